Context: an optimization exercise on an open-source flow, tuned for small area, a short achievable clock period and few clock cycles per item. The choices shown serve that exercise and are no tape-out recipe.
The RTL was checked by simulation tests, not by an equivalence proof against the original design.
Order is by start time. A run may have started before the one above it ended, and the first run may already hold edits.
The series may have gaps, and a smaller design here may also do less where the tests do not look.

==> flow/design.v <==
package asin_pkg;
    localparam int FP_WIDTH  = 32;
    localparam int EXP_WIDTH = 8;
    localparam int MNT_WIDTH = 23;
    localparam logic [EXP_WIDTH-1:0] EXP_BIAS = 8'd127;
    localparam logic [EXP_WIDTH-1:0] EXP_MAX  = 8'd255;
    typedef union packed {
        logic [FP_WIDTH-1:0] bits;
        struct packed {
            logic                 sign;
            logic [EXP_WIDTH-1:0] exp;
            logic [MNT_WIDTH-1:0] mnt;
        } fields;
    } fp_word_t;
    localparam fp_word_t FP_ZERO  = 32'h0000_0000;
    localparam fp_word_t FP_THREE = 32'h4040_0000;
    localparam fp_word_t FP_SIX   = 32'h40C0_0000;
    localparam fp_word_t FP_FORTY = 32'h4220_0000;
endpackage
`timescale 1ns/1ps
module asin_top
(
    input  logic        clock,
    input  logic        i_rst,
    input  logic        i_valid,
    output logic        o_ready,
    input  logic [31:0] i_x,
    output logic        o_valid,
    input  logic        i_ready,
    output logic [31:0] o_asin
);
    function automatic logic [31:0] fmul(input logic [31:0] a, input logic [31:0] b);
        logic [47:0] p;
        logic [7:0]  e;
        logic [22:0] m;
        p = {1'b1, a[22:0]} * {1'b1, b[22:0]};
        e = a[30:23] + b[30:23] - 8'd126 - {7'd0, !p[47]};
        m = p[47] ? p[46:24] : {p[45:24], 1'b0};
        if (a[30:0] == '0 || b[30:0] == '0)
            fmul = '0;
        else
            fmul = {a[31] ^ b[31], e, m};
    endfunction
    function automatic logic [31:0] fsqr(input logic [31:0] a);
        logic [23:0] ma;
        logic [47:0] p;
        logic [47:0] row;
        logic [7:0]  e;
        logic [22:0] m;
        ma = {1'b1, a[22:0]};
        p = '0;
        for (int i = 0; i < 24; i++)
        begin
            row = '0;
            row[2*i] = 1'b1;
            for (int j = i + 1; j < 24; j++)
                row[i+j+1] = ma[j];
            p = p + (ma[i] ? row : 48'd0);
        end
        e = {a[29:23], 1'b0} - 8'd126 - {7'd0, !p[47]};
        m = p[47] ? p[46:24] : {p[45:24], 1'b0};
        if (a[30:0] == '0)
            fsqr = '0;
        else
            fsqr = {1'b0, e, m};
    endfunction
    function automatic logic [31:0] fmul3(input logic [31:0] a);
        logic [25:0] t;
        logic [7:0]  e;
        logic [22:0] m;
        t = {2'b01, a[22:0]} + {1'b1, a[22:0], 1'b0};
        e = a[30:23] + 8'd2 - {7'd0, !t[25]};
        m = t[25] ? t[24:2] : {t[23:2], 1'b0};
        if (a[30:0] == '0)
            fmul3 = '0;
        else
            fmul3 = {a[31], e, m};
    endfunction
    function automatic logic [25:0] div3(input logic [23:0] n);
        logic [1:0]  r;
        logic [5:0]  v;
        logic [23:0] q;
        r = '0;
        for (int k = 5; k >= 0; k--)
        begin
            v = {r, n[4*k +: 4]};
            q[4*k +: 4] = 4'(v / 6'd3);
            r = 2'(v % 6'd3);
        end
        div3 = {r, q};
    endfunction
    function automatic logic [26:0] div5(input logic [23:0] n);
        logic [2:0]  r;
        logic [6:0]  v;
        logic [23:0] q;
        r = '0;
        for (int k = 5; k >= 0; k--)
        begin
            v = {r, n[4*k +: 4]};
            q[4*k +: 4] = 4'(v / 7'd5);
            r = 3'(v % 7'd5);
        end
        div5 = {r, q};
    endfunction
    function automatic logic [31:0] fdiv6(input logic [31:0] a);
        logic [25:0] d;
        logic [22:0] a3;
        logic [2:0]  lo;
        logic [8:0]  e;
        logic [7:0]  eo;
        logic [22:0] m;
        d  = div3({1'b1, a[22:0]});
        a3 = d[22:0];
        case (d[25:24])
            2'd0:    lo = 3'd1;
            2'd1:    lo = 3'd3;
            default: lo = 3'd6;
        endcase
        m  = a3[22] ? {a3[21:0], lo[2]} : {a3[20:0], lo[2:1]};
        e  = {1'b0, a[30:23]} - 9'd2 - {8'd0, !a3[22]};
        eo = e[7:0];
        if (e[8])
        begin
            eo = '0;
            m  = '0;
        end
        if (a[30:23] == 8'hff)
        begin
            eo = 8'hff;
            m  = '0;
        end
        fdiv6 = {a[31], eo, m};
    endfunction
    function automatic logic [31:0] fdiv40(input logic [31:0] a);
        logic [26:0] d;
        logic [21:0] a5;
        logic [3:0]  lo;
        logic [8:0]  e;
        logic [7:0]  eo;
        logic [22:0] m;
        d  = div5({1'b1, a[22:0]});
        a5 = d[21:0];
        case (d[26:24])
            3'd0:    lo = 4'd1;
            3'd1:    lo = 4'd4;
            3'd2:    lo = 4'd7;
            3'd3:    lo = 4'd10;
            default: lo = 4'd13;
        endcase
        m  = a5[21] ? {a5[20:0], lo[3:2]} : {a5[19:0], lo[3:1]};
        e  = {1'b0, a[30:23]} - 9'd5 - {8'd0, !a5[21]};
        eo = e[7:0];
        if (e[8])
        begin
            eo = '0;
            m  = '0;
        end
        if (a[30:23] == 8'hff)
        begin
            eo = 8'hff;
            m  = '0;
        end
        fdiv40 = {a[31], eo, m};
    endfunction
    function automatic logic [31:0] fadd(input logic [31:0] a, input logic [31:0] b);
        logic        a_big;
        logic [7:0]  d;
        logic [23:0] big;
        logic [23:0] sml;
        logic [24:0] s;
        logic [7:0]  e;
        logic [22:0] m;
        a_big = a[30:23] >= b[30:23];
        d     = a_big ? a[30:23] - b[30:23] : b[30:23] - a[30:23];
        big   = a_big ? {1'b1, a[22:0]} : {1'b1, b[22:0]};
        sml   = a_big ? {1'b1, b[22:0]} : {1'b1, a[22:0]};
        sml   = (d > 8'd23) ? 24'd0 : sml >> d[4:0];
        s     = big + sml;
        e     = (a_big ? a[30:23] : b[30:23]) + 8'd1 - {7'd0, !s[24]};
        m     = s[24] ? s[23:1] : s[22:0];
        if (a[30:0] == '0)
            fadd = b;
        else if (b[30:0] == '0)
            fadd = a;
        else
            fadd = {a[31], e, m};
    endfunction
    logic [5:0]  v;
    logic [5:0]  h;
    logic [31:0] x0, x1, x2, x3, x4, x5;
    logic [31:0] p2_1, p2_2;
    logic [31:0] p3_2;
    logic [31:0] c3, c4;
    logic [31:0] p5_3;
    logic [31:0] q4;
    logic [31:0] s5;
    logic [31:0] res;
    logic        skid_v;
    logic        skid_h;
    logic [31:0] skid_x;
    logic        head_mode;
    logic        accept;
    logic        r_free;
    logic        deliver;
    logic        recirc;
    logic        head_mode_d;
    assign accept  = i_valid && o_ready;
    assign res     = fadd(x5, s5);
    assign r_free  = !o_valid || i_ready;
    assign deliver = v[5] && r_free && (!head_mode || h[5]);
    assign recirc  = v[5] && !deliver;
    always_comb
    begin
        head_mode_d = head_mode;
        if (recirc && !head_mode)
            head_mode_d = 1'b1;
        else if (deliver && h[5])
            head_mode_d = 1'b0;
    end
    always_ff @(posedge clock)
    begin
        if (i_rst)
        begin
            v         <= '0;
            skid_v    <= 1'b0;
            head_mode <= 1'b0;
            o_valid   <= 1'b0;
            o_ready   <= 1'b1;
        end
        else
        begin
            v         <= {v[4:0], accept || skid_v};
            skid_v    <= recirc;
            head_mode <= head_mode_d;
            o_ready   <= !recirc && !head_mode_d;
            if (deliver)
                o_valid <= 1'b1;
            else if (i_ready)
                o_valid <= 1'b0;
        end
        h      <= {h[4:0], skid_v && skid_h};
        skid_h <= head_mode ? h[5] : 1'b1;
        skid_x <= x5;
        x0   <= skid_v ? skid_x : i_x;
        x1   <= x0;
        p2_1 <= fsqr(x0);
        x2   <= x1;
        p2_2 <= p2_1;
        p3_2 <= fmul(p2_1, x1);
        x3   <= x2;
        p5_3 <= fmul(p2_2, p3_2);
        c3   <= fdiv6(p3_2);
        x4   <= x3;
        c4   <= c3;
        q4   <= fdiv40(fmul3(p5_3));
        x5   <= x4;
        s5   <= fadd(c4, q4);
        if (deliver)
            o_asin <= res;
    end
endmodule
==> flow/run.sh <==
#!/bin/bash
# synth_recipe.tcl (not shown) runs the flow's synth.tcl, then flattens the netlist and writes it again
# the make line also repeats each setting of config.mk as NAME=value (left out here)
make -C /OpenROAD-flow-scripts/flow DESIGN_CONFIG=/design/flow/config.mk WORK_HOME=/design/flow/orfs CLKGATE_MAP_FILE= SYNTH_SCRIPT=/design/flow/synth_recipe.tcl finish
==> flow/config.mk <==
export PLATFORM = sky130hd
export DESIGN_NAME = asin_top
export DESIGN_NICKNAME = asin_top
export VERILOG_FILES = /design/flow/design.v
export SDC_FILE = /design/flow/constraint.sdc
export NUM_CORES = 4
export LEC_CHECK = 0
export CAP_MARGIN = 20
export CORE_MARGIN = 2
export CORE_UTILIZATION = 40
export SLEW_MARGIN = 20
==> flow/constraint.sdc <==
create_clock -name core_clock -period 27.0 [get_ports {clock}]
set_input_delay 5.4000 -clock core_clock [delete_from_list [all_inputs] [get_ports {clock}]]
set_output_delay 5.4000 -clock core_clock [all_outputs]
set_load 0.01 [all_outputs]
==> results_tabular.tex, run 1 <==
\begin{tabular}{lr}
\hline
Metric & Value \\
\hline
\multicolumn{2}{l}{\textbf{GRT}} \\
\quad Total overflow reported by the global router & 0 \\
\quad Antenna violations before repair & 6 \\
\quad Via count of the first global-routing pass & 59400 \\
\quad Maximum number of pins on one net before global-route repair & 64 \\
\quad Gr usage total & 22.4\% \\
\quad First-pass GRT wire length & 339 mm \\
\multicolumn{2}{l}{\textbf{Die}} \\
\quad Die height & 436 µm \\
\quad Number of top-level design ports & 70 \\
\quad Effective utilization at floorplan & 40.2\% \\
\quad Floorplan core area & 185000 µm² \\
\quad Chip width & 436 µm \\
\quad Number of placement rows & 158 \\
\quad Die Area & 190000 µm² \\
\multicolumn{2}{l}{\textbf{Cells and area}} \\
\quad Share of final-layout standard cells stronger than drive strength 1 & 5.98\% \\
\quad Final \#Nets & 10000 \\
\quad Area occupied by multi-input gates & 57400 µm² \\
\quad Filler instances & 18100 \\
\quad FF/Latch Area & 10900 µm² \\
\quad Post-synthesis to final-layout area growth & 7.45\% \\
\multicolumn{2}{l}{\textbf{Yosys}} \\
\quad Post-synthesis instance area & 74500 µm² \\
\quad Fraction of registers with async set/reset & 0\% \\
\quad Cell taking the most area after synthesis & sky130\_fd\_sc\_hd\_\_fa\_1 \\
\quad Gate Count Post-Synth & 8236 \\
\quad Post-synth top flop & sky130\_fd\_sc\_hd\_\_dfxtp\_1 \\
\quad Post-synth top cells & 1257 x sky130\_fd\_sc\_hd\_\_inv\_1, 1181 x sky130\_fd\_sc\_hd\_\_fa\_1, 1019 x sky130\_fd\_sc\_hd\_\_nand2\_1 \\
\quad Synthesized area per cell & 9.05 µm² \\
\quad Syn. warnings & 1 \\
\quad Synth top area cells & sky130\_fd\_sc\_hd\_\_fa\_1 32\%, sky130\_fd\_sc\_hd\_\_dfxtp\_1 13\%, sky130\_fd\_sc\_hd\_\_ha\_1 12\% \\
\quad Count of different cell masters after synthesis & 125 \\
\quad Sequential element share of the synthesized area & 14.6\% \\
\quad Number of enable-type register cells in the synthesized netlist & 32 \\
\quad Count leader, synth & sky130\_fd\_sc\_hd\_\_inv\_1 \\
\quad Synth top area share & 31.7\% \\
\quad Number of synthesized register bits & 527 \\
\multicolumn{2}{l}{\textbf{Placement}} \\
\quad Number of buffers inserted by port buffering & 69 \\
\quad Post-DP HPWL & 154 mm \\
\quad Global placer's final weighted congestion & 0.899 \\
\multicolumn{2}{l}{\textbf{Clock tree}} \\
\quad Number of gates resized after cts & 0 \\
\quad Clock buffer count from CTS & 59 \\
\quad Insertion delay of the later-clocked pin in the worst-skew pair & 0.71 ns \\
\quad Sink count of the clock tree & 527 \\
\quad Root buffer selected by CTS & sky130\_fd\_sc\_hd\_\_clkbuf\_16 \\
\quad Hold-fix buffer count after cts & 0 \\
\quad TritonCTS clock tree & done \\
\quad Max Root-Sink Buffers & 3 \\
\quad Post-CTS setup-driven buffer insertion count & 0 \\
\quad CTS H-Tree Depth & 2 \\
\quad Clock transition at the registers of the reported paths & 0.06 ns \\
\multicolumn{2}{l}{\textbf{Detailed routing}} \\
\quad Drt drc & 0 \\
\quad Aggregate routed wire length & 210 mm \\
\quad Via-to-Cell Ratio & 5.33 \\
\quad Detailed-router iteration count before antenna repair & 5 \\
\quad Total number of vias & 56700 \\
\quad Routed length per instance & 19.8 µm \\
\quad Detail Route Antenna Nets & 0 \\
\quad Initial DRC Count & 3674 \\
\multicolumn{2}{l}{\textbf{Critical path}} \\
\quad Setup Crit Path Kind & register to register \\
\quad Endpoint required time on the critical path & 27.56 ns \\
\quad Startpoint types & register \\
\quad CP dominant cell by count & sky130\_fd\_sc\_hd\_\_ha\_1 \\
\quad Worst Setup End Kind & register \\
\quad Worst Path Arrival & 24.26 ns \\
\quad Worst stage delay on the critical path & 0.87 ns \\
\quad Critical Path Fanout Max & 25 \\
\quad Slowest library cell on the worst path & sky130\_fd\_sc\_hd\_\_o31ai\_2 \\
\quad Reg2Reg Setup Slack & 3.29 ns \\
\multicolumn{2}{l}{\textbf{Timing}} \\
\quad Max Freq & 42.2 MHz \\
\quad Measured slew at the worst slew-check pin & 1.01 ns \\
\quad Hold violation count in the final report & 0 \\
\quad Setup TNS after final layout & 0 ns \\
\quad Unrepaired setup endpoints after global routing & no \\
\quad Final setup violating endpoints & 0 \\
\quad Period minus WS final & 23.71 ns \\
\quad Clock skew after layout & 0.0859 ns \\
\quad Max-slew violation count & 0 \\
\quad Portion of the clock cycle consumed by the worst path in the final layout & 87.8\% \\
\quad Worst slew margin relative to its limit & 32.2\% \\
\multicolumn{2}{l}{\textbf{Worst hold path}} \\
\quad Type of the worst min-delay path & register to register \\
\multicolumn{2}{l}{\textbf{Outcome}} \\
\quad Result of the run & finished clean \\
\multicolumn{2}{l}{\textbf{Job}} \\
\quad Number of max-capacitance violations reported & 0 \\
\hline
\end{tabular}
[per-layer routing]
| layer | up-vias | GRT usage [%] | share of wire [%] |
|---|---|---|---|
| met3 | 342 | 3.63 | 6.2 |
| met5 | - | 0 | 0 |
| met2 | 1651 | 36.7 | 46 |
| li1 | 26100 | - | - |
| met1 | 28600 | 30.6 | 45 |
| met4 | 0 | 5.65 | 2.7 |
[cell families (layout without fill, tap and decap cells)]
group                    Yosys count  in the layout  share of synthesized area, %
flip-flops                       527            527                          14.6
other                              0              4                             0
AND/OR/NAND/NOR                 2561           2561                          16.7
buffers and inverters           1669           1588                          8.51
adder cells (fa/ha/maj)         1876           1876                          43.4
multiplexers                     396            396                          5.54
XOR/XNOR                         147            147                          1.74
AO/OA/AOI/OAI                   1060           1060                          9.53
[worst paths after layout]
kind,end,cells past startpoint,startpoint
max,q4[0]$_SDFF_PP0_,97,p5_3[21]$_SDFF_PP0_
min,x3[20]$_DFF_P_,0,x2[20]$_DFF_P_
max reg2reg,q4[0]$_SDFF_PP0_,97,p5_3[21]$_SDFF_PP0_
min reg2reg,x3[20]$_DFF_P_,0,x2[20]$_DFF_P_
[through the flow]
step	area [µm²]	instances	worst slack [ns]	hold slack (ns)	util (%)
2_1_floorplan	74500	8236	7.31	0.310	-
4_1_cts	80000	10600	3.69	0.281	43.2
5_1_grt	80100	10600	1.40	0.282	43.2
3_3_place_gp	77900	10500	3.97	0.310	42.1
6_report	80100	10600	3.29	0.279	43.2
3_5_place_dp	77900	10500	3.76	0.312	42.1
[critical path, delay by kind of cell (launching register included)]
family,cells,cell delay [ns]
flops,1,0.43
compound gates,34,9.73
mux,6,1.43
fa+ha+maj,11,3.08
simple gates,37,7.62
xor+xnor,2,0.49
buf+inv,7,0.71
[final cells by class]
type                            instances  area share, %
Multi-Input combinational cell       6040           71.7
Inverter                             1263           5.92
Clock inverter                         42          0.666
Sequential cell                       527           13.6
Tap cell                             2480           3.88
Antenna cell                            4         0.0125
Timing Repair Buffer                  214           2.22
Clock buffer                           69           1.97
[state kept, by name (all words and copies together), names as in the netlist]
signal,count
head_mode,1
x5,32
x4,32
h,6
v,6
c3,32
p3_2,32
x3,32
o_ready,1
x1,32
x0,32
o_asin,32
c4,32
o_valid,1
p5_3,32
p2_2,31
s5,32
q4,32
skid_h,1
p2_1,31
skid_v,1
x2,32
skid_x,32
[cells in the final DEF, fill, tap and decap left out, drive strengths merged, types with 71 or more instances in the layout]
master     n
buf      145
o21ai    209
nand2   1020
a21o      90
mux2i    289
xnor2    116
inv     1268
a21oi    311
nor2     392
fa      1181
a211oi    84
mux2     106
nor4      71
and2     615
nor3     138
ha       694
dfxtp    495
Testbench counts, summed over its fixed seeds: cycles 4,856, items 4,800.
Power of run 1 is not shown: default switching activity piles up to over one toggle a cycle in this logic, so the estimate is an artifact.
==> run 2: too many edits to list; what changed since run 1 <==
flow/design.v: 261 -> 2085 lines; modules unchanged: 0
  mant_mul: new, 912 lines, shown in part
  mant_sqr: new, 634 lines, not shown
  asin_top: edited, 241 -> 518 lines
  code outside the modules changed too, not shown
==> module mant_mul as of run 2, first 30 of 912 lines <==
module mant_mul
(
    input  logic [22:0] i_a,
    input  logic [22:0] i_b,
    output logic [47:0] o_p
);
    function automatic logic [1:0] fadd3(input logic a, input logic b, input logic c);
        fadd3 = {(a & b) | (c & (a ^ b)), a ^ b ^ c};
    endfunction
    logic [23:0] a;
    logic [23:0] b;
    logic [505:0] fs, fc;
    logic [47:0] row_x, row_y;
    assign a = {1'b1, i_a};
    assign b = {1'b1, i_b};
    assign {fc[0], fs[0]} = {(a[0] & b[19]) & (a[1] & b[18]), (a[0] & b[19]) ^ (a[1] & b[18])};
    assign {fc[1], fs[1]} = fadd3((a[0] & b[20]), (a[1] & b[19]), (a[2] & b[18]));
    assign {fc[2], fs[2]} = {(a[3] & b[17]) & (a[4] & b[16]), (a[3] & b[17]) ^ (a[4] & b[16])};
    assign {fc[3], fs[3]} = fadd3((a[0] & b[21]), (a[1] & b[20]), (a[2] & b[19]));
    assign {fc[4], fs[4]} = fadd3((a[3] & b[18]), (a[4] & b[17]), (a[5] & b[16]));
    assign {fc[5], fs[5]} = {(a[6] & b[15]) & (a[7] & b[14]), (a[6] & b[15]) ^ (a[7] & b[14])};
    assign {fc[6], fs[6]} = fadd3((a[0] & b[22]), (a[1] & b[21]), (a[2] & b[20]));
    assign {fc[7], fs[7]} = fadd3((a[3] & b[19]), (a[4] & b[18]), (a[5] & b[17]));
    assign {fc[8], fs[8]} = fadd3((a[6] & b[16]), (a[7] & b[15]), (a[8] & b[14]));
    assign {fc[9], fs[9]} = {(a[9] & b[13]) & (a[10] & b[12]), (a[9] & b[13]) ^ (a[10] & b[12])};
    assign {fc[10], fs[10]} = fadd3(a[0], (a[1] & b[22]), (a[2] & b[21]));
    assign {fc[11], fs[11]} = fadd3((a[3] & b[20]), (a[4] & b[19]), (a[5] & b[18]));
    assign {fc[12], fs[12]} = fadd3((a[6] & b[17]), (a[7] & b[16]), (a[8] & b[15]));
    assign {fc[13], fs[13]} = fadd3((a[9] & b[14]), (a[10] & b[13]), (a[11] & b[12]));
    assign {fc[14], fs[14]} = {(a[12] & b[11]) & (a[13] & b[10]), (a[12] & b[11]) ^ (a[13] & b[10])};
==> module asin_top as of run 2 <==
module asin_top
(
    input  logic        clock,
    input  logic        i_rst,
    input  logic        i_valid,
    output logic        o_ready,
    input  logic [31:0] i_x,
    output logic        o_valid,
    input  logic        i_ready,
    output logic [31:0] o_asin
);
    function automatic logic [31:0] fnorm(input logic sign, input logic [7:0] e0,
                                          input logic [47:0] p, input logic zero);
        logic [7:0]  e1;
        e1 = e0 - 8'd1;
        if (zero)
            fnorm = '0;
        else
            fnorm = {sign, p[47] ? e0 : e1, p[47] ? p[46:24] : {p[45:24], 1'b0}};
    endfunction
    function automatic logic [31:0] fmul3(input logic [31:0] a);
        logic [25:0] t;
        logic [7:0]  e1;
        logic [7:0]  e2;
        t  = {2'b01, a[22:0]} + {1'b1, a[22:0], 1'b0};
        e2 = a[30:23] + 8'd2;
        e1 = a[30:23] + 8'd1;
        if (a[30:0] == '0)
            fmul3 = '0;
        else
            fmul3 = {a[31], t[25] ? e2 : e1, t[25] ? t[24:2] : {t[23:2], 1'b0}};
    endfunction
    function automatic logic [1:0] add3(input logic [3:0] v);
        case (v)
            4'd0: add3 = 2'd0;
            4'd1: add3 = 2'd1;
            4'd2: add3 = 2'd2;
            4'd3: add3 = 2'd0;
            4'd4: add3 = 2'd1;
            4'd5: add3 = 2'd2;
            4'd6: add3 = 2'd0;
            4'd7: add3 = 2'd0;
            4'd8: add3 = 2'd2;
            4'd9: add3 = 2'd0;
            4'd10: add3 = 2'd1;
            4'd11: add3 = 2'd0;
            4'd12: add3 = 2'd0;
            4'd13: add3 = 2'd0;
            4'd14: add3 = 2'd0;
            4'd15: add3 = 2'd0;
            default: add3 = 2'd0;
        endcase
    endfunction
    function automatic logic [1:0] qd3(input logic [3:0] v);
        case (v)
            4'd0: qd3 = 2'd0;
            4'd1: qd3 = 2'd0;
            4'd2: qd3 = 2'd0;
            4'd3: qd3 = 2'd1;
            4'd4: qd3 = 2'd1;
            4'd5: qd3 = 2'd1;
            4'd6: qd3 = 2'd2;
            4'd7: qd3 = 2'd2;
            4'd8: qd3 = 2'd2;
            4'd9: qd3 = 2'd3;
            4'd10: qd3 = 2'd3;
            4'd11: qd3 = 2'd3;
            4'd12: qd3 = 2'd0;
            4'd13: qd3 = 2'd0;
            4'd14: qd3 = 2'd0;
            4'd15: qd3 = 2'd0;
            default: qd3 = 2'd0;
        endcase
    endfunction
    function automatic logic [2:0] res5(input logic [3:0] v);
        case (v)
            4'd0: res5 = 3'd0;
            4'd1: res5 = 3'd1;
            4'd2: res5 = 3'd2;
            4'd3: res5 = 3'd3;
            4'd4: res5 = 3'd4;
            4'd5: res5 = 3'd0;
            4'd6: res5 = 3'd1;
            4'd7: res5 = 3'd2;
            4'd8: res5 = 3'd3;
            4'd9: res5 = 3'd4;
            4'd10: res5 = 3'd0;
            4'd11: res5 = 3'd1;
            4'd12: res5 = 3'd2;
            4'd13: res5 = 3'd3;
            4'd14: res5 = 3'd4;
            4'd15: res5 = 3'd0;
            default: res5 = 3'd0;
        endcase
    endfunction
    function automatic logic [2:0] add5(input logic [5:0] v);
        case (v)
            6'd0: add5 = 3'd0;
            6'd1: add5 = 3'd1;
            6'd2: add5 = 3'd2;
            6'd3: add5 = 3'd3;
            6'd4: add5 = 3'd4;
            6'd5: add5 = 3'd0;
            6'd6: add5 = 3'd0;
            6'd7: add5 = 3'd0;
            6'd8: add5 = 3'd1;
            6'd9: add5 = 3'd2;
            6'd10: add5 = 3'd3;
            6'd11: add5 = 3'd4;
            6'd12: add5 = 3'd0;
            6'd13: add5 = 3'd0;
            6'd14: add5 = 3'd0;
            6'd15: add5 = 3'd0;
            6'd16: add5 = 3'd2;
            6'd17: add5 = 3'd3;
            6'd18: add5 = 3'd4;
            6'd19: add5 = 3'd0;
            6'd20: add5 = 3'd1;
            6'd21: add5 = 3'd0;
            6'd22: add5 = 3'd0;
            6'd23: add5 = 3'd0;
            6'd24: add5 = 3'd3;
            6'd25: add5 = 3'd4;
            6'd26: add5 = 3'd0;
            6'd27: add5 = 3'd1;
            6'd28: add5 = 3'd2;
            6'd29: add5 = 3'd0;
            6'd30: add5 = 3'd0;
            6'd31: add5 = 3'd0;
            6'd32: add5 = 3'd4;
            6'd33: add5 = 3'd0;
            6'd34: add5 = 3'd1;
            6'd35: add5 = 3'd2;
            6'd36: add5 = 3'd3;
            6'd37: add5 = 3'd0;
            6'd38: add5 = 3'd0;
            6'd39: add5 = 3'd0;
            6'd40: add5 = 3'd0;
            6'd41: add5 = 3'd0;
            6'd42: add5 = 3'd0;
            6'd43: add5 = 3'd0;
            6'd44: add5 = 3'd0;
            6'd45: add5 = 3'd0;
            6'd46: add5 = 3'd0;
            6'd47: add5 = 3'd0;
            6'd48: add5 = 3'd0;
            6'd49: add5 = 3'd0;
            6'd50: add5 = 3'd0;
            6'd51: add5 = 3'd0;
            6'd52: add5 = 3'd0;
            6'd53: add5 = 3'd0;
            6'd54: add5 = 3'd0;
            6'd55: add5 = 3'd0;
            6'd56: add5 = 3'd0;
            6'd57: add5 = 3'd0;
            6'd58: add5 = 3'd0;
            6'd59: add5 = 3'd0;
            6'd60: add5 = 3'd0;
            6'd61: add5 = 3'd0;
            6'd62: add5 = 3'd0;
            6'd63: add5 = 3'd0;
            default: add5 = 3'd0;
        endcase
    endfunction
    function automatic logic [3:0] qd5(input logic [6:0] v);
        case (v)
            7'd0: qd5 = 4'd0;
            7'd1: qd5 = 4'd0;
            7'd2: qd5 = 4'd0;
            7'd3: qd5 = 4'd0;
            7'd4: qd5 = 4'd0;
            7'd5: qd5 = 4'd1;
            7'd6: qd5 = 4'd1;
            7'd7: qd5 = 4'd1;
            7'd8: qd5 = 4'd1;
            7'd9: qd5 = 4'd1;
            7'd10: qd5 = 4'd2;
            7'd11: qd5 = 4'd2;
            7'd12: qd5 = 4'd2;
            7'd13: qd5 = 4'd2;
            7'd14: qd5 = 4'd2;
            7'd15: qd5 = 4'd3;
            7'd16: qd5 = 4'd3;
            7'd17: qd5 = 4'd3;
            7'd18: qd5 = 4'd3;
            7'd19: qd5 = 4'd3;
            7'd20: qd5 = 4'd4;
            7'd21: qd5 = 4'd4;
            7'd22: qd5 = 4'd4;
            7'd23: qd5 = 4'd4;
            7'd24: qd5 = 4'd4;
            7'd25: qd5 = 4'd5;
            7'd26: qd5 = 4'd5;
            7'd27: qd5 = 4'd5;
            7'd28: qd5 = 4'd5;
            7'd29: qd5 = 4'd5;
            7'd30: qd5 = 4'd6;
            7'd31: qd5 = 4'd6;
            7'd32: qd5 = 4'd6;
            7'd33: qd5 = 4'd6;
            7'd34: qd5 = 4'd6;
            7'd35: qd5 = 4'd7;
            7'd36: qd5 = 4'd7;
            7'd37: qd5 = 4'd7;
            7'd38: qd5 = 4'd7;
            7'd39: qd5 = 4'd7;
            7'd40: qd5 = 4'd8;
            7'd41: qd5 = 4'd8;
            7'd42: qd5 = 4'd8;
            7'd43: qd5 = 4'd8;
            7'd44: qd5 = 4'd8;
            7'd45: qd5 = 4'd9;
            7'd46: qd5 = 4'd9;
            7'd47: qd5 = 4'd9;
            7'd48: qd5 = 4'd9;
            7'd49: qd5 = 4'd9;
            7'd50: qd5 = 4'd10;
            7'd51: qd5 = 4'd10;
            7'd52: qd5 = 4'd10;
            7'd53: qd5 = 4'd10;
            7'd54: qd5 = 4'd10;
            7'd55: qd5 = 4'd11;
            7'd56: qd5 = 4'd11;
            7'd57: qd5 = 4'd11;
            7'd58: qd5 = 4'd11;
            7'd59: qd5 = 4'd11;
            7'd60: qd5 = 4'd12;
            7'd61: qd5 = 4'd12;
            7'd62: qd5 = 4'd12;
            7'd63: qd5 = 4'd12;
            7'd64: qd5 = 4'd12;
            7'd65: qd5 = 4'd13;
            7'd66: qd5 = 4'd13;
            7'd67: qd5 = 4'd13;
            7'd68: qd5 = 4'd13;
            7'd69: qd5 = 4'd13;
            7'd70: qd5 = 4'd14;
            7'd71: qd5 = 4'd14;
            7'd72: qd5 = 4'd14;
            7'd73: qd5 = 4'd14;
            7'd74: qd5 = 4'd14;
            7'd75: qd5 = 4'd15;
            7'd76: qd5 = 4'd15;
            7'd77: qd5 = 4'd15;
            7'd78: qd5 = 4'd15;
            7'd79: qd5 = 4'd15;
            7'd80: qd5 = 4'd0;
            7'd81: qd5 = 4'd0;
            7'd82: qd5 = 4'd0;
            7'd83: qd5 = 4'd0;
            7'd84: qd5 = 4'd0;
            7'd85: qd5 = 4'd0;
            7'd86: qd5 = 4'd0;
            7'd87: qd5 = 4'd0;
            7'd88: qd5 = 4'd0;
            7'd89: qd5 = 4'd0;
            7'd90: qd5 = 4'd0;
            7'd91: qd5 = 4'd0;
            7'd92: qd5 = 4'd0;
            7'd93: qd5 = 4'd0;
            7'd94: qd5 = 4'd0;
            7'd95: qd5 = 4'd0;
            7'd96: qd5 = 4'd0;
            7'd97: qd5 = 4'd0;
            7'd98: qd5 = 4'd0;
            7'd99: qd5 = 4'd0;
            7'd100: qd5 = 4'd0;
            7'd101: qd5 = 4'd0;
            7'd102: qd5 = 4'd0;
            7'd103: qd5 = 4'd0;
            7'd104: qd5 = 4'd0;
            7'd105: qd5 = 4'd0;
            7'd106: qd5 = 4'd0;
            7'd107: qd5 = 4'd0;
            7'd108: qd5 = 4'd0;
            7'd109: qd5 = 4'd0;
            7'd110: qd5 = 4'd0;
            7'd111: qd5 = 4'd0;
            7'd112: qd5 = 4'd0;
            7'd113: qd5 = 4'd0;
            7'd114: qd5 = 4'd0;
            7'd115: qd5 = 4'd0;
            7'd116: qd5 = 4'd0;
            7'd117: qd5 = 4'd0;
            7'd118: qd5 = 4'd0;
            7'd119: qd5 = 4'd0;
            7'd120: qd5 = 4'd0;
            7'd121: qd5 = 4'd0;
            7'd122: qd5 = 4'd0;
            7'd123: qd5 = 4'd0;
            7'd124: qd5 = 4'd0;
            7'd125: qd5 = 4'd0;
            7'd126: qd5 = 4'd0;
            7'd127: qd5 = 4'd0;
            default: qd5 = 4'd0;
        endcase
    endfunction
    function automatic logic [25:0] div3(input logic [23:0] n);
        logic [23:0] t;
        logic [23:0] nt;
        logic [1:0]  d;
        logic [1:0]  r;
        logic [3:0]  v;
        logic [23:0] q;
        for (int k = 0; k < 12; k++)
        begin
            d = n[2*k +: 2];
            t[2*k +: 2] = (d == 2'd3) ? 2'd0 : d;
        end
        for (int l = 1; l < 12; l = l * 2)
        begin
            nt = t;
            for (int k = 0; k + l < 12; k++)
                nt[2*k +: 2] = add3({t[2*k +: 2], t[2*(k+l) +: 2]});
            t = nt;
        end
        for (int k = 0; k < 12; k++)
        begin
            r = (k == 11) ? 2'd0 : t[2*(k+1) +: 2];
            v = {r, n[2*k +: 2]};
            q[2*k +: 2] = qd3(v);
        end
        div3 = {t[1:0], q};
    endfunction
    function automatic logic [26:0] div5(input logic [23:0] n);
        logic [17:0] t;
        logic [17:0] nt;
        logic [3:0]  d;
        logic [2:0]  r;
        logic [6:0]  v;
        logic [23:0] q;
        for (int k = 0; k < 6; k++)
        begin
            d = n[4*k +: 4];
            t[3*k +: 3] = res5(d);
        end
        for (int l = 1; l < 6; l = l * 2)
        begin
            nt = t;
            for (int k = 0; k + l < 6; k++)
                nt[3*k +: 3] = add5({t[3*k +: 3], t[3*(k+l) +: 3]});
            t = nt;
        end
        for (int k = 0; k < 6; k++)
        begin
            r = (k == 5) ? 3'd0 : t[3*(k+1) +: 3];
            v = {r, n[4*k +: 4]};
            q[4*k +: 4] = qd5(v);
        end
        div5 = {t[2:0], q};
    endfunction
    function automatic logic [31:0] fdiv6(input logic [31:0] a);
        logic [25:0] d;
        logic [22:0] a3;
        logic [2:0]  lo;
        logic [8:0]  e;
        logic [7:0]  eo;
        logic [22:0] m;
        d  = div3({1'b1, a[22:0]});
        a3 = d[22:0];
        case (d[25:24])
            2'd0:    lo = 3'd1;
            2'd1:    lo = 3'd3;
            default: lo = 3'd6;
        endcase
        m  = a3[22] ? {a3[21:0], lo[2]} : {a3[20:0], lo[2:1]};
        e  = {1'b0, a[30:23]} - 9'd2 - {8'd0, !a3[22]};
        eo = e[7:0];
        if (e[8])
        begin
            eo = '0;
            m  = '0;
        end
        if (a[30:23] == 8'hff)
        begin
            eo = 8'hff;
            m  = '0;
        end
        fdiv6 = {a[31], eo, m};
    endfunction
    function automatic logic [31:0] fdiv40(input logic [31:0] a);
        logic [26:0] d;
        logic [21:0] a5;
        logic [3:0]  lo;
        logic [8:0]  e;
        logic [7:0]  eo;
        logic [22:0] m;
        d  = div5({1'b1, a[22:0]});
        a5 = d[21:0];
        case (d[26:24])
            3'd0:    lo = 4'd1;
            3'd1:    lo = 4'd4;
            3'd2:    lo = 4'd7;
            3'd3:    lo = 4'd10;
            default: lo = 4'd13;
        endcase
        m  = a5[21] ? {a5[20:0], lo[3:2]} : {a5[19:0], lo[3:1]};
        e  = {1'b0, a[30:23]} - 9'd5 - {8'd0, !a5[21]};
        eo = e[7:0];
        if (e[8])
        begin
            eo = '0;
            m  = '0;
        end
        if (a[30:23] == 8'hff)
        begin
            eo = 8'hff;
            m  = '0;
        end
        fdiv40 = {a[31], eo, m};
    endfunction
    function automatic logic [31:0] fadd(input logic [31:0] a, input logic [31:0] b);
        logic        a_big;
        logic [7:0]  d;
        logic [23:0] big;
        logic [23:0] sml;
        logic [24:0] s;
        logic [7:0]  e;
        logic [7:0]  emax;
        logic [22:0] m;
        a_big = a[30:23] >= b[30:23];
        d     = a_big ? a[30:23] - b[30:23] : b[30:23] - a[30:23];
        big   = a_big ? {1'b1, a[22:0]} : {1'b1, b[22:0]};
        sml   = a_big ? {1'b1, b[22:0]} : {1'b1, a[22:0]};
        sml   = (d > 8'd23) ? 24'd0 : sml >> d[4:0];
        s     = big + sml;
        emax  = a_big ? a[30:23] : b[30:23];
        e     = s[24] ? emax + 8'd1 : emax;
        m     = s[24] ? s[23:1] : s[22:0];
        if (a[30:0] == '0)
            fadd = b;
        else if (b[30:0] == '0)
            fadd = a;
        else
            fadd = {a[31], e, m};
    endfunction
    logic [5:0]  v;
    logic [5:0]  h;
    logic [31:0] x0, x1, x2, x3, x4, x5;
    logic [31:0] p2_1, p2_2;
    logic [31:0] p3_2;
    logic [31:0] c3, c4;
    logic [31:0] p5_3;
    logic [31:0] q4;
    logic [31:0] s5;
    logic [31:0] res;
    logic        skid_v;
    logic        skid_h;
    logic [31:0] skid_x;
    logic        head_mode;
    logic        accept;
    logic        r_free;
    logic        deliver;
    logic        recirc;
    logic        head_mode_d;
    logic [47:0] sq_p;
    logic [47:0] m3_p;
    logic [47:0] m5_p;
    mant_sqr u_sq (.i_a(x0[22:0]), .o_p(sq_p));
    mant_mul u_m3 (.i_a(p2_1[22:0]), .i_b(x1[22:0]), .o_p(m3_p));
    mant_mul u_m5 (.i_a(p2_2[22:0]), .i_b(p3_2[22:0]), .o_p(m5_p));
    assign accept  = i_valid && o_ready;
    assign res     = fadd(x5, s5);
    assign r_free  = !o_valid || i_ready;
    assign deliver = v[5] && r_free && (!head_mode || h[5]);
    assign recirc  = v[5] && !deliver;
    always_comb
    begin
        head_mode_d = head_mode;
        if (recirc && !head_mode)
            head_mode_d = 1'b1;
        else if (deliver && h[5])
            head_mode_d = 1'b0;
    end
    always_ff @(posedge clock)
    begin
        if (i_rst)
        begin
            v         <= '0;
            skid_v    <= 1'b0;
            head_mode <= 1'b0;
            o_valid   <= 1'b0;
            o_ready   <= 1'b1;
        end
        else
        begin
            v         <= {v[4:0], accept || skid_v};
            skid_v    <= recirc;
            head_mode <= head_mode_d;
            o_ready   <= !recirc && !head_mode_d;
            if (deliver)
                o_valid <= 1'b1;
            else if (i_ready)
                o_valid <= 1'b0;
        end
        h      <= {h[4:0], skid_v && skid_h};
        skid_h <= head_mode ? h[5] : 1'b1;
        skid_x <= x5;
        x0   <= skid_v ? skid_x : i_x;
        x1   <= x0;
        p2_1 <= fnorm(1'b0, {x0[29:23], 1'b0} - 8'd126, sq_p, x0[30:0] == '0);
        x2   <= x1;
        p2_2 <= p2_1;
        p3_2 <= fnorm(p2_1[31] ^ x1[31], p2_1[30:23] + x1[30:23] - 8'd126, m3_p,
                      p2_1[30:0] == '0 || x1[30:0] == '0);
        x3   <= x2;
        p5_3 <= fnorm(p2_2[31] ^ p3_2[31], p2_2[30:23] + p3_2[30:23] - 8'd126, m5_p,
                      p2_2[30:0] == '0 || p3_2[30:0] == '0);
        c3   <= fdiv6(p3_2);
        x4   <= x3;
        c4   <= c3;
        q4   <= fdiv40(fmul3(p5_3));
        x5   <= x4;
        s5   <= fadd(c4, q4);
        if (deliver)
            o_asin <= res;
    end
endmodule
--- a/flow/config.mk
+++ b/flow/config.mk
@@ -6,6 +6,8 @@
 export NUM_CORES = 4
 export LEC_CHECK = 0
+export ABC_CLOCK_PERIOD_IN_PS = 5000
 export CAP_MARGIN = 20
 export CORE_MARGIN = 2
-export CORE_UTILIZATION = 40
+export CORE_UTILIZATION = 55
+export PLACE_DENSITY = 0.65
 export SLEW_MARGIN = 20
==> results_tabular.tex, run 2 <==
\begin{tabular}{lr}
\hline
Metric & Value \\
\hline
\multicolumn{2}{l}{\textbf{Clock tree}} \\
\quad Insertion delay of the later-clocked pin in the worst-skew pair & 0.69 ns (-0.02 ns) \\
\quad Number of gates resized after cts & 0 (unchanged) \\
\quad Root buffer selected by CTS & sky130\_fd\_sc\_hd\_\_clkbuf\_16 \\
\quad Post-CTS setup-driven buffer insertion count & 0 (unchanged) \\
\quad Clock buffer count from CTS & 58 (-1.7\%) \\
\quad Sink count of the clock tree & 527 (unchanged) \\
\quad Clock transition at the registers of the reported paths & 0.06 ns (about the same) \\
\quad CTS H-Tree Depth & 2 (unchanged) \\
\quad TritonCTS clock tree & done \\
\quad Hold-fix buffer count after cts & 0 (unchanged) \\
\quad Max Root-Sink Buffers & 3 (unchanged) \\
\multicolumn{2}{l}{\textbf{Yosys}} \\
\quad Cell taking the most area after synthesis & sky130\_fd\_sc\_hd\_\_fa\_1 \\
\quad Post-synth top flop & sky130\_fd\_sc\_hd\_\_dfxtp\_1 \\
\quad Synth top area cells & sky130\_fd\_sc\_hd\_\_fa\_1 32\%, sky130\_fd\_sc\_hd\_\_dfxtp\_1 13\%, sky130\_fd\_sc\_hd\_\_ha\_1 7.3\% \\
\quad Post-synth top cells & 1438 x sky130\_fd\_sc\_hd\_\_inv\_1, 1255 x sky130\_fd\_sc\_hd\_\_nand2\_1, 1189 x sky130\_fd\_sc\_hd\_\_fa\_1 \\
\quad Synth top area share & 32.0\% (+0.31 points) \\
\quad Post-synthesis instance area & 74300 µm² (-0.29\%) \\
\quad Number of enable-type register cells in the synthesized netlist & 32 (unchanged) \\
\quad Synthesized area per cell & 8.42 µm² (-6.9\%) \\
\quad Syn. warnings & 3 (+2) \\
\quad Count of different cell masters after synthesis & 119 (-4.8\%) \\
\quad Fraction of registers with async set/reset & 0\% (unchanged) \\
\quad Gate Count Post-Synth & 8821 (+7.1\%) \\
\quad Count leader, synth & sky130\_fd\_sc\_hd\_\_inv\_1 \\
\quad Number of synthesized register bits & 527 (unchanged) \\
\quad Sequential element share of the synthesized area & 14.6\% (+0.042 points) \\
\multicolumn{2}{l}{\textbf{Placement}} \\
\quad Post-Place Cells & 10400 (-1.4\%) \\
\quad Post-DP HPWL & 177 mm (+15\%) \\
\quad Number of buffers inserted by port buffering & 69 (unchanged) \\
\quad Post-Place Worst Slack & 16.74 ns (+12.97 ns) \\
\quad Global placer's final weighted congestion & 0.974 (+8.3\%) \\
\multicolumn{2}{l}{\textbf{Timing}} \\
\quad Final setup violating endpoints & 0 (unchanged) \\
\quad Post-layout worst setup margin & 16.36 ns (+13.06 ns) \\
\quad Period minus WS final & 10.64 ns (-13.06 ns) \\
\quad Measured slew at the worst slew-check pin & 1.20 ns (+0.191 ns) \\
\quad Hold violation count in the final report & 0 (unchanged) \\
\quad Clock skew after layout & 0.0555 ns (-0.0304 ns) \\
\quad Worst slew margin relative to its limit & 19.7\% (-13 points) \\
\quad Portion of the clock cycle consumed by the worst path in the final layout & 39.4\% (-48 points) \\
\quad Max Freq & 94.0 MHz (+120\%) \\
\quad Unrepaired setup endpoints after global routing & no \\
\quad Max-slew violation count & 0 (unchanged) \\
\quad Setup TNS after final layout & 0 ns (unchanged) \\
\multicolumn{2}{l}{\textbf{GRT}} \\
\quad Via count of the first global-routing pass & 63100 (+6.2\%) \\
\quad Maximum number of pins on one net before global-route repair & 62 (-3.1\%) \\
\quad Antenna violations before repair & 3 (-3) \\
\quad Gr usage total & 35.3\% (+13 points) \\
\quad Total overflow reported by the global router & 0 (unchanged) \\
\quad First-pass GRT wire length & 373 mm (+10\%) \\
\multicolumn{2}{l}{\textbf{Job}} \\
\quad Number of max-capacitance violations reported & 0 (unchanged) \\
\multicolumn{2}{l}{\textbf{Critical path}} \\
\quad Worst R2R End & o\_asin[29]\$\_DFFE\_PP\_ \\
\quad Startpoint types & register \\
\quad Worst stage delay on the critical path & 0.60 ns (-0.27 ns) \\
\quad Critical Path Fanout Max & 61 (+140\%) \\
\quad Path length in cells of the critical path & 43 (-56\%) \\
\quad Endpoint required time on the critical path & 27.40 ns (-0.16 ns) \\
\quad Slowest library cell on the worst path & sky130\_fd\_sc\_hd\_\_buf\_4 \\
\quad Worst Path Arrival & 11.05 ns (-13.21 ns) \\
\quad Worst setup path startpoint & x5[23]\$\_DFF\_P\_ \\
\quad Critical Path End & o\_asin[29]\$\_DFFE\_PP\_ \\
\quad Largest delay share family, worst path & compound AO/OA/AOI/OAI gates \\
\quad Count of buffering cells on the critical path with inverters included & 6 (-1) \\
\quad Setup Crit Path Kind & register to register \\
\quad R2r worst-path depth & 43 (-56\%) \\
\quad Worst reg2reg startpoint & x5[23]\$\_DFF\_P\_ \\
\quad Worst Setup End Kind & register \\
\quad Reg2Reg Setup Slack & 16.36 ns (+13.06 ns) \\
\multicolumn{2}{l}{\textbf{Cells and area}} \\
\quad Post-synthesis to final-layout area growth & 6.16\% \\
\quad Final instance count without filler cells & 10500 (-1.4\%) \\
\quad Share of final-layout standard cells stronger than drive strength 1 & 5.10\% (-0.88 points) \\
\quad Final \#Nets & 10300 (+3.1\%) \\
\quad Highest-count cells in the layout ignoring fill and taps & 1438 x sky130\_fd\_sc\_hd\_\_inv\_1, 1255 x sky130\_fd\_sc\_hd\_\_nand2\_1, 1189 x sky130\_fd\_sc\_hd\_\_fa\_1, 732 x sky130\_fd\_sc\_hd\_\_nor2\_1, 481 x sky130\_fd\_sc\_hd\_\_dfxtp\_1 \\
\quad Most common library cell in the layout ignoring fill and taps & sky130\_fd\_sc\_hd\_\_inv\_1 \\
\quad Filler instances & 12300 (-32\%) \\
\multicolumn{2}{l}{\textbf{Detailed routing}} \\
\quad Detailed-router iteration count before antenna repair & 6 (+1) \\
\quad Total number of vias & 62400 (+10\%) \\
\quad Via-to-Cell Ratio & 5.95 (+12\%) \\
\quad Initial DRC Count & 5874 (+60\%) \\
\quad Routed length per instance & 23.0 µm (+16\%) \\
\quad Detail Route Antenna Nets & 0 (unchanged) \\
\quad Aggregate routed wire length & 241 mm (+15\%) \\
\quad Drt drc & 0 (unchanged) \\
\multicolumn{2}{l}{\textbf{Outcome}} \\
\quad Result of the run & finished clean \\
\multicolumn{2}{l}{\textbf{Die}} \\
\quad Die height & 372 µm (-15\%) \\
\quad Floorplan core area & 134000 µm² (-28\%) \\
\quad Die Area & 138000 µm² (-27\%) \\
\quad Number of top-level design ports & 70 (unchanged) \\
\quad Chip width & 372 µm (-15\%) \\
\quad Number of placement rows & 134 (-15\%) \\
\quad Effective utilization at floorplan & 55.5\% (+15 points) \\
\multicolumn{2}{l}{\textbf{Worst hold path}} \\
\quad Type of the worst min-delay path & register to register \\
\hline
\end{tabular}
run 2: cell count changes in the layout (fill, tap and decap cells not counted), sizes merged, moves of 23 or more:
cell | before | now
ha | 694 | 434
nor2 | 392 | 738
nand2 | 1020 | 1257
and2 | 615 | 408
mux2i | 289 | 258
o21ai | 209 | 320
mux2 | 106 | 56
o21bai | 55 | 11
inv | 1268 | 1456
nand3 | 59 | 106
o22ai | 15 | 38
run 2: worst min path at each step:
stage          slack [ns]              start              to  cells past startpoint
2_1_floorplan        0.31   c3[0]$_SDFF_PP0_   c4[0]$_DFF_P_                      0
3_3_place_gp         0.31     x4[29]$_DFF_P_  x5[29]$_DFF_P_                      0
3_5_place_dp         0.31   c3[0]$_SDFF_PP0_   c4[0]$_DFF_P_                      0
4_1_cts              0.28  c3[27]$_SDFF_PN1_  c4[27]$_DFF_P_                      0
5_1_grt              0.29  c3[30]$_SDFF_PN1_  c4[30]$_DFF_P_                      0
6_report             0.28  c3[27]$_SDFF_PN1_  c4[27]$_DFF_P_                      0
run 2: logic make-up after synthesis:
| group | count (synthesis) | synth area share, % |
|---|---|---|
| and+or+nand+nor | 2982 | 18.2 |
| buffers and inverters | 1899 | 9.72 |
| adders and majority gates | 1626 | 39.4 |
| AOI/OAI and AO/OA | 1323 | 11.9 |
| DFF | 527 | 14.6 |
| muxes | 314 | 4.33 |
| xor gates and xnor gates | 150 | 1.77 |
run 2: cell type report:
type	count	area [µm²]	area share (%)
diodes	2	5.00	0.00635
clock buffers	73	1600	2.03
clock inverters	36	429	0.544
inverters	1460	5490	6.96
multi-input cells	6395	56300	71.4
flip-flops and latches	527	10900	13.8
well taps	1768	2210	2.80
repair buffers	230	1940	2.46
run 2: per-layer routing:
metal | wire length, µm | global-route usage, % | vias up
li1 | - | - | 27900
met1 | 98600 | 47.9 | 31000
met2 | 111000 | 57.5 | 2945
met3 | 21200 | 5.27 | 596
met4 | 9960 | 12.6 | 4
met5 | 26 | 0 | -
run 2: through the flow:
step | instance area (µm²) | hold WS [ns] | utilization, %
final | 78900 | 0.280 | 58.9
after global routing | 78900 | 0.295 | 58.9
after CTS | 78800 | 0.278 | 58.9
after detailed placement | 76800 | 0.312 | 57.4
after global placement | 76800 | 0.311 | 57.4
after floorplan | 74300 | 0.310 | -
Testbench counts for the RTL of run 2, summed over its fixed seeds: cycles 4,856, items 4,800.
Power of run 2 is left out for the same reason.
==> inputs of run 3 (changes only) <==
--- a/flow/design.v
+++ b/flow/design.v
@@ -34,24 +34,24 @@
     assign a = {1'b1, i_a};
     assign b = {1'b1, i_b};
-    assign {fc[0], fs[0]} = {(a[0] & b[19]) & (a[1] & b[18]), (a[0] & b[19]) ^ (a[1] & b[18])};
+    assign {fc[0], fs[0]} = {((a[0] & b[19])) & ((a[1] & b[18])), ((a[0] & b[19])) ^ ((a[1] & b[18]))};
     assign {fc[1], fs[1]} = fadd3((a[0] & b[20]), (a[1] & b[19]), (a[2] & b[18]));
-    assign {fc[2], fs[2]} = {(a[3] & b[17]) & (a[4] & b[16]), (a[3] & b[17]) ^ (a[4] & b[16])};
+    assign {fc[2], fs[2]} = {((a[3] & b[17])) & ((a[4] & b[16])), ((a[3] & b[17])) ^ ((a[4] & b[16]))};
     assign {fc[3], fs[3]} = fadd3((a[0] & b[21]), (a[1] & b[20]), (a[2] & b[19]));
     assign {fc[4], fs[4]} = fadd3((a[3] & b[18]), (a[4] & b[17]), (a[5] & b[16]));
-    assign {fc[5], fs[5]} = {(a[6] & b[15]) & (a[7] & b[14]), (a[6] & b[15]) ^ (a[7] & b[14])};
+    assign {fc[5], fs[5]} = {((a[6] & b[15])) & ((a[7] & b[14])), ((a[6] & b[15])) ^ ((a[7] & b[14]))};
     assign {fc[6], fs[6]} = fadd3((a[0] & b[22]), (a[1] & b[21]), (a[2] & b[20]));
     assign {fc[7], fs[7]} = fadd3((a[3] & b[19]), (a[4] & b[18]), (a[5] & b[17]));
     assign {fc[8], fs[8]} = fadd3((a[6] & b[16]), (a[7] & b[15]), (a[8] & b[14]));
-    assign {fc[9], fs[9]} = {(a[9] & b[13]) & (a[10] & b[12]), (a[9] & b[13]) ^ (a[10] & b[12])};
+    assign {fc[9], fs[9]} = {((a[9] & b[13])) & ((a[10] & b[12])), ((a[9] & b[13])) ^ ((a[10] & b[12]))};
     assign {fc[10], fs[10]} = fadd3(a[0], (a[1] & b[22]), (a[2] & b[21]));
     assign {fc[11], fs[11]} = fadd3((a[3] & b[20]), (a[4] & b[19]), (a[5] & b[18]));
     assign {fc[12], fs[12]} = fadd3((a[6] & b[17]), (a[7] & b[16]), (a[8] & b[15]));
     assign {fc[13], fs[13]} = fadd3((a[9] & b[14]), (a[10] & b[13]), (a[11] & b[12]));
-    assign {fc[14], fs[14]} = {(a[12] & b[11]) & (a[13] & b[10]), (a[12] & b[11]) ^ (a[13] & b[10])};
+    assign {fc[14], fs[14]} = {((a[12] & b[11])) & ((a[13] & b[10])), ((a[12] & b[11])) ^ ((a[13] & b[10]))};
     assign {fc[15], fs[15]} = fadd3(a[1], (a[2] & b[22]), (a[3] & b[21]));
     assign {fc[16], fs[16]} = fadd3((a[4] & b[20]), (a[5] & b[19]), (a[6] & b[18]));
     assign {fc[17], fs[17]} = fadd3((a[7] & b[17]), (a[8] & b[16]), (a[9] & b[15]));
     assign {fc[18], fs[18]} = fadd3((a[10] & b[14]), (a[11] & b[13]), (a[12] & b[12]));
-    assign {fc[19], fs[19]} = {(a[13] & b[11]) & (a[14] & b[10]), (a[13] & b[11]) ^ (a[14] & b[10])};
+    assign {fc[19], fs[19]} = {((a[13] & b[11])) & ((a[14] & b[10])), ((a[13] & b[11])) ^ ((a[14] & b[10]))};
     assign {fc[20], fs[20]} = fadd3(a[2], (a[3] & b[22]), (a[4] & b[21]));
     assign {fc[21], fs[21]} = fadd3((a[5] & b[20]), (a[6] & b[19]), (a[7] & b[18]));
@@ -64,19 +64,19 @@
     assign {fc[28], fs[28]} = fadd3((a[7] & b[20]), (a[8] & b[19]), (a[9] & b[18]));
     assign {fc[29], fs[29]} = fadd3(a[5], (a[6] & b[22]), (a[7] & b[21]));
-    assign {fc[30], fs[30]} = {(a[0] & b[13]) & (a[1] & b[12]), (a[0] & b[13]) ^ (a[1] & b[12])};
+    assign {fc[30], fs[30]} = {((a[0] & b[13])) & ((a[1] & b[12])), ((a[0] & b[13])) ^ ((a[1] & b[12]))};
     assign {fc[31], fs[31]} = fadd3((a[0] & b[14]), (a[1] & b[13]), (a[2] & b[12]));
-    assign {fc[32], fs[32]} = {(a[3] & b[11]) & (a[4] & b[10]), (a[3] & b[11]) ^ (a[4] & b[10])};
+    assign {fc[32], fs[32]} = {((a[3] & b[11])) & ((a[4] & b[10])), ((a[3] & b[11])) ^ ((a[4] & b[10]))};
     assign {fc[33], fs[33]} = fadd3((a[0] & b[15]), (a[1] & b[14]), (a[2] & b[13]));
     assign {fc[34], fs[34]} = fadd3((a[3] & b[12]), (a[4] & b[11]), (a[5] & b[10]));
-    assign {fc[35], fs[35]} = {(a[6] & b[9]) & (a[7] & b[8]), (a[6] & b[9]) ^ (a[7] & b[8])};
+    assign {fc[35], fs[35]} = {((a[6] & b[9])) & ((a[7] & b[8])), ((a[6] & b[9])) ^ ((a[7] & b[8]))};
     assign {fc[36], fs[36]} = fadd3((a[0] & b[16]), (a[1] & b[15]), (a[2] & b[14]));
     assign {fc[37], fs[37]} = fadd3((a[3] & b[13]), (a[4] & b[12]), (a[5] & b[11]));
     assign {fc[38], fs[38]} = fadd3((a[6] & b[10]), (a[7] & b[9]), (a[8] & b[8]));
-    assign {fc[39], fs[39]} = {(a[9] & b[7]) & (a[10] & b[6]), (a[9] & b[7]) ^ (a[10] & b[6])};
+    assign {fc[39], fs[39]} = {((a[9] & b[7])) & ((a[10] & b[6])), ((a[9] & b[7])) ^ ((a[10] & b[6]))};
     assign {fc[40], fs[40]} = fadd3((a[0] & b[17]), (a[1] & b[16]), (a[2] & b[15]));
     assign {fc[41], fs[41]} = fadd3((a[3] & b[14]), (a[4] & b[13]), (a[5] & b[12]));
     assign {fc[42], fs[42]} = fadd3((a[6] & b[11]), (a[7] & b[10]), (a[8] & b[9]));
     assign {fc[43], fs[43]} = fadd3((a[9] & b[8]), (a[10] & b[7]), (a[11] & b[6]));
-    assign {fc[44], fs[44]} = {(a[12] & b[5]) & (a[13] & b[4]), (a[12] & b[5]) ^ (a[13] & b[4])};
+    assign {fc[44], fs[44]} = {((a[12] & b[5])) & ((a[13] & b[4])), ((a[12] & b[5])) ^ ((a[13] & b[4]))};
     assign {fc[45], fs[45]} = fadd3((a[0] & b[18]), (a[1] & b[17]), (a[2] & b[16]));
     assign {fc[46], fs[46]} = fadd3((a[3] & b[15]), (a[4] & b[14]), (a[5] & b[13]));
@@ -84,5 +84,5 @@
     assign {fc[48], fs[48]} = fadd3((a[9] & b[9]), (a[10] & b[8]), (a[11] & b[7]));
     assign {fc[49], fs[49]} = fadd3((a[12] & b[6]), (a[13] & b[5]), (a[14] & b[4]));
-    assign {fc[50], fs[50]} = {(a[15] & b[3]) & (a[16] & b[2]), (a[15] & b[3]) ^ (a[16] & b[2])};
+    assign {fc[50], fs[50]} = {((a[15] & b[3])) & ((a[16] & b[2])), ((a[15] & b[3])) ^ ((a[16] & b[2]))};
     assign {fc[51], fs[51]} = fadd3(fs[0], (a[2] & b[17]), (a[3] & b[16]));
     assign {fc[52], fs[52]} = fadd3((a[4] & b[15]), (a[5] & b[14]), (a[6] & b[13]));
@@ -166,14 +166,14 @@
     assign {fc[130], fs[130]} = fadd3((a[13] & b[20]), (a[14] & b[19]), (a[15] & b[18]));
     assign {fc[131], fs[131]} = fadd3(a[11], (a[12] & b[22]), (a[13] & b[21]));
-    assign {fc[132], fs[132]} = {(a[0] & b[9]) & (a[1] & b[8]), (a[0] & b[9]) ^ (a[1] & b[8])};
+    assign {fc[132], fs[132]} = {((a[0] & b[9])) & ((a[1] & b[8])), ((a[0] & b[9])) ^ ((a[1] & b[8]))};
     assign {fc[133], fs[133]} = fadd3((a[0] & b[10]), (a[1] & b[9]), (a[2] & b[8]));
-    assign {fc[134], fs[134]} = {(a[3] & b[7]) & (a[4] & b[6]), (a[3] & b[7]) ^ (a[4] & b[6])};
+    assign {fc[134], fs[134]} = {((a[3] & b[7])) & ((a[4] & b[6])), ((a[3] & b[7])) ^ ((a[4] & b[6]))};
     assign {fc[135], fs[135]} = fadd3((a[0] & b[11]), (a[1] & b[10]), (a[2] & b[9]));
     assign {fc[136], fs[136]} = fadd3((a[3] & b[8]), (a[4] & b[7]), (a[5] & b[6]));
-    assign {fc[137], fs[137]} = {(a[6] & b[5]) & (a[7] & b[4]), (a[6] & b[5]) ^ (a[7] & b[4])};
+    assign {fc[137], fs[137]} = {((a[6] & b[5])) & ((a[7] & b[4])), ((a[6] & b[5])) ^ ((a[7] & b[4]))};
     assign {fc[138], fs[138]} = fadd3((a[0] & b[12]), (a[1] & b[11]), (a[2] & b[10]));
     assign {fc[139], fs[139]} = fadd3((a[3] & b[9]), (a[4] & b[8]), (a[5] & b[7]));
     assign {fc[140], fs[140]} = fadd3((a[6] & b[6]), (a[7] & b[5]), (a[8] & b[4]));
-    assign {fc[141], fs[141]} = {(a[9] & b[3]) & (a[10] & b[2]), (a[9] & b[3]) ^ (a[10] & b[2])};
+    assign {fc[141], fs[141]} = {((a[9] & b[3])) & ((a[10] & b[2])), ((a[9] & b[3])) ^ ((a[10] & b[2]))};
     assign {fc[142], fs[142]} = fadd3(fs[30], (a[2] & b[11]), (a[3] & b[10]));
     assign {fc[143], fs[143]} = fadd3((a[4] & b[9]), (a[5] & b[8]), (a[6] & b[7]));
@@ -274,10 +274,10 @@
     assign {fc[238], fs[238]} = fadd3((a[17] & b[20]), (a[18] & b[19]), (a[19] & b[18]));
     assign {fc[239], fs[239]} = fadd3(a[15], (a[16] & b[22]), (a[17] & b[21]));
-    assign {fc[240], fs[240]} = {(a[0] & b[6]) & (a[1] & b[5]), (a[0] & b[6]) ^ (a[1] & b[5])};
+    assign {fc[240], fs[240]} = {((a[0] & b[6])) & ((a[1] & b[5])), ((a[0] & b[6])) ^ ((a[1] & b[5]))};
     assign {fc[241], fs[241]} = fadd3((a[0] & b[7]), (a[1] & b[6]), (a[2] & b[5]));
-    assign {fc[242], fs[242]} = {(a[3] & b[4]) & (a[4] & b[3]), (a[3] & b[4]) ^ (a[4] & b[3])};
+    assign {fc[242], fs[242]} = {((a[3] & b[4])) & ((a[4] & b[3])), ((a[3] & b[4])) ^ ((a[4] & b[3]))};
     assign {fc[243], fs[243]} = fadd3((a[0] & b[8]), (a[1] & b[7]), (a[2] & b[6]));
     assign {fc[244], fs[244]} = fadd3((a[3] & b[5]), (a[4] & b[4]), (a[5] & b[3]));
-    assign {fc[245], fs[245]} = {(a[6] & b[2]) & (a[7] & b[1]), (a[6] & b[2]) ^ (a[7] & b[1])};
+    assign {fc[245], fs[245]} = {((a[6] & b[2])) & ((a[7] & b[1])), ((a[6] & b[2])) ^ ((a[7] & b[1]))};
     assign {fc[246], fs[246]} = fadd3(fs[132], (a[2] & b[7]), (a[3] & b[6]));
     assign {fc[247], fs[247]} = fadd3((a[4] & b[5]), (a[5] & b[4]), (a[6] & b[3]));
@@ -376,7 +376,7 @@
     assign {fc[340], fs[340]} = fadd3((a[20] & b[20]), (a[21] & b[19]), (a[22] & b[18]));
     assign {fc[341], fs[341]} = fadd3(a[18], (a[19] & b[22]), (a[20] & b[21]));
-    assign {fc[342], fs[342]} = {(a[0] & b[4]) & (a[1] & b[3]), (a[0] & b[4]) ^ (a[1] & b[3])};
+    assign {fc[342], fs[342]} = {((a[0] & b[4])) & ((a[1] & b[3])), ((a[0] & b[4])) ^ ((a[1] & b[3]))};
     assign {fc[343], fs[343]} = fadd3((a[0] & b[5]), (a[1] & b[4]), (a[2] & b[3]));
-    assign {fc[344], fs[344]} = {(a[3] & b[2]) & (a[4] & b[1]), (a[3] & b[2]) ^ (a[4] & b[1])};
+    assign {fc[344], fs[344]} = {((a[3] & b[2])) & ((a[4] & b[1])), ((a[3] & b[2])) ^ ((a[4] & b[1]))};
     assign {fc[345], fs[345]} = fadd3(fs[240], (a[2] & b[4]), (a[3] & b[3]));
     assign {fc[346], fs[346]} = fadd3((a[4] & b[2]), (a[5] & b[1]), (a[6] & b[0]));
@@ -454,5 +454,5 @@
     assign {fc[418], fs[418]} = fadd3((a[21] & b[21]), (a[22] & b[20]), b[19]);
     assign {fc[419], fs[419]} = fadd3(a[20], (a[21] & b[22]), (a[22] & b[21]));
-    assign {fc[420], fs[420]} = {(a[0] & b[3]) & (a[1] & b[2]), (a[0] & b[3]) ^ (a[1] & b[2])};
+    assign {fc[420], fs[420]} = {((a[0] & b[3])) & ((a[1] & b[2])), ((a[0] & b[3])) ^ ((a[1] & b[2]))};
     assign {fc[421], fs[421]} = fadd3(fs[342], (a[2] & b[2]), (a[3] & b[1]));
     assign {fc[422], fs[422]} = fadd3(fc[342], fs[343], fs[344]);
@@ -496,5 +496,5 @@
     assign {fc[460], fs[460]} = fadd3(fc[417], fc[418], fs[419]);
     assign {fc[461], fs[461]} = fadd3(fc[419], a[21], (a[22] & b[22]));
-    assign {fc[462], fs[462]} = {(a[0] & b[2]) & (a[1] & b[1]), (a[0] & b[2]) ^ (a[1] & b[1])};
+    assign {fc[462], fs[462]} = {((a[0] & b[2])) & ((a[1] & b[1])), ((a[0] & b[2])) ^ ((a[1] & b[1]))};
     assign {fc[463], fs[463]} = fadd3(fs[420], (a[2] & b[1]), (a[3] & b[0]));
     assign {fc[464], fs[464]} = fadd3(fc[420], fs[421], (a[4] & b[0]));
@@ -931,4 +931,535 @@
     assign o_p = {pp[47] ^ sg126, pp[46] ^ sg125, pp[45] ^ sg124, pp[44] ^ sg123, pp[43] ^ sg122, pp[42] ^ sg121, pp[41] ^ sg120, pp[40] ^ sg119, pp[39] ^ sg118, pp[38] ^ sg117, pp[37] ^ sg116, pp[36] ^ sg115, pp[35] ^ sg114, pp[34] ^ sg113, pp[33] ^ sg112, pp[32] ^ sg111, pp[31] ^ sg110, pp[30] ^ sg109, pp[29] ^ sg108, pp[28] ^ sg107, pp[27] ^ sg106, pp[26] ^ sg105, pp[25] ^ sg104, pp[24] ^ sg103, pp[23] ^ sg102, pp[22] ^ sg101, pp[21] ^ sg100, pp[20] ^ sg99, pp[19] ^ sg98, pp[18] ^ sg97, pp[17] ^ sg96, pp[16] ^ sg79, pp[15] ^ sg78, pp[14] ^ sg77, pp[13] ^ sg76, pp[12] ^ sg75, pp[11] ^ sg74, pp[10] ^ sg73, pp[9] ^ sg72, pp[8] ^ sg51, pp[7] ^ sg50, pp[6] ^ sg49, pp[5] ^ sg48, pp[4] ^ sg25, pp[3] ^ sg24, pp[2] ^ sg0, pp[1] ^ gg[0], pp[0]};
 endmodule
+module mant_mul_cs
+(
+    input  logic [22:0] i_a,
+    input  logic [22:0] i_b,
+    output logic [23:0] o_x,
+    output logic [23:0] o_y,
+    output logic        o_c
+);
+    function automatic logic [1:0] fadd3(input logic a, input logic b, input logic c);
+        fadd3 = {(a & b) | (c & (a ^ b)), a ^ b ^ c};
+    endfunction
+    logic [23:0] a;
+    logic [23:0] b;
+    logic [505:0] fs, fc;
+    logic [47:0] row_x, row_y;
+    assign a = {1'b1, i_a};
+    assign b = {1'b1, i_b};
+    assign {fc[0], fs[0]} = {((a[0] & b[19])) & ((a[1] & b[18])), ((a[0] & b[19])) ^ ((a[1] & b[18]))};
+    assign {fc[1], fs[1]} = fadd3((a[0] & b[20]), (a[1] & b[19]), (a[2] & b[18]));
+    assign {fc[2], fs[2]} = {((a[3] & b[17])) & ((a[4] & b[16])), ((a[3] & b[17])) ^ ((a[4] & b[16]))};
+    assign {fc[3], fs[3]} = fadd3((a[0] & b[21]), (a[1] & b[20]), (a[2] & b[19]));
+    assign {fc[4], fs[4]} = fadd3((a[3] & b[18]), (a[4] & b[17]), (a[5] & b[16]));
+    assign {fc[5], fs[5]} = {((a[6] & b[15])) & ((a[7] & b[14])), ((a[6] & b[15])) ^ ((a[7] & b[14]))};
+    assign {fc[6], fs[6]} = fadd3((a[0] & b[22]), (a[1] & b[21]), (a[2] & b[20]));
+    assign {fc[7], fs[7]} = fadd3((a[3] & b[19]), (a[4] & b[18]), (a[5] & b[17]));
+    assign {fc[8], fs[8]} = fadd3((a[6] & b[16]), (a[7] & b[15]), (a[8] & b[14]));
+    assign {fc[9], fs[9]} = {((a[9] & b[13])) & ((a[10] & b[12])), ((a[9] & b[13])) ^ ((a[10] & b[12]))};
+    assign {fc[10], fs[10]} = fadd3(a[0], (a[1] & b[22]), (a[2] & b[21]));
+    assign {fc[11], fs[11]} = fadd3((a[3] & b[20]), (a[4] & b[19]), (a[5] & b[18]));
+    assign {fc[12], fs[12]} = fadd3((a[6] & b[17]), (a[7] & b[16]), (a[8] & b[15]));
+    assign {fc[13], fs[13]} = fadd3((a[9] & b[14]), (a[10] & b[13]), (a[11] & b[12]));
+    assign {fc[14], fs[14]} = {((a[12] & b[11])) & ((a[13] & b[10])), ((a[12] & b[11])) ^ ((a[13] & b[10]))};
+    assign {fc[15], fs[15]} = fadd3(a[1], (a[2] & b[22]), (a[3] & b[21]));
+    assign {fc[16], fs[16]} = fadd3((a[4] & b[20]), (a[5] & b[19]), (a[6] & b[18]));
+    assign {fc[17], fs[17]} = fadd3((a[7] & b[17]), (a[8] & b[16]), (a[9] & b[15]));
+    assign {fc[18], fs[18]} = fadd3((a[10] & b[14]), (a[11] & b[13]), (a[12] & b[12]));
+    assign {fc[19], fs[19]} = {((a[13] & b[11])) & ((a[14] & b[10])), ((a[13] & b[11])) ^ ((a[14] & b[10]))};
+    assign {fc[20], fs[20]} = fadd3(a[2], (a[3] & b[22]), (a[4] & b[21]));
+    assign {fc[21], fs[21]} = fadd3((a[5] & b[20]), (a[6] & b[19]), (a[7] & b[18]));
+    assign {fc[22], fs[22]} = fadd3((a[8] & b[17]), (a[9] & b[16]), (a[10] & b[15]));
+    assign {fc[23], fs[23]} = fadd3((a[11] & b[14]), (a[12] & b[13]), (a[13] & b[12]));
+    assign {fc[24], fs[24]} = fadd3(a[3], (a[4] & b[22]), (a[5] & b[21]));
+    assign {fc[25], fs[25]} = fadd3((a[6] & b[20]), (a[7] & b[19]), (a[8] & b[18]));
+    assign {fc[26], fs[26]} = fadd3((a[9] & b[17]), (a[10] & b[16]), (a[11] & b[15]));
+    assign {fc[27], fs[27]} = fadd3(a[4], (a[5] & b[22]), (a[6] & b[21]));
+    assign {fc[28], fs[28]} = fadd3((a[7] & b[20]), (a[8] & b[19]), (a[9] & b[18]));
+    assign {fc[29], fs[29]} = fadd3(a[5], (a[6] & b[22]), (a[7] & b[21]));
+    assign {fc[30], fs[30]} = {((a[0] & b[13])) & ((a[1] & b[12])), ((a[0] & b[13])) ^ ((a[1] & b[12]))};
+    assign {fc[31], fs[31]} = fadd3((a[0] & b[14]), (a[1] & b[13]), (a[2] & b[12]));
+    assign {fc[32], fs[32]} = {((a[3] & b[11])) & ((a[4] & b[10])), ((a[3] & b[11])) ^ ((a[4] & b[10]))};
+    assign {fc[33], fs[33]} = fadd3((a[0] & b[15]), (a[1] & b[14]), (a[2] & b[13]));
+    assign {fc[34], fs[34]} = fadd3((a[3] & b[12]), (a[4] & b[11]), (a[5] & b[10]));
+    assign {fc[35], fs[35]} = {((a[6] & b[9])) & ((a[7] & b[8])), ((a[6] & b[9])) ^ ((a[7] & b[8]))};
+    assign {fc[36], fs[36]} = fadd3((a[0] & b[16]), (a[1] & b[15]), (a[2] & b[14]));
+    assign {fc[37], fs[37]} = fadd3((a[3] & b[13]), (a[4] & b[12]), (a[5] & b[11]));
+    assign {fc[38], fs[38]} = fadd3((a[6] & b[10]), (a[7] & b[9]), (a[8] & b[8]));
+    assign {fc[39], fs[39]} = {((a[9] & b[7])) & ((a[10] & b[6])), ((a[9] & b[7])) ^ ((a[10] & b[6]))};
+    assign {fc[40], fs[40]} = fadd3((a[0] & b[17]), (a[1] & b[16]), (a[2] & b[15]));
+    assign {fc[41], fs[41]} = fadd3((a[3] & b[14]), (a[4] & b[13]), (a[5] & b[12]));
+    assign {fc[42], fs[42]} = fadd3((a[6] & b[11]), (a[7] & b[10]), (a[8] & b[9]));
+    assign {fc[43], fs[43]} = fadd3((a[9] & b[8]), (a[10] & b[7]), (a[11] & b[6]));
+    assign {fc[44], fs[44]} = {((a[12] & b[5])) & ((a[13] & b[4])), ((a[12] & b[5])) ^ ((a[13] & b[4]))};
+    assign {fc[45], fs[45]} = fadd3((a[0] & b[18]), (a[1] & b[17]), (a[2] & b[16]));
+    assign {fc[46], fs[46]} = fadd3((a[3] & b[15]), (a[4] & b[14]), (a[5] & b[13]));
+    assign {fc[47], fs[47]} = fadd3((a[6] & b[12]), (a[7] & b[11]), (a[8] & b[10]));
+    assign {fc[48], fs[48]} = fadd3((a[9] & b[9]), (a[10] & b[8]), (a[11] & b[7]));
+    assign {fc[49], fs[49]} = fadd3((a[12] & b[6]), (a[13] & b[5]), (a[14] & b[4]));
+    assign {fc[50], fs[50]} = {((a[15] & b[3])) & ((a[16] & b[2])), ((a[15] & b[3])) ^ ((a[16] & b[2]))};
+    assign {fc[51], fs[51]} = fadd3(fs[0], (a[2] & b[17]), (a[3] & b[16]));
+    assign {fc[52], fs[52]} = fadd3((a[4] & b[15]), (a[5] & b[14]), (a[6] & b[13]));
+    assign {fc[53], fs[53]} = fadd3((a[7] & b[12]), (a[8] & b[11]), (a[9] & b[10]));
+    assign {fc[54], fs[54]} = fadd3((a[10] & b[9]), (a[11] & b[8]), (a[12] & b[7]));
+    assign {fc[55], fs[55]} = fadd3((a[13] & b[6]), (a[14] & b[5]), (a[15] & b[4]));
+    assign {fc[56], fs[56]} = fadd3((a[16] & b[3]), (a[17] & b[2]), (a[18] & b[1]));
+    assign {fc[57], fs[57]} = fadd3(fc[0], fs[1], fs[2]);
+    assign {fc[58], fs[58]} = fadd3((a[5] & b[15]), (a[6] & b[14]), (a[7] & b[13]));
+    assign {fc[59], fs[59]} = fadd3((a[8] & b[12]), (a[9] & b[11]), (a[10] & b[10]));
+    assign {fc[60], fs[60]} = fadd3((a[11] & b[9]), (a[12] & b[8]), (a[13] & b[7]));
+    assign {fc[61], fs[61]} = fadd3((a[14] & b[6]), (a[15] & b[5]), (a[16] & b[4]));
+    assign {fc[62], fs[62]} = fadd3((a[17] & b[3]), (a[18] & b[2]), (a[19] & b[1]));
+    assign {fc[63], fs[63]} = fadd3(fc[1], fc[2], fs[3]);
+    assign {fc[64], fs[64]} = fadd3(fs[4], fs[5], (a[8] & b[13]));
+    assign {fc[65], fs[65]} = fadd3((a[9] & b[12]), (a[10] & b[11]), (a[11] & b[10]));
+    assign {fc[66], fs[66]} = fadd3((a[12] & b[9]), (a[13] & b[8]), (a[14] & b[7]));
+    assign {fc[67], fs[67]} = fadd3((a[15] & b[6]), (a[16] & b[5]), (a[17] & b[4]));
+    assign {fc[68], fs[68]} = fadd3((a[18] & b[3]), (a[19] & b[2]), (a[20] & b[1]));
+    assign {fc[69], fs[69]} = fadd3(fc[3], fc[4], fc[5]);
+    assign {fc[70], fs[70]} = fadd3(fs[6], fs[7], fs[8]);
+    assign {fc[71], fs[71]} = fadd3(fs[9], (a[11] & b[11]), (a[12] & b[10]));
+    assign {fc[72], fs[72]} = fadd3((a[13] & b[9]), (a[14] & b[8]), (a[15] & b[7]));
+    assign {fc[73], fs[73]} = fadd3((a[16] & b[6]), (a[17] & b[5]), (a[18] & b[4]));
+    assign {fc[74], fs[74]} = fadd3((a[19] & b[3]), (a[20] & b[2]), (a[21] & b[1]));
+    assign {fc[75], fs[75]} = fadd3(fc[6], fc[7], fc[8]);
+    assign {fc[76], fs[76]} = fadd3(fc[9], fs[10], fs[11]);
+    assign {fc[77], fs[77]} = fadd3(fs[12], fs[13], fs[14]);
+    assign {fc[78], fs[78]} = fadd3((a[14] & b[9]), (a[15] & b[8]), (a[16] & b[7]));
+    assign {fc[79], fs[79]} = fadd3((a[17] & b[6]), (a[18] & b[5]), (a[19] & b[4]));
+    assign {fc[80], fs[80]} = fadd3((a[20] & b[3]), (a[21] & b[2]), (a[22] & b[1]));
+    assign {fc[81], fs[81]} = fadd3(fc[10], fc[11], fc[12]);
+    assign {fc[82], fs[82]} = fadd3(fc[13], fc[14], fs[15]);
+    assign {fc[83], fs[83]} = fadd3(fs[16], fs[17], fs[18]);
+    assign {fc[84], fs[84]} = fadd3(fs[19], (a[15] & b[9]), (a[16] & b[8]));
+    assign {fc[85], fs[85]} = fadd3((a[17] & b[7]), (a[18] & b[6]), (a[19] & b[5]));
+    assign {fc[86], fs[86]} = fadd3((a[20] & b[4]), (a[21] & b[3]), (a[22] & b[2]));
+    assign {fc[87], fs[87]} = fadd3(fc[15], fc[16], fc[17]);
+    assign {fc[88], fs[88]} = fadd3(fc[18], fc[19], fs[20]);
+    assign {fc[89], fs[89]} = fadd3(fs[21], fs[22], fs[23]);
+    assign {fc[90], fs[90]} = fadd3((a[14] & b[11]), (a[15] & b[10]), (a[16] & b[9]));
+    assign {fc[91], fs[91]} = fadd3((a[17] & b[8]), (a[18] & b[7]), (a[19] & b[6]));
+    assign {fc[92], fs[92]} = fadd3((a[20] & b[5]), (a[21] & b[4]), (a[22] & b[3]));
+    assign {fc[93], fs[93]} = fadd3(fc[20], fc[21], fc[22]);
+    assign {fc[94], fs[94]} = fadd3(fc[23], fs[24], fs[25]);
+    assign {fc[95], fs[95]} = fadd3(fs[26], (a[12] & b[14]), (a[13] & b[13]));
+    assign {fc[96], fs[96]} = fadd3((a[14] & b[12]), (a[15] & b[11]), (a[16] & b[10]));
+    assign {fc[97], fs[97]} = fadd3((a[17] & b[9]), (a[18] & b[8]), (a[19] & b[7]));
+    assign {fc[98], fs[98]} = fadd3((a[20] & b[6]), (a[21] & b[5]), (a[22] & b[4]));
+    assign {fc[99], fs[99]} = fadd3(fc[24], fc[25], fc[26]);
+    assign {fc[100], fs[100]} = fadd3(fs[27], fs[28], (a[10] & b[17]));
+    assign {fc[101], fs[101]} = fadd3((a[11] & b[16]), (a[12] & b[15]), (a[13] & b[14]));
+    assign {fc[102], fs[102]} = fadd3((a[14] & b[13]), (a[15] & b[12]), (a[16] & b[11]));
+    assign {fc[103], fs[103]} = fadd3((a[17] & b[10]), (a[18] & b[9]), (a[19] & b[8]));
+    assign {fc[104], fs[104]} = fadd3((a[20] & b[7]), (a[21] & b[6]), (a[22] & b[5]));
+    assign {fc[105], fs[105]} = fadd3(fc[27], fc[28], fs[29]);
+    assign {fc[106], fs[106]} = fadd3((a[8] & b[20]), (a[9] & b[19]), (a[10] & b[18]));
+    assign {fc[107], fs[107]} = fadd3((a[11] & b[17]), (a[12] & b[16]), (a[13] & b[15]));
+    assign {fc[108], fs[108]} = fadd3((a[14] & b[14]), (a[15] & b[13]), (a[16] & b[12]));
+    assign {fc[109], fs[109]} = fadd3((a[17] & b[11]), (a[18] & b[10]), (a[19] & b[9]));
+    assign {fc[110], fs[110]} = fadd3((a[20] & b[8]), (a[21] & b[7]), (a[22] & b[6]));
+    assign {fc[111], fs[111]} = fadd3(fc[29], a[6], (a[7] & b[22]));
+    assign {fc[112], fs[112]} = fadd3((a[8] & b[21]), (a[9] & b[20]), (a[10] & b[19]));
+    assign {fc[113], fs[113]} = fadd3((a[11] & b[18]), (a[12] & b[17]), (a[13] & b[16]));
+    assign {fc[114], fs[114]} = fadd3((a[14] & b[15]), (a[15] & b[14]), (a[16] & b[13]));
+    assign {fc[115], fs[115]} = fadd3((a[17] & b[12]), (a[18] & b[11]), (a[19] & b[10]));
+    assign {fc[116], fs[116]} = fadd3((a[20] & b[9]), (a[21] & b[8]), (a[22] & b[7]));
+    assign {fc[117], fs[117]} = fadd3(a[7], (a[8] & b[22]), (a[9] & b[21]));
+    assign {fc[118], fs[118]} = fadd3((a[10] & b[20]), (a[11] & b[19]), (a[12] & b[18]));
+    assign {fc[119], fs[119]} = fadd3((a[13] & b[17]), (a[14] & b[16]), (a[15] & b[15]));
+    assign {fc[120], fs[120]} = fadd3((a[16] & b[14]), (a[17] & b[13]), (a[18] & b[12]));
+    assign {fc[121], fs[121]} = fadd3((a[19] & b[11]), (a[20] & b[10]), (a[21] & b[9]));
+    assign {fc[122], fs[122]} = fadd3(a[8], (a[9] & b[22]), (a[10] & b[21]));
+    assign {fc[123], fs[123]} = fadd3((a[11] & b[20]), (a[12] & b[19]), (a[13] & b[18]));
+    assign {fc[124], fs[124]} = fadd3((a[14] & b[17]), (a[15] & b[16]), (a[16] & b[15]));
+    assign {fc[125], fs[125]} = fadd3((a[17] & b[14]), (a[18] & b[13]), (a[19] & b[12]));
+    assign {fc[126], fs[126]} = fadd3(a[9], (a[10] & b[22]), (a[11] & b[21]));
+    assign {fc[127], fs[127]} = fadd3((a[12] & b[20]), (a[13] & b[19]), (a[14] & b[18]));
+    assign {fc[128], fs[128]} = fadd3((a[15] & b[17]), (a[16] & b[16]), (a[17] & b[15]));
+    assign {fc[129], fs[129]} = fadd3(a[10], (a[11] & b[22]), (a[12] & b[21]));
+    assign {fc[130], fs[130]} = fadd3((a[13] & b[20]), (a[14] & b[19]), (a[15] & b[18]));
+    assign {fc[131], fs[131]} = fadd3(a[11], (a[12] & b[22]), (a[13] & b[21]));
+    assign {fc[132], fs[132]} = {((a[0] & b[9])) & ((a[1] & b[8])), ((a[0] & b[9])) ^ ((a[1] & b[8]))};
+    assign {fc[133], fs[133]} = fadd3((a[0] & b[10]), (a[1] & b[9]), (a[2] & b[8]));
+    assign {fc[134], fs[134]} = {((a[3] & b[7])) & ((a[4] & b[6])), ((a[3] & b[7])) ^ ((a[4] & b[6]))};
+    assign {fc[135], fs[135]} = fadd3((a[0] & b[11]), (a[1] & b[10]), (a[2] & b[9]));
+    assign {fc[136], fs[136]} = fadd3((a[3] & b[8]), (a[4] & b[7]), (a[5] & b[6]));
+    assign {fc[137], fs[137]} = {((a[6] & b[5])) & ((a[7] & b[4])), ((a[6] & b[5])) ^ ((a[7] & b[4]))};
+    assign {fc[138], fs[138]} = fadd3((a[0] & b[12]), (a[1] & b[11]), (a[2] & b[10]));
+    assign {fc[139], fs[139]} = fadd3((a[3] & b[9]), (a[4] & b[8]), (a[5] & b[7]));
+    assign {fc[140], fs[140]} = fadd3((a[6] & b[6]), (a[7] & b[5]), (a[8] & b[4]));
+    assign {fc[141], fs[141]} = {((a[9] & b[3])) & ((a[10] & b[2])), ((a[9] & b[3])) ^ ((a[10] & b[2]))};
+    assign {fc[142], fs[142]} = fadd3(fs[30], (a[2] & b[11]), (a[3] & b[10]));
+    assign {fc[143], fs[143]} = fadd3((a[4] & b[9]), (a[5] & b[8]), (a[6] & b[7]));
+    assign {fc[144], fs[144]} = fadd3((a[7] & b[6]), (a[8] & b[5]), (a[9] & b[4]));
+    assign {fc[145], fs[145]} = fadd3((a[10] & b[3]), (a[11] & b[2]), (a[12] & b[1]));
+    assign {fc[146], fs[146]} = fadd3(fc[30], fs[31], fs[32]);
+    assign {fc[147], fs[147]} = fadd3((a[5] & b[9]), (a[6] & b[8]), (a[7] & b[7]));
+    assign {fc[148], fs[148]} = fadd3((a[8] & b[6]), (a[9] & b[5]), (a[10] & b[4]));
+    assign {fc[149], fs[149]} = fadd3((a[11] & b[3]), (a[12] & b[2]), (a[13] & b[1]));
+    assign {fc[150], fs[150]} = fadd3(fc[31], fc[32], fs[33]);
+    assign {fc[151], fs[151]} = fadd3(fs[34], fs[35], (a[8] & b[7]));
+    assign {fc[152], fs[152]} = fadd3((a[9] & b[6]), (a[10] & b[5]), (a[11] & b[4]));
+    assign {fc[153], fs[153]} = fadd3((a[12] & b[3]), (a[13] & b[2]), (a[14] & b[1]));
+    assign {fc[154], fs[154]} = fadd3(fc[33], fc[34], fc[35]);
+    assign {fc[155], fs[155]} = fadd3(fs[36], fs[37], fs[38]);
+    assign {fc[156], fs[156]} = fadd3(fs[39], (a[11] & b[5]), (a[12] & b[4]));
+    assign {fc[157], fs[157]} = fadd3((a[13] & b[3]), (a[14] & b[2]), (a[15] & b[1]));
+    assign {fc[158], fs[158]} = fadd3(fc[36], fc[37], fc[38]);
+    assign {fc[159], fs[159]} = fadd3(fc[39], fs[40], fs[41]);
+    assign {fc[160], fs[160]} = fadd3(fs[42], fs[43], fs[44]);
+    assign {fc[161], fs[161]} = fadd3((a[14] & b[3]), (a[15] & b[2]), (a[16] & b[1]));
+    assign {fc[162], fs[162]} = fadd3(fc[40], fc[41], fc[42]);
+    assign {fc[163], fs[163]} = fadd3(fc[43], fc[44], fs[45]);
+    assign {fc[164], fs[164]} = fadd3(fs[46], fs[47], fs[48]);
+    assign {fc[165], fs[165]} = fadd3(fs[49], fs[50], (a[17] & b[1]));
+    assign {fc[166], fs[166]} = fadd3(fc[45], fc[46], fc[47]);
+    assign {fc[167], fs[167]} = fadd3(fc[48], fc[49], fc[50]);
+    assign {fc[168], fs[168]} = fadd3(fs[51], fs[52], fs[53]);
+    assign {fc[169], fs[169]} = fadd3(fs[54], fs[55], fs[56]);
+    assign {fc[170], fs[170]} = fadd3(fc[51], fc[52], fc[53]);
+    assign {fc[171], fs[171]} = fadd3(fc[54], fc[55], fc[56]);
+    assign {fc[172], fs[172]} = fadd3(fs[57], fs[58], fs[59]);
+    assign {fc[173], fs[173]} = fadd3(fs[60], fs[61], fs[62]);
+    assign {fc[174], fs[174]} = fadd3(fc[57], fc[58], fc[59]);
+    assign {fc[175], fs[175]} = fadd3(fc[60], fc[61], fc[62]);
+    assign {fc[176], fs[176]} = fadd3(fs[63], fs[64], fs[65]);
+    assign {fc[177], fs[177]} = fadd3(fs[66], fs[67], fs[68]);
+    assign {fc[178], fs[178]} = fadd3(fc[63], fc[64], fc[65]);
+    assign {fc[179], fs[179]} = fadd3(fc[66], fc[67], fc[68]);
+    assign {fc[180], fs[180]} = fadd3(fs[69], fs[70], fs[71]);
+    assign {fc[181], fs[181]} = fadd3(fs[72], fs[73], fs[74]);
+    assign {fc[182], fs[182]} = fadd3(fc[69], fc[70], fc[71]);
+    assign {fc[183], fs[183]} = fadd3(fc[72], fc[73], fc[74]);
+    assign {fc[184], fs[184]} = fadd3(fs[75], fs[76], fs[77]);
+    assign {fc[185], fs[185]} = fadd3(fs[78], fs[79], fs[80]);
+    assign {fc[186], fs[186]} = fadd3(fc[75], fc[76], fc[77]);
+    assign {fc[187], fs[187]} = fadd3(fc[78], fc[79], fc[80]);
+    assign {fc[188], fs[188]} = fadd3(fs[81], fs[82], fs[83]);
+    assign {fc[189], fs[189]} = fadd3(fs[84], fs[85], fs[86]);
+    assign {fc[190], fs[190]} = fadd3(fc[81], fc[82], fc[83]);
+    assign {fc[191], fs[191]} = fadd3(fc[84], fc[85], fc[86]);
+    assign {fc[192], fs[192]} = fadd3(fs[87], fs[88], fs[89]);
+    assign {fc[193], fs[193]} = fadd3(fs[90], fs[91], fs[92]);
+    assign {fc[194], fs[194]} = fadd3(fc[87], fc[88], fc[89]);
+    assign {fc[195], fs[195]} = fadd3(fc[90], fc[91], fc[92]);
+    assign {fc[196], fs[196]} = fadd3(fs[93], fs[94], fs[95]);
+    assign {fc[197], fs[197]} = fadd3(fs[96], fs[97], fs[98]);
+    assign {fc[198], fs[198]} = fadd3(fc[93], fc[94], fc[95]);
+    assign {fc[199], fs[199]} = fadd3(fc[96], fc[97], fc[98]);
+    assign {fc[200], fs[200]} = fadd3(fs[99], fs[100], fs[101]);
+    assign {fc[201], fs[201]} = fadd3(fs[102], fs[103], fs[104]);
+    assign {fc[202], fs[202]} = fadd3(fc[99], fc[100], fc[101]);
+    assign {fc[203], fs[203]} = fadd3(fc[102], fc[103], fc[104]);
+    assign {fc[204], fs[204]} = fadd3(fs[105], fs[106], fs[107]);
+    assign {fc[205], fs[205]} = fadd3(fs[108], fs[109], fs[110]);
+    assign {fc[206], fs[206]} = fadd3(fc[105], fc[106], fc[107]);
+    assign {fc[207], fs[207]} = fadd3(fc[108], fc[109], fc[110]);
+    assign {fc[208], fs[208]} = fadd3(fs[111], fs[112], fs[113]);
+    assign {fc[209], fs[209]} = fadd3(fs[114], fs[115], fs[116]);
+    assign {fc[210], fs[210]} = fadd3(fc[111], fc[112], fc[113]);
+    assign {fc[211], fs[211]} = fadd3(fc[114], fc[115], fc[116]);
+    assign {fc[212], fs[212]} = fadd3(fs[117], fs[118], fs[119]);
+    assign {fc[213], fs[213]} = fadd3(fs[120], fs[121], (a[22] & b[8]));
+    assign {fc[214], fs[214]} = fadd3(fc[117], fc[118], fc[119]);
+    assign {fc[215], fs[215]} = fadd3(fc[120], fc[121], fs[122]);
+    assign {fc[216], fs[216]} = fadd3(fs[123], fs[124], fs[125]);
+    assign {fc[217], fs[217]} = fadd3((a[20] & b[11]), (a[21] & b[10]), (a[22] & b[9]));
+    assign {fc[218], fs[218]} = fadd3(fc[122], fc[123], fc[124]);
+    assign {fc[219], fs[219]} = fadd3(fc[125], fs[126], fs[127]);
+    assign {fc[220], fs[220]} = fadd3(fs[128], (a[18] & b[14]), (a[19] & b[13]));
+    assign {fc[221], fs[221]} = fadd3((a[20] & b[12]), (a[21] & b[11]), (a[22] & b[10]));
+    assign {fc[222], fs[222]} = fadd3(fc[126], fc[127], fc[128]);
+    assign {fc[223], fs[223]} = fadd3(fs[129], fs[130], (a[16] & b[17]));
+    assign {fc[224], fs[224]} = fadd3((a[17] & b[16]), (a[18] & b[15]), (a[19] & b[14]));
+    assign {fc[225], fs[225]} = fadd3((a[20] & b[13]), (a[21] & b[12]), (a[22] & b[11]));
+    assign {fc[226], fs[226]} = fadd3(fc[129], fc[130], fs[131]);
+    assign {fc[227], fs[227]} = fadd3((a[14] & b[20]), (a[15] & b[19]), (a[16] & b[18]));
+    assign {fc[228], fs[228]} = fadd3((a[17] & b[17]), (a[18] & b[16]), (a[19] & b[15]));
+    assign {fc[229], fs[229]} = fadd3((a[20] & b[14]), (a[21] & b[13]), (a[22] & b[12]));
+    assign {fc[230], fs[230]} = fadd3(fc[131], a[12], (a[13] & b[22]));
+    assign {fc[231], fs[231]} = fadd3((a[14] & b[21]), (a[15] & b[20]), (a[16] & b[19]));
+    assign {fc[232], fs[232]} = fadd3((a[17] & b[18]), (a[18] & b[17]), (a[19] & b[16]));
+    assign {fc[233], fs[233]} = fadd3((a[20] & b[15]), (a[21] & b[14]), (a[22] & b[13]));
+    assign {fc[234], fs[234]} = fadd3(a[13], (a[14] & b[22]), (a[15] & b[21]));
+    assign {fc[235], fs[235]} = fadd3((a[16] & b[20]), (a[17] & b[19]), (a[18] & b[18]));
+    assign {fc[236], fs[236]} = fadd3((a[19] & b[17]), (a[20] & b[16]), (a[21] & b[15]));
+    assign {fc[237], fs[237]} = fadd3(a[14], (a[15] & b[22]), (a[16] & b[21]));
+    assign {fc[238], fs[238]} = fadd3((a[17] & b[20]), (a[18] & b[19]), (a[19] & b[18]));
+    assign {fc[239], fs[239]} = fadd3(a[15], (a[16] & b[22]), (a[17] & b[21]));
+    assign {fc[240], fs[240]} = {((a[0] & b[6])) & ((a[1] & b[5])), ((a[0] & b[6])) ^ ((a[1] & b[5]))};
+    assign {fc[241], fs[241]} = fadd3((a[0] & b[7]), (a[1] & b[6]), (a[2] & b[5]));
+    assign {fc[242], fs[242]} = {((a[3] & b[4])) & ((a[4] & b[3])), ((a[3] & b[4])) ^ ((a[4] & b[3]))};
+    assign {fc[243], fs[243]} = fadd3((a[0] & b[8]), (a[1] & b[7]), (a[2] & b[6]));
+    assign {fc[244], fs[244]} = fadd3((a[3] & b[5]), (a[4] & b[4]), (a[5] & b[3]));
+    assign {fc[245], fs[245]} = {((a[6] & b[2])) & ((a[7] & b[1])), ((a[6] & b[2])) ^ ((a[7] & b[1]))};
+    assign {fc[246], fs[246]} = fadd3(fs[132], (a[2] & b[7]), (a[3] & b[6]));
+    assign {fc[247], fs[247]} = fadd3((a[4] & b[5]), (a[5] & b[4]), (a[6] & b[3]));
+    assign {fc[248], fs[248]} = fadd3((a[7] & b[2]), (a[8] & b[1]), (a[9] & b[0]));
+    assign {fc[249], fs[249]} = fadd3(fc[132], fs[133], fs[134]);
+    assign {fc[250], fs[250]} = fadd3((a[5] & b[5]), (a[6] & b[4]), (a[7] & b[3]));
+    assign {fc[251], fs[251]} = fadd3((a[8] & b[2]), (a[9] & b[1]), (a[10] & b[0]));
+    assign {fc[252], fs[252]} = fadd3(fc[133], fc[134], fs[135]);
+    assign {fc[253], fs[253]} = fadd3(fs[136], fs[137], (a[8] & b[3]));
+    assign {fc[254], fs[254]} = fadd3((a[9] & b[2]), (a[10] & b[1]), (a[11] & b[0]));
+    assign {fc[255], fs[255]} = fadd3(fc[135], fc[136], fc[137]);
+    assign {fc[256], fs[256]} = fadd3(fs[138], fs[139], fs[140]);
+    assign {fc[257], fs[257]} = fadd3(fs[141], (a[11] & b[1]), (a[12] & b[0]));
+    assign {fc[258], fs[258]} = fadd3(fc[138], fc[139], fc[140]);
+    assign {fc[259], fs[259]} = fadd3(fc[141], fs[142], fs[143]);
+    assign {fc[260], fs[260]} = fadd3(fs[144], fs[145], (a[13] & b[0]));
+    assign {fc[261], fs[261]} = fadd3(fc[142], fc[143], fc[144]);
+    assign {fc[262], fs[262]} = fadd3(fc[145], fs[146], fs[147]);
+    assign {fc[263], fs[263]} = fadd3(fs[148], fs[149], (a[14] & b[0]));
+    assign {fc[264], fs[264]} = fadd3(fc[146], fc[147], fc[148]);
+    assign {fc[265], fs[265]} = fadd3(fc[149], fs[150], fs[151]);
+    assign {fc[266], fs[266]} = fadd3(fs[152], fs[153], (a[15] & b[0]));
+    assign {fc[267], fs[267]} = fadd3(fc[150], fc[151], fc[152]);
+    assign {fc[268], fs[268]} = fadd3(fc[153], fs[154], fs[155]);
+    assign {fc[269], fs[269]} = fadd3(fs[156], fs[157], (a[16] & b[0]));
+    assign {fc[270], fs[270]} = fadd3(fc[154], fc[155], fc[156]);
+    assign {fc[271], fs[271]} = fadd3(fc[157], fs[158], fs[159]);
+    assign {fc[272], fs[272]} = fadd3(fs[160], fs[161], (a[17] & b[0]));
+    assign {fc[273], fs[273]} = fadd3(fc[158], fc[159], fc[160]);
+    assign {fc[274], fs[274]} = fadd3(fc[161], fs[162], fs[163]);
+    assign {fc[275], fs[275]} = fadd3(fs[164], fs[165], (a[18] & b[0]));
+    assign {fc[276], fs[276]} = fadd3(fc[162], fc[163], fc[164]);
+    assign {fc[277], fs[277]} = fadd3(fc[165], fs[166], fs[167]);
+    assign {fc[278], fs[278]} = fadd3(fs[168], fs[169], (a[19] & b[0]));
+    assign {fc[279], fs[279]} = fadd3(fc[166], fc[167], fc[168]);
+    assign {fc[280], fs[280]} = fadd3(fc[169], fs[170], fs[171]);
+    assign {fc[281], fs[281]} = fadd3(fs[172], fs[173], (a[20] & b[0]));
+    assign {fc[282], fs[282]} = fadd3(fc[170], fc[171], fc[172]);
+    assign {fc[283], fs[283]} = fadd3(fc[173], fs[174], fs[175]);
+    assign {fc[284], fs[284]} = fadd3(fs[176], fs[177], (a[21] & b[0]));
+    assign {fc[285], fs[285]} = fadd3(fc[174], fc[175], fc[176]);
+    assign {fc[286], fs[286]} = fadd3(fc[177], fs[178], fs[179]);
+    assign {fc[287], fs[287]} = fadd3(fs[180], fs[181], (a[22] & b[0]));
+    assign {fc[288], fs[288]} = fadd3(fc[178], fc[179], fc[180]);
+    assign {fc[289], fs[289]} = fadd3(fc[181], fs[182], fs[183]);
+    assign {fc[290], fs[290]} = fadd3(fs[184], fs[185], b[0]);
+    assign {fc[291], fs[291]} = fadd3(fc[182], fc[183], fc[184]);
+    assign {fc[292], fs[292]} = fadd3(fc[185], fs[186], fs[187]);
+    assign {fc[293], fs[293]} = fadd3(fs[188], fs[189], b[1]);
+    assign {fc[294], fs[294]} = fadd3(fc[186], fc[187], fc[188]);
+    assign {fc[295], fs[295]} = fadd3(fc[189], fs[190], fs[191]);
+    assign {fc[296], fs[296]} = fadd3(fs[192], fs[193], b[2]);
+    assign {fc[297], fs[297]} = fadd3(fc[190], fc[191], fc[192]);
+    assign {fc[298], fs[298]} = fadd3(fc[193], fs[194], fs[195]);
+    assign {fc[299], fs[299]} = fadd3(fs[196], fs[197], b[3]);
+    assign {fc[300], fs[300]} = fadd3(fc[194], fc[195], fc[196]);
+    assign {fc[301], fs[301]} = fadd3(fc[197], fs[198], fs[199]);
+    assign {fc[302], fs[302]} = fadd3(fs[200], fs[201], b[4]);
+    assign {fc[303], fs[303]} = fadd3(fc[198], fc[199], fc[200]);
+    assign {fc[304], fs[304]} = fadd3(fc[201], fs[202], fs[203]);
+    assign {fc[305], fs[305]} = fadd3(fs[204], fs[205], b[5]);
+    assign {fc[306], fs[306]} = fadd3(fc[202], fc[203], fc[204]);
+    assign {fc[307], fs[307]} = fadd3(fc[205], fs[206], fs[207]);
+    assign {fc[308], fs[308]} = fadd3(fs[208], fs[209], b[6]);
+    assign {fc[309], fs[309]} = fadd3(fc[206], fc[207], fc[208]);
+    assign {fc[310], fs[310]} = fadd3(fc[209], fs[210], fs[211]);
+    assign {fc[311], fs[311]} = fadd3(fs[212], fs[213], b[7]);
+    assign {fc[312], fs[312]} = fadd3(fc[210], fc[211], fc[212]);
+    assign {fc[313], fs[313]} = fadd3(fc[213], fs[214], fs[215]);
+    assign {fc[314], fs[314]} = fadd3(fs[216], fs[217], b[8]);
+    assign {fc[315], fs[315]} = fadd3(fc[214], fc[215], fc[216]);
+    assign {fc[316], fs[316]} = fadd3(fc[217], fs[218], fs[219]);
+    assign {fc[317], fs[317]} = fadd3(fs[220], fs[221], b[9]);
+    assign {fc[318], fs[318]} = fadd3(fc[218], fc[219], fc[220]);
+    assign {fc[319], fs[319]} = fadd3(fc[221], fs[222], fs[223]);
+    assign {fc[320], fs[320]} = fadd3(fs[224], fs[225], b[10]);
+    assign {fc[321], fs[321]} = fadd3(fc[222], fc[223], fc[224]);
+    assign {fc[322], fs[322]} = fadd3(fc[225], fs[226], fs[227]);
+    assign {fc[323], fs[323]} = fadd3(fs[228], fs[229], b[11]);
+    assign {fc[324], fs[324]} = fadd3(fc[226], fc[227], fc[228]);
+    assign {fc[325], fs[325]} = fadd3(fc[229], fs[230], fs[231]);
+    assign {fc[326], fs[326]} = fadd3(fs[232], fs[233], b[12]);
+    assign {fc[327], fs[327]} = fadd3(fc[230], fc[231], fc[232]);
+    assign {fc[328], fs[328]} = fadd3(fc[233], fs[234], fs[235]);
+    assign {fc[329], fs[329]} = fadd3(fs[236], (a[22] & b[14]), b[13]);
+    assign {fc[330], fs[330]} = fadd3(fc[234], fc[235], fc[236]);
+    assign {fc[331], fs[331]} = fadd3(fs[237], fs[238], (a[20] & b[17]));
+    assign {fc[332], fs[332]} = fadd3((a[21] & b[16]), (a[22] & b[15]), b[14]);
+    assign {fc[333], fs[333]} = fadd3(fc[237], fc[238], fs[239]);
+    assign {fc[334], fs[334]} = fadd3((a[18] & b[20]), (a[19] & b[19]), (a[20] & b[18]));
+    assign {fc[335], fs[335]} = fadd3((a[21] & b[17]), (a[22] & b[16]), b[15]);
+    assign {fc[336], fs[336]} = fadd3(fc[239], a[16], (a[17] & b[22]));
+    assign {fc[337], fs[337]} = fadd3((a[18] & b[21]), (a[19] & b[20]), (a[20] & b[19]));
+    assign {fc[338], fs[338]} = fadd3((a[21] & b[18]), (a[22] & b[17]), b[16]);
+    assign {fc[339], fs[339]} = fadd3(a[17], (a[18] & b[22]), (a[19] & b[21]));
+    assign {fc[340], fs[340]} = fadd3((a[20] & b[20]), (a[21] & b[19]), (a[22] & b[18]));
+    assign {fc[341], fs[341]} = fadd3(a[18], (a[19] & b[22]), (a[20] & b[21]));
+    assign {fc[342], fs[342]} = {((a[0] & b[4])) & ((a[1] & b[3])), ((a[0] & b[4])) ^ ((a[1] & b[3]))};
+    assign {fc[343], fs[343]} = fadd3((a[0] & b[5]), (a[1] & b[4]), (a[2] & b[3]));
+    assign {fc[344], fs[344]} = {((a[3] & b[2])) & ((a[4] & b[1])), ((a[3] & b[2])) ^ ((a[4] & b[1]))};
+    assign {fc[345], fs[345]} = fadd3(fs[240], (a[2] & b[4]), (a[3] & b[3]));
+    assign {fc[346], fs[346]} = fadd3((a[4] & b[2]), (a[5] & b[1]), (a[6] & b[0]));
+    assign {fc[347], fs[347]} = fadd3(fc[240], fs[241], fs[242]);
+    assign {fc[348], fs[348]} = fadd3((a[5] & b[2]), (a[6] & b[1]), (a[7] & b[0]));
+    assign {fc[349], fs[349]} = fadd3(fc[241], fc[242], fs[243]);
+    assign {fc[350], fs[350]} = fadd3(fs[244], fs[245], (a[8] & b[0]));
+    assign {fc[351], fs[351]} = fadd3(fc[243], fc[244], fc[245]);
+    assign {fc[352], fs[352]} = fadd3(fs[246], fs[247], fs[248]);
+    assign {fc[353], fs[353]} = fadd3(fc[246], fc[247], fc[248]);
+    assign {fc[354], fs[354]} = fadd3(fs[249], fs[250], fs[251]);
+    assign {fc[355], fs[355]} = fadd3(fc[249], fc[250], fc[251]);
+    assign {fc[356], fs[356]} = fadd3(fs[252], fs[253], fs[254]);
+    assign {fc[357], fs[357]} = fadd3(fc[252], fc[253], fc[254]);
+    assign {fc[358], fs[358]} = fadd3(fs[255], fs[256], fs[257]);
+    assign {fc[359], fs[359]} = fadd3(fc[255], fc[256], fc[257]);
+    assign {fc[360], fs[360]} = fadd3(fs[258], fs[259], fs[260]);
+    assign {fc[361], fs[361]} = fadd3(fc[258], fc[259], fc[260]);
+    assign {fc[362], fs[362]} = fadd3(fs[261], fs[262], fs[263]);
+    assign {fc[363], fs[363]} = fadd3(fc[261], fc[262], fc[263]);
+    assign {fc[364], fs[364]} = fadd3(fs[264], fs[265], fs[266]);
+    assign {fc[365], fs[365]} = fadd3(fc[264], fc[265], fc[266]);
+    assign {fc[366], fs[366]} = fadd3(fs[267], fs[268], fs[269]);
+    assign {fc[367], fs[367]} = fadd3(fc[267], fc[268], fc[269]);
+    assign {fc[368], fs[368]} = fadd3(fs[270], fs[271], fs[272]);
+    assign {fc[369], fs[369]} = fadd3(fc[270], fc[271], fc[272]);
+    assign {fc[370], fs[370]} = fadd3(fs[273], fs[274], fs[275]);
+    assign {fc[371], fs[371]} = fadd3(fc[273], fc[274], fc[275]);
+    assign {fc[372], fs[372]} = fadd3(fs[276], fs[277], fs[278]);
+    assign {fc[373], fs[373]} = fadd3(fc[276], fc[277], fc[278]);
+    assign {fc[374], fs[374]} = fadd3(fs[279], fs[280], fs[281]);
+    assign {fc[375], fs[375]} = fadd3(fc[279], fc[280], fc[281]);
+    assign {fc[376], fs[376]} = fadd3(fs[282], fs[283], fs[284]);
+    assign {fc[377], fs[377]} = fadd3(fc[282], fc[283], fc[284]);
+    assign {fc[378], fs[378]} = fadd3(fs[285], fs[286], fs[287]);
+    assign {fc[379], fs[379]} = fadd3(fc[285], fc[286], fc[287]);
+    assign {fc[380], fs[380]} = fadd3(fs[288], fs[289], fs[290]);
+    assign {fc[381], fs[381]} = fadd3(fc[288], fc[289], fc[290]);
+    assign {fc[382], fs[382]} = fadd3(fs[291], fs[292], fs[293]);
+    assign {fc[383], fs[383]} = fadd3(fc[291], fc[292], fc[293]);
+    assign {fc[384], fs[384]} = fadd3(fs[294], fs[295], fs[296]);
+    assign {fc[385], fs[385]} = fadd3(fc[294], fc[295], fc[296]);
+    assign {fc[386], fs[386]} = fadd3(fs[297], fs[298], fs[299]);
+    assign {fc[387], fs[387]} = fadd3(fc[297], fc[298], fc[299]);
+    assign {fc[388], fs[388]} = fadd3(fs[300], fs[301], fs[302]);
+    assign {fc[389], fs[389]} = fadd3(fc[300], fc[301], fc[302]);
+    assign {fc[390], fs[390]} = fadd3(fs[303], fs[304], fs[305]);
+    assign {fc[391], fs[391]} = fadd3(fc[303], fc[304], fc[305]);
+    assign {fc[392], fs[392]} = fadd3(fs[306], fs[307], fs[308]);
+    assign {fc[393], fs[393]} = fadd3(fc[306], fc[307], fc[308]);
+    assign {fc[394], fs[394]} = fadd3(fs[309], fs[310], fs[311]);
+    assign {fc[395], fs[395]} = fadd3(fc[309], fc[310], fc[311]);
+    assign {fc[396], fs[396]} = fadd3(fs[312], fs[313], fs[314]);
+    assign {fc[397], fs[397]} = fadd3(fc[312], fc[313], fc[314]);
+    assign {fc[398], fs[398]} = fadd3(fs[315], fs[316], fs[317]);
+    assign {fc[399], fs[399]} = fadd3(fc[315], fc[316], fc[317]);
+    assign {fc[400], fs[400]} = fadd3(fs[318], fs[319], fs[320]);
+    assign {fc[401], fs[401]} = fadd3(fc[318], fc[319], fc[320]);
+    assign {fc[402], fs[402]} = fadd3(fs[321], fs[322], fs[323]);
+    assign {fc[403], fs[403]} = fadd3(fc[321], fc[322], fc[323]);
+    assign {fc[404], fs[404]} = fadd3(fs[324], fs[325], fs[326]);
+    assign {fc[405], fs[405]} = fadd3(fc[324], fc[325], fc[326]);
+    assign {fc[406], fs[406]} = fadd3(fs[327], fs[328], fs[329]);
+    assign {fc[407], fs[407]} = fadd3(fc[327], fc[328], fc[329]);
+    assign {fc[408], fs[408]} = fadd3(fs[330], fs[331], fs[332]);
+    assign {fc[409], fs[409]} = fadd3(fc[330], fc[331], fc[332]);
+    assign {fc[410], fs[410]} = fadd3(fs[333], fs[334], fs[335]);
+    assign {fc[411], fs[411]} = fadd3(fc[333], fc[334], fc[335]);
+    assign {fc[412], fs[412]} = fadd3(fs[336], fs[337], fs[338]);
+    assign {fc[413], fs[413]} = fadd3(fc[336], fc[337], fc[338]);
+    assign {fc[414], fs[414]} = fadd3(fs[339], fs[340], b[17]);
+    assign {fc[415], fs[415]} = fadd3(fc[339], fc[340], fs[341]);
+    assign {fc[416], fs[416]} = fadd3((a[21] & b[20]), (a[22] & b[19]), b[18]);
+    assign {fc[417], fs[417]} = fadd3(fc[341], a[19], (a[20] & b[22]));
+    assign {fc[418], fs[418]} = fadd3((a[21] & b[21]), (a[22] & b[20]), b[19]);
+    assign {fc[419], fs[419]} = fadd3(a[20], (a[21] & b[22]), (a[22] & b[21]));
+    assign {fc[420], fs[420]} = {((a[0] & b[3])) & ((a[1] & b[2])), ((a[0] & b[3])) ^ ((a[1] & b[2]))};
+    assign {fc[421], fs[421]} = fadd3(fs[342], (a[2] & b[2]), (a[3] & b[1]));
+    assign {fc[422], fs[422]} = fadd3(fc[342], fs[343], fs[344]);
+    assign {fc[423], fs[423]} = fadd3(fc[343], fc[344], fs[345]);
+    assign {fc[424], fs[424]} = fadd3(fc[345], fc[346], fs[347]);
+    assign {fc[425], fs[425]} = fadd3(fc[347], fc[348], fs[349]);
+    assign {fc[426], fs[426]} = fadd3(fc[349], fc[350], fs[351]);
+    assign {fc[427], fs[427]} = fadd3(fc[351], fc[352], fs[353]);
+    assign {fc[428], fs[428]} = fadd3(fc[353], fc[354], fs[355]);
+    assign {fc[429], fs[429]} = fadd3(fc[355], fc[356], fs[357]);
+    assign {fc[430], fs[430]} = fadd3(fc[357], fc[358], fs[359]);
+    assign {fc[431], fs[431]} = fadd3(fc[359], fc[360], fs[361]);
+    assign {fc[432], fs[432]} = fadd3(fc[361], fc[362], fs[363]);
+    assign {fc[433], fs[433]} = fadd3(fc[363], fc[364], fs[365]);
+    assign {fc[434], fs[434]} = fadd3(fc[365], fc[366], fs[367]);
+    assign {fc[435], fs[435]} = fadd3(fc[367], fc[368], fs[369]);
+    assign {fc[436], fs[436]} = fadd3(fc[369], fc[370], fs[371]);
+    assign {fc[437], fs[437]} = fadd3(fc[371], fc[372], fs[373]);
+    assign {fc[438], fs[438]} = fadd3(fc[373], fc[374], fs[375]);
+    assign {fc[439], fs[439]} = fadd3(fc[375], fc[376], fs[377]);
+    assign {fc[440], fs[440]} = fadd3(fc[377], fc[378], fs[379]);
+    assign {fc[441], fs[441]} = fadd3(fc[379], fc[380], fs[381]);
+    assign {fc[442], fs[442]} = fadd3(fc[381], fc[382], fs[383]);
+    assign {fc[443], fs[443]} = fadd3(fc[383], fc[384], fs[385]);
+    assign {fc[444], fs[444]} = fadd3(fc[385], fc[386], fs[387]);
+    assign {fc[445], fs[445]} = fadd3(fc[387], fc[388], fs[389]);
+    assign {fc[446], fs[446]} = fadd3(fc[389], fc[390], fs[391]);
+    assign {fc[447], fs[447]} = fadd3(fc[391], fc[392], fs[393]);
+    assign {fc[448], fs[448]} = fadd3(fc[393], fc[394], fs[395]);
+    assign {fc[449], fs[449]} = fadd3(fc[395], fc[396], fs[397]);
+    assign {fc[450], fs[450]} = fadd3(fc[397], fc[398], fs[399]);
+    assign {fc[451], fs[451]} = fadd3(fc[399], fc[400], fs[401]);
+    assign {fc[452], fs[452]} = fadd3(fc[401], fc[402], fs[403]);
+    assign {fc[453], fs[453]} = fadd3(fc[403], fc[404], fs[405]);
+    assign {fc[454], fs[454]} = fadd3(fc[405], fc[406], fs[407]);
+    assign {fc[455], fs[455]} = fadd3(fc[407], fc[408], fs[409]);
+    assign {fc[456], fs[456]} = fadd3(fc[409], fc[410], fs[411]);
+    assign {fc[457], fs[457]} = fadd3(fc[411], fc[412], fs[413]);
+    assign {fc[458], fs[458]} = fadd3(fc[413], fc[414], fs[415]);
+    assign {fc[459], fs[459]} = fadd3(fc[415], fc[416], fs[417]);
+    assign {fc[460], fs[460]} = fadd3(fc[417], fc[418], fs[419]);
+    assign {fc[461], fs[461]} = fadd3(fc[419], a[21], (a[22] & b[22]));
+    assign {fc[462], fs[462]} = {((a[0] & b[2])) & ((a[1] & b[1])), ((a[0] & b[2])) ^ ((a[1] & b[1]))};
+    assign {fc[463], fs[463]} = fadd3(fs[420], (a[2] & b[1]), (a[3] & b[0]));
+    assign {fc[464], fs[464]} = fadd3(fc[420], fs[421], (a[4] & b[0]));
+    assign {fc[465], fs[465]} = fadd3(fc[421], fs[422], (a[5] & b[0]));
+    assign {fc[466], fs[466]} = fadd3(fc[422], fs[423], fs[346]);
+    assign {fc[467], fs[467]} = fadd3(fc[423], fs[424], fs[348]);
+    assign {fc[468], fs[468]} = fadd3(fc[424], fs[425], fs[350]);
+    assign {fc[469], fs[469]} = fadd3(fc[425], fs[426], fs[352]);
+    assign {fc[470], fs[470]} = fadd3(fc[426], fs[427], fs[354]);
+    assign {fc[471], fs[471]} = fadd3(fc[427], fs[428], fs[356]);
+    assign {fc[472], fs[472]} = fadd3(fc[428], fs[429], fs[358]);
+    assign {fc[473], fs[473]} = fadd3(fc[429], fs[430], fs[360]);
+    assign {fc[474], fs[474]} = fadd3(fc[430], fs[431], fs[362]);
+    assign {fc[475], fs[475]} = fadd3(fc[431], fs[432], fs[364]);
+    assign {fc[476], fs[476]} = fadd3(fc[432], fs[433], fs[366]);
+    assign {fc[477], fs[477]} = fadd3(fc[433], fs[434], fs[368]);
+    assign {fc[478], fs[478]} = fadd3(fc[434], fs[435], fs[370]);
+    assign {fc[479], fs[479]} = fadd3(fc[435], fs[436], fs[372]);
+    assign {fc[480], fs[480]} = fadd3(fc[436], fs[437], fs[374]);
+    assign {fc[481], fs[481]} = fadd3(fc[437], fs[438], fs[376]);
+    assign {fc[482], fs[482]} = fadd3(fc[438], fs[439], fs[378]);
+    assign {fc[483], fs[483]} = fadd3(fc[439], fs[440], fs[380]);
+    assign {fc[484], fs[484]} = fadd3(fc[440], fs[441], fs[382]);
+    assign {fc[485], fs[485]} = fadd3(fc[441], fs[442], fs[384]);
+    assign {fc[486], fs[486]} = fadd3(fc[442], fs[443], fs[386]);
+    assign {fc[487], fs[487]} = fadd3(fc[443], fs[444], fs[388]);
+    assign {fc[488], fs[488]} = fadd3(fc[444], fs[445], fs[390]);
+    assign {fc[489], fs[489]} = fadd3(fc[445], fs[446], fs[392]);
+    assign {fc[490], fs[490]} = fadd3(fc[446], fs[447], fs[394]);
+    assign {fc[491], fs[491]} = fadd3(fc[447], fs[448], fs[396]);
+    assign {fc[492], fs[492]} = fadd3(fc[448], fs[449], fs[398]);
+    assign {fc[493], fs[493]} = fadd3(fc[449], fs[450], fs[400]);
+    assign {fc[494], fs[494]} = fadd3(fc[450], fs[451], fs[402]);
+    assign {fc[495], fs[495]} = fadd3(fc[451], fs[452], fs[404]);
+    assign {fc[496], fs[496]} = fadd3(fc[452], fs[453], fs[406]);
+    assign {fc[497], fs[497]} = fadd3(fc[453], fs[454], fs[408]);
+    assign {fc[498], fs[498]} = fadd3(fc[454], fs[455], fs[410]);
+    assign {fc[499], fs[499]} = fadd3(fc[455], fs[456], fs[412]);
+    assign {fc[500], fs[500]} = fadd3(fc[456], fs[457], fs[414]);
+    assign {fc[501], fs[501]} = fadd3(fc[457], fs[458], fs[416]);
+    assign {fc[502], fs[502]} = fadd3(fc[458], fs[459], fs[418]);
+    assign {fc[503], fs[503]} = fadd3(fc[459], fs[460], b[20]);
+    assign {fc[504], fs[504]} = fadd3(fc[460], fs[461], b[21]);
+    assign {fc[505], fs[505]} = fadd3(fc[461], a[22], b[22]);
+    assign row_x = {1'b0, fc[505], fc[504], fc[503], fc[502], fc[501], fc[500], fc[499], fc[498], fc[497], fc[496], fc[495], fc[494], fc[493], fc[492], fc[491], fc[490], fc[489], fc[488], fc[487], fc[486], fc[485], fc[484], fc[483], fc[482], fc[481], fc[480], fc[479], fc[478], fc[477], fc[476], fc[475], fc[474], fc[473], fc[472], fc[471], fc[470], fc[469], fc[468], fc[467], fc[466], fc[465], fc[464], fc[463], fc[462], fs[462], (a[0] & b[1]), (a[0] & b[0])};
+    assign row_y = {1'b0, 1'b1, fs[505], fs[504], fs[503], fs[502], fs[501], fs[500], fs[499], fs[498], fs[497], fs[496], fs[495], fs[494], fs[493], fs[492], fs[491], fs[490], fs[489], fs[488], fs[487], fs[486], fs[485], fs[484], fs[483], fs[482], fs[481], fs[480], fs[479], fs[478], fs[477], fs[476], fs[475], fs[474], fs[473], fs[472], fs[471], fs[470], fs[469], fs[468], fs[467], fs[466], fs[465], fs[464], fs[463], (a[2] & b[0]), (a[1] & b[0]), 1'b0};
+    logic [24:0] lo;
+    assign lo = {1'b0, row_x[23:0]} + {1'b0, row_y[23:0]};
+    assign o_x = row_x[47:24];
+    assign o_y = row_y[47:24];
+    assign o_c = lo[24];
+endmodule
 module mant_sqr
 (
@@ -943,20 +1474,20 @@
     logic [47:0] row_x, row_y;
     assign a = {1'b1, i_a};
-    assign {fc[0], fs[0]} = {(a[0] & a[17]) & (a[1] & a[16]), (a[0] & a[17]) ^ (a[1] & a[16])};
-    assign {fc[1], fs[1]} = {(a[0] & a[18]) & (a[1] & a[17]), (a[0] & a[18]) ^ (a[1] & a[17])};
+    assign {fc[0], fs[0]} = {((a[0] & a[17])) & ((a[1] & a[16])), ((a[0] & a[17])) ^ ((a[1] & a[16]))};
+    assign {fc[1], fs[1]} = {((a[0] & a[18])) & ((a[1] & a[17])), ((a[0] & a[18])) ^ ((a[1] & a[17]))};
     assign {fc[2], fs[2]} = fadd3((a[0] & a[19]), (a[1] & a[18]), (a[2] & a[17]));
-    assign {fc[3], fs[3]} = {(a[3] & a[16]) & (a[4] & a[15]), (a[3] & a[16]) ^ (a[4] & a[15])};
+    assign {fc[3], fs[3]} = {((a[3] & a[16])) & ((a[4] & a[15])), ((a[3] & a[16])) ^ ((a[4] & a[15]))};
     assign {fc[4], fs[4]} = fadd3((a[0] & a[20]), (a[1] & a[19]), (a[2] & a[18]));
-    assign {fc[5], fs[5]} = {(a[3] & a[17]) & (a[4] & a[16]), (a[3] & a[17]) ^ (a[4] & a[16])};
+    assign {fc[5], fs[5]} = {((a[3] & a[17])) & ((a[4] & a[16])), ((a[3] & a[17])) ^ ((a[4] & a[16]))};
     assign {fc[6], fs[6]} = fadd3((a[0] & a[21]), (a[1] & a[20]), (a[2] & a[19]));
     assign {fc[7], fs[7]} = fadd3((a[3] & a[18]), (a[4] & a[17]), (a[5] & a[16]));
-    assign {fc[8], fs[8]} = {(a[6] & a[15]) & (a[7] & a[14]), (a[6] & a[15]) ^ (a[7] & a[14])};
+    assign {fc[8], fs[8]} = {((a[6] & a[15])) & ((a[7] & a[14])), ((a[6] & a[15])) ^ ((a[7] & a[14]))};
     assign {fc[9], fs[9]} = fadd3((a[0] & a[22]), (a[1] & a[21]), (a[2] & a[20]));
     assign {fc[10], fs[10]} = fadd3((a[3] & a[19]), (a[4] & a[18]), (a[5] & a[17]));
-    assign {fc[11], fs[11]} = {(a[6] & a[16]) & (a[7] & a[15]), (a[6] & a[16]) ^ (a[7] & a[15])};
+    assign {fc[11], fs[11]} = {((a[6] & a[16])) & ((a[7] & a[15])), ((a[6] & a[16])) ^ ((a[7] & a[15]))};
     assign {fc[12], fs[12]} = fadd3(a[0], (a[1] & a[22]), (a[2] & a[21]));
     assign {fc[13], fs[13]} = fadd3((a[3] & a[20]), (a[4] & a[19]), (a[5] & a[18]));
     assign {fc[14], fs[14]} = fadd3((a[6] & a[17]), (a[7] & a[16]), (a[8] & a[15]));
-    assign {fc[15], fs[15]} = {(a[9] & a[14]) & (a[10] & a[13]), (a[9] & a[14]) ^ (a[10] & a[13])};
+    assign {fc[15], fs[15]} = {((a[9] & a[14])) & ((a[10] & a[13])), ((a[9] & a[14])) ^ ((a[10] & a[13]))};
     assign {fc[16], fs[16]} = fadd3(a[1], (a[2] & a[22]), (a[3] & a[21]));
     assign {fc[17], fs[17]} = fadd3((a[4] & a[20]), (a[5] & a[19]), (a[6] & a[18]));
@@ -971,16 +1502,16 @@
     assign {fc[26], fs[26]} = fadd3(a[5], (a[6] & a[22]), (a[7] & a[21]));
     assign {fc[27], fs[27]} = fadd3(a[6], (a[7] & a[22]), (a[8] & a[21]));
-    assign {fc[28], fs[28]} = {(a[0] & a[11]) & (a[1] & a[10]), (a[0] & a[11]) ^ (a[1] & a[10])};
-    assign {fc[29], fs[29]} = {(a[0] & a[12]) & (a[1] & a[11]), (a[0] & a[12]) ^ (a[1] & a[11])};
+    assign {fc[28], fs[28]} = {((a[0] & a[11])) & ((a[1] & a[10])), ((a[0] & a[11])) ^ ((a[1] & a[10]))};
+    assign {fc[29], fs[29]} = {((a[0] & a[12])) & ((a[1] & a[11])), ((a[0] & a[12])) ^ ((a[1] & a[11]))};
     assign {fc[30], fs[30]} = fadd3((a[0] & a[13]), (a[1] & a[12]), (a[2] & a[11]));
-    assign {fc[31], fs[31]} = {(a[3] & a[10]) & (a[4] & a[9]), (a[3] & a[10]) ^ (a[4] & a[9])};
+    assign {fc[31], fs[31]} = {((a[3] & a[10])) & ((a[4] & a[9])), ((a[3] & a[10])) ^ ((a[4] & a[9]))};
     assign {fc[32], fs[32]} = fadd3((a[0] & a[14]), (a[1] & a[13]), (a[2] & a[12]));
-    assign {fc[33], fs[33]} = {(a[3] & a[11]) & (a[4] & a[10]), (a[3] & a[11]) ^ (a[4] & a[10])};
+    assign {fc[33], fs[33]} = {((a[3] & a[11])) & ((a[4] & a[10])), ((a[3] & a[11])) ^ ((a[4] & a[10]))};
     assign {fc[34], fs[34]} = fadd3((a[0] & a[15]), (a[1] & a[14]), (a[2] & a[13]));
     assign {fc[35], fs[35]} = fadd3((a[3] & a[12]), (a[4] & a[11]), (a[5] & a[10]));
-    assign {fc[36], fs[36]} = {(a[6] & a[9]) & (a[7] & a[8]), (a[6] & a[9]) ^ (a[7] & a[8])};
+    assign {fc[36], fs[36]} = {((a[6] & a[9])) & ((a[7] & a[8])), ((a[6] & a[9])) ^ ((a[7] & a[8]))};
     assign {fc[37], fs[37]} = fadd3((a[0] & a[16]), (a[1] & a[15]), (a[2] & a[14]));
     assign {fc[38], fs[38]} = fadd3((a[3] & a[13]), (a[4] & a[12]), (a[5] & a[11]));
-    assign {fc[39], fs[39]} = {(a[6] & a[10]) & (a[7] & a[9]), (a[6] & a[10]) ^ (a[7] & a[9])};
+    assign {fc[39], fs[39]} = {((a[6] & a[10])) & ((a[7] & a[9])), ((a[6] & a[10])) ^ ((a[7] & a[9]))};
     assign {fc[40], fs[40]} = fadd3(fs[0], (a[2] & a[15]), (a[3] & a[14]));
     assign {fc[41], fs[41]} = fadd3((a[4] & a[13]), (a[5] & a[12]), (a[6] & a[11]));
@@ -1034,10 +1565,10 @@
     assign {fc[89], fs[89]} = fadd3(a[11], (a[12] & a[22]), (a[13] & a[21]));
     assign {fc[90], fs[90]} = fadd3(a[12], (a[13] & a[22]), (a[14] & a[21]));
-    assign {fc[91], fs[91]} = {(a[0] & a[7]) & (a[1] & a[6]), (a[0] & a[7]) ^ (a[1] & a[6])};
-    assign {fc[92], fs[92]} = {(a[0] & a[8]) & (a[1] & a[7]), (a[0] & a[8]) ^ (a[1] & a[7])};
+    assign {fc[91], fs[91]} = {((a[0] & a[7])) & ((a[1] & a[6])), ((a[0] & a[7])) ^ ((a[1] & a[6]))};
+    assign {fc[92], fs[92]} = {((a[0] & a[8])) & ((a[1] & a[7])), ((a[0] & a[8])) ^ ((a[1] & a[7]))};
     assign {fc[93], fs[93]} = fadd3((a[0] & a[9]), (a[1] & a[8]), (a[2] & a[7]));
-    assign {fc[94], fs[94]} = {(a[3] & a[6]) & (a[4] & a[5]), (a[3] & a[6]) ^ (a[4] & a[5])};
+    assign {fc[94], fs[94]} = {((a[3] & a[6])) & ((a[4] & a[5])), ((a[3] & a[6])) ^ ((a[4] & a[5]))};
     assign {fc[95], fs[95]} = fadd3((a[0] & a[10]), (a[1] & a[9]), (a[2] & a[8]));
-    assign {fc[96], fs[96]} = {(a[3] & a[7]) & (a[4] & a[6]), (a[3] & a[7]) ^ (a[4] & a[6])};
+    assign {fc[96], fs[96]} = {((a[3] & a[7])) & ((a[4] & a[6])), ((a[3] & a[7])) ^ ((a[4] & a[6]))};
     assign {fc[97], fs[97]} = fadd3(fs[28], (a[2] & a[9]), (a[3] & a[8]));
     assign {fc[98], fs[98]} = fadd3((a[4] & a[7]), (a[5] & a[6]), a[6]);
@@ -1096,6 +1627,6 @@
     assign {fc[151], fs[151]} = fadd3(a[15], (a[16] & a[22]), (a[17] & a[21]));
     assign {fc[152], fs[152]} = fadd3(a[16], (a[17] & a[22]), (a[18] & a[21]));
-    assign {fc[153], fs[153]} = {(a[0] & a[5]) & (a[1] & a[4]), (a[0] & a[5]) ^ (a[1] & a[4])};
-    assign {fc[154], fs[154]} = {(a[0] & a[6]) & (a[1] & a[5]), (a[0] & a[6]) ^ (a[1] & a[5])};
+    assign {fc[153], fs[153]} = {((a[0] & a[5])) & ((a[1] & a[4])), ((a[0] & a[5])) ^ ((a[1] & a[4]))};
+    assign {fc[154], fs[154]} = {((a[0] & a[6])) & ((a[1] & a[5])), ((a[0] & a[6])) ^ ((a[1] & a[5]))};
     assign {fc[155], fs[155]} = fadd3(fs[91], (a[2] & a[5]), (a[3] & a[4]));
     assign {fc[156], fs[156]} = fadd3(fc[91], fs[92], (a[2] & a[6]));
@@ -1133,6 +1664,6 @@
     assign {fc[188], fs[188]} = fadd3(fc[152], a[17], (a[18] & a[22]));
     assign {fc[189], fs[189]} = fadd3(a[18], (a[19] & a[22]), (a[20] & a[21]));
-    assign {fc[190], fs[190]} = {(a[0] & a[3]) & (a[1] & a[2]), (a[0] & a[3]) ^ (a[1] & a[2])};
-    assign {fc[191], fs[191]} = {(a[0] & a[4]) & (a[1] & a[3]), (a[0] & a[4]) ^ (a[1] & a[3])};
+    assign {fc[190], fs[190]} = {((a[0] & a[3])) & ((a[1] & a[2])), ((a[0] & a[3])) ^ ((a[1] & a[2]))};
+    assign {fc[191], fs[191]} = {((a[0] & a[4])) & ((a[1] & a[3])), ((a[0] & a[4])) ^ ((a[1] & a[3]))};
     assign {fc[192], fs[192]} = fadd3(fs[153], (a[2] & a[3]), a[3]);
     assign {fc[193], fs[193]} = fadd3(fc[153], fs[154], (a[2] & a[4]));
@@ -1578,5 +2109,5 @@
 );
     function automatic logic [31:0] fnorm(input logic sign, input logic [7:0] e0,
-                                          input logic [47:0] p, input logic zero);
+                                          input logic [23:0] ph, input logic zero);
         logic [7:0]  e1;
         e1 = e0 - 8'd1;
@@ -1584,5 +2115,31 @@
             fnorm = '0;
         else
-            fnorm = {sign, p[47] ? e0 : e1, p[47] ? p[46:24] : {p[45:24], 1'b0}};
+            fnorm = {sign, ph[23] ? e0 : e1, ph[23] ? ph[22:0] : {ph[21:0], 1'b0}};
+    endfunction
+    function automatic logic [24:0] add24(input logic [23:0] a, input logic [23:0] b,
+                                          input logic ci);
+        logic [23:0] g;
+        logic [23:0] p;
+        logic [23:0] gn;
+        logic [23:0] pn;
+        logic [24:0] c;
+        g = a & b;
+        p = a ^ b;
+        g[0] = g[0] | (p[0] & ci);
+        for (int span = 1; span < 24; span = span * 2)
+        begin
+            gn = g;
+            pn = p;
+            for (int i = 0; i < 24; i++)
+                if ((i / span) % 2 == 1)
+                begin
+                    gn[i] = g[i] | (p[i] & g[(i / span) * span - 1]);
+                    pn[i] = p[i] & p[(i / span) * span - 1];
+                end
+            g = gn;
+            p = pn;
+        end
+        c = {g, ci};
+        add24 = {c[24], (a ^ b) ^ c[23:0]};
     endfunction
     function automatic logic [31:0] fmul3(input logic [31:0] a);
@@ -1991,5 +2548,5 @@
         sml   = a_big ? {1'b1, b[22:0]} : {1'b1, a[22:0]};
         sml   = (d > 8'd23) ? 24'd0 : sml >> d[4:0];
-        s     = big + sml;
+        s     = add24(big, sml, 1'b0);
         emax  = a_big ? a[30:23] : b[30:23];
         e     = s[24] ? emax + 8'd1 : emax;
@@ -2002,14 +2559,33 @@
             fadd = {a[31], e, m};
     endfunction
-    logic [5:0]  v;
-    logic [5:0]  h;
-    logic [31:0] x0, x1, x2, x3, x4, x5;
-    logic [31:0] p2_1, p2_2;
-    logic [31:0] p3_2;
-    logic [31:0] c3, c4;
-    logic [31:0] p5_3;
-    logic [31:0] q4;
-    logic [31:0] s5;
+    localparam int L = 8;
+    logic [L-1:0] v;
+    logic [L-1:0] h;
+    logic [31:0] x0, x1, x2, x3, x4, x5, x6, x7;
+    logic [31:0] sq1, sq2, sq3;
+    logic [23:0] m3x, m3y;
+    logic        m3c;
+    logic [7:0]  m3e;
+    logic        m3s;
+    logic        m3z;
+    logic [31:0] cu3;
+    logic [23:0] m5x, m5y;
+    logic        m5c;
+    logic [7:0]  m5e;
+    logic        m5s;
+    logic        m5z;
+    logic [31:0] c4, c5, c6;
+    logic [31:0] t5;
+    logic [31:0] q6;
+    logic [31:0] s7;
     logic [31:0] res;
+    logic [47:0] sq_p;
+    logic [23:0] m3_x, m3_y;
+    logic        m3_c;
+    logic [23:0] m5_x, m5_y;
+    logic        m5_c;
+    mant_sqr    u_sq (.i_a(x0[22:0]), .o_p(sq_p));
+    mant_mul_cs u_m3 (.i_a(sq1[22:0]), .i_b(x1[22:0]), .o_x(m3_x), .o_y(m3_y), .o_c(m3_c));
+    mant_mul_cs u_m5 (.i_a(sq3[22:0]), .i_b(cu3[22:0]), .o_x(m5_x), .o_y(m5_y), .o_c(m5_c));
     logic        skid_v;
     logic        skid_h;
@@ -2021,15 +2597,9 @@
     logic        recirc;
     logic        head_mode_d;
-    logic [47:0] sq_p;
-    logic [47:0] m3_p;
-    logic [47:0] m5_p;
-    mant_sqr u_sq (.i_a(x0[22:0]), .o_p(sq_p));
-    mant_mul u_m3 (.i_a(p2_1[22:0]), .i_b(x1[22:0]), .o_p(m3_p));
-    mant_mul u_m5 (.i_a(p2_2[22:0]), .i_b(p3_2[22:0]), .o_p(m5_p));
     assign accept  = i_valid && o_ready;
-    assign res     = fadd(x5, s5);
+    assign res     = fadd(x7, s7);
     assign r_free  = !o_valid || i_ready;
-    assign deliver = v[5] && r_free && (!head_mode || h[5]);
-    assign recirc  = v[5] && !deliver;
+    assign deliver = v[L-1] && r_free && (!head_mode || h[L-1]);
+    assign recirc  = v[L-1] && !deliver;
     always_comb
     begin
@@ -2037,5 +2607,5 @@
         if (recirc && !head_mode)
             head_mode_d = 1'b1;
-        else if (deliver && h[5])
+        else if (deliver && h[L-1])
             head_mode_d = 1'b0;
     end
@@ -2052,5 +2622,5 @@
         else
         begin
-            v         <= {v[4:0], accept || skid_v};
+            v         <= {v[L-2:0], accept || skid_v};
             skid_v    <= recirc;
             head_mode <= head_mode_d;
@@ -2061,23 +2631,37 @@
                 o_valid <= 1'b0;
         end
-        h      <= {h[4:0], skid_v && skid_h};
-        skid_h <= head_mode ? h[5] : 1'b1;
-        skid_x <= x5;
-        x0   <= skid_v ? skid_x : i_x;
-        x1   <= x0;
-        p2_1 <= fnorm(1'b0, {x0[29:23], 1'b0} - 8'd126, sq_p, x0[30:0] == '0);
-        x2   <= x1;
-        p2_2 <= p2_1;
-        p3_2 <= fnorm(p2_1[31] ^ x1[31], p2_1[30:23] + x1[30:23] - 8'd126, m3_p,
-                      p2_1[30:0] == '0 || x1[30:0] == '0);
-        x3   <= x2;
-        p5_3 <= fnorm(p2_2[31] ^ p3_2[31], p2_2[30:23] + p3_2[30:23] - 8'd126, m5_p,
-                      p2_2[30:0] == '0 || p3_2[30:0] == '0);
-        c3   <= fdiv6(p3_2);
-        x4   <= x3;
-        c4   <= c3;
-        q4   <= fdiv40(fmul3(p5_3));
-        x5   <= x4;
-        s5   <= fadd(c4, q4);
+        h      <= {h[L-2:0], skid_v && skid_h};
+        skid_h <= head_mode ? h[L-1] : 1'b1;
+        skid_x <= x7;
+        x0  <= skid_v ? skid_x : i_x;
+        x1  <= x0;
+        sq1 <= fnorm(1'b0, {x0[29:23], 1'b0} - 8'd126, sq_p[47:24], x0[30:0] == '0);
+        x2  <= x1;
+        sq2 <= sq1;
+        m3x <= m3_x;
+        m3y <= m3_y;
+        m3c <= m3_c;
+        m3e <= sq1[30:23] + x1[30:23] - 8'd126;
+        m3s <= sq1[31] ^ x1[31];
+        m3z <= sq1[30:0] == '0 || x1[30:0] == '0;
+        x3  <= x2;
+        sq3 <= sq2;
+        cu3 <= fnorm(m3s, m3e, 24'(add24(m3x, m3y, m3c)), m3z);
+        x4  <= x3;
+        c4  <= fdiv6(cu3);
+        m5x <= m5_x;
+        m5y <= m5_y;
+        m5c <= m5_c;
+        m5e <= sq3[30:23] + cu3[30:23] - 8'd126;
+        m5s <= sq3[31] ^ cu3[31];
+        m5z <= sq3[30:0] == '0 || cu3[30:0] == '0;
+        x5  <= x4;
+        c5  <= c4;
+        t5  <= fmul3(fnorm(m5s, m5e, 24'(add24(m5x, m5y, m5c)), m5z));
+        x6  <= x5;
+        c6  <= c5;
+        q6  <= fdiv40(t5);
+        x7  <= x6;
+        s7  <= fadd(c6, q6);
         if (deliver)
             o_asin <= res;
==> results_tabular.tex, run 3 <==
\begin{tabular}{lr}
\hline
Metric & Value \\
\hline
\multicolumn{2}{l}{\textbf{Yosys}} \\
\quad Synth top area cells & sky130\_fd\_sc\_hd\_\_fa\_1 30\%, sky130\_fd\_sc\_hd\_\_dfxtp\_1 19\%, sky130\_fd\_sc\_hd\_\_ha\_1 6.7\% \\
\quad Post-synthesis instance area & 80300 µm² (+8.1\%) \\
\quad Post-synth top cells & 1424 x sky130\_fd\_sc\_hd\_\_inv\_1, 1207 x sky130\_fd\_sc\_hd\_\_fa\_1, 835 x sky130\_fd\_sc\_hd\_\_nand2\_1 \\
\quad Number of enable-type register cells in the synthesized netlist & 32 (unchanged) \\
\quad Synth top area share & 30.1\% (-2.0 points) \\
\quad Number of synthesized register bits & 780 (+48\%) \\
\quad Synthesized area per cell & 8.98 µm² (+6.6\%) \\
\quad Count of different cell masters after synthesis & 108 (-9.2\%) \\
\quad Sequential element share of the synthesized area & 19.8\% (+5.2 points) \\
\quad Syn. warnings & 3 (unchanged) \\
\quad Gate Count Post-Synth & 8949 (+1.5\%) \\
\quad Post-synth top flop & sky130\_fd\_sc\_hd\_\_dfxtp\_1 \\
\quad Cell taking the most area after synthesis & sky130\_fd\_sc\_hd\_\_fa\_1 \\
\quad Fraction of registers with async set/reset & 0\% (unchanged) \\
\quad Count leader, synth & sky130\_fd\_sc\_hd\_\_inv\_1 \\
\multicolumn{2}{l}{\textbf{Cells and area}} \\
\quad Filler instances & 12900 (+4.3\%) \\
\quad Highest-count cells in the layout ignoring fill and taps & 1424 x sky130\_fd\_sc\_hd\_\_inv\_1, 1207 x sky130\_fd\_sc\_hd\_\_fa\_1, 835 x sky130\_fd\_sc\_hd\_\_nand2\_1, 831 x sky130\_fd\_sc\_hd\_\_and2\_1, 740 x sky130\_fd\_sc\_hd\_\_dfxtp\_1 \\
\quad Post-synthesis to final-layout area growth & 6.79\% \\
\quad Final \#Nets & 10500 (+1.5\%) \\
\quad Share of final-layout standard cells stronger than drive strength 1 & 5.32\% (+0.22 points) \\
\quad Most common library cell in the layout ignoring fill and taps & sky130\_fd\_sc\_hd\_\_inv\_1 \\
\quad Post-layout utilization of the core & 59.0\% (about the same) \\
\multicolumn{2}{l}{\textbf{Detailed routing}} \\
\quad Uppermost routed layer & met5 \\
\quad Detail Route Antenna Nets & 0 (unchanged) \\
\quad Via-to-Cell Ratio & 5.78 (-2.8\%) \\
\quad Initial DRC Count & 4864 (-17\%) \\
\quad Routed length on met2 & 108 mm (-3.4\%) \\
\quad Met3 routed wirelength & 18.0 mm (-15\%) \\
\quad Total number of vias & 62400 (+0.12\%) \\
\quad Detailed-router iteration count before antenna repair & 7 (+1) \\
\quad Drt drc & 0 (unchanged) \\
\quad Met1 WL & 99.3 mm (+0.67\%) \\
\quad Aggregate routed wire length & 235 mm (-2.4\%) \\
\quad Routed length per instance & 21.8 µm (-5.2\%) \\
\multicolumn{2}{l}{\textbf{GRT}} \\
\quad First-pass GRT wire length & 367 mm (-1.7\%) \\
\quad Gr usage total & 31.9\% (-3.4 points) \\
\quad Total overflow reported by the global router & 0 (unchanged) \\
\quad Antenna violations before repair & 11 (+8) \\
\quad Maximum number of pins on one net before global-route repair & 65 (+4.8\%) \\
\quad Via count of the first global-routing pass & 63100 (-0.046\%) \\
\multicolumn{2}{l}{\textbf{Placement}} \\
\quad Global placer's final weighted congestion & 0.910 (-6.5\%) \\
\quad Post-DP HPWL & 170 mm (-4.0\%) \\
\quad Number of buffers inserted by port buffering & 69 (unchanged) \\
\multicolumn{2}{l}{\textbf{Clock tree}} \\
\quad Clock transition at the registers of the reported paths & 0.06 ns (about the same) \\
\quad CTS H-Tree Depth & 3 (+1) \\
\quad Number of gates resized after cts & 0 (unchanged) \\
\quad Root buffer selected by CTS & sky130\_fd\_sc\_hd\_\_clkbuf\_16 \\
\quad TritonCTS clock tree & done \\
\quad Post-CTS setup-driven buffer insertion count & 0 (unchanged) \\
\quad Max Root-Sink Buffers & 3 (unchanged) \\
\quad Insertion delay of the later-clocked pin in the worst-skew pair & 0.71 ns (+0.02 ns) \\
\quad Clock buffer count from CTS & 84 (+45\%) \\
\quad Sink count of the clock tree & 780 (+48\%) \\
\quad Hold-fix buffer count after cts & 0 (unchanged) \\
\multicolumn{2}{l}{\textbf{Critical path}} \\
\quad Worst Setup End Kind & register \\
\quad Setup Crit Path Kind & register to register \\
\quad Endpoint required time on the critical path & 27.46 ns (+0.06 ns) \\
\quad Worst stage delay on the critical path & 0.68 ns (+0.08 ns) \\
\quad Reg2Reg Setup Slack & 18.08 ns (+1.73 ns) \\
\quad Worst setup path startpoint & x7[23]\$\_DFF\_P\_ \\
\quad Critical Path End & o\_asin[30]\$\_DFFE\_PP\_ \\
\quad Critical Path Fanout Max & 58 (-4.9\%) \\
\quad Worst reg2reg startpoint & x7[23]\$\_DFF\_P\_ \\
\quad Startpoint types & register \\
\quad R2r worst-path depth & 33 (-23\%) \\
\quad Worst R2R End & o\_asin[30]\$\_DFFE\_PP\_ \\
\quad Slowest library cell on the worst path & sky130\_fd\_sc\_hd\_\_buf\_4 \\
\quad Worst Path Arrival & 9.38 ns (-1.67 ns) \\
\multicolumn{2}{l}{\textbf{Timing}} \\
\quad Period minus WS final & 8.92 ns (-1.73 ns) \\
\quad Worst hold-check slack & 0.290 ns (+0.0101 ns) \\
\quad Max Freq & 112 MHz (+19\%) \\
\quad Setup TNS after final layout & 0 ns (unchanged) \\
\quad Final setup violating endpoints & 0 (unchanged) \\
\quad Clock skew after layout & 0.0579 ns (+0.00235 ns) \\
\quad Hold violation count in the final report & 0 (unchanged) \\
\quad Worst slew margin relative to its limit & 24.0\% (+4.4 points) \\
\quad Measured slew at the worst slew-check pin & 1.14 ns (-0.0671 ns) \\
\quad Portion of the clock cycle consumed by the worst path in the final layout & 33.0\% (-6.4 points) \\
\quad Unrepaired setup endpoints after global routing & no \\
\quad Max-slew violation count & 0 (unchanged) \\
\multicolumn{2}{l}{\textbf{Die}} \\
\quad Chip width & 386 µm (+3.9\%) \\
\quad Effective utilization at floorplan & 55.3\% (-0.28 points) \\
\quad Number of top-level design ports & 70 (unchanged) \\
\quad Number of placement rows & 140 (+4.5\%) \\
\quad Die height & 386 µm (+3.9\%) \\
\quad Die Area & 149000 µm² (+8.0\%) \\
\quad Floorplan core area & 145000 µm² (+8.7\%) \\
\multicolumn{2}{l}{\textbf{Job}} \\
\quad Number of max-capacitance violations reported & 0 (unchanged) \\
\multicolumn{2}{l}{\textbf{Outcome}} \\
\quad Result of the run & finished clean \\
\multicolumn{2}{l}{\textbf{Worst hold path}} \\
\quad Type of the worst min-delay path & register to register \\
\hline
\end{tabular}
==> run 3: cell types whose count changed after synthesis, sizes merged, moves of 27 or more <==
cell    delta
nand2b    +34
o21ai     -70
and2     +424
nor2     -157
dfxtp    +253
nor2b     +27
nand2    -422
mux2i     -41
xor2      +30
==> run 3: logic make-up after synthesis <==
logic type | count (synthesis) | synth area share (%)
buffers and inverters | 1887 | 8.86
muxes | 301 | 3.97
DFF | 780 | 19.8
adders and majority gates | 1645 | 36.9
xor gates and xnor gates | 167 | 1.83
AOI/OAI and AO/OA | 1250 | 10.4
and+or+nand+nor | 2919 | 18.2
==> run 3: final cells by class <==
class                   instances  area (µm²)  area share (%)
diodes                          4        10.0          0.0117
clock buffers                 107        2290            2.67
clock inverters                47         536           0.624
inverters                    1447        5430            6.33
multi-input cells            6282       57300            66.9
flip-flops and latches        780       15900            18.6
well taps                    1917        2400            2.80
repair buffers                220        1820            2.13
==> run 3: how the worst min path moves through the flow <==
| stage | start | endpoint | cells past startpoint |
|---|---|---|---|
| 6_report | c4[14]$_SDFF_PP0_ | c5[14]$_DFF_P_ | 0 |
| 5_1_grt | c4[14]$_SDFF_PP0_ | c5[14]$_DFF_P_ | 0 |
| 4_1_cts | c4[14]$_SDFF_PP0_ | c5[14]$_DFF_P_ | 0 |
| 3_5_place_dp | c4[20]$_SDFF_PP0_ | c5[20]$_DFF_P_ | 0 |
| 3_3_place_gp | x2[22]$_DFF_P_ | x3[22]$_DFF_P_ | 0 |
| 2_1_floorplan | cu3[31]$_SDFF_PP0_ | c4[31]$_DFF_P_ | 0 |
==> run 3: per-layer routing <==
layer  GRT usage, %  vias up
li1               -    28300
met1           43.7    31000
met2           50.9     2601
met3           4.61      570
met4           13.3        6
met5              0        -
==> run 3: critical path, delay by kind of cell (launching register included) <==
kind | cells | cell delay, ns
AO/OA/AOI/OAI | 17 | 4.27
adder cells (fa/ha/maj) | 3 | 0.82
multiplexers | 2 | 0.42
flip-flops | 1 | 0.43
buffers and inverters | 4 | 1.22
AND/OR/NAND/NOR | 7 | 1.48
==> run 3: stage by stage <==
stage	area, µm²	setup WS (ns)	instances
final	85800	18.08	10800
after global routing	85800	17.48	10800
after CTS	85800	18.30	10800
after detailed placement	82900	18.32	10600
after global placement	82900	18.50	10600
after floorplan	80300	19.99	8949
Testbench counts for the RTL of run 3, summed over its fixed seeds: cycles 4,872, items 4,800.
Power of run 3 is left out for the same reason.
==> inputs of run 4 (changes only) <==
==> flow/flow/run.sh (new file) <==
#!/bin/bash
# The standard layout, with the timing repair after placement, CTS and
# global routing asked to leave setup slack well beyond what the clock
# needs, so that the layout runs faster than the constraint requires.
# The clock period and every constraint stay the design's own.
set -euo pipefail
MARGIN=$(cat flow/margin.txt)
bash standard.sh SETUP_SLACK_MARGIN="$MARGIN" finish > standard_flow.log 2>&1
==> flow/flow/margin.txt (new file) <==
19
==> flow/standard.sh (new file) <==
#!/bin/bash
# synth_recipe.tcl (not shown) runs the flow's synth.tcl, then flattens the netlist and writes it again
# the make line also repeats each setting of config.mk as NAME=value (left out here)
make -C /OpenROAD-flow-scripts/flow DESIGN_CONFIG=/design/flow/config.mk WORK_HOME=/design/flow/orfs CLKGATE_MAP_FILE= SYNTH_SCRIPT=/design/flow/synth_recipe.tcl "${@:-finish}"
removed: flow/run.sh
==> results_tabular.tex, run 4 <==
\begin{tabular}{lr}
\hline
Metric & Value \\
\hline
\multicolumn{2}{l}{\textbf{Critical path}} \\
\quad Worst Setup End Kind & register \\
\quad Setup Crit Path Kind & register to register \\
\quad Startpoint types & register \\
\quad Critical Path Fanout Max & 20 (-66\%) \\
\quad Endpoint required time on the critical path & 27.60 ns (+0.14 ns) \\
\quad Worst Path Arrival & 8.15 ns (-1.23 ns) \\
\multicolumn{2}{l}{\textbf{GRT}} \\
\quad Antenna violations before repair & 11 (unchanged) \\
\quad Maximum number of pins on one net before global-route repair & 65 (unchanged) \\
\quad Total overflow reported by the global router & 0 (unchanged) \\
\quad First-pass GRT wire length & 367 mm (+0.16\%) \\
\quad Via count of the first global-routing pass & 63200 (+0.084\%) \\
\quad Gr usage total & 32.0\% (+0.052 points) \\
\multicolumn{2}{l}{\textbf{Die}} \\
\quad Die height & 386 µm (unchanged) \\
\quad Number of top-level design ports & 70 (unchanged) \\
\quad Chip width & 386 µm (unchanged) \\
\quad Die Area & 149000 µm² (unchanged) \\
\quad Floorplan core area & 145000 µm² (unchanged) \\
\quad Number of placement rows & 140 (unchanged) \\
\quad Effective utilization at floorplan & 55.3\% (unchanged) \\
\multicolumn{2}{l}{\textbf{Yosys}} \\
\quad Post-synth top cells & 1424 x sky130\_fd\_sc\_hd\_\_inv\_1, 1207 x sky130\_fd\_sc\_hd\_\_fa\_1, 835 x sky130\_fd\_sc\_hd\_\_nand2\_1 \\
\quad Count leader, synth & sky130\_fd\_sc\_hd\_\_inv\_1 \\
\quad Synthesized area per cell & 8.98 µm² (unchanged) \\
\quad Sequential element share of the synthesized area & 19.8\% (unchanged) \\
\quad Post-synth top flop & sky130\_fd\_sc\_hd\_\_dfxtp\_1 \\
\quad Count of different cell masters after synthesis & 108 (unchanged) \\
\quad Syn. warnings & 3 (unchanged) \\
\quad Fraction of registers with async set/reset & 0\% (unchanged) \\
\quad Gate Count Post-Synth & 8949 (unchanged) \\
\quad Number of enable-type register cells in the synthesized netlist & 32 (unchanged) \\
\quad Synth top area share & 30.1\% (unchanged) \\
\quad Cell taking the most area after synthesis & sky130\_fd\_sc\_hd\_\_fa\_1 \\
\quad Synth top area cells & sky130\_fd\_sc\_hd\_\_fa\_1 30\%, sky130\_fd\_sc\_hd\_\_dfxtp\_1 19\%, sky130\_fd\_sc\_hd\_\_ha\_1 6.7\% \\
\quad Number of synthesized register bits & 780 (unchanged) \\
\quad Post-synthesis instance area & 80300 µm² (unchanged) \\
\multicolumn{2}{l}{\textbf{Clock tree}} \\
\quad TritonCTS clock tree & done \\
\quad Max Root-Sink Buffers & 3 (unchanged) \\
\quad Insertion delay of the later-clocked pin in the worst-skew pair & 0.71 ns (about the same) \\
\quad Hold-fix buffer count after cts & 0 (unchanged) \\
\quad Root buffer selected by CTS & sky130\_fd\_sc\_hd\_\_clkbuf\_16 \\
\quad Clock buffer count from CTS & 84 (unchanged) \\
\quad Sink count of the clock tree & 780 (unchanged) \\
\quad CTS H-Tree Depth & 3 (unchanged) \\
\quad Clock transition at the registers of the reported paths & 0.07 ns (about the same) \\
\multicolumn{2}{l}{\textbf{Timing}} \\
\quad Worst slew margin relative to its limit & 22.5\% (-1.6 points) \\
\quad Hold violation count in the final report & 0 (unchanged) \\
\quad Post-layout worst setup margin & 19.45 ns (+1.36 ns) \\
\quad Period minus WS final & 7.55 ns (-1.36 ns) \\
\quad Max Freq & 132 MHz (+18\%) \\
\quad Measured slew at the worst slew-check pin & 1.16 ns (+0.0233 ns) \\
\quad Portion of the clock cycle consumed by the worst path in the final layout & 28.0\% (-5.1 points) \\
\quad Final setup violating endpoints & 0 (unchanged) \\
\quad Clock skew after layout & 0.0582 ns (+0.000296 ns) \\
\quad Max-slew violation count & 0 (unchanged) \\
\quad Unrepaired setup endpoints after global routing & no \\
\quad Setup TNS after final layout & 0 ns (unchanged) \\
\multicolumn{2}{l}{\textbf{Cells and area}} \\
\quad Final \#Nets & 10500 (+0.12\%) \\
\quad Area occupied by multi-input gates & 57500 µm² (+0.19\%) \\
\quad Highest-count cells in the layout ignoring fill and taps & 1424 x sky130\_fd\_sc\_hd\_\_inv\_1, 1207 x sky130\_fd\_sc\_hd\_\_fa\_1, 834 x sky130\_fd\_sc\_hd\_\_nand2\_1, 831 x sky130\_fd\_sc\_hd\_\_and2\_1, 740 x sky130\_fd\_sc\_hd\_\_dfxtp\_1 \\
\quad Most common library cell in the layout ignoring fill and taps & sky130\_fd\_sc\_hd\_\_inv\_1 \\
\quad Post-synthesis to final-layout area growth & 7.11\% \\
\quad Filler instances & 12900 (-0.070\%) \\
\quad FF/Latch Area & 15900 µm² (unchanged) \\
\quad Share of final-layout standard cells stronger than drive strength 1 & 5.63\% (+0.31 points) \\
\multicolumn{2}{l}{\textbf{Detailed routing}} \\
\quad Total number of vias & 62400 (-0.022\%) \\
\quad Via-to-Cell Ratio & 5.77 (-0.13\%) \\
\quad Initial DRC Count & 5128 (+5.4\%) \\
\quad Detailed-router iteration count before antenna repair & 9 (+2) \\
\quad Routed length per instance & 21.8 µm (+0.23\%) \\
\quad Aggregate routed wire length & 236 mm (+0.34\%) \\
\quad Detail Route Antenna Nets & 0 (unchanged) \\
\quad Drt drc & 0 (unchanged) \\
\multicolumn{2}{l}{\textbf{Placement}} \\
\quad Post-DP HPWL & 170 mm (unchanged) \\
\quad Number of buffers inserted by port buffering & 69 (unchanged) \\
\quad Global placer's final weighted congestion & 0.910 (unchanged) \\
\quad Post-Place Worst Slack & 18.32 ns (unchanged) \\
\multicolumn{2}{l}{\textbf{Job}} \\
\quad Number of max-capacitance violations reported & 0 (unchanged) \\
\multicolumn{2}{l}{\textbf{Outcome}} \\
\quad Result of the run & finished clean \\
\multicolumn{2}{l}{\textbf{Worst hold path}} \\
\quad Type of the worst min-delay path & register to register \\
\hline
\end{tabular}
-- run 4: cell types whose count changed in the layout (fill, tap and decap cells not counted), moves of 3 or more --
cell	delta
sky130_fd_sc_hd__a21oi_1	-3
sky130_fd_sc_hd__o21ai_2	+5
sky130_fd_sc_hd__buf_6	+4
sky130_fd_sc_hd__a21oi_2	+4
-- run 4: final cells by class --
| cell class | instances | share of cell area (%) |
|---|---|---|
| timing repair buffer | 230 | 2.29 |
| antenna | 3 | 0.00873 |
| tap | 1917 | 2.79 |
| multi-input combinational | 6285 | 66.8 |
| clock buffer | 107 | 2.66 |
| inverter | 1447 | 6.31 |
| clock inverter | 47 | 0.622 |
| sequential | 780 | 18.5 |
-- run 4: metrics by stage --
stage	instance area, µm²	utilization (%)	hold slack (ns)	cells
2_1_floorplan	80300	-	0.310	8949
3_3_place_gp	82900	57.0	0.310	10600
3_5_place_dp	82900	57.0	0.312	10600
4_1_cts	85800	59.0	0.291	10800
5_1_grt	86000	59.2	0.282	10800
6_report	86000	59.2	0.287	10800
-- run 4: layer usage --
layer	track usage, %	up-vias	share of wire [%]
met4	13.2	6	4.5
met3	4.64	567	7.3
met2	51.0	2534	46
met5	0	-	0.017
li1	-	28300	-
met1	43.7	31000	42
-- run 4: worst max-delay path, stage by stage, from the launching register on --
cell	delay (ns)
sky130_fd_sc_hd__dfxtp_1	0.92
sky130_fd_sc_hd__nand2_1	0.18
sky130_fd_sc_hd__fa_1	0.54
sky130_fd_sc_hd__inv_1	0.05
sky130_fd_sc_hd__fa_1	0.43
sky130_fd_sc_hd__fa_1	0.54
sky130_fd_sc_hd__inv_1	0.05
sky130_fd_sc_hd__fa_1	0.48
sky130_fd_sc_hd__inv_1	0.05
sky130_fd_sc_hd__fa_1	0.45
sky130_fd_sc_hd__ha_1	0.31
sky130_fd_sc_hd__nand4_1	0.18
sky130_fd_sc_hd__nor3_1	0.33
sky130_fd_sc_hd__a21oi_1	0.11
sky130_fd_sc_hd__nand2_1	0.07
sky130_fd_sc_hd__a2111oi_1	0.06
sky130_fd_sc_hd__buf_4	0.19
sky130_fd_sc_hd__or3_1	0.47
sky130_fd_sc_hd__a2111o_1	0.41
sky130_fd_sc_hd__nand2_1	0.15
sky130_fd_sc_hd__a2111o_2	0.35
sky130_fd_sc_hd__buf_4	0.31
sky130_fd_sc_hd__or2_2	0.16
sky130_fd_sc_hd__nand4_1	0.09
sky130_fd_sc_hd__a21oi_1	0.19
sky130_fd_sc_hd__mux2_2	0.35
-- run 4: logic make-up after synthesis --
| family | Yosys count | synth area share [%] |
|---|---|---|
| adder cells (fa/ha/maj) | 1645 | 36.9 |
| flip-flops | 780 | 19.8 |
| buffers and inverters | 1887 | 8.86 |
| AO/OA/AOI/OAI | 1250 | 10.4 |
| XOR/XNOR | 167 | 1.83 |
| AND/OR/NAND/NOR | 2919 | 18.2 |
| multiplexers | 301 | 3.97 |
-- run 4: final timing paths --
check	start	end	slack (ns)	depth (start not counted)
worst max-delay path	x0[1]$_DFF_P_	sq1[30]$_SDFF_PP0_	19.45	25
worst min-delay path	c4[14]$_SDFF_PP0_	c5[14]$_DFF_P_	0.29	0
worst max register to register	x0[1]$_DFF_P_	sq1[30]$_SDFF_PP0_	19.45	25
worst min register to register	c4[14]$_SDFF_PP0_	c5[14]$_DFF_P_	0.29	0
-- run 4: timing repair --
action / 4_1_cts / 5_1_grt
gates resized for setup: 11 / 27
setup buffers: 0 / 10
endpoints found under the setup margin: 36 / 63
cloned: 3 / 0
pin swaps: 2 / 2
Power of run 4 is left out for the same reason.
## Run 5: large edit since run 4, in outline
flow/design.v: 2669 -> 2747 lines; modules unchanged: 0
  mant_fa: new, 11 lines
  mant_ha: new, 10 lines
  mant_hai: new, 10 lines
  mant_mul: edited, 912 -> 909 lines, shown in part
  mant_mul_cs: edited, 531 -> 528 lines, not shown
  mant_sqr: edited, 634 -> 631 lines, not shown
  asin_top: edited, 571 -> 627 lines
==> module mant_fa as of run 5 <==
module mant_fa
(
    input  logic a,
    input  logic b,
    input  logic c,
    output logic s,
    output logic co
);
    assign s  = a ^ b ^ c;
    assign co = (a & b) | (c & (a ^ b));
endmodule
==> module mant_ha as of run 5 <==
module mant_ha
(
    input  logic a,
    input  logic b,
    output logic s,
    output logic co
);
    assign s  = a ^ b;
    assign co = a & b;
endmodule
==> module mant_hai as of run 5 <==
module mant_hai
(
    input  logic a,
    input  logic b,
    output logic s,
    output logic co
);
    assign s  = ~(a ^ b);
    assign co = a | b;
endmodule
==> module mant_mul as of run 5, first 27 of 909 lines <==
module mant_mul
(
    input  logic [22:0] i_a,
    input  logic [22:0] i_b,
    output logic [47:0] o_p
);
    logic [23:0] a;
    logic [23:0] b;
    logic [505:0] fs, fc;
    logic [47:0] row_x, row_y;
    assign a = {1'b1, i_a};
    assign b = {1'b1, i_b};
    mant_hai u_a0 (.a(~(a[0] & b[19])), .b(~(a[1] & b[18])), .s(fs[0]), .co(fc[0]));
    mant_fa u_a1 (.a(~(a[0] & b[20])), .b(~(a[1] & b[19])), .c(~(a[2] & b[18])), .s(fs[1]), .co(fc[1]));
    mant_hai u_a2 (.a(~(a[3] & b[17])), .b(~(a[4] & b[16])), .s(fs[2]), .co(fc[2]));
    mant_fa u_a3 (.a(~(a[0] & b[21])), .b(~(a[1] & b[20])), .c(~(a[2] & b[19])), .s(fs[3]), .co(fc[3]));
    mant_fa u_a4 (.a(~(a[3] & b[18])), .b(~(a[4] & b[17])), .c(~(a[5] & b[16])), .s(fs[4]), .co(fc[4]));
    mant_hai u_a5 (.a(~(a[6] & b[15])), .b(~(a[7] & b[14])), .s(fs[5]), .co(fc[5]));
    mant_fa u_a6 (.a(~(a[0] & b[22])), .b(~(a[1] & b[21])), .c(~(a[2] & b[20])), .s(fs[6]), .co(fc[6]));
    mant_fa u_a7 (.a(~(a[3] & b[19])), .b(~(a[4] & b[18])), .c(~(a[5] & b[17])), .s(fs[7]), .co(fc[7]));
    mant_fa u_a8 (.a(~(a[6] & b[16])), .b(~(a[7] & b[15])), .c(~(a[8] & b[14])), .s(fs[8]), .co(fc[8]));
    mant_hai u_a9 (.a(~(a[9] & b[13])), .b(~(a[10] & b[12])), .s(fs[9]), .co(fc[9]));
    mant_fa u_a10 (.a(~a[0]), .b(~(a[1] & b[22])), .c(~(a[2] & b[21])), .s(fs[10]), .co(fc[10]));
    mant_fa u_a11 (.a(~(a[3] & b[20])), .b(~(a[4] & b[19])), .c(~(a[5] & b[18])), .s(fs[11]), .co(fc[11]));
    mant_fa u_a12 (.a(~(a[6] & b[17])), .b(~(a[7] & b[16])), .c(~(a[8] & b[15])), .s(fs[12]), .co(fc[12]));
    mant_fa u_a13 (.a(~(a[9] & b[14])), .b(~(a[10] & b[13])), .c(~(a[11] & b[12])), .s(fs[13]), .co(fc[13]));
    mant_hai u_a14 (.a(~(a[12] & b[11])), .b(~(a[13] & b[10])), .s(fs[14]), .co(fc[14]));
==> module asin_top, changes in run 5 <==
@@ -436,28 +436,48 @@
         fdiv40 = {a[31], eo, m};
     endfunction
-    function automatic logic [31:0] fadd(input logic [31:0] a, input logic [31:0] b);
+    function automatic logic [17:0] falign(input logic [7:0] ea, input logic [7:0] eb);
+        logic       a_big;
+        logic [7:0] d;
+        a_big  = ea >= eb;
+        d      = a_big ? ea - eb : eb - ea;
+        falign = {a_big, d > 8'd23, d, a_big ? ea : eb};
+    endfunction
+    function automatic logic [31:0] fadd_al(input logic [31:0] a, input logic [31:0] b,
+                                            input logic [17:0] al);
         logic        a_big;
-        logic [7:0]  d;
+        logic        far;
+        logic [4:0]  d;
+        logic [7:0]  emax;
         logic [23:0] big;
         logic [23:0] sml;
         logic [24:0] s;
         logic [7:0]  e;
-        logic [7:0]  emax;
         logic [22:0] m;
-        a_big = a[30:23] >= b[30:23];
-        d     = a_big ? a[30:23] - b[30:23] : b[30:23] - a[30:23];
+        a_big = al[17];
+        far   = al[16];
+        d     = al[12:8];
+        emax  = al[7:0];
         big   = a_big ? {1'b1, a[22:0]} : {1'b1, b[22:0]};
         sml   = a_big ? {1'b1, b[22:0]} : {1'b1, a[22:0]};
-        sml   = (d > 8'd23) ? 24'd0 : sml >> d[4:0];
+        sml   = far ? 24'd0 : sml >> d;
         s     = add24(big, sml, 1'b0);
-        emax  = a_big ? a[30:23] : b[30:23];
         e     = s[24] ? emax + 8'd1 : emax;
         m     = s[24] ? s[23:1] : s[22:0];
         if (a[30:0] == '0)
-            fadd = b;
+            fadd_al = b;
         else if (b[30:0] == '0)
-            fadd = a;
+            fadd_al = a;
+        else
+            fadd_al = {a[31], e, m};
+    endfunction
+    function automatic logic [7:0] fdiv40_exp(input logic [31:0] a);
+        logic [8:0] e;
+        e = {1'b0, a[30:23]} - 9'd5 - {8'd0, !(a[22] | a[21])};
+        if (a[30:23] == 8'hff)
+            fdiv40_exp = 8'hff;
+        else if (e[8])
+            fdiv40_exp = 8'd0;
         else
-            fadd = {a[31], e, m};
+            fdiv40_exp = e[7:0];
     endfunction
     localparam int L = 8;
@@ -465,5 +485,7 @@
     logic [L-1:0] h;
     logic [31:0] x0, x1, x2, x3, x4, x5, x6, x7;
-    logic [31:0] sq1, sq2, sq3;
+    logic [31:0] sq1;
+    logic        sq_top;
+    logic [31:0] sq2, sq3;
     logic [23:0] m3x, m3y;
     logic        m3c;
@@ -481,4 +503,6 @@
     logic [31:0] q6;
     logic [31:0] s7;
+    logic [17:0] al6;
+    logic [17:0] al7;
     logic [31:0] res;
     logic [47:0] sq_p;
@@ -499,6 +523,36 @@
     logic        recirc;
     logic        head_mode_d;
+    logic [7:0]  es0;
+    logic [7:0]  es1;
+    logic [23:0] s_sml;
+    logic        s_top;
+    always_comb
+    begin
+        if (c6[30:0] == '0)
+        begin
+            es0 = q6[30:23];
+            es1 = q6[30:23];
+        end
+        else if (q6[30:0] == '0)
+        begin
+            es0 = c6[30:23];
+            es1 = c6[30:23];
+        end
+        else
+        begin
+            es0 = al6[7:0];
+            es1 = al6[7:0] + 8'd1;
+        end
+        s_sml = al6[17] ? {1'b1, q6[22:0]} : {1'b1, c6[22:0]};
+        s_sml = al6[16] ? 24'd0 : s_sml >> al6[12:8];
+        s_top = add24(al6[17] ? {1'b1, c6[22:0]} : {1'b1, q6[22:0]}, s_sml, 1'b0) >> 24;
+    end
+    logic [24:0] m3sum;
+    logic [24:0] m5sum;
+    assign m3sum   = add24(m3x, m3y, m3c);
+    assign m5sum   = add24(m5x, m5y, m5c);
     assign accept  = i_valid && o_ready;
-    assign res     = fadd(x7, s7);
+    assign sq_top  = {1'b1, x0[22:0]} >= 24'd11863284;
+    assign res     = fadd_al(x7, s7, al7);
     assign r_free  = !o_valid || i_ready;
     assign deliver = v[L-1] && r_free && (!head_mode || h[L-1]);
@@ -538,5 +592,5 @@
         x0  <= skid_v ? skid_x : i_x;
         x1  <= x0;
-        sq1 <= fnorm(1'b0, {x0[29:23], 1'b0} - 8'd126, sq_p[47:24], x0[30:0] == '0);
+        sq1 <= fnorm(1'b0, {x0[29:23], 1'b0} - 8'd126, {sq_top, sq_p[46:24]}, x0[30:0] == '0);
         x2  <= x1;
         sq2 <= sq1;
@@ -549,5 +603,5 @@
         x3  <= x2;
         sq3 <= sq2;
-        cu3 <= fnorm(m3s, m3e, 24'(add24(m3x, m3y, m3c)), m3z);
+        cu3 <= fnorm(m3s, m3e, ~m3sum[23:0], m3z);
         x4  <= x3;
         c4  <= fdiv6(cu3);
@@ -560,10 +614,12 @@
         x5  <= x4;
         c5  <= c4;
-        t5  <= fmul3(fnorm(m5s, m5e, 24'(add24(m5x, m5y, m5c)), m5z));
+        t5  <= fmul3(fnorm(m5s, m5e, ~m5sum[23:0], m5z));
         x6  <= x5;
         c6  <= c5;
         q6  <= fdiv40(t5);
+        al6 <= falign(c5[30:23], fdiv40_exp(t5));
         x7  <= x6;
-        s7  <= fadd(c6, q6);
+        s7  <= fadd_al(c6, q6, al6);
+        al7 <= s_top ? falign(x6[30:23], es1) : falign(x6[30:23], es0);
         if (deliver)
             o_asin <= res;
removed: flow/flow/run.sh
removed: flow/flow/margin.txt
removed: flow/standard.sh
==> flow/run.sh (new file) <==
#!/bin/bash
# synth_recipe.tcl (not shown) runs the flow's synth.tcl, then flattens the netlist and writes it again
# the make line also repeats each setting of config.mk as NAME=value (left out here)
make -C /OpenROAD-flow-scripts/flow DESIGN_CONFIG=/design/flow/config.mk WORK_HOME=/design/flow/orfs CLKGATE_MAP_FILE= SYNTH_SCRIPT=/design/flow/synth_recipe.tcl finish
--- a/flow/config.mk
+++ b/flow/config.mk
@@ -6,5 +6,5 @@
 export NUM_CORES = 4
 export LEC_CHECK = 0
-export ABC_CLOCK_PERIOD_IN_PS = 5000
+export ABC_AREA = 1
 export CAP_MARGIN = 20
 export CORE_MARGIN = 2
@@ -12,2 +12,4 @@
 export PLACE_DENSITY = 0.65
 export SLEW_MARGIN = 20
+export SYNTH_HIERARCHICAL = 1
+export SYNTH_MINIMUM_KEEP_SIZE = 0
==> results_tabular.tex, run 5 <==
\begin{tabular}{lr}
\hline
Metric & Value \\
\hline
\multicolumn{2}{l}{\textbf{Cells and area}} \\
\quad Most common library cell in the layout ignoring fill and taps & sky130\_fd\_sc\_hd\_\_nand2\_1 \\
\quad Highest-count cells in the layout ignoring fill and taps & 2663 x sky130\_fd\_sc\_hd\_\_nand2\_1, 1207 x sky130\_fd\_sc\_hd\_\_fa\_1, 1083 x sky130\_fd\_sc\_hd\_\_inv\_1, 754 x sky130\_fd\_sc\_hd\_\_dfxtp\_1, 517 x sky130\_fd\_sc\_hd\_\_o21ai\_0 \\
\quad Share of final-layout standard cells stronger than drive strength 1 & 4.91\% (-0.72 points) \\
\quad \# diodes & 0 (-3) \\
\quad Final \#Nets & 10700 (+1.6\%) \\
\quad Post-synthesis to final-layout area growth & 6.21\% \\
\multicolumn{2}{l}{\textbf{Clock tree}} \\
\quad Max Root-Sink Buffers & 3 (unchanged) \\
\quad CTS H-Tree Depth & 3 (unchanged) \\
\quad Number of gates resized after cts & 0 (-11) \\
\quad Insertion delay of the later-clocked pin in the worst-skew pair & 0.71 ns (about the same) \\
\quad Sink count of the clock tree & 816 (+4.6\%) \\
\quad Root buffer selected by CTS & sky130\_fd\_sc\_hd\_\_clkbuf\_16 \\
\quad Hold-fix buffer count after cts & 0 (unchanged) \\
\quad Clock transition at the registers of the reported paths & 0.07 ns (about the same) \\
\quad Post-CTS setup-driven buffer insertion count & 0 (unchanged) \\
\quad Clock buffer count from CTS & 88 (+4.8\%) \\
\quad TritonCTS clock tree & done \\
\multicolumn{2}{l}{\textbf{Placement}} \\
\quad Post-DP HPWL & 157 mm (-7.9\%) \\
\quad Global placer's final weighted congestion & 0.935 (+2.7\%) \\
\quad Number of buffers inserted by port buffering & 69 (unchanged) \\
\multicolumn{2}{l}{\textbf{Critical path}} \\
\quad Worst stage delay on the critical path & 0.57 ns (-0.35 ns) \\
\quad Ordered cell list for the critical path & clkdlybuf4s50\_1 \\
\quad Worst Path Arrival & 1.62 ns (-6.53 ns) \\
\quad Largest delay share family, worst path & buffers and inverters \\
\quad Count of buffering cells on the critical path with inverters included & 1 (-4) \\
\quad Setup Crit Path Kind & register to output pin \\
\quad Critical Path Fanout Max & 1 (-95\%) \\
\quad Reg2Reg Setup Slack & 20.09 ns (+0.64 ns) \\
\quad Endpoint required time on the critical path & 21.60 ns (-6.00 ns) \\
\quad Startpoint types & register \\
\quad Slowest library cell on the worst path & sky130\_fd\_sc\_hd\_\_clkdlybuf4s50\_1 \\
\quad Worst Setup End Kind & output pin \\
\multicolumn{2}{l}{\textbf{Timing}} \\
\quad Clock skew after layout & 0.0593 ns (+0.00114 ns) \\
\quad Worst slew margin relative to its limit & 31.3\% (+8.8 points) \\
\quad Max-slew violation count & 0 (unchanged) \\
\quad Hold violation count in the final report & 0 (unchanged) \\
\quad Max Freq & 142 MHz (+7.6\%) \\
\quad Unrepaired setup endpoints after global routing & no \\
\quad Measured slew at the worst slew-check pin & 1.03 ns (-0.128 ns) \\
\quad Setup TNS after final layout & 0 ns (unchanged) \\
\quad Final setup violating endpoints & 0 (unchanged) \\
\quad Portion of the clock cycle consumed by the worst path in the final layout & 26.0\% (-2.0 points) \\
\quad Period minus WS final & 7.02 ns (-0.531 ns) \\
\multicolumn{2}{l}{\textbf{Die}} \\
\quad Die Area & 142000 µm² (-4.6\%) \\
\quad Number of placement rows & 136 (-2.9\%) \\
\quad Number of top-level design ports & 70 (unchanged) \\
\quad Effective utilization at floorplan & 55.6\% (+0.32 points) \\
\quad Die height & 377 µm (-2.3\%) \\
\quad Floorplan core area & 138000 µm² (-5.2\%) \\
\quad Chip width & 377 µm (-2.3\%) \\
\multicolumn{2}{l}{\textbf{Yosys}} \\
\quad Post-synthesis instance area & 76600 µm² (-4.6\%) \\
\quad Synthesized area per cell & 8.34 µm² (-7.1\%) \\
\quad Syn. warnings & 7 (+4) \\
\quad Gate Count Post-Synth & 9182 (+2.6\%) \\
\multicolumn{2}{l}{\textbf{GRT}} \\
\quad Gr usage total & 31.4\% (-0.56 points) \\
\quad Maximum number of pins on one net before global-route repair & 93 (+43\%) \\
\quad First-pass GRT wire length & 349 mm (-5.1\%) \\
\quad Via count of the first global-routing pass & 62800 (-0.52\%) \\
\quad Antenna violations before repair & 4 (-7) \\
\quad Total overflow reported by the global router & 0 (unchanged) \\
\multicolumn{2}{l}{\textbf{Job}} \\
\quad Number of max-capacitance violations reported & 0 (unchanged) \\
\multicolumn{2}{l}{\textbf{Outcome}} \\
\quad Result of the run & finished clean \\
\multicolumn{2}{l}{\textbf{Worst hold path}} \\
\quad Type of the worst min-delay path & register to register \\
\multicolumn{2}{l}{\textbf{Detailed routing}} \\
\quad Detailed-router iteration count before antenna repair & 6 (-3) \\
\quad Routed length per instance & 20.3 µm (-7.0\%) \\
\quad Via-to-Cell Ratio & 5.68 (-1.7\%) \\
\quad Initial DRC Count & 5276 (+2.9\%) \\
\quad Aggregate routed wire length & 220 mm (-6.8\%) \\
\quad Drt drc & 0 (unchanged) \\
\quad Detail Route Antenna Nets & 0 (unchanged) \\
\quad Total number of vias & 61500 (-1.4\%) \\
\hline
\end{tabular}
## run 5: cell type report
type	count	area, µm²
Timing Repair Buffer	188	1580
Multi-Input combinational cell	6762	53500
Inverter	1118	4200
Clock inverter	51	626
Sequential cell	816	16700
Clock buffer	113	2500
Tap cell	1794	2240
Fill cell	12300	56500
## run 5: metal layers
metal	GRT usage, %	wire length, µm
met3	5.97	18200
met4	12.0	8490
met5	0	53
met2	50.5	101000
met1	42.1	92200
## run 5: per-stage QoR
step / util, % / cell area [µm²] / worst slack, ns / hold slack [ns] / std cells
2_1_floorplan: - / 76600 / 20.36 / 0.310 / 9184
3_3_place_gp: 56.7 / 78200 / 19.92 / 0.310 / 10700
3_5_place_dp: 56.7 / 78200 / 19.90 / 0.312 / 10700
4_1_cts: 59.0 / 81300 / 19.90 / 0.279 / 10800
5_1_grt: 59.0 / 81400 / 19.43 / 0.281 / 10800
6_report: 59.0 / 81400 / 19.98 / 0.283 / 10800
## run 5: worst register-to-register path: cells and delay by family, from the launching register on
family / cells / cell delay, ns
AOI/OAI and AO/OA: 14 / 3.07
buffers and inverters: 5 / 2.06
and+or+nand+nor: 14 / 1.07
DFF: 1 / 0.31
adders and majority gates: 1 / 0.24
## run 5: path summary, 6_finish.rpt
kind	endpoint	cells after the start	start
worst max register to register	s7[7]$_DFF_P_	34	al6[17]$_DFF_P_
worst max-delay path	o_asin[2]	1	o_asin[2]$_DFFE_PP_
worst min register to register	c5[11]$_DFF_P_	0	c4[11]$_SDFF_PP0_
worst min-delay path	c5[11]$_DFF_P_	0	c4[11]$_SDFF_PP0_
Testbench counts for the RTL of run 5, summed over its fixed seeds: cycles 4,872, items 4,800.
Power of run 5 is left out for the same reason.
==> inputs of run 6 (changes only) <==
--- a/flow/design.v
+++ b/flow/design.v
@@ -40,4 +40,20 @@
     assign co = a & b;
 endmodule
+module mant_xnor
+(
+    input  logic a,
+    input  logic b,
+    output logic y
+);
+    assign y = ~(a ^ b);
+endmodule
+module mant_or
+(
+    input  logic a,
+    input  logic b,
+    output logic y
+);
+    assign y = a | b;
+endmodule
 module mant_hai
 (
@@ -47,6 +63,6 @@
     output logic co
 );
-    assign s  = ~(a ^ b);
-    assign co = a | b;
+    mant_xnor u_s (.a(a), .b(b), .y(s));
+    mant_or   u_c (.a(a), .b(b), .y(co));
 endmodule
 module mant_mul
@@ -2119,4 +2135,206 @@
 endmodule
 `timescale 1ns/1ps
+module div3_step
+(
+    input  logic [1:0] i_r,
+    input  logic i_b,
+    output logic [1:0] o_r,
+    output logic o_q
+);
+    logic [2:0] v;
+    logic [2:0] y;
+    assign v = {i_r, i_b};
+    assign y[0] = (v == 3'd3) | (v == 3'd4) | (v == 3'd5);
+    assign y[1] = (v == 3'd1) | (v == 3'd4);
+    assign y[2] = (v == 3'd2) | (v == 3'd5);
+    assign o_r = y[2:1];
+    assign o_q = y[0];
+endmodule
+module div3_add
+(
+    input  logic [1:0] i_a,
+    input  logic [1:0] i_b,
+    output logic [1:0] o_s
+);
+    logic [3:0] v;
+    logic [1:0] y;
+    assign v = {i_a, i_b};
+    assign y[0] = (v == 4'd1) | (v == 4'd4) | (v == 4'd10);
+    assign y[1] = (v == 4'd2) | (v == 4'd5) | (v == 4'd8);
+    assign o_s = y[1:0];
+endmodule
+module div3_res
+(
+    input  logic [1:0] i_d,
+    output logic [1:0] o_r
+);
+    logic [1:0] v;
+    logic [1:0] y;
+    assign v = {i_d};
+    assign y[0] = (v == 2'd1);
+    assign y[1] = (v == 2'd2);
+    assign o_r = y[1:0];
+endmodule
+module div3_24
+(
+    input  logic [23:0] i_n,
+    output logic [23:0] o_q,
+    output logic [1:0] o_r
+);
+    logic [23:0] dr;
+    div3_res u_res0 (.i_d(i_n[1:0]), .o_r(dr[1:0]));
+    div3_res u_res1 (.i_d(i_n[3:2]), .o_r(dr[3:2]));
+    div3_res u_res2 (.i_d(i_n[5:4]), .o_r(dr[5:4]));
+    div3_res u_res3 (.i_d(i_n[7:6]), .o_r(dr[7:6]));
+    div3_res u_res4 (.i_d(i_n[9:8]), .o_r(dr[9:8]));
+    div3_res u_res5 (.i_d(i_n[11:10]), .o_r(dr[11:10]));
+    div3_res u_res6 (.i_d(i_n[13:12]), .o_r(dr[13:12]));
+    div3_res u_res7 (.i_d(i_n[15:14]), .o_r(dr[15:14]));
+    div3_res u_res8 (.i_d(i_n[17:16]), .o_r(dr[17:16]));
+    div3_res u_res9 (.i_d(i_n[19:18]), .o_r(dr[19:18]));
+    div3_res u_res10 (.i_d(i_n[21:20]), .o_r(dr[21:20]));
+    div3_res u_res11 (.i_d(i_n[23:22]), .o_r(dr[23:22]));
+    logic [1:0] seg2_0;
+    div3_add u_seg2_0 (.i_a(dr[17:16]), .i_b(dr[19:18]), .o_s(seg2_0));
+    logic [1:0] seg2_1;
+    div3_add u_seg2_1 (.i_a(dr[21:20]), .i_b(dr[23:22]), .o_s(seg2_1));
+    logic [1:0] seg2_2;
+    div3_add u_seg2_2 (.i_a(seg2_0), .i_b(seg2_1), .o_s(seg2_2));
+    logic [1:0] seg2;
+    assign seg2 = seg2_2;
+    logic [1:0] seg1_0;
+    div3_add u_seg1_0 (.i_a(dr[9:8]), .i_b(dr[11:10]), .o_s(seg1_0));
+    logic [1:0] seg1_1;
+    div3_add u_seg1_1 (.i_a(dr[13:12]), .i_b(dr[15:14]), .o_s(seg1_1));
+    logic [1:0] seg1_2;
+    div3_add u_seg1_2 (.i_a(seg1_0), .i_b(seg1_1), .o_s(seg1_2));
+    logic [1:0] seg1;
+    assign seg1 = seg1_2;
+    logic [1:0] r16, r8;
+    assign r16 = seg2;
+    div3_add u_r8 (.i_a(seg2), .i_b(seg1), .o_s(r8));
+    logic [47:0] rc;
+    div3_step u_st0 (.i_r(rc[3:2]), .i_b(i_n[0]), .o_r(rc[1:0]), .o_q(o_q[0]));
+    div3_step u_st1 (.i_r(rc[5:4]), .i_b(i_n[1]), .o_r(rc[3:2]), .o_q(o_q[1]));
+    div3_step u_st2 (.i_r(rc[7:6]), .i_b(i_n[2]), .o_r(rc[5:4]), .o_q(o_q[2]));
+    div3_step u_st3 (.i_r(rc[9:8]), .i_b(i_n[3]), .o_r(rc[7:6]), .o_q(o_q[3]));
+    div3_step u_st4 (.i_r(rc[11:10]), .i_b(i_n[4]), .o_r(rc[9:8]), .o_q(o_q[4]));
+    div3_step u_st5 (.i_r(rc[13:12]), .i_b(i_n[5]), .o_r(rc[11:10]), .o_q(o_q[5]));
+    div3_step u_st6 (.i_r(rc[15:14]), .i_b(i_n[6]), .o_r(rc[13:12]), .o_q(o_q[6]));
+    div3_step u_st7 (.i_r(r8), .i_b(i_n[7]), .o_r(rc[15:14]), .o_q(o_q[7]));
+    div3_step u_st8 (.i_r(rc[19:18]), .i_b(i_n[8]), .o_r(rc[17:16]), .o_q(o_q[8]));
+    div3_step u_st9 (.i_r(rc[21:20]), .i_b(i_n[9]), .o_r(rc[19:18]), .o_q(o_q[9]));
+    div3_step u_st10 (.i_r(rc[23:22]), .i_b(i_n[10]), .o_r(rc[21:20]), .o_q(o_q[10]));
+    div3_step u_st11 (.i_r(rc[25:24]), .i_b(i_n[11]), .o_r(rc[23:22]), .o_q(o_q[11]));
+    div3_step u_st12 (.i_r(rc[27:26]), .i_b(i_n[12]), .o_r(rc[25:24]), .o_q(o_q[12]));
+    div3_step u_st13 (.i_r(rc[29:28]), .i_b(i_n[13]), .o_r(rc[27:26]), .o_q(o_q[13]));
+    div3_step u_st14 (.i_r(rc[31:30]), .i_b(i_n[14]), .o_r(rc[29:28]), .o_q(o_q[14]));
+    div3_step u_st15 (.i_r(r16), .i_b(i_n[15]), .o_r(rc[31:30]), .o_q(o_q[15]));
+    div3_step u_st16 (.i_r(rc[35:34]), .i_b(i_n[16]), .o_r(rc[33:32]), .o_q(o_q[16]));
+    div3_step u_st17 (.i_r(rc[37:36]), .i_b(i_n[17]), .o_r(rc[35:34]), .o_q(o_q[17]));
+    div3_step u_st18 (.i_r(rc[39:38]), .i_b(i_n[18]), .o_r(rc[37:36]), .o_q(o_q[18]));
+    div3_step u_st19 (.i_r(rc[41:40]), .i_b(i_n[19]), .o_r(rc[39:38]), .o_q(o_q[19]));
+    div3_step u_st20 (.i_r(rc[43:42]), .i_b(i_n[20]), .o_r(rc[41:40]), .o_q(o_q[20]));
+    div3_step u_st21 (.i_r(rc[45:44]), .i_b(i_n[21]), .o_r(rc[43:42]), .o_q(o_q[21]));
+    div3_step u_st22 (.i_r(rc[47:46]), .i_b(i_n[22]), .o_r(rc[45:44]), .o_q(o_q[22]));
+    div3_step u_st23 (.i_r(2'd0), .i_b(i_n[23]), .o_r(rc[47:46]), .o_q(o_q[23]));
+    assign o_r = rc[1:0];
+endmodule
+module div5_step
+(
+    input  logic [2:0] i_r,
+    input  logic i_b,
+    output logic [2:0] o_r,
+    output logic o_q
+);
+    logic [3:0] v;
+    logic [3:0] y;
+    assign v = {i_r, i_b};
+    assign y[0] = (v == 4'd5) | (v == 4'd6) | (v == 4'd7) | (v == 4'd8) | (v == 4'd9);
+    assign y[1] = (v == 4'd1) | (v == 4'd3) | (v == 4'd6) | (v == 4'd8);
+    assign y[2] = (v == 4'd2) | (v == 4'd3) | (v == 4'd7) | (v == 4'd8);
+    assign y[3] = (v == 4'd4) | (v == 4'd9);
+    assign o_r = y[3:1];
+    assign o_q = y[0];
+endmodule
+module div5_add
+(
+    input  logic [2:0] i_a,
+    input  logic [2:0] i_b,
+    output logic [2:0] o_s
+);
+    logic [5:0] v;
+    logic [2:0] y;
+    assign v = {i_a, i_b};
+    assign y[0] = (v == 6'd1) | (v == 6'd3) | (v == 6'd8) | (v == 6'd10) | (v == 6'd17) | (v == 6'd20) | (v == 6'd24) | (v == 6'd27) | (v == 6'd34) | (v == 6'd36);
+    assign y[1] = (v == 6'd2) | (v == 6'd3) | (v == 6'd9) | (v == 6'd10) | (v == 6'd16) | (v == 6'd17) | (v == 6'd24) | (v == 6'd28) | (v == 6'd35) | (v == 6'd36);
+    assign y[2] = (v == 6'd4) | (v == 6'd11) | (v == 6'd18) | (v == 6'd25) | (v == 6'd32);
+    assign o_s = y[2:0];
+endmodule
+module div5_res
+(
+    input  logic [3:0] i_d,
+    output logic [2:0] o_r
+);
+    logic [3:0] v;
+    logic [2:0] y;
+    assign v = {i_d};
+    assign y[0] = (v == 4'd1) | (v == 4'd3) | (v == 4'd6) | (v == 4'd8) | (v == 4'd11) | (v == 4'd13);
+    assign y[1] = (v == 4'd2) | (v == 4'd3) | (v == 4'd7) | (v == 4'd8) | (v == 4'd12) | (v == 4'd13);
+    assign y[2] = (v == 4'd4) | (v == 4'd9) | (v == 4'd14);
+    assign o_r = y[2:0];
+endmodule
+module div5_24
+(
+    input  logic [23:0] i_n,
+    output logic [23:0] o_q,
+    output logic [2:0] o_r
+);
+    logic [17:0] dr;
+    div5_res u_res0 (.i_d(i_n[3:0]), .o_r(dr[2:0]));
+    div5_res u_res1 (.i_d(i_n[7:4]), .o_r(dr[5:3]));
+    div5_res u_res2 (.i_d(i_n[11:8]), .o_r(dr[8:6]));
+    div5_res u_res3 (.i_d(i_n[15:12]), .o_r(dr[11:9]));
+    div5_res u_res4 (.i_d(i_n[19:16]), .o_r(dr[14:12]));
+    div5_res u_res5 (.i_d(i_n[23:20]), .o_r(dr[17:15]));
+    logic [2:0] seg2_0;
+    div5_add u_seg2_0 (.i_a(dr[14:12]), .i_b(dr[17:15]), .o_s(seg2_0));
+    logic [2:0] seg2;
+    assign seg2 = seg2_0;
+    logic [2:0] seg1_0;
+    div5_add u_seg1_0 (.i_a(dr[8:6]), .i_b(dr[11:9]), .o_s(seg1_0));
+    logic [2:0] seg1;
+    assign seg1 = seg1_0;
+    logic [2:0] r16, r8;
+    assign r16 = seg2;
+    div5_add u_r8 (.i_a(seg2), .i_b(seg1), .o_s(r8));
+    logic [71:0] rc;
+    div5_step u_st0 (.i_r(rc[5:3]), .i_b(i_n[0]), .o_r(rc[2:0]), .o_q(o_q[0]));
+    div5_step u_st1 (.i_r(rc[8:6]), .i_b(i_n[1]), .o_r(rc[5:3]), .o_q(o_q[1]));
+    div5_step u_st2 (.i_r(rc[11:9]), .i_b(i_n[2]), .o_r(rc[8:6]), .o_q(o_q[2]));
+    div5_step u_st3 (.i_r(rc[14:12]), .i_b(i_n[3]), .o_r(rc[11:9]), .o_q(o_q[3]));
+    div5_step u_st4 (.i_r(rc[17:15]), .i_b(i_n[4]), .o_r(rc[14:12]), .o_q(o_q[4]));
+    div5_step u_st5 (.i_r(rc[20:18]), .i_b(i_n[5]), .o_r(rc[17:15]), .o_q(o_q[5]));
+    div5_step u_st6 (.i_r(rc[23:21]), .i_b(i_n[6]), .o_r(rc[20:18]), .o_q(o_q[6]));
+    div5_step u_st7 (.i_r(r8), .i_b(i_n[7]), .o_r(rc[23:21]), .o_q(o_q[7]));
+    div5_step u_st8 (.i_r(rc[29:27]), .i_b(i_n[8]), .o_r(rc[26:24]), .o_q(o_q[8]));
+    div5_step u_st9 (.i_r(rc[32:30]), .i_b(i_n[9]), .o_r(rc[29:27]), .o_q(o_q[9]));
+    div5_step u_st10 (.i_r(rc[35:33]), .i_b(i_n[10]), .o_r(rc[32:30]), .o_q(o_q[10]));
+    div5_step u_st11 (.i_r(rc[38:36]), .i_b(i_n[11]), .o_r(rc[35:33]), .o_q(o_q[11]));
+    div5_step u_st12 (.i_r(rc[41:39]), .i_b(i_n[12]), .o_r(rc[38:36]), .o_q(o_q[12]));
+    div5_step u_st13 (.i_r(rc[44:42]), .i_b(i_n[13]), .o_r(rc[41:39]), .o_q(o_q[13]));
+    div5_step u_st14 (.i_r(rc[47:45]), .i_b(i_n[14]), .o_r(rc[44:42]), .o_q(o_q[14]));
+    div5_step u_st15 (.i_r(r16), .i_b(i_n[15]), .o_r(rc[47:45]), .o_q(o_q[15]));
+    div5_step u_st16 (.i_r(rc[53:51]), .i_b(i_n[16]), .o_r(rc[50:48]), .o_q(o_q[16]));
+    div5_step u_st17 (.i_r(rc[56:54]), .i_b(i_n[17]), .o_r(rc[53:51]), .o_q(o_q[17]));
+    div5_step u_st18 (.i_r(rc[59:57]), .i_b(i_n[18]), .o_r(rc[56:54]), .o_q(o_q[18]));
+    div5_step u_st19 (.i_r(rc[62:60]), .i_b(i_n[19]), .o_r(rc[59:57]), .o_q(o_q[19]));
+    div5_step u_st20 (.i_r(rc[65:63]), .i_b(i_n[20]), .o_r(rc[62:60]), .o_q(o_q[20]));
+    div5_step u_st21 (.i_r(rc[68:66]), .i_b(i_n[21]), .o_r(rc[65:63]), .o_q(o_q[21]));
+    div5_step u_st22 (.i_r(rc[71:69]), .i_b(i_n[22]), .o_r(rc[68:66]), .o_q(o_q[22]));
+    div5_step u_st23 (.i_r(3'd0), .i_b(i_n[23]), .o_r(rc[71:69]), .o_q(o_q[23]));
+    assign o_r = rc[2:0];
+endmodule
+`timescale 1ns/1ps
 module asin_top
 (
@@ -2177,325 +2395,5 @@
             fmul3 = {a[31], t[25] ? e2 : e1, t[25] ? t[24:2] : {t[23:2], 1'b0}};
     endfunction
-    function automatic logic [1:0] add3(input logic [3:0] v);
-        case (v)
-            4'd0: add3 = 2'd0;
-            4'd1: add3 = 2'd1;
-            4'd2: add3 = 2'd2;
-            4'd3: add3 = 2'd0;
-            4'd4: add3 = 2'd1;
-            4'd5: add3 = 2'd2;
-            4'd6: add3 = 2'd0;
-            4'd7: add3 = 2'd0;
-            4'd8: add3 = 2'd2;
-            4'd9: add3 = 2'd0;
-            4'd10: add3 = 2'd1;
-            4'd11: add3 = 2'd0;
-            4'd12: add3 = 2'd0;
-            4'd13: add3 = 2'd0;
-            4'd14: add3 = 2'd0;
-            4'd15: add3 = 2'd0;
-            default: add3 = 2'd0;
-        endcase
-    endfunction
-    function automatic logic [1:0] qd3(input logic [3:0] v);
-        case (v)
-            4'd0: qd3 = 2'd0;
-            4'd1: qd3 = 2'd0;
-            4'd2: qd3 = 2'd0;
-            4'd3: qd3 = 2'd1;
-            4'd4: qd3 = 2'd1;
-            4'd5: qd3 = 2'd1;
-            4'd6: qd3 = 2'd2;
-            4'd7: qd3 = 2'd2;
-            4'd8: qd3 = 2'd2;
-            4'd9: qd3 = 2'd3;
-            4'd10: qd3 = 2'd3;
-            4'd11: qd3 = 2'd3;
-            4'd12: qd3 = 2'd0;
-            4'd13: qd3 = 2'd0;
-            4'd14: qd3 = 2'd0;
-            4'd15: qd3 = 2'd0;
-            default: qd3 = 2'd0;
-        endcase
-    endfunction
-    function automatic logic [2:0] res5(input logic [3:0] v);
-        case (v)
-            4'd0: res5 = 3'd0;
-            4'd1: res5 = 3'd1;
-            4'd2: res5 = 3'd2;
-            4'd3: res5 = 3'd3;
-            4'd4: res5 = 3'd4;
-            4'd5: res5 = 3'd0;
-            4'd6: res5 = 3'd1;
-            4'd7: res5 = 3'd2;
-            4'd8: res5 = 3'd3;
-            4'd9: res5 = 3'd4;
-            4'd10: res5 = 3'd0;
-            4'd11: res5 = 3'd1;
-            4'd12: res5 = 3'd2;
-            4'd13: res5 = 3'd3;
-            4'd14: res5 = 3'd4;
-            4'd15: res5 = 3'd0;
-            default: res5 = 3'd0;
-        endcase
-    endfunction
-    function automatic logic [2:0] add5(input logic [5:0] v);
-        case (v)
-            6'd0: add5 = 3'd0;
-            6'd1: add5 = 3'd1;
-            6'd2: add5 = 3'd2;
-            6'd3: add5 = 3'd3;
-            6'd4: add5 = 3'd4;
-            6'd5: add5 = 3'd0;
-            6'd6: add5 = 3'd0;
-            6'd7: add5 = 3'd0;
-            6'd8: add5 = 3'd1;
-            6'd9: add5 = 3'd2;
-            6'd10: add5 = 3'd3;
-            6'd11: add5 = 3'd4;
-            6'd12: add5 = 3'd0;
-            6'd13: add5 = 3'd0;
-            6'd14: add5 = 3'd0;
-            6'd15: add5 = 3'd0;
-            6'd16: add5 = 3'd2;
-            6'd17: add5 = 3'd3;
-            6'd18: add5 = 3'd4;
-            6'd19: add5 = 3'd0;
-            6'd20: add5 = 3'd1;
-            6'd21: add5 = 3'd0;
-            6'd22: add5 = 3'd0;
-            6'd23: add5 = 3'd0;
-            6'd24: add5 = 3'd3;
-            6'd25: add5 = 3'd4;
-            6'd26: add5 = 3'd0;
-            6'd27: add5 = 3'd1;
-            6'd28: add5 = 3'd2;
-            6'd29: add5 = 3'd0;
-            6'd30: add5 = 3'd0;
-            6'd31: add5 = 3'd0;
-            6'd32: add5 = 3'd4;
-            6'd33: add5 = 3'd0;
-            6'd34: add5 = 3'd1;
-            6'd35: add5 = 3'd2;
-            6'd36: add5 = 3'd3;
-            6'd37: add5 = 3'd0;
-            6'd38: add5 = 3'd0;
-            6'd39: add5 = 3'd0;
-            6'd40: add5 = 3'd0;
-            6'd41: add5 = 3'd0;
-            6'd42: add5 = 3'd0;
-            6'd43: add5 = 3'd0;
-            6'd44: add5 = 3'd0;
-            6'd45: add5 = 3'd0;
-            6'd46: add5 = 3'd0;
-            6'd47: add5 = 3'd0;
-            6'd48: add5 = 3'd0;
-            6'd49: add5 = 3'd0;
-            6'd50: add5 = 3'd0;
-            6'd51: add5 = 3'd0;
-            6'd52: add5 = 3'd0;
-            6'd53: add5 = 3'd0;
-            6'd54: add5 = 3'd0;
-            6'd55: add5 = 3'd0;
-            6'd56: add5 = 3'd0;
-            6'd57: add5 = 3'd0;
-            6'd58: add5 = 3'd0;
-            6'd59: add5 = 3'd0;
-            6'd60: add5 = 3'd0;
-            6'd61: add5 = 3'd0;
-            6'd62: add5 = 3'd0;
-            6'd63: add5 = 3'd0;
-            default: add5 = 3'd0;
-        endcase
-    endfunction
-    function automatic logic [3:0] qd5(input logic [6:0] v);
-        case (v)
-            7'd0: qd5 = 4'd0;
-            7'd1: qd5 = 4'd0;
-            7'd2: qd5 = 4'd0;
-            7'd3: qd5 = 4'd0;
-            7'd4: qd5 = 4'd0;
-            7'd5: qd5 = 4'd1;
-            7'd6: qd5 = 4'd1;
-            7'd7: qd5 = 4'd1;
-            7'd8: qd5 = 4'd1;
-            7'd9: qd5 = 4'd1;
-            7'd10: qd5 = 4'd2;
-            7'd11: qd5 = 4'd2;
-            7'd12: qd5 = 4'd2;
-            7'd13: qd5 = 4'd2;
-            7'd14: qd5 = 4'd2;
-            7'd15: qd5 = 4'd3;
-            7'd16: qd5 = 4'd3;
-            7'd17: qd5 = 4'd3;
-            7'd18: qd5 = 4'd3;
-            7'd19: qd5 = 4'd3;
-            7'd20: qd5 = 4'd4;
-            7'd21: qd5 = 4'd4;
-            7'd22: qd5 = 4'd4;
-            7'd23: qd5 = 4'd4;
-            7'd24: qd5 = 4'd4;
-            7'd25: qd5 = 4'd5;
-            7'd26: qd5 = 4'd5;
-            7'd27: qd5 = 4'd5;
-            7'd28: qd5 = 4'd5;
-            7'd29: qd5 = 4'd5;
-            7'd30: qd5 = 4'd6;
-            7'd31: qd5 = 4'd6;
-            7'd32: qd5 = 4'd6;
-            7'd33: qd5 = 4'd6;
-            7'd34: qd5 = 4'd6;
-            7'd35: qd5 = 4'd7;
-            7'd36: qd5 = 4'd7;
-            7'd37: qd5 = 4'd7;
-            7'd38: qd5 = 4'd7;
-            7'd39: qd5 = 4'd7;
-            7'd40: qd5 = 4'd8;
-            7'd41: qd5 = 4'd8;
-            7'd42: qd5 = 4'd8;
-            7'd43: qd5 = 4'd8;
-            7'd44: qd5 = 4'd8;
-            7'd45: qd5 = 4'd9;
-            7'd46: qd5 = 4'd9;
-            7'd47: qd5 = 4'd9;
-            7'd48: qd5 = 4'd9;
-            7'd49: qd5 = 4'd9;
-            7'd50: qd5 = 4'd10;
-            7'd51: qd5 = 4'd10;
-            7'd52: qd5 = 4'd10;
-            7'd53: qd5 = 4'd10;
-            7'd54: qd5 = 4'd10;
-            7'd55: qd5 = 4'd11;
-            7'd56: qd5 = 4'd11;
-            7'd57: qd5 = 4'd11;
-            7'd58: qd5 = 4'd11;
-            7'd59: qd5 = 4'd11;
-            7'd60: qd5 = 4'd12;
-            7'd61: qd5 = 4'd12;
-            7'd62: qd5 = 4'd12;
-            7'd63: qd5 = 4'd12;
-            7'd64: qd5 = 4'd12;
-            7'd65: qd5 = 4'd13;
-            7'd66: qd5 = 4'd13;
-            7'd67: qd5 = 4'd13;
-            7'd68: qd5 = 4'd13;
-            7'd69: qd5 = 4'd13;
-            7'd70: qd5 = 4'd14;
-            7'd71: qd5 = 4'd14;
-            7'd72: qd5 = 4'd14;
-            7'd73: qd5 = 4'd14;
-            7'd74: qd5 = 4'd14;
-            7'd75: qd5 = 4'd15;
-            7'd76: qd5 = 4'd15;
-            7'd77: qd5 = 4'd15;
-            7'd78: qd5 = 4'd15;
-            7'd79: qd5 = 4'd15;
-            7'd80: qd5 = 4'd0;
-            7'd81: qd5 = 4'd0;
-            7'd82: qd5 = 4'd0;
-            7'd83: qd5 = 4'd0;
-            7'd84: qd5 = 4'd0;
-            7'd85: qd5 = 4'd0;
-            7'd86: qd5 = 4'd0;
-            7'd87: qd5 = 4'd0;
-            7'd88: qd5 = 4'd0;
-            7'd89: qd5 = 4'd0;
-            7'd90: qd5 = 4'd0;
-            7'd91: qd5 = 4'd0;
-            7'd92: qd5 = 4'd0;
-            7'd93: qd5 = 4'd0;
-            7'd94: qd5 = 4'd0;
-            7'd95: qd5 = 4'd0;
-            7'd96: qd5 = 4'd0;
-            7'd97: qd5 = 4'd0;
-            7'd98: qd5 = 4'd0;
-            7'd99: qd5 = 4'd0;
-            7'd100: qd5 = 4'd0;
-            7'd101: qd5 = 4'd0;
-            7'd102: qd5 = 4'd0;
-            7'd103: qd5 = 4'd0;
-            7'd104: qd5 = 4'd0;
-            7'd105: qd5 = 4'd0;
-            7'd106: qd5 = 4'd0;
-            7'd107: qd5 = 4'd0;
-            7'd108: qd5 = 4'd0;
-            7'd109: qd5 = 4'd0;
-            7'd110: qd5 = 4'd0;
-            7'd111: qd5 = 4'd0;
-            7'd112: qd5 = 4'd0;
-            7'd113: qd5 = 4'd0;
-            7'd114: qd5 = 4'd0;
-            7'd115: qd5 = 4'd0;
-            7'd116: qd5 = 4'd0;
-            7'd117: qd5 = 4'd0;
-            7'd118: qd5 = 4'd0;
-            7'd119: qd5 = 4'd0;
-            7'd120: qd5 = 4'd0;
-            7'd121: qd5 = 4'd0;
-            7'd122: qd5 = 4'd0;
-            7'd123: qd5 = 4'd0;
-            7'd124: qd5 = 4'd0;
-            7'd125: qd5 = 4'd0;
-            7'd126: qd5 = 4'd0;
-            7'd127: qd5 = 4'd0;
-            default: qd5 = 4'd0;
-        endcase
-    endfunction
-    function automatic logic [25:0] div3(input logic [23:0] n);
-        logic [23:0] t;
-        logic [23:0] nt;
-        logic [1:0]  d;
-        logic [1:0]  r;
-        logic [3:0]  v;
-        logic [23:0] q;
-        for (int k = 0; k < 12; k++)
-        begin
-            d = n[2*k +: 2];
-            t[2*k +: 2] = (d == 2'd3) ? 2'd0 : d;
-        end
-        for (int l = 1; l < 12; l = l * 2)
-        begin
-            nt = t;
-            for (int k = 0; k + l < 12; k++)
-                nt[2*k +: 2] = add3({t[2*k +: 2], t[2*(k+l) +: 2]});
-            t = nt;
-        end
-        for (int k = 0; k < 12; k++)
-        begin
-            r = (k == 11) ? 2'd0 : t[2*(k+1) +: 2];
-            v = {r, n[2*k +: 2]};
-            q[2*k +: 2] = qd3(v);
-        end
-        div3 = {t[1:0], q};
-    endfunction
-    function automatic logic [26:0] div5(input logic [23:0] n);
-        logic [17:0] t;
-        logic [17:0] nt;
-        logic [3:0]  d;
-        logic [2:0]  r;
-        logic [6:0]  v;
-        logic [23:0] q;
-        for (int k = 0; k < 6; k++)
-        begin
-            d = n[4*k +: 4];
-            t[3*k +: 3] = res5(d);
-        end
-        for (int l = 1; l < 6; l = l * 2)
-        begin
-            nt = t;
-            for (int k = 0; k + l < 6; k++)
-                nt[3*k +: 3] = add5({t[3*k +: 3], t[3*(k+l) +: 3]});
-            t = nt;
-        end
-        for (int k = 0; k < 6; k++)
-        begin
-            r = (k == 5) ? 3'd0 : t[3*(k+1) +: 3];
-            v = {r, n[4*k +: 4]};
-            q[4*k +: 4] = qd5(v);
-        end
-        div5 = {t[2:0], q};
-    endfunction
-    function automatic logic [31:0] fdiv6(input logic [31:0] a);
-        logic [25:0] d;
+    function automatic logic [31:0] fdiv6(input logic [31:0] a, input logic [25:0] d);
         logic [22:0] a3;
         logic [2:0]  lo;
@@ -2503,5 +2401,4 @@
         logic [7:0]  eo;
         logic [22:0] m;
-        d  = div3({1'b1, a[22:0]});
         a3 = d[22:0];
         case (d[25:24])
@@ -2525,6 +2422,5 @@
         fdiv6 = {a[31], eo, m};
     endfunction
-    function automatic logic [31:0] fdiv40(input logic [31:0] a);
-        logic [26:0] d;
+    function automatic logic [31:0] fdiv40(input logic [31:0] a, input logic [26:0] d);
         logic [21:0] a5;
         logic [3:0]  lo;
@@ -2532,5 +2428,4 @@
         logic [7:0]  eo;
         logic [22:0] m;
-        d  = div5({1'b1, a[22:0]});
         a5 = d[21:0];
         case (d[26:24])
@@ -2672,4 +2567,10 @@
     assign m3sum   = add24(m3x, m3y, m3c);
     assign m5sum   = add24(m5x, m5y, m5c);
+    logic [23:0] d3_q;
+    logic [1:0]  d3_r;
+    logic [23:0] d5_q;
+    logic [2:0]  d5_r;
+    div3_24 u_d3 (.i_n({1'b1, cu3[22:0]}), .o_q(d3_q), .o_r(d3_r));
+    div5_24 u_d5 (.i_n({1'b1, t5[22:0]}), .o_q(d5_q), .o_r(d5_r));
     assign accept  = i_valid && o_ready;
     assign sq_top  = {1'b1, x0[22:0]} >= 24'd11863284;
@@ -2725,5 +2626,5 @@
         cu3 <= fnorm(m3s, m3e, ~m3sum[23:0], m3z);
         x4  <= x3;
-        c4  <= fdiv6(cu3);
+        c4  <= fdiv6(cu3, {d3_r, d3_q});
         m5x <= m5_x;
         m5y <= m5_y;
@@ -2737,5 +2638,5 @@
         x6  <= x5;
         c6  <= c5;
-        q6  <= fdiv40(t5);
+        q6  <= fdiv40(t5, {d5_r, d5_q});
         al6 <= falign(c5[30:23], fdiv40_exp(t5));
         x7  <= x6;
==> flow/flow/run.sh (new file) <==
#!/bin/bash
# The standard layout (standard.sh, which also runs the standard
# synthesis), with two changes to how it is made:
#  - the timing repair after floorplan, CTS and global routing is asked to
#    leave setup slack well beyond what the clock needs (flow/margin.txt, ns),
#    so the layout runs faster than the constraint requires;
#  - the port buffers are sky130_fd_sc_hd__buf_2 rather than the delay
#    buffer buffer_ports picks on its own.
# The clock period and every constraint stay the design's own.
# The full make output goes to standard_flow.log here; ORFS keeps each
# tool's log under orfs/logs.
set -euo pipefail
MARGIN=$(cat flow/margin.txt)
bash standard.sh SETUP_SLACK_MARGIN="$MARGIN" \
    BUFFER_PORTS_ARGS="-buffer_cell sky130_fd_sc_hd__buf_2" finish > standard_flow.log 2>&1
==> flow/flow/margin.txt (new file) <==
20.2
==> flow/standard.sh (new file) <==
#!/bin/bash
# synth_recipe.tcl (not shown) runs the flow's synth.tcl, then flattens the netlist and writes it again
# the make line also repeats each setting of config.mk as NAME=value (left out here)
make -C /OpenROAD-flow-scripts/flow DESIGN_CONFIG=/design/flow/config.mk WORK_HOME=/design/flow/orfs CLKGATE_MAP_FILE= SYNTH_SCRIPT=/design/flow/synth_recipe.tcl "${@:-finish}"
removed: flow/run.sh
==> results_tabular.tex, run 6 <==
\begin{tabular}{lr}
\hline
Metric & Value \\
\hline
\multicolumn{2}{l}{\textbf{GRT}} \\
\quad Total overflow reported by the global router & 0 (unchanged) \\
\quad Maximum number of pins on one net before global-route repair & 93 (unchanged) \\
\quad Via count of the first global-routing pass & 62500 (-0.53\%) \\
\quad Antenna violations before repair & 2 (-2) \\
\quad Gr usage total & 30.4\% (-1.1 points) \\
\quad First-pass GRT wire length & 335 mm (-3.8\%) \\
\multicolumn{2}{l}{\textbf{Critical path}} \\
\quad Worst Path Arrival & 1.33 ns (-0.29 ns) \\
\quad Ordered cell list for the critical path & buf\_2 \\
\quad Largest delay share family, worst path & flip-flops \\
\quad Endpoint required time on the critical path & 21.60 ns (about the same) \\
\quad Critical Path Fanout Max & 1 (unchanged) \\
\quad Setup Crit Path Kind & register to output pin \\
\quad Startpoint types & register \\
\quad Count of buffering cells on the critical path with inverters included & 1 (unchanged) \\
\quad Slowest library cell on the worst path & sky130\_fd\_sc\_hd\_\_edfxtp\_1 \\
\quad Worst Setup End Kind & output pin \\
\quad Worst stage delay on the critical path & 0.43 ns (-0.14 ns) \\
\multicolumn{2}{l}{\textbf{Yosys}} \\
\quad Synthesized area per cell & 8.08 µm² (-3.2\%) \\
\quad Post-synthesis instance area & 75000 µm² (-2.1\%) \\
\quad Gate Count Post-Synth & 9281 (+1.1\%) \\
\quad Syn. warnings & 7 (unchanged) \\
\multicolumn{2}{l}{\textbf{Clock tree}} \\
\quad CTS H-Tree Depth & 3 (unchanged) \\
\quad Root buffer selected by CTS & sky130\_fd\_sc\_hd\_\_clkbuf\_16 \\
\quad Sink count of the clock tree & 804 (-1.5\%) \\
\quad Insertion delay of the later-clocked pin in the worst-skew pair & 0.73 ns (+0.02 ns) \\
\quad Clock transition at the registers of the reported paths & 0.06 ns (about the same) \\
\quad TritonCTS clock tree & done \\
\quad Clock buffer count from CTS & 88 (unchanged) \\
\quad Max Root-Sink Buffers & 3 (unchanged) \\
\multicolumn{2}{l}{\textbf{Cells and area}} \\
\quad Area occupied by multi-input gates & 52300 µm² (-2.3\%) \\
\quad Highest-count cells in the layout ignoring fill and taps & 2991 x sky130\_fd\_sc\_hd\_\_nand2\_1, 1207 x sky130\_fd\_sc\_hd\_\_fa\_1, 1028 x sky130\_fd\_sc\_hd\_\_inv\_1, 747 x sky130\_fd\_sc\_hd\_\_dfxtp\_1, 579 x sky130\_fd\_sc\_hd\_\_nor2\_1 \\
\quad Final instance count without filler cells & 11000 (+1.2\%) \\
\quad FF/Latch Area & 16400 µm² (-1.5\%) \\
\quad Share of final-layout standard cells stronger than drive strength 1 & 6.89\% (+2.0 points) \\
\quad Post-synthesis to final-layout area growth & 6.16\% (about the same) \\
\quad Most common library cell in the layout ignoring fill and taps & sky130\_fd\_sc\_hd\_\_nand2\_1 \\
\quad \# diodes & 0 (unchanged) \\
\quad Final \#Nets & 10600 (-0.19\%) \\
\quad Cell area after layout & 79600 µm² (-2.2\%) \\
\quad Filler instances & 12100 (-1.8\%) \\
\multicolumn{2}{l}{\textbf{Placement}} \\
\quad Post-DP HPWL & 150 mm (-4.4\%) \\
\quad Post-Place Cells & 10800 (+1.2\%) \\
\quad Number of buffers inserted by port buffering & 69 (unchanged) \\
\quad Placed standard-cell area & 76400 µm² (-2.3\%) \\
\quad Global placer's final weighted congestion & 0.962 (+2.9\%) \\
\multicolumn{2}{l}{\textbf{Detailed routing}} \\
\quad Via-to-Cell Ratio & 5.55 (-2.2\%) \\
\quad Total number of vias & 60900 (-1.1\%) \\
\quad Detailed-router iteration count before antenna repair & 6 (unchanged) \\
\quad Drt drc & 0 (unchanged) \\
\quad Routed length per instance & 19.2 µm (-5.7\%) \\
\quad Initial DRC Count & 4796 (-9.1\%) \\
\quad Detail Route Antenna Nets & 0 (unchanged) \\
\quad Aggregate routed wire length & 210 mm (-4.5\%) \\
\multicolumn{2}{l}{\textbf{Timing}} \\
\quad Unrepaired setup endpoints after global routing & no \\
\quad Setup TNS after final layout & 0 ns (unchanged) \\
\quad Measured slew at the worst slew-check pin & 1.01 ns (-0.0159 ns) \\
\quad Worst slew margin relative to its limit & 32.3\% (+0.99 points) \\
\quad Clock skew after layout & 0.0737 ns (+0.0144 ns) \\
\quad Period minus WS final & 6.73 ns (-0.291 ns) \\
\quad Final setup violating endpoints & 0 (unchanged) \\
\quad Max-slew violation count & 0 (unchanged) \\
\quad Hold violation count in the final report & 0 (unchanged) \\
\quad Portion of the clock cycle consumed by the worst path in the final layout & 24.9\% (-1.1 points) \\
\quad Max Freq & 149 MHz (+4.3\%) \\
\multicolumn{2}{l}{\textbf{Die}} \\
\quad Effective utilization at floorplan & 55.3\% (-0.22 points) \\
\quad Chip width & 373 µm (-1.0\%) \\
\quad Die Area & 139000 µm² (-2.1\%) \\
\quad Number of top-level design ports & 70 (unchanged) \\
\quad Number of placement rows & 135 (-0.74\%) \\
\quad Floorplan core area & 135000 µm² (-1.7\%) \\
\quad Die height & 373 µm (-1.0\%) \\
\multicolumn{2}{l}{\textbf{Job}} \\
\quad Number of max-capacitance violations reported & 0 (unchanged) \\
\multicolumn{2}{l}{\textbf{Worst hold path}} \\
\quad Type of the worst min-delay path & register to register \\
\multicolumn{2}{l}{\textbf{Outcome}} \\
\quad Result of the run & finished clean \\
\hline
\end{tabular}
==> run 6: cell types whose count changed in the layout (fill, tap and decap cells not counted), moves of 52 or more <==
cell / previous run / this run
sky130_fd_sc_hd__inv_2: 24 / 95
sky130_fd_sc_hd__nand2_1: 2663 / 2991
sky130_fd_sc_hd__nor2_2: 16 / 69
sky130_fd_sc_hd__ha_1: 449 / 285
sky130_fd_sc_hd__inv_1: 1083 / 1028
sky130_fd_sc_hd__a21oi_1: 361 / 299
sky130_fd_sc_hd__clkdlybuf4s50_1: 69 / 0
sky130_fd_sc_hd__buf_2: 0 / 69
sky130_fd_sc_hd__nor2_1: 476 / 579
sky130_fd_sc_hd__o211ai_1: 81 / 29
sky130_fd_sc_hd__o21ai_0: 517 / 367
==> run 6: path summary, 6_finish.rpt <==
| path | slack, ns | endpoint | cells past startpoint | start |
|---|---|---|---|---|
| setup / recovery | 20.27 | o_asin[26] | 1 | o_asin[26]$_DFFE_PP_ |
| setup reg to reg | 20.61 | o_asin[8]$_DFFE_PP_ | 26 | al7[17]$_DFF_P_ |
| hold / removal | 0.28 | x6[25]$_DFF_P_ | 0 | x5[25]$_DFF_P_ |
| hold reg to reg | 0.28 | x6[25]$_DFF_P_ | 0 | x5[25]$_DFF_P_ |
==> run 6: cell type report <==
class	instances	area share, %
Sequential cell	804	20.7
Tap cell	1781	2.80
Clock inverter	49	0.824
Clock buffer	115	3.03
Timing Repair Buffer	195	1.65
Timing Repair inverter	1	0.00629
Inverter	1130	5.34
Multi-Input combinational cell	6898	65.7
==> run 6: repair_timing <==
action	CTS	global route
setup buffers	0	1
hold buffers	0	0
setup endpoints to repair	0	5
gates resized for setup	0	32
==> run 6: metrics by stage <==
step	util [%]	setup slack, ns	hold slack [ns]
finish	58.8	20.27	0.279
global route	58.8	20.20	0.298
CTS	58.7	20.23	0.284
detailed placement	56.4	20.29	0.312
global placement	56.4	19.91	0.310
floorplan	-	20.36	0.310
==> run 6: metal layers <==
metal,global-route usage [%],share of wire (%)
met4,11.7,3.6
met5,0,0.0086
met1,39.0,41
met2,51.3,48
met3,5.24,7.7
Testbench counts for the RTL of run 6, summed over its fixed seeds: cycles 4,872, items 4,800.
Power of run 6 is left out for the same reason.
==> inputs of run 7 (changes only) <==
--- a/flow/design.v
+++ b/flow/design.v
@@ -2337,4 +2337,14 @@
 endmodule
 `timescale 1ns/1ps
+module hold_mux32
+(
+    input  logic        i_sel,
+    input  logic [31:0] i_a,
+    input  logic [31:0] i_b,
+    output logic [31:0] o_y
+);
+    assign o_y = i_sel ? i_a : i_b;
+endmodule
+`timescale 1ns/1ps
 module asin_top
 (
@@ -2573,4 +2583,6 @@
     div3_24 u_d3 (.i_n({1'b1, cu3[22:0]}), .o_q(d3_q), .o_r(d3_r));
     div5_24 u_d5 (.i_n({1'b1, t5[22:0]}), .o_q(d5_q), .o_r(d5_r));
+    logic [31:0] o_asin_d;
+    hold_mux32 u_hold (.i_sel(deliver), .i_a(res), .i_b(o_asin), .o_y(o_asin_d));
     assign accept  = i_valid && o_ready;
     assign sq_top  = {1'b1, x0[22:0]} >= 24'd11863284;
@@ -2643,6 +2655,5 @@
         s7  <= fadd_al(c6, q6, al6);
         al7 <= s_top ? falign(x6[30:23], es1) : falign(x6[30:23], es0);
-        if (deliver)
-            o_asin <= res;
+        o_asin <= o_asin_d;
     end
 endmodule
==> results_tabular.tex, run 7 <==
\begin{tabular}{lr}
\hline
Metric & Value \\
\hline
\multicolumn{2}{l}{\textbf{Critical path}} \\
\quad Reg2Reg Setup Slack & 20.92 ns (+0.31 ns) \\
\quad Worst Setup End Kind & output pin \\
\quad R2r worst-path depth & 49 (+88\%) \\
\quad Slowest library cell on the worst path & sky130\_fd\_sc\_hd\_\_dfxtp\_1 \\
\quad Endpoint required time on the critical path & 21.60 ns (about the same) \\
\quad Worst stage delay on the critical path & 0.36 ns (-0.07 ns) \\
\quad Largest delay share family, worst path & flip-flops \\
\quad Path length in cells of the critical path & 1 (unchanged) \\
\quad Critical Path Fanout Max & 2 (+1) \\
\quad Worst R2R End & q6[1]\$\_SDFF\_PP0\_ \\
\quad Count of buffering cells on the critical path with inverters included & 1 (unchanged) \\
\quad Ordered cell list for the critical path & buf\_2 \\
\quad Startpoint types & register \\
\quad Setup Crit Path Kind & register to output pin \\
\quad Worst reg2reg startpoint & t5[19]\$\_SDFF\_PP0\_ \\
\quad Worst Path Arrival & 1.24 ns (-0.09 ns) \\
\multicolumn{2}{l}{\textbf{Cells and area}} \\
\quad Filler instances & 12100 (+0.65\%) \\
\quad Final \#Nets & 10700 (+0.88\%) \\
\quad Highest-count cells in the layout ignoring fill and taps & 3072 x sky130\_fd\_sc\_hd\_\_nand2\_1, 1207 x sky130\_fd\_sc\_hd\_\_fa\_1, 1028 x sky130\_fd\_sc\_hd\_\_inv\_1, 761 x sky130\_fd\_sc\_hd\_\_dfxtp\_1, 570 x sky130\_fd\_sc\_hd\_\_nor2\_1 \\
\quad Most common library cell in the layout ignoring fill and taps & sky130\_fd\_sc\_hd\_\_nand2\_1 \\
\quad FF/Latch Area & 16200 µm² (-1.8\%) \\
\quad Area occupied by multi-input gates & 52800 µm² (+0.90\%) \\
\quad Post-synthesis to final-layout area growth & 6.16\% (about the same) \\
\quad Share of final-layout standard cells stronger than drive strength 1 & 7.24\% (+0.35 points) \\
\multicolumn{2}{l}{\textbf{Detailed routing}} \\
\quad Detail Route Antenna Nets & 0 (unchanged) \\
\quad Total number of vias & 61600 (+1.1\%) \\
\quad Routed length per instance & 19.4 µm (+1.2\%) \\
\quad Aggregate routed wire length & 215 mm (+2.1\%) \\
\quad Detailed-router iteration count before antenna repair & 8 (+2) \\
\quad Via-to-Cell Ratio & 5.56 (+0.26\%) \\
\quad Drt drc & 0 (unchanged) \\
\quad Initial DRC Count & 4815 (+0.40\%) \\
\multicolumn{2}{l}{\textbf{Timing}} \\
\quad Final setup violating endpoints & 0 (unchanged) \\
\quad Worst slew margin relative to its limit & 23.9\% (-8.4 points) \\
\quad Unrepaired setup endpoints after global routing & yes \\
\quad Max-slew violation count & 0 (unchanged) \\
\quad Portion of the clock cycle consumed by the worst path in the final layout & 24.6\% (-0.32 points) \\
\quad Measured slew at the worst slew-check pin & 1.14 ns (+0.127 ns) \\
\quad Worst hold-check slack & 0.299 ns (+0.0194 ns) \\
\quad Period minus WS final & 6.64 ns (-0.0868 ns) \\
\quad Max Freq & 151 MHz (+1.3\%) \\
\quad Hold violation count in the final report & 0 (unchanged) \\
\quad Setup TNS after final layout & 0 ns (unchanged) \\
\quad Clock skew after layout & 0.0735 ns (-0.000171 ns) \\
\multicolumn{2}{l}{\textbf{Die}} \\
\quad Number of placement rows & 135 (unchanged) \\
\quad Chip width & 374 µm (+0.15\%) \\
\quad Floorplan core area & 136000 µm² (+0.12\%) \\
\quad Effective utilization at floorplan & 55.5\% (+0.10 points) \\
\quad Number of top-level design ports & 70 (unchanged) \\
\quad Die height & 374 µm (+0.15\%) \\
\quad Die Area & 140000 µm² (+0.31\%) \\
\multicolumn{2}{l}{\textbf{Yosys}} \\
\quad Post-synthesis instance area & 75200 µm² (+0.31\%) \\
\quad Syn. warnings & 7 (unchanged) \\
\quad Synthesized area per cell & 8.01 µm² (-0.83\%) \\
\quad Gate Count Post-Synth & 9388 (+1.2\%) \\
\multicolumn{2}{l}{\textbf{Clock tree}} \\
\quad Clock transition at the registers of the reported paths & 0.06 ns (about the same) \\
\quad TritonCTS clock tree & done \\
\quad Clock buffer count from CTS & 88 (unchanged) \\
\quad Sink count of the clock tree & 804 (unchanged) \\
\quad Root buffer selected by CTS & sky130\_fd\_sc\_hd\_\_clkbuf\_16 \\
\quad Insertion delay of the later-clocked pin in the worst-skew pair & 0.71 ns (-0.02 ns) \\
\quad Max Root-Sink Buffers & 3 (unchanged) \\
\quad Hold-fix buffer count after cts & 0 (unchanged) \\
\quad CTS H-Tree Depth & 3 (unchanged) \\
\multicolumn{2}{l}{\textbf{Worst hold path}} \\
\quad Start point of the worst hold path & c4[27]\$\_SDFF\_PN1\_ \\
\quad Number of instances on the worst hold path & 0 (unchanged) \\
\quad Endpoint of the worst hold-timing path & c5[27]\$\_DFF\_P\_ \\
\quad Type of the worst min-delay path & register to register \\
\multicolumn{2}{l}{\textbf{Job}} \\
\quad Number of max-capacitance violations reported & 0 (unchanged) \\
\multicolumn{2}{l}{\textbf{GRT}} \\
\quad First-pass GRT wire length & 341 mm (+1.6\%) \\
\quad Maximum number of pins on one net before global-route repair & 93 (unchanged) \\
\quad Total overflow reported by the global router & 0 (unchanged) \\
\quad Gr usage total & 30.9\% (+0.50 points) \\
\quad Antenna violations before repair & 1 (-1) \\
\quad Via count of the first global-routing pass & 62600 (+0.12\%) \\
\multicolumn{2}{l}{\textbf{Placement}} \\
\quad Number of buffers inserted by port buffering & 69 (unchanged) \\
\quad Post-DP HPWL & 151 mm (+0.69\%) \\
\quad Global placer's final weighted congestion & 0.957 (-0.55\%) \\
\multicolumn{2}{l}{\textbf{Outcome}} \\
\quad Result of the run & finished clean \\
\hline
\end{tabular}
run 7: changes by cell type in the layout (fill, tap and decap cells not counted), sizes merged, moves of 6 or more:
cell and change:
nand2 +97, dfxtp +32, edfxtp -32, clkinv -13, o21ai +10, buf -7, bufinv +7, clkbuf -7
clkinvlp +7, xnor2 -7, or2 +6
run 7: final cells by class:
type / count / share of cell area (%)
clock inverters: 56 / 1.04
diodes: 1 / 0.00313
flip-flops and latches: 804 / 20.2
well taps: 1781 / 2.79
repair buffers: 188 / 1.56
multi-input cells: 7002 / 66.1
clock buffers: 108 / 2.98
repair inverters: 1 / 0.00627
inverters: 1127 / 5.31
run 7: metrics by stage:
stage	cell area (µm²)	instances	util, %	worst slack, ns
3_3_place_gp	76500	10900	56.4	20.43
4_1_cts	79700	11100	58.8	20.31
6_report	79800	11100	58.9	20.36
3_5_place_dp	76500	10900	56.4	20.42
5_1_grt	79800	11100	58.9	20.19
2_1_floorplan	75300	9412	-	20.82
run 7: worst max path at each step:
stage / start / to / slack (ns)
global route: t5[11]$_SDFF_PP0_ / q6[1]$_SDFF_PP0_ / 20.19
floorplan: i_ready / o_asin[23]$_DFF_P_ / 20.82
finish: o_asin[5]$_DFF_P_ / o_asin[5] / 20.36
detailed placement: i_ready / o_asin[19]$_DFF_P_ / 20.42
CTS: o_asin[1]$_DFF_P_ / o_asin[1] / 20.31
global placement: i_ready / o_asin[10]$_DFF_P_ / 20.43
run 7: routing by layer:
metal  vias up  share of wire, %  track usage, %
li1      28500                 -               -
met1     30000                42            41.0
met2      2536                46            50.1
met3       549               8.0            5.73
met4         2               4.0            12.1
met5         -            0.0061               0
run 7: timing repair:
| action | in CTS | in global routing |
|---|---|---|
| setup buffers | 0 | 5 |
| resized for setup | 0 | 38 |
| endpoints found under the hold margin | 0 | 0 |
| endpoints found under the setup margin | 0 | 34 |
Testbench counts for the RTL of run 7, summed over its fixed seeds: cycles 4,872, items 4,800.
Power of run 7 is left out for the same reason.
==> inputs of run 8 (changes only) <==
--- a/flow/design.v
+++ b/flow/design.v
@@ -40,30 +40,4 @@
     assign co = a & b;
 endmodule
-module mant_xnor
-(
-    input  logic a,
-    input  logic b,
-    output logic y
-);
-    assign y = ~(a ^ b);
-endmodule
-module mant_or
-(
-    input  logic a,
-    input  logic b,
-    output logic y
-);
-    assign y = a | b;
-endmodule
-module mant_hai
-(
-    input  logic a,
-    input  logic b,
-    output logic s,
-    output logic co
-);
-    mant_xnor u_s (.a(a), .b(b), .y(s));
-    mant_or   u_c (.a(a), .b(b), .y(co));
-endmodule
 module mant_mul
 (
@@ -78,24 +52,24 @@
     assign a = {1'b1, i_a};
     assign b = {1'b1, i_b};
-    mant_hai u_a0 (.a(~(a[0] & b[19])), .b(~(a[1] & b[18])), .s(fs[0]), .co(fc[0]));
+    mant_fa u_a0 (.a(~(a[0] & b[19])), .b(~(a[1] & b[18])), .c(1'b1), .s(fs[0]), .co(fc[0]));
     mant_fa u_a1 (.a(~(a[0] & b[20])), .b(~(a[1] & b[19])), .c(~(a[2] & b[18])), .s(fs[1]), .co(fc[1]));
-    mant_hai u_a2 (.a(~(a[3] & b[17])), .b(~(a[4] & b[16])), .s(fs[2]), .co(fc[2]));
+    mant_fa u_a2 (.a(~(a[3] & b[17])), .b(~(a[4] & b[16])), .c(1'b1), .s(fs[2]), .co(fc[2]));
     mant_fa u_a3 (.a(~(a[0] & b[21])), .b(~(a[1] & b[20])), .c(~(a[2] & b[19])), .s(fs[3]), .co(fc[3]));
     mant_fa u_a4 (.a(~(a[3] & b[18])), .b(~(a[4] & b[17])), .c(~(a[5] & b[16])), .s(fs[4]), .co(fc[4]));
-    mant_hai u_a5 (.a(~(a[6] & b[15])), .b(~(a[7] & b[14])), .s(fs[5]), .co(fc[5]));
+    mant_fa u_a5 (.a(~(a[6] & b[15])), .b(~(a[7] & b[14])), .c(1'b1), .s(fs[5]), .co(fc[5]));
     mant_fa u_a6 (.a(~(a[0] & b[22])), .b(~(a[1] & b[21])), .c(~(a[2] & b[20])), .s(fs[6]), .co(fc[6]));
     mant_fa u_a7 (.a(~(a[3] & b[19])), .b(~(a[4] & b[18])), .c(~(a[5] & b[17])), .s(fs[7]), .co(fc[7]));
     mant_fa u_a8 (.a(~(a[6] & b[16])), .b(~(a[7] & b[15])), .c(~(a[8] & b[14])), .s(fs[8]), .co(fc[8]));
-    mant_hai u_a9 (.a(~(a[9] & b[13])), .b(~(a[10] & b[12])), .s(fs[9]), .co(fc[9]));
+    mant_fa u_a9 (.a(~(a[9] & b[13])), .b(~(a[10] & b[12])), .c(1'b1), .s(fs[9]), .co(fc[9]));
     mant_fa u_a10 (.a(~a[0]), .b(~(a[1] & b[22])), .c(~(a[2] & b[21])), .s(fs[10]), .co(fc[10]));
     mant_fa u_a11 (.a(~(a[3] & b[20])), .b(~(a[4] & b[19])), .c(~(a[5] & b[18])), .s(fs[11]), .co(fc[11]));
     mant_fa u_a12 (.a(~(a[6] & b[17])), .b(~(a[7] & b[16])), .c(~(a[8] & b[15])), .s(fs[12]), .co(fc[12]));
     mant_fa u_a13 (.a(~(a[9] & b[14])), .b(~(a[10] & b[13])), .c(~(a[11] & b[12])), .s(fs[13]), .co(fc[13]));
-    mant_hai u_a14 (.a(~(a[12] & b[11])), .b(~(a[13] & b[10])), .s(fs[14]), .co(fc[14]));
+    mant_fa u_a14 (.a(~(a[12] & b[11])), .b(~(a[13] & b[10])), .c(1'b1), .s(fs[14]), .co(fc[14]));
     mant_fa u_a15 (.a(~a[1]), .b(~(a[2] & b[22])), .c(~(a[3] & b[21])), .s(fs[15]), .co(fc[15]));
     mant_fa u_a16 (.a(~(a[4] & b[20])), .b(~(a[5] & b[19])), .c(~(a[6] & b[18])), .s(fs[16]), .co(fc[16]));
     mant_fa u_a17 (.a(~(a[7] & b[17])), .b(~(a[8] & b[16])), .c(~(a[9] & b[15])), .s(fs[17]), .co(fc[17]));
     mant_fa u_a18 (.a(~(a[10] & b[14])), .b(~(a[11] & b[13])), .c(~(a[12] & b[12])), .s(fs[18]), .co(fc[18]));
-    mant_hai u_a19 (.a(~(a[13] & b[11])), .b(~(a[14] & b[10])), .s(fs[19]), .co(fc[19]));
+    mant_fa u_a19 (.a(~(a[13] & b[11])), .b(~(a[14] & b[10])), .c(1'b1), .s(fs[19]), .co(fc[19]));
     mant_fa u_a20 (.a(~a[2]), .b(~(a[3] & b[22])), .c(~(a[4] & b[21])), .s(fs[20]), .co(fc[20]));
     mant_fa u_a21 (.a(~(a[5] & b[20])), .b(~(a[6] & b[19])), .c(~(a[7] & b[18])), .s(fs[21]), .co(fc[21]));
@@ -108,19 +82,19 @@
     mant_fa u_a28 (.a(~(a[7] & b[20])), .b(~(a[8] & b[19])), .c(~(a[9] & b[18])), .s(fs[28]), .co(fc[28]));
     mant_fa u_a29 (.a(~a[5]), .b(~(a[6] & b[22])), .c(~(a[7] & b[21])), .s(fs[29]), .co(fc[29]));
-    mant_hai u_a30 (.a(~(a[0] & b[13])), .b(~(a[1] & b[12])), .s(fs[30]), .co(fc[30]));
+    mant_fa u_a30 (.a(~(a[0] & b[13])), .b(~(a[1] & b[12])), .c(1'b1), .s(fs[30]), .co(fc[30]));
     mant_fa u_a31 (.a(~(a[0] & b[14])), .b(~(a[1] & b[13])), .c(~(a[2] & b[12])), .s(fs[31]), .co(fc[31]));
-    mant_hai u_a32 (.a(~(a[3] & b[11])), .b(~(a[4] & b[10])), .s(fs[32]), .co(fc[32]));
+    mant_fa u_a32 (.a(~(a[3] & b[11])), .b(~(a[4] & b[10])), .c(1'b1), .s(fs[32]), .co(fc[32]));
     mant_fa u_a33 (.a(~(a[0] & b[15])), .b(~(a[1] & b[14])), .c(~(a[2] & b[13])), .s(fs[33]), .co(fc[33]));
     mant_fa u_a34 (.a(~(a[3] & b[12])), .b(~(a[4] & b[11])), .c(~(a[5] & b[10])), .s(fs[34]), .co(fc[34]));
-    mant_hai u_a35 (.a(~(a[6] & b[9])), .b(~(a[7] & b[8])), .s(fs[35]), .co(fc[35]));
+    mant_fa u_a35 (.a(~(a[6] & b[9])), .b(~(a[7] & b[8])), .c(1'b1), .s(fs[35]), .co(fc[35]));
     mant_fa u_a36 (.a(~(a[0] & b[16])), .b(~(a[1] & b[15])), .c(~(a[2] & b[14])), .s(fs[36]), .co(fc[36]));
     mant_fa u_a37 (.a(~(a[3] & b[13])), .b(~(a[4] & b[12])), .c(~(a[5] & b[11])), .s(fs[37]), .co(fc[37]));
     mant_fa u_a38 (.a(~(a[6] & b[10])), .b(~(a[7] & b[9])), .c(~(a[8] & b[8])), .s(fs[38]), .co(fc[38]));
-    mant_hai u_a39 (.a(~(a[9] & b[7])), .b(~(a[10] & b[6])), .s(fs[39]), .co(fc[39]));
+    mant_fa u_a39 (.a(~(a[9] & b[7])), .b(~(a[10] & b[6])), .c(1'b1), .s(fs[39]), .co(fc[39]));
     mant_fa u_a40 (.a(~(a[0] & b[17])), .b(~(a[1] & b[16])), .c(~(a[2] & b[15])), .s(fs[40]), .co(fc[40]));
     mant_fa u_a41 (.a(~(a[3] & b[14])), .b(~(a[4] & b[13])), .c(~(a[5] & b[12])), .s(fs[41]), .co(fc[41]));
     mant_fa u_a42 (.a(~(a[6] & b[11])), .b(~(a[7] & b[10])), .c(~(a[8] & b[9])), .s(fs[42]), .co(fc[42]));
     mant_fa u_a43 (.a(~(a[9] & b[8])), .b(~(a[10] & b[7])), .c(~(a[11] & b[6])), .s(fs[43]), .co(fc[43]));
-    mant_hai u_a44 (.a(~(a[12] & b[5])), .b(~(a[13] & b[4])), .s(fs[44]), .co(fc[44]));
+    mant_fa u_a44 (.a(~(a[12] & b[5])), .b(~(a[13] & b[4])), .c(1'b1), .s(fs[44]), .co(fc[44]));
     mant_fa u_a45 (.a(~(a[0] & b[18])), .b(~(a[1] & b[17])), .c(~(a[2] & b[16])), .s(fs[45]), .co(fc[45]));
     mant_fa u_a46 (.a(~(a[3] & b[15])), .b(~(a[4] & b[14])), .c(~(a[5] & b[13])), .s(fs[46]), .co(fc[46]));
@@ -128,5 +102,5 @@
     mant_fa u_a48 (.a(~(a[9] & b[9])), .b(~(a[10] & b[8])), .c(~(a[11] & b[7])), .s(fs[48]), .co(fc[48]));
     mant_fa u_a49 (.a(~(a[12] & b[6])), .b(~(a[13] & b[5])), .c(~(a[14] & b[4])), .s(fs[49]), .co(fc[49]));
-    mant_hai u_a50 (.a(~(a[15] & b[3])), .b(~(a[16] & b[2])), .s(fs[50]), .co(fc[50]));
+    mant_fa u_a50 (.a(~(a[15] & b[3])), .b(~(a[16] & b[2])), .c(1'b1), .s(fs[50]), .co(fc[50]));
     mant_fa u_a51 (.a(fs[0]), .b(~(a[2] & b[17])), .c(~(a[3] & b[16])), .s(fs[51]), .co(fc[51]));
     mant_fa u_a52 (.a(~(a[4] & b[15])), .b(~(a[5] & b[14])), .c(~(a[6] & b[13])), .s(fs[52]), .co(fc[52]));
@@ -210,14 +184,14 @@
     mant_fa u_a130 (.a(~(a[13] & b[20])), .b(~(a[14] & b[19])), .c(~(a[15] & b[18])), .s(fs[130]), .co(fc[130]));
     mant_fa u_a131 (.a(~a[11]), .b(~(a[12] & b[22])), .c(~(a[13] & b[21])), .s(fs[131]), .co(fc[131]));
-    mant_hai u_a132 (.a(~(a[0] & b[9])), .b(~(a[1] & b[8])), .s(fs[132]), .co(fc[132]));
+    mant_fa u_a132 (.a(~(a[0] & b[9])), .b(~(a[1] & b[8])), .c(1'b1), .s(fs[132]), .co(fc[132]));
     mant_fa u_a133 (.a(~(a[0] & b[10])), .b(~(a[1] & b[9])), .c(~(a[2] & b[8])), .s(fs[133]), .co(fc[133]));
-    mant_hai u_a134 (.a(~(a[3] & b[7])), .b(~(a[4] & b[6])), .s(fs[134]), .co(fc[134]));
+    mant_fa u_a134 (.a(~(a[3] & b[7])), .b(~(a[4] & b[6])), .c(1'b1), .s(fs[134]), .co(fc[134]));
     mant_fa u_a135 (.a(~(a[0] & b[11])), .b(~(a[1] & b[10])), .c(~(a[2] & b[9])), .s(fs[135]), .co(fc[135]));
     mant_fa u_a136 (.a(~(a[3] & b[8])), .b(~(a[4] & b[7])), .c(~(a[5] & b[6])), .s(fs[136]), .co(fc[136]));
-    mant_hai u_a137 (.a(~(a[6] & b[5])), .b(~(a[7] & b[4])), .s(fs[137]), .co(fc[137]));
+    mant_fa u_a137 (.a(~(a[6] & b[5])), .b(~(a[7] & b[4])), .c(1'b1), .s(fs[137]), .co(fc[137]));
     mant_fa u_a138 (.a(~(a[0] & b[12])), .b(~(a[1] & b[11])), .c(~(a[2] & b[10])), .s(fs[138]), .co(fc[138]));
     mant_fa u_a139 (.a(~(a[3] & b[9])), .b(~(a[4] & b[8])), .c(~(a[5] & b[7])), .s(fs[139]), .co(fc[139]));
     mant_fa u_a140 (.a(~(a[6] & b[6])), .b(~(a[7] & b[5])), .c(~(a[8] & b[4])), .s(fs[140]), .co(fc[140]));
-    mant_hai u_a141 (.a(~(a[9] & b[3])), .b(~(a[10] & b[2])), .s(fs[141]), .co(fc[141]));
+    mant_fa u_a141 (.a(~(a[9] & b[3])), .b(~(a[10] & b[2])), .c(1'b1), .s(fs[141]), .co(fc[141]));
     mant_fa u_a142 (.a(fs[30]), .b(~(a[2] & b[11])), .c(~(a[3] & b[10])), .s(fs[142]), .co(fc[142]));
     mant_fa u_a143 (.a(~(a[4] & b[9])), .b(~(a[5] & b[8])), .c(~(a[6] & b[7])), .s(fs[143]), .co(fc[143]));
@@ -318,10 +292,10 @@
     mant_fa u_a238 (.a(~(a[17] & b[20])), .b(~(a[18] & b[19])), .c(~(a[19] & b[18])), .s(fs[238]), .co(fc[238]));
     mant_fa u_a239 (.a(~a[15]), .b(~(a[16] & b[22])), .c(~(a[17] & b[21])), .s(fs[239]), .co(fc[239]));
-    mant_hai u_a240 (.a(~(a[0] & b[6])), .b(~(a[1] & b[5])), .s(fs[240]), .co(fc[240]));
+    mant_fa u_a240 (.a(~(a[0] & b[6])), .b(~(a[1] & b[5])), .c(1'b1), .s(fs[240]), .co(fc[240]));
     mant_fa u_a241 (.a(~(a[0] & b[7])), .b(~(a[1] & b[6])), .c(~(a[2] & b[5])), .s(fs[241]), .co(fc[241]));
-    mant_hai u_a242 (.a(~(a[3] & b[4])), .b(~(a[4] & b[3])), .s(fs[242]), .co(fc[242]));
+    mant_fa u_a242 (.a(~(a[3] & b[4])), .b(~(a[4] & b[3])), .c(1'b1), .s(fs[242]), .co(fc[242]));
     mant_fa u_a243 (.a(~(a[0] & b[8])), .b(~(a[1] & b[7])), .c(~(a[2] & b[6])), .s(fs[243]), .co(fc[243]));
     mant_fa u_a244 (.a(~(a[3] & b[5])), .b(~(a[4] & b[4])), .c(~(a[5] & b[3])), .s(fs[244]), .co(fc[244]));
-    mant_hai u_a245 (.a(~(a[6] & b[2])), .b(~(a[7] & b[1])), .s(fs[245]), .co(fc[245]));
+    mant_fa u_a245 (.a(~(a[6] & b[2])), .b(~(a[7] & b[1])), .c(1'b1), .s(fs[245]), .co(fc[245]));
     mant_fa u_a246 (.a(fs[132]), .b(~(a[2] & b[7])), .c(~(a[3] & b[6])), .s(fs[246]), .co(fc[246]));
     mant_fa u_a247 (.a(~(a[4] & b[5])), .b(~(a[5] & b[4])), .c(~(a[6] & b[3])), .s(fs[247]), .co(fc[247]));
@@ -420,7 +394,7 @@
     mant_fa u_a340 (.a(~(a[20] & b[20])), .b(~(a[21] & b[19])), .c(~(a[22] & b[18])), .s(fs[340]), .co(fc[340]));
     mant_fa u_a341 (.a(~a[18]), .b(~(a[19] & b[22])), .c(~(a[20] & b[21])), .s(fs[341]), .co(fc[341]));
-    mant_hai u_a342 (.a(~(a[0] & b[4])), .b(~(a[1] & b[3])), .s(fs[342]), .co(fc[342]));
+    mant_fa u_a342 (.a(~(a[0] & b[4])), .b(~(a[1] & b[3])), .c(1'b1), .s(fs[342]), .co(fc[342]));
     mant_fa u_a343 (.a(~(a[0] & b[5])), .b(~(a[1] & b[4])), .c(~(a[2] & b[3])), .s(fs[343]), .co(fc[343]));
-    mant_hai u_a344 (.a(~(a[3] & b[2])), .b(~(a[4] & b[1])), .s(fs[344]), .co(fc[344]));
+    mant_fa u_a344 (.a(~(a[3] & b[2])), .b(~(a[4] & b[1])), .c(1'b1), .s(fs[344]), .co(fc[344]));
     mant_fa u_a345 (.a(fs[240]), .b(~(a[2] & b[4])), .c(~(a[3] & b[3])), .s(fs[345]), .co(fc[345]));
     mant_fa u_a346 (.a(~(a[4] & b[2])), .b(~(a[5] & b[1])), .c(~(a[6] & b[0])), .s(fs[346]), .co(fc[346]));
@@ -498,5 +472,5 @@
     mant_fa u_a418 (.a(~(a[21] & b[21])), .b(~(a[22] & b[20])), .c(~b[19]), .s(fs[418]), .co(fc[418]));
     mant_fa u_a419 (.a(~a[20]), .b(~(a[21] & b[22])), .c(~(a[22] & b[21])), .s(fs[419]), .co(fc[419]));
-    mant_hai u_a420 (.a(~(a[0] & b[3])), .b(~(a[1] & b[2])), .s(fs[420]), .co(fc[420]));
+    mant_fa u_a420 (.a(~(a[0] & b[3])), .b(~(a[1] & b[2])), .c(1'b1), .s(fs[420]), .co(fc[420]));
     mant_fa u_a421 (.a(fs[342]), .b(~(a[2] & b[2])), .c(~(a[3] & b[1])), .s(fs[421]), .co(fc[421]));
     mant_fa u_a422 (.a(fc[342]), .b(fs[343]), .c(fs[344]), .s(fs[422]), .co(fc[422]));
@@ -540,5 +514,5 @@
     mant_fa u_a460 (.a(fc[417]), .b(fc[418]), .c(fs[419]), .s(fs[460]), .co(fc[460]));
     mant_fa u_a461 (.a(fc[419]), .b(~a[21]), .c(~(a[22] & b[22])), .s(fs[461]), .co(fc[461]));
-    mant_hai u_a462 (.a(~(a[0] & b[2])), .b(~(a[1] & b[1])), .s(fs[462]), .co(fc[462]));
+    mant_fa u_a462 (.a(~(a[0] & b[2])), .b(~(a[1] & b[1])), .c(1'b1), .s(fs[462]), .co(fc[462]));
     mant_fa u_a463 (.a(fs[420]), .b(~(a[2] & b[1])), .c(~(a[3] & b[0])), .s(fs[463]), .co(fc[463]));
     mant_fa u_a464 (.a(fc[420]), .b(fs[421]), .c(~(a[4] & b[0])), .s(fs[464]), .co(fc[464]));
@@ -989,24 +963,24 @@
     assign a = {1'b1, i_a};
     assign b = {1'b1, i_b};
-    mant_hai u_a0 (.a(~(a[0] & b[19])), .b(~(a[1] & b[18])), .s(fs[0]), .co(fc[0]));
+    mant_fa u_a0 (.a(~(a[0] & b[19])), .b(~(a[1] & b[18])), .c(1'b1), .s(fs[0]), .co(fc[0]));
     mant_fa u_a1 (.a(~(a[0] & b[20])), .b(~(a[1] & b[19])), .c(~(a[2] & b[18])), .s(fs[1]), .co(fc[1]));
-    mant_hai u_a2 (.a(~(a[3] & b[17])), .b(~(a[4] & b[16])), .s(fs[2]), .co(fc[2]));
+    mant_fa u_a2 (.a(~(a[3] & b[17])), .b(~(a[4] & b[16])), .c(1'b1), .s(fs[2]), .co(fc[2]));
     mant_fa u_a3 (.a(~(a[0] & b[21])), .b(~(a[1] & b[20])), .c(~(a[2] & b[19])), .s(fs[3]), .co(fc[3]));
     mant_fa u_a4 (.a(~(a[3] & b[18])), .b(~(a[4] & b[17])), .c(~(a[5] & b[16])), .s(fs[4]), .co(fc[4]));
-    mant_hai u_a5 (.a(~(a[6] & b[15])), .b(~(a[7] & b[14])), .s(fs[5]), .co(fc[5]));
+    mant_fa u_a5 (.a(~(a[6] & b[15])), .b(~(a[7] & b[14])), .c(1'b1), .s(fs[5]), .co(fc[5]));
     mant_fa u_a6 (.a(~(a[0] & b[22])), .b(~(a[1] & b[21])), .c(~(a[2] & b[20])), .s(fs[6]), .co(fc[6]));
     mant_fa u_a7 (.a(~(a[3] & b[19])), .b(~(a[4] & b[18])), .c(~(a[5] & b[17])), .s(fs[7]), .co(fc[7]));
     mant_fa u_a8 (.a(~(a[6] & b[16])), .b(~(a[7] & b[15])), .c(~(a[8] & b[14])), .s(fs[8]), .co(fc[8]));
-    mant_hai u_a9 (.a(~(a[9] & b[13])), .b(~(a[10] & b[12])), .s(fs[9]), .co(fc[9]));
+    mant_fa u_a9 (.a(~(a[9] & b[13])), .b(~(a[10] & b[12])), .c(1'b1), .s(fs[9]), .co(fc[9]));
     mant_fa u_a10 (.a(~a[0]), .b(~(a[1] & b[22])), .c(~(a[2] & b[21])), .s(fs[10]), .co(fc[10]));
     mant_fa u_a11 (.a(~(a[3] & b[20])), .b(~(a[4] & b[19])), .c(~(a[5] & b[18])), .s(fs[11]), .co(fc[11]));
     mant_fa u_a12 (.a(~(a[6] & b[17])), .b(~(a[7] & b[16])), .c(~(a[8] & b[15])), .s(fs[12]), .co(fc[12]));
     mant_fa u_a13 (.a(~(a[9] & b[14])), .b(~(a[10] & b[13])), .c(~(a[11] & b[12])), .s(fs[13]), .co(fc[13]));
-    mant_hai u_a14 (.a(~(a[12] & b[11])), .b(~(a[13] & b[10])), .s(fs[14]), .co(fc[14]));
+    mant_fa u_a14 (.a(~(a[12] & b[11])), .b(~(a[13] & b[10])), .c(1'b1), .s(fs[14]), .co(fc[14]));
     mant_fa u_a15 (.a(~a[1]), .b(~(a[2] & b[22])), .c(~(a[3] & b[21])), .s(fs[15]), .co(fc[15]));
     mant_fa u_a16 (.a(~(a[4] & b[20])), .b(~(a[5] & b[19])), .c(~(a[6] & b[18])), .s(fs[16]), .co(fc[16]));
     mant_fa u_a17 (.a(~(a[7] & b[17])), .b(~(a[8] & b[16])), .c(~(a[9] & b[15])), .s(fs[17]), .co(fc[17]));
     mant_fa u_a18 (.a(~(a[10] & b[14])), .b(~(a[11] & b[13])), .c(~(a[12] & b[12])), .s(fs[18]), .co(fc[18]));
-    mant_hai u_a19 (.a(~(a[13] & b[11])), .b(~(a[14] & b[10])), .s(fs[19]), .co(fc[19]));
+    mant_fa u_a19 (.a(~(a[13] & b[11])), .b(~(a[14] & b[10])), .c(1'b1), .s(fs[19]), .co(fc[19]));
     mant_fa u_a20 (.a(~a[2]), .b(~(a[3] & b[22])), .c(~(a[4] & b[21])), .s(fs[20]), .co(fc[20]));
     mant_fa u_a21 (.a(~(a[5] & b[20])), .b(~(a[6] & b[19])), .c(~(a[7] & b[18])), .s(fs[21]), .co(fc[21]));
@@ -1019,19 +993,19 @@
     mant_fa u_a28 (.a(~(a[7] & b[20])), .b(~(a[8] & b[19])), .c(~(a[9] & b[18])), .s(fs[28]), .co(fc[28]));
     mant_fa u_a29 (.a(~a[5]), .b(~(a[6] & b[22])), .c(~(a[7] & b[21])), .s(fs[29]), .co(fc[29]));
-    mant_hai u_a30 (.a(~(a[0] & b[13])), .b(~(a[1] & b[12])), .s(fs[30]), .co(fc[30]));
+    mant_fa u_a30 (.a(~(a[0] & b[13])), .b(~(a[1] & b[12])), .c(1'b1), .s(fs[30]), .co(fc[30]));
     mant_fa u_a31 (.a(~(a[0] & b[14])), .b(~(a[1] & b[13])), .c(~(a[2] & b[12])), .s(fs[31]), .co(fc[31]));
-    mant_hai u_a32 (.a(~(a[3] & b[11])), .b(~(a[4] & b[10])), .s(fs[32]), .co(fc[32]));
+    mant_fa u_a32 (.a(~(a[3] & b[11])), .b(~(a[4] & b[10])), .c(1'b1), .s(fs[32]), .co(fc[32]));
     mant_fa u_a33 (.a(~(a[0] & b[15])), .b(~(a[1] & b[14])), .c(~(a[2] & b[13])), .s(fs[33]), .co(fc[33]));
     mant_fa u_a34 (.a(~(a[3] & b[12])), .b(~(a[4] & b[11])), .c(~(a[5] & b[10])), .s(fs[34]), .co(fc[34]));
-    mant_hai u_a35 (.a(~(a[6] & b[9])), .b(~(a[7] & b[8])), .s(fs[35]), .co(fc[35]));
+    mant_fa u_a35 (.a(~(a[6] & b[9])), .b(~(a[7] & b[8])), .c(1'b1), .s(fs[35]), .co(fc[35]));
     mant_fa u_a36 (.a(~(a[0] & b[16])), .b(~(a[1] & b[15])), .c(~(a[2] & b[14])), .s(fs[36]), .co(fc[36]));
     mant_fa u_a37 (.a(~(a[3] & b[13])), .b(~(a[4] & b[12])), .c(~(a[5] & b[11])), .s(fs[37]), .co(fc[37]));
     mant_fa u_a38 (.a(~(a[6] & b[10])), .b(~(a[7] & b[9])), .c(~(a[8] & b[8])), .s(fs[38]), .co(fc[38]));
-    mant_hai u_a39 (.a(~(a[9] & b[7])), .b(~(a[10] & b[6])), .s(fs[39]), .co(fc[39]));
+    mant_fa u_a39 (.a(~(a[9] & b[7])), .b(~(a[10] & b[6])), .c(1'b1), .s(fs[39]), .co(fc[39]));
     mant_fa u_a40 (.a(~(a[0] & b[17])), .b(~(a[1] & b[16])), .c(~(a[2] & b[15])), .s(fs[40]), .co(fc[40]));
     mant_fa u_a41 (.a(~(a[3] & b[14])), .b(~(a[4] & b[13])), .c(~(a[5] & b[12])), .s(fs[41]), .co(fc[41]));
     mant_fa u_a42 (.a(~(a[6] & b[11])), .b(~(a[7] & b[10])), .c(~(a[8] & b[9])), .s(fs[42]), .co(fc[42]));
     mant_fa u_a43 (.a(~(a[9] & b[8])), .b(~(a[10] & b[7])), .c(~(a[11] & b[6])), .s(fs[43]), .co(fc[43]));
-    mant_hai u_a44 (.a(~(a[12] & b[5])), .b(~(a[13] & b[4])), .s(fs[44]), .co(fc[44]));
+    mant_fa u_a44 (.a(~(a[12] & b[5])), .b(~(a[13] & b[4])), .c(1'b1), .s(fs[44]), .co(fc[44]));
     mant_fa u_a45 (.a(~(a[0] & b[18])), .b(~(a[1] & b[17])), .c(~(a[2] & b[16])), .s(fs[45]), .co(fc[45]));
     mant_fa u_a46 (.a(~(a[3] & b[15])), .b(~(a[4] & b[14])), .c(~(a[5] & b[13])), .s(fs[46]), .co(fc[46]));
@@ -1039,5 +1013,5 @@
     mant_fa u_a48 (.a(~(a[9] & b[9])), .b(~(a[10] & b[8])), .c(~(a[11] & b[7])), .s(fs[48]), .co(fc[48]));
     mant_fa u_a49 (.a(~(a[12] & b[6])), .b(~(a[13] & b[5])), .c(~(a[14] & b[4])), .s(fs[49]), .co(fc[49]));
-    mant_hai u_a50 (.a(~(a[15] & b[3])), .b(~(a[16] & b[2])), .s(fs[50]), .co(fc[50]));
+    mant_fa u_a50 (.a(~(a[15] & b[3])), .b(~(a[16] & b[2])), .c(1'b1), .s(fs[50]), .co(fc[50]));
     mant_fa u_a51 (.a(fs[0]), .b(~(a[2] & b[17])), .c(~(a[3] & b[16])), .s(fs[51]), .co(fc[51]));
     mant_fa u_a52 (.a(~(a[4] & b[15])), .b(~(a[5] & b[14])), .c(~(a[6] & b[13])), .s(fs[52]), .co(fc[52]));
@@ -1121,14 +1095,14 @@
     mant_fa u_a130 (.a(~(a[13] & b[20])), .b(~(a[14] & b[19])), .c(~(a[15] & b[18])), .s(fs[130]), .co(fc[130]));
     mant_fa u_a131 (.a(~a[11]), .b(~(a[12] & b[22])), .c(~(a[13] & b[21])), .s(fs[131]), .co(fc[131]));
-    mant_hai u_a132 (.a(~(a[0] & b[9])), .b(~(a[1] & b[8])), .s(fs[132]), .co(fc[132]));
+    mant_fa u_a132 (.a(~(a[0] & b[9])), .b(~(a[1] & b[8])), .c(1'b1), .s(fs[132]), .co(fc[132]));
     mant_fa u_a133 (.a(~(a[0] & b[10])), .b(~(a[1] & b[9])), .c(~(a[2] & b[8])), .s(fs[133]), .co(fc[133]));
-    mant_hai u_a134 (.a(~(a[3] & b[7])), .b(~(a[4] & b[6])), .s(fs[134]), .co(fc[134]));
+    mant_fa u_a134 (.a(~(a[3] & b[7])), .b(~(a[4] & b[6])), .c(1'b1), .s(fs[134]), .co(fc[134]));
     mant_fa u_a135 (.a(~(a[0] & b[11])), .b(~(a[1] & b[10])), .c(~(a[2] & b[9])), .s(fs[135]), .co(fc[135]));
     mant_fa u_a136 (.a(~(a[3] & b[8])), .b(~(a[4] & b[7])), .c(~(a[5] & b[6])), .s(fs[136]), .co(fc[136]));
-    mant_hai u_a137 (.a(~(a[6] & b[5])), .b(~(a[7] & b[4])), .s(fs[137]), .co(fc[137]));
+    mant_fa u_a137 (.a(~(a[6] & b[5])), .b(~(a[7] & b[4])), .c(1'b1), .s(fs[137]), .co(fc[137]));
     mant_fa u_a138 (.a(~(a[0] & b[12])), .b(~(a[1] & b[11])), .c(~(a[2] & b[10])), .s(fs[138]), .co(fc[138]));
     mant_fa u_a139 (.a(~(a[3] & b[9])), .b(~(a[4] & b[8])), .c(~(a[5] & b[7])), .s(fs[139]), .co(fc[139]));
     mant_fa u_a140 (.a(~(a[6] & b[6])), .b(~(a[7] & b[5])), .c(~(a[8] & b[4])), .s(fs[140]), .co(fc[140]));
-    mant_hai u_a141 (.a(~(a[9] & b[3])), .b(~(a[10] & b[2])), .s(fs[141]), .co(fc[141]));
+    mant_fa u_a141 (.a(~(a[9] & b[3])), .b(~(a[10] & b[2])), .c(1'b1), .s(fs[141]), .co(fc[141]));
     mant_fa u_a142 (.a(fs[30]), .b(~(a[2] & b[11])), .c(~(a[3] & b[10])), .s(fs[142]), .co(fc[142]));
     mant_fa u_a143 (.a(~(a[4] & b[9])), .b(~(a[5] & b[8])), .c(~(a[6] & b[7])), .s(fs[143]), .co(fc[143]));
@@ -1229,10 +1203,10 @@
     mant_fa u_a238 (.a(~(a[17] & b[20])), .b(~(a[18] & b[19])), .c(~(a[19] & b[18])), .s(fs[238]), .co(fc[238]));
     mant_fa u_a239 (.a(~a[15]), .b(~(a[16] & b[22])), .c(~(a[17] & b[21])), .s(fs[239]), .co(fc[239]));
-    mant_hai u_a240 (.a(~(a[0] & b[6])), .b(~(a[1] & b[5])), .s(fs[240]), .co(fc[240]));
+    mant_fa u_a240 (.a(~(a[0] & b[6])), .b(~(a[1] & b[5])), .c(1'b1), .s(fs[240]), .co(fc[240]));
     mant_fa u_a241 (.a(~(a[0] & b[7])), .b(~(a[1] & b[6])), .c(~(a[2] & b[5])), .s(fs[241]), .co(fc[241]));
-    mant_hai u_a242 (.a(~(a[3] & b[4])), .b(~(a[4] & b[3])), .s(fs[242]), .co(fc[242]));
+    mant_fa u_a242 (.a(~(a[3] & b[4])), .b(~(a[4] & b[3])), .c(1'b1), .s(fs[242]), .co(fc[242]));
     mant_fa u_a243 (.a(~(a[0] & b[8])), .b(~(a[1] & b[7])), .c(~(a[2] & b[6])), .s(fs[243]), .co(fc[243]));
     mant_fa u_a244 (.a(~(a[3] & b[5])), .b(~(a[4] & b[4])), .c(~(a[5] & b[3])), .s(fs[244]), .co(fc[244]));
-    mant_hai u_a245 (.a(~(a[6] & b[2])), .b(~(a[7] & b[1])), .s(fs[245]), .co(fc[245]));
+    mant_fa u_a245 (.a(~(a[6] & b[2])), .b(~(a[7] & b[1])), .c(1'b1), .s(fs[245]), .co(fc[245]));
     mant_fa u_a246 (.a(fs[132]), .b(~(a[2] & b[7])), .c(~(a[3] & b[6])), .s(fs[246]), .co(fc[246]));
     mant_fa u_a247 (.a(~(a[4] & b[5])), .b(~(a[5] & b[4])), .c(~(a[6] & b[3])), .s(fs[247]), .co(fc[247]));
@@ -1331,7 +1305,7 @@
     mant_fa u_a340 (.a(~(a[20] & b[20])), .b(~(a[21] & b[19])), .c(~(a[22] & b[18])), .s(fs[340]), .co(fc[340]));
     mant_fa u_a341 (.a(~a[18]), .b(~(a[19] & b[22])), .c(~(a[20] & b[21])), .s(fs[341]), .co(fc[341]));
-    mant_hai u_a342 (.a(~(a[0] & b[4])), .b(~(a[1] & b[3])), .s(fs[342]), .co(fc[342]));
+    mant_fa u_a342 (.a(~(a[0] & b[4])), .b(~(a[1] & b[3])), .c(1'b1), .s(fs[342]), .co(fc[342]));
     mant_fa u_a343 (.a(~(a[0] & b[5])), .b(~(a[1] & b[4])), .c(~(a[2] & b[3])), .s(fs[343]), .co(fc[343]));
-    mant_hai u_a344 (.a(~(a[3] & b[2])), .b(~(a[4] & b[1])), .s(fs[344]), .co(fc[344]));
+    mant_fa u_a344 (.a(~(a[3] & b[2])), .b(~(a[4] & b[1])), .c(1'b1), .s(fs[344]), .co(fc[344]));
     mant_fa u_a345 (.a(fs[240]), .b(~(a[2] & b[4])), .c(~(a[3] & b[3])), .s(fs[345]), .co(fc[345]));
     mant_fa u_a346 (.a(~(a[4] & b[2])), .b(~(a[5] & b[1])), .c(~(a[6] & b[0])), .s(fs[346]), .co(fc[346]));
@@ -1409,5 +1383,5 @@
     mant_fa u_a418 (.a(~(a[21] & b[21])), .b(~(a[22] & b[20])), .c(~b[19]), .s(fs[418]), .co(fc[418]));
     mant_fa u_a419 (.a(~a[20]), .b(~(a[21] & b[22])), .c(~(a[22] & b[21])), .s(fs[419]), .co(fc[419]));
-    mant_hai u_a420 (.a(~(a[0] & b[3])), .b(~(a[1] & b[2])), .s(fs[420]), .co(fc[420]));
+    mant_fa u_a420 (.a(~(a[0] & b[3])), .b(~(a[1] & b[2])), .c(1'b1), .s(fs[420]), .co(fc[420]));
     mant_fa u_a421 (.a(fs[342]), .b(~(a[2] & b[2])), .c(~(a[3] & b[1])), .s(fs[421]), .co(fc[421]));
     mant_fa u_a422 (.a(fc[342]), .b(fs[343]), .c(fs[344]), .s(fs[422]), .co(fc[422]));
@@ -1451,5 +1425,5 @@
     mant_fa u_a460 (.a(fc[417]), .b(fc[418]), .c(fs[419]), .s(fs[460]), .co(fc[460]));
     mant_fa u_a461 (.a(fc[419]), .b(~a[21]), .c(~(a[22] & b[22])), .s(fs[461]), .co(fc[461]));
-    mant_hai u_a462 (.a(~(a[0] & b[2])), .b(~(a[1] & b[1])), .s(fs[462]), .co(fc[462]));
+    mant_fa u_a462 (.a(~(a[0] & b[2])), .b(~(a[1] & b[1])), .c(1'b1), .s(fs[462]), .co(fc[462]));
     mant_fa u_a463 (.a(fs[420]), .b(~(a[2] & b[1])), .c(~(a[3] & b[0])), .s(fs[463]), .co(fc[463]));
     mant_fa u_a464 (.a(fc[420]), .b(fs[421]), .c(~(a[4] & b[0])), .s(fs[464]), .co(fc[464]));
@@ -1512,20 +1486,20 @@
     logic [47:0] row_x, row_y;
     assign a = {1'b1, i_a};
-    mant_hai u_a0 (.a(~(a[0] & a[17])), .b(~(a[1] & a[16])), .s(fs[0]), .co(fc[0]));
-    mant_hai u_a1 (.a(~(a[0] & a[18])), .b(~(a[1] & a[17])), .s(fs[1]), .co(fc[1]));
+    mant_fa u_a0 (.a(~(a[0] & a[17])), .b(~(a[1] & a[16])), .c(1'b1), .s(fs[0]), .co(fc[0]));
+    mant_fa u_a1 (.a(~(a[0] & a[18])), .b(~(a[1] & a[17])), .c(1'b1), .s(fs[1]), .co(fc[1]));
     mant_fa u_a2 (.a(~(a[0] & a[19])), .b(~(a[1] & a[18])), .c(~(a[2] & a[17])), .s(fs[2]), .co(fc[2]));
-    mant_hai u_a3 (.a(~(a[3] & a[16])), .b(~(a[4] & a[15])), .s(fs[3]), .co(fc[3]));
+    mant_fa u_a3 (.a(~(a[3] & a[16])), .b(~(a[4] & a[15])), .c(1'b1), .s(fs[3]), .co(fc[3]));
     mant_fa u_a4 (.a(~(a[0] & a[20])), .b(~(a[1] & a[19])), .c(~(a[2] & a[18])), .s(fs[4]), .co(fc[4]));
-    mant_hai u_a5 (.a(~(a[3] & a[17])), .b(~(a[4] & a[16])), .s(fs[5]), .co(fc[5]));
+    mant_fa u_a5 (.a(~(a[3] & a[17])), .b(~(a[4] & a[16])), .c(1'b1), .s(fs[5]), .co(fc[5]));
     mant_fa u_a6 (.a(~(a[0] & a[21])), .b(~(a[1] & a[20])), .c(~(a[2] & a[19])), .s(fs[6]), .co(fc[6]));
     mant_fa u_a7 (.a(~(a[3] & a[18])), .b(~(a[4] & a[17])), .c(~(a[5] & a[16])), .s(fs[7]), .co(fc[7]));
-    mant_hai u_a8 (.a(~(a[6] & a[15])), .b(~(a[7] & a[14])), .s(fs[8]), .co(fc[8]));
+    mant_fa u_a8 (.a(~(a[6] & a[15])), .b(~(a[7] & a[14])), .c(1'b1), .s(fs[8]), .co(fc[8]));
     mant_fa u_a9 (.a(~(a[0] & a[22])), .b(~(a[1] & a[21])), .c(~(a[2] & a[20])), .s(fs[9]), .co(fc[9]));
     mant_fa u_a10 (.a(~(a[3] & a[19])), .b(~(a[4] & a[18])), .c(~(a[5] & a[17])), .s(fs[10]), .co(fc[10]));
-    mant_hai u_a11 (.a(~(a[6] & a[16])), .b(~(a[7] & a[15])), .s(fs[11]), .co(fc[11]));
+    mant_fa u_a11 (.a(~(a[6] & a[16])), .b(~(a[7] & a[15])), .c(1'b1), .s(fs[11]), .co(fc[11]));
     mant_fa u_a12 (.a(~a[0]), .b(~(a[1] & a[22])), .c(~(a[2] & a[21])), .s(fs[12]), .co(fc[12]));
     mant_fa u_a13 (.a(~(a[3] & a[20])), .b(~(a[4] & a[19])), .c(~(a[5] & a[18])), .s(fs[13]), .co(fc[13]));
     mant_fa u_a14 (.a(~(a[6] & a[17])), .b(~(a[7] & a[16])), .c(~(a[8] & a[15])), .s(fs[14]), .co(fc[14]));
-    mant_hai u_a15 (.a(~(a[9] & a[14])), .b(~(a[10] & a[13])), .s(fs[15]), .co(fc[15]));
+    mant_fa u_a15 (.a(~(a[9] & a[14])), .b(~(a[10] & a[13])), .c(1'b1), .s(fs[15]), .co(fc[15]));
     mant_fa u_a16 (.a(~a[1]), .b(~(a[2] & a[22])), .c(~(a[3] & a[21])), .s(fs[16]), .co(fc[16]));
     mant_fa u_a17 (.a(~(a[4] & a[20])), .b(~(a[5] & a[19])), .c(~(a[6] & a[18])), .s(fs[17]), .co(fc[17]));
@@ -1540,16 +1514,16 @@
     mant_fa u_a26 (.a(~a[5]), .b(~(a[6] & a[22])), .c(~(a[7] & a[21])), .s(fs[26]), .co(fc[26]));
     mant_fa u_a27 (.a(~a[6]), .b(~(a[7] & a[22])), .c(~(a[8] & a[21])), .s(fs[27]), .co(fc[27]));
-    mant_hai u_a28 (.a(~(a[0] & a[11])), .b(~(a[1] & a[10])), .s(fs[28]), .co(fc[28]));
-    mant_hai u_a29 (.a(~(a[0] & a[12])), .b(~(a[1] & a[11])), .s(fs[29]), .co(fc[29]));
+    mant_fa u_a28 (.a(~(a[0] & a[11])), .b(~(a[1] & a[10])), .c(1'b1), .s(fs[28]), .co(fc[28]));
+    mant_fa u_a29 (.a(~(a[0] & a[12])), .b(~(a[1] & a[11])), .c(1'b1), .s(fs[29]), .co(fc[29]));
     mant_fa u_a30 (.a(~(a[0] & a[13])), .b(~(a[1] & a[12])), .c(~(a[2] & a[11])), .s(fs[30]), .co(fc[30]));
-    mant_hai u_a31 (.a(~(a[3] & a[10])), .b(~(a[4] & a[9])), .s(fs[31]), .co(fc[31]));
+    mant_fa u_a31 (.a(~(a[3] & a[10])), .b(~(a[4] & a[9])), .c(1'b1), .s(fs[31]), .co(fc[31]));
     mant_fa u_a32 (.a(~(a[0] & a[14])), .b(~(a[1] & a[13])), .c(~(a[2] & a[12])), .s(fs[32]), .co(fc[32]));
-    mant_hai u_a33 (.a(~(a[3] & a[11])), .b(~(a[4] & a[10])), .s(fs[33]), .co(fc[33]));
+    mant_fa u_a33 (.a(~(a[3] & a[11])), .b(~(a[4] & a[10])), .c(1'b1), .s(fs[33]), .co(fc[33]));
     mant_fa u_a34 (.a(~(a[0] & a[15])), .b(~(a[1] & a[14])), .c(~(a[2] & a[13])), .s(fs[34]), .co(fc[34]));
     mant_fa u_a35 (.a(~(a[3] & a[12])), .b(~(a[4] & a[11])), .c(~(a[5] & a[10])), .s(fs[35]), .co(fc[35]));
-    mant_hai u_a36 (.a(~(a[6] & a[9])), .b(~(a[7] & a[8])), .s(fs[36]), .co(fc[36]));
+    mant_fa u_a36 (.a(~(a[6] & a[9])), .b(~(a[7] & a[8])), .c(1'b1), .s(fs[36]), .co(fc[36]));
     mant_fa u_a37 (.a(~(a[0] & a[16])), .b(~(a[1] & a[15])), .c(~(a[2] & a[14])), .s(fs[37]), .co(fc[37]));
     mant_fa u_a38 (.a(~(a[3] & a[13])), .b(~(a[4] & a[12])), .c(~(a[5] & a[11])), .s(fs[38]), .co(fc[38]));
-    mant_hai u_a39 (.a(~(a[6] & a[10])), .b(~(a[7] & a[9])), .s(fs[39]), .co(fc[39]));
+    mant_fa u_a39 (.a(~(a[6] & a[10])), .b(~(a[7] & a[9])), .c(1'b1), .s(fs[39]), .co(fc[39]));
     mant_fa u_a40 (.a(fs[0]), .b(~(a[2] & a[15])), .c(~(a[3] & a[14])), .s(fs[40]), .co(fc[40]));
     mant_fa u_a41 (.a(~(a[4] & a[13])), .b(~(a[5] & a[12])), .c(~(a[6] & a[11])), .s(fs[41]), .co(fc[41]));
@@ -1603,10 +1577,10 @@
     mant_fa u_a89 (.a(~a[11]), .b(~(a[12] & a[22])), .c(~(a[13] & a[21])), .s(fs[89]), .co(fc[89]));
     mant_fa u_a90 (.a(~a[12]), .b(~(a[13] & a[22])), .c(~(a[14] & a[21])), .s(fs[90]), .co(fc[90]));
-    mant_hai u_a91 (.a(~(a[0] & a[7])), .b(~(a[1] & a[6])), .s(fs[91]), .co(fc[91]));
-    mant_hai u_a92 (.a(~(a[0] & a[8])), .b(~(a[1] & a[7])), .s(fs[92]), .co(fc[92]));
+    mant_fa u_a91 (.a(~(a[0] & a[7])), .b(~(a[1] & a[6])), .c(1'b1), .s(fs[91]), .co(fc[91]));
+    mant_fa u_a92 (.a(~(a[0] & a[8])), .b(~(a[1] & a[7])), .c(1'b1), .s(fs[92]), .co(fc[92]));
     mant_fa u_a93 (.a(~(a[0] & a[9])), .b(~(a[1] & a[8])), .c(~(a[2] & a[7])), .s(fs[93]), .co(fc[93]));
-    mant_hai u_a94 (.a(~(a[3] & a[6])), .b(~(a[4] & a[5])), .s(fs[94]), .co(fc[94]));
+    mant_fa u_a94 (.a(~(a[3] & a[6])), .b(~(a[4] & a[5])), .c(1'b1), .s(fs[94]), .co(fc[94]));
     mant_fa u_a95 (.a(~(a[0] & a[10])), .b(~(a[1] & a[9])), .c(~(a[2] & a[8])), .s(fs[95]), .co(fc[95]));
-    mant_hai u_a96 (.a(~(a[3] & a[7])), .b(~(a[4] & a[6])), .s(fs[96]), .co(fc[96]));
+    mant_fa u_a96 (.a(~(a[3] & a[7])), .b(~(a[4] & a[6])), .c(1'b1), .s(fs[96]), .co(fc[96]));
     mant_fa u_a97 (.a(fs[28]), .b(~(a[2] & a[9])), .c(~(a[3] & a[8])), .s(fs[97]), .co(fc[97]));
     mant_fa u_a98 (.a(~(a[4] & a[7])), .b(~(a[5] & a[6])), .c(~a[6]), .s(fs[98]), .co(fc[98]));
@@ -1665,6 +1639,6 @@
     mant_fa u_a151 (.a(~a[15]), .b(~(a[16] & a[22])), .c(~(a[17] & a[21])), .s(fs[151]), .co(fc[151]));
     mant_fa u_a152 (.a(~a[16]), .b(~(a[17] & a[22])), .c(~(a[18] & a[21])), .s(fs[152]), .co(fc[152]));
-    mant_hai u_a153 (.a(~(a[0] & a[5])), .b(~(a[1] & a[4])), .s(fs[153]), .co(fc[153]));
-    mant_hai u_a154 (.a(~(a[0] & a[6])), .b(~(a[1] & a[5])), .s(fs[154]), .co(fc[154]));
+    mant_fa u_a153 (.a(~(a[0] & a[5])), .b(~(a[1] & a[4])), .c(1'b1), .s(fs[153]), .co(fc[153]));
+    mant_fa u_a154 (.a(~(a[0] & a[6])), .b(~(a[1] & a[5])), .c(1'b1), .s(fs[154]), .co(fc[154]));
     mant_fa u_a155 (.a(fs[91]), .b(~(a[2] & a[5])), .c(~(a[3] & a[4])), .s(fs[155]), .co(fc[155]));
     mant_fa u_a156 (.a(fc[91]), .b(fs[92]), .c(~(a[2] & a[6])), .s(fs[156]), .co(fc[156]));
@@ -1702,6 +1676,6 @@
     mant_fa u_a188 (.a(fc[152]), .b(~a[17]), .c(~(a[18] & a[22])), .s(fs[188]), .co(fc[188]));
     mant_fa u_a189 (.a(~a[18]), .b(~(a[19] & a[22])), .c(~(a[20] & a[21])), .s(fs[189]), .co(fc[189]));
-    mant_hai u_a190 (.a(~(a[0] & a[3])), .b(~(a[1] & a[2])), .s(fs[190]), .co(fc[190]));
-    mant_hai u_a191 (.a(~(a[0] & a[4])), .b(~(a[1] & a[3])), .s(fs[191]), .co(fc[191]));
+    mant_fa u_a190 (.a(~(a[0] & a[3])), .b(~(a[1] & a[2])), .c(1'b1), .s(fs[190]), .co(fc[190]));
+    mant_fa u_a191 (.a(~(a[0] & a[4])), .b(~(a[1] & a[3])), .c(1'b1), .s(fs[191]), .co(fc[191]));
     mant_fa u_a192 (.a(fs[153]), .b(~(a[2] & a[3])), .c(~a[3]), .s(fs[192]), .co(fc[192]));
     mant_fa u_a193 (.a(fc[153]), .b(fs[154]), .c(~(a[2] & a[4])), .s(fs[193]), .co(fc[193]));
@@ -2135,45 +2109,4 @@
 endmodule
 `timescale 1ns/1ps
-module div3_step
-(
-    input  logic [1:0] i_r,
-    input  logic i_b,
-    output logic [1:0] o_r,
-    output logic o_q
-);
-    logic [2:0] v;
-    logic [2:0] y;
-    assign v = {i_r, i_b};
-    assign y[0] = (v == 3'd3) | (v == 3'd4) | (v == 3'd5);
-    assign y[1] = (v == 3'd1) | (v == 3'd4);
-    assign y[2] = (v == 3'd2) | (v == 3'd5);
-    assign o_r = y[2:1];
-    assign o_q = y[0];
-endmodule
-module div3_add
-(
-    input  logic [1:0] i_a,
-    input  logic [1:0] i_b,
-    output logic [1:0] o_s
-);
-    logic [3:0] v;
-    logic [1:0] y;
-    assign v = {i_a, i_b};
-    assign y[0] = (v == 4'd1) | (v == 4'd4) | (v == 4'd10);
-    assign y[1] = (v == 4'd2) | (v == 4'd5) | (v == 4'd8);
-    assign o_s = y[1:0];
-endmodule
-module div3_res
-(
-    input  logic [1:0] i_d,
-    output logic [1:0] o_r
-);
-    logic [1:0] v;
-    logic [1:0] y;
-    assign v = {i_d};
-    assign y[0] = (v == 2'd1);
-    assign y[1] = (v == 2'd2);
-    assign o_r = y[1:0];
-endmodule
 module div3_24
 (
@@ -2182,106 +2115,37 @@
     output logic [1:0] o_r
 );
-    logic [23:0] dr;
-    div3_res u_res0 (.i_d(i_n[1:0]), .o_r(dr[1:0]));
-    div3_res u_res1 (.i_d(i_n[3:2]), .o_r(dr[3:2]));
-    div3_res u_res2 (.i_d(i_n[5:4]), .o_r(dr[5:4]));
-    div3_res u_res3 (.i_d(i_n[7:6]), .o_r(dr[7:6]));
-    div3_res u_res4 (.i_d(i_n[9:8]), .o_r(dr[9:8]));
-    div3_res u_res5 (.i_d(i_n[11:10]), .o_r(dr[11:10]));
-    div3_res u_res6 (.i_d(i_n[13:12]), .o_r(dr[13:12]));
-    div3_res u_res7 (.i_d(i_n[15:14]), .o_r(dr[15:14]));
-    div3_res u_res8 (.i_d(i_n[17:16]), .o_r(dr[17:16]));
-    div3_res u_res9 (.i_d(i_n[19:18]), .o_r(dr[19:18]));
-    div3_res u_res10 (.i_d(i_n[21:20]), .o_r(dr[21:20]));
-    div3_res u_res11 (.i_d(i_n[23:22]), .o_r(dr[23:22]));
-    logic [1:0] seg2_0;
-    div3_add u_seg2_0 (.i_a(dr[17:16]), .i_b(dr[19:18]), .o_s(seg2_0));
-    logic [1:0] seg2_1;
-    div3_add u_seg2_1 (.i_a(dr[21:20]), .i_b(dr[23:22]), .o_s(seg2_1));
-    logic [1:0] seg2_2;
-    div3_add u_seg2_2 (.i_a(seg2_0), .i_b(seg2_1), .o_s(seg2_2));
-    logic [1:0] seg2;
-    assign seg2 = seg2_2;
-    logic [1:0] seg1_0;
-    div3_add u_seg1_0 (.i_a(dr[9:8]), .i_b(dr[11:10]), .o_s(seg1_0));
-    logic [1:0] seg1_1;
-    div3_add u_seg1_1 (.i_a(dr[13:12]), .i_b(dr[15:14]), .o_s(seg1_1));
-    logic [1:0] seg1_2;
-    div3_add u_seg1_2 (.i_a(seg1_0), .i_b(seg1_1), .o_s(seg1_2));
-    logic [1:0] seg1;
-    assign seg1 = seg1_2;
-    logic [1:0] r16, r8;
-    assign r16 = seg2;
-    div3_add u_r8 (.i_a(seg2), .i_b(seg1), .o_s(r8));
-    logic [47:0] rc;
-    div3_step u_st0 (.i_r(rc[3:2]), .i_b(i_n[0]), .o_r(rc[1:0]), .o_q(o_q[0]));
-    div3_step u_st1 (.i_r(rc[5:4]), .i_b(i_n[1]), .o_r(rc[3:2]), .o_q(o_q[1]));
-    div3_step u_st2 (.i_r(rc[7:6]), .i_b(i_n[2]), .o_r(rc[5:4]), .o_q(o_q[2]));
-    div3_step u_st3 (.i_r(rc[9:8]), .i_b(i_n[3]), .o_r(rc[7:6]), .o_q(o_q[3]));
-    div3_step u_st4 (.i_r(rc[11:10]), .i_b(i_n[4]), .o_r(rc[9:8]), .o_q(o_q[4]));
-    div3_step u_st5 (.i_r(rc[13:12]), .i_b(i_n[5]), .o_r(rc[11:10]), .o_q(o_q[5]));
-    div3_step u_st6 (.i_r(rc[15:14]), .i_b(i_n[6]), .o_r(rc[13:12]), .o_q(o_q[6]));
-    div3_step u_st7 (.i_r(r8), .i_b(i_n[7]), .o_r(rc[15:14]), .o_q(o_q[7]));
-    div3_step u_st8 (.i_r(rc[19:18]), .i_b(i_n[8]), .o_r(rc[17:16]), .o_q(o_q[8]));
-    div3_step u_st9 (.i_r(rc[21:20]), .i_b(i_n[9]), .o_r(rc[19:18]), .o_q(o_q[9]));
-    div3_step u_st10 (.i_r(rc[23:22]), .i_b(i_n[10]), .o_r(rc[21:20]), .o_q(o_q[10]));
-    div3_step u_st11 (.i_r(rc[25:24]), .i_b(i_n[11]), .o_r(rc[23:22]), .o_q(o_q[11]));
-    div3_step u_st12 (.i_r(rc[27:26]), .i_b(i_n[12]), .o_r(rc[25:24]), .o_q(o_q[12]));
-    div3_step u_st13 (.i_r(rc[29:28]), .i_b(i_n[13]), .o_r(rc[27:26]), .o_q(o_q[13]));
-    div3_step u_st14 (.i_r(rc[31:30]), .i_b(i_n[14]), .o_r(rc[29:28]), .o_q(o_q[14]));
-    div3_step u_st15 (.i_r(r16), .i_b(i_n[15]), .o_r(rc[31:30]), .o_q(o_q[15]));
-    div3_step u_st16 (.i_r(rc[35:34]), .i_b(i_n[16]), .o_r(rc[33:32]), .o_q(o_q[16]));
-    div3_step u_st17 (.i_r(rc[37:36]), .i_b(i_n[17]), .o_r(rc[35:34]), .o_q(o_q[17]));
-    div3_step u_st18 (.i_r(rc[39:38]), .i_b(i_n[18]), .o_r(rc[37:36]), .o_q(o_q[18]));
-    div3_step u_st19 (.i_r(rc[41:40]), .i_b(i_n[19]), .o_r(rc[39:38]), .o_q(o_q[19]));
-    div3_step u_st20 (.i_r(rc[43:42]), .i_b(i_n[20]), .o_r(rc[41:40]), .o_q(o_q[20]));
-    div3_step u_st21 (.i_r(rc[45:44]), .i_b(i_n[21]), .o_r(rc[43:42]), .o_q(o_q[21]));
-    div3_step u_st22 (.i_r(rc[47:46]), .i_b(i_n[22]), .o_r(rc[45:44]), .o_q(o_q[22]));
-    div3_step u_st23 (.i_r(2'd0), .i_b(i_n[23]), .o_r(rc[47:46]), .o_q(o_q[23]));
-    assign o_r = rc[1:0];
-endmodule
-module div5_step
-(
-    input  logic [2:0] i_r,
-    input  logic i_b,
-    output logic [2:0] o_r,
-    output logic o_q
-);
-    logic [3:0] v;
-    logic [3:0] y;
-    assign v = {i_r, i_b};
-    assign y[0] = (v == 4'd5) | (v == 4'd6) | (v == 4'd7) | (v == 4'd8) | (v == 4'd9);
-    assign y[1] = (v == 4'd1) | (v == 4'd3) | (v == 4'd6) | (v == 4'd8);
-    assign y[2] = (v == 4'd2) | (v == 4'd3) | (v == 4'd7) | (v == 4'd8);
-    assign y[3] = (v == 4'd4) | (v == 4'd9);
-    assign o_r = y[3:1];
-    assign o_q = y[0];
-endmodule
-module div5_add
-(
-    input  logic [2:0] i_a,
-    input  logic [2:0] i_b,
-    output logic [2:0] o_s
-);
-    logic [5:0] v;
-    logic [2:0] y;
-    assign v = {i_a, i_b};
-    assign y[0] = (v == 6'd1) | (v == 6'd3) | (v == 6'd8) | (v == 6'd10) | (v == 6'd17) | (v == 6'd20) | (v == 6'd24) | (v == 6'd27) | (v == 6'd34) | (v == 6'd36);
-    assign y[1] = (v == 6'd2) | (v == 6'd3) | (v == 6'd9) | (v == 6'd10) | (v == 6'd16) | (v == 6'd17) | (v == 6'd24) | (v == 6'd28) | (v == 6'd35) | (v == 6'd36);
-    assign y[2] = (v == 6'd4) | (v == 6'd11) | (v == 6'd18) | (v == 6'd25) | (v == 6'd32);
-    assign o_s = y[2:0];
-endmodule
-module div5_res
-(
-    input  logic [3:0] i_d,
-    output logic [2:0] o_r
-);
-    logic [3:0] v;
-    logic [2:0] y;
-    assign v = {i_d};
-    assign y[0] = (v == 4'd1) | (v == 4'd3) | (v == 4'd6) | (v == 4'd8) | (v == 4'd11) | (v == 4'd13);
-    assign y[1] = (v == 4'd2) | (v == 4'd3) | (v == 4'd7) | (v == 4'd8) | (v == 4'd12) | (v == 4'd13);
-    assign y[2] = (v == 4'd4) | (v == 4'd9) | (v == 4'd14);
-    assign o_r = y[2:0];
+    function automatic logic [2:0] st(input logic [2:0] v);
+        st[0] = (v == 3'd3) | (v == 3'd4) | (v == 3'd5);
+        st[1] = (v == 3'd1) | (v == 3'd4);
+        st[2] = (v == 3'd2) | (v == 3'd5);
+    endfunction
+    function automatic logic [1:0] ad(input logic [3:0] v);
+        ad[0] = (v == 4'd1) | (v == 4'd4) | (v == 4'd10);
+        ad[1] = (v == 4'd2) | (v == 4'd5) | (v == 4'd8);
+    endfunction
+    function automatic logic [1:0] rs(input logic [1:0] v);
+        rs[0] = (v == 2'd1);
+        rs[1] = (v == 2'd2);
+    endfunction
+    logic [1:0] s2, s1, r16, r8;
+    logic [2:0] o;
+    logic [1:0] r;
+    assign s2 = ad({ad({rs(i_n[17:16]), rs(i_n[19:18])}), ad({rs(i_n[21:20]), rs(i_n[23:22])})});
+    assign s1 = ad({ad({rs(i_n[9:8]), rs(i_n[11:10])}), ad({rs(i_n[13:12]), rs(i_n[15:14])})});
+    assign r16 = s2;
+    assign r8 = ad({s2, s1});
+    always_comb
+    begin
+        r = 2'd0;
+        for (int i = 23; i >= 0; i--)
+        begin
+            if (i == 15) r = r16;
+            if (i == 7) r = r8;
+            o = st({r, i_n[i]});
+            o_q[i] = o[0];
+            r = o[2:1];
+        end
+        o_r = r;
+    end
 endmodule
 module div5_24
@@ -2291,48 +2155,40 @@
     output logic [2:0] o_r
 );
-    logic [17:0] dr;
-    div5_res u_res0 (.i_d(i_n[3:0]), .o_r(dr[2:0]));
-    div5_res u_res1 (.i_d(i_n[7:4]), .o_r(dr[5:3]));
-    div5_res u_res2 (.i_d(i_n[11:8]), .o_r(dr[8:6]));
-    div5_res u_res3 (.i_d(i_n[15:12]), .o_r(dr[11:9]));
-    div5_res u_res4 (.i_d(i_n[19:16]), .o_r(dr[14:12]));
-    div5_res u_res5 (.i_d(i_n[23:20]), .o_r(dr[17:15]));
-    logic [2:0] seg2_0;
-    div5_add u_seg2_0 (.i_a(dr[14:12]), .i_b(dr[17:15]), .o_s(seg2_0));
-    logic [2:0] seg2;
-    assign seg2 = seg2_0;
-    logic [2:0] seg1_0;
-    div5_add u_seg1_0 (.i_a(dr[8:6]), .i_b(dr[11:9]), .o_s(seg1_0));
-    logic [2:0] seg1;
-    assign seg1 = seg1_0;
-    logic [2:0] r16, r8;
-    assign r16 = seg2;
-    div5_add u_r8 (.i_a(seg2), .i_b(seg1), .o_s(r8));
-    logic [71:0] rc;
-    div5_step u_st0 (.i_r(rc[5:3]), .i_b(i_n[0]), .o_r(rc[2:0]), .o_q(o_q[0]));
-    div5_step u_st1 (.i_r(rc[8:6]), .i_b(i_n[1]), .o_r(rc[5:3]), .o_q(o_q[1]));
-    div5_step u_st2 (.i_r(rc[11:9]), .i_b(i_n[2]), .o_r(rc[8:6]), .o_q(o_q[2]));
-    div5_step u_st3 (.i_r(rc[14:12]), .i_b(i_n[3]), .o_r(rc[11:9]), .o_q(o_q[3]));
-    div5_step u_st4 (.i_r(rc[17:15]), .i_b(i_n[4]), .o_r(rc[14:12]), .o_q(o_q[4]));
-    div5_step u_st5 (.i_r(rc[20:18]), .i_b(i_n[5]), .o_r(rc[17:15]), .o_q(o_q[5]));
-    div5_step u_st6 (.i_r(rc[23:21]), .i_b(i_n[6]), .o_r(rc[20:18]), .o_q(o_q[6]));
-    div5_step u_st7 (.i_r(r8), .i_b(i_n[7]), .o_r(rc[23:21]), .o_q(o_q[7]));
-    div5_step u_st8 (.i_r(rc[29:27]), .i_b(i_n[8]), .o_r(rc[26:24]), .o_q(o_q[8]));
-    div5_step u_st9 (.i_r(rc[32:30]), .i_b(i_n[9]), .o_r(rc[29:27]), .o_q(o_q[9]));
-    div5_step u_st10 (.i_r(rc[35:33]), .i_b(i_n[10]), .o_r(rc[32:30]), .o_q(o_q[10]));
-    div5_step u_st11 (.i_r(rc[38:36]), .i_b(i_n[11]), .o_r(rc[35:33]), .o_q(o_q[11]));
-    div5_step u_st12 (.i_r(rc[41:39]), .i_b(i_n[12]), .o_r(rc[38:36]), .o_q(o_q[12]));
-    div5_step u_st13 (.i_r(rc[44:42]), .i_b(i_n[13]), .o_r(rc[41:39]), .o_q(o_q[13]));
-    div5_step u_st14 (.i_r(rc[47:45]), .i_b(i_n[14]), .o_r(rc[44:42]), .o_q(o_q[14]));
-    div5_step u_st15 (.i_r(r16), .i_b(i_n[15]), .o_r(rc[47:45]), .o_q(o_q[15]));
-    div5_step u_st16 (.i_r(rc[53:51]), .i_b(i_n[16]), .o_r(rc[50:48]), .o_q(o_q[16]));
-    div5_step u_st17 (.i_r(rc[56:54]), .i_b(i_n[17]), .o_r(rc[53:51]), .o_q(o_q[17]));
-    div5_step u_st18 (.i_r(rc[59:57]), .i_b(i_n[18]), .o_r(rc[56:54]), .o_q(o_q[18]));
-    div5_step u_st19 (.i_r(rc[62:60]), .i_b(i_n[19]), .o_r(rc[59:57]), .o_q(o_q[19]));
-    div5_step u_st20 (.i_r(rc[65:63]), .i_b(i_n[20]), .o_r(rc[62:60]), .o_q(o_q[20]));
-    div5_step u_st21 (.i_r(rc[68:66]), .i_b(i_n[21]), .o_r(rc[65:63]), .o_q(o_q[21]));
-    div5_step u_st22 (.i_r(rc[71:69]), .i_b(i_n[22]), .o_r(rc[68:66]), .o_q(o_q[22]));
-    div5_step u_st23 (.i_r(3'd0), .i_b(i_n[23]), .o_r(rc[71:69]), .o_q(o_q[23]));
-    assign o_r = rc[2:0];
+    function automatic logic [3:0] st(input logic [3:0] v);
+        st[0] = (v == 4'd5) | (v == 4'd6) | (v == 4'd7) | (v == 4'd8) | (v == 4'd9);
+        st[1] = (v == 4'd1) | (v == 4'd3) | (v == 4'd6) | (v == 4'd8);
+        st[2] = (v == 4'd2) | (v == 4'd3) | (v == 4'd7) | (v == 4'd8);
+        st[3] = (v == 4'd4) | (v == 4'd9);
+    endfunction
+    function automatic logic [2:0] ad(input logic [5:0] v);
+        ad[0] = (v == 6'd1) | (v == 6'd3) | (v == 6'd8) | (v == 6'd10) | (v == 6'd17) | (v == 6'd20) | (v == 6'd24) | (v == 6'd27) | (v == 6'd34) | (v == 6'd36);
+        ad[1] = (v == 6'd2) | (v == 6'd3) | (v == 6'd9) | (v == 6'd10) | (v == 6'd16) | (v == 6'd17) | (v == 6'd24) | (v == 6'd28) | (v == 6'd35) | (v == 6'd36);
+        ad[2] = (v == 6'd4) | (v == 6'd11) | (v == 6'd18) | (v == 6'd25) | (v == 6'd32);
+    endfunction
+    function automatic logic [2:0] rs(input logic [3:0] v);
+        rs[0] = (v == 4'd1) | (v == 4'd3) | (v == 4'd6) | (v == 4'd8) | (v == 4'd11) | (v == 4'd13);
+        rs[1] = (v == 4'd2) | (v == 4'd3) | (v == 4'd7) | (v == 4'd8) | (v == 4'd12) | (v == 4'd13);
+        rs[2] = (v == 4'd4) | (v == 4'd9) | (v == 4'd14);
+    endfunction
+    logic [2:0] s2, s1, r16, r8;
+    logic [3:0] o;
+    logic [2:0] r;
+    assign s2 = ad({rs(i_n[19:16]), rs(i_n[23:20])});
+    assign s1 = ad({rs(i_n[11:8]), rs(i_n[15:12])});
+    assign r16 = s2;
+    assign r8 = ad({s2, s1});
+    always_comb
+    begin
+        r = 3'd0;
+        for (int i = 23; i >= 0; i--)
+        begin
+            if (i == 15) r = r16;
+            if (i == 7) r = r8;
+            o = st({r, i_n[i]});
+            o_q[i] = o[0];
+            r = o[3:1];
+        end
+        o_r = r;
+    end
 endmodule
 `timescale 1ns/1ps
@@ -2468,6 +2324,6 @@
         falign = {a_big, d > 8'd23, d, a_big ? ea : eb};
     endfunction
-    function automatic logic [31:0] fadd_al(input logic [31:0] a, input logic [31:0] b,
-                                            input logic [17:0] al);
+    function automatic logic [31:0] fadd_z(input logic [31:0] a, input logic [31:0] b,
+                                           input logic [17:0] al, input logic za);
         logic        a_big;
         logic        far;
@@ -2479,20 +2335,15 @@
         logic [7:0]  e;
         logic [22:0] m;
-        a_big = al[17];
-        far   = al[16];
-        d     = al[12:8];
-        emax  = al[7:0];
-        big   = a_big ? {1'b1, a[22:0]} : {1'b1, b[22:0]};
-        sml   = a_big ? {1'b1, b[22:0]} : {1'b1, a[22:0]};
-        sml   = far ? 24'd0 : sml >> d;
-        s     = add24(big, sml, 1'b0);
-        e     = s[24] ? emax + 8'd1 : emax;
-        m     = s[24] ? s[23:1] : s[22:0];
-        if (a[30:0] == '0)
-            fadd_al = b;
-        else if (b[30:0] == '0)
-            fadd_al = a;
-        else
-            fadd_al = {a[31], e, m};
+        a_big  = al[17];
+        far    = al[16];
+        d      = al[12:8];
+        emax   = al[7:0];
+        big    = a_big ? {1'b1, a[22:0]} : {1'b1, b[22:0]};
+        sml    = a_big ? {1'b1, b[22:0]} : {1'b1, a[22:0]};
+        sml    = far ? 24'd0 : sml >> d;
+        s      = add24(big, sml, 1'b0);
+        e      = s[24] ? emax + 8'd1 : emax;
+        m      = s[24] ? s[23:1] : s[22:0];
+        fadd_z = {za ? b[31] : a[31], e, m};
     endfunction
     function automatic logic [7:0] fdiv40_exp(input logic [31:0] a);
@@ -2506,4 +2357,13 @@
             fdiv40_exp = e[7:0];
     endfunction
+    function automatic logic [17:0] falign_z(input logic za, input logic zb,
+                                             input logic [7:0] ea, input logic [7:0] eb);
+        if (za)
+            falign_z = {2'b01, 8'd0, eb};
+        else if (zb)
+            falign_z = {2'b11, 8'd0, ea};
+        else
+            falign_z = falign(ea, eb);
+    endfunction
     localparam int L = 8;
     logic [L-1:0] v;
@@ -2530,4 +2390,8 @@
     logic [17:0] al6;
     logic [17:0] al7;
+    logic        za6;
+    logic        za7;
+    logic [31:0] q6_d;
+    logic [31:0] s7_d;
     logic [31:0] res;
     logic [47:0] sq_p;
@@ -2554,19 +2418,6 @@
     always_comb
     begin
-        if (c6[30:0] == '0)
-        begin
-            es0 = q6[30:23];
-            es1 = q6[30:23];
-        end
-        else if (q6[30:0] == '0)
-        begin
-            es0 = c6[30:23];
-            es1 = c6[30:23];
-        end
-        else
-        begin
-            es0 = al6[7:0];
-            es1 = al6[7:0] + 8'd1;
-        end
+        es0 = al6[7:0];
+        es1 = al6[7:0] + 8'd1;
         s_sml = al6[17] ? {1'b1, q6[22:0]} : {1'b1, c6[22:0]};
         s_sml = al6[16] ? 24'd0 : s_sml >> al6[12:8];
@@ -2587,5 +2438,7 @@
     assign accept  = i_valid && o_ready;
     assign sq_top  = {1'b1, x0[22:0]} >= 24'd11863284;
-    assign res     = fadd_al(x7, s7, al7);
+    assign q6_d    = fdiv40(t5, {d5_r, d5_q});
+    assign s7_d    = fadd_z(c6, q6, al6, za6);
+    assign res     = fadd_z(x7, s7, al7, za7);
     assign r_free  = !o_valid || i_ready;
     assign deliver = v[L-1] && r_free && (!head_mode || h[L-1]);
@@ -2650,9 +2503,11 @@
         x6  <= x5;
         c6  <= c5;
-        q6  <= fdiv40(t5, {d5_r, d5_q});
-        al6 <= falign(c5[30:23], fdiv40_exp(t5));
+        q6  <= q6_d;
+        al6 <= falign_z(c5[30:0] == '0, q6_d[30:0] == '0, c5[30:23], fdiv40_exp(t5));
+        za6 <= c5[30:0] == '0;
         x7  <= x6;
-        s7  <= fadd_al(c6, q6, al6);
-        al7 <= s_top ? falign(x6[30:23], es1) : falign(x6[30:23], es0);
+        s7  <= s7_d;
+        al7 <= falign_z(x6[30:0] == '0, s7_d[30:0] == '0, x6[30:23], s_top ? es1 : es0);
+        za7 <= x6[30:0] == '0;
         o_asin <= o_asin_d;
     end
==> flow/flow/margin.txt (replaced) <==
20.6
==> results_tabular.tex, run 8 <==
\begin{tabular}{lr}
\hline
Metric & Value \\
\hline
\multicolumn{2}{l}{\textbf{Outcome}} \\
\quad Result of the run & finished clean \\
\multicolumn{2}{l}{\textbf{Detailed routing}} \\
\quad Drt drc & 0 (unchanged) \\
\quad Initial DRC Count & 4481 (-6.9\%) \\
\quad Via-to-Cell Ratio & 5.56 (-0.13\%) \\
\quad Detail Route Antenna Nets & 0 (unchanged) \\
\quad Detailed-router iteration count before antenna repair & 6 (-2) \\
\quad Total number of vias & 56600 (-8.1\%) \\
\quad Aggregate routed wire length & 199 mm (-7.2\%) \\
\quad Routed length per instance & 19.6 µm (+0.83\%) \\
\multicolumn{2}{l}{\textbf{Critical path}} \\
\quad R2r worst-path depth & 14 (-71\%) \\
\quad Setup Crit Path Kind & register to output pin \\
\quad Worst Setup End Kind & output pin \\
\quad Ordered cell list for the critical path & buf\_6 \\
\quad Worst reg2reg startpoint & x1[17]\$\_DFF\_P\_ \\
\quad Count of buffering cells on the critical path with inverters included & 1 (unchanged) \\
\quad Startpoint types & register \\
\quad Endpoint required time on the critical path & 21.60 ns (about the same) \\
\quad Worst setup path startpoint & o\_asin[25]\$\_DFF\_P\_ \\
\quad Worst Path Arrival & 1.18 ns (-0.06 ns) \\
\quad Reg2Reg Setup Slack & 21.19 ns (+0.27 ns) \\
\quad Critical Path Fanout Max & 2 (unchanged) \\
\quad Largest delay share family, worst path & flip-flops \\
\quad Path length in cells of the critical path & 1 (unchanged) \\
\quad Slowest library cell on the worst path & sky130\_fd\_sc\_hd\_\_dfxtp\_2 \\
\quad Worst stage delay on the critical path & 0.35 ns (about the same) \\
\multicolumn{2}{l}{\textbf{Cells and area}} \\
\quad Post-synthesis to final-layout area growth & 7.22\% \\
\quad \# diodes & 0 (-1) \\
\quad Final \#Nets & 9983 (-7.0\%) \\
\quad Most common library cell in the layout ignoring fill and taps & sky130\_fd\_sc\_hd\_\_nand2\_1 \\
\quad Highest-count cells in the layout ignoring fill and taps & 2932 x sky130\_fd\_sc\_hd\_\_nand2\_1, 1273 x sky130\_fd\_sc\_hd\_\_fa\_1, 726 x sky130\_fd\_sc\_hd\_\_dfxtp\_1, 703 x sky130\_fd\_sc\_hd\_\_inv\_1, 409 x sky130\_fd\_sc\_hd\_\_nor2\_1 \\
\quad Filler instances & 11400 (-6.3\%) \\
\quad Share of final-layout standard cells stronger than drive strength 1 & 7.75\% (+0.52 points) \\
\multicolumn{2}{l}{\textbf{GRT}} \\
\quad Total overflow reported by the global router & 0 (unchanged) \\
\quad Antenna violations before repair & 0 (-1) \\
\quad Maximum number of pins on one net before global-route repair & 54 (-42\%) \\
\quad Gr usage total & 30.4\% (-0.43 points) \\
\quad First-pass GRT wire length & 317 mm (-7.0\%) \\
\quad Via count of the first global-routing pass & 58600 (-6.4\%) \\
\multicolumn{2}{l}{\textbf{Clock tree}} \\
\quad Hold-fix buffer count after cts & 0 (unchanged) \\
\quad TritonCTS clock tree & done \\
\quad CTS H-Tree Depth & 3 (unchanged) \\
\quad Root buffer selected by CTS & sky130\_fd\_sc\_hd\_\_clkbuf\_16 \\
\quad Insertion delay of the later-clocked pin in the worst-skew pair & 0.73 ns (+0.02 ns) \\
\quad Sink count of the clock tree & 782 (-2.7\%) \\
\quad Clock buffer count from CTS & 85 (-3.4\%) \\
\quad Max Root-Sink Buffers & 3 (unchanged) \\
\quad Clock transition at the registers of the reported paths & 0.06 ns (about the same) \\
\multicolumn{2}{l}{\textbf{Placement}} \\
\quad Global placer's final weighted congestion & 0.910 (-4.9\%) \\
\quad Number of buffers inserted by port buffering & 69 (unchanged) \\
\quad Post-DP HPWL & 141 mm (-6.6\%) \\
\multicolumn{2}{l}{\textbf{Timing}} \\
\quad Final setup violating endpoints & 0 (unchanged) \\
\quad Max-slew violation count & 0 (unchanged) \\
\quad Measured slew at the worst slew-check pin & 1.01 ns (-0.131 ns) \\
\quad Portion of the clock cycle consumed by the worst path in the final layout & 24.4\% (-0.24 points) \\
\quad Hold violation count in the final report & 0 (unchanged) \\
\quad Period minus WS final & 6.58 ns (-0.0638 ns) \\
\quad Max Freq & 152 MHz (+0.97\%) \\
\quad Worst slew margin relative to its limit & 32.5\% (+8.6 points) \\
\quad Clock skew after layout & 0.0819 ns (+0.00838 ns) \\
\quad Unrepaired setup endpoints after global routing & yes \\
\quad Setup TNS after final layout & 0 ns (unchanged) \\
\multicolumn{2}{l}{\textbf{Yosys}} \\
\quad Gate Count Post-Synth & 8454 (-9.9\%) \\
\quad Syn. warnings & 9 (+2) \\
\quad Post-synthesis instance area & 71900 µm² (-4.4\%) \\
\quad Synthesized area per cell & 8.50 µm² (+6.2\%) \\
\multicolumn{2}{l}{\textbf{Die}} \\
\quad Number of placement rows & 132 (-2.2\%) \\
\quad Number of top-level design ports & 70 (unchanged) \\
\quad Effective utilization at floorplan & 55.5\% (about the same) \\
\quad Die height & 366 µm (-2.2\%) \\
\quad Die Area & 134000 µm² (-4.4\%) \\
\quad Chip width & 366 µm (-2.2\%) \\
\quad Floorplan core area & 130000 µm² (-4.4\%) \\
\multicolumn{2}{l}{\textbf{Worst hold path}} \\
\quad Number of instances on the worst hold path & 0 (unchanged) \\
\quad Type of the worst min-delay path & register to register \\
\quad Start point of the worst hold path & x4[2]\$\_DFF\_P\_ \\
\multicolumn{2}{l}{\textbf{Job}} \\
\quad Number of max-capacitance violations reported & 0 (unchanged) \\
\hline
\end{tabular}
## run 8: final timing paths
kind,to
setup / recovery,o_asin[25]
hold reg to reg,x5[2]$_DFF_P_
setup reg to reg,m3c$_DFF_P_
hold / removal,x5[2]$_DFF_P_
## run 8: layout make-up
| type | count | area [µm²] | share of cell area (%) |
|---|---|---|---|
| multi-input combinational | 6539 | 51600 | 66.9 |
| timing repair buffer | 220 | 1720 | 2.24 |
| clock buffer | 106 | 2320 | 3.00 |
| clock inverter | 50 | 729 | 0.946 |
| inverter | 749 | 2840 | 3.68 |
| sequential | 782 | 15700 | 20.4 |
| tap | 1742 | 2180 | 2.83 |
| timing repair inverter | 2 | 12.5 | 0.0162 |
## run 8: what timing repair did
item	CTS	global route
setup endpoints to repair	43	84
gates cloned	1	2
setup buffers	18	14
pin swaps	0	5
gates resized for setup	69	63
hold endpoints to repair	0	0
## run 8: per-layer routing
layer	wire length [µm]	track usage (%)	vias up
met2	92400	49.3	2481
met4	7020	11.0	0
met3	17800	6.94	537
met5	0	0	-
li1	-	-	25900
met1	82000	40.1	27700
## run 8: through the flow
stage          instance area, µm²  hold slack (ns)  utilization [%]  setup slack, ns  cells
5_1_grt                     77100            0.298             59.5            20.38  10200
2_1_floorplan               72200            0.310                -            20.82   8526
4_1_cts                     76800            0.286             59.2            20.36  10200
3_5_place_dp                73300            0.312             56.5            19.96   9998
3_3_place_gp                73300            0.310             56.5            19.97   9998
6_report                    77100            0.294             59.5            20.42  10200
Testbench counts for the RTL of run 8, summed over its fixed seeds: cycles 4,872, items 4,800.
Power of run 8 is left out for the same reason.
==> inputs of run 9 (changes only) <==
--- a/flow/config.mk
+++ b/flow/config.mk
@@ -7,9 +7,10 @@
 export LEC_CHECK = 0
 export ABC_AREA = 1
-export CAP_MARGIN = 20
+export CAP_MARGIN = 10
 export CORE_MARGIN = 2
-export CORE_UTILIZATION = 55
-export PLACE_DENSITY = 0.65
-export SLEW_MARGIN = 20
+export CORE_UTILIZATION = 60
+export CTS_BUF_LIST = sky130_fd_sc_hd__clkbuf_8
+export PLACE_DENSITY = 0.7
+export SLEW_MARGIN = 10
 export SYNTH_HIERARCHICAL = 1
 export SYNTH_MINIMUM_KEEP_SIZE = 0
==> results_tabular.tex, run 9 <==
\begin{tabular}{lr}
\hline
Metric & Value \\
\hline
\multicolumn{2}{l}{\textbf{Outcome}} \\
\quad Result of the run & finished clean \\
\multicolumn{2}{l}{\textbf{Worst hold path}} \\
\quad Start point of the worst hold path & x7[29]\$\_DFF\_P\_ \\
\quad Number of instances on the worst hold path & 0 (unchanged) \\
\quad Type of the worst min-delay path & register to register \\
\quad Endpoint of the worst hold-timing path & skid\_x[29]\$\_DFF\_P\_ \\
\multicolumn{2}{l}{\textbf{GRT}} \\
\quad Gr usage total & 32.9\% (+2.5 points) \\
\quad Maximum number of pins on one net before global-route repair & 54 (unchanged) \\
\quad Antenna violations before repair & 3 (+3) \\
\quad First-pass GRT wire length & 315 mm (-0.64\%) \\
\quad Total overflow reported by the global router & 0 (unchanged) \\
\quad Via count of the first global-routing pass & 58800 (+0.40\%) \\
\multicolumn{2}{l}{\textbf{Timing}} \\
\quad Final setup violating endpoints & 0 (unchanged) \\
\quad Clock skew after layout & 0.0455 ns (-0.0364 ns) \\
\quad Measured slew at the worst slew-check pin & 1.07 ns (+0.0615 ns) \\
\quad Hold violation count in the final report & 0 (unchanged) \\
\quad Period minus WS final & 6.70 ns (+0.116 ns) \\
\quad Worst slew margin relative to its limit & 27.9\% (-4.5 points) \\
\quad Max Freq & 149 MHz (-1.7\%) \\
\quad Setup TNS after final layout & 0 ns (unchanged) \\
\quad Unrepaired setup endpoints after global routing & yes \\
\quad Portion of the clock cycle consumed by the worst path in the final layout & 24.8\% (+0.43 points) \\
\quad Max-slew violation count & 0 (unchanged) \\
\multicolumn{2}{l}{\textbf{Critical path}} \\
\quad Largest delay share family, worst path & flip-flops \\
\quad Worst reg2reg startpoint & al7[8]\$\_SDFF\_PP0\_ \\
\quad Ordered cell list for the critical path & buf\_6 \\
\quad Slowest library cell on the worst path & sky130\_fd\_sc\_hd\_\_dfxtp\_2 \\
\quad Worst Setup End Kind & output pin \\
\quad R2r worst-path depth & 28 (+14) \\
\quad Setup Crit Path Kind & register to output pin \\
\quad Endpoint required time on the critical path & 21.60 ns (about the same) \\
\quad Startpoint types & register \\
\quad Worst R2R End & o\_asin[0]\$\_DFF\_P\_ \\
\quad Worst Path Arrival & 1.30 ns (+0.12 ns) \\
\quad Reg2Reg Setup Slack & 21.21 ns (+0.02 ns) \\
\quad Count of buffering cells on the critical path with inverters included & 1 (unchanged) \\
\quad Worst stage delay on the critical path & 0.35 ns (about the same) \\
\quad Critical Path Fanout Max & 2 (unchanged) \\
\multicolumn{2}{l}{\textbf{Placement}} \\
\quad Post-Place Cells & 9857 (-1.4\%) \\
\quad Number of buffers inserted by port buffering & 69 (unchanged) \\
\quad Post-DP HPWL & 140 mm (-0.93\%) \\
\quad Global placer's final weighted congestion & 0.917 (+0.82\%) \\
\multicolumn{2}{l}{\textbf{Clock tree}} \\
\quad TritonCTS clock tree & done \\
\quad Clock buffer count from CTS & 133 (+56\%) \\
\quad Insertion delay of the later-clocked pin in the worst-skew pair & 0.84 ns (+0.11 ns) \\
\quad Max Root-Sink Buffers & 3 (unchanged) \\
\quad Root buffer selected by CTS & sky130\_fd\_sc\_hd\_\_clkbuf\_8 \\
\quad Hold-fix buffer count after cts & 0 (unchanged) \\
\quad CTS H-Tree Depth & 4 (+1) \\
\quad Clock transition at the registers of the reported paths & 0.07 ns (about the same) \\
\quad Sink count of the clock tree & 782 (unchanged) \\
\multicolumn{2}{l}{\textbf{Cells and area}} \\
\quad Final \#Nets & 10000 (+0.30\%) \\
\quad Filler instances & 10100 (-11\%) \\
\quad Post-synthesis to final-layout area growth & 6.51\% \\
\quad Highest-count cells in the layout ignoring fill and taps & 2933 x sky130\_fd\_sc\_hd\_\_nand2\_1, 1273 x sky130\_fd\_sc\_hd\_\_fa\_1, 735 x sky130\_fd\_sc\_hd\_\_inv\_1, 716 x sky130\_fd\_sc\_hd\_\_dfxtp\_1, 406 x sky130\_fd\_sc\_hd\_\_nor2\_1 \\
\quad Final instance count without filler cells & 10100 (-0.68\%) \\
\quad Share of final-layout standard cells stronger than drive strength 1 & 8.25\% (+0.50 points) \\
\quad Most common library cell in the layout ignoring fill and taps & sky130\_fd\_sc\_hd\_\_nand2\_1 \\
\multicolumn{2}{l}{\textbf{Die}} \\
\quad Die height & 350 µm (-4.2\%) \\
\quad Number of top-level design ports & 70 (unchanged) \\
\quad Chip width & 350 µm (-4.2\%) \\
\quad Die Area & 123000 µm² (-8.2\%) \\
\quad Number of placement rows & 127 (-3.8\%) \\
\quad Effective utilization at floorplan & 60.2\% (+4.8 points) \\
\quad Floorplan core area & 119000 µm² (-8.0\%) \\
\multicolumn{2}{l}{\textbf{Detailed routing}} \\
\quad Initial DRC Count & 5028 (+12\%) \\
\quad Detailed-router iteration count before antenna repair & 8 (+2) \\
\quad Detail Route Antenna Nets & 0 (unchanged) \\
\quad Aggregate routed wire length & 198 mm (-0.44\%) \\
\quad Total number of vias & 57400 (+1.4\%) \\
\quad Via-to-Cell Ratio & 5.67 (+2.1\%) \\
\quad Routed length per instance & 19.6 µm (+0.24\%) \\
\quad Drt drc & 0 (unchanged) \\
\multicolumn{2}{l}{\textbf{Yosys}} \\
\quad Post-synthesis instance area & 71900 µm² (unchanged) \\
\quad Synthesized area per cell & 8.50 µm² (unchanged) \\
\quad Gate Count Post-Synth & 8454 (unchanged) \\
\quad Syn. warnings & 9 (unchanged) \\
\multicolumn{2}{l}{\textbf{Job}} \\
\quad Number of max-capacitance violations reported & 0 (unchanged) \\
\hline
\end{tabular}
-- run 9: worst max-delay path by stage --
stage,from,to,slack [ns],cells past startpoint
after floorplan,i_ready,o_asin[26]$_DFF_P_,20.82,8
after global placement,i_ready,o_asin[24]$_DFF_P_,19.95,8
after detailed placement,i_ready,o_asin[19]$_DFF_P_,19.95,8
after CTS,o_ready$_SDFF_PP1_,o_ready,20.22,1
after global routing,o_ready$_SDFF_PP1_,o_ready,20.25,1
final,o_ready$_SDFF_PP1_,o_ready,20.30,1
-- run 9: final cells by class --
class / count / area, µm² / area share [%]
Clock buffer: 158 / 2170 / 2.84
Clock inverter: 76 / 678 / 0.886
Antenna cell: 1 / 2.50 / 0.00327
Multi-Input combinational cell: 6538 / 51500 / 67.3
Tap cell: 1612 / 2020 / 2.63
Inverter: 749 / 2830 / 3.70
Timing Repair Buffer: 202 / 1570 / 2.05
Sequential cell: 782 / 15800 / 20.6
Timing Repair inverter: 3 / 20.0 / 0.0261
-- run 9: metal layers --
metal	wire (µm)	share of wire [%]	track usage [%]
met2	91300	46	52.4
met5	11	0.0055	0.118
met3	20100	10	8.63
met4	8170	4.1	13.2
met1	78900	40	43.0
-- run 9: what timing repair did --
item                       CTS  global route
gates cloned                 1             2
setup endpoints to repair   43            83
setup buffers               14            12
gates resized for setup     71            66
pin swaps                    0             5
-- run 9: through the flow --
step                util (%)  hold slack (ns)  area, µm²  worst slack, ns
global route            64.2            0.315      76600            20.25
global placement        61.2            0.310      73100            19.95
floorplan                  -            0.310      72200            20.82
detailed placement      61.2            0.312      73100            19.95
finish                  64.2            0.303      76600            20.30
CTS                     63.9            0.309      76300            20.22
Power of run 9 is left out for the same reason.
==> inputs of run 10 (changes only) <==
==> flow/run.sh (new file) <==
#!/bin/bash
# synth_recipe.tcl (not shown) runs the flow's synth.tcl, then flattens the netlist and writes it again
# the make line also repeats each setting of config.mk as NAME=value (left out here)
make -C /OpenROAD-flow-scripts/flow DESIGN_CONFIG=/design/flow/config.mk WORK_HOME=/design/flow/orfs CLKGATE_MAP_FILE= SYNTH_SCRIPT=/design/flow/synth_recipe.tcl finish
==> flow/config.mk (replaced) <==
export PLATFORM = sky130hd
export DESIGN_NAME = asin_top
export DESIGN_NICKNAME = asin_top
export VERILOG_FILES = /design/flow/design.v
export SDC_FILE = /design/flow/constraint.sdc
export NUM_CORES = 4
export LEC_CHECK = 0
export ABC_AREA = 1
export CAP_MARGIN = 20
export CORE_MARGIN = 2
export CORE_UTILIZATION = 55
export PLACE_DENSITY = 0.65
export SLEW_MARGIN = 20
export SYNTH_HIERARCHICAL = 1
export SYNTH_MINIMUM_KEEP_SIZE = 0
removed: flow/flow/run.sh
removed: flow/flow/margin.txt
removed: flow/standard.sh
==> results_tabular.tex, run 10 <==
\begin{tabular}{lr}
\hline
Metric & Value \\
\hline
\multicolumn{2}{l}{\textbf{Outcome}} \\
\quad Result of the run & finished clean \\
\multicolumn{2}{l}{\textbf{Detailed routing}} \\
\quad Routed length per instance & 19.9 µm (+1.6\%) \\
\quad Via-to-Cell Ratio & 5.58 (-1.6\%) \\
\quad Total number of vias & 56700 (-1.3\%) \\
\quad Detail Route Antenna Nets & 0 (unchanged) \\
\quad Detailed-router iteration count before antenna repair & 6 (-2) \\
\quad Initial DRC Count & 4804 (-4.5\%) \\
\quad Aggregate routed wire length & 202 mm (+1.9\%) \\
\quad Drt drc & 0 (unchanged) \\
\multicolumn{2}{l}{\textbf{Die}} \\
\quad Die height & 366 µm (+4.4\%) \\
\quad Die Area & 134000 µm² (+9.0\%) \\
\quad Floorplan core area & 130000 µm² (+8.6\%) \\
\quad Number of placement rows & 132 (+3.9\%) \\
\quad Effective utilization at floorplan & 55.5\% (-4.8 points) \\
\quad Number of top-level design ports & 70 (unchanged) \\
\quad Chip width & 366 µm (+4.4\%) \\
\multicolumn{2}{l}{\textbf{Clock tree}} \\
\quad Max Root-Sink Buffers & 3 (unchanged) \\
\quad Hold-fix buffer count after cts & 0 (unchanged) \\
\quad Number of gates resized after cts & 0 (-100\%) \\
\quad CTS H-Tree Depth & 3 (-1) \\
\quad Clock transition at the registers of the reported paths & 0.06 ns (about the same) \\
\quad Sink count of the clock tree & 782 (unchanged) \\
\quad Insertion delay of the later-clocked pin in the worst-skew pair & 0.70 ns (-0.14 ns) \\
\quad Root buffer selected by CTS & sky130\_fd\_sc\_hd\_\_clkbuf\_16 \\
\quad Post-CTS setup-driven buffer insertion count & 0 (-14) \\
\quad Clock buffer count from CTS & 86 (-35\%) \\
\quad TritonCTS clock tree & done \\
\multicolumn{2}{l}{\textbf{GRT}} \\
\quad Gr usage total & 30.8\% (-2.1 points) \\
\quad Met2 Resource Use GR & 50.2\% (-2.2 points) \\
\quad Via count of the first global-routing pass & 58200 (-1.1\%) \\
\quad GRT met1 Usage & 40.6\% (-2.5 points) \\
\quad GR met3 Demand/Resource & 6.97\% (-1.7 points) \\
\quad Maximum number of pins on one net before global-route repair & 54 (unchanged) \\
\quad First-pass GRT wire length & 320 mm (+1.7\%) \\
\quad Antenna violations before repair & 1 (-2) \\
\quad Global routing's busiest layer & met2 \\
\quad Total overflow reported by the global router & 0 (unchanged) \\
\multicolumn{2}{l}{\textbf{Yosys}} \\
\quad Syn. warnings & 9 (unchanged) \\
\quad Gate Count Post-Synth & 8454 (unchanged) \\
\quad Post-synthesis instance area & 71900 µm² (unchanged) \\
\quad Synthesized area per cell & 8.50 µm² (unchanged) \\
\multicolumn{2}{l}{\textbf{Critical path}} \\
\quad Critical Path Fanout Max & 2 (unchanged) \\
\quad Endpoint required time on the critical path & 21.60 ns (about the same) \\
\quad R2r worst-path depth & 37 (+32\%) \\
\quad Slowest library cell on the worst path & sky130\_fd\_sc\_hd\_\_clkdlybuf4s50\_1 \\
\quad Setup Crit Path Kind & register to output pin \\
\quad Worst Path Arrival & 1.63 ns (+0.33 ns) \\
\quad Worst R2R End & al7[16]\$\_SDFF\_PP1\_ \\
\quad Worst stage delay on the critical path & 0.56 ns (+0.21 ns) \\
\quad Worst Setup End Kind & output pin \\
\quad Count of buffering cells on the critical path with inverters included & 1 (unchanged) \\
\quad Largest delay share family, worst path & buffers and inverters \\
\quad Reg2Reg Setup Slack & 20.34 ns (-0.87 ns) \\
\quad Worst reg2reg startpoint & al6[17]\$\_SDFF\_PP0\_ \\
\quad Startpoint types & register \\
\quad Ordered cell list for the critical path & clkdlybuf4s50\_1 \\
\multicolumn{2}{l}{\textbf{Cells and area}} \\
\quad Share of final-layout standard cells stronger than drive strength 1 & 5.64\% (-2.6 points) \\
\quad Filler instances & 11500 (+14\%) \\
\quad Highest-count cells in the layout ignoring fill and taps & 2940 x sky130\_fd\_sc\_hd\_\_nand2\_1, 1273 x sky130\_fd\_sc\_hd\_\_fa\_1, 767 x sky130\_fd\_sc\_hd\_\_dfxtp\_1, 704 x sky130\_fd\_sc\_hd\_\_inv\_1, 416 x sky130\_fd\_sc\_hd\_\_nor2\_1 \\
\quad Area occupied by multi-input gates & 51400 µm² (-0.22\%) \\
\quad FF/Latch Area & 15700 µm² (-0.48\%) \\
\quad Post-synthesis to final-layout area growth & 6.79\% \\
\quad Post-layout utilization of the core & 59.2\% (-5.0 points) \\
\quad Final \#Nets & 9939 (-0.74\%) \\
\quad \# diodes & 0 (-1) \\
\quad Most common library cell in the layout ignoring fill and taps & sky130\_fd\_sc\_hd\_\_nand2\_1 \\
\multicolumn{2}{l}{\textbf{Timing}} \\
\quad Max-slew violation count & 0 (unchanged) \\
\quad Period minus WS final & 7.03 ns (+0.337 ns) \\
\quad Hold violation count in the final report & 0 (unchanged) \\
\quad Measured slew at the worst slew-check pin & 1.05 ns (-0.0234 ns) \\
\quad Max Freq & 142 MHz (-4.8\%) \\
\quad Worst hold-check slack & 0.292 ns (-0.0112 ns) \\
\quad Final setup violating endpoints & 0 (unchanged) \\
\quad Setup TNS after final layout & 0 ns (unchanged) \\
\quad Portion of the clock cycle consumed by the worst path in the final layout & 26.1\% (+1.2 points) \\
\quad Clock skew after layout & 0.0620 ns (+0.0165 ns) \\
\quad Worst slew margin relative to its limit & 30.0\% (+2.1 points) \\
\quad Unrepaired setup endpoints after global routing & no \\
\multicolumn{2}{l}{\textbf{Worst hold path}} \\
\quad Endpoint of the worst hold-timing path & sq3[1]\$\_DFF\_P\_ \\
\quad Type of the worst min-delay path & register to register \\
\quad Number of instances on the worst hold path & 0 (unchanged) \\
\quad Start point of the worst hold path & sq2[1]\$\_DFF\_P\_ \\
\multicolumn{2}{l}{\textbf{Placement}} \\
\quad Post-DP HPWL & 143 mm (+2.1\%) \\
\quad Number of buffers inserted by port buffering & 69 (unchanged) \\
\quad Global placer's final weighted congestion & 0.945 (+3.0\%) \\
\multicolumn{2}{l}{\textbf{Job}} \\
\quad Number of max-capacitance violations reported & 0 (unchanged) \\
\hline
\end{tabular}
## run 10: cell count changes in the layout (fill, tap and decap cells not counted), sizes merged
cell	previous run	this run
diode	1	0
clkinvlp	8	9
clkdlybuf4s50	0	69
clkinv	26	32
clkbuf	159	108
bufinv	7	14
inv	787	748
buf	201	109
## run 10: per-layer routing
metal / share of wire [%] / vias to the layer above
met4: 3.5 / 0
li1: - / 25800
met2: 47 / 2537
met1: 41 / 27800
met3: 8.8 / 538
met5: 0 / -
## run 10: area by class of cell
class	count	area share (%)
well taps	1742	2.84
clock buffers	108	2.99
repair buffers	178	1.97
flip-flops and latches	782	20.4
inverters	749	3.67
multi-input cells	6538	67.0
clock inverters	54	1.14
## run 10: per-stage QoR
step                      setup WS [ns]  instance area [µm²]  cells
final                             19.97                76800  10200
after CTS                         19.92                76800  10200
after global routing              19.58                76800  10200
after detailed placement          19.54                73600   9989
after global placement            19.59                73600   9989
after floorplan                   20.82                72200   8526
## run 10: worst max path at each step
stage	start	end	slack [ns]	cells after the start
floorplan	i_ready	o_asin[26]$_DFF_P_	20.82	8
global placement	i_ready	o_asin[19]$_DFF_P_	19.59	8
detailed placement	i_ready	o_asin[14]$_DFF_P_	19.54	8
CTS	o_ready$_SDFF_PP1_	o_ready	19.92	1
global route	al6[17]$_SDFF_PP0_	al7[5]$_DFF_P_	19.58	36
finish	o_ready$_SDFF_PP1_	o_ready	19.97	1
Power of run 10 is left out for the same reason.
==> inputs of run 11 (changes only) <==
--- a/flow/design.v
+++ b/flow/design.v
@@ -2412,16 +2412,4 @@
     logic        recirc;
     logic        head_mode_d;
-    logic [7:0]  es0;
-    logic [7:0]  es1;
-    logic [23:0] s_sml;
-    logic        s_top;
-    always_comb
-    begin
-        es0 = al6[7:0];
-        es1 = al6[7:0] + 8'd1;
-        s_sml = al6[17] ? {1'b1, q6[22:0]} : {1'b1, c6[22:0]};
-        s_sml = al6[16] ? 24'd0 : s_sml >> al6[12:8];
-        s_top = add24(al6[17] ? {1'b1, c6[22:0]} : {1'b1, q6[22:0]}, s_sml, 1'b0) >> 24;
-    end
     logic [24:0] m3sum;
     logic [24:0] m5sum;
@@ -2508,5 +2496,5 @@
         x7  <= x6;
         s7  <= s7_d;
-        al7 <= falign_z(x6[30:0] == '0, s7_d[30:0] == '0, x6[30:23], s_top ? es1 : es0);
+        al7 <= falign_z(x6[30:0] == '0, s7_d[30:0] == '0, x6[30:23], s7_d[30:23]);
         za7 <= x6[30:0] == '0;
         o_asin <= o_asin_d;
==> flow/flow/run.sh (new file) <==
#!/bin/bash
# The standard layout (standard.sh, which also runs the standard
# synthesis), with two changes to how it is made:
#  - the timing repair after floorplan, CTS and global routing is asked to
#    leave setup slack well beyond what the clock needs (flow/margin.txt, ns),
#    so the layout runs faster than the constraint requires;
#  - the port buffers are sky130_fd_sc_hd__buf_2 rather than the delay
#    buffer buffer_ports picks on its own.
# The clock period and every constraint stay the design's own.
# The full make output goes to standard_flow.log here; ORFS keeps each
# tool's log under orfs/logs.
set -euo pipefail
MARGIN=$(cat flow/margin.txt)
bash standard.sh SETUP_SLACK_MARGIN="$MARGIN" \
    BUFFER_PORTS_ARGS="-buffer_cell sky130_fd_sc_hd__buf_2" finish > standard_flow.log 2>&1
==> flow/flow/margin.txt (new file) <==
20.6
==> flow/standard.sh (new file) <==
#!/bin/bash
# synth_recipe.tcl (not shown) runs the flow's synth.tcl, then flattens the netlist and writes it again
# the make line also repeats each setting of config.mk as NAME=value (left out here)
make -C /OpenROAD-flow-scripts/flow DESIGN_CONFIG=/design/flow/config.mk WORK_HOME=/design/flow/orfs CLKGATE_MAP_FILE= SYNTH_SCRIPT=/design/flow/synth_recipe.tcl "${@:-finish}"
removed: flow/run.sh
==> results_tabular.tex, run 11 <==
\begin{tabular}{lr}
\hline
Metric & Value \\
\hline
\multicolumn{2}{l}{\textbf{Outcome}} \\
\quad Result of the run & finished clean \\
\multicolumn{2}{l}{\textbf{Timing}} \\
\quad Period minus WS final & 6.54 ns (-0.495 ns) \\
\quad Worst slew margin relative to its limit & 34.9\% (+4.9 points) \\
\quad Unrepaired setup endpoints after global routing & yes \\
\quad Clock skew after layout & 0.0647 ns (+0.00266 ns) \\
\quad Setup TNS after final layout & 0 ns (unchanged) \\
\quad Measured slew at the worst slew-check pin & 0.976 ns (-0.0724 ns) \\
\quad Max Freq & 153 MHz (+7.6\%) \\
\quad Final setup violating endpoints & 0 (unchanged) \\
\quad Hold violation count in the final report & 0 (unchanged) \\
\quad Max-slew violation count & 0 (unchanged) \\
\quad Worst hold-check slack & 0.285 ns (-0.00714 ns) \\
\quad Portion of the clock cycle consumed by the worst path in the final layout & 24.2\% (-1.8 points) \\
\multicolumn{2}{l}{\textbf{Die}} \\
\quad Die height & 365 µm (about the same) \\
\quad Chip width & 365 µm (about the same) \\
\quad Die Area & 133000 µm² (-0.16\%) \\
\quad Effective utilization at floorplan & 55.4\% (about the same) \\
\quad Number of placement rows & 132 (unchanged) \\
\quad Number of top-level design ports & 70 (unchanged) \\
\quad Floorplan core area & 129000 µm² (-0.13\%) \\
\multicolumn{2}{l}{\textbf{Yosys}} \\
\quad Synthesized area per cell & 8.51 µm² (about the same) \\
\quad Syn. warnings & 9 (unchanged) \\
\quad Post-synthesis instance area & 71800 µm² (-0.16\%) \\
\quad Gate Count Post-Synth & 8436 (-0.21\%) \\
\multicolumn{2}{l}{\textbf{Detailed routing}} \\
\quad Routed length on met2 & 92.8 mm (-1.7\%) \\
\quad Initial DRC Count & 4705 (-2.1\%) \\
\quad Met1 WL & 82.4 mm (-0.52\%) \\
\quad Detail Route Antenna Nets & 0 (unchanged) \\
\quad Drt drc & 0 (unchanged) \\
\quad Detailed-router iteration count before antenna repair & 5 (-1) \\
\quad Total number of vias & 56400 (-0.49\%) \\
\quad Uppermost routed layer & met5 \\
\quad Aggregate routed wire length & 200 mm (-1.2\%) \\
\quad Via-to-Cell Ratio & 5.55 (-0.63\%) \\
\quad Routed length per instance & 19.6 µm (-1.4\%) \\
\quad Met3 routed wirelength & 18.0 mm (+1.0\%) \\
\multicolumn{2}{l}{\textbf{Placement}} \\
\quad Post-DP HPWL & 140 mm (-1.4\%) \\
\quad Global placer's final weighted congestion & 0.915 (-3.2\%) \\
\quad Number of buffers inserted by port buffering & 69 (unchanged) \\
\multicolumn{2}{l}{\textbf{GRT}} \\
\quad Gr usage total & 30.3\% (-0.48 points) \\
\quad Total overflow reported by the global router & 0 (unchanged) \\
\quad Via count of the first global-routing pass & 58200 (+0.0052\%) \\
\quad First-pass GRT wire length & 316 mm (-1.3\%) \\
\quad Antenna violations before repair & 3 (+2) \\
\quad Maximum number of pins on one net before global-route repair & 56 (+3.7\%) \\
\multicolumn{2}{l}{\textbf{Critical path}} \\
\quad Setup Crit Path Kind & register to output pin \\
\quad Critical Path Fanout Max & 2 (unchanged) \\
\quad Startpoint types & register \\
\quad Slowest library cell on the worst path & sky130\_fd\_sc\_hd\_\_dfxtp\_2 \\
\quad Worst stage delay on the critical path & 0.35 ns (-0.21 ns) \\
\quad Largest delay share family, worst path & flip-flops \\
\quad Worst Setup End Kind & output pin \\
\quad Worst Path Arrival & 1.14 ns (-0.49 ns) \\
\quad Endpoint required time on the critical path & 21.60 ns (about the same) \\
\quad Ordered cell list for the critical path & buf\_6 \\
\quad Count of buffering cells on the critical path with inverters included & 1 (unchanged) \\
\multicolumn{2}{l}{\textbf{Clock tree}} \\
\quad Insertion delay of the later-clocked pin in the worst-skew pair & 0.68 ns (-0.02 ns) \\
\quad Clock transition at the registers of the reported paths & 0.06 ns (about the same) \\
\quad TritonCTS clock tree & done \\
\quad Max Root-Sink Buffers & 3 (unchanged) \\
\quad Root buffer selected by CTS & sky130\_fd\_sc\_hd\_\_clkbuf\_16 \\
\quad Sink count of the clock tree & 782 (unchanged) \\
\quad Hold-fix buffer count after cts & 0 (unchanged) \\
\quad Clock buffer count from CTS & 83 (-3.5\%) \\
\quad CTS H-Tree Depth & 3 (unchanged) \\
\multicolumn{2}{l}{\textbf{Cells and area}} \\
\quad Most common library cell in the layout ignoring fill and taps & sky130\_fd\_sc\_hd\_\_nand2\_1 \\
\quad Highest-count cells in the layout ignoring fill and taps & 2904 x sky130\_fd\_sc\_hd\_\_nand2\_1, 1273 x sky130\_fd\_sc\_hd\_\_fa\_1, 728 x sky130\_fd\_sc\_hd\_\_inv\_1, 721 x sky130\_fd\_sc\_hd\_\_dfxtp\_1, 418 x sky130\_fd\_sc\_hd\_\_nor2\_1 \\
\quad Final \#Nets & 9960 (+0.21\%) \\
\quad Post-synthesis to final-layout area growth & 7.00\% \\
\quad Share of final-layout standard cells stronger than drive strength 1 & 7.50\% (+1.9 points) \\
\multicolumn{2}{l}{\textbf{Worst hold path}} \\
\quad Type of the worst min-delay path & register to register \\
\multicolumn{2}{l}{\textbf{Job}} \\
\quad Number of max-capacitance violations reported & 0 (unchanged) \\
\hline
\end{tabular}
==> run 11: changes by cell type in the layout (fill, tap and decap cells not counted), moves of 34 or more <==
cell / previous run / this run
sky130_fd_sc_hd__nand2_1: 2940 / 2904
sky130_fd_sc_hd__buf_2: 0 / 35
sky130_fd_sc_hd__dfxtp_1: 767 / 721
sky130_fd_sc_hd__dfxtp_2: 15 / 58
sky130_fd_sc_hd__buf_6: 0 / 34
sky130_fd_sc_hd__clkdlybuf4s50_1: 69 / 0
==> run 11: worst reg2reg max path, delay by kind of cell (launching register included) <==
kind                     cells  cell delay [ns]
flip-flops                   1             0.30
adder cells (fa/ha/maj)      3             0.99
AND/OR/NAND/NOR             17             2.34
AO/OA/AOI/OAI                7             1.42
buffers and inverters        6             0.74
==> run 11: metrics by stage <==
| stage | setup WS (ns) | cell area (µm²) | std cells | utilization (%) |
|---|---|---|---|---|
| 6_report | 20.46 | 76800 | 10200 | 59.3 |
| 5_1_grt | 20.42 | 76800 | 10200 | 59.3 |
| 4_1_cts | 20.42 | 76500 | 10100 | 59.1 |
| 3_5_place_dp | 19.91 | 73200 | 9980 | 56.5 |
| 3_3_place_gp | 19.99 | 73200 | 9980 | 56.5 |
| 2_1_floorplan | 20.83 | 72100 | 8508 | - |
==> run 11: path summary, 6_finish.rpt <==
| path | slack (ns) | to | start | cells past startpoint |
|---|---|---|---|---|
| worst max-delay path | 20.46 | o_asin[30] | o_asin[30]$_DFF_P_ | 1 |
| worst min-delay path | 0.28 | x5[29]$_DFF_P_ | x4[29]$_DFF_P_ | 0 |
| worst max register to register | 21.14 | t5[14]$_SDFF_PP0_ | m5x[0]$_DFF_P_ | 33 |
| worst min register to register | 0.28 | x5[29]$_DFF_P_ | x4[29]$_DFF_P_ | 0 |
==> run 11: repair_timing <==
action                                  4_1_cts  5_1_grt
cloned                                        0        8
pin swaps                                     0        4
gates resized for setup                      68       51
endpoints found under the setup margin       34       99
setup buffers                                12       13
==> run 11: final cells by class <==
cell class,instances,area (µm²)
Antenna cell,1,2.50
Clock buffer,108,2290
Clock inverter,44,693
Fill cell,11500,52700
Inverter,775,2940
Multi-Input combinational cell,6500,51300
Sequential cell,782,15700
Tap cell,1742,2180
Timing Repair Buffer,208,1610
Timing Repair inverter,6,32.5
==> run 11: per-layer routing <==
| metal | track usage [%] | vias up |
|---|---|---|
| met3 | 6.45 | 475 |
| li1 | - | 25800 |
| met5 | 0.109 | - |
| met2 | 49.1 | 2459 |
| met1 | 40.6 | 27700 |
| met4 | 10.3 | 4 |
Testbench counts for the RTL of run 11, summed over its fixed seeds: cycles 4,872, items 4,800.
Power of run 11 is left out for the same reason.
==> inputs of run 12 (changes only) <==
--- a/flow/config.mk
+++ b/flow/config.mk
@@ -9,6 +9,6 @@
 export CAP_MARGIN = 20
 export CORE_MARGIN = 2
-export CORE_UTILIZATION = 55
-export PLACE_DENSITY = 0.65
+export CORE_UTILIZATION = 65
+export PLACE_DENSITY = 0.75
 export SLEW_MARGIN = 20
 export SYNTH_HIERARCHICAL = 1
==> results_tabular.tex, run 12 <==
\begin{tabular}{lr}
\hline
Metric & Value \\
\hline
\multicolumn{2}{l}{\textbf{Die}} \\
\quad Effective utilization at floorplan & 65.8\% (+10 points) \\
\quad Floorplan core area & 109000 µm² (-16\%) \\
\quad Number of placement rows & 121 (-8.3\%) \\
\quad Chip width & 336 µm (-7.9\%) \\
\quad Die Area & 113000 µm² (-15\%) \\
\quad Die height & 336 µm (-7.9\%) \\
\quad Number of top-level design ports & 70 (unchanged) \\
\multicolumn{2}{l}{\textbf{Worst hold path}} \\
\quad Start point of the worst hold path & sq2[24]\$\_DFF\_P\_ \\
\quad Number of instances on the worst hold path & 0 (unchanged) \\
\quad Endpoint of the worst hold-timing path & sq3[24]\$\_DFF\_P\_ \\
\quad Type of the worst min-delay path & register to register \\
\multicolumn{2}{l}{\textbf{GRT}} \\
\quad Via count of the first global-routing pass & 59300 (+2.0\%) \\
\quad Total overflow reported by the global router & 0 (unchanged) \\
\quad Gr usage total & 35.5\% (+5.2 points) \\
\quad Maximum number of pins on one net before global-route repair & 56 (unchanged) \\
\quad First-pass GRT wire length & 314 mm (-0.68\%) \\
\quad Antenna violations before repair & 1 (-2) \\
\multicolumn{2}{l}{\textbf{Critical path}} \\
\quad Worst Setup End Kind & output pin \\
\quad Worst Path Arrival & 1.14 ns (about the same) \\
\quad R2r worst-path depth & 37 (+12\%) \\
\quad Startpoint types & register \\
\quad Slowest library cell on the worst path & sky130\_fd\_sc\_hd\_\_dfxtp\_4 \\
\quad Worst stage delay on the critical path & 0.35 ns (about the same) \\
\quad Worst reg2reg startpoint & al6[17]\$\_SDFF\_PP0\_ \\
\quad Count of buffering cells on the critical path with inverters included & 1 (unchanged) \\
\quad Largest delay share family, worst path & flip-flops \\
\quad Critical Path Fanout Max & 2 (unchanged) \\
\quad Setup Crit Path Kind & register to output pin \\
\quad Ordered cell list for the critical path & buf\_6 \\
\quad Worst R2R End & al7[16]\$\_SDFF\_PP1\_ \\
\quad Reg2Reg Setup Slack & 21.20 ns (+0.06 ns) \\
\quad Endpoint required time on the critical path & 21.60 ns (about the same) \\
\multicolumn{2}{l}{\textbf{Placement}} \\
\quad Global placer's final weighted congestion & 0.938 (+2.5\%) \\
\quad Placed standard-cell area & 72800 µm² (-0.49\%) \\
\quad Number of buffers inserted by port buffering & 69 (unchanged) \\
\quad Post-DP HPWL & 139 mm (-1.1\%) \\
\multicolumn{2}{l}{\textbf{Detailed routing}} \\
\quad Routed length per instance & 20.0 µm (+1.9\%) \\
\quad Via-to-Cell Ratio & 5.83 (+5.2\%) \\
\quad Aggregate routed wire length & 198 mm (-0.81\%) \\
\quad Initial DRC Count & 4937 (+4.9\%) \\
\quad Total number of vias & 57800 (+2.4\%) \\
\quad Drt drc & 0 (unchanged) \\
\quad Detailed-router iteration count before antenna repair & 8 (+3) \\
\quad Detail Route Antenna Nets & 0 (unchanged) \\
\multicolumn{2}{l}{\textbf{Timing}} \\
\quad Worst hold-check slack & 0.307 ns (+0.0228 ns) \\
\quad Measured slew at the worst slew-check pin & 1.00 ns (+0.0284 ns) \\
\quad Final setup violating endpoints & 0 (unchanged) \\
\quad Setup TNS after final layout & 0 ns (unchanged) \\
\quad Hold violation count in the final report & 0 (unchanged) \\
\quad Unrepaired setup endpoints after global routing & yes \\
\quad Worst slew margin relative to its limit & 33.0\% (-1.9 points) \\
\quad Max-slew violation count & 0 (unchanged) \\
\quad Period minus WS final & 6.54 ns (+0.00610 ns) \\
\quad Portion of the clock cycle consumed by the worst path in the final layout & 24.2\% (about the same) \\
\quad Max Freq & 153 MHz (about the same) \\
\quad Clock skew after layout & 0.0486 ns (-0.0161 ns) \\
\multicolumn{2}{l}{\textbf{Yosys}} \\
\quad Gate Count Post-Synth & 8436 (unchanged) \\
\quad Post-synthesis instance area & 71800 µm² (unchanged) \\
\quad Synthesized area per cell & 8.51 µm² (unchanged) \\
\quad Syn. warnings & 9 (unchanged) \\
\multicolumn{2}{l}{\textbf{Cells and area}} \\
\quad Share of final-layout standard cells stronger than drive strength 1 & 7.56\% (+0.061 points) \\
\quad Highest-count cells in the layout ignoring fill and taps & 2903 x sky130\_fd\_sc\_hd\_\_nand2\_1, 1273 x sky130\_fd\_sc\_hd\_\_fa\_1, 728 x sky130\_fd\_sc\_hd\_\_inv\_1, 722 x sky130\_fd\_sc\_hd\_\_dfxtp\_1, 415 x sky130\_fd\_sc\_hd\_\_nor2\_1 \\
\quad Filler instances & 8478 (-26\%) \\
\quad Post-synthesis to final-layout area growth & 6.34\% \\
\quad Most common library cell in the layout ignoring fill and taps & sky130\_fd\_sc\_hd\_\_nand2\_1 \\
\quad Cell area after layout & 76300 µm² (-0.62\%) \\
\quad Post-layout utilization of the core & 69.9\% (+11 points) \\
\quad Final \#Nets & 9960 (unchanged) \\
\multicolumn{2}{l}{\textbf{Clock tree}} \\
\quad Root buffer selected by CTS & sky130\_fd\_sc\_hd\_\_clkbuf\_16 \\
\quad TritonCTS clock tree & done \\
\quad Max Root-Sink Buffers & 3 (unchanged) \\
\quad Sink count of the clock tree & 782 (unchanged) \\
\quad Clock transition at the registers of the reported paths & 0.06 ns (about the same) \\
\quad Clock buffer count from CTS & 83 (unchanged) \\
\quad CTS H-Tree Depth & 3 (unchanged) \\
\quad Insertion delay of the later-clocked pin in the worst-skew pair & 0.68 ns (about the same) \\
\multicolumn{2}{l}{\textbf{Job}} \\
\quad Number of max-capacitance violations reported & 0 (unchanged) \\
\multicolumn{2}{l}{\textbf{Outcome}} \\
\quad Result of the run & finished clean \\
\hline
\end{tabular}
run 12: per-stage QoR:
| step | setup WS, ns | std cells |
|---|---|---|
| floorplan | 20.83 | 8508 |
| global placement | 19.96 | 9711 |
| detailed placement | 19.99 | 9711 |
| CTS | 20.42 | 9878 |
| global route | 20.41 | 9897 |
| finish | 20.46 | 9898 |
run 12: metal layers:
metal / global-route usage, % / routed length (µm) / up-vias / share of wire [%]
li1: - / - / 25800 / -
met1: 46.0 / 76200 / 28000 / 38
met2: 57.0 / 92400 / 3251 / 47
met3: 9.15 / 20900 / 693 / 11
met4: 15.0 / 8600 / 2 / 4.3
met5: 0 / 12 / - / 0.0061
run 12: final cells by class:
| class | count | area [µm²] | area share [%] |
|---|---|---|---|
| inverter | 775 | 2940 | 3.86 |
| timing repair buffer | 208 | 1610 | 2.11 |
| clock buffer | 103 | 2240 | 2.94 |
| sequential | 782 | 15700 | 20.6 |
| clock inverter | 47 | 554 | 0.726 |
| multi-input combinational | 6500 | 51400 | 67.3 |
| antenna | 1 | 2.50 | 0.00328 |
| tap | 1476 | 1850 | 2.42 |
| timing repair inverter | 6 | 32.5 | 0.0426 |
run 12: worst max-delay path by stage:
| stage | start | slack, ns | to | cells after the start |
|---|---|---|---|---|
| final | o_asin[17]$_DFF_P_ | 20.46 | o_asin[17] | 1 |
| after global routing | o_asin[22]$_DFF_P_ | 20.41 | o_asin[22] | 1 |
| after CTS | o_asin[27]$_DFF_P_ | 20.42 | o_asin[27] | 1 |
| after detailed placement | i_ready | 19.99 | o_asin[24]$_DFF_P_ | 8 |
| after global placement | i_ready | 19.96 | o_asin[21]$_DFF_P_ | 8 |
| after floorplan | i_ready | 20.83 | o_asin[16]$_DFF_P_ | 8 |
run 12: timing repair:
action	4_1_cts	5_1_grt
pin swaps	0	7
resized for setup	68	60
cloned	0	8
setup endpoints to repair	34	98
setup buffers	17	11
hold endpoints to repair	0	0
hold buffers	0	0
Power of run 12 is left out for the same reason.
==> inputs of run 13 (changes only) <==
--- a/flow/config.mk
+++ b/flow/config.mk
@@ -9,6 +9,8 @@
 export CAP_MARGIN = 20
 export CORE_MARGIN = 2
-export CORE_UTILIZATION = 65
-export PLACE_DENSITY = 0.75
+export CORE_UTILIZATION = 55
+export CTS_CLUSTER_DIAMETER = 120
+export CTS_CLUSTER_SIZE = 24
+export PLACE_DENSITY = 0.65
 export SLEW_MARGIN = 20
 export SYNTH_HIERARCHICAL = 1
==> results_tabular.tex, run 13 <==
\begin{tabular}{lr}
\hline
Metric & Value \\
\hline
\multicolumn{2}{l}{\textbf{Critical path}} \\
\quad Slowest library cell on the worst path & sky130\_fd\_sc\_hd\_\_dfxtp\_2 \\
\quad Count of buffering cells on the critical path with inverters included & 1 (unchanged) \\
\quad Largest delay share family, worst path & flip-flops \\
\quad Worst Path Arrival & 1.12 ns (-0.02 ns) \\
\quad Reg2Reg Setup Slack & 21.13 ns (-0.07 ns) \\
\quad Endpoint required time on the critical path & 21.60 ns (about the same) \\
\quad Worst stage delay on the critical path & 0.36 ns (about the same) \\
\quad Startpoint types & register \\
\quad Critical Path Fanout Max & 2 (unchanged) \\
\quad Ordered cell list for the critical path & buf\_6 \\
\quad Setup Crit Path Kind & register to output pin \\
\quad Worst Setup End Kind & output pin \\
\multicolumn{2}{l}{\textbf{Cells and area}} \\
\quad Post-synthesis to final-layout area growth & 4.56\% \\
\quad FF/Latch Area & 15700 µm² (about the same) \\
\quad Final \#Nets & 9918 (-0.42\%) \\
\quad Share of final-layout standard cells stronger than drive strength 1 & 6.57\% (-0.99 points) \\
\quad Area occupied by multi-input gates & 51300 µm² (about the same) \\
\quad Highest-count cells in the layout ignoring fill and taps & 2904 x sky130\_fd\_sc\_hd\_\_nand2\_1, 1273 x sky130\_fd\_sc\_hd\_\_fa\_1, 728 x sky130\_fd\_sc\_hd\_\_inv\_1, 721 x sky130\_fd\_sc\_hd\_\_dfxtp\_1, 417 x sky130\_fd\_sc\_hd\_\_nor2\_1 \\
\quad Filler instances & 11700 (+38\%) \\
\quad Most common library cell in the layout ignoring fill and taps & sky130\_fd\_sc\_hd\_\_nand2\_1 \\
\multicolumn{2}{l}{\textbf{Detailed routing}} \\
\quad Drt drc & 0 (unchanged) \\
\quad Detail Route Antenna Nets & 0 (unchanged) \\
\quad Total number of vias & 55800 (-3.3\%) \\
\quad Aggregate routed wire length & 198 mm (about the same) \\
\quad Initial DRC Count & 4582 (-7.2\%) \\
\quad Via-to-Cell Ratio & 5.55 (-4.9\%) \\
\quad Detailed-router iteration count before antenna repair & 5 (-3) \\
\quad Routed length per instance & 19.7 µm (-1.8\%) \\
\multicolumn{2}{l}{\textbf{Die}} \\
\quad Chip width & 365 µm (+8.6\%) \\
\quad Die Area & 133000 µm² (+18\%) \\
\quad Effective utilization at floorplan & 55.4\% (-10 points) \\
\quad Number of placement rows & 132 (+9.1\%) \\
\quad Die height & 365 µm (+8.6\%) \\
\quad Floorplan core area & 129000 µm² (+19\%) \\
\quad Number of top-level design ports & 70 (unchanged) \\
\multicolumn{2}{l}{\textbf{Timing}} \\
\quad Hold violation count in the final report & 0 (unchanged) \\
\quad Measured slew at the worst slew-check pin & 0.955 ns (-0.0498 ns) \\
\quad Portion of the clock cycle consumed by the worst path in the final layout & 24.1\% (-0.095 points) \\
\quad Setup TNS after final layout & 0 ns (unchanged) \\
\quad Unrepaired setup endpoints after global routing & yes \\
\quad Period minus WS final & 6.52 ns (-0.0256 ns) \\
\quad Worst slew margin relative to its limit & 36.4\% (+3.3 points) \\
\quad Max Freq & 153 MHz (+0.39\%) \\
\quad Max-slew violation count & 0 (unchanged) \\
\quad Clock skew after layout & 0.0419 ns (-0.00671 ns) \\
\quad Final setup violating endpoints & 0 (unchanged) \\
\multicolumn{2}{l}{\textbf{GRT}} \\
\quad Antenna violations before repair & 2 (+1) \\
\quad Total overflow reported by the global router & 0 (unchanged) \\
\quad First-pass GRT wire length & 312 mm (-0.48\%) \\
\quad Gr usage total & 30.0\% (-5.5 points) \\
\quad Via count of the first global-routing pass & 57500 (-3.0\%) \\
\quad Maximum number of pins on one net before global-route repair & 56 (unchanged) \\
\multicolumn{2}{l}{\textbf{Yosys}} \\
\quad Post-synthesis instance area & 71800 µm² (unchanged) \\
\quad Gate Count Post-Synth & 8436 (unchanged) \\
\quad Synthesized area per cell & 8.51 µm² (unchanged) \\
\quad Syn. warnings & 9 (unchanged) \\
\multicolumn{2}{l}{\textbf{Clock tree}} \\
\quad Clock transition at the registers of the reported paths & 0.10 ns (+0.04 ns) \\
\quad Max Root-Sink Buffers & 3 (unchanged) \\
\quad Root buffer selected by CTS & sky130\_fd\_sc\_hd\_\_clkbuf\_16 \\
\quad Clock buffer count from CTS & 41 (-51\%) \\
\quad Sink count of the clock tree & 782 (unchanged) \\
\quad CTS H-Tree Depth & 2 (-1) \\
\quad TritonCTS clock tree & done \\
\quad Insertion delay of the later-clocked pin in the worst-skew pair & 0.65 ns (-0.03 ns) \\
\quad Hold-fix buffer count after cts & 0 (unchanged) \\
\multicolumn{2}{l}{\textbf{Job}} \\
\quad Number of max-capacitance violations reported & 0 (unchanged) \\
\multicolumn{2}{l}{\textbf{Placement}} \\
\quad Number of buffers inserted by port buffering & 69 (unchanged) \\
\quad Post-DP HPWL & 140 mm (+1.1\%) \\
\quad Global placer's final weighted congestion & 0.915 (-2.5\%) \\
\multicolumn{2}{l}{\textbf{Outcome}} \\
\quad Result of the run & finished clean \\
\multicolumn{2}{l}{\textbf{Worst hold path}} \\
\quad Type of the worst min-delay path & register to register \\
\hline
\end{tabular}
[run 13: final cells by class]
| class | count | share of cell area, % |
|---|---|---|
| flip-flops and latches | 782 | 21.0 |
| diodes | 3 | 0.0100 |
| repair inverters | 6 | 0.0500 |
| multi-input cells | 6500 | 68.4 |
| clock buffers | 41 | 1.37 |
| repair buffers | 208 | 2.15 |
| well taps | 1742 | 2.90 |
| clock inverters | 12 | 0.253 |
| inverters | 775 | 3.92 |
[run 13: stage by stage]
| stage | instance area, µm² | hold WS, ns | cells | util [%] | worst slack (ns) |
|---|---|---|---|---|---|
| 2_1_floorplan | 72100 | 0.310 | 8508 | - | 20.83 |
| 3_3_place_gp | 73200 | 0.310 | 9980 | 56.5 | 19.99 |
| 3_5_place_dp | 73200 | 0.312 | 9980 | 56.5 | 19.91 |
| 4_1_cts | 74800 | 0.301 | 10000 | 57.7 | 20.46 |
| 5_1_grt | 75100 | 0.304 | 10100 | 58.0 | 20.44 |
| 6_report | 75100 | 0.297 | 10100 | 58.0 | 20.48 |
[run 13: timing repair]
item                       CTS  global route
setup buffers               12            13
gates cloned                 0             8
setup endpoints to repair   34           107
resized for setup           68            56
pin swaps                    0             4
[run 13: metal layers]
metal | global-route usage [%] | part of all wire [%]
met1 | 40.3 | 41
met4 | 9.83 | 3.2
met2 | 48.6 | 46
met5 | 0.399 | 0.036
met3 | 6.38 | 9.0
[run 13: worst paths after layout]
check | startpoint | end | cells past startpoint
worst max-delay path | o_asin[30]$_DFF_P_ | o_asin[30] | 1
worst min-delay path | x4[30]$_DFF_P_ | x5[30]$_DFF_P_ | 0
worst max register to register | m5x[0]$_DFF_P_ | t5[14]$_SDFF_PP0_ | 33
worst min register to register | x4[30]$_DFF_P_ | x5[30]$_DFF_P_ | 0
Power of run 13 is left out for the same reason.
==> inputs of run 14 (changes only) <==
--- a/flow/config.mk
+++ b/flow/config.mk
@@ -9,8 +9,8 @@
 export CAP_MARGIN = 20
 export CORE_MARGIN = 2
-export CORE_UTILIZATION = 55
+export CORE_UTILIZATION = 65
 export CTS_CLUSTER_DIAMETER = 120
 export CTS_CLUSTER_SIZE = 24
-export PLACE_DENSITY = 0.65
+export PLACE_DENSITY = 0.75
 export SLEW_MARGIN = 20
 export SYNTH_HIERARCHICAL = 1
==> results_tabular.tex, run 14 <==
\begin{tabular}{lr}
\hline
Metric & Value \\
\hline
\multicolumn{2}{l}{\textbf{Outcome}} \\
\quad Result of the run & finished clean \\
\multicolumn{2}{l}{\textbf{Cells and area}} \\
\quad Most common library cell in the layout ignoring fill and taps & sky130\_fd\_sc\_hd\_\_nand2\_1 \\
\quad Share of final-layout standard cells stronger than drive strength 1 & 6.67\% (+0.096 points) \\
\quad Final \#Nets & 9921 (+0.030\%) \\
\quad Post-layout utilization of the core & 68.4\% (+10 points) \\
\quad Post-synthesis to final-layout area growth & 4.07\% \\
\quad Filler instances & 8672 (-26\%) \\
\quad Final instance count without filler cells & 9801 (-2.7\%) \\
\quad Highest-count cells in the layout ignoring fill and taps & 2901 x sky130\_fd\_sc\_hd\_\_nand2\_1, 1273 x sky130\_fd\_sc\_hd\_\_fa\_1, 728 x sky130\_fd\_sc\_hd\_\_inv\_1, 721 x sky130\_fd\_sc\_hd\_\_dfxtp\_1, 414 x sky130\_fd\_sc\_hd\_\_nor2\_1 \\
\multicolumn{2}{l}{\textbf{Critical path}} \\
\quad Setup Crit Path Kind & register to output pin \\
\quad Path length in cells of the critical path & 1 (unchanged) \\
\quad Worst reg2reg startpoint & al6[17]\$\_SDFF\_PP0\_ \\
\quad Ordered cell list for the critical path & buf\_6 \\
\quad Reg2Reg Setup Slack & 21.21 ns (+0.08 ns) \\
\quad Slowest library cell on the worst path & sky130\_fd\_sc\_hd\_\_dfxtp\_2 \\
\quad Critical Path Fanout Max & 2 (unchanged) \\
\quad Count of buffering cells on the critical path with inverters included & 1 (unchanged) \\
\quad Worst R2R End & al7[0]\$\_DFF\_P\_ \\
\quad Worst Setup End Kind & output pin \\
\quad Worst Path Arrival & 1.10 ns (-0.02 ns) \\
\quad Startpoint types & register \\
\quad Endpoint required time on the critical path & 21.60 ns (about the same) \\
\quad Largest delay share family, worst path & flip-flops \\
\quad Worst stage delay on the critical path & 0.37 ns (about the same) \\
\quad R2r worst-path depth & 40 (+21\%) \\
\multicolumn{2}{l}{\textbf{GRT}} \\
\quad Maximum number of pins on one net before global-route repair & 56 (unchanged) \\
\quad GR met3 Demand/Resource & 8.40\% (+2.0 points) \\
\quad GRT met1 Usage & 46.0\% (+5.7 points) \\
\quad Global routing's busiest layer & met2 \\
\quad Met2 Resource Use GR & 56.4\% (+7.8 points) \\
\quad Gr usage total & 35.1\% (+5.1 points) \\
\quad Total overflow reported by the global router & 0 (unchanged) \\
\quad First-pass GRT wire length & 311 mm (-0.42\%) \\
\quad Via count of the first global-routing pass & 58600 (+2.0\%) \\
\quad Antenna violations before repair & 1 (-1) \\
\multicolumn{2}{l}{\textbf{Clock tree}} \\
\quad Max Root-Sink Buffers & 3 (unchanged) \\
\quad Insertion delay of the later-clocked pin in the worst-skew pair & 0.64 ns (about the same) \\
\quad Sink count of the clock tree & 782 (unchanged) \\
\quad Root buffer selected by CTS & sky130\_fd\_sc\_hd\_\_clkbuf\_16 \\
\quad CTS H-Tree Depth & 2 (unchanged) \\
\quad Clock transition at the registers of the reported paths & 0.10 ns (about the same) \\
\quad TritonCTS clock tree & done \\
\quad Clock buffer count from CTS & 39 (-4.9\%) \\
\multicolumn{2}{l}{\textbf{Worst hold path}} \\
\quad Number of instances on the worst hold path & 0 (unchanged) \\
\quad Start point of the worst hold path & x2[23]\$\_DFF\_P\_ \\
\quad Endpoint of the worst hold-timing path & x3[23]\$\_DFF\_P\_ \\
\quad Type of the worst min-delay path & register to register \\
\multicolumn{2}{l}{\textbf{Yosys}} \\
\quad Post-synthesis instance area & 71800 µm² (unchanged) \\
\quad Gate Count Post-Synth & 8436 (unchanged) \\
\quad Syn. warnings & 9 (unchanged) \\
\quad Synthesized area per cell & 8.51 µm² (unchanged) \\
\multicolumn{2}{l}{\textbf{Placement}} \\
\quad Post-Place Cells & 9711 (-2.7\%) \\
\quad Global placer's final weighted congestion & 0.938 (+2.5\%) \\
\quad Number of buffers inserted by port buffering & 69 (unchanged) \\
\quad Post-DP HPWL & 139 mm (-1.1\%) \\
\multicolumn{2}{l}{\textbf{Timing}} \\
\quad Measured slew at the worst slew-check pin & 0.988 ns (+0.0336 ns) \\
\quad Worst hold-check slack & 0.307 ns (+0.0104 ns) \\
\quad Max-slew violation count & 0 (unchanged) \\
\quad Max Freq & 154 MHz (+0.37\%) \\
\quad Portion of the clock cycle consumed by the worst path in the final layout & 24.1\% (-0.088 points) \\
\quad Setup TNS after final layout & 0 ns (unchanged) \\
\quad Unrepaired setup endpoints after global routing & yes \\
\quad Final setup violating endpoints & 0 (unchanged) \\
\quad Period minus WS final & 6.50 ns (-0.0238 ns) \\
\quad Clock skew after layout & 0.0423 ns (+0.000401 ns) \\
\quad Worst slew margin relative to its limit & 34.1\% (-2.2 points) \\
\quad Hold violation count in the final report & 0 (unchanged) \\
\multicolumn{2}{l}{\textbf{Detailed routing}} \\
\quad Detail Route Antenna Nets & 0 (unchanged) \\
\quad Drt drc & 0 (unchanged) \\
\quad Total number of vias & 57200 (+2.4\%) \\
\quad Initial DRC Count & 5016 (+9.5\%) \\
\quad Routed length per instance & 20.0 µm (+1.6\%) \\
\quad Via-to-Cell Ratio & 5.83 (+5.2\%) \\
\quad Aggregate routed wire length & 196 mm (-1.1\%) \\
\quad Detailed-router iteration count before antenna repair & 6 (+1) \\
\multicolumn{2}{l}{\textbf{Job}} \\
\quad Number of max-capacitance violations reported & 0 (unchanged) \\
\multicolumn{2}{l}{\textbf{Die}} \\
\quad Effective utilization at floorplan & 65.8\% (+10 points) \\
\quad Number of top-level design ports & 70 (unchanged) \\
\quad Number of placement rows & 121 (-8.3\%) \\
\quad Die Area & 113000 µm² (-15\%) \\
\quad Floorplan core area & 109000 µm² (-16\%) \\
\quad Chip width & 336 µm (-7.9\%) \\
\quad Die height & 336 µm (-7.9\%) \\
\hline
\end{tabular}
## run 14: repair_timing
item	CTS	global route
resized for setup	69	66
pin swaps	0	6
endpoints found under the setup margin	34	112
hold buffers	0	0
gates cloned	0	8
setup buffers	17	16
## run 14: worst register-to-register path, delay by kind of cell (launching register included)
| kind | cells | cell delay [ns] |
|---|---|---|
| DFF | 1 | 0.32 |
| adders and majority gates | 3 | 0.86 |
| buffers and inverters | 11 | 1.19 |
| and+or+nand+nor | 21 | 2.44 |
| AOI/OAI and AO/OA | 4 | 0.67 |
| xor gates and xnor gates | 1 | 0.18 |
## run 14: cell type report
type                            count  area [µm²]  share of cell area, %
Antenna cell                        1        2.50                0.00335
Tap cell                         1476        1850                   2.47
Clock buffer                       41         983                   1.32
Timing Repair inverter              6        35.0                 0.0469
Clock inverter                      7         134                  0.179
Sequential cell                   782       15700                   21.1
Timing Repair Buffer              213        1640                   2.20
Multi-Input combinational cell   6500       51400                   68.8
Inverter                          775        2940                   3.94
## run 14: worst max-delay path by stage
| stage | slack (ns) | startpoint | end |
|---|---|---|---|
| after floorplan | 20.83 | i_ready | o_asin[16]$_DFF_P_ |
| after global placement | 19.96 | i_ready | o_asin[21]$_DFF_P_ |
| after detailed placement | 19.99 | i_ready | o_asin[24]$_DFF_P_ |
| after CTS | 20.47 | o_asin[26]$_DFF_P_ | o_asin[26] |
| after global routing | 20.45 | o_asin[17]$_DFF_P_ | o_asin[17] |
| final | 20.50 | o_asin[22]$_DFF_P_ | o_asin[22] |
## run 14: metrics by stage
stage	area (µm²)	worst slack, ns
2_1_floorplan	72100	20.83
4_1_cts	74300	20.47
3_3_place_gp	72800	19.96
3_5_place_dp	72800	19.99
5_1_grt	74700	20.45
6_report	74700	20.50
## run 14: per-layer routing
metal / vias up / share of wire, %
li1: 25600 / -
met1: 27800 / 39
met2: 3078 / 46
met3: 676 / 10
met4: 0 / 4.4
met5: - / 0
Power of run 14 is left out for the same reason.

==> afterwards: timing with drivers on the ports <==
No port has a modelled driver above. Below, the same layouts with a new extraction and two added sets of constraints.
Step 1 assumes that a clkbuf_16 drives the clock port and a buf_2 every other input.
Step 2 moves the port delays by t, midway between the first and last clock arrival at a register: inputs arrive t later, outputs are due t later. That takes back most of the time a late clock gives input paths.
a / b / c = no drivers / after step 1 / after step 2; a / b = the first two.
run | t, ns | slack for setup (ns) | worst register clock-pin slew, ns
run 1 | 0.740 | 3.293 / 3.293 / 3.293 | 0.07 / 0.07
run 2 | 0.752 | 16.358 / 16.358 / 16.358 | 0.10 / 0.10
run 3 | 0.768 | 18.084 / 18.084 / 18.084 | 0.07 / 0.07
run 4 | 0.766 | 19.448 / 19.448 / 19.448 | 0.07 / 0.07
run 5 | 0.757 | 19.978 / 19.906 / 19.920 | 0.07 / 0.07
run 6 | 0.766 | 20.269 / 20.198 / 20.338 | 0.07 / 0.07
run 7 | 0.755 | 20.356 / 20.283 / 20.424 | 0.07 / 0.07
run 8 | 0.765 | 20.420 / 20.341 / 20.526 | 0.07 / 0.07
run 9 | 0.895 | 20.303 / 20.231 / 19.942 | 0.07 / 0.07
run 10 | 0.758 | 19.966 / 19.889 / 19.587 | 0.07 / 0.07
run 11 | 0.742 | 20.461 / 20.374 / 20.012 | 0.07 / 0.07
run 12 | 0.730 | 20.455 / 20.384 / 20.088 | 0.07 / 0.07
run 13 | 0.707 | 20.481 / 20.408 / 20.186 | 0.10 / 0.10
run 14 | 0.686 | 20.505 / 20.433 / 20.230 | 0.10 / 0.10
After both steps every run listed still meets setup and hold. For run 11, which loses most, drivers alone change the setup slack by -0.087 ns; drivers and shift together by -0.449 ns.
